Source: an optimization exercise on an open RTL-to-GDS flow (aim: small area, a short achievable clock period and few clock cycles per item). Production flows keep margins and buffers that such runs may drop.
The RTL was checked by simulation tests, not by an equivalence proof against the original design.
The runs stand in the order in which they began. Some may have run side by side, so a run need not build on the results above it, and the first need not be the original design.
The series may have gaps, and a smaller design here may also do less where the tests do not look.

$ cat flow/config.mk
export PLATFORM = sky130hd
export DESIGN_NAME = diff_drive_odometry
export DESIGN_NICKNAME = diff_drive_odometry
export VERILOG_FILES = /design/flow/design.v
export SDC_FILE = /design/flow/constraint.sdc
export NUM_CORES = 4
export LEC_CHECK = 0
export CAP_MARGIN = 20
export CORE_MARGIN = 2
export CORE_UTILIZATION = 40
export SETUP_SLACK_MARGIN = 5
export SLEW_MARGIN = 20
export TNS_END_PERCENT = 100
$ cat flow/constraint.sdc
create_clock -name core_clock -period 10.0 [get_ports {clk}]
set_input_delay 2.0000 -clock core_clock [delete_from_list [all_inputs] [get_ports {clk}]]
set_output_delay 2.0000 -clock core_clock [all_outputs]
set_load 0.01 [all_outputs]
$ cat flow/design.v
package odo_pkg;
	localparam int CORDIC_STEPS = 24;
endpackage
module odo_dist_tree (input logic [32:0] a, input logic [34:0] a3, input logic [10:0] bneg, input logic [10:0] bm1, input logic [10:0] bm2, input logic [10:0] bm3, input logic [10:0] bm4, output logic [64:0] r0, output logic [64:0] r1);
	logic odo_dist_tree_w1;
	logic odo_dist_tree_w2;
	logic odo_dist_tree_w3;
	logic odo_dist_tree_w4;
	logic odo_dist_tree_w5;
	logic odo_dist_tree_w6;
	logic odo_dist_tree_w7;
	logic odo_dist_tree_w8;
	logic odo_dist_tree_w9;
	logic odo_dist_tree_w10;
	logic odo_dist_tree_w11;
	logic odo_dist_tree_w12;
	logic odo_dist_tree_w13;
	logic odo_dist_tree_w14;
	logic odo_dist_tree_w15;
	logic odo_dist_tree_w16;
	logic odo_dist_tree_w17;
	logic odo_dist_tree_w18;
	logic odo_dist_tree_w19;
	logic odo_dist_tree_w20;
	logic odo_dist_tree_w21;
	logic odo_dist_tree_w22;
	logic odo_dist_tree_w23;
	logic odo_dist_tree_w24;
	logic odo_dist_tree_w25;
	logic odo_dist_tree_w26;
	logic odo_dist_tree_w27;
	logic odo_dist_tree_w28;
	logic odo_dist_tree_w29;
	logic odo_dist_tree_w30;
	logic odo_dist_tree_w31;
	logic odo_dist_tree_w32;
	logic odo_dist_tree_w33;
	logic odo_dist_tree_w34;
	logic odo_dist_tree_w35;
	logic odo_dist_tree_w36;
	logic odo_dist_tree_w37;
	logic odo_dist_tree_w38;
	logic odo_dist_tree_w39;
	logic odo_dist_tree_w40;
	logic odo_dist_tree_w41;
	logic odo_dist_tree_w42;
	logic odo_dist_tree_w43;
	logic odo_dist_tree_w44;
	logic odo_dist_tree_w45;
	logic odo_dist_tree_w46;
	logic odo_dist_tree_w47;
	logic odo_dist_tree_w48;
	logic odo_dist_tree_w49;
	logic odo_dist_tree_w50;
	logic odo_dist_tree_w51;
	logic odo_dist_tree_w52;
	logic odo_dist_tree_w53;
	logic odo_dist_tree_w54;
	logic odo_dist_tree_w55;
	logic odo_dist_tree_w56;
	logic odo_dist_tree_w57;
	logic odo_dist_tree_w58;
	logic odo_dist_tree_w59;
	logic odo_dist_tree_w60;
	logic odo_dist_tree_w61;
	logic odo_dist_tree_w62;
	logic odo_dist_tree_w63;
	logic odo_dist_tree_w64;
	logic odo_dist_tree_w65;
	logic odo_dist_tree_w66;
	logic odo_dist_tree_w67;
	logic odo_dist_tree_w68;
	logic odo_dist_tree_w69;
	logic odo_dist_tree_w70;
	logic odo_dist_tree_w71;
	logic odo_dist_tree_w72;
	logic odo_dist_tree_w73;
	logic odo_dist_tree_w74;
	logic odo_dist_tree_w75;
	logic odo_dist_tree_w76;
	logic odo_dist_tree_w77;
	logic odo_dist_tree_w78;
	logic odo_dist_tree_w79;
	logic odo_dist_tree_w80;
	logic odo_dist_tree_w81;
	logic odo_dist_tree_w82;
	logic odo_dist_tree_w83;
	logic odo_dist_tree_w84;
	logic odo_dist_tree_w85;
	logic odo_dist_tree_w86;
	logic odo_dist_tree_w87;
	logic odo_dist_tree_w88;
	logic odo_dist_tree_w89;
	logic odo_dist_tree_w90;
	logic odo_dist_tree_w91;
	logic odo_dist_tree_w92;
	logic odo_dist_tree_w93;
	logic odo_dist_tree_w94;
	logic odo_dist_tree_w95;
	logic odo_dist_tree_w96;
	logic odo_dist_tree_w97;
	logic odo_dist_tree_w98;
	logic odo_dist_tree_w99;
	logic odo_dist_tree_w100;
	logic odo_dist_tree_w101;
	logic odo_dist_tree_w102;
	logic odo_dist_tree_w103;
	logic odo_dist_tree_w104;
	logic odo_dist_tree_w105;
	logic odo_dist_tree_w106;
	logic odo_dist_tree_w107;
	logic odo_dist_tree_w108;
	logic odo_dist_tree_w109;
	logic odo_dist_tree_w110;
	logic odo_dist_tree_w111;
	logic odo_dist_tree_w112;
	logic odo_dist_tree_w113;
	logic odo_dist_tree_w114;
	logic odo_dist_tree_w115;
	logic odo_dist_tree_w116;
	logic odo_dist_tree_w117;
	logic odo_dist_tree_w118;
	logic odo_dist_tree_w119;
	logic odo_dist_tree_w120;
	logic odo_dist_tree_w121;
	logic odo_dist_tree_w122;
	logic odo_dist_tree_w123;
	logic odo_dist_tree_w124;
	logic odo_dist_tree_w125;
	logic odo_dist_tree_w126;
	logic odo_dist_tree_w127;
	logic odo_dist_tree_w128;
	logic odo_dist_tree_w129;
	logic odo_dist_tree_w130;
	logic odo_dist_tree_w131;
	logic odo_dist_tree_w132;
	logic odo_dist_tree_w133;
	logic odo_dist_tree_w134;
	logic odo_dist_tree_w135;
	logic odo_dist_tree_w136;
	logic odo_dist_tree_w137;
	logic odo_dist_tree_w138;
	logic odo_dist_tree_w139;
	logic odo_dist_tree_w140;
	logic odo_dist_tree_w141;
	logic odo_dist_tree_w142;
	logic odo_dist_tree_w143;
	logic odo_dist_tree_w144;
	logic odo_dist_tree_w145;
	logic odo_dist_tree_w146;
	logic odo_dist_tree_w147;
	logic odo_dist_tree_w148;
	logic odo_dist_tree_w149;
	logic odo_dist_tree_w150;
	logic odo_dist_tree_w151;
	logic odo_dist_tree_w152;
	logic odo_dist_tree_w153;
	logic odo_dist_tree_w154;
	logic odo_dist_tree_w155;
	logic odo_dist_tree_w156;
	logic odo_dist_tree_w157;
	logic odo_dist_tree_w158;
	logic odo_dist_tree_w159;
	logic odo_dist_tree_w160;
	logic odo_dist_tree_w161;
	logic odo_dist_tree_w162;
	logic odo_dist_tree_w163;
	logic odo_dist_tree_w164;
	logic odo_dist_tree_w165;
	logic odo_dist_tree_w166;
	logic odo_dist_tree_w167;
	logic odo_dist_tree_w168;
	logic odo_dist_tree_w169;
	logic odo_dist_tree_w170;
	logic odo_dist_tree_w171;
	logic odo_dist_tree_w172;
	logic odo_dist_tree_w173;
	logic odo_dist_tree_w174;
	logic odo_dist_tree_w175;
	logic odo_dist_tree_w176;
	logic odo_dist_tree_w177;
	logic odo_dist_tree_w178;
	logic odo_dist_tree_w179;
	logic odo_dist_tree_w180;
	logic odo_dist_tree_w181;
	logic odo_dist_tree_w182;
	logic odo_dist_tree_w183;
	logic odo_dist_tree_w184;
	logic odo_dist_tree_w185;
	logic odo_dist_tree_w186;
	logic odo_dist_tree_w187;
	logic odo_dist_tree_w188;
	logic odo_dist_tree_w189;
	logic odo_dist_tree_w190;
	logic odo_dist_tree_w191;
	logic odo_dist_tree_w192;
	logic odo_dist_tree_w193;
	logic odo_dist_tree_w194;
	logic odo_dist_tree_w195;
	logic odo_dist_tree_w196;
	logic odo_dist_tree_w197;
	logic odo_dist_tree_w198;
	logic odo_dist_tree_w199;
	logic odo_dist_tree_w200;
	logic odo_dist_tree_w201;
	logic odo_dist_tree_w202;
	logic odo_dist_tree_w203;
	logic odo_dist_tree_w204;
	logic odo_dist_tree_w205;
	logic odo_dist_tree_w206;
	logic odo_dist_tree_w207;
	logic odo_dist_tree_w208;
	logic odo_dist_tree_w209;
	logic odo_dist_tree_w210;
	logic odo_dist_tree_w211;
	logic odo_dist_tree_w212;
	logic odo_dist_tree_w213;
	logic odo_dist_tree_w214;
	logic odo_dist_tree_w215;
	logic odo_dist_tree_w216;
	logic odo_dist_tree_w217;
	logic odo_dist_tree_w218;
	logic odo_dist_tree_w219;
	logic odo_dist_tree_w220;
	logic odo_dist_tree_w221;
	logic odo_dist_tree_w222;
	logic odo_dist_tree_w223;
	logic odo_dist_tree_w224;
	logic odo_dist_tree_w225;
	logic odo_dist_tree_w226;
	logic odo_dist_tree_w227;
	logic odo_dist_tree_w228;
	logic odo_dist_tree_w229;
	logic odo_dist_tree_w230;
	logic odo_dist_tree_w231;
	logic odo_dist_tree_w232;
	logic odo_dist_tree_w233;
	logic odo_dist_tree_w234;
	logic odo_dist_tree_w235;
	logic odo_dist_tree_w236;
	logic odo_dist_tree_w237;
	logic odo_dist_tree_w238;
	logic odo_dist_tree_w239;
	logic odo_dist_tree_w240;
	logic odo_dist_tree_w241;
	logic odo_dist_tree_w242;
	logic odo_dist_tree_w243;
	logic odo_dist_tree_w244;
	logic odo_dist_tree_w245;
	logic odo_dist_tree_w246;
	logic odo_dist_tree_w247;
	logic odo_dist_tree_w248;
	logic odo_dist_tree_w249;
	logic odo_dist_tree_w250;
	logic odo_dist_tree_w251;
	logic odo_dist_tree_w252;
	logic odo_dist_tree_w253;
	logic odo_dist_tree_w254;
	logic odo_dist_tree_w255;
	logic odo_dist_tree_w256;
	logic odo_dist_tree_w257;
	logic odo_dist_tree_w258;
	logic odo_dist_tree_w259;
	logic odo_dist_tree_w260;
	logic odo_dist_tree_w261;
	logic odo_dist_tree_w262;
	logic odo_dist_tree_w263;
	logic odo_dist_tree_w264;
	logic odo_dist_tree_w265;
	logic odo_dist_tree_w266;
	logic odo_dist_tree_w267;
	logic odo_dist_tree_w268;
	logic odo_dist_tree_w269;
	logic odo_dist_tree_w270;
	logic odo_dist_tree_w271;
	logic odo_dist_tree_w272;
	logic odo_dist_tree_w273;
	logic odo_dist_tree_w274;
	logic odo_dist_tree_w275;
	logic odo_dist_tree_w276;
	logic odo_dist_tree_w277;
	logic odo_dist_tree_w278;
	logic odo_dist_tree_w279;
	logic odo_dist_tree_w280;
	logic odo_dist_tree_w281;
	logic odo_dist_tree_w282;
	logic odo_dist_tree_w283;
	logic odo_dist_tree_w284;
	logic odo_dist_tree_w285;
	logic odo_dist_tree_w286;
	logic odo_dist_tree_w287;
	logic odo_dist_tree_w288;
	logic odo_dist_tree_w289;
	logic odo_dist_tree_w290;
	logic odo_dist_tree_w291;
	logic odo_dist_tree_w292;
	logic odo_dist_tree_w293;
	logic odo_dist_tree_w294;
	logic odo_dist_tree_w295;
	logic odo_dist_tree_w296;
	logic odo_dist_tree_w297;
	logic odo_dist_tree_w298;
	logic odo_dist_tree_w299;
	logic odo_dist_tree_w300;
	logic odo_dist_tree_w301;
	logic odo_dist_tree_w302;
	logic odo_dist_tree_w303;
	logic odo_dist_tree_w304;
	logic odo_dist_tree_w305;
	logic odo_dist_tree_w306;
	logic odo_dist_tree_w307;
	logic odo_dist_tree_w308;
	logic odo_dist_tree_w309;
	logic odo_dist_tree_w310;
	logic odo_dist_tree_w311;
	logic odo_dist_tree_w312;
	logic odo_dist_tree_w313;
	logic odo_dist_tree_w314;
	logic odo_dist_tree_w315;
	logic odo_dist_tree_w316;
	logic odo_dist_tree_w317;
	logic odo_dist_tree_w318;
	logic odo_dist_tree_w319;
	logic odo_dist_tree_w320;
	logic odo_dist_tree_w321;
	logic odo_dist_tree_w322;
	logic odo_dist_tree_w323;
	logic odo_dist_tree_w324;
	logic odo_dist_tree_w325;
	logic odo_dist_tree_w326;
	logic odo_dist_tree_w327;
	logic odo_dist_tree_w328;
	logic odo_dist_tree_w329;
	logic odo_dist_tree_w330;
	logic odo_dist_tree_w331;
	logic odo_dist_tree_w332;
	logic odo_dist_tree_w333;
	logic odo_dist_tree_w334;
	logic odo_dist_tree_w335;
	logic odo_dist_tree_w336;
	logic odo_dist_tree_w337;
	logic odo_dist_tree_w338;
	logic odo_dist_tree_w339;
	logic odo_dist_tree_w340;
	logic odo_dist_tree_w341;
	logic odo_dist_tree_w342;
	logic odo_dist_tree_w343;
	logic odo_dist_tree_w344;
	logic odo_dist_tree_w345;
	logic odo_dist_tree_w346;
	logic odo_dist_tree_w347;
	logic odo_dist_tree_w348;
	logic odo_dist_tree_w349;
	logic odo_dist_tree_w350;
	logic odo_dist_tree_w351;
	logic odo_dist_tree_w352;
	logic odo_dist_tree_w353;
	logic odo_dist_tree_w354;
	logic odo_dist_tree_w355;
	logic odo_dist_tree_w356;
	logic odo_dist_tree_w357;
	logic odo_dist_tree_w358;
	logic odo_dist_tree_w359;
	logic odo_dist_tree_w360;
	logic odo_dist_tree_w361;
	logic odo_dist_tree_w362;
	logic odo_dist_tree_w363;
	logic odo_dist_tree_w364;
	logic odo_dist_tree_w365;
	logic odo_dist_tree_w366;
	logic odo_dist_tree_w367;
	logic odo_dist_tree_w368;
	logic odo_dist_tree_w369;
	logic odo_dist_tree_w370;
	logic odo_dist_tree_w371;
	logic odo_dist_tree_w372;
	logic odo_dist_tree_w373;
	logic odo_dist_tree_w374;
	logic odo_dist_tree_w375;
	logic odo_dist_tree_w376;
	logic odo_dist_tree_w377;
	logic odo_dist_tree_w378;
	logic odo_dist_tree_w379;
	logic odo_dist_tree_w380;
	logic odo_dist_tree_w381;
	logic odo_dist_tree_w382;
	logic odo_dist_tree_w383;
	logic odo_dist_tree_w384;
	logic odo_dist_tree_w385;
	logic odo_dist_tree_w386;
	logic odo_dist_tree_w387;
	logic odo_dist_tree_w388;
	logic odo_dist_tree_w389;
	logic odo_dist_tree_w390;
	logic odo_dist_tree_w391;
	logic odo_dist_tree_w392;
	logic odo_dist_tree_w393;
	logic odo_dist_tree_w394;
	logic odo_dist_tree_w395;
	logic odo_dist_tree_w396;
	logic odo_dist_tree_w397;
	logic odo_dist_tree_w398;
	logic odo_dist_tree_w399;
	logic odo_dist_tree_w400;
	logic odo_dist_tree_w401;
	logic odo_dist_tree_w402;
	logic odo_dist_tree_w403;
	logic odo_dist_tree_w404;
	logic odo_dist_tree_w405;
	logic odo_dist_tree_w406;
	logic odo_dist_tree_w407;
	logic odo_dist_tree_w408;
	logic odo_dist_tree_w409;
	logic odo_dist_tree_w410;
	logic odo_dist_tree_w411;
	logic odo_dist_tree_w412;
	logic odo_dist_tree_w413;
	logic odo_dist_tree_w414;
	logic odo_dist_tree_w415;
	logic odo_dist_tree_w416;
	logic odo_dist_tree_w417;
	logic odo_dist_tree_w418;
	logic odo_dist_tree_w419;
	logic odo_dist_tree_w420;
	logic odo_dist_tree_w421;
	logic odo_dist_tree_w422;
	logic odo_dist_tree_w423;
	logic odo_dist_tree_w424;
	logic odo_dist_tree_w425;
	logic odo_dist_tree_w426;
	logic odo_dist_tree_w427;
	logic odo_dist_tree_w428;
	logic odo_dist_tree_w429;
	logic odo_dist_tree_w430;
	logic odo_dist_tree_w431;
	logic odo_dist_tree_w432;
	logic odo_dist_tree_w433;
	logic odo_dist_tree_w434;
	logic odo_dist_tree_w435;
	logic odo_dist_tree_w436;
	logic odo_dist_tree_w437;
	logic odo_dist_tree_w438;
	logic odo_dist_tree_w439;
	logic odo_dist_tree_w440;
	logic odo_dist_tree_w441;
	logic odo_dist_tree_w442;
	logic odo_dist_tree_w443;
	logic odo_dist_tree_w444;
	logic odo_dist_tree_w445;
	logic odo_dist_tree_w446;
	logic odo_dist_tree_w447;
	logic odo_dist_tree_w448;
	logic odo_dist_tree_w449;
	logic odo_dist_tree_w450;
	logic odo_dist_tree_w451;
	logic odo_dist_tree_w452;
	logic odo_dist_tree_w453;
	logic odo_dist_tree_w454;
	logic odo_dist_tree_w455;
	logic odo_dist_tree_w456;
	logic odo_dist_tree_w457;
	logic odo_dist_tree_w458;
	logic odo_dist_tree_w459;
	logic odo_dist_tree_w460;
	logic odo_dist_tree_w461;
	logic odo_dist_tree_w462;
	logic odo_dist_tree_w463;
	logic odo_dist_tree_w464;
	logic odo_dist_tree_w465;
	logic odo_dist_tree_w466;
	logic odo_dist_tree_w467;
	logic odo_dist_tree_w468;
	logic odo_dist_tree_w469;
	logic odo_dist_tree_w470;
	logic odo_dist_tree_w471;
	logic odo_dist_tree_w472;
	logic odo_dist_tree_w473;
	logic odo_dist_tree_w474;
	logic odo_dist_tree_w475;
	logic odo_dist_tree_w476;
	logic odo_dist_tree_w477;
	logic odo_dist_tree_w478;
	logic odo_dist_tree_w479;
	logic odo_dist_tree_w480;
	logic odo_dist_tree_w481;
	logic odo_dist_tree_w482;
	logic odo_dist_tree_w483;
	logic odo_dist_tree_w484;
	logic odo_dist_tree_w485;
	logic odo_dist_tree_w486;
	logic odo_dist_tree_w487;
	logic odo_dist_tree_w488;
	logic odo_dist_tree_w489;
	logic odo_dist_tree_w490;
	logic odo_dist_tree_w491;
	logic odo_dist_tree_w492;
	logic odo_dist_tree_w493;
	logic odo_dist_tree_w494;
	logic odo_dist_tree_w495;
	logic odo_dist_tree_w496;
	logic odo_dist_tree_w497;
	logic odo_dist_tree_w498;
	logic odo_dist_tree_w499;
	logic odo_dist_tree_w500;
	logic odo_dist_tree_w501;
	logic odo_dist_tree_w502;
	logic odo_dist_tree_w503;
	logic odo_dist_tree_w504;
	logic odo_dist_tree_w505;
	logic odo_dist_tree_w506;
	logic odo_dist_tree_w507;
	logic odo_dist_tree_w508;
	logic odo_dist_tree_w509;
	logic odo_dist_tree_w510;
	logic odo_dist_tree_w511;
	logic odo_dist_tree_w512;
	logic odo_dist_tree_w513;
	logic odo_dist_tree_w514;
	logic odo_dist_tree_w515;
	logic odo_dist_tree_w516;
	logic odo_dist_tree_w517;
	logic odo_dist_tree_w518;
	logic odo_dist_tree_w519;
	logic odo_dist_tree_w520;
	logic odo_dist_tree_w521;
	logic odo_dist_tree_w522;
	logic odo_dist_tree_w523;
	logic odo_dist_tree_w524;
	logic odo_dist_tree_w525;
	logic odo_dist_tree_w526;
	logic odo_dist_tree_w527;
	logic odo_dist_tree_w528;
	logic odo_dist_tree_w529;
	logic odo_dist_tree_w530;
	logic odo_dist_tree_w531;
	logic odo_dist_tree_w532;
	logic odo_dist_tree_w533;
	logic odo_dist_tree_w534;
	logic odo_dist_tree_w535;
	logic odo_dist_tree_w536;
	logic odo_dist_tree_w537;
	logic odo_dist_tree_w538;
	logic odo_dist_tree_w539;
	logic odo_dist_tree_w540;
	logic odo_dist_tree_w541;
	logic odo_dist_tree_w542;
	logic odo_dist_tree_w543;
	logic odo_dist_tree_w544;
	logic odo_dist_tree_w545;
	logic odo_dist_tree_w546;
	logic odo_dist_tree_w547;
	logic odo_dist_tree_w548;
	logic odo_dist_tree_w549;
	logic odo_dist_tree_w550;
	logic odo_dist_tree_w551;
	logic odo_dist_tree_w552;
	logic odo_dist_tree_w553;
	logic odo_dist_tree_w554;
	logic odo_dist_tree_w555;
	logic odo_dist_tree_w556;
	logic odo_dist_tree_w557;
	logic odo_dist_tree_w558;
	logic odo_dist_tree_w559;
	logic odo_dist_tree_w560;
	logic odo_dist_tree_w561;
	logic odo_dist_tree_w562;
	logic odo_dist_tree_w563;
	logic odo_dist_tree_w564;
	logic odo_dist_tree_w565;
	logic odo_dist_tree_w566;
	logic odo_dist_tree_w567;
	logic odo_dist_tree_w568;
	logic odo_dist_tree_w569;
	logic odo_dist_tree_w570;
	logic odo_dist_tree_w571;
	logic odo_dist_tree_w572;
	logic odo_dist_tree_w573;
	logic odo_dist_tree_w574;
	logic odo_dist_tree_w575;
	logic odo_dist_tree_w576;
	logic odo_dist_tree_w577;
	logic odo_dist_tree_w578;
	logic odo_dist_tree_w579;
	logic odo_dist_tree_w580;
	logic odo_dist_tree_w581;
	logic odo_dist_tree_w582;
	logic odo_dist_tree_w583;
	logic odo_dist_tree_w584;
	logic odo_dist_tree_w585;
	logic odo_dist_tree_w586;
	logic odo_dist_tree_w587;
	logic odo_dist_tree_w588;
	logic odo_dist_tree_w589;
	logic odo_dist_tree_w590;
	logic odo_dist_tree_w591;
	logic odo_dist_tree_w592;
	logic odo_dist_tree_w593;
	logic odo_dist_tree_w594;
	logic odo_dist_tree_w595;
	logic odo_dist_tree_w596;
	logic odo_dist_tree_w597;
	logic odo_dist_tree_w598;
	logic odo_dist_tree_w599;
	logic odo_dist_tree_w600;
	logic odo_dist_tree_w601;
	logic odo_dist_tree_w602;
	logic odo_dist_tree_w603;
	logic odo_dist_tree_w604;
	logic odo_dist_tree_w605;
	logic odo_dist_tree_w606;
	logic odo_dist_tree_w607;
	logic odo_dist_tree_w608;
	logic odo_dist_tree_w609;
	logic odo_dist_tree_w610;
	logic odo_dist_tree_w611;
	logic odo_dist_tree_w612;
	logic odo_dist_tree_w613;
	logic odo_dist_tree_w614;
	logic odo_dist_tree_w615;
	logic odo_dist_tree_w616;
	logic odo_dist_tree_w617;
	logic odo_dist_tree_w618;
	logic odo_dist_tree_w619;
	logic odo_dist_tree_w620;
	logic odo_dist_tree_w621;
	logic odo_dist_tree_w622;
	logic odo_dist_tree_w623;
	logic odo_dist_tree_w624;
	logic odo_dist_tree_w625;
	logic odo_dist_tree_w626;
	logic odo_dist_tree_w627;
	logic odo_dist_tree_w628;
	logic odo_dist_tree_w629;
	logic odo_dist_tree_w630;
	logic odo_dist_tree_w631;
	logic odo_dist_tree_w632;
	logic odo_dist_tree_w633;
	logic odo_dist_tree_w634;
	logic odo_dist_tree_w635;
	logic odo_dist_tree_w636;
	logic odo_dist_tree_w637;
	logic odo_dist_tree_w638;
	logic odo_dist_tree_w639;
	logic odo_dist_tree_w640;
	logic odo_dist_tree_w641;
	logic odo_dist_tree_w642;
	logic odo_dist_tree_w643;
	logic odo_dist_tree_w644;
	logic odo_dist_tree_w645;
	logic odo_dist_tree_w646;
	logic odo_dist_tree_w647;
	logic odo_dist_tree_w648;
	logic odo_dist_tree_w649;
	logic odo_dist_tree_w650;
	logic odo_dist_tree_w651;
	logic odo_dist_tree_w652;
	logic odo_dist_tree_w653;
	logic odo_dist_tree_w654;
	logic odo_dist_tree_w655;
	logic odo_dist_tree_w656;
	logic odo_dist_tree_w657;
	logic odo_dist_tree_w658;
	logic odo_dist_tree_w659;
	logic odo_dist_tree_w660;
	logic odo_dist_tree_w661;
	logic odo_dist_tree_w662;
	logic odo_dist_tree_w663;
	logic odo_dist_tree_w664;
	logic odo_dist_tree_w665;
	logic odo_dist_tree_w666;
	logic odo_dist_tree_w667;
	logic odo_dist_tree_w668;
	logic odo_dist_tree_w669;
	logic odo_dist_tree_w670;
	logic odo_dist_tree_w671;
	logic odo_dist_tree_w672;
	logic odo_dist_tree_w673;
	logic odo_dist_tree_w674;
	logic odo_dist_tree_w675;
	logic odo_dist_tree_w676;
	logic odo_dist_tree_w677;
	logic odo_dist_tree_w678;
	logic odo_dist_tree_w679;
	logic odo_dist_tree_w680;
	logic odo_dist_tree_w681;
	logic odo_dist_tree_w682;
	logic odo_dist_tree_w683;
	logic odo_dist_tree_w684;
	logic odo_dist_tree_w685;
	logic odo_dist_tree_w686;
	logic odo_dist_tree_w687;
	logic odo_dist_tree_w688;
	logic odo_dist_tree_w689;
	logic odo_dist_tree_w690;
	logic odo_dist_tree_w691;
	logic odo_dist_tree_w692;
	logic odo_dist_tree_w693;
	logic odo_dist_tree_w694;
	logic odo_dist_tree_w695;
	logic odo_dist_tree_w696;
	logic odo_dist_tree_w697;
	logic odo_dist_tree_w698;
	logic odo_dist_tree_w699;
	logic odo_dist_tree_w700;
	assign odo_dist_tree_w1 = (((bm1[0] & a[24]) | (bm2[0] & a[23]) | (bm3[0] & a3[24]) | (bm4[0] & a[22])) ^ bneg[0]) ^ (((bm1[1] & a[21]) | (bm2[1] & a[20]) | (bm3[1] & a3[21]) | (bm4[1] & a[19])) ^ bneg[1]);
	assign odo_dist_tree_w2 = (((bm1[0] & a[24]) | (bm2[0] & a[23]) | (bm3[0] & a3[24]) | (bm4[0] & a[22])) ^ bneg[0]) & (((bm1[1] & a[21]) | (bm2[1] & a[20]) | (bm3[1] & a3[21]) | (bm4[1] & a[19])) ^ bneg[1]);
	assign odo_dist_tree_w3 = (((bm1[0] & a[25]) | (bm2[0] & a[24]) | (bm3[0] & a3[25]) | (bm4[0] & a[23])) ^ bneg[0]) ^ (((bm1[1] & a[22]) | (bm2[1] & a[21]) | (bm3[1] & a3[22]) | (bm4[1] & a[20])) ^ bneg[1]);
	assign odo_dist_tree_w4 = (((bm1[0] & a[25]) | (bm2[0] & a[24]) | (bm3[0] & a3[25]) | (bm4[0] & a[23])) ^ bneg[0]) & (((bm1[1] & a[22]) | (bm2[1] & a[21]) | (bm3[1] & a3[22]) | (bm4[1] & a[20])) ^ bneg[1]);
	assign odo_dist_tree_w5 = (((bm1[0] & a[26]) | (bm2[0] & a[25]) | (bm3[0] & a3[26]) | (bm4[0] & a[24])) ^ bneg[0]) ^ (((bm1[1] & a[23]) | (bm2[1] & a[22]) | (bm3[1] & a3[23]) | (bm4[1] & a[21])) ^ bneg[1]);
	assign odo_dist_tree_w6 = (((bm1[0] & a[26]) | (bm2[0] & a[25]) | (bm3[0] & a3[26]) | (bm4[0] & a[24])) ^ bneg[0]) & (((bm1[1] & a[23]) | (bm2[1] & a[22]) | (bm3[1] & a3[23]) | (bm4[1] & a[21])) ^ bneg[1]);
	assign odo_dist_tree_w7 = (((bm1[0] & a[27]) | (bm2[0] & a[26]) | (bm3[0] & a3[27]) | (bm4[0] & a[25])) ^ bneg[0]) ^ (((bm1[1] & a[24]) | (bm2[1] & a[23]) | (bm3[1] & a3[24]) | (bm4[1] & a[22])) ^ bneg[1]) ^ (((bm1[2] & a[21]) | (bm2[2] & a[20]) | (bm3[2] & a3[21]) | (bm4[2] & a[19])) ^ bneg[2]);
	assign odo_dist_tree_w8 = ((((bm1[0] & a[27]) | (bm2[0] & a[26]) | (bm3[0] & a3[27]) | (bm4[0] & a[25])) ^ bneg[0]) & (((bm1[1] & a[24]) | (bm2[1] & a[23]) | (bm3[1] & a3[24]) | (bm4[1] & a[22])) ^ bneg[1])) | ((((bm1[0] & a[27]) | (bm2[0] & a[26]) | (bm3[0] & a3[27]) | (bm4[0] & a[25])) ^ bneg[0]) & (((bm1[2] & a[21]) | (bm2[2] & a[20]) | (bm3[2] & a3[21]) | (bm4[2] & a[19])) ^ bneg[2])) | ((((bm1[1] & a[24]) | (bm2[1] & a[23]) | (bm3[1] & a3[24]) | (bm4[1] & a[22])) ^ bneg[1]) & (((bm1[2] & a[21]) | (bm2[2] & a[20]) | (bm3[2] & a3[21]) | (bm4[2] & a[19])) ^ bneg[2]));
	assign odo_dist_tree_w9 = (((bm1[3] & a[18]) | (bm2[3] & a[17]) | (bm3[3] & a3[18]) | (bm4[3] & a[16])) ^ bneg[3]) ^ (((bm1[4] & a[15]) | (bm2[4] & a[14]) | (bm3[4] & a3[15]) | (bm4[4] & a[13])) ^ bneg[4]);
	assign odo_dist_tree_w10 = (((bm1[3] & a[18]) | (bm2[3] & a[17]) | (bm3[3] & a3[18]) | (bm4[3] & a[16])) ^ bneg[3]) & (((bm1[4] & a[15]) | (bm2[4] & a[14]) | (bm3[4] & a3[15]) | (bm4[4] & a[13])) ^ bneg[4]);
	assign odo_dist_tree_w11 = (((bm1[0] & a[28]) | (bm2[0] & a[27]) | (bm3[0] & a3[28]) | (bm4[0] & a[26])) ^ bneg[0]) ^ (((bm1[1] & a[25]) | (bm2[1] & a[24]) | (bm3[1] & a3[25]) | (bm4[1] & a[23])) ^ bneg[1]) ^ (((bm1[2] & a[22]) | (bm2[2] & a[21]) | (bm3[2] & a3[22]) | (bm4[2] & a[20])) ^ bneg[2]);
	assign odo_dist_tree_w12 = ((((bm1[0] & a[28]) | (bm2[0] & a[27]) | (bm3[0] & a3[28]) | (bm4[0] & a[26])) ^ bneg[0]) & (((bm1[1] & a[25]) | (bm2[1] & a[24]) | (bm3[1] & a3[25]) | (bm4[1] & a[23])) ^ bneg[1])) | ((((bm1[0] & a[28]) | (bm2[0] & a[27]) | (bm3[0] & a3[28]) | (bm4[0] & a[26])) ^ bneg[0]) & (((bm1[2] & a[22]) | (bm2[2] & a[21]) | (bm3[2] & a3[22]) | (bm4[2] & a[20])) ^ bneg[2])) | ((((bm1[1] & a[25]) | (bm2[1] & a[24]) | (bm3[1] & a3[25]) | (bm4[1] & a[23])) ^ bneg[1]) & (((bm1[2] & a[22]) | (bm2[2] & a[21]) | (bm3[2] & a3[22]) | (bm4[2] & a[20])) ^ bneg[2]));
	assign odo_dist_tree_w13 = (((bm1[3] & a[19]) | (bm2[3] & a[18]) | (bm3[3] & a3[19]) | (bm4[3] & a[17])) ^ bneg[3]) ^ (((bm1[4] & a[16]) | (bm2[4] & a[15]) | (bm3[4] & a3[16]) | (bm4[4] & a[14])) ^ bneg[4]);
	assign odo_dist_tree_w14 = (((bm1[3] & a[19]) | (bm2[3] & a[18]) | (bm3[3] & a3[19]) | (bm4[3] & a[17])) ^ bneg[3]) & (((bm1[4] & a[16]) | (bm2[4] & a[15]) | (bm3[4] & a3[16]) | (bm4[4] & a[14])) ^ bneg[4]);
	assign odo_dist_tree_w15 = (((bm1[0] & a[29]) | (bm2[0] & a[28]) | (bm3[0] & a3[29]) | (bm4[0] & a[27])) ^ bneg[0]) ^ (((bm1[1] & a[26]) | (bm2[1] & a[25]) | (bm3[1] & a3[26]) | (bm4[1] & a[24])) ^ bneg[1]) ^ (((bm1[2] & a[23]) | (bm2[2] & a[22]) | (bm3[2] & a3[23]) | (bm4[2] & a[21])) ^ bneg[2]);
	assign odo_dist_tree_w16 = ((((bm1[0] & a[29]) | (bm2[0] & a[28]) | (bm3[0] & a3[29]) | (bm4[0] & a[27])) ^ bneg[0]) & (((bm1[1] & a[26]) | (bm2[1] & a[25]) | (bm3[1] & a3[26]) | (bm4[1] & a[24])) ^ bneg[1])) | ((((bm1[0] & a[29]) | (bm2[0] & a[28]) | (bm3[0] & a3[29]) | (bm4[0] & a[27])) ^ bneg[0]) & (((bm1[2] & a[23]) | (bm2[2] & a[22]) | (bm3[2] & a3[23]) | (bm4[2] & a[21])) ^ bneg[2])) | ((((bm1[1] & a[26]) | (bm2[1] & a[25]) | (bm3[1] & a3[26]) | (bm4[1] & a[24])) ^ bneg[1]) & (((bm1[2] & a[23]) | (bm2[2] & a[22]) | (bm3[2] & a3[23]) | (bm4[2] & a[21])) ^ bneg[2]));
	assign odo_dist_tree_w17 = (((bm1[3] & a[20]) | (bm2[3] & a[19]) | (bm3[3] & a3[20]) | (bm4[3] & a[18])) ^ bneg[3]) ^ (((bm1[4] & a[17]) | (bm2[4] & a[16]) | (bm3[4] & a3[17]) | (bm4[4] & a[15])) ^ bneg[4]);
	assign odo_dist_tree_w18 = (((bm1[3] & a[20]) | (bm2[3] & a[19]) | (bm3[3] & a3[20]) | (bm4[3] & a[18])) ^ bneg[3]) & (((bm1[4] & a[17]) | (bm2[4] & a[16]) | (bm3[4] & a3[17]) | (bm4[4] & a[15])) ^ bneg[4]);
	assign odo_dist_tree_w19 = (((bm1[0] & a[30]) | (bm2[0] & a[29]) | (bm3[0] & a3[30]) | (bm4[0] & a[28])) ^ bneg[0]) ^ (((bm1[1] & a[27]) | (bm2[1] & a[26]) | (bm3[1] & a3[27]) | (bm4[1] & a[25])) ^ bneg[1]) ^ (((bm1[2] & a[24]) | (bm2[2] & a[23]) | (bm3[2] & a3[24]) | (bm4[2] & a[22])) ^ bneg[2]);
	assign odo_dist_tree_w20 = ((((bm1[0] & a[30]) | (bm2[0] & a[29]) | (bm3[0] & a3[30]) | (bm4[0] & a[28])) ^ bneg[0]) & (((bm1[1] & a[27]) | (bm2[1] & a[26]) | (bm3[1] & a3[27]) | (bm4[1] & a[25])) ^ bneg[1])) | ((((bm1[0] & a[30]) | (bm2[0] & a[29]) | (bm3[0] & a3[30]) | (bm4[0] & a[28])) ^ bneg[0]) & (((bm1[2] & a[24]) | (bm2[2] & a[23]) | (bm3[2] & a3[24]) | (bm4[2] & a[22])) ^ bneg[2])) | ((((bm1[1] & a[27]) | (bm2[1] & a[26]) | (bm3[1] & a3[27]) | (bm4[1] & a[25])) ^ bneg[1]) & (((bm1[2] & a[24]) | (bm2[2] & a[23]) | (bm3[2] & a3[24]) | (bm4[2] & a[22])) ^ bneg[2]));
	assign odo_dist_tree_w21 = (((bm1[3] & a[21]) | (bm2[3] & a[20]) | (bm3[3] & a3[21]) | (bm4[3] & a[19])) ^ bneg[3]) ^ (((bm1[4] & a[18]) | (bm2[4] & a[17]) | (bm3[4] & a3[18]) | (bm4[4] & a[16])) ^ bneg[4]) ^ (((bm1[5] & a[15]) | (bm2[5] & a[14]) | (bm3[5] & a3[15]) | (bm4[5] & a[13])) ^ bneg[5]);
	assign odo_dist_tree_w22 = ((((bm1[3] & a[21]) | (bm2[3] & a[20]) | (bm3[3] & a3[21]) | (bm4[3] & a[19])) ^ bneg[3]) & (((bm1[4] & a[18]) | (bm2[4] & a[17]) | (bm3[4] & a3[18]) | (bm4[4] & a[16])) ^ bneg[4])) | ((((bm1[3] & a[21]) | (bm2[3] & a[20]) | (bm3[3] & a3[21]) | (bm4[3] & a[19])) ^ bneg[3]) & (((bm1[5] & a[15]) | (bm2[5] & a[14]) | (bm3[5] & a3[15]) | (bm4[5] & a[13])) ^ bneg[5])) | ((((bm1[4] & a[18]) | (bm2[4] & a[17]) | (bm3[4] & a3[18]) | (bm4[4] & a[16])) ^ bneg[4]) & (((bm1[5] & a[15]) | (bm2[5] & a[14]) | (bm3[5] & a3[15]) | (bm4[5] & a[13])) ^ bneg[5]));
	assign odo_dist_tree_w23 = (((bm1[6] & a[12]) | (bm2[6] & a[11]) | (bm3[6] & a3[12]) | (bm4[6] & a[10])) ^ bneg[6]) ^ (((bm1[7] & a[9]) | (bm2[7] & a[8]) | (bm3[7] & a3[9]) | (bm4[7] & a[7])) ^ bneg[7]);
	assign odo_dist_tree_w24 = (((bm1[6] & a[12]) | (bm2[6] & a[11]) | (bm3[6] & a3[12]) | (bm4[6] & a[10])) ^ bneg[6]) & (((bm1[7] & a[9]) | (bm2[7] & a[8]) | (bm3[7] & a3[9]) | (bm4[7] & a[7])) ^ bneg[7]);
	assign odo_dist_tree_w25 = (((bm1[0] & a[31]) | (bm2[0] & a[30]) | (bm3[0] & a3[31]) | (bm4[0] & a[29])) ^ bneg[0]) ^ (((bm1[1] & a[28]) | (bm2[1] & a[27]) | (bm3[1] & a3[28]) | (bm4[1] & a[26])) ^ bneg[1]) ^ (((bm1[2] & a[25]) | (bm2[2] & a[24]) | (bm3[2] & a3[25]) | (bm4[2] & a[23])) ^ bneg[2]);
	assign odo_dist_tree_w26 = ((((bm1[0] & a[31]) | (bm2[0] & a[30]) | (bm3[0] & a3[31]) | (bm4[0] & a[29])) ^ bneg[0]) & (((bm1[1] & a[28]) | (bm2[1] & a[27]) | (bm3[1] & a3[28]) | (bm4[1] & a[26])) ^ bneg[1])) | ((((bm1[0] & a[31]) | (bm2[0] & a[30]) | (bm3[0] & a3[31]) | (bm4[0] & a[29])) ^ bneg[0]) & (((bm1[2] & a[25]) | (bm2[2] & a[24]) | (bm3[2] & a3[25]) | (bm4[2] & a[23])) ^ bneg[2])) | ((((bm1[1] & a[28]) | (bm2[1] & a[27]) | (bm3[1] & a3[28]) | (bm4[1] & a[26])) ^ bneg[1]) & (((bm1[2] & a[25]) | (bm2[2] & a[24]) | (bm3[2] & a3[25]) | (bm4[2] & a[23])) ^ bneg[2]));
	assign odo_dist_tree_w27 = (((bm1[3] & a[22]) | (bm2[3] & a[21]) | (bm3[3] & a3[22]) | (bm4[3] & a[20])) ^ bneg[3]) ^ (((bm1[4] & a[19]) | (bm2[4] & a[18]) | (bm3[4] & a3[19]) | (bm4[4] & a[17])) ^ bneg[4]) ^ (((bm1[5] & a[16]) | (bm2[5] & a[15]) | (bm3[5] & a3[16]) | (bm4[5] & a[14])) ^ bneg[5]);
	assign odo_dist_tree_w28 = ((((bm1[3] & a[22]) | (bm2[3] & a[21]) | (bm3[3] & a3[22]) | (bm4[3] & a[20])) ^ bneg[3]) & (((bm1[4] & a[19]) | (bm2[4] & a[18]) | (bm3[4] & a3[19]) | (bm4[4] & a[17])) ^ bneg[4])) | ((((bm1[3] & a[22]) | (bm2[3] & a[21]) | (bm3[3] & a3[22]) | (bm4[3] & a[20])) ^ bneg[3]) & (((bm1[5] & a[16]) | (bm2[5] & a[15]) | (bm3[5] & a3[16]) | (bm4[5] & a[14])) ^ bneg[5])) | ((((bm1[4] & a[19]) | (bm2[4] & a[18]) | (bm3[4] & a3[19]) | (bm4[4] & a[17])) ^ bneg[4]) & (((bm1[5] & a[16]) | (bm2[5] & a[15]) | (bm3[5] & a3[16]) | (bm4[5] & a[14])) ^ bneg[5]));
	assign odo_dist_tree_w29 = (((bm1[6] & a[13]) | (bm2[6] & a[12]) | (bm3[6] & a3[13]) | (bm4[6] & a[11])) ^ bneg[6]) ^ (((bm1[7] & a[10]) | (bm2[7] & a[9]) | (bm3[7] & a3[10]) | (bm4[7] & a[8])) ^ bneg[7]);
	assign odo_dist_tree_w30 = (((bm1[6] & a[13]) | (bm2[6] & a[12]) | (bm3[6] & a3[13]) | (bm4[6] & a[11])) ^ bneg[6]) & (((bm1[7] & a[10]) | (bm2[7] & a[9]) | (bm3[7] & a3[10]) | (bm4[7] & a[8])) ^ bneg[7]);
	assign odo_dist_tree_w31 = (((bm1[0] & a[32]) | (bm2[0] & a[31]) | (bm3[0] & a3[32]) | (bm4[0] & a[30])) ^ bneg[0]) ^ (((bm1[1] & a[29]) | (bm2[1] & a[28]) | (bm3[1] & a3[29]) | (bm4[1] & a[27])) ^ bneg[1]) ^ (((bm1[2] & a[26]) | (bm2[2] & a[25]) | (bm3[2] & a3[26]) | (bm4[2] & a[24])) ^ bneg[2]);
	assign odo_dist_tree_w32 = ((((bm1[0] & a[32]) | (bm2[0] & a[31]) | (bm3[0] & a3[32]) | (bm4[0] & a[30])) ^ bneg[0]) & (((bm1[1] & a[29]) | (bm2[1] & a[28]) | (bm3[1] & a3[29]) | (bm4[1] & a[27])) ^ bneg[1])) | ((((bm1[0] & a[32]) | (bm2[0] & a[31]) | (bm3[0] & a3[32]) | (bm4[0] & a[30])) ^ bneg[0]) & (((bm1[2] & a[26]) | (bm2[2] & a[25]) | (bm3[2] & a3[26]) | (bm4[2] & a[24])) ^ bneg[2])) | ((((bm1[1] & a[29]) | (bm2[1] & a[28]) | (bm3[1] & a3[29]) | (bm4[1] & a[27])) ^ bneg[1]) & (((bm1[2] & a[26]) | (bm2[2] & a[25]) | (bm3[2] & a3[26]) | (bm4[2] & a[24])) ^ bneg[2]));
	assign odo_dist_tree_w33 = (((bm1[3] & a[23]) | (bm2[3] & a[22]) | (bm3[3] & a3[23]) | (bm4[3] & a[21])) ^ bneg[3]) ^ (((bm1[4] & a[20]) | (bm2[4] & a[19]) | (bm3[4] & a3[20]) | (bm4[4] & a[18])) ^ bneg[4]) ^ (((bm1[5] & a[17]) | (bm2[5] & a[16]) | (bm3[5] & a3[17]) | (bm4[5] & a[15])) ^ bneg[5]);
	assign odo_dist_tree_w34 = ((((bm1[3] & a[23]) | (bm2[3] & a[22]) | (bm3[3] & a3[23]) | (bm4[3] & a[21])) ^ bneg[3]) & (((bm1[4] & a[20]) | (bm2[4] & a[19]) | (bm3[4] & a3[20]) | (bm4[4] & a[18])) ^ bneg[4])) | ((((bm1[3] & a[23]) | (bm2[3] & a[22]) | (bm3[3] & a3[23]) | (bm4[3] & a[21])) ^ bneg[3]) & (((bm1[5] & a[17]) | (bm2[5] & a[16]) | (bm3[5] & a3[17]) | (bm4[5] & a[15])) ^ bneg[5])) | ((((bm1[4] & a[20]) | (bm2[4] & a[19]) | (bm3[4] & a3[20]) | (bm4[4] & a[18])) ^ bneg[4]) & (((bm1[5] & a[17]) | (bm2[5] & a[16]) | (bm3[5] & a3[17]) | (bm4[5] & a[15])) ^ bneg[5]));
	assign odo_dist_tree_w35 = (((bm1[6] & a[14]) | (bm2[6] & a[13]) | (bm3[6] & a3[14]) | (bm4[6] & a[12])) ^ bneg[6]) ^ (((bm1[7] & a[11]) | (bm2[7] & a[10]) | (bm3[7] & a3[11]) | (bm4[7] & a[9])) ^ bneg[7]);
	assign odo_dist_tree_w36 = (((bm1[6] & a[14]) | (bm2[6] & a[13]) | (bm3[6] & a3[14]) | (bm4[6] & a[12])) ^ bneg[6]) & (((bm1[7] & a[11]) | (bm2[7] & a[10]) | (bm3[7] & a3[11]) | (bm4[7] & a[9])) ^ bneg[7]);
	assign odo_dist_tree_w37 = (((bm1[0] & a[32]) | (bm2[0] & a[32]) | (bm3[0] & a3[33]) | (bm4[0] & a[31])) ^ bneg[0]) ^ (((bm1[1] & a[30]) | (bm2[1] & a[29]) | (bm3[1] & a3[30]) | (bm4[1] & a[28])) ^ bneg[1]) ^ (((bm1[2] & a[27]) | (bm2[2] & a[26]) | (bm3[2] & a3[27]) | (bm4[2] & a[25])) ^ bneg[2]);
	assign odo_dist_tree_w38 = ((((bm1[0] & a[32]) | (bm2[0] & a[32]) | (bm3[0] & a3[33]) | (bm4[0] & a[31])) ^ bneg[0]) & (((bm1[1] & a[30]) | (bm2[1] & a[29]) | (bm3[1] & a3[30]) | (bm4[1] & a[28])) ^ bneg[1])) | ((((bm1[0] & a[32]) | (bm2[0] & a[32]) | (bm3[0] & a3[33]) | (bm4[0] & a[31])) ^ bneg[0]) & (((bm1[2] & a[27]) | (bm2[2] & a[26]) | (bm3[2] & a3[27]) | (bm4[2] & a[25])) ^ bneg[2])) | ((((bm1[1] & a[30]) | (bm2[1] & a[29]) | (bm3[1] & a3[30]) | (bm4[1] & a[28])) ^ bneg[1]) & (((bm1[2] & a[27]) | (bm2[2] & a[26]) | (bm3[2] & a3[27]) | (bm4[2] & a[25])) ^ bneg[2]));
	assign odo_dist_tree_w39 = (((bm1[3] & a[24]) | (bm2[3] & a[23]) | (bm3[3] & a3[24]) | (bm4[3] & a[22])) ^ bneg[3]) ^ (((bm1[4] & a[21]) | (bm2[4] & a[20]) | (bm3[4] & a3[21]) | (bm4[4] & a[19])) ^ bneg[4]) ^ (((bm1[5] & a[18]) | (bm2[5] & a[17]) | (bm3[5] & a3[18]) | (bm4[5] & a[16])) ^ bneg[5]);
	assign odo_dist_tree_w40 = ((((bm1[3] & a[24]) | (bm2[3] & a[23]) | (bm3[3] & a3[24]) | (bm4[3] & a[22])) ^ bneg[3]) & (((bm1[4] & a[21]) | (bm2[4] & a[20]) | (bm3[4] & a3[21]) | (bm4[4] & a[19])) ^ bneg[4])) | ((((bm1[3] & a[24]) | (bm2[3] & a[23]) | (bm3[3] & a3[24]) | (bm4[3] & a[22])) ^ bneg[3]) & (((bm1[5] & a[18]) | (bm2[5] & a[17]) | (bm3[5] & a3[18]) | (bm4[5] & a[16])) ^ bneg[5])) | ((((bm1[4] & a[21]) | (bm2[4] & a[20]) | (bm3[4] & a3[21]) | (bm4[4] & a[19])) ^ bneg[4]) & (((bm1[5] & a[18]) | (bm2[5] & a[17]) | (bm3[5] & a3[18]) | (bm4[5] & a[16])) ^ bneg[5]));
	assign odo_dist_tree_w41 = (((bm1[6] & a[15]) | (bm2[6] & a[14]) | (bm3[6] & a3[15]) | (bm4[6] & a[13])) ^ bneg[6]) ^ (((bm1[7] & a[12]) | (bm2[7] & a[11]) | (bm3[7] & a3[12]) | (bm4[7] & a[10])) ^ bneg[7]);
	assign odo_dist_tree_w42 = (((bm1[6] & a[15]) | (bm2[6] & a[14]) | (bm3[6] & a3[15]) | (bm4[6] & a[13])) ^ bneg[6]) & (((bm1[7] & a[12]) | (bm2[7] & a[11]) | (bm3[7] & a3[12]) | (bm4[7] & a[10])) ^ bneg[7]);
	assign odo_dist_tree_w43 = (((bm1[0] & a[32]) | (bm2[0] & a[32]) | (bm3[0] & a3[34]) | (bm4[0] & a[32])) ^ bneg[0]) ^ (((bm1[1] & a[31]) | (bm2[1] & a[30]) | (bm3[1] & a3[31]) | (bm4[1] & a[29])) ^ bneg[1]) ^ (((bm1[2] & a[28]) | (bm2[2] & a[27]) | (bm3[2] & a3[28]) | (bm4[2] & a[26])) ^ bneg[2]);
	assign odo_dist_tree_w44 = ((((bm1[0] & a[32]) | (bm2[0] & a[32]) | (bm3[0] & a3[34]) | (bm4[0] & a[32])) ^ bneg[0]) & (((bm1[1] & a[31]) | (bm2[1] & a[30]) | (bm3[1] & a3[31]) | (bm4[1] & a[29])) ^ bneg[1])) | ((((bm1[0] & a[32]) | (bm2[0] & a[32]) | (bm3[0] & a3[34]) | (bm4[0] & a[32])) ^ bneg[0]) & (((bm1[2] & a[28]) | (bm2[2] & a[27]) | (bm3[2] & a3[28]) | (bm4[2] & a[26])) ^ bneg[2])) | ((((bm1[1] & a[31]) | (bm2[1] & a[30]) | (bm3[1] & a3[31]) | (bm4[1] & a[29])) ^ bneg[1]) & (((bm1[2] & a[28]) | (bm2[2] & a[27]) | (bm3[2] & a3[28]) | (bm4[2] & a[26])) ^ bneg[2]));
	assign odo_dist_tree_w45 = (((bm1[3] & a[25]) | (bm2[3] & a[24]) | (bm3[3] & a3[25]) | (bm4[3] & a[23])) ^ bneg[3]) ^ (((bm1[4] & a[22]) | (bm2[4] & a[21]) | (bm3[4] & a3[22]) | (bm4[4] & a[20])) ^ bneg[4]) ^ (((bm1[5] & a[19]) | (bm2[5] & a[18]) | (bm3[5] & a3[19]) | (bm4[5] & a[17])) ^ bneg[5]);
	assign odo_dist_tree_w46 = ((((bm1[3] & a[25]) | (bm2[3] & a[24]) | (bm3[3] & a3[25]) | (bm4[3] & a[23])) ^ bneg[3]) & (((bm1[4] & a[22]) | (bm2[4] & a[21]) | (bm3[4] & a3[22]) | (bm4[4] & a[20])) ^ bneg[4])) | ((((bm1[3] & a[25]) | (bm2[3] & a[24]) | (bm3[3] & a3[25]) | (bm4[3] & a[23])) ^ bneg[3]) & (((bm1[5] & a[19]) | (bm2[5] & a[18]) | (bm3[5] & a3[19]) | (bm4[5] & a[17])) ^ bneg[5])) | ((((bm1[4] & a[22]) | (bm2[4] & a[21]) | (bm3[4] & a3[22]) | (bm4[4] & a[20])) ^ bneg[4]) & (((bm1[5] & a[19]) | (bm2[5] & a[18]) | (bm3[5] & a3[19]) | (bm4[5] & a[17])) ^ bneg[5]));
	assign odo_dist_tree_w47 = (((bm1[6] & a[16]) | (bm2[6] & a[15]) | (bm3[6] & a3[16]) | (bm4[6] & a[14])) ^ bneg[6]) ^ (((bm1[7] & a[13]) | (bm2[7] & a[12]) | (bm3[7] & a3[13]) | (bm4[7] & a[11])) ^ bneg[7]);
	assign odo_dist_tree_w48 = (((bm1[6] & a[16]) | (bm2[6] & a[15]) | (bm3[6] & a3[16]) | (bm4[6] & a[14])) ^ bneg[6]) & (((bm1[7] & a[13]) | (bm2[7] & a[12]) | (bm3[7] & a3[13]) | (bm4[7] & a[11])) ^ bneg[7]);
	assign odo_dist_tree_w49 = ~(((bm1[0] & a[32]) | (bm2[0] & a[32]) | (bm3[0] & a3[34]) | (bm4[0] & a[32])) ^ bneg[0]) ^ (((bm1[1] & a[32]) | (bm2[1] & a[31]) | (bm3[1] & a3[32]) | (bm4[1] & a[30])) ^ bneg[1]) ^ (((bm1[2] & a[29]) | (bm2[2] & a[28]) | (bm3[2] & a3[29]) | (bm4[2] & a[27])) ^ bneg[2]);
	assign odo_dist_tree_w50 = (~(((bm1[0] & a[32]) | (bm2[0] & a[32]) | (bm3[0] & a3[34]) | (bm4[0] & a[32])) ^ bneg[0]) & (((bm1[1] & a[32]) | (bm2[1] & a[31]) | (bm3[1] & a3[32]) | (bm4[1] & a[30])) ^ bneg[1])) | (~(((bm1[0] & a[32]) | (bm2[0] & a[32]) | (bm3[0] & a3[34]) | (bm4[0] & a[32])) ^ bneg[0]) & (((bm1[2] & a[29]) | (bm2[2] & a[28]) | (bm3[2] & a3[29]) | (bm4[2] & a[27])) ^ bneg[2])) | ((((bm1[1] & a[32]) | (bm2[1] & a[31]) | (bm3[1] & a3[32]) | (bm4[1] & a[30])) ^ bneg[1]) & (((bm1[2] & a[29]) | (bm2[2] & a[28]) | (bm3[2] & a3[29]) | (bm4[2] & a[27])) ^ bneg[2]));
	assign odo_dist_tree_w51 = (((bm1[3] & a[26]) | (bm2[3] & a[25]) | (bm3[3] & a3[26]) | (bm4[3] & a[24])) ^ bneg[3]) ^ (((bm1[4] & a[23]) | (bm2[4] & a[22]) | (bm3[4] & a3[23]) | (bm4[4] & a[21])) ^ bneg[4]) ^ (((bm1[5] & a[20]) | (bm2[5] & a[19]) | (bm3[5] & a3[20]) | (bm4[5] & a[18])) ^ bneg[5]);
	assign odo_dist_tree_w52 = ((((bm1[3] & a[26]) | (bm2[3] & a[25]) | (bm3[3] & a3[26]) | (bm4[3] & a[24])) ^ bneg[3]) & (((bm1[4] & a[23]) | (bm2[4] & a[22]) | (bm3[4] & a3[23]) | (bm4[4] & a[21])) ^ bneg[4])) | ((((bm1[3] & a[26]) | (bm2[3] & a[25]) | (bm3[3] & a3[26]) | (bm4[3] & a[24])) ^ bneg[3]) & (((bm1[5] & a[20]) | (bm2[5] & a[19]) | (bm3[5] & a3[20]) | (bm4[5] & a[18])) ^ bneg[5])) | ((((bm1[4] & a[23]) | (bm2[4] & a[22]) | (bm3[4] & a3[23]) | (bm4[4] & a[21])) ^ bneg[4]) & (((bm1[5] & a[20]) | (bm2[5] & a[19]) | (bm3[5] & a3[20]) | (bm4[5] & a[18])) ^ bneg[5]));
	assign odo_dist_tree_w53 = (((bm1[6] & a[17]) | (bm2[6] & a[16]) | (bm3[6] & a3[17]) | (bm4[6] & a[15])) ^ bneg[6]) ^ (((bm1[7] & a[14]) | (bm2[7] & a[13]) | (bm3[7] & a3[14]) | (bm4[7] & a[12])) ^ bneg[7]) ^ (((bm1[8] & a[11]) | (bm2[8] & a[10]) | (bm3[8] & a3[11]) | (bm4[8] & a[9])) ^ bneg[8]);
	assign odo_dist_tree_w54 = ((((bm1[6] & a[17]) | (bm2[6] & a[16]) | (bm3[6] & a3[17]) | (bm4[6] & a[15])) ^ bneg[6]) & (((bm1[7] & a[14]) | (bm2[7] & a[13]) | (bm3[7] & a3[14]) | (bm4[7] & a[12])) ^ bneg[7])) | ((((bm1[6] & a[17]) | (bm2[6] & a[16]) | (bm3[6] & a3[17]) | (bm4[6] & a[15])) ^ bneg[6]) & (((bm1[8] & a[11]) | (bm2[8] & a[10]) | (bm3[8] & a3[11]) | (bm4[8] & a[9])) ^ bneg[8])) | ((((bm1[7] & a[14]) | (bm2[7] & a[13]) | (bm3[7] & a3[14]) | (bm4[7] & a[12])) ^ bneg[7]) & (((bm1[8] & a[11]) | (bm2[8] & a[10]) | (bm3[8] & a3[11]) | (bm4[8] & a[9])) ^ bneg[8]));
	assign odo_dist_tree_w55 = (((bm1[1] & a[32]) | (bm2[1] & a[32]) | (bm3[1] & a3[33]) | (bm4[1] & a[31])) ^ bneg[1]) ^ (((bm1[2] & a[30]) | (bm2[2] & a[29]) | (bm3[2] & a3[30]) | (bm4[2] & a[28])) ^ bneg[2]) ^ (((bm1[3] & a[27]) | (bm2[3] & a[26]) | (bm3[3] & a3[27]) | (bm4[3] & a[25])) ^ bneg[3]);
	assign odo_dist_tree_w56 = ((((bm1[1] & a[32]) | (bm2[1] & a[32]) | (bm3[1] & a3[33]) | (bm4[1] & a[31])) ^ bneg[1]) & (((bm1[2] & a[30]) | (bm2[2] & a[29]) | (bm3[2] & a3[30]) | (bm4[2] & a[28])) ^ bneg[2])) | ((((bm1[1] & a[32]) | (bm2[1] & a[32]) | (bm3[1] & a3[33]) | (bm4[1] & a[31])) ^ bneg[1]) & (((bm1[3] & a[27]) | (bm2[3] & a[26]) | (bm3[3] & a3[27]) | (bm4[3] & a[25])) ^ bneg[3])) | ((((bm1[2] & a[30]) | (bm2[2] & a[29]) | (bm3[2] & a3[30]) | (bm4[2] & a[28])) ^ bneg[2]) & (((bm1[3] & a[27]) | (bm2[3] & a[26]) | (bm3[3] & a3[27]) | (bm4[3] & a[25])) ^ bneg[3]));
	assign odo_dist_tree_w57 = (((bm1[4] & a[24]) | (bm2[4] & a[23]) | (bm3[4] & a3[24]) | (bm4[4] & a[22])) ^ bneg[4]) ^ (((bm1[5] & a[21]) | (bm2[5] & a[20]) | (bm3[5] & a3[21]) | (bm4[5] & a[19])) ^ bneg[5]) ^ (((bm1[6] & a[18]) | (bm2[6] & a[17]) | (bm3[6] & a3[18]) | (bm4[6] & a[16])) ^ bneg[6]);
	assign odo_dist_tree_w58 = ((((bm1[4] & a[24]) | (bm2[4] & a[23]) | (bm3[4] & a3[24]) | (bm4[4] & a[22])) ^ bneg[4]) & (((bm1[5] & a[21]) | (bm2[5] & a[20]) | (bm3[5] & a3[21]) | (bm4[5] & a[19])) ^ bneg[5])) | ((((bm1[4] & a[24]) | (bm2[4] & a[23]) | (bm3[4] & a3[24]) | (bm4[4] & a[22])) ^ bneg[4]) & (((bm1[6] & a[18]) | (bm2[6] & a[17]) | (bm3[6] & a3[18]) | (bm4[6] & a[16])) ^ bneg[6])) | ((((bm1[5] & a[21]) | (bm2[5] & a[20]) | (bm3[5] & a3[21]) | (bm4[5] & a[19])) ^ bneg[5]) & (((bm1[6] & a[18]) | (bm2[6] & a[17]) | (bm3[6] & a3[18]) | (bm4[6] & a[16])) ^ bneg[6]));
	assign odo_dist_tree_w59 = (((bm1[7] & a[15]) | (bm2[7] & a[14]) | (bm3[7] & a3[15]) | (bm4[7] & a[13])) ^ bneg[7]) ^ (((bm1[8] & a[12]) | (bm2[8] & a[11]) | (bm3[8] & a3[12]) | (bm4[8] & a[10])) ^ bneg[8]);
	assign odo_dist_tree_w60 = (((bm1[7] & a[15]) | (bm2[7] & a[14]) | (bm3[7] & a3[15]) | (bm4[7] & a[13])) ^ bneg[7]) & (((bm1[8] & a[12]) | (bm2[8] & a[11]) | (bm3[8] & a3[12]) | (bm4[8] & a[10])) ^ bneg[8]);
	assign odo_dist_tree_w61 = (((bm1[1] & a[32]) | (bm2[1] & a[32]) | (bm3[1] & a3[34]) | (bm4[1] & a[32])) ^ bneg[1]) ^ (((bm1[2] & a[31]) | (bm2[2] & a[30]) | (bm3[2] & a3[31]) | (bm4[2] & a[29])) ^ bneg[2]) ^ (((bm1[3] & a[28]) | (bm2[3] & a[27]) | (bm3[3] & a3[28]) | (bm4[3] & a[26])) ^ bneg[3]);
	assign odo_dist_tree_w62 = ((((bm1[1] & a[32]) | (bm2[1] & a[32]) | (bm3[1] & a3[34]) | (bm4[1] & a[32])) ^ bneg[1]) & (((bm1[2] & a[31]) | (bm2[2] & a[30]) | (bm3[2] & a3[31]) | (bm4[2] & a[29])) ^ bneg[2])) | ((((bm1[1] & a[32]) | (bm2[1] & a[32]) | (bm3[1] & a3[34]) | (bm4[1] & a[32])) ^ bneg[1]) & (((bm1[3] & a[28]) | (bm2[3] & a[27]) | (bm3[3] & a3[28]) | (bm4[3] & a[26])) ^ bneg[3])) | ((((bm1[2] & a[31]) | (bm2[2] & a[30]) | (bm3[2] & a3[31]) | (bm4[2] & a[29])) ^ bneg[2]) & (((bm1[3] & a[28]) | (bm2[3] & a[27]) | (bm3[3] & a3[28]) | (bm4[3] & a[26])) ^ bneg[3]));
	assign odo_dist_tree_w63 = (((bm1[4] & a[25]) | (bm2[4] & a[24]) | (bm3[4] & a3[25]) | (bm4[4] & a[23])) ^ bneg[4]) ^ (((bm1[5] & a[22]) | (bm2[5] & a[21]) | (bm3[5] & a3[22]) | (bm4[5] & a[20])) ^ bneg[5]) ^ (((bm1[6] & a[19]) | (bm2[6] & a[18]) | (bm3[6] & a3[19]) | (bm4[6] & a[17])) ^ bneg[6]);
	assign odo_dist_tree_w64 = ((((bm1[4] & a[25]) | (bm2[4] & a[24]) | (bm3[4] & a3[25]) | (bm4[4] & a[23])) ^ bneg[4]) & (((bm1[5] & a[22]) | (bm2[5] & a[21]) | (bm3[5] & a3[22]) | (bm4[5] & a[20])) ^ bneg[5])) | ((((bm1[4] & a[25]) | (bm2[4] & a[24]) | (bm3[4] & a3[25]) | (bm4[4] & a[23])) ^ bneg[4]) & (((bm1[6] & a[19]) | (bm2[6] & a[18]) | (bm3[6] & a3[19]) | (bm4[6] & a[17])) ^ bneg[6])) | ((((bm1[5] & a[22]) | (bm2[5] & a[21]) | (bm3[5] & a3[22]) | (bm4[5] & a[20])) ^ bneg[5]) & (((bm1[6] & a[19]) | (bm2[6] & a[18]) | (bm3[6] & a3[19]) | (bm4[6] & a[17])) ^ bneg[6]));
	assign odo_dist_tree_w65 = (((bm1[7] & a[16]) | (bm2[7] & a[15]) | (bm3[7] & a3[16]) | (bm4[7] & a[14])) ^ bneg[7]) ^ (((bm1[8] & a[13]) | (bm2[8] & a[12]) | (bm3[8] & a3[13]) | (bm4[8] & a[11])) ^ bneg[8]);
	assign odo_dist_tree_w66 = (((bm1[7] & a[16]) | (bm2[7] & a[15]) | (bm3[7] & a3[16]) | (bm4[7] & a[14])) ^ bneg[7]) & (((bm1[8] & a[13]) | (bm2[8] & a[12]) | (bm3[8] & a3[13]) | (bm4[8] & a[11])) ^ bneg[8]);
	assign odo_dist_tree_w67 = ~(((bm1[1] & a[32]) | (bm2[1] & a[32]) | (bm3[1] & a3[34]) | (bm4[1] & a[32])) ^ bneg[1]) ^ (((bm1[2] & a[32]) | (bm2[2] & a[31]) | (bm3[2] & a3[32]) | (bm4[2] & a[30])) ^ bneg[2]) ^ (((bm1[3] & a[29]) | (bm2[3] & a[28]) | (bm3[3] & a3[29]) | (bm4[3] & a[27])) ^ bneg[3]);
	assign odo_dist_tree_w68 = (~(((bm1[1] & a[32]) | (bm2[1] & a[32]) | (bm3[1] & a3[34]) | (bm4[1] & a[32])) ^ bneg[1]) & (((bm1[2] & a[32]) | (bm2[2] & a[31]) | (bm3[2] & a3[32]) | (bm4[2] & a[30])) ^ bneg[2])) | (~(((bm1[1] & a[32]) | (bm2[1] & a[32]) | (bm3[1] & a3[34]) | (bm4[1] & a[32])) ^ bneg[1]) & (((bm1[3] & a[29]) | (bm2[3] & a[28]) | (bm3[3] & a3[29]) | (bm4[3] & a[27])) ^ bneg[3])) | ((((bm1[2] & a[32]) | (bm2[2] & a[31]) | (bm3[2] & a3[32]) | (bm4[2] & a[30])) ^ bneg[2]) & (((bm1[3] & a[29]) | (bm2[3] & a[28]) | (bm3[3] & a3[29]) | (bm4[3] & a[27])) ^ bneg[3]));
	assign odo_dist_tree_w69 = (((bm1[4] & a[26]) | (bm2[4] & a[25]) | (bm3[4] & a3[26]) | (bm4[4] & a[24])) ^ bneg[4]) ^ (((bm1[5] & a[23]) | (bm2[5] & a[22]) | (bm3[5] & a3[23]) | (bm4[5] & a[21])) ^ bneg[5]) ^ (((bm1[6] & a[20]) | (bm2[6] & a[19]) | (bm3[6] & a3[20]) | (bm4[6] & a[18])) ^ bneg[6]);
	assign odo_dist_tree_w70 = ((((bm1[4] & a[26]) | (bm2[4] & a[25]) | (bm3[4] & a3[26]) | (bm4[4] & a[24])) ^ bneg[4]) & (((bm1[5] & a[23]) | (bm2[5] & a[22]) | (bm3[5] & a3[23]) | (bm4[5] & a[21])) ^ bneg[5])) | ((((bm1[4] & a[26]) | (bm2[4] & a[25]) | (bm3[4] & a3[26]) | (bm4[4] & a[24])) ^ bneg[4]) & (((bm1[6] & a[20]) | (bm2[6] & a[19]) | (bm3[6] & a3[20]) | (bm4[6] & a[18])) ^ bneg[6])) | ((((bm1[5] & a[23]) | (bm2[5] & a[22]) | (bm3[5] & a3[23]) | (bm4[5] & a[21])) ^ bneg[5]) & (((bm1[6] & a[20]) | (bm2[6] & a[19]) | (bm3[6] & a3[20]) | (bm4[6] & a[18])) ^ bneg[6]));
	assign odo_dist_tree_w71 = (((bm1[2] & a[32]) | (bm2[2] & a[32]) | (bm3[2] & a3[33]) | (bm4[2] & a[31])) ^ bneg[2]) ^ (((bm1[3] & a[30]) | (bm2[3] & a[29]) | (bm3[3] & a3[30]) | (bm4[3] & a[28])) ^ bneg[3]) ^ (((bm1[4] & a[27]) | (bm2[4] & a[26]) | (bm3[4] & a3[27]) | (bm4[4] & a[25])) ^ bneg[4]);
	assign odo_dist_tree_w72 = ((((bm1[2] & a[32]) | (bm2[2] & a[32]) | (bm3[2] & a3[33]) | (bm4[2] & a[31])) ^ bneg[2]) & (((bm1[3] & a[30]) | (bm2[3] & a[29]) | (bm3[3] & a3[30]) | (bm4[3] & a[28])) ^ bneg[3])) | ((((bm1[2] & a[32]) | (bm2[2] & a[32]) | (bm3[2] & a3[33]) | (bm4[2] & a[31])) ^ bneg[2]) & (((bm1[4] & a[27]) | (bm2[4] & a[26]) | (bm3[4] & a3[27]) | (bm4[4] & a[25])) ^ bneg[4])) | ((((bm1[3] & a[30]) | (bm2[3] & a[29]) | (bm3[3] & a3[30]) | (bm4[3] & a[28])) ^ bneg[3]) & (((bm1[4] & a[27]) | (bm2[4] & a[26]) | (bm3[4] & a3[27]) | (bm4[4] & a[25])) ^ bneg[4]));
	assign odo_dist_tree_w73 = (((bm1[5] & a[24]) | (bm2[5] & a[23]) | (bm3[5] & a3[24]) | (bm4[5] & a[22])) ^ bneg[5]) ^ (((bm1[6] & a[21]) | (bm2[6] & a[20]) | (bm3[6] & a3[21]) | (bm4[6] & a[19])) ^ bneg[6]);
	assign odo_dist_tree_w74 = (((bm1[5] & a[24]) | (bm2[5] & a[23]) | (bm3[5] & a3[24]) | (bm4[5] & a[22])) ^ bneg[5]) & (((bm1[6] & a[21]) | (bm2[6] & a[20]) | (bm3[6] & a3[21]) | (bm4[6] & a[19])) ^ bneg[6]);
	assign odo_dist_tree_w75 = (((bm1[2] & a[32]) | (bm2[2] & a[32]) | (bm3[2] & a3[34]) | (bm4[2] & a[32])) ^ bneg[2]) ^ (((bm1[3] & a[31]) | (bm2[3] & a[30]) | (bm3[3] & a3[31]) | (bm4[3] & a[29])) ^ bneg[3]) ^ (((bm1[4] & a[28]) | (bm2[4] & a[27]) | (bm3[4] & a3[28]) | (bm4[4] & a[26])) ^ bneg[4]);
	assign odo_dist_tree_w76 = ((((bm1[2] & a[32]) | (bm2[2] & a[32]) | (bm3[2] & a3[34]) | (bm4[2] & a[32])) ^ bneg[2]) & (((bm1[3] & a[31]) | (bm2[3] & a[30]) | (bm3[3] & a3[31]) | (bm4[3] & a[29])) ^ bneg[3])) | ((((bm1[2] & a[32]) | (bm2[2] & a[32]) | (bm3[2] & a3[34]) | (bm4[2] & a[32])) ^ bneg[2]) & (((bm1[4] & a[28]) | (bm2[4] & a[27]) | (bm3[4] & a3[28]) | (bm4[4] & a[26])) ^ bneg[4])) | ((((bm1[3] & a[31]) | (bm2[3] & a[30]) | (bm3[3] & a3[31]) | (bm4[3] & a[29])) ^ bneg[3]) & (((bm1[4] & a[28]) | (bm2[4] & a[27]) | (bm3[4] & a3[28]) | (bm4[4] & a[26])) ^ bneg[4]));
	assign odo_dist_tree_w77 = (((bm1[5] & a[25]) | (bm2[5] & a[24]) | (bm3[5] & a3[25]) | (bm4[5] & a[23])) ^ bneg[5]) ^ (((bm1[6] & a[22]) | (bm2[6] & a[21]) | (bm3[6] & a3[22]) | (bm4[6] & a[20])) ^ bneg[6]);
	assign odo_dist_tree_w78 = (((bm1[5] & a[25]) | (bm2[5] & a[24]) | (bm3[5] & a3[25]) | (bm4[5] & a[23])) ^ bneg[5]) & (((bm1[6] & a[22]) | (bm2[6] & a[21]) | (bm3[6] & a3[22]) | (bm4[6] & a[20])) ^ bneg[6]);
	assign odo_dist_tree_w79 = ~(((bm1[2] & a[32]) | (bm2[2] & a[32]) | (bm3[2] & a3[34]) | (bm4[2] & a[32])) ^ bneg[2]) ^ (((bm1[3] & a[32]) | (bm2[3] & a[31]) | (bm3[3] & a3[32]) | (bm4[3] & a[30])) ^ bneg[3]) ^ (((bm1[4] & a[29]) | (bm2[4] & a[28]) | (bm3[4] & a3[29]) | (bm4[4] & a[27])) ^ bneg[4]);
	assign odo_dist_tree_w80 = (~(((bm1[2] & a[32]) | (bm2[2] & a[32]) | (bm3[2] & a3[34]) | (bm4[2] & a[32])) ^ bneg[2]) & (((bm1[3] & a[32]) | (bm2[3] & a[31]) | (bm3[3] & a3[32]) | (bm4[3] & a[30])) ^ bneg[3])) | (~(((bm1[2] & a[32]) | (bm2[2] & a[32]) | (bm3[2] & a3[34]) | (bm4[2] & a[32])) ^ bneg[2]) & (((bm1[4] & a[29]) | (bm2[4] & a[28]) | (bm3[4] & a3[29]) | (bm4[4] & a[27])) ^ bneg[4])) | ((((bm1[3] & a[32]) | (bm2[3] & a[31]) | (bm3[3] & a3[32]) | (bm4[3] & a[30])) ^ bneg[3]) & (((bm1[4] & a[29]) | (bm2[4] & a[28]) | (bm3[4] & a3[29]) | (bm4[4] & a[27])) ^ bneg[4]));
	assign odo_dist_tree_w81 = (((bm1[3] & a[32]) | (bm2[3] & a[32]) | (bm3[3] & a3[33]) | (bm4[3] & a[31])) ^ bneg[3]) ^ (((bm1[4] & a[30]) | (bm2[4] & a[29]) | (bm3[4] & a3[30]) | (bm4[4] & a[28])) ^ bneg[4]);
	assign odo_dist_tree_w82 = (((bm1[3] & a[32]) | (bm2[3] & a[32]) | (bm3[3] & a3[33]) | (bm4[3] & a[31])) ^ bneg[3]) & (((bm1[4] & a[30]) | (bm2[4] & a[29]) | (bm3[4] & a3[30]) | (bm4[4] & a[28])) ^ bneg[4]);
	assign odo_dist_tree_w83 = (((bm1[3] & a[32]) | (bm2[3] & a[32]) | (bm3[3] & a3[34]) | (bm4[3] & a[32])) ^ bneg[3]) ^ (((bm1[4] & a[31]) | (bm2[4] & a[30]) | (bm3[4] & a3[31]) | (bm4[4] & a[29])) ^ bneg[4]);
	assign odo_dist_tree_w84 = (((bm1[3] & a[32]) | (bm2[3] & a[32]) | (bm3[3] & a3[34]) | (bm4[3] & a[32])) ^ bneg[3]) & (((bm1[4] & a[31]) | (bm2[4] & a[30]) | (bm3[4] & a3[31]) | (bm4[4] & a[29])) ^ bneg[4]);
	assign odo_dist_tree_w85 = (((bm1[0] & a[15]) | (bm2[0] & a[14]) | (bm3[0] & a3[15]) | (bm4[0] & a[13])) ^ bneg[0]) ^ (((bm1[1] & a[12]) | (bm2[1] & a[11]) | (bm3[1] & a3[12]) | (bm4[1] & a[10])) ^ bneg[1]);
	assign odo_dist_tree_w86 = (((bm1[0] & a[15]) | (bm2[0] & a[14]) | (bm3[0] & a3[15]) | (bm4[0] & a[13])) ^ bneg[0]) & (((bm1[1] & a[12]) | (bm2[1] & a[11]) | (bm3[1] & a3[12]) | (bm4[1] & a[10])) ^ bneg[1]);
	assign odo_dist_tree_w87 = (((bm1[0] & a[16]) | (bm2[0] & a[15]) | (bm3[0] & a3[16]) | (bm4[0] & a[14])) ^ bneg[0]) ^ (((bm1[1] & a[13]) | (bm2[1] & a[12]) | (bm3[1] & a3[13]) | (bm4[1] & a[11])) ^ bneg[1]) ^ (((bm1[2] & a[10]) | (bm2[2] & a[9]) | (bm3[2] & a3[10]) | (bm4[2] & a[8])) ^ bneg[2]);
	assign odo_dist_tree_w88 = ((((bm1[0] & a[16]) | (bm2[0] & a[15]) | (bm3[0] & a3[16]) | (bm4[0] & a[14])) ^ bneg[0]) & (((bm1[1] & a[13]) | (bm2[1] & a[12]) | (bm3[1] & a3[13]) | (bm4[1] & a[11])) ^ bneg[1])) | ((((bm1[0] & a[16]) | (bm2[0] & a[15]) | (bm3[0] & a3[16]) | (bm4[0] & a[14])) ^ bneg[0]) & (((bm1[2] & a[10]) | (bm2[2] & a[9]) | (bm3[2] & a3[10]) | (bm4[2] & a[8])) ^ bneg[2])) | ((((bm1[1] & a[13]) | (bm2[1] & a[12]) | (bm3[1] & a3[13]) | (bm4[1] & a[11])) ^ bneg[1]) & (((bm1[2] & a[10]) | (bm2[2] & a[9]) | (bm3[2] & a3[10]) | (bm4[2] & a[8])) ^ bneg[2]));
	assign odo_dist_tree_w89 = (((bm1[0] & a[17]) | (bm2[0] & a[16]) | (bm3[0] & a3[17]) | (bm4[0] & a[15])) ^ bneg[0]) ^ (((bm1[1] & a[14]) | (bm2[1] & a[13]) | (bm3[1] & a3[14]) | (bm4[1] & a[12])) ^ bneg[1]);
	assign odo_dist_tree_w90 = (((bm1[0] & a[17]) | (bm2[0] & a[16]) | (bm3[0] & a3[17]) | (bm4[0] & a[15])) ^ bneg[0]) & (((bm1[1] & a[14]) | (bm2[1] & a[13]) | (bm3[1] & a3[14]) | (bm4[1] & a[12])) ^ bneg[1]);
	assign odo_dist_tree_w91 = (((bm1[0] & a[18]) | (bm2[0] & a[17]) | (bm3[0] & a3[18]) | (bm4[0] & a[16])) ^ bneg[0]) ^ (((bm1[1] & a[15]) | (bm2[1] & a[14]) | (bm3[1] & a3[15]) | (bm4[1] & a[13])) ^ bneg[1]) ^ (((bm1[2] & a[12]) | (bm2[2] & a[11]) | (bm3[2] & a3[12]) | (bm4[2] & a[10])) ^ bneg[2]);
	assign odo_dist_tree_w92 = ((((bm1[0] & a[18]) | (bm2[0] & a[17]) | (bm3[0] & a3[18]) | (bm4[0] & a[16])) ^ bneg[0]) & (((bm1[1] & a[15]) | (bm2[1] & a[14]) | (bm3[1] & a3[15]) | (bm4[1] & a[13])) ^ bneg[1])) | ((((bm1[0] & a[18]) | (bm2[0] & a[17]) | (bm3[0] & a3[18]) | (bm4[0] & a[16])) ^ bneg[0]) & (((bm1[2] & a[12]) | (bm2[2] & a[11]) | (bm3[2] & a3[12]) | (bm4[2] & a[10])) ^ bneg[2])) | ((((bm1[1] & a[15]) | (bm2[1] & a[14]) | (bm3[1] & a3[15]) | (bm4[1] & a[13])) ^ bneg[1]) & (((bm1[2] & a[12]) | (bm2[2] & a[11]) | (bm3[2] & a3[12]) | (bm4[2] & a[10])) ^ bneg[2]));
	assign odo_dist_tree_w93 = (((bm1[3] & a[9]) | (bm2[3] & a[8]) | (bm3[3] & a3[9]) | (bm4[3] & a[7])) ^ bneg[3]) ^ (((bm1[4] & a[6]) | (bm2[4] & a[5]) | (bm3[4] & a3[6]) | (bm4[4] & a[4])) ^ bneg[4]);
	assign odo_dist_tree_w94 = (((bm1[3] & a[9]) | (bm2[3] & a[8]) | (bm3[3] & a3[9]) | (bm4[3] & a[7])) ^ bneg[3]) & (((bm1[4] & a[6]) | (bm2[4] & a[5]) | (bm3[4] & a3[6]) | (bm4[4] & a[4])) ^ bneg[4]);
	assign odo_dist_tree_w95 = (((bm1[0] & a[19]) | (bm2[0] & a[18]) | (bm3[0] & a3[19]) | (bm4[0] & a[17])) ^ bneg[0]) ^ (((bm1[1] & a[16]) | (bm2[1] & a[15]) | (bm3[1] & a3[16]) | (bm4[1] & a[14])) ^ bneg[1]) ^ (((bm1[2] & a[13]) | (bm2[2] & a[12]) | (bm3[2] & a3[13]) | (bm4[2] & a[11])) ^ bneg[2]);
	assign odo_dist_tree_w96 = ((((bm1[0] & a[19]) | (bm2[0] & a[18]) | (bm3[0] & a3[19]) | (bm4[0] & a[17])) ^ bneg[0]) & (((bm1[1] & a[16]) | (bm2[1] & a[15]) | (bm3[1] & a3[16]) | (bm4[1] & a[14])) ^ bneg[1])) | ((((bm1[0] & a[19]) | (bm2[0] & a[18]) | (bm3[0] & a3[19]) | (bm4[0] & a[17])) ^ bneg[0]) & (((bm1[2] & a[13]) | (bm2[2] & a[12]) | (bm3[2] & a3[13]) | (bm4[2] & a[11])) ^ bneg[2])) | ((((bm1[1] & a[16]) | (bm2[1] & a[15]) | (bm3[1] & a3[16]) | (bm4[1] & a[14])) ^ bneg[1]) & (((bm1[2] & a[13]) | (bm2[2] & a[12]) | (bm3[2] & a3[13]) | (bm4[2] & a[11])) ^ bneg[2]));
	assign odo_dist_tree_w97 = (((bm1[3] & a[10]) | (bm2[3] & a[9]) | (bm3[3] & a3[10]) | (bm4[3] & a[8])) ^ bneg[3]) ^ (((bm1[4] & a[7]) | (bm2[4] & a[6]) | (bm3[4] & a3[7]) | (bm4[4] & a[5])) ^ bneg[4]);
	assign odo_dist_tree_w98 = (((bm1[3] & a[10]) | (bm2[3] & a[9]) | (bm3[3] & a3[10]) | (bm4[3] & a[8])) ^ bneg[3]) & (((bm1[4] & a[7]) | (bm2[4] & a[6]) | (bm3[4] & a3[7]) | (bm4[4] & a[5])) ^ bneg[4]);
	assign odo_dist_tree_w99 = (((bm1[0] & a[20]) | (bm2[0] & a[19]) | (bm3[0] & a3[20]) | (bm4[0] & a[18])) ^ bneg[0]) ^ (((bm1[1] & a[17]) | (bm2[1] & a[16]) | (bm3[1] & a3[17]) | (bm4[1] & a[15])) ^ bneg[1]) ^ (((bm1[2] & a[14]) | (bm2[2] & a[13]) | (bm3[2] & a3[14]) | (bm4[2] & a[12])) ^ bneg[2]);
	assign odo_dist_tree_w100 = ((((bm1[0] & a[20]) | (bm2[0] & a[19]) | (bm3[0] & a3[20]) | (bm4[0] & a[18])) ^ bneg[0]) & (((bm1[1] & a[17]) | (bm2[1] & a[16]) | (bm3[1] & a3[17]) | (bm4[1] & a[15])) ^ bneg[1])) | ((((bm1[0] & a[20]) | (bm2[0] & a[19]) | (bm3[0] & a3[20]) | (bm4[0] & a[18])) ^ bneg[0]) & (((bm1[2] & a[14]) | (bm2[2] & a[13]) | (bm3[2] & a3[14]) | (bm4[2] & a[12])) ^ bneg[2])) | ((((bm1[1] & a[17]) | (bm2[1] & a[16]) | (bm3[1] & a3[17]) | (bm4[1] & a[15])) ^ bneg[1]) & (((bm1[2] & a[14]) | (bm2[2] & a[13]) | (bm3[2] & a3[14]) | (bm4[2] & a[12])) ^ bneg[2]));
	assign odo_dist_tree_w101 = (((bm1[3] & a[11]) | (bm2[3] & a[10]) | (bm3[3] & a3[11]) | (bm4[3] & a[9])) ^ bneg[3]) ^ (((bm1[4] & a[8]) | (bm2[4] & a[7]) | (bm3[4] & a3[8]) | (bm4[4] & a[6])) ^ bneg[4]);
	assign odo_dist_tree_w102 = (((bm1[3] & a[11]) | (bm2[3] & a[10]) | (bm3[3] & a3[11]) | (bm4[3] & a[9])) ^ bneg[3]) & (((bm1[4] & a[8]) | (bm2[4] & a[7]) | (bm3[4] & a3[8]) | (bm4[4] & a[6])) ^ bneg[4]);
	assign odo_dist_tree_w103 = (((bm1[0] & a[21]) | (bm2[0] & a[20]) | (bm3[0] & a3[21]) | (bm4[0] & a[19])) ^ bneg[0]) ^ (((bm1[1] & a[18]) | (bm2[1] & a[17]) | (bm3[1] & a3[18]) | (bm4[1] & a[16])) ^ bneg[1]) ^ (((bm1[2] & a[15]) | (bm2[2] & a[14]) | (bm3[2] & a3[15]) | (bm4[2] & a[13])) ^ bneg[2]);
	assign odo_dist_tree_w104 = ((((bm1[0] & a[21]) | (bm2[0] & a[20]) | (bm3[0] & a3[21]) | (bm4[0] & a[19])) ^ bneg[0]) & (((bm1[1] & a[18]) | (bm2[1] & a[17]) | (bm3[1] & a3[18]) | (bm4[1] & a[16])) ^ bneg[1])) | ((((bm1[0] & a[21]) | (bm2[0] & a[20]) | (bm3[0] & a3[21]) | (bm4[0] & a[19])) ^ bneg[0]) & (((bm1[2] & a[15]) | (bm2[2] & a[14]) | (bm3[2] & a3[15]) | (bm4[2] & a[13])) ^ bneg[2])) | ((((bm1[1] & a[18]) | (bm2[1] & a[17]) | (bm3[1] & a3[18]) | (bm4[1] & a[16])) ^ bneg[1]) & (((bm1[2] & a[15]) | (bm2[2] & a[14]) | (bm3[2] & a3[15]) | (bm4[2] & a[13])) ^ bneg[2]));
	assign odo_dist_tree_w105 = (((bm1[3] & a[12]) | (bm2[3] & a[11]) | (bm3[3] & a3[12]) | (bm4[3] & a[10])) ^ bneg[3]) ^ (((bm1[4] & a[9]) | (bm2[4] & a[8]) | (bm3[4] & a3[9]) | (bm4[4] & a[7])) ^ bneg[4]) ^ (((bm1[5] & a[6]) | (bm2[5] & a[5]) | (bm3[5] & a3[6]) | (bm4[5] & a[4])) ^ bneg[5]);
	assign odo_dist_tree_w106 = ((((bm1[3] & a[12]) | (bm2[3] & a[11]) | (bm3[3] & a3[12]) | (bm4[3] & a[10])) ^ bneg[3]) & (((bm1[4] & a[9]) | (bm2[4] & a[8]) | (bm3[4] & a3[9]) | (bm4[4] & a[7])) ^ bneg[4])) | ((((bm1[3] & a[12]) | (bm2[3] & a[11]) | (bm3[3] & a3[12]) | (bm4[3] & a[10])) ^ bneg[3]) & (((bm1[5] & a[6]) | (bm2[5] & a[5]) | (bm3[5] & a3[6]) | (bm4[5] & a[4])) ^ bneg[5])) | ((((bm1[4] & a[9]) | (bm2[4] & a[8]) | (bm3[4] & a3[9]) | (bm4[4] & a[7])) ^ bneg[4]) & (((bm1[5] & a[6]) | (bm2[5] & a[5]) | (bm3[5] & a3[6]) | (bm4[5] & a[4])) ^ bneg[5]));
	assign odo_dist_tree_w107 = (((bm1[6] & a[3]) | (bm2[6] & a[2]) | (bm3[6] & a3[3]) | (bm4[6] & a[1])) ^ bneg[6]) ^ (((bm1[7] & a[0]) | (bm3[7] & a3[0])) ^ bneg[7]);
	assign odo_dist_tree_w108 = (((bm1[6] & a[3]) | (bm2[6] & a[2]) | (bm3[6] & a3[3]) | (bm4[6] & a[1])) ^ bneg[6]) & (((bm1[7] & a[0]) | (bm3[7] & a3[0])) ^ bneg[7]);
	assign odo_dist_tree_w109 = (((bm1[0] & a[22]) | (bm2[0] & a[21]) | (bm3[0] & a3[22]) | (bm4[0] & a[20])) ^ bneg[0]) ^ (((bm1[1] & a[19]) | (bm2[1] & a[18]) | (bm3[1] & a3[19]) | (bm4[1] & a[17])) ^ bneg[1]) ^ (((bm1[2] & a[16]) | (bm2[2] & a[15]) | (bm3[2] & a3[16]) | (bm4[2] & a[14])) ^ bneg[2]);
	assign odo_dist_tree_w110 = ((((bm1[0] & a[22]) | (bm2[0] & a[21]) | (bm3[0] & a3[22]) | (bm4[0] & a[20])) ^ bneg[0]) & (((bm1[1] & a[19]) | (bm2[1] & a[18]) | (bm3[1] & a3[19]) | (bm4[1] & a[17])) ^ bneg[1])) | ((((bm1[0] & a[22]) | (bm2[0] & a[21]) | (bm3[0] & a3[22]) | (bm4[0] & a[20])) ^ bneg[0]) & (((bm1[2] & a[16]) | (bm2[2] & a[15]) | (bm3[2] & a3[16]) | (bm4[2] & a[14])) ^ bneg[2])) | ((((bm1[1] & a[19]) | (bm2[1] & a[18]) | (bm3[1] & a3[19]) | (bm4[1] & a[17])) ^ bneg[1]) & (((bm1[2] & a[16]) | (bm2[2] & a[15]) | (bm3[2] & a3[16]) | (bm4[2] & a[14])) ^ bneg[2]));
	assign odo_dist_tree_w111 = (((bm1[3] & a[13]) | (bm2[3] & a[12]) | (bm3[3] & a3[13]) | (bm4[3] & a[11])) ^ bneg[3]) ^ (((bm1[4] & a[10]) | (bm2[4] & a[9]) | (bm3[4] & a3[10]) | (bm4[4] & a[8])) ^ bneg[4]) ^ (((bm1[5] & a[7]) | (bm2[5] & a[6]) | (bm3[5] & a3[7]) | (bm4[5] & a[5])) ^ bneg[5]);
	assign odo_dist_tree_w112 = ((((bm1[3] & a[13]) | (bm2[3] & a[12]) | (bm3[3] & a3[13]) | (bm4[3] & a[11])) ^ bneg[3]) & (((bm1[4] & a[10]) | (bm2[4] & a[9]) | (bm3[4] & a3[10]) | (bm4[4] & a[8])) ^ bneg[4])) | ((((bm1[3] & a[13]) | (bm2[3] & a[12]) | (bm3[3] & a3[13]) | (bm4[3] & a[11])) ^ bneg[3]) & (((bm1[5] & a[7]) | (bm2[5] & a[6]) | (bm3[5] & a3[7]) | (bm4[5] & a[5])) ^ bneg[5])) | ((((bm1[4] & a[10]) | (bm2[4] & a[9]) | (bm3[4] & a3[10]) | (bm4[4] & a[8])) ^ bneg[4]) & (((bm1[5] & a[7]) | (bm2[5] & a[6]) | (bm3[5] & a3[7]) | (bm4[5] & a[5])) ^ bneg[5]));
	assign odo_dist_tree_w113 = (((bm1[6] & a[4]) | (bm2[6] & a[3]) | (bm3[6] & a3[4]) | (bm4[6] & a[2])) ^ bneg[6]) ^ (((bm1[7] & a[1]) | (bm2[7] & a[0]) | (bm3[7] & a3[1])) ^ bneg[7]);
	assign odo_dist_tree_w114 = (((bm1[6] & a[4]) | (bm2[6] & a[3]) | (bm3[6] & a3[4]) | (bm4[6] & a[2])) ^ bneg[6]) & (((bm1[7] & a[1]) | (bm2[7] & a[0]) | (bm3[7] & a3[1])) ^ bneg[7]);
	assign odo_dist_tree_w115 = (((bm1[0] & a[23]) | (bm2[0] & a[22]) | (bm3[0] & a3[23]) | (bm4[0] & a[21])) ^ bneg[0]) ^ (((bm1[1] & a[20]) | (bm2[1] & a[19]) | (bm3[1] & a3[20]) | (bm4[1] & a[18])) ^ bneg[1]) ^ (((bm1[2] & a[17]) | (bm2[2] & a[16]) | (bm3[2] & a3[17]) | (bm4[2] & a[15])) ^ bneg[2]);
	assign odo_dist_tree_w116 = ((((bm1[0] & a[23]) | (bm2[0] & a[22]) | (bm3[0] & a3[23]) | (bm4[0] & a[21])) ^ bneg[0]) & (((bm1[1] & a[20]) | (bm2[1] & a[19]) | (bm3[1] & a3[20]) | (bm4[1] & a[18])) ^ bneg[1])) | ((((bm1[0] & a[23]) | (bm2[0] & a[22]) | (bm3[0] & a3[23]) | (bm4[0] & a[21])) ^ bneg[0]) & (((bm1[2] & a[17]) | (bm2[2] & a[16]) | (bm3[2] & a3[17]) | (bm4[2] & a[15])) ^ bneg[2])) | ((((bm1[1] & a[20]) | (bm2[1] & a[19]) | (bm3[1] & a3[20]) | (bm4[1] & a[18])) ^ bneg[1]) & (((bm1[2] & a[17]) | (bm2[2] & a[16]) | (bm3[2] & a3[17]) | (bm4[2] & a[15])) ^ bneg[2]));
	assign odo_dist_tree_w117 = (((bm1[3] & a[14]) | (bm2[3] & a[13]) | (bm3[3] & a3[14]) | (bm4[3] & a[12])) ^ bneg[3]) ^ (((bm1[4] & a[11]) | (bm2[4] & a[10]) | (bm3[4] & a3[11]) | (bm4[4] & a[9])) ^ bneg[4]) ^ (((bm1[5] & a[8]) | (bm2[5] & a[7]) | (bm3[5] & a3[8]) | (bm4[5] & a[6])) ^ bneg[5]);
	assign odo_dist_tree_w118 = ((((bm1[3] & a[14]) | (bm2[3] & a[13]) | (bm3[3] & a3[14]) | (bm4[3] & a[12])) ^ bneg[3]) & (((bm1[4] & a[11]) | (bm2[4] & a[10]) | (bm3[4] & a3[11]) | (bm4[4] & a[9])) ^ bneg[4])) | ((((bm1[3] & a[14]) | (bm2[3] & a[13]) | (bm3[3] & a3[14]) | (bm4[3] & a[12])) ^ bneg[3]) & (((bm1[5] & a[8]) | (bm2[5] & a[7]) | (bm3[5] & a3[8]) | (bm4[5] & a[6])) ^ bneg[5])) | ((((bm1[4] & a[11]) | (bm2[4] & a[10]) | (bm3[4] & a3[11]) | (bm4[4] & a[9])) ^ bneg[4]) & (((bm1[5] & a[8]) | (bm2[5] & a[7]) | (bm3[5] & a3[8]) | (bm4[5] & a[6])) ^ bneg[5]));
	assign odo_dist_tree_w119 = (((bm1[6] & a[5]) | (bm2[6] & a[4]) | (bm3[6] & a3[5]) | (bm4[6] & a[3])) ^ bneg[6]) ^ (((bm1[7] & a[2]) | (bm2[7] & a[1]) | (bm3[7] & a3[2]) | (bm4[7] & a[0])) ^ bneg[7]);
	assign odo_dist_tree_w120 = (((bm1[6] & a[5]) | (bm2[6] & a[4]) | (bm3[6] & a3[5]) | (bm4[6] & a[3])) ^ bneg[6]) & (((bm1[7] & a[2]) | (bm2[7] & a[1]) | (bm3[7] & a3[2]) | (bm4[7] & a[0])) ^ bneg[7]);
	assign odo_dist_tree_w121 = odo_dist_tree_w1 ^ (((bm1[2] & a[18]) | (bm2[2] & a[17]) | (bm3[2] & a3[18]) | (bm4[2] & a[16])) ^ bneg[2]) ^ (((bm1[3] & a[15]) | (bm2[3] & a[14]) | (bm3[3] & a3[15]) | (bm4[3] & a[13])) ^ bneg[3]);
	assign odo_dist_tree_w122 = (odo_dist_tree_w1 & (((bm1[2] & a[18]) | (bm2[2] & a[17]) | (bm3[2] & a3[18]) | (bm4[2] & a[16])) ^ bneg[2])) | (odo_dist_tree_w1 & (((bm1[3] & a[15]) | (bm2[3] & a[14]) | (bm3[3] & a3[15]) | (bm4[3] & a[13])) ^ bneg[3])) | ((((bm1[2] & a[18]) | (bm2[2] & a[17]) | (bm3[2] & a3[18]) | (bm4[2] & a[16])) ^ bneg[2]) & (((bm1[3] & a[15]) | (bm2[3] & a[14]) | (bm3[3] & a3[15]) | (bm4[3] & a[13])) ^ bneg[3]));
	assign odo_dist_tree_w123 = (((bm1[4] & a[12]) | (bm2[4] & a[11]) | (bm3[4] & a3[12]) | (bm4[4] & a[10])) ^ bneg[4]) ^ (((bm1[5] & a[9]) | (bm2[5] & a[8]) | (bm3[5] & a3[9]) | (bm4[5] & a[7])) ^ bneg[5]) ^ (((bm1[6] & a[6]) | (bm2[6] & a[5]) | (bm3[6] & a3[6]) | (bm4[6] & a[4])) ^ bneg[6]);
	assign odo_dist_tree_w124 = ((((bm1[4] & a[12]) | (bm2[4] & a[11]) | (bm3[4] & a3[12]) | (bm4[4] & a[10])) ^ bneg[4]) & (((bm1[5] & a[9]) | (bm2[5] & a[8]) | (bm3[5] & a3[9]) | (bm4[5] & a[7])) ^ bneg[5])) | ((((bm1[4] & a[12]) | (bm2[4] & a[11]) | (bm3[4] & a3[12]) | (bm4[4] & a[10])) ^ bneg[4]) & (((bm1[6] & a[6]) | (bm2[6] & a[5]) | (bm3[6] & a3[6]) | (bm4[6] & a[4])) ^ bneg[6])) | ((((bm1[5] & a[9]) | (bm2[5] & a[8]) | (bm3[5] & a3[9]) | (bm4[5] & a[7])) ^ bneg[5]) & (((bm1[6] & a[6]) | (bm2[6] & a[5]) | (bm3[6] & a3[6]) | (bm4[6] & a[4])) ^ bneg[6]));
	assign odo_dist_tree_w125 = (((bm1[7] & a[3]) | (bm2[7] & a[2]) | (bm3[7] & a3[3]) | (bm4[7] & a[1])) ^ bneg[7]) ^ (((bm1[8] & a[0]) | (bm3[8] & a3[0])) ^ bneg[8]) ^ bneg[8];
	assign odo_dist_tree_w126 = ((((bm1[7] & a[3]) | (bm2[7] & a[2]) | (bm3[7] & a3[3]) | (bm4[7] & a[1])) ^ bneg[7]) & (((bm1[8] & a[0]) | (bm3[8] & a3[0])) ^ bneg[8])) | ((((bm1[7] & a[3]) | (bm2[7] & a[2]) | (bm3[7] & a3[3]) | (bm4[7] & a[1])) ^ bneg[7]) & bneg[8]) | ((((bm1[8] & a[0]) | (bm3[8] & a3[0])) ^ bneg[8]) & bneg[8]);
	assign odo_dist_tree_w127 = odo_dist_tree_w2 ^ odo_dist_tree_w3 ^ (((bm1[2] & a[19]) | (bm2[2] & a[18]) | (bm3[2] & a3[19]) | (bm4[2] & a[17])) ^ bneg[2]);
	assign odo_dist_tree_w128 = (odo_dist_tree_w2 & odo_dist_tree_w3) | (odo_dist_tree_w2 & (((bm1[2] & a[19]) | (bm2[2] & a[18]) | (bm3[2] & a3[19]) | (bm4[2] & a[17])) ^ bneg[2])) | (odo_dist_tree_w3 & (((bm1[2] & a[19]) | (bm2[2] & a[18]) | (bm3[2] & a3[19]) | (bm4[2] & a[17])) ^ bneg[2]));
	assign odo_dist_tree_w129 = (((bm1[3] & a[16]) | (bm2[3] & a[15]) | (bm3[3] & a3[16]) | (bm4[3] & a[14])) ^ bneg[3]) ^ (((bm1[4] & a[13]) | (bm2[4] & a[12]) | (bm3[4] & a3[13]) | (bm4[4] & a[11])) ^ bneg[4]) ^ (((bm1[5] & a[10]) | (bm2[5] & a[9]) | (bm3[5] & a3[10]) | (bm4[5] & a[8])) ^ bneg[5]);
	assign odo_dist_tree_w130 = ((((bm1[3] & a[16]) | (bm2[3] & a[15]) | (bm3[3] & a3[16]) | (bm4[3] & a[14])) ^ bneg[3]) & (((bm1[4] & a[13]) | (bm2[4] & a[12]) | (bm3[4] & a3[13]) | (bm4[4] & a[11])) ^ bneg[4])) | ((((bm1[3] & a[16]) | (bm2[3] & a[15]) | (bm3[3] & a3[16]) | (bm4[3] & a[14])) ^ bneg[3]) & (((bm1[5] & a[10]) | (bm2[5] & a[9]) | (bm3[5] & a3[10]) | (bm4[5] & a[8])) ^ bneg[5])) | ((((bm1[4] & a[13]) | (bm2[4] & a[12]) | (bm3[4] & a3[13]) | (bm4[4] & a[11])) ^ bneg[4]) & (((bm1[5] & a[10]) | (bm2[5] & a[9]) | (bm3[5] & a3[10]) | (bm4[5] & a[8])) ^ bneg[5]));
	assign odo_dist_tree_w131 = (((bm1[6] & a[7]) | (bm2[6] & a[6]) | (bm3[6] & a3[7]) | (bm4[6] & a[5])) ^ bneg[6]) ^ (((bm1[7] & a[4]) | (bm2[7] & a[3]) | (bm3[7] & a3[4]) | (bm4[7] & a[2])) ^ bneg[7]) ^ (((bm1[8] & a[1]) | (bm2[8] & a[0]) | (bm3[8] & a3[1])) ^ bneg[8]);
	assign odo_dist_tree_w132 = ((((bm1[6] & a[7]) | (bm2[6] & a[6]) | (bm3[6] & a3[7]) | (bm4[6] & a[5])) ^ bneg[6]) & (((bm1[7] & a[4]) | (bm2[7] & a[3]) | (bm3[7] & a3[4]) | (bm4[7] & a[2])) ^ bneg[7])) | ((((bm1[6] & a[7]) | (bm2[6] & a[6]) | (bm3[6] & a3[7]) | (bm4[6] & a[5])) ^ bneg[6]) & (((bm1[8] & a[1]) | (bm2[8] & a[0]) | (bm3[8] & a3[1])) ^ bneg[8])) | ((((bm1[7] & a[4]) | (bm2[7] & a[3]) | (bm3[7] & a3[4]) | (bm4[7] & a[2])) ^ bneg[7]) & (((bm1[8] & a[1]) | (bm2[8] & a[0]) | (bm3[8] & a3[1])) ^ bneg[8]));
	assign odo_dist_tree_w133 = odo_dist_tree_w4 ^ odo_dist_tree_w5 ^ (((bm1[2] & a[20]) | (bm2[2] & a[19]) | (bm3[2] & a3[20]) | (bm4[2] & a[18])) ^ bneg[2]);
	assign odo_dist_tree_w134 = (odo_dist_tree_w4 & odo_dist_tree_w5) | (odo_dist_tree_w4 & (((bm1[2] & a[20]) | (bm2[2] & a[19]) | (bm3[2] & a3[20]) | (bm4[2] & a[18])) ^ bneg[2])) | (odo_dist_tree_w5 & (((bm1[2] & a[20]) | (bm2[2] & a[19]) | (bm3[2] & a3[20]) | (bm4[2] & a[18])) ^ bneg[2]));
	assign odo_dist_tree_w135 = (((bm1[3] & a[17]) | (bm2[3] & a[16]) | (bm3[3] & a3[17]) | (bm4[3] & a[15])) ^ bneg[3]) ^ (((bm1[4] & a[14]) | (bm2[4] & a[13]) | (bm3[4] & a3[14]) | (bm4[4] & a[12])) ^ bneg[4]) ^ (((bm1[5] & a[11]) | (bm2[5] & a[10]) | (bm3[5] & a3[11]) | (bm4[5] & a[9])) ^ bneg[5]);
	assign odo_dist_tree_w136 = ((((bm1[3] & a[17]) | (bm2[3] & a[16]) | (bm3[3] & a3[17]) | (bm4[3] & a[15])) ^ bneg[3]) & (((bm1[4] & a[14]) | (bm2[4] & a[13]) | (bm3[4] & a3[14]) | (bm4[4] & a[12])) ^ bneg[4])) | ((((bm1[3] & a[17]) | (bm2[3] & a[16]) | (bm3[3] & a3[17]) | (bm4[3] & a[15])) ^ bneg[3]) & (((bm1[5] & a[11]) | (bm2[5] & a[10]) | (bm3[5] & a3[11]) | (bm4[5] & a[9])) ^ bneg[5])) | ((((bm1[4] & a[14]) | (bm2[4] & a[13]) | (bm3[4] & a3[14]) | (bm4[4] & a[12])) ^ bneg[4]) & (((bm1[5] & a[11]) | (bm2[5] & a[10]) | (bm3[5] & a3[11]) | (bm4[5] & a[9])) ^ bneg[5]));
	assign odo_dist_tree_w137 = (((bm1[6] & a[8]) | (bm2[6] & a[7]) | (bm3[6] & a3[8]) | (bm4[6] & a[6])) ^ bneg[6]) ^ (((bm1[7] & a[5]) | (bm2[7] & a[4]) | (bm3[7] & a3[5]) | (bm4[7] & a[3])) ^ bneg[7]) ^ (((bm1[8] & a[2]) | (bm2[8] & a[1]) | (bm3[8] & a3[2]) | (bm4[8] & a[0])) ^ bneg[8]);
	assign odo_dist_tree_w138 = ((((bm1[6] & a[8]) | (bm2[6] & a[7]) | (bm3[6] & a3[8]) | (bm4[6] & a[6])) ^ bneg[6]) & (((bm1[7] & a[5]) | (bm2[7] & a[4]) | (bm3[7] & a3[5]) | (bm4[7] & a[3])) ^ bneg[7])) | ((((bm1[6] & a[8]) | (bm2[6] & a[7]) | (bm3[6] & a3[8]) | (bm4[6] & a[6])) ^ bneg[6]) & (((bm1[8] & a[2]) | (bm2[8] & a[1]) | (bm3[8] & a3[2]) | (bm4[8] & a[0])) ^ bneg[8])) | ((((bm1[7] & a[5]) | (bm2[7] & a[4]) | (bm3[7] & a3[5]) | (bm4[7] & a[3])) ^ bneg[7]) & (((bm1[8] & a[2]) | (bm2[8] & a[1]) | (bm3[8] & a3[2]) | (bm4[8] & a[0])) ^ bneg[8]));
	assign odo_dist_tree_w139 = odo_dist_tree_w6 ^ odo_dist_tree_w7 ^ odo_dist_tree_w9;
	assign odo_dist_tree_w140 = (odo_dist_tree_w6 & odo_dist_tree_w7) | (odo_dist_tree_w6 & odo_dist_tree_w9) | (odo_dist_tree_w7 & odo_dist_tree_w9);
	assign odo_dist_tree_w141 = (((bm1[5] & a[12]) | (bm2[5] & a[11]) | (bm3[5] & a3[12]) | (bm4[5] & a[10])) ^ bneg[5]) ^ (((bm1[6] & a[9]) | (bm2[6] & a[8]) | (bm3[6] & a3[9]) | (bm4[6] & a[7])) ^ bneg[6]) ^ (((bm1[7] & a[6]) | (bm2[7] & a[5]) | (bm3[7] & a3[6]) | (bm4[7] & a[4])) ^ bneg[7]);
	assign odo_dist_tree_w142 = ((((bm1[5] & a[12]) | (bm2[5] & a[11]) | (bm3[5] & a3[12]) | (bm4[5] & a[10])) ^ bneg[5]) & (((bm1[6] & a[9]) | (bm2[6] & a[8]) | (bm3[6] & a3[9]) | (bm4[6] & a[7])) ^ bneg[6])) | ((((bm1[5] & a[12]) | (bm2[5] & a[11]) | (bm3[5] & a3[12]) | (bm4[5] & a[10])) ^ bneg[5]) & (((bm1[7] & a[6]) | (bm2[7] & a[5]) | (bm3[7] & a3[6]) | (bm4[7] & a[4])) ^ bneg[7])) | ((((bm1[6] & a[9]) | (bm2[6] & a[8]) | (bm3[6] & a3[9]) | (bm4[6] & a[7])) ^ bneg[6]) & (((bm1[7] & a[6]) | (bm2[7] & a[5]) | (bm3[7] & a3[6]) | (bm4[7] & a[4])) ^ bneg[7]));
	assign odo_dist_tree_w143 = (((bm1[8] & a[3]) | (bm2[8] & a[2]) | (bm3[8] & a3[3]) | (bm4[8] & a[1])) ^ bneg[8]) ^ (((bm1[9] & a[0]) | (bm3[9] & a3[0])) ^ bneg[9]) ^ bneg[9];
	assign odo_dist_tree_w144 = ((((bm1[8] & a[3]) | (bm2[8] & a[2]) | (bm3[8] & a3[3]) | (bm4[8] & a[1])) ^ bneg[8]) & (((bm1[9] & a[0]) | (bm3[9] & a3[0])) ^ bneg[9])) | ((((bm1[8] & a[3]) | (bm2[8] & a[2]) | (bm3[8] & a3[3]) | (bm4[8] & a[1])) ^ bneg[8]) & bneg[9]) | ((((bm1[9] & a[0]) | (bm3[9] & a3[0])) ^ bneg[9]) & bneg[9]);
	assign odo_dist_tree_w145 = odo_dist_tree_w8 ^ odo_dist_tree_w10 ^ odo_dist_tree_w11;
	assign odo_dist_tree_w146 = (odo_dist_tree_w8 & odo_dist_tree_w10) | (odo_dist_tree_w8 & odo_dist_tree_w11) | (odo_dist_tree_w10 & odo_dist_tree_w11);
	assign odo_dist_tree_w147 = odo_dist_tree_w13 ^ (((bm1[5] & a[13]) | (bm2[5] & a[12]) | (bm3[5] & a3[13]) | (bm4[5] & a[11])) ^ bneg[5]) ^ (((bm1[6] & a[10]) | (bm2[6] & a[9]) | (bm3[6] & a3[10]) | (bm4[6] & a[8])) ^ bneg[6]);
	assign odo_dist_tree_w148 = (odo_dist_tree_w13 & (((bm1[5] & a[13]) | (bm2[5] & a[12]) | (bm3[5] & a3[13]) | (bm4[5] & a[11])) ^ bneg[5])) | (odo_dist_tree_w13 & (((bm1[6] & a[10]) | (bm2[6] & a[9]) | (bm3[6] & a3[10]) | (bm4[6] & a[8])) ^ bneg[6])) | ((((bm1[5] & a[13]) | (bm2[5] & a[12]) | (bm3[5] & a3[13]) | (bm4[5] & a[11])) ^ bneg[5]) & (((bm1[6] & a[10]) | (bm2[6] & a[9]) | (bm3[6] & a3[10]) | (bm4[6] & a[8])) ^ bneg[6]));
	assign odo_dist_tree_w149 = (((bm1[7] & a[7]) | (bm2[7] & a[6]) | (bm3[7] & a3[7]) | (bm4[7] & a[5])) ^ bneg[7]) ^ (((bm1[8] & a[4]) | (bm2[8] & a[3]) | (bm3[8] & a3[4]) | (bm4[8] & a[2])) ^ bneg[8]) ^ (((bm1[9] & a[1]) | (bm2[9] & a[0]) | (bm3[9] & a3[1])) ^ bneg[9]);
	assign odo_dist_tree_w150 = ((((bm1[7] & a[7]) | (bm2[7] & a[6]) | (bm3[7] & a3[7]) | (bm4[7] & a[5])) ^ bneg[7]) & (((bm1[8] & a[4]) | (bm2[8] & a[3]) | (bm3[8] & a3[4]) | (bm4[8] & a[2])) ^ bneg[8])) | ((((bm1[7] & a[7]) | (bm2[7] & a[6]) | (bm3[7] & a3[7]) | (bm4[7] & a[5])) ^ bneg[7]) & (((bm1[9] & a[1]) | (bm2[9] & a[0]) | (bm3[9] & a3[1])) ^ bneg[9])) | ((((bm1[8] & a[4]) | (bm2[8] & a[3]) | (bm3[8] & a3[4]) | (bm4[8] & a[2])) ^ bneg[8]) & (((bm1[9] & a[1]) | (bm2[9] & a[0]) | (bm3[9] & a3[1])) ^ bneg[9]));
	assign odo_dist_tree_w151 = odo_dist_tree_w12 ^ odo_dist_tree_w14 ^ odo_dist_tree_w15;
	assign odo_dist_tree_w152 = (odo_dist_tree_w12 & odo_dist_tree_w14) | (odo_dist_tree_w12 & odo_dist_tree_w15) | (odo_dist_tree_w14 & odo_dist_tree_w15);
	assign odo_dist_tree_w153 = odo_dist_tree_w17 ^ (((bm1[5] & a[14]) | (bm2[5] & a[13]) | (bm3[5] & a3[14]) | (bm4[5] & a[12])) ^ bneg[5]) ^ (((bm1[6] & a[11]) | (bm2[6] & a[10]) | (bm3[6] & a3[11]) | (bm4[6] & a[9])) ^ bneg[6]);
	assign odo_dist_tree_w154 = (odo_dist_tree_w17 & (((bm1[5] & a[14]) | (bm2[5] & a[13]) | (bm3[5] & a3[14]) | (bm4[5] & a[12])) ^ bneg[5])) | (odo_dist_tree_w17 & (((bm1[6] & a[11]) | (bm2[6] & a[10]) | (bm3[6] & a3[11]) | (bm4[6] & a[9])) ^ bneg[6])) | ((((bm1[5] & a[14]) | (bm2[5] & a[13]) | (bm3[5] & a3[14]) | (bm4[5] & a[12])) ^ bneg[5]) & (((bm1[6] & a[11]) | (bm2[6] & a[10]) | (bm3[6] & a3[11]) | (bm4[6] & a[9])) ^ bneg[6]));
	assign odo_dist_tree_w155 = (((bm1[7] & a[8]) | (bm2[7] & a[7]) | (bm3[7] & a3[8]) | (bm4[7] & a[6])) ^ bneg[7]) ^ (((bm1[8] & a[5]) | (bm2[8] & a[4]) | (bm3[8] & a3[5]) | (bm4[8] & a[3])) ^ bneg[8]) ^ (((bm1[9] & a[2]) | (bm2[9] & a[1]) | (bm3[9] & a3[2]) | (bm4[9] & a[0])) ^ bneg[9]);
	assign odo_dist_tree_w156 = ((((bm1[7] & a[8]) | (bm2[7] & a[7]) | (bm3[7] & a3[8]) | (bm4[7] & a[6])) ^ bneg[7]) & (((bm1[8] & a[5]) | (bm2[8] & a[4]) | (bm3[8] & a3[5]) | (bm4[8] & a[3])) ^ bneg[8])) | ((((bm1[7] & a[8]) | (bm2[7] & a[7]) | (bm3[7] & a3[8]) | (bm4[7] & a[6])) ^ bneg[7]) & (((bm1[9] & a[2]) | (bm2[9] & a[1]) | (bm3[9] & a3[2]) | (bm4[9] & a[0])) ^ bneg[9])) | ((((bm1[8] & a[5]) | (bm2[8] & a[4]) | (bm3[8] & a3[5]) | (bm4[8] & a[3])) ^ bneg[8]) & (((bm1[9] & a[2]) | (bm2[9] & a[1]) | (bm3[9] & a3[2]) | (bm4[9] & a[0])) ^ bneg[9]));
	assign odo_dist_tree_w157 = odo_dist_tree_w16 ^ odo_dist_tree_w18 ^ odo_dist_tree_w19;
	assign odo_dist_tree_w158 = (odo_dist_tree_w16 & odo_dist_tree_w18) | (odo_dist_tree_w16 & odo_dist_tree_w19) | (odo_dist_tree_w18 & odo_dist_tree_w19);
	assign odo_dist_tree_w159 = odo_dist_tree_w21 ^ odo_dist_tree_w23 ^ (((bm1[8] & a[6]) | (bm2[8] & a[5]) | (bm3[8] & a3[6]) | (bm4[8] & a[4])) ^ bneg[8]);
	assign odo_dist_tree_w160 = (odo_dist_tree_w21 & odo_dist_tree_w23) | (odo_dist_tree_w21 & (((bm1[8] & a[6]) | (bm2[8] & a[5]) | (bm3[8] & a3[6]) | (bm4[8] & a[4])) ^ bneg[8])) | (odo_dist_tree_w23 & (((bm1[8] & a[6]) | (bm2[8] & a[5]) | (bm3[8] & a3[6]) | (bm4[8] & a[4])) ^ bneg[8]));
	assign odo_dist_tree_w161 = (((bm1[9] & a[3]) | (bm2[9] & a[2]) | (bm3[9] & a3[3]) | (bm4[9] & a[1])) ^ bneg[9]) ^ (((bm1[10] & a[0]) | (bm3[10] & a3[0])) ^ bneg[10]) ^ bneg[10];
	assign odo_dist_tree_w162 = ((((bm1[9] & a[3]) | (bm2[9] & a[2]) | (bm3[9] & a3[3]) | (bm4[9] & a[1])) ^ bneg[9]) & (((bm1[10] & a[0]) | (bm3[10] & a3[0])) ^ bneg[10])) | ((((bm1[9] & a[3]) | (bm2[9] & a[2]) | (bm3[9] & a3[3]) | (bm4[9] & a[1])) ^ bneg[9]) & bneg[10]) | ((((bm1[10] & a[0]) | (bm3[10] & a3[0])) ^ bneg[10]) & bneg[10]);
	assign odo_dist_tree_w163 = odo_dist_tree_w20 ^ odo_dist_tree_w22 ^ odo_dist_tree_w24;
	assign odo_dist_tree_w164 = (odo_dist_tree_w20 & odo_dist_tree_w22) | (odo_dist_tree_w20 & odo_dist_tree_w24) | (odo_dist_tree_w22 & odo_dist_tree_w24);
	assign odo_dist_tree_w165 = odo_dist_tree_w25 ^ odo_dist_tree_w27 ^ odo_dist_tree_w29;
	assign odo_dist_tree_w166 = (odo_dist_tree_w25 & odo_dist_tree_w27) | (odo_dist_tree_w25 & odo_dist_tree_w29) | (odo_dist_tree_w27 & odo_dist_tree_w29);
	assign odo_dist_tree_w167 = (((bm1[8] & a[7]) | (bm2[8] & a[6]) | (bm3[8] & a3[7]) | (bm4[8] & a[5])) ^ bneg[8]) ^ (((bm1[9] & a[4]) | (bm2[9] & a[3]) | (bm3[9] & a3[4]) | (bm4[9] & a[2])) ^ bneg[9]) ^ (((bm1[10] & a[1]) | (bm2[10] & a[0]) | (bm3[10] & a3[1])) ^ bneg[10]);
	assign odo_dist_tree_w168 = ((((bm1[8] & a[7]) | (bm2[8] & a[6]) | (bm3[8] & a3[7]) | (bm4[8] & a[5])) ^ bneg[8]) & (((bm1[9] & a[4]) | (bm2[9] & a[3]) | (bm3[9] & a3[4]) | (bm4[9] & a[2])) ^ bneg[9])) | ((((bm1[8] & a[7]) | (bm2[8] & a[6]) | (bm3[8] & a3[7]) | (bm4[8] & a[5])) ^ bneg[8]) & (((bm1[10] & a[1]) | (bm2[10] & a[0]) | (bm3[10] & a3[1])) ^ bneg[10])) | ((((bm1[9] & a[4]) | (bm2[9] & a[3]) | (bm3[9] & a3[4]) | (bm4[9] & a[2])) ^ bneg[9]) & (((bm1[10] & a[1]) | (bm2[10] & a[0]) | (bm3[10] & a3[1])) ^ bneg[10]));
	assign odo_dist_tree_w169 = odo_dist_tree_w26 ^ odo_dist_tree_w28 ^ odo_dist_tree_w30;
	assign odo_dist_tree_w170 = (odo_dist_tree_w26 & odo_dist_tree_w28) | (odo_dist_tree_w26 & odo_dist_tree_w30) | (odo_dist_tree_w28 & odo_dist_tree_w30);
	assign odo_dist_tree_w171 = odo_dist_tree_w31 ^ odo_dist_tree_w33 ^ odo_dist_tree_w35;
	assign odo_dist_tree_w172 = (odo_dist_tree_w31 & odo_dist_tree_w33) | (odo_dist_tree_w31 & odo_dist_tree_w35) | (odo_dist_tree_w33 & odo_dist_tree_w35);
	assign odo_dist_tree_w173 = (((bm1[8] & a[8]) | (bm2[8] & a[7]) | (bm3[8] & a3[8]) | (bm4[8] & a[6])) ^ bneg[8]) ^ (((bm1[9] & a[5]) | (bm2[9] & a[4]) | (bm3[9] & a3[5]) | (bm4[9] & a[3])) ^ bneg[9]) ^ (((bm1[10] & a[2]) | (bm2[10] & a[1]) | (bm3[10] & a3[2]) | (bm4[10] & a[0])) ^ bneg[10]);
	assign odo_dist_tree_w174 = ((((bm1[8] & a[8]) | (bm2[8] & a[7]) | (bm3[8] & a3[8]) | (bm4[8] & a[6])) ^ bneg[8]) & (((bm1[9] & a[5]) | (bm2[9] & a[4]) | (bm3[9] & a3[5]) | (bm4[9] & a[3])) ^ bneg[9])) | ((((bm1[8] & a[8]) | (bm2[8] & a[7]) | (bm3[8] & a3[8]) | (bm4[8] & a[6])) ^ bneg[8]) & (((bm1[10] & a[2]) | (bm2[10] & a[1]) | (bm3[10] & a3[2]) | (bm4[10] & a[0])) ^ bneg[10])) | ((((bm1[9] & a[5]) | (bm2[9] & a[4]) | (bm3[9] & a3[5]) | (bm4[9] & a[3])) ^ bneg[9]) & (((bm1[10] & a[2]) | (bm2[10] & a[1]) | (bm3[10] & a3[2]) | (bm4[10] & a[0])) ^ bneg[10]));
	assign odo_dist_tree_w175 = odo_dist_tree_w32 ^ odo_dist_tree_w34 ^ odo_dist_tree_w36;
	assign odo_dist_tree_w176 = (odo_dist_tree_w32 & odo_dist_tree_w34) | (odo_dist_tree_w32 & odo_dist_tree_w36) | (odo_dist_tree_w34 & odo_dist_tree_w36);
	assign odo_dist_tree_w177 = odo_dist_tree_w37 ^ odo_dist_tree_w39 ^ odo_dist_tree_w41;
	assign odo_dist_tree_w178 = (odo_dist_tree_w37 & odo_dist_tree_w39) | (odo_dist_tree_w37 & odo_dist_tree_w41) | (odo_dist_tree_w39 & odo_dist_tree_w41);
	assign odo_dist_tree_w179 = (((bm1[8] & a[9]) | (bm2[8] & a[8]) | (bm3[8] & a3[9]) | (bm4[8] & a[7])) ^ bneg[8]) ^ (((bm1[9] & a[6]) | (bm2[9] & a[5]) | (bm3[9] & a3[6]) | (bm4[9] & a[4])) ^ bneg[9]) ^ (((bm1[10] & a[3]) | (bm2[10] & a[2]) | (bm3[10] & a3[3]) | (bm4[10] & a[1])) ^ bneg[10]);
	assign odo_dist_tree_w180 = ((((bm1[8] & a[9]) | (bm2[8] & a[8]) | (bm3[8] & a3[9]) | (bm4[8] & a[7])) ^ bneg[8]) & (((bm1[9] & a[6]) | (bm2[9] & a[5]) | (bm3[9] & a3[6]) | (bm4[9] & a[4])) ^ bneg[9])) | ((((bm1[8] & a[9]) | (bm2[8] & a[8]) | (bm3[8] & a3[9]) | (bm4[8] & a[7])) ^ bneg[8]) & (((bm1[10] & a[3]) | (bm2[10] & a[2]) | (bm3[10] & a3[3]) | (bm4[10] & a[1])) ^ bneg[10])) | ((((bm1[9] & a[6]) | (bm2[9] & a[5]) | (bm3[9] & a3[6]) | (bm4[9] & a[4])) ^ bneg[9]) & (((bm1[10] & a[3]) | (bm2[10] & a[2]) | (bm3[10] & a3[3]) | (bm4[10] & a[1])) ^ bneg[10]));
	assign odo_dist_tree_w181 = odo_dist_tree_w38 ^ odo_dist_tree_w40 ^ odo_dist_tree_w42;
	assign odo_dist_tree_w182 = (odo_dist_tree_w38 & odo_dist_tree_w40) | (odo_dist_tree_w38 & odo_dist_tree_w42) | (odo_dist_tree_w40 & odo_dist_tree_w42);
	assign odo_dist_tree_w183 = odo_dist_tree_w43 ^ odo_dist_tree_w45 ^ odo_dist_tree_w47;
	assign odo_dist_tree_w184 = (odo_dist_tree_w43 & odo_dist_tree_w45) | (odo_dist_tree_w43 & odo_dist_tree_w47) | (odo_dist_tree_w45 & odo_dist_tree_w47);
	assign odo_dist_tree_w185 = (((bm1[8] & a[10]) | (bm2[8] & a[9]) | (bm3[8] & a3[10]) | (bm4[8] & a[8])) ^ bneg[8]) ^ (((bm1[9] & a[7]) | (bm2[9] & a[6]) | (bm3[9] & a3[7]) | (bm4[9] & a[5])) ^ bneg[9]) ^ (((bm1[10] & a[4]) | (bm2[10] & a[3]) | (bm3[10] & a3[4]) | (bm4[10] & a[2])) ^ bneg[10]);
	assign odo_dist_tree_w186 = ((((bm1[8] & a[10]) | (bm2[8] & a[9]) | (bm3[8] & a3[10]) | (bm4[8] & a[8])) ^ bneg[8]) & (((bm1[9] & a[7]) | (bm2[9] & a[6]) | (bm3[9] & a3[7]) | (bm4[9] & a[5])) ^ bneg[9])) | ((((bm1[8] & a[10]) | (bm2[8] & a[9]) | (bm3[8] & a3[10]) | (bm4[8] & a[8])) ^ bneg[8]) & (((bm1[10] & a[4]) | (bm2[10] & a[3]) | (bm3[10] & a3[4]) | (bm4[10] & a[2])) ^ bneg[10])) | ((((bm1[9] & a[7]) | (bm2[9] & a[6]) | (bm3[9] & a3[7]) | (bm4[9] & a[5])) ^ bneg[9]) & (((bm1[10] & a[4]) | (bm2[10] & a[3]) | (bm3[10] & a3[4]) | (bm4[10] & a[2])) ^ bneg[10]));
	assign odo_dist_tree_w187 = odo_dist_tree_w44 ^ odo_dist_tree_w46 ^ odo_dist_tree_w48;
	assign odo_dist_tree_w188 = (odo_dist_tree_w44 & odo_dist_tree_w46) | (odo_dist_tree_w44 & odo_dist_tree_w48) | (odo_dist_tree_w46 & odo_dist_tree_w48);
	assign odo_dist_tree_w189 = odo_dist_tree_w49 ^ odo_dist_tree_w51 ^ odo_dist_tree_w53;
	assign odo_dist_tree_w190 = (odo_dist_tree_w49 & odo_dist_tree_w51) | (odo_dist_tree_w49 & odo_dist_tree_w53) | (odo_dist_tree_w51 & odo_dist_tree_w53);
	assign odo_dist_tree_w191 = (((bm1[9] & a[8]) | (bm2[9] & a[7]) | (bm3[9] & a3[8]) | (bm4[9] & a[6])) ^ bneg[9]) ^ (((bm1[10] & a[5]) | (bm2[10] & a[4]) | (bm3[10] & a3[5]) | (bm4[10] & a[3])) ^ bneg[10]) ^ 1'b1;
	assign odo_dist_tree_w192 = ((((bm1[9] & a[8]) | (bm2[9] & a[7]) | (bm3[9] & a3[8]) | (bm4[9] & a[6])) ^ bneg[9]) & (((bm1[10] & a[5]) | (bm2[10] & a[4]) | (bm3[10] & a3[5]) | (bm4[10] & a[3])) ^ bneg[10])) | ((((bm1[9] & a[8]) | (bm2[9] & a[7]) | (bm3[9] & a3[8]) | (bm4[9] & a[6])) ^ bneg[9]) & 1'b1) | ((((bm1[10] & a[5]) | (bm2[10] & a[4]) | (bm3[10] & a3[5]) | (bm4[10] & a[3])) ^ bneg[10]) & 1'b1);
	assign odo_dist_tree_w193 = odo_dist_tree_w50 ^ odo_dist_tree_w52 ^ odo_dist_tree_w54;
	assign odo_dist_tree_w194 = (odo_dist_tree_w50 & odo_dist_tree_w52) | (odo_dist_tree_w50 & odo_dist_tree_w54) | (odo_dist_tree_w52 & odo_dist_tree_w54);
	assign odo_dist_tree_w195 = odo_dist_tree_w55 ^ odo_dist_tree_w57 ^ odo_dist_tree_w59;
	assign odo_dist_tree_w196 = (odo_dist_tree_w55 & odo_dist_tree_w57) | (odo_dist_tree_w55 & odo_dist_tree_w59) | (odo_dist_tree_w57 & odo_dist_tree_w59);
	assign odo_dist_tree_w197 = (((bm1[9] & a[9]) | (bm2[9] & a[8]) | (bm3[9] & a3[9]) | (bm4[9] & a[7])) ^ bneg[9]) ^ (((bm1[10] & a[6]) | (bm2[10] & a[5]) | (bm3[10] & a3[6]) | (bm4[10] & a[4])) ^ bneg[10]) ^ 1'b1;
	assign odo_dist_tree_w198 = ((((bm1[9] & a[9]) | (bm2[9] & a[8]) | (bm3[9] & a3[9]) | (bm4[9] & a[7])) ^ bneg[9]) & (((bm1[10] & a[6]) | (bm2[10] & a[5]) | (bm3[10] & a3[6]) | (bm4[10] & a[4])) ^ bneg[10])) | ((((bm1[9] & a[9]) | (bm2[9] & a[8]) | (bm3[9] & a3[9]) | (bm4[9] & a[7])) ^ bneg[9]) & 1'b1) | ((((bm1[10] & a[6]) | (bm2[10] & a[5]) | (bm3[10] & a3[6]) | (bm4[10] & a[4])) ^ bneg[10]) & 1'b1);
	assign odo_dist_tree_w199 = odo_dist_tree_w56 ^ odo_dist_tree_w58 ^ odo_dist_tree_w60;
	assign odo_dist_tree_w200 = (odo_dist_tree_w56 & odo_dist_tree_w58) | (odo_dist_tree_w56 & odo_dist_tree_w60) | (odo_dist_tree_w58 & odo_dist_tree_w60);
	assign odo_dist_tree_w201 = odo_dist_tree_w61 ^ odo_dist_tree_w63 ^ odo_dist_tree_w65;
	assign odo_dist_tree_w202 = (odo_dist_tree_w61 & odo_dist_tree_w63) | (odo_dist_tree_w61 & odo_dist_tree_w65) | (odo_dist_tree_w63 & odo_dist_tree_w65);
	assign odo_dist_tree_w203 = (((bm1[9] & a[10]) | (bm2[9] & a[9]) | (bm3[9] & a3[10]) | (bm4[9] & a[8])) ^ bneg[9]) ^ (((bm1[10] & a[7]) | (bm2[10] & a[6]) | (bm3[10] & a3[7]) | (bm4[10] & a[5])) ^ bneg[10]) ^ 1'b1;
	assign odo_dist_tree_w204 = ((((bm1[9] & a[10]) | (bm2[9] & a[9]) | (bm3[9] & a3[10]) | (bm4[9] & a[8])) ^ bneg[9]) & (((bm1[10] & a[7]) | (bm2[10] & a[6]) | (bm3[10] & a3[7]) | (bm4[10] & a[5])) ^ bneg[10])) | ((((bm1[9] & a[10]) | (bm2[9] & a[9]) | (bm3[9] & a3[10]) | (bm4[9] & a[8])) ^ bneg[9]) & 1'b1) | ((((bm1[10] & a[7]) | (bm2[10] & a[6]) | (bm3[10] & a3[7]) | (bm4[10] & a[5])) ^ bneg[10]) & 1'b1);
	assign odo_dist_tree_w205 = odo_dist_tree_w62 ^ odo_dist_tree_w64 ^ odo_dist_tree_w66;
	assign odo_dist_tree_w206 = (odo_dist_tree_w62 & odo_dist_tree_w64) | (odo_dist_tree_w62 & odo_dist_tree_w66) | (odo_dist_tree_w64 & odo_dist_tree_w66);
	assign odo_dist_tree_w207 = odo_dist_tree_w67 ^ odo_dist_tree_w69 ^ (((bm1[7] & a[17]) | (bm2[7] & a[16]) | (bm3[7] & a3[17]) | (bm4[7] & a[15])) ^ bneg[7]);
	assign odo_dist_tree_w208 = (odo_dist_tree_w67 & odo_dist_tree_w69) | (odo_dist_tree_w67 & (((bm1[7] & a[17]) | (bm2[7] & a[16]) | (bm3[7] & a3[17]) | (bm4[7] & a[15])) ^ bneg[7])) | (odo_dist_tree_w69 & (((bm1[7] & a[17]) | (bm2[7] & a[16]) | (bm3[7] & a3[17]) | (bm4[7] & a[15])) ^ bneg[7]));
	assign odo_dist_tree_w209 = (((bm1[8] & a[14]) | (bm2[8] & a[13]) | (bm3[8] & a3[14]) | (bm4[8] & a[12])) ^ bneg[8]) ^ (((bm1[9] & a[11]) | (bm2[9] & a[10]) | (bm3[9] & a3[11]) | (bm4[9] & a[9])) ^ bneg[9]) ^ (((bm1[10] & a[8]) | (bm2[10] & a[7]) | (bm3[10] & a3[8]) | (bm4[10] & a[6])) ^ bneg[10]);
	assign odo_dist_tree_w210 = ((((bm1[8] & a[14]) | (bm2[8] & a[13]) | (bm3[8] & a3[14]) | (bm4[8] & a[12])) ^ bneg[8]) & (((bm1[9] & a[11]) | (bm2[9] & a[10]) | (bm3[9] & a3[11]) | (bm4[9] & a[9])) ^ bneg[9])) | ((((bm1[8] & a[14]) | (bm2[8] & a[13]) | (bm3[8] & a3[14]) | (bm4[8] & a[12])) ^ bneg[8]) & (((bm1[10] & a[8]) | (bm2[10] & a[7]) | (bm3[10] & a3[8]) | (bm4[10] & a[6])) ^ bneg[10])) | ((((bm1[9] & a[11]) | (bm2[9] & a[10]) | (bm3[9] & a3[11]) | (bm4[9] & a[9])) ^ bneg[9]) & (((bm1[10] & a[8]) | (bm2[10] & a[7]) | (bm3[10] & a3[8]) | (bm4[10] & a[6])) ^ bneg[10]));
	assign odo_dist_tree_w211 = odo_dist_tree_w68 ^ odo_dist_tree_w70 ^ odo_dist_tree_w71;
	assign odo_dist_tree_w212 = (odo_dist_tree_w68 & odo_dist_tree_w70) | (odo_dist_tree_w68 & odo_dist_tree_w71) | (odo_dist_tree_w70 & odo_dist_tree_w71);
	assign odo_dist_tree_w213 = odo_dist_tree_w73 ^ (((bm1[7] & a[18]) | (bm2[7] & a[17]) | (bm3[7] & a3[18]) | (bm4[7] & a[16])) ^ bneg[7]) ^ (((bm1[8] & a[15]) | (bm2[8] & a[14]) | (bm3[8] & a3[15]) | (bm4[8] & a[13])) ^ bneg[8]);
	assign odo_dist_tree_w214 = (odo_dist_tree_w73 & (((bm1[7] & a[18]) | (bm2[7] & a[17]) | (bm3[7] & a3[18]) | (bm4[7] & a[16])) ^ bneg[7])) | (odo_dist_tree_w73 & (((bm1[8] & a[15]) | (bm2[8] & a[14]) | (bm3[8] & a3[15]) | (bm4[8] & a[13])) ^ bneg[8])) | ((((bm1[7] & a[18]) | (bm2[7] & a[17]) | (bm3[7] & a3[18]) | (bm4[7] & a[16])) ^ bneg[7]) & (((bm1[8] & a[15]) | (bm2[8] & a[14]) | (bm3[8] & a3[15]) | (bm4[8] & a[13])) ^ bneg[8]));
	assign odo_dist_tree_w215 = (((bm1[9] & a[12]) | (bm2[9] & a[11]) | (bm3[9] & a3[12]) | (bm4[9] & a[10])) ^ bneg[9]) ^ (((bm1[10] & a[9]) | (bm2[10] & a[8]) | (bm3[10] & a3[9]) | (bm4[10] & a[7])) ^ bneg[10]) ^ 1'b1;
	assign odo_dist_tree_w216 = ((((bm1[9] & a[12]) | (bm2[9] & a[11]) | (bm3[9] & a3[12]) | (bm4[9] & a[10])) ^ bneg[9]) & (((bm1[10] & a[9]) | (bm2[10] & a[8]) | (bm3[10] & a3[9]) | (bm4[10] & a[7])) ^ bneg[10])) | ((((bm1[9] & a[12]) | (bm2[9] & a[11]) | (bm3[9] & a3[12]) | (bm4[9] & a[10])) ^ bneg[9]) & 1'b1) | ((((bm1[10] & a[9]) | (bm2[10] & a[8]) | (bm3[10] & a3[9]) | (bm4[10] & a[7])) ^ bneg[10]) & 1'b1);
	assign odo_dist_tree_w217 = odo_dist_tree_w72 ^ odo_dist_tree_w74 ^ odo_dist_tree_w75;
	assign odo_dist_tree_w218 = (odo_dist_tree_w72 & odo_dist_tree_w74) | (odo_dist_tree_w72 & odo_dist_tree_w75) | (odo_dist_tree_w74 & odo_dist_tree_w75);
	assign odo_dist_tree_w219 = odo_dist_tree_w77 ^ (((bm1[7] & a[19]) | (bm2[7] & a[18]) | (bm3[7] & a3[19]) | (bm4[7] & a[17])) ^ bneg[7]) ^ (((bm1[8] & a[16]) | (bm2[8] & a[15]) | (bm3[8] & a3[16]) | (bm4[8] & a[14])) ^ bneg[8]);
	assign odo_dist_tree_w220 = (odo_dist_tree_w77 & (((bm1[7] & a[19]) | (bm2[7] & a[18]) | (bm3[7] & a3[19]) | (bm4[7] & a[17])) ^ bneg[7])) | (odo_dist_tree_w77 & (((bm1[8] & a[16]) | (bm2[8] & a[15]) | (bm3[8] & a3[16]) | (bm4[8] & a[14])) ^ bneg[8])) | ((((bm1[7] & a[19]) | (bm2[7] & a[18]) | (bm3[7] & a3[19]) | (bm4[7] & a[17])) ^ bneg[7]) & (((bm1[8] & a[16]) | (bm2[8] & a[15]) | (bm3[8] & a3[16]) | (bm4[8] & a[14])) ^ bneg[8]));
	assign odo_dist_tree_w221 = (((bm1[9] & a[13]) | (bm2[9] & a[12]) | (bm3[9] & a3[13]) | (bm4[9] & a[11])) ^ bneg[9]) ^ (((bm1[10] & a[10]) | (bm2[10] & a[9]) | (bm3[10] & a3[10]) | (bm4[10] & a[8])) ^ bneg[10]) ^ 1'b1;
	assign odo_dist_tree_w222 = ((((bm1[9] & a[13]) | (bm2[9] & a[12]) | (bm3[9] & a3[13]) | (bm4[9] & a[11])) ^ bneg[9]) & (((bm1[10] & a[10]) | (bm2[10] & a[9]) | (bm3[10] & a3[10]) | (bm4[10] & a[8])) ^ bneg[10])) | ((((bm1[9] & a[13]) | (bm2[9] & a[12]) | (bm3[9] & a3[13]) | (bm4[9] & a[11])) ^ bneg[9]) & 1'b1) | ((((bm1[10] & a[10]) | (bm2[10] & a[9]) | (bm3[10] & a3[10]) | (bm4[10] & a[8])) ^ bneg[10]) & 1'b1);
	assign odo_dist_tree_w223 = odo_dist_tree_w76 ^ odo_dist_tree_w78 ^ odo_dist_tree_w79;
	assign odo_dist_tree_w224 = (odo_dist_tree_w76 & odo_dist_tree_w78) | (odo_dist_tree_w76 & odo_dist_tree_w79) | (odo_dist_tree_w78 & odo_dist_tree_w79);
	assign odo_dist_tree_w225 = (((bm1[5] & a[26]) | (bm2[5] & a[25]) | (bm3[5] & a3[26]) | (bm4[5] & a[24])) ^ bneg[5]) ^ (((bm1[6] & a[23]) | (bm2[6] & a[22]) | (bm3[6] & a3[23]) | (bm4[6] & a[21])) ^ bneg[6]) ^ (((bm1[7] & a[20]) | (bm2[7] & a[19]) | (bm3[7] & a3[20]) | (bm4[7] & a[18])) ^ bneg[7]);
	assign odo_dist_tree_w226 = ((((bm1[5] & a[26]) | (bm2[5] & a[25]) | (bm3[5] & a3[26]) | (bm4[5] & a[24])) ^ bneg[5]) & (((bm1[6] & a[23]) | (bm2[6] & a[22]) | (bm3[6] & a3[23]) | (bm4[6] & a[21])) ^ bneg[6])) | ((((bm1[5] & a[26]) | (bm2[5] & a[25]) | (bm3[5] & a3[26]) | (bm4[5] & a[24])) ^ bneg[5]) & (((bm1[7] & a[20]) | (bm2[7] & a[19]) | (bm3[7] & a3[20]) | (bm4[7] & a[18])) ^ bneg[7])) | ((((bm1[6] & a[23]) | (bm2[6] & a[22]) | (bm3[6] & a3[23]) | (bm4[6] & a[21])) ^ bneg[6]) & (((bm1[7] & a[20]) | (bm2[7] & a[19]) | (bm3[7] & a3[20]) | (bm4[7] & a[18])) ^ bneg[7]));
	assign odo_dist_tree_w227 = (((bm1[8] & a[17]) | (bm2[8] & a[16]) | (bm3[8] & a3[17]) | (bm4[8] & a[15])) ^ bneg[8]) ^ (((bm1[9] & a[14]) | (bm2[9] & a[13]) | (bm3[9] & a3[14]) | (bm4[9] & a[12])) ^ bneg[9]) ^ (((bm1[10] & a[11]) | (bm2[10] & a[10]) | (bm3[10] & a3[11]) | (bm4[10] & a[9])) ^ bneg[10]);
	assign odo_dist_tree_w228 = ((((bm1[8] & a[17]) | (bm2[8] & a[16]) | (bm3[8] & a3[17]) | (bm4[8] & a[15])) ^ bneg[8]) & (((bm1[9] & a[14]) | (bm2[9] & a[13]) | (bm3[9] & a3[14]) | (bm4[9] & a[12])) ^ bneg[9])) | ((((bm1[8] & a[17]) | (bm2[8] & a[16]) | (bm3[8] & a3[17]) | (bm4[8] & a[15])) ^ bneg[8]) & (((bm1[10] & a[11]) | (bm2[10] & a[10]) | (bm3[10] & a3[11]) | (bm4[10] & a[9])) ^ bneg[10])) | ((((bm1[9] & a[14]) | (bm2[9] & a[13]) | (bm3[9] & a3[14]) | (bm4[9] & a[12])) ^ bneg[9]) & (((bm1[10] & a[11]) | (bm2[10] & a[10]) | (bm3[10] & a3[11]) | (bm4[10] & a[9])) ^ bneg[10]));
	assign odo_dist_tree_w229 = odo_dist_tree_w80 ^ odo_dist_tree_w81 ^ (((bm1[5] & a[27]) | (bm2[5] & a[26]) | (bm3[5] & a3[27]) | (bm4[5] & a[25])) ^ bneg[5]);
	assign odo_dist_tree_w230 = (odo_dist_tree_w80 & odo_dist_tree_w81) | (odo_dist_tree_w80 & (((bm1[5] & a[27]) | (bm2[5] & a[26]) | (bm3[5] & a3[27]) | (bm4[5] & a[25])) ^ bneg[5])) | (odo_dist_tree_w81 & (((bm1[5] & a[27]) | (bm2[5] & a[26]) | (bm3[5] & a3[27]) | (bm4[5] & a[25])) ^ bneg[5]));
	assign odo_dist_tree_w231 = (((bm1[6] & a[24]) | (bm2[6] & a[23]) | (bm3[6] & a3[24]) | (bm4[6] & a[22])) ^ bneg[6]) ^ (((bm1[7] & a[21]) | (bm2[7] & a[20]) | (bm3[7] & a3[21]) | (bm4[7] & a[19])) ^ bneg[7]) ^ (((bm1[8] & a[18]) | (bm2[8] & a[17]) | (bm3[8] & a3[18]) | (bm4[8] & a[16])) ^ bneg[8]);
	assign odo_dist_tree_w232 = ((((bm1[6] & a[24]) | (bm2[6] & a[23]) | (bm3[6] & a3[24]) | (bm4[6] & a[22])) ^ bneg[6]) & (((bm1[7] & a[21]) | (bm2[7] & a[20]) | (bm3[7] & a3[21]) | (bm4[7] & a[19])) ^ bneg[7])) | ((((bm1[6] & a[24]) | (bm2[6] & a[23]) | (bm3[6] & a3[24]) | (bm4[6] & a[22])) ^ bneg[6]) & (((bm1[8] & a[18]) | (bm2[8] & a[17]) | (bm3[8] & a3[18]) | (bm4[8] & a[16])) ^ bneg[8])) | ((((bm1[7] & a[21]) | (bm2[7] & a[20]) | (bm3[7] & a3[21]) | (bm4[7] & a[19])) ^ bneg[7]) & (((bm1[8] & a[18]) | (bm2[8] & a[17]) | (bm3[8] & a3[18]) | (bm4[8] & a[16])) ^ bneg[8]));
	assign odo_dist_tree_w233 = (((bm1[9] & a[15]) | (bm2[9] & a[14]) | (bm3[9] & a3[15]) | (bm4[9] & a[13])) ^ bneg[9]) ^ (((bm1[10] & a[12]) | (bm2[10] & a[11]) | (bm3[10] & a3[12]) | (bm4[10] & a[10])) ^ bneg[10]) ^ 1'b1;
	assign odo_dist_tree_w234 = ((((bm1[9] & a[15]) | (bm2[9] & a[14]) | (bm3[9] & a3[15]) | (bm4[9] & a[13])) ^ bneg[9]) & (((bm1[10] & a[12]) | (bm2[10] & a[11]) | (bm3[10] & a3[12]) | (bm4[10] & a[10])) ^ bneg[10])) | ((((bm1[9] & a[15]) | (bm2[9] & a[14]) | (bm3[9] & a3[15]) | (bm4[9] & a[13])) ^ bneg[9]) & 1'b1) | ((((bm1[10] & a[12]) | (bm2[10] & a[11]) | (bm3[10] & a3[12]) | (bm4[10] & a[10])) ^ bneg[10]) & 1'b1);
	assign odo_dist_tree_w235 = odo_dist_tree_w82 ^ odo_dist_tree_w83 ^ (((bm1[5] & a[28]) | (bm2[5] & a[27]) | (bm3[5] & a3[28]) | (bm4[5] & a[26])) ^ bneg[5]);
	assign odo_dist_tree_w236 = (odo_dist_tree_w82 & odo_dist_tree_w83) | (odo_dist_tree_w82 & (((bm1[5] & a[28]) | (bm2[5] & a[27]) | (bm3[5] & a3[28]) | (bm4[5] & a[26])) ^ bneg[5])) | (odo_dist_tree_w83 & (((bm1[5] & a[28]) | (bm2[5] & a[27]) | (bm3[5] & a3[28]) | (bm4[5] & a[26])) ^ bneg[5]));
	assign odo_dist_tree_w237 = (((bm1[6] & a[25]) | (bm2[6] & a[24]) | (bm3[6] & a3[25]) | (bm4[6] & a[23])) ^ bneg[6]) ^ (((bm1[7] & a[22]) | (bm2[7] & a[21]) | (bm3[7] & a3[22]) | (bm4[7] & a[20])) ^ bneg[7]) ^ (((bm1[8] & a[19]) | (bm2[8] & a[18]) | (bm3[8] & a3[19]) | (bm4[8] & a[17])) ^ bneg[8]);
	assign odo_dist_tree_w238 = ((((bm1[6] & a[25]) | (bm2[6] & a[24]) | (bm3[6] & a3[25]) | (bm4[6] & a[23])) ^ bneg[6]) & (((bm1[7] & a[22]) | (bm2[7] & a[21]) | (bm3[7] & a3[22]) | (bm4[7] & a[20])) ^ bneg[7])) | ((((bm1[6] & a[25]) | (bm2[6] & a[24]) | (bm3[6] & a3[25]) | (bm4[6] & a[23])) ^ bneg[6]) & (((bm1[8] & a[19]) | (bm2[8] & a[18]) | (bm3[8] & a3[19]) | (bm4[8] & a[17])) ^ bneg[8])) | ((((bm1[7] & a[22]) | (bm2[7] & a[21]) | (bm3[7] & a3[22]) | (bm4[7] & a[20])) ^ bneg[7]) & (((bm1[8] & a[19]) | (bm2[8] & a[18]) | (bm3[8] & a3[19]) | (bm4[8] & a[17])) ^ bneg[8]));
	assign odo_dist_tree_w239 = (((bm1[9] & a[16]) | (bm2[9] & a[15]) | (bm3[9] & a3[16]) | (bm4[9] & a[14])) ^ bneg[9]) ^ (((bm1[10] & a[13]) | (bm2[10] & a[12]) | (bm3[10] & a3[13]) | (bm4[10] & a[11])) ^ bneg[10]) ^ 1'b1;
	assign odo_dist_tree_w240 = ((((bm1[9] & a[16]) | (bm2[9] & a[15]) | (bm3[9] & a3[16]) | (bm4[9] & a[14])) ^ bneg[9]) & (((bm1[10] & a[13]) | (bm2[10] & a[12]) | (bm3[10] & a3[13]) | (bm4[10] & a[11])) ^ bneg[10])) | ((((bm1[9] & a[16]) | (bm2[9] & a[15]) | (bm3[9] & a3[16]) | (bm4[9] & a[14])) ^ bneg[9]) & 1'b1) | ((((bm1[10] & a[13]) | (bm2[10] & a[12]) | (bm3[10] & a3[13]) | (bm4[10] & a[11])) ^ bneg[10]) & 1'b1);
	assign odo_dist_tree_w241 = odo_dist_tree_w84 ^ ~(((bm1[3] & a[32]) | (bm2[3] & a[32]) | (bm3[3] & a3[34]) | (bm4[3] & a[32])) ^ bneg[3]) ^ (((bm1[4] & a[32]) | (bm2[4] & a[31]) | (bm3[4] & a3[32]) | (bm4[4] & a[30])) ^ bneg[4]);
	assign odo_dist_tree_w242 = (odo_dist_tree_w84 & ~(((bm1[3] & a[32]) | (bm2[3] & a[32]) | (bm3[3] & a3[34]) | (bm4[3] & a[32])) ^ bneg[3])) | (odo_dist_tree_w84 & (((bm1[4] & a[32]) | (bm2[4] & a[31]) | (bm3[4] & a3[32]) | (bm4[4] & a[30])) ^ bneg[4])) | (~(((bm1[3] & a[32]) | (bm2[3] & a[32]) | (bm3[3] & a3[34]) | (bm4[3] & a[32])) ^ bneg[3]) & (((bm1[4] & a[32]) | (bm2[4] & a[31]) | (bm3[4] & a3[32]) | (bm4[4] & a[30])) ^ bneg[4]));
	assign odo_dist_tree_w243 = (((bm1[5] & a[29]) | (bm2[5] & a[28]) | (bm3[5] & a3[29]) | (bm4[5] & a[27])) ^ bneg[5]) ^ (((bm1[6] & a[26]) | (bm2[6] & a[25]) | (bm3[6] & a3[26]) | (bm4[6] & a[24])) ^ bneg[6]) ^ (((bm1[7] & a[23]) | (bm2[7] & a[22]) | (bm3[7] & a3[23]) | (bm4[7] & a[21])) ^ bneg[7]);
	assign odo_dist_tree_w244 = ((((bm1[5] & a[29]) | (bm2[5] & a[28]) | (bm3[5] & a3[29]) | (bm4[5] & a[27])) ^ bneg[5]) & (((bm1[6] & a[26]) | (bm2[6] & a[25]) | (bm3[6] & a3[26]) | (bm4[6] & a[24])) ^ bneg[6])) | ((((bm1[5] & a[29]) | (bm2[5] & a[28]) | (bm3[5] & a3[29]) | (bm4[5] & a[27])) ^ bneg[5]) & (((bm1[7] & a[23]) | (bm2[7] & a[22]) | (bm3[7] & a3[23]) | (bm4[7] & a[21])) ^ bneg[7])) | ((((bm1[6] & a[26]) | (bm2[6] & a[25]) | (bm3[6] & a3[26]) | (bm4[6] & a[24])) ^ bneg[6]) & (((bm1[7] & a[23]) | (bm2[7] & a[22]) | (bm3[7] & a3[23]) | (bm4[7] & a[21])) ^ bneg[7]));
	assign odo_dist_tree_w245 = (((bm1[8] & a[20]) | (bm2[8] & a[19]) | (bm3[8] & a3[20]) | (bm4[8] & a[18])) ^ bneg[8]) ^ (((bm1[9] & a[17]) | (bm2[9] & a[16]) | (bm3[9] & a3[17]) | (bm4[9] & a[15])) ^ bneg[9]) ^ (((bm1[10] & a[14]) | (bm2[10] & a[13]) | (bm3[10] & a3[14]) | (bm4[10] & a[12])) ^ bneg[10]);
	assign odo_dist_tree_w246 = ((((bm1[8] & a[20]) | (bm2[8] & a[19]) | (bm3[8] & a3[20]) | (bm4[8] & a[18])) ^ bneg[8]) & (((bm1[9] & a[17]) | (bm2[9] & a[16]) | (bm3[9] & a3[17]) | (bm4[9] & a[15])) ^ bneg[9])) | ((((bm1[8] & a[20]) | (bm2[8] & a[19]) | (bm3[8] & a3[20]) | (bm4[8] & a[18])) ^ bneg[8]) & (((bm1[10] & a[14]) | (bm2[10] & a[13]) | (bm3[10] & a3[14]) | (bm4[10] & a[12])) ^ bneg[10])) | ((((bm1[9] & a[17]) | (bm2[9] & a[16]) | (bm3[9] & a3[17]) | (bm4[9] & a[15])) ^ bneg[9]) & (((bm1[10] & a[14]) | (bm2[10] & a[13]) | (bm3[10] & a3[14]) | (bm4[10] & a[12])) ^ bneg[10]));
	assign odo_dist_tree_w247 = (((bm1[4] & a[32]) | (bm2[4] & a[32]) | (bm3[4] & a3[33]) | (bm4[4] & a[31])) ^ bneg[4]) ^ (((bm1[5] & a[30]) | (bm2[5] & a[29]) | (bm3[5] & a3[30]) | (bm4[5] & a[28])) ^ bneg[5]) ^ (((bm1[6] & a[27]) | (bm2[6] & a[26]) | (bm3[6] & a3[27]) | (bm4[6] & a[25])) ^ bneg[6]);
	assign odo_dist_tree_w248 = ((((bm1[4] & a[32]) | (bm2[4] & a[32]) | (bm3[4] & a3[33]) | (bm4[4] & a[31])) ^ bneg[4]) & (((bm1[5] & a[30]) | (bm2[5] & a[29]) | (bm3[5] & a3[30]) | (bm4[5] & a[28])) ^ bneg[5])) | ((((bm1[4] & a[32]) | (bm2[4] & a[32]) | (bm3[4] & a3[33]) | (bm4[4] & a[31])) ^ bneg[4]) & (((bm1[6] & a[27]) | (bm2[6] & a[26]) | (bm3[6] & a3[27]) | (bm4[6] & a[25])) ^ bneg[6])) | ((((bm1[5] & a[30]) | (bm2[5] & a[29]) | (bm3[5] & a3[30]) | (bm4[5] & a[28])) ^ bneg[5]) & (((bm1[6] & a[27]) | (bm2[6] & a[26]) | (bm3[6] & a3[27]) | (bm4[6] & a[25])) ^ bneg[6]));
	assign odo_dist_tree_w249 = (((bm1[7] & a[24]) | (bm2[7] & a[23]) | (bm3[7] & a3[24]) | (bm4[7] & a[22])) ^ bneg[7]) ^ (((bm1[8] & a[21]) | (bm2[8] & a[20]) | (bm3[8] & a3[21]) | (bm4[8] & a[19])) ^ bneg[8]) ^ (((bm1[9] & a[18]) | (bm2[9] & a[17]) | (bm3[9] & a3[18]) | (bm4[9] & a[16])) ^ bneg[9]);
	assign odo_dist_tree_w250 = ((((bm1[7] & a[24]) | (bm2[7] & a[23]) | (bm3[7] & a3[24]) | (bm4[7] & a[22])) ^ bneg[7]) & (((bm1[8] & a[21]) | (bm2[8] & a[20]) | (bm3[8] & a3[21]) | (bm4[8] & a[19])) ^ bneg[8])) | ((((bm1[7] & a[24]) | (bm2[7] & a[23]) | (bm3[7] & a3[24]) | (bm4[7] & a[22])) ^ bneg[7]) & (((bm1[9] & a[18]) | (bm2[9] & a[17]) | (bm3[9] & a3[18]) | (bm4[9] & a[16])) ^ bneg[9])) | ((((bm1[8] & a[21]) | (bm2[8] & a[20]) | (bm3[8] & a3[21]) | (bm4[8] & a[19])) ^ bneg[8]) & (((bm1[9] & a[18]) | (bm2[9] & a[17]) | (bm3[9] & a3[18]) | (bm4[9] & a[16])) ^ bneg[9]));
	assign odo_dist_tree_w251 = (((bm1[10] & a[15]) | (bm2[10] & a[14]) | (bm3[10] & a3[15]) | (bm4[10] & a[13])) ^ bneg[10]) ^ 1'b1;
	assign odo_dist_tree_w252 = (((bm1[10] & a[15]) | (bm2[10] & a[14]) | (bm3[10] & a3[15]) | (bm4[10] & a[13])) ^ bneg[10]) & 1'b1;
	assign odo_dist_tree_w253 = (((bm1[4] & a[32]) | (bm2[4] & a[32]) | (bm3[4] & a3[34]) | (bm4[4] & a[32])) ^ bneg[4]) ^ (((bm1[5] & a[31]) | (bm2[5] & a[30]) | (bm3[5] & a3[31]) | (bm4[5] & a[29])) ^ bneg[5]) ^ (((bm1[6] & a[28]) | (bm2[6] & a[27]) | (bm3[6] & a3[28]) | (bm4[6] & a[26])) ^ bneg[6]);
	assign odo_dist_tree_w254 = ((((bm1[4] & a[32]) | (bm2[4] & a[32]) | (bm3[4] & a3[34]) | (bm4[4] & a[32])) ^ bneg[4]) & (((bm1[5] & a[31]) | (bm2[5] & a[30]) | (bm3[5] & a3[31]) | (bm4[5] & a[29])) ^ bneg[5])) | ((((bm1[4] & a[32]) | (bm2[4] & a[32]) | (bm3[4] & a3[34]) | (bm4[4] & a[32])) ^ bneg[4]) & (((bm1[6] & a[28]) | (bm2[6] & a[27]) | (bm3[6] & a3[28]) | (bm4[6] & a[26])) ^ bneg[6])) | ((((bm1[5] & a[31]) | (bm2[5] & a[30]) | (bm3[5] & a3[31]) | (bm4[5] & a[29])) ^ bneg[5]) & (((bm1[6] & a[28]) | (bm2[6] & a[27]) | (bm3[6] & a3[28]) | (bm4[6] & a[26])) ^ bneg[6]));
	assign odo_dist_tree_w255 = (((bm1[7] & a[25]) | (bm2[7] & a[24]) | (bm3[7] & a3[25]) | (bm4[7] & a[23])) ^ bneg[7]) ^ (((bm1[8] & a[22]) | (bm2[8] & a[21]) | (bm3[8] & a3[22]) | (bm4[8] & a[20])) ^ bneg[8]) ^ (((bm1[9] & a[19]) | (bm2[9] & a[18]) | (bm3[9] & a3[19]) | (bm4[9] & a[17])) ^ bneg[9]);
	assign odo_dist_tree_w256 = ((((bm1[7] & a[25]) | (bm2[7] & a[24]) | (bm3[7] & a3[25]) | (bm4[7] & a[23])) ^ bneg[7]) & (((bm1[8] & a[22]) | (bm2[8] & a[21]) | (bm3[8] & a3[22]) | (bm4[8] & a[20])) ^ bneg[8])) | ((((bm1[7] & a[25]) | (bm2[7] & a[24]) | (bm3[7] & a3[25]) | (bm4[7] & a[23])) ^ bneg[7]) & (((bm1[9] & a[19]) | (bm2[9] & a[18]) | (bm3[9] & a3[19]) | (bm4[9] & a[17])) ^ bneg[9])) | ((((bm1[8] & a[22]) | (bm2[8] & a[21]) | (bm3[8] & a3[22]) | (bm4[8] & a[20])) ^ bneg[8]) & (((bm1[9] & a[19]) | (bm2[9] & a[18]) | (bm3[9] & a3[19]) | (bm4[9] & a[17])) ^ bneg[9]));
	assign odo_dist_tree_w257 = (((bm1[10] & a[16]) | (bm2[10] & a[15]) | (bm3[10] & a3[16]) | (bm4[10] & a[14])) ^ bneg[10]) ^ 1'b1;
	assign odo_dist_tree_w258 = (((bm1[10] & a[16]) | (bm2[10] & a[15]) | (bm3[10] & a3[16]) | (bm4[10] & a[14])) ^ bneg[10]) & 1'b1;
	assign odo_dist_tree_w259 = ~(((bm1[4] & a[32]) | (bm2[4] & a[32]) | (bm3[4] & a3[34]) | (bm4[4] & a[32])) ^ bneg[4]) ^ (((bm1[5] & a[32]) | (bm2[5] & a[31]) | (bm3[5] & a3[32]) | (bm4[5] & a[30])) ^ bneg[5]) ^ (((bm1[6] & a[29]) | (bm2[6] & a[28]) | (bm3[6] & a3[29]) | (bm4[6] & a[27])) ^ bneg[6]);
	assign odo_dist_tree_w260 = (~(((bm1[4] & a[32]) | (bm2[4] & a[32]) | (bm3[4] & a3[34]) | (bm4[4] & a[32])) ^ bneg[4]) & (((bm1[5] & a[32]) | (bm2[5] & a[31]) | (bm3[5] & a3[32]) | (bm4[5] & a[30])) ^ bneg[5])) | (~(((bm1[4] & a[32]) | (bm2[4] & a[32]) | (bm3[4] & a3[34]) | (bm4[4] & a[32])) ^ bneg[4]) & (((bm1[6] & a[29]) | (bm2[6] & a[28]) | (bm3[6] & a3[29]) | (bm4[6] & a[27])) ^ bneg[6])) | ((((bm1[5] & a[32]) | (bm2[5] & a[31]) | (bm3[5] & a3[32]) | (bm4[5] & a[30])) ^ bneg[5]) & (((bm1[6] & a[29]) | (bm2[6] & a[28]) | (bm3[6] & a3[29]) | (bm4[6] & a[27])) ^ bneg[6]));
	assign odo_dist_tree_w261 = (((bm1[7] & a[26]) | (bm2[7] & a[25]) | (bm3[7] & a3[26]) | (bm4[7] & a[24])) ^ bneg[7]) ^ (((bm1[8] & a[23]) | (bm2[8] & a[22]) | (bm3[8] & a3[23]) | (bm4[8] & a[21])) ^ bneg[8]) ^ (((bm1[9] & a[20]) | (bm2[9] & a[19]) | (bm3[9] & a3[20]) | (bm4[9] & a[18])) ^ bneg[9]);
	assign odo_dist_tree_w262 = ((((bm1[7] & a[26]) | (bm2[7] & a[25]) | (bm3[7] & a3[26]) | (bm4[7] & a[24])) ^ bneg[7]) & (((bm1[8] & a[23]) | (bm2[8] & a[22]) | (bm3[8] & a3[23]) | (bm4[8] & a[21])) ^ bneg[8])) | ((((bm1[7] & a[26]) | (bm2[7] & a[25]) | (bm3[7] & a3[26]) | (bm4[7] & a[24])) ^ bneg[7]) & (((bm1[9] & a[20]) | (bm2[9] & a[19]) | (bm3[9] & a3[20]) | (bm4[9] & a[18])) ^ bneg[9])) | ((((bm1[8] & a[23]) | (bm2[8] & a[22]) | (bm3[8] & a3[23]) | (bm4[8] & a[21])) ^ bneg[8]) & (((bm1[9] & a[20]) | (bm2[9] & a[19]) | (bm3[9] & a3[20]) | (bm4[9] & a[18])) ^ bneg[9]));
	assign odo_dist_tree_w263 = (((bm1[5] & a[32]) | (bm2[5] & a[32]) | (bm3[5] & a3[33]) | (bm4[5] & a[31])) ^ bneg[5]) ^ (((bm1[6] & a[30]) | (bm2[6] & a[29]) | (bm3[6] & a3[30]) | (bm4[6] & a[28])) ^ bneg[6]) ^ (((bm1[7] & a[27]) | (bm2[7] & a[26]) | (bm3[7] & a3[27]) | (bm4[7] & a[25])) ^ bneg[7]);
	assign odo_dist_tree_w264 = ((((bm1[5] & a[32]) | (bm2[5] & a[32]) | (bm3[5] & a3[33]) | (bm4[5] & a[31])) ^ bneg[5]) & (((bm1[6] & a[30]) | (bm2[6] & a[29]) | (bm3[6] & a3[30]) | (bm4[6] & a[28])) ^ bneg[6])) | ((((bm1[5] & a[32]) | (bm2[5] & a[32]) | (bm3[5] & a3[33]) | (bm4[5] & a[31])) ^ bneg[5]) & (((bm1[7] & a[27]) | (bm2[7] & a[26]) | (bm3[7] & a3[27]) | (bm4[7] & a[25])) ^ bneg[7])) | ((((bm1[6] & a[30]) | (bm2[6] & a[29]) | (bm3[6] & a3[30]) | (bm4[6] & a[28])) ^ bneg[6]) & (((bm1[7] & a[27]) | (bm2[7] & a[26]) | (bm3[7] & a3[27]) | (bm4[7] & a[25])) ^ bneg[7]));
	assign odo_dist_tree_w265 = (((bm1[8] & a[24]) | (bm2[8] & a[23]) | (bm3[8] & a3[24]) | (bm4[8] & a[22])) ^ bneg[8]) ^ (((bm1[9] & a[21]) | (bm2[9] & a[20]) | (bm3[9] & a3[21]) | (bm4[9] & a[19])) ^ bneg[9]);
	assign odo_dist_tree_w266 = (((bm1[8] & a[24]) | (bm2[8] & a[23]) | (bm3[8] & a3[24]) | (bm4[8] & a[22])) ^ bneg[8]) & (((bm1[9] & a[21]) | (bm2[9] & a[20]) | (bm3[9] & a3[21]) | (bm4[9] & a[19])) ^ bneg[9]);
	assign odo_dist_tree_w267 = (((bm1[5] & a[32]) | (bm2[5] & a[32]) | (bm3[5] & a3[34]) | (bm4[5] & a[32])) ^ bneg[5]) ^ (((bm1[6] & a[31]) | (bm2[6] & a[30]) | (bm3[6] & a3[31]) | (bm4[6] & a[29])) ^ bneg[6]) ^ (((bm1[7] & a[28]) | (bm2[7] & a[27]) | (bm3[7] & a3[28]) | (bm4[7] & a[26])) ^ bneg[7]);
	assign odo_dist_tree_w268 = ((((bm1[5] & a[32]) | (bm2[5] & a[32]) | (bm3[5] & a3[34]) | (bm4[5] & a[32])) ^ bneg[5]) & (((bm1[6] & a[31]) | (bm2[6] & a[30]) | (bm3[6] & a3[31]) | (bm4[6] & a[29])) ^ bneg[6])) | ((((bm1[5] & a[32]) | (bm2[5] & a[32]) | (bm3[5] & a3[34]) | (bm4[5] & a[32])) ^ bneg[5]) & (((bm1[7] & a[28]) | (bm2[7] & a[27]) | (bm3[7] & a3[28]) | (bm4[7] & a[26])) ^ bneg[7])) | ((((bm1[6] & a[31]) | (bm2[6] & a[30]) | (bm3[6] & a3[31]) | (bm4[6] & a[29])) ^ bneg[6]) & (((bm1[7] & a[28]) | (bm2[7] & a[27]) | (bm3[7] & a3[28]) | (bm4[7] & a[26])) ^ bneg[7]));
	assign odo_dist_tree_w269 = (((bm1[8] & a[25]) | (bm2[8] & a[24]) | (bm3[8] & a3[25]) | (bm4[8] & a[23])) ^ bneg[8]) ^ (((bm1[9] & a[22]) | (bm2[9] & a[21]) | (bm3[9] & a3[22]) | (bm4[9] & a[20])) ^ bneg[9]);
	assign odo_dist_tree_w270 = (((bm1[8] & a[25]) | (bm2[8] & a[24]) | (bm3[8] & a3[25]) | (bm4[8] & a[23])) ^ bneg[8]) & (((bm1[9] & a[22]) | (bm2[9] & a[21]) | (bm3[9] & a3[22]) | (bm4[9] & a[20])) ^ bneg[9]);
	assign odo_dist_tree_w271 = ~(((bm1[5] & a[32]) | (bm2[5] & a[32]) | (bm3[5] & a3[34]) | (bm4[5] & a[32])) ^ bneg[5]) ^ (((bm1[6] & a[32]) | (bm2[6] & a[31]) | (bm3[6] & a3[32]) | (bm4[6] & a[30])) ^ bneg[6]) ^ (((bm1[7] & a[29]) | (bm2[7] & a[28]) | (bm3[7] & a3[29]) | (bm4[7] & a[27])) ^ bneg[7]);
	assign odo_dist_tree_w272 = (~(((bm1[5] & a[32]) | (bm2[5] & a[32]) | (bm3[5] & a3[34]) | (bm4[5] & a[32])) ^ bneg[5]) & (((bm1[6] & a[32]) | (bm2[6] & a[31]) | (bm3[6] & a3[32]) | (bm4[6] & a[30])) ^ bneg[6])) | (~(((bm1[5] & a[32]) | (bm2[5] & a[32]) | (bm3[5] & a3[34]) | (bm4[5] & a[32])) ^ bneg[5]) & (((bm1[7] & a[29]) | (bm2[7] & a[28]) | (bm3[7] & a3[29]) | (bm4[7] & a[27])) ^ bneg[7])) | ((((bm1[6] & a[32]) | (bm2[6] & a[31]) | (bm3[6] & a3[32]) | (bm4[6] & a[30])) ^ bneg[6]) & (((bm1[7] & a[29]) | (bm2[7] & a[28]) | (bm3[7] & a3[29]) | (bm4[7] & a[27])) ^ bneg[7]));
	assign odo_dist_tree_w273 = (((bm1[6] & a[32]) | (bm2[6] & a[32]) | (bm3[6] & a3[33]) | (bm4[6] & a[31])) ^ bneg[6]) ^ (((bm1[7] & a[30]) | (bm2[7] & a[29]) | (bm3[7] & a3[30]) | (bm4[7] & a[28])) ^ bneg[7]);
	assign odo_dist_tree_w274 = (((bm1[6] & a[32]) | (bm2[6] & a[32]) | (bm3[6] & a3[33]) | (bm4[6] & a[31])) ^ bneg[6]) & (((bm1[7] & a[30]) | (bm2[7] & a[29]) | (bm3[7] & a3[30]) | (bm4[7] & a[28])) ^ bneg[7]);
	assign odo_dist_tree_w275 = (((bm1[6] & a[32]) | (bm2[6] & a[32]) | (bm3[6] & a3[34]) | (bm4[6] & a[32])) ^ bneg[6]) ^ (((bm1[7] & a[31]) | (bm2[7] & a[30]) | (bm3[7] & a3[31]) | (bm4[7] & a[29])) ^ bneg[7]);
	assign odo_dist_tree_w276 = (((bm1[6] & a[32]) | (bm2[6] & a[32]) | (bm3[6] & a3[34]) | (bm4[6] & a[32])) ^ bneg[6]) & (((bm1[7] & a[31]) | (bm2[7] & a[30]) | (bm3[7] & a3[31]) | (bm4[7] & a[29])) ^ bneg[7]);
	assign odo_dist_tree_w277 = (((bm1[0] & a[9]) | (bm2[0] & a[8]) | (bm3[0] & a3[9]) | (bm4[0] & a[7])) ^ bneg[0]) ^ (((bm1[1] & a[6]) | (bm2[1] & a[5]) | (bm3[1] & a3[6]) | (bm4[1] & a[4])) ^ bneg[1]);
	assign odo_dist_tree_w278 = (((bm1[0] & a[9]) | (bm2[0] & a[8]) | (bm3[0] & a3[9]) | (bm4[0] & a[7])) ^ bneg[0]) & (((bm1[1] & a[6]) | (bm2[1] & a[5]) | (bm3[1] & a3[6]) | (bm4[1] & a[4])) ^ bneg[1]);
	assign odo_dist_tree_w279 = (((bm1[0] & a[10]) | (bm2[0] & a[9]) | (bm3[0] & a3[10]) | (bm4[0] & a[8])) ^ bneg[0]) ^ (((bm1[1] & a[7]) | (bm2[1] & a[6]) | (bm3[1] & a3[7]) | (bm4[1] & a[5])) ^ bneg[1]);
	assign odo_dist_tree_w280 = (((bm1[0] & a[10]) | (bm2[0] & a[9]) | (bm3[0] & a3[10]) | (bm4[0] & a[8])) ^ bneg[0]) & (((bm1[1] & a[7]) | (bm2[1] & a[6]) | (bm3[1] & a3[7]) | (bm4[1] & a[5])) ^ bneg[1]);
	assign odo_dist_tree_w281 = (((bm1[0] & a[11]) | (bm2[0] & a[10]) | (bm3[0] & a3[11]) | (bm4[0] & a[9])) ^ bneg[0]) ^ (((bm1[1] & a[8]) | (bm2[1] & a[7]) | (bm3[1] & a3[8]) | (bm4[1] & a[6])) ^ bneg[1]);
	assign odo_dist_tree_w282 = (((bm1[0] & a[11]) | (bm2[0] & a[10]) | (bm3[0] & a3[11]) | (bm4[0] & a[9])) ^ bneg[0]) & (((bm1[1] & a[8]) | (bm2[1] & a[7]) | (bm3[1] & a3[8]) | (bm4[1] & a[6])) ^ bneg[1]);
	assign odo_dist_tree_w283 = (((bm1[0] & a[12]) | (bm2[0] & a[11]) | (bm3[0] & a3[12]) | (bm4[0] & a[10])) ^ bneg[0]) ^ (((bm1[1] & a[9]) | (bm2[1] & a[8]) | (bm3[1] & a3[9]) | (bm4[1] & a[7])) ^ bneg[1]) ^ (((bm1[2] & a[6]) | (bm2[2] & a[5]) | (bm3[2] & a3[6]) | (bm4[2] & a[4])) ^ bneg[2]);
	assign odo_dist_tree_w284 = ((((bm1[0] & a[12]) | (bm2[0] & a[11]) | (bm3[0] & a3[12]) | (bm4[0] & a[10])) ^ bneg[0]) & (((bm1[1] & a[9]) | (bm2[1] & a[8]) | (bm3[1] & a3[9]) | (bm4[1] & a[7])) ^ bneg[1])) | ((((bm1[0] & a[12]) | (bm2[0] & a[11]) | (bm3[0] & a3[12]) | (bm4[0] & a[10])) ^ bneg[0]) & (((bm1[2] & a[6]) | (bm2[2] & a[5]) | (bm3[2] & a3[6]) | (bm4[2] & a[4])) ^ bneg[2])) | ((((bm1[1] & a[9]) | (bm2[1] & a[8]) | (bm3[1] & a3[9]) | (bm4[1] & a[7])) ^ bneg[1]) & (((bm1[2] & a[6]) | (bm2[2] & a[5]) | (bm3[2] & a3[6]) | (bm4[2] & a[4])) ^ bneg[2]));
	assign odo_dist_tree_w285 = (((bm1[3] & a[3]) | (bm2[3] & a[2]) | (bm3[3] & a3[3]) | (bm4[3] & a[1])) ^ bneg[3]) ^ (((bm1[4] & a[0]) | (bm3[4] & a3[0])) ^ bneg[4]);
	assign odo_dist_tree_w286 = (((bm1[3] & a[3]) | (bm2[3] & a[2]) | (bm3[3] & a3[3]) | (bm4[3] & a[1])) ^ bneg[3]) & (((bm1[4] & a[0]) | (bm3[4] & a3[0])) ^ bneg[4]);
	assign odo_dist_tree_w287 = (((bm1[0] & a[13]) | (bm2[0] & a[12]) | (bm3[0] & a3[13]) | (bm4[0] & a[11])) ^ bneg[0]) ^ (((bm1[1] & a[10]) | (bm2[1] & a[9]) | (bm3[1] & a3[10]) | (bm4[1] & a[8])) ^ bneg[1]) ^ (((bm1[2] & a[7]) | (bm2[2] & a[6]) | (bm3[2] & a3[7]) | (bm4[2] & a[5])) ^ bneg[2]);
	assign odo_dist_tree_w288 = ((((bm1[0] & a[13]) | (bm2[0] & a[12]) | (bm3[0] & a3[13]) | (bm4[0] & a[11])) ^ bneg[0]) & (((bm1[1] & a[10]) | (bm2[1] & a[9]) | (bm3[1] & a3[10]) | (bm4[1] & a[8])) ^ bneg[1])) | ((((bm1[0] & a[13]) | (bm2[0] & a[12]) | (bm3[0] & a3[13]) | (bm4[0] & a[11])) ^ bneg[0]) & (((bm1[2] & a[7]) | (bm2[2] & a[6]) | (bm3[2] & a3[7]) | (bm4[2] & a[5])) ^ bneg[2])) | ((((bm1[1] & a[10]) | (bm2[1] & a[9]) | (bm3[1] & a3[10]) | (bm4[1] & a[8])) ^ bneg[1]) & (((bm1[2] & a[7]) | (bm2[2] & a[6]) | (bm3[2] & a3[7]) | (bm4[2] & a[5])) ^ bneg[2]));
	assign odo_dist_tree_w289 = (((bm1[3] & a[4]) | (bm2[3] & a[3]) | (bm3[3] & a3[4]) | (bm4[3] & a[2])) ^ bneg[3]) ^ (((bm1[4] & a[1]) | (bm2[4] & a[0]) | (bm3[4] & a3[1])) ^ bneg[4]);
	assign odo_dist_tree_w290 = (((bm1[3] & a[4]) | (bm2[3] & a[3]) | (bm3[3] & a3[4]) | (bm4[3] & a[2])) ^ bneg[3]) & (((bm1[4] & a[1]) | (bm2[4] & a[0]) | (bm3[4] & a3[1])) ^ bneg[4]);
	assign odo_dist_tree_w291 = (((bm1[0] & a[14]) | (bm2[0] & a[13]) | (bm3[0] & a3[14]) | (bm4[0] & a[12])) ^ bneg[0]) ^ (((bm1[1] & a[11]) | (bm2[1] & a[10]) | (bm3[1] & a3[11]) | (bm4[1] & a[9])) ^ bneg[1]) ^ (((bm1[2] & a[8]) | (bm2[2] & a[7]) | (bm3[2] & a3[8]) | (bm4[2] & a[6])) ^ bneg[2]);
	assign odo_dist_tree_w292 = ((((bm1[0] & a[14]) | (bm2[0] & a[13]) | (bm3[0] & a3[14]) | (bm4[0] & a[12])) ^ bneg[0]) & (((bm1[1] & a[11]) | (bm2[1] & a[10]) | (bm3[1] & a3[11]) | (bm4[1] & a[9])) ^ bneg[1])) | ((((bm1[0] & a[14]) | (bm2[0] & a[13]) | (bm3[0] & a3[14]) | (bm4[0] & a[12])) ^ bneg[0]) & (((bm1[2] & a[8]) | (bm2[2] & a[7]) | (bm3[2] & a3[8]) | (bm4[2] & a[6])) ^ bneg[2])) | ((((bm1[1] & a[11]) | (bm2[1] & a[10]) | (bm3[1] & a3[11]) | (bm4[1] & a[9])) ^ bneg[1]) & (((bm1[2] & a[8]) | (bm2[2] & a[7]) | (bm3[2] & a3[8]) | (bm4[2] & a[6])) ^ bneg[2]));
	assign odo_dist_tree_w293 = (((bm1[3] & a[5]) | (bm2[3] & a[4]) | (bm3[3] & a3[5]) | (bm4[3] & a[3])) ^ bneg[3]) ^ (((bm1[4] & a[2]) | (bm2[4] & a[1]) | (bm3[4] & a3[2]) | (bm4[4] & a[0])) ^ bneg[4]);
	assign odo_dist_tree_w294 = (((bm1[3] & a[5]) | (bm2[3] & a[4]) | (bm3[3] & a3[5]) | (bm4[3] & a[3])) ^ bneg[3]) & (((bm1[4] & a[2]) | (bm2[4] & a[1]) | (bm3[4] & a3[2]) | (bm4[4] & a[0])) ^ bneg[4]);
	assign odo_dist_tree_w295 = odo_dist_tree_w85 ^ (((bm1[2] & a[9]) | (bm2[2] & a[8]) | (bm3[2] & a3[9]) | (bm4[2] & a[7])) ^ bneg[2]) ^ (((bm1[3] & a[6]) | (bm2[3] & a[5]) | (bm3[3] & a3[6]) | (bm4[3] & a[4])) ^ bneg[3]);
	assign odo_dist_tree_w296 = (odo_dist_tree_w85 & (((bm1[2] & a[9]) | (bm2[2] & a[8]) | (bm3[2] & a3[9]) | (bm4[2] & a[7])) ^ bneg[2])) | (odo_dist_tree_w85 & (((bm1[3] & a[6]) | (bm2[3] & a[5]) | (bm3[3] & a3[6]) | (bm4[3] & a[4])) ^ bneg[3])) | ((((bm1[2] & a[9]) | (bm2[2] & a[8]) | (bm3[2] & a3[9]) | (bm4[2] & a[7])) ^ bneg[2]) & (((bm1[3] & a[6]) | (bm2[3] & a[5]) | (bm3[3] & a3[6]) | (bm4[3] & a[4])) ^ bneg[3]));
	assign odo_dist_tree_w297 = (((bm1[4] & a[3]) | (bm2[4] & a[2]) | (bm3[4] & a3[3]) | (bm4[4] & a[1])) ^ bneg[4]) ^ (((bm1[5] & a[0]) | (bm3[5] & a3[0])) ^ bneg[5]) ^ bneg[5];
	assign odo_dist_tree_w298 = ((((bm1[4] & a[3]) | (bm2[4] & a[2]) | (bm3[4] & a3[3]) | (bm4[4] & a[1])) ^ bneg[4]) & (((bm1[5] & a[0]) | (bm3[5] & a3[0])) ^ bneg[5])) | ((((bm1[4] & a[3]) | (bm2[4] & a[2]) | (bm3[4] & a3[3]) | (bm4[4] & a[1])) ^ bneg[4]) & bneg[5]) | ((((bm1[5] & a[0]) | (bm3[5] & a3[0])) ^ bneg[5]) & bneg[5]);
	assign odo_dist_tree_w299 = odo_dist_tree_w86 ^ odo_dist_tree_w87 ^ (((bm1[3] & a[7]) | (bm2[3] & a[6]) | (bm3[3] & a3[7]) | (bm4[3] & a[5])) ^ bneg[3]);
	assign odo_dist_tree_w300 = (odo_dist_tree_w86 & odo_dist_tree_w87) | (odo_dist_tree_w86 & (((bm1[3] & a[7]) | (bm2[3] & a[6]) | (bm3[3] & a3[7]) | (bm4[3] & a[5])) ^ bneg[3])) | (odo_dist_tree_w87 & (((bm1[3] & a[7]) | (bm2[3] & a[6]) | (bm3[3] & a3[7]) | (bm4[3] & a[5])) ^ bneg[3]));
	assign odo_dist_tree_w301 = (((bm1[4] & a[4]) | (bm2[4] & a[3]) | (bm3[4] & a3[4]) | (bm4[4] & a[2])) ^ bneg[4]) ^ (((bm1[5] & a[1]) | (bm2[5] & a[0]) | (bm3[5] & a3[1])) ^ bneg[5]) ^ 1'b1;
	assign odo_dist_tree_w302 = ((((bm1[4] & a[4]) | (bm2[4] & a[3]) | (bm3[4] & a3[4]) | (bm4[4] & a[2])) ^ bneg[4]) & (((bm1[5] & a[1]) | (bm2[5] & a[0]) | (bm3[5] & a3[1])) ^ bneg[5])) | ((((bm1[4] & a[4]) | (bm2[4] & a[3]) | (bm3[4] & a3[4]) | (bm4[4] & a[2])) ^ bneg[4]) & 1'b1) | ((((bm1[5] & a[1]) | (bm2[5] & a[0]) | (bm3[5] & a3[1])) ^ bneg[5]) & 1'b1);
	assign odo_dist_tree_w303 = odo_dist_tree_w88 ^ odo_dist_tree_w89 ^ (((bm1[2] & a[11]) | (bm2[2] & a[10]) | (bm3[2] & a3[11]) | (bm4[2] & a[9])) ^ bneg[2]);
	assign odo_dist_tree_w304 = (odo_dist_tree_w88 & odo_dist_tree_w89) | (odo_dist_tree_w88 & (((bm1[2] & a[11]) | (bm2[2] & a[10]) | (bm3[2] & a3[11]) | (bm4[2] & a[9])) ^ bneg[2])) | (odo_dist_tree_w89 & (((bm1[2] & a[11]) | (bm2[2] & a[10]) | (bm3[2] & a3[11]) | (bm4[2] & a[9])) ^ bneg[2]));
	assign odo_dist_tree_w305 = (((bm1[3] & a[8]) | (bm2[3] & a[7]) | (bm3[3] & a3[8]) | (bm4[3] & a[6])) ^ bneg[3]) ^ (((bm1[4] & a[5]) | (bm2[4] & a[4]) | (bm3[4] & a3[5]) | (bm4[4] & a[3])) ^ bneg[4]) ^ (((bm1[5] & a[2]) | (bm2[5] & a[1]) | (bm3[5] & a3[2]) | (bm4[5] & a[0])) ^ bneg[5]);
	assign odo_dist_tree_w306 = ((((bm1[3] & a[8]) | (bm2[3] & a[7]) | (bm3[3] & a3[8]) | (bm4[3] & a[6])) ^ bneg[3]) & (((bm1[4] & a[5]) | (bm2[4] & a[4]) | (bm3[4] & a3[5]) | (bm4[4] & a[3])) ^ bneg[4])) | ((((bm1[3] & a[8]) | (bm2[3] & a[7]) | (bm3[3] & a3[8]) | (bm4[3] & a[6])) ^ bneg[3]) & (((bm1[5] & a[2]) | (bm2[5] & a[1]) | (bm3[5] & a3[2]) | (bm4[5] & a[0])) ^ bneg[5])) | ((((bm1[4] & a[5]) | (bm2[4] & a[4]) | (bm3[4] & a3[5]) | (bm4[4] & a[3])) ^ bneg[4]) & (((bm1[5] & a[2]) | (bm2[5] & a[1]) | (bm3[5] & a3[2]) | (bm4[5] & a[0])) ^ bneg[5]));
	assign odo_dist_tree_w307 = odo_dist_tree_w90 ^ odo_dist_tree_w91 ^ odo_dist_tree_w93;
	assign odo_dist_tree_w308 = (odo_dist_tree_w90 & odo_dist_tree_w91) | (odo_dist_tree_w90 & odo_dist_tree_w93) | (odo_dist_tree_w91 & odo_dist_tree_w93);
	assign odo_dist_tree_w309 = (((bm1[5] & a[3]) | (bm2[5] & a[2]) | (bm3[5] & a3[3]) | (bm4[5] & a[1])) ^ bneg[5]) ^ (((bm1[6] & a[0]) | (bm3[6] & a3[0])) ^ bneg[6]) ^ bneg[6];
	assign odo_dist_tree_w310 = ((((bm1[5] & a[3]) | (bm2[5] & a[2]) | (bm3[5] & a3[3]) | (bm4[5] & a[1])) ^ bneg[5]) & (((bm1[6] & a[0]) | (bm3[6] & a3[0])) ^ bneg[6])) | ((((bm1[5] & a[3]) | (bm2[5] & a[2]) | (bm3[5] & a3[3]) | (bm4[5] & a[1])) ^ bneg[5]) & bneg[6]) | ((((bm1[6] & a[0]) | (bm3[6] & a3[0])) ^ bneg[6]) & bneg[6]);
	assign odo_dist_tree_w311 = odo_dist_tree_w92 ^ odo_dist_tree_w94 ^ odo_dist_tree_w95;
	assign odo_dist_tree_w312 = (odo_dist_tree_w92 & odo_dist_tree_w94) | (odo_dist_tree_w92 & odo_dist_tree_w95) | (odo_dist_tree_w94 & odo_dist_tree_w95);
	assign odo_dist_tree_w313 = odo_dist_tree_w97 ^ (((bm1[5] & a[4]) | (bm2[5] & a[3]) | (bm3[5] & a3[4]) | (bm4[5] & a[2])) ^ bneg[5]) ^ (((bm1[6] & a[1]) | (bm2[6] & a[0]) | (bm3[6] & a3[1])) ^ bneg[6]);
	assign odo_dist_tree_w314 = (odo_dist_tree_w97 & (((bm1[5] & a[4]) | (bm2[5] & a[3]) | (bm3[5] & a3[4]) | (bm4[5] & a[2])) ^ bneg[5])) | (odo_dist_tree_w97 & (((bm1[6] & a[1]) | (bm2[6] & a[0]) | (bm3[6] & a3[1])) ^ bneg[6])) | ((((bm1[5] & a[4]) | (bm2[5] & a[3]) | (bm3[5] & a3[4]) | (bm4[5] & a[2])) ^ bneg[5]) & (((bm1[6] & a[1]) | (bm2[6] & a[0]) | (bm3[6] & a3[1])) ^ bneg[6]));
	assign odo_dist_tree_w315 = odo_dist_tree_w96 ^ odo_dist_tree_w98 ^ odo_dist_tree_w99;
	assign odo_dist_tree_w316 = (odo_dist_tree_w96 & odo_dist_tree_w98) | (odo_dist_tree_w96 & odo_dist_tree_w99) | (odo_dist_tree_w98 & odo_dist_tree_w99);
	assign odo_dist_tree_w317 = odo_dist_tree_w101 ^ (((bm1[5] & a[5]) | (bm2[5] & a[4]) | (bm3[5] & a3[5]) | (bm4[5] & a[3])) ^ bneg[5]) ^ (((bm1[6] & a[2]) | (bm2[6] & a[1]) | (bm3[6] & a3[2]) | (bm4[6] & a[0])) ^ bneg[6]);
	assign odo_dist_tree_w318 = (odo_dist_tree_w101 & (((bm1[5] & a[5]) | (bm2[5] & a[4]) | (bm3[5] & a3[5]) | (bm4[5] & a[3])) ^ bneg[5])) | (odo_dist_tree_w101 & (((bm1[6] & a[2]) | (bm2[6] & a[1]) | (bm3[6] & a3[2]) | (bm4[6] & a[0])) ^ bneg[6])) | ((((bm1[5] & a[5]) | (bm2[5] & a[4]) | (bm3[5] & a3[5]) | (bm4[5] & a[3])) ^ bneg[5]) & (((bm1[6] & a[2]) | (bm2[6] & a[1]) | (bm3[6] & a3[2]) | (bm4[6] & a[0])) ^ bneg[6]));
	assign odo_dist_tree_w319 = odo_dist_tree_w100 ^ odo_dist_tree_w102 ^ odo_dist_tree_w103;
	assign odo_dist_tree_w320 = (odo_dist_tree_w100 & odo_dist_tree_w102) | (odo_dist_tree_w100 & odo_dist_tree_w103) | (odo_dist_tree_w102 & odo_dist_tree_w103);
	assign odo_dist_tree_w321 = odo_dist_tree_w105 ^ odo_dist_tree_w107 ^ bneg[7];
	assign odo_dist_tree_w322 = (odo_dist_tree_w105 & odo_dist_tree_w107) | (odo_dist_tree_w105 & bneg[7]) | (odo_dist_tree_w107 & bneg[7]);
	assign odo_dist_tree_w323 = odo_dist_tree_w104 ^ odo_dist_tree_w106 ^ odo_dist_tree_w108;
	assign odo_dist_tree_w324 = (odo_dist_tree_w104 & odo_dist_tree_w106) | (odo_dist_tree_w104 & odo_dist_tree_w108) | (odo_dist_tree_w106 & odo_dist_tree_w108);
	assign odo_dist_tree_w325 = odo_dist_tree_w109 ^ odo_dist_tree_w111 ^ odo_dist_tree_w113;
	assign odo_dist_tree_w326 = (odo_dist_tree_w109 & odo_dist_tree_w111) | (odo_dist_tree_w109 & odo_dist_tree_w113) | (odo_dist_tree_w111 & odo_dist_tree_w113);
	assign odo_dist_tree_w327 = odo_dist_tree_w110 ^ odo_dist_tree_w112 ^ odo_dist_tree_w114;
	assign odo_dist_tree_w328 = (odo_dist_tree_w110 & odo_dist_tree_w112) | (odo_dist_tree_w110 & odo_dist_tree_w114) | (odo_dist_tree_w112 & odo_dist_tree_w114);
	assign odo_dist_tree_w329 = odo_dist_tree_w115 ^ odo_dist_tree_w117 ^ odo_dist_tree_w119;
	assign odo_dist_tree_w330 = (odo_dist_tree_w115 & odo_dist_tree_w117) | (odo_dist_tree_w115 & odo_dist_tree_w119) | (odo_dist_tree_w117 & odo_dist_tree_w119);
	assign odo_dist_tree_w331 = odo_dist_tree_w116 ^ odo_dist_tree_w118 ^ odo_dist_tree_w120;
	assign odo_dist_tree_w332 = (odo_dist_tree_w116 & odo_dist_tree_w118) | (odo_dist_tree_w116 & odo_dist_tree_w120) | (odo_dist_tree_w118 & odo_dist_tree_w120);
	assign odo_dist_tree_w333 = odo_dist_tree_w121 ^ odo_dist_tree_w123 ^ odo_dist_tree_w125;
	assign odo_dist_tree_w334 = (odo_dist_tree_w121 & odo_dist_tree_w123) | (odo_dist_tree_w121 & odo_dist_tree_w125) | (odo_dist_tree_w123 & odo_dist_tree_w125);
	assign odo_dist_tree_w335 = odo_dist_tree_w122 ^ odo_dist_tree_w124 ^ odo_dist_tree_w126;
	assign odo_dist_tree_w336 = (odo_dist_tree_w122 & odo_dist_tree_w124) | (odo_dist_tree_w122 & odo_dist_tree_w126) | (odo_dist_tree_w124 & odo_dist_tree_w126);
	assign odo_dist_tree_w337 = odo_dist_tree_w127 ^ odo_dist_tree_w129 ^ odo_dist_tree_w131;
	assign odo_dist_tree_w338 = (odo_dist_tree_w127 & odo_dist_tree_w129) | (odo_dist_tree_w127 & odo_dist_tree_w131) | (odo_dist_tree_w129 & odo_dist_tree_w131);
	assign odo_dist_tree_w339 = odo_dist_tree_w128 ^ odo_dist_tree_w130 ^ odo_dist_tree_w132;
	assign odo_dist_tree_w340 = (odo_dist_tree_w128 & odo_dist_tree_w130) | (odo_dist_tree_w128 & odo_dist_tree_w132) | (odo_dist_tree_w130 & odo_dist_tree_w132);
	assign odo_dist_tree_w341 = odo_dist_tree_w133 ^ odo_dist_tree_w135 ^ odo_dist_tree_w137;
	assign odo_dist_tree_w342 = (odo_dist_tree_w133 & odo_dist_tree_w135) | (odo_dist_tree_w133 & odo_dist_tree_w137) | (odo_dist_tree_w135 & odo_dist_tree_w137);
	assign odo_dist_tree_w343 = odo_dist_tree_w134 ^ odo_dist_tree_w136 ^ odo_dist_tree_w138;
	assign odo_dist_tree_w344 = (odo_dist_tree_w134 & odo_dist_tree_w136) | (odo_dist_tree_w134 & odo_dist_tree_w138) | (odo_dist_tree_w136 & odo_dist_tree_w138);
	assign odo_dist_tree_w345 = odo_dist_tree_w139 ^ odo_dist_tree_w141 ^ odo_dist_tree_w143;
	assign odo_dist_tree_w346 = (odo_dist_tree_w139 & odo_dist_tree_w141) | (odo_dist_tree_w139 & odo_dist_tree_w143) | (odo_dist_tree_w141 & odo_dist_tree_w143);
	assign odo_dist_tree_w347 = odo_dist_tree_w140 ^ odo_dist_tree_w142 ^ odo_dist_tree_w144;
	assign odo_dist_tree_w348 = (odo_dist_tree_w140 & odo_dist_tree_w142) | (odo_dist_tree_w140 & odo_dist_tree_w144) | (odo_dist_tree_w142 & odo_dist_tree_w144);
	assign odo_dist_tree_w349 = odo_dist_tree_w145 ^ odo_dist_tree_w147 ^ odo_dist_tree_w149;
	assign odo_dist_tree_w350 = (odo_dist_tree_w145 & odo_dist_tree_w147) | (odo_dist_tree_w145 & odo_dist_tree_w149) | (odo_dist_tree_w147 & odo_dist_tree_w149);
	assign odo_dist_tree_w351 = odo_dist_tree_w146 ^ odo_dist_tree_w148 ^ odo_dist_tree_w150;
	assign odo_dist_tree_w352 = (odo_dist_tree_w146 & odo_dist_tree_w148) | (odo_dist_tree_w146 & odo_dist_tree_w150) | (odo_dist_tree_w148 & odo_dist_tree_w150);
	assign odo_dist_tree_w353 = odo_dist_tree_w151 ^ odo_dist_tree_w153 ^ odo_dist_tree_w155;
	assign odo_dist_tree_w354 = (odo_dist_tree_w151 & odo_dist_tree_w153) | (odo_dist_tree_w151 & odo_dist_tree_w155) | (odo_dist_tree_w153 & odo_dist_tree_w155);
	assign odo_dist_tree_w355 = odo_dist_tree_w152 ^ odo_dist_tree_w154 ^ odo_dist_tree_w156;
	assign odo_dist_tree_w356 = (odo_dist_tree_w152 & odo_dist_tree_w154) | (odo_dist_tree_w152 & odo_dist_tree_w156) | (odo_dist_tree_w154 & odo_dist_tree_w156);
	assign odo_dist_tree_w357 = odo_dist_tree_w157 ^ odo_dist_tree_w159 ^ odo_dist_tree_w161;
	assign odo_dist_tree_w358 = (odo_dist_tree_w157 & odo_dist_tree_w159) | (odo_dist_tree_w157 & odo_dist_tree_w161) | (odo_dist_tree_w159 & odo_dist_tree_w161);
	assign odo_dist_tree_w359 = odo_dist_tree_w158 ^ odo_dist_tree_w160 ^ odo_dist_tree_w162;
	assign odo_dist_tree_w360 = (odo_dist_tree_w158 & odo_dist_tree_w160) | (odo_dist_tree_w158 & odo_dist_tree_w162) | (odo_dist_tree_w160 & odo_dist_tree_w162);
	assign odo_dist_tree_w361 = odo_dist_tree_w163 ^ odo_dist_tree_w165 ^ odo_dist_tree_w167;
	assign odo_dist_tree_w362 = (odo_dist_tree_w163 & odo_dist_tree_w165) | (odo_dist_tree_w163 & odo_dist_tree_w167) | (odo_dist_tree_w165 & odo_dist_tree_w167);
	assign odo_dist_tree_w363 = odo_dist_tree_w164 ^ odo_dist_tree_w166 ^ odo_dist_tree_w168;
	assign odo_dist_tree_w364 = (odo_dist_tree_w164 & odo_dist_tree_w166) | (odo_dist_tree_w164 & odo_dist_tree_w168) | (odo_dist_tree_w166 & odo_dist_tree_w168);
	assign odo_dist_tree_w365 = odo_dist_tree_w169 ^ odo_dist_tree_w171 ^ odo_dist_tree_w173;
	assign odo_dist_tree_w366 = (odo_dist_tree_w169 & odo_dist_tree_w171) | (odo_dist_tree_w169 & odo_dist_tree_w173) | (odo_dist_tree_w171 & odo_dist_tree_w173);
	assign odo_dist_tree_w367 = odo_dist_tree_w170 ^ odo_dist_tree_w172 ^ odo_dist_tree_w174;
	assign odo_dist_tree_w368 = (odo_dist_tree_w170 & odo_dist_tree_w172) | (odo_dist_tree_w170 & odo_dist_tree_w174) | (odo_dist_tree_w172 & odo_dist_tree_w174);
	assign odo_dist_tree_w369 = odo_dist_tree_w175 ^ odo_dist_tree_w177 ^ odo_dist_tree_w179;
	assign odo_dist_tree_w370 = (odo_dist_tree_w175 & odo_dist_tree_w177) | (odo_dist_tree_w175 & odo_dist_tree_w179) | (odo_dist_tree_w177 & odo_dist_tree_w179);
	assign odo_dist_tree_w371 = odo_dist_tree_w176 ^ odo_dist_tree_w178 ^ odo_dist_tree_w180;
	assign odo_dist_tree_w372 = (odo_dist_tree_w176 & odo_dist_tree_w178) | (odo_dist_tree_w176 & odo_dist_tree_w180) | (odo_dist_tree_w178 & odo_dist_tree_w180);
	assign odo_dist_tree_w373 = odo_dist_tree_w181 ^ odo_dist_tree_w183 ^ odo_dist_tree_w185;
	assign odo_dist_tree_w374 = (odo_dist_tree_w181 & odo_dist_tree_w183) | (odo_dist_tree_w181 & odo_dist_tree_w185) | (odo_dist_tree_w183 & odo_dist_tree_w185);
	assign odo_dist_tree_w375 = odo_dist_tree_w182 ^ odo_dist_tree_w184 ^ odo_dist_tree_w186;
	assign odo_dist_tree_w376 = (odo_dist_tree_w182 & odo_dist_tree_w184) | (odo_dist_tree_w182 & odo_dist_tree_w186) | (odo_dist_tree_w184 & odo_dist_tree_w186);
	assign odo_dist_tree_w377 = odo_dist_tree_w187 ^ odo_dist_tree_w189 ^ odo_dist_tree_w191;
	assign odo_dist_tree_w378 = (odo_dist_tree_w187 & odo_dist_tree_w189) | (odo_dist_tree_w187 & odo_dist_tree_w191) | (odo_dist_tree_w189 & odo_dist_tree_w191);
	assign odo_dist_tree_w379 = odo_dist_tree_w188 ^ odo_dist_tree_w190 ^ odo_dist_tree_w192;
	assign odo_dist_tree_w380 = (odo_dist_tree_w188 & odo_dist_tree_w190) | (odo_dist_tree_w188 & odo_dist_tree_w192) | (odo_dist_tree_w190 & odo_dist_tree_w192);
	assign odo_dist_tree_w381 = odo_dist_tree_w193 ^ odo_dist_tree_w195 ^ odo_dist_tree_w197;
	assign odo_dist_tree_w382 = (odo_dist_tree_w193 & odo_dist_tree_w195) | (odo_dist_tree_w193 & odo_dist_tree_w197) | (odo_dist_tree_w195 & odo_dist_tree_w197);
	assign odo_dist_tree_w383 = odo_dist_tree_w194 ^ odo_dist_tree_w196 ^ odo_dist_tree_w198;
	assign odo_dist_tree_w384 = (odo_dist_tree_w194 & odo_dist_tree_w196) | (odo_dist_tree_w194 & odo_dist_tree_w198) | (odo_dist_tree_w196 & odo_dist_tree_w198);
	assign odo_dist_tree_w385 = odo_dist_tree_w199 ^ odo_dist_tree_w201 ^ odo_dist_tree_w203;
	assign odo_dist_tree_w386 = (odo_dist_tree_w199 & odo_dist_tree_w201) | (odo_dist_tree_w199 & odo_dist_tree_w203) | (odo_dist_tree_w201 & odo_dist_tree_w203);
	assign odo_dist_tree_w387 = odo_dist_tree_w200 ^ odo_dist_tree_w202 ^ odo_dist_tree_w204;
	assign odo_dist_tree_w388 = (odo_dist_tree_w200 & odo_dist_tree_w202) | (odo_dist_tree_w200 & odo_dist_tree_w204) | (odo_dist_tree_w202 & odo_dist_tree_w204);
	assign odo_dist_tree_w389 = odo_dist_tree_w205 ^ odo_dist_tree_w207 ^ odo_dist_tree_w209;
	assign odo_dist_tree_w390 = (odo_dist_tree_w205 & odo_dist_tree_w207) | (odo_dist_tree_w205 & odo_dist_tree_w209) | (odo_dist_tree_w207 & odo_dist_tree_w209);
	assign odo_dist_tree_w391 = odo_dist_tree_w206 ^ odo_dist_tree_w208 ^ odo_dist_tree_w210;
	assign odo_dist_tree_w392 = (odo_dist_tree_w206 & odo_dist_tree_w208) | (odo_dist_tree_w206 & odo_dist_tree_w210) | (odo_dist_tree_w208 & odo_dist_tree_w210);
	assign odo_dist_tree_w393 = odo_dist_tree_w211 ^ odo_dist_tree_w213 ^ odo_dist_tree_w215;
	assign odo_dist_tree_w394 = (odo_dist_tree_w211 & odo_dist_tree_w213) | (odo_dist_tree_w211 & odo_dist_tree_w215) | (odo_dist_tree_w213 & odo_dist_tree_w215);
	assign odo_dist_tree_w395 = odo_dist_tree_w212 ^ odo_dist_tree_w214 ^ odo_dist_tree_w216;
	assign odo_dist_tree_w396 = (odo_dist_tree_w212 & odo_dist_tree_w214) | (odo_dist_tree_w212 & odo_dist_tree_w216) | (odo_dist_tree_w214 & odo_dist_tree_w216);
	assign odo_dist_tree_w397 = odo_dist_tree_w217 ^ odo_dist_tree_w219 ^ odo_dist_tree_w221;
	assign odo_dist_tree_w398 = (odo_dist_tree_w217 & odo_dist_tree_w219) | (odo_dist_tree_w217 & odo_dist_tree_w221) | (odo_dist_tree_w219 & odo_dist_tree_w221);
	assign odo_dist_tree_w399 = odo_dist_tree_w218 ^ odo_dist_tree_w220 ^ odo_dist_tree_w222;
	assign odo_dist_tree_w400 = (odo_dist_tree_w218 & odo_dist_tree_w220) | (odo_dist_tree_w218 & odo_dist_tree_w222) | (odo_dist_tree_w220 & odo_dist_tree_w222);
	assign odo_dist_tree_w401 = odo_dist_tree_w223 ^ odo_dist_tree_w225 ^ odo_dist_tree_w227;
	assign odo_dist_tree_w402 = (odo_dist_tree_w223 & odo_dist_tree_w225) | (odo_dist_tree_w223 & odo_dist_tree_w227) | (odo_dist_tree_w225 & odo_dist_tree_w227);
	assign odo_dist_tree_w403 = odo_dist_tree_w224 ^ odo_dist_tree_w226 ^ odo_dist_tree_w228;
	assign odo_dist_tree_w404 = (odo_dist_tree_w224 & odo_dist_tree_w226) | (odo_dist_tree_w224 & odo_dist_tree_w228) | (odo_dist_tree_w226 & odo_dist_tree_w228);
	assign odo_dist_tree_w405 = odo_dist_tree_w229 ^ odo_dist_tree_w231 ^ odo_dist_tree_w233;
	assign odo_dist_tree_w406 = (odo_dist_tree_w229 & odo_dist_tree_w231) | (odo_dist_tree_w229 & odo_dist_tree_w233) | (odo_dist_tree_w231 & odo_dist_tree_w233);
	assign odo_dist_tree_w407 = odo_dist_tree_w230 ^ odo_dist_tree_w232 ^ odo_dist_tree_w234;
	assign odo_dist_tree_w408 = (odo_dist_tree_w230 & odo_dist_tree_w232) | (odo_dist_tree_w230 & odo_dist_tree_w234) | (odo_dist_tree_w232 & odo_dist_tree_w234);
	assign odo_dist_tree_w409 = odo_dist_tree_w235 ^ odo_dist_tree_w237 ^ odo_dist_tree_w239;
	assign odo_dist_tree_w410 = (odo_dist_tree_w235 & odo_dist_tree_w237) | (odo_dist_tree_w235 & odo_dist_tree_w239) | (odo_dist_tree_w237 & odo_dist_tree_w239);
	assign odo_dist_tree_w411 = odo_dist_tree_w236 ^ odo_dist_tree_w238 ^ odo_dist_tree_w240;
	assign odo_dist_tree_w412 = (odo_dist_tree_w236 & odo_dist_tree_w238) | (odo_dist_tree_w236 & odo_dist_tree_w240) | (odo_dist_tree_w238 & odo_dist_tree_w240);
	assign odo_dist_tree_w413 = odo_dist_tree_w241 ^ odo_dist_tree_w243 ^ odo_dist_tree_w245;
	assign odo_dist_tree_w414 = (odo_dist_tree_w241 & odo_dist_tree_w243) | (odo_dist_tree_w241 & odo_dist_tree_w245) | (odo_dist_tree_w243 & odo_dist_tree_w245);
	assign odo_dist_tree_w415 = odo_dist_tree_w242 ^ odo_dist_tree_w244 ^ odo_dist_tree_w246;
	assign odo_dist_tree_w416 = (odo_dist_tree_w242 & odo_dist_tree_w244) | (odo_dist_tree_w242 & odo_dist_tree_w246) | (odo_dist_tree_w244 & odo_dist_tree_w246);
	assign odo_dist_tree_w417 = odo_dist_tree_w247 ^ odo_dist_tree_w249 ^ odo_dist_tree_w251;
	assign odo_dist_tree_w418 = (odo_dist_tree_w247 & odo_dist_tree_w249) | (odo_dist_tree_w247 & odo_dist_tree_w251) | (odo_dist_tree_w249 & odo_dist_tree_w251);
	assign odo_dist_tree_w419 = odo_dist_tree_w248 ^ odo_dist_tree_w250 ^ odo_dist_tree_w252;
	assign odo_dist_tree_w420 = (odo_dist_tree_w248 & odo_dist_tree_w250) | (odo_dist_tree_w248 & odo_dist_tree_w252) | (odo_dist_tree_w250 & odo_dist_tree_w252);
	assign odo_dist_tree_w421 = odo_dist_tree_w253 ^ odo_dist_tree_w255 ^ odo_dist_tree_w257;
	assign odo_dist_tree_w422 = (odo_dist_tree_w253 & odo_dist_tree_w255) | (odo_dist_tree_w253 & odo_dist_tree_w257) | (odo_dist_tree_w255 & odo_dist_tree_w257);
	assign odo_dist_tree_w423 = odo_dist_tree_w254 ^ odo_dist_tree_w256 ^ odo_dist_tree_w258;
	assign odo_dist_tree_w424 = (odo_dist_tree_w254 & odo_dist_tree_w256) | (odo_dist_tree_w254 & odo_dist_tree_w258) | (odo_dist_tree_w256 & odo_dist_tree_w258);
	assign odo_dist_tree_w425 = odo_dist_tree_w259 ^ odo_dist_tree_w261 ^ (((bm1[10] & a[17]) | (bm2[10] & a[16]) | (bm3[10] & a3[17]) | (bm4[10] & a[15])) ^ bneg[10]);
	assign odo_dist_tree_w426 = (odo_dist_tree_w259 & odo_dist_tree_w261) | (odo_dist_tree_w259 & (((bm1[10] & a[17]) | (bm2[10] & a[16]) | (bm3[10] & a3[17]) | (bm4[10] & a[15])) ^ bneg[10])) | (odo_dist_tree_w261 & (((bm1[10] & a[17]) | (bm2[10] & a[16]) | (bm3[10] & a3[17]) | (bm4[10] & a[15])) ^ bneg[10]));
	assign odo_dist_tree_w427 = odo_dist_tree_w260 ^ odo_dist_tree_w262 ^ odo_dist_tree_w263;
	assign odo_dist_tree_w428 = (odo_dist_tree_w260 & odo_dist_tree_w262) | (odo_dist_tree_w260 & odo_dist_tree_w263) | (odo_dist_tree_w262 & odo_dist_tree_w263);
	assign odo_dist_tree_w429 = odo_dist_tree_w265 ^ (((bm1[10] & a[18]) | (bm2[10] & a[17]) | (bm3[10] & a3[18]) | (bm4[10] & a[16])) ^ bneg[10]) ^ 1'b1;
	assign odo_dist_tree_w430 = (odo_dist_tree_w265 & (((bm1[10] & a[18]) | (bm2[10] & a[17]) | (bm3[10] & a3[18]) | (bm4[10] & a[16])) ^ bneg[10])) | (odo_dist_tree_w265 & 1'b1) | ((((bm1[10] & a[18]) | (bm2[10] & a[17]) | (bm3[10] & a3[18]) | (bm4[10] & a[16])) ^ bneg[10]) & 1'b1);
	assign odo_dist_tree_w431 = odo_dist_tree_w264 ^ odo_dist_tree_w266 ^ odo_dist_tree_w267;
	assign odo_dist_tree_w432 = (odo_dist_tree_w264 & odo_dist_tree_w266) | (odo_dist_tree_w264 & odo_dist_tree_w267) | (odo_dist_tree_w266 & odo_dist_tree_w267);
	assign odo_dist_tree_w433 = odo_dist_tree_w269 ^ (((bm1[10] & a[19]) | (bm2[10] & a[18]) | (bm3[10] & a3[19]) | (bm4[10] & a[17])) ^ bneg[10]) ^ 1'b1;
	assign odo_dist_tree_w434 = (odo_dist_tree_w269 & (((bm1[10] & a[19]) | (bm2[10] & a[18]) | (bm3[10] & a3[19]) | (bm4[10] & a[17])) ^ bneg[10])) | (odo_dist_tree_w269 & 1'b1) | ((((bm1[10] & a[19]) | (bm2[10] & a[18]) | (bm3[10] & a3[19]) | (bm4[10] & a[17])) ^ bneg[10]) & 1'b1);
	assign odo_dist_tree_w435 = odo_dist_tree_w268 ^ odo_dist_tree_w270 ^ odo_dist_tree_w271;
	assign odo_dist_tree_w436 = (odo_dist_tree_w268 & odo_dist_tree_w270) | (odo_dist_tree_w268 & odo_dist_tree_w271) | (odo_dist_tree_w270 & odo_dist_tree_w271);
	assign odo_dist_tree_w437 = (((bm1[8] & a[26]) | (bm2[8] & a[25]) | (bm3[8] & a3[26]) | (bm4[8] & a[24])) ^ bneg[8]) ^ (((bm1[9] & a[23]) | (bm2[9] & a[22]) | (bm3[9] & a3[23]) | (bm4[9] & a[21])) ^ bneg[9]) ^ (((bm1[10] & a[20]) | (bm2[10] & a[19]) | (bm3[10] & a3[20]) | (bm4[10] & a[18])) ^ bneg[10]);
	assign odo_dist_tree_w438 = ((((bm1[8] & a[26]) | (bm2[8] & a[25]) | (bm3[8] & a3[26]) | (bm4[8] & a[24])) ^ bneg[8]) & (((bm1[9] & a[23]) | (bm2[9] & a[22]) | (bm3[9] & a3[23]) | (bm4[9] & a[21])) ^ bneg[9])) | ((((bm1[8] & a[26]) | (bm2[8] & a[25]) | (bm3[8] & a3[26]) | (bm4[8] & a[24])) ^ bneg[8]) & (((bm1[10] & a[20]) | (bm2[10] & a[19]) | (bm3[10] & a3[20]) | (bm4[10] & a[18])) ^ bneg[10])) | ((((bm1[9] & a[23]) | (bm2[9] & a[22]) | (bm3[9] & a3[23]) | (bm4[9] & a[21])) ^ bneg[9]) & (((bm1[10] & a[20]) | (bm2[10] & a[19]) | (bm3[10] & a3[20]) | (bm4[10] & a[18])) ^ bneg[10]));
	assign odo_dist_tree_w439 = odo_dist_tree_w272 ^ odo_dist_tree_w273 ^ (((bm1[8] & a[27]) | (bm2[8] & a[26]) | (bm3[8] & a3[27]) | (bm4[8] & a[25])) ^ bneg[8]);
	assign odo_dist_tree_w440 = (odo_dist_tree_w272 & odo_dist_tree_w273) | (odo_dist_tree_w272 & (((bm1[8] & a[27]) | (bm2[8] & a[26]) | (bm3[8] & a3[27]) | (bm4[8] & a[25])) ^ bneg[8])) | (odo_dist_tree_w273 & (((bm1[8] & a[27]) | (bm2[8] & a[26]) | (bm3[8] & a3[27]) | (bm4[8] & a[25])) ^ bneg[8]));
	assign odo_dist_tree_w441 = (((bm1[9] & a[24]) | (bm2[9] & a[23]) | (bm3[9] & a3[24]) | (bm4[9] & a[22])) ^ bneg[9]) ^ (((bm1[10] & a[21]) | (bm2[10] & a[20]) | (bm3[10] & a3[21]) | (bm4[10] & a[19])) ^ bneg[10]) ^ 1'b1;
	assign odo_dist_tree_w442 = ((((bm1[9] & a[24]) | (bm2[9] & a[23]) | (bm3[9] & a3[24]) | (bm4[9] & a[22])) ^ bneg[9]) & (((bm1[10] & a[21]) | (bm2[10] & a[20]) | (bm3[10] & a3[21]) | (bm4[10] & a[19])) ^ bneg[10])) | ((((bm1[9] & a[24]) | (bm2[9] & a[23]) | (bm3[9] & a3[24]) | (bm4[9] & a[22])) ^ bneg[9]) & 1'b1) | ((((bm1[10] & a[21]) | (bm2[10] & a[20]) | (bm3[10] & a3[21]) | (bm4[10] & a[19])) ^ bneg[10]) & 1'b1);
	assign odo_dist_tree_w443 = odo_dist_tree_w274 ^ odo_dist_tree_w275 ^ (((bm1[8] & a[28]) | (bm2[8] & a[27]) | (bm3[8] & a3[28]) | (bm4[8] & a[26])) ^ bneg[8]);
	assign odo_dist_tree_w444 = (odo_dist_tree_w274 & odo_dist_tree_w275) | (odo_dist_tree_w274 & (((bm1[8] & a[28]) | (bm2[8] & a[27]) | (bm3[8] & a3[28]) | (bm4[8] & a[26])) ^ bneg[8])) | (odo_dist_tree_w275 & (((bm1[8] & a[28]) | (bm2[8] & a[27]) | (bm3[8] & a3[28]) | (bm4[8] & a[26])) ^ bneg[8]));
	assign odo_dist_tree_w445 = (((bm1[9] & a[25]) | (bm2[9] & a[24]) | (bm3[9] & a3[25]) | (bm4[9] & a[23])) ^ bneg[9]) ^ (((bm1[10] & a[22]) | (bm2[10] & a[21]) | (bm3[10] & a3[22]) | (bm4[10] & a[20])) ^ bneg[10]) ^ 1'b1;
	assign odo_dist_tree_w446 = ((((bm1[9] & a[25]) | (bm2[9] & a[24]) | (bm3[9] & a3[25]) | (bm4[9] & a[23])) ^ bneg[9]) & (((bm1[10] & a[22]) | (bm2[10] & a[21]) | (bm3[10] & a3[22]) | (bm4[10] & a[20])) ^ bneg[10])) | ((((bm1[9] & a[25]) | (bm2[9] & a[24]) | (bm3[9] & a3[25]) | (bm4[9] & a[23])) ^ bneg[9]) & 1'b1) | ((((bm1[10] & a[22]) | (bm2[10] & a[21]) | (bm3[10] & a3[22]) | (bm4[10] & a[20])) ^ bneg[10]) & 1'b1);
	assign odo_dist_tree_w447 = odo_dist_tree_w276 ^ ~(((bm1[6] & a[32]) | (bm2[6] & a[32]) | (bm3[6] & a3[34]) | (bm4[6] & a[32])) ^ bneg[6]) ^ (((bm1[7] & a[32]) | (bm2[7] & a[31]) | (bm3[7] & a3[32]) | (bm4[7] & a[30])) ^ bneg[7]);
	assign odo_dist_tree_w448 = (odo_dist_tree_w276 & ~(((bm1[6] & a[32]) | (bm2[6] & a[32]) | (bm3[6] & a3[34]) | (bm4[6] & a[32])) ^ bneg[6])) | (odo_dist_tree_w276 & (((bm1[7] & a[32]) | (bm2[7] & a[31]) | (bm3[7] & a3[32]) | (bm4[7] & a[30])) ^ bneg[7])) | (~(((bm1[6] & a[32]) | (bm2[6] & a[32]) | (bm3[6] & a3[34]) | (bm4[6] & a[32])) ^ bneg[6]) & (((bm1[7] & a[32]) | (bm2[7] & a[31]) | (bm3[7] & a3[32]) | (bm4[7] & a[30])) ^ bneg[7]));
	assign odo_dist_tree_w449 = (((bm1[8] & a[29]) | (bm2[8] & a[28]) | (bm3[8] & a3[29]) | (bm4[8] & a[27])) ^ bneg[8]) ^ (((bm1[9] & a[26]) | (bm2[9] & a[25]) | (bm3[9] & a3[26]) | (bm4[9] & a[24])) ^ bneg[9]) ^ (((bm1[10] & a[23]) | (bm2[10] & a[22]) | (bm3[10] & a3[23]) | (bm4[10] & a[21])) ^ bneg[10]);
	assign odo_dist_tree_w450 = ((((bm1[8] & a[29]) | (bm2[8] & a[28]) | (bm3[8] & a3[29]) | (bm4[8] & a[27])) ^ bneg[8]) & (((bm1[9] & a[26]) | (bm2[9] & a[25]) | (bm3[9] & a3[26]) | (bm4[9] & a[24])) ^ bneg[9])) | ((((bm1[8] & a[29]) | (bm2[8] & a[28]) | (bm3[8] & a3[29]) | (bm4[8] & a[27])) ^ bneg[8]) & (((bm1[10] & a[23]) | (bm2[10] & a[22]) | (bm3[10] & a3[23]) | (bm4[10] & a[21])) ^ bneg[10])) | ((((bm1[9] & a[26]) | (bm2[9] & a[25]) | (bm3[9] & a3[26]) | (bm4[9] & a[24])) ^ bneg[9]) & (((bm1[10] & a[23]) | (bm2[10] & a[22]) | (bm3[10] & a3[23]) | (bm4[10] & a[21])) ^ bneg[10]));
	assign odo_dist_tree_w451 = (((bm1[7] & a[32]) | (bm2[7] & a[32]) | (bm3[7] & a3[33]) | (bm4[7] & a[31])) ^ bneg[7]) ^ (((bm1[8] & a[30]) | (bm2[8] & a[29]) | (bm3[8] & a3[30]) | (bm4[8] & a[28])) ^ bneg[8]) ^ (((bm1[9] & a[27]) | (bm2[9] & a[26]) | (bm3[9] & a3[27]) | (bm4[9] & a[25])) ^ bneg[9]);
	assign odo_dist_tree_w452 = ((((bm1[7] & a[32]) | (bm2[7] & a[32]) | (bm3[7] & a3[33]) | (bm4[7] & a[31])) ^ bneg[7]) & (((bm1[8] & a[30]) | (bm2[8] & a[29]) | (bm3[8] & a3[30]) | (bm4[8] & a[28])) ^ bneg[8])) | ((((bm1[7] & a[32]) | (bm2[7] & a[32]) | (bm3[7] & a3[33]) | (bm4[7] & a[31])) ^ bneg[7]) & (((bm1[9] & a[27]) | (bm2[9] & a[26]) | (bm3[9] & a3[27]) | (bm4[9] & a[25])) ^ bneg[9])) | ((((bm1[8] & a[30]) | (bm2[8] & a[29]) | (bm3[8] & a3[30]) | (bm4[8] & a[28])) ^ bneg[8]) & (((bm1[9] & a[27]) | (bm2[9] & a[26]) | (bm3[9] & a3[27]) | (bm4[9] & a[25])) ^ bneg[9]));
	assign odo_dist_tree_w453 = (((bm1[10] & a[24]) | (bm2[10] & a[23]) | (bm3[10] & a3[24]) | (bm4[10] & a[22])) ^ bneg[10]) ^ 1'b1;
	assign odo_dist_tree_w454 = (((bm1[10] & a[24]) | (bm2[10] & a[23]) | (bm3[10] & a3[24]) | (bm4[10] & a[22])) ^ bneg[10]) & 1'b1;
	assign odo_dist_tree_w455 = (((bm1[7] & a[32]) | (bm2[7] & a[32]) | (bm3[7] & a3[34]) | (bm4[7] & a[32])) ^ bneg[7]) ^ (((bm1[8] & a[31]) | (bm2[8] & a[30]) | (bm3[8] & a3[31]) | (bm4[8] & a[29])) ^ bneg[8]) ^ (((bm1[9] & a[28]) | (bm2[9] & a[27]) | (bm3[9] & a3[28]) | (bm4[9] & a[26])) ^ bneg[9]);
	assign odo_dist_tree_w456 = ((((bm1[7] & a[32]) | (bm2[7] & a[32]) | (bm3[7] & a3[34]) | (bm4[7] & a[32])) ^ bneg[7]) & (((bm1[8] & a[31]) | (bm2[8] & a[30]) | (bm3[8] & a3[31]) | (bm4[8] & a[29])) ^ bneg[8])) | ((((bm1[7] & a[32]) | (bm2[7] & a[32]) | (bm3[7] & a3[34]) | (bm4[7] & a[32])) ^ bneg[7]) & (((bm1[9] & a[28]) | (bm2[9] & a[27]) | (bm3[9] & a3[28]) | (bm4[9] & a[26])) ^ bneg[9])) | ((((bm1[8] & a[31]) | (bm2[8] & a[30]) | (bm3[8] & a3[31]) | (bm4[8] & a[29])) ^ bneg[8]) & (((bm1[9] & a[28]) | (bm2[9] & a[27]) | (bm3[9] & a3[28]) | (bm4[9] & a[26])) ^ bneg[9]));
	assign odo_dist_tree_w457 = (((bm1[10] & a[25]) | (bm2[10] & a[24]) | (bm3[10] & a3[25]) | (bm4[10] & a[23])) ^ bneg[10]) ^ 1'b1;
	assign odo_dist_tree_w458 = (((bm1[10] & a[25]) | (bm2[10] & a[24]) | (bm3[10] & a3[25]) | (bm4[10] & a[23])) ^ bneg[10]) & 1'b1;
	assign odo_dist_tree_w459 = ~(((bm1[7] & a[32]) | (bm2[7] & a[32]) | (bm3[7] & a3[34]) | (bm4[7] & a[32])) ^ bneg[7]) ^ (((bm1[8] & a[32]) | (bm2[8] & a[31]) | (bm3[8] & a3[32]) | (bm4[8] & a[30])) ^ bneg[8]) ^ (((bm1[9] & a[29]) | (bm2[9] & a[28]) | (bm3[9] & a3[29]) | (bm4[9] & a[27])) ^ bneg[9]);
	assign odo_dist_tree_w460 = (~(((bm1[7] & a[32]) | (bm2[7] & a[32]) | (bm3[7] & a3[34]) | (bm4[7] & a[32])) ^ bneg[7]) & (((bm1[8] & a[32]) | (bm2[8] & a[31]) | (bm3[8] & a3[32]) | (bm4[8] & a[30])) ^ bneg[8])) | (~(((bm1[7] & a[32]) | (bm2[7] & a[32]) | (bm3[7] & a3[34]) | (bm4[7] & a[32])) ^ bneg[7]) & (((bm1[9] & a[29]) | (bm2[9] & a[28]) | (bm3[9] & a3[29]) | (bm4[9] & a[27])) ^ bneg[9])) | ((((bm1[8] & a[32]) | (bm2[8] & a[31]) | (bm3[8] & a3[32]) | (bm4[8] & a[30])) ^ bneg[8]) & (((bm1[9] & a[29]) | (bm2[9] & a[28]) | (bm3[9] & a3[29]) | (bm4[9] & a[27])) ^ bneg[9]));
	assign odo_dist_tree_w461 = (((bm1[8] & a[32]) | (bm2[8] & a[32]) | (bm3[8] & a3[33]) | (bm4[8] & a[31])) ^ bneg[8]) ^ (((bm1[9] & a[30]) | (bm2[9] & a[29]) | (bm3[9] & a3[30]) | (bm4[9] & a[28])) ^ bneg[9]);
	assign odo_dist_tree_w462 = (((bm1[8] & a[32]) | (bm2[8] & a[32]) | (bm3[8] & a3[33]) | (bm4[8] & a[31])) ^ bneg[8]) & (((bm1[9] & a[30]) | (bm2[9] & a[29]) | (bm3[9] & a3[30]) | (bm4[9] & a[28])) ^ bneg[9]);
	assign odo_dist_tree_w463 = (((bm1[8] & a[32]) | (bm2[8] & a[32]) | (bm3[8] & a3[34]) | (bm4[8] & a[32])) ^ bneg[8]) ^ (((bm1[9] & a[31]) | (bm2[9] & a[30]) | (bm3[9] & a3[31]) | (bm4[9] & a[29])) ^ bneg[9]);
	assign odo_dist_tree_w464 = (((bm1[8] & a[32]) | (bm2[8] & a[32]) | (bm3[8] & a3[34]) | (bm4[8] & a[32])) ^ bneg[8]) & (((bm1[9] & a[31]) | (bm2[9] & a[30]) | (bm3[9] & a3[31]) | (bm4[9] & a[29])) ^ bneg[9]);
	assign odo_dist_tree_w465 = (((bm1[0] & a[6]) | (bm2[0] & a[5]) | (bm3[0] & a3[6]) | (bm4[0] & a[4])) ^ bneg[0]) ^ (((bm1[1] & a[3]) | (bm2[1] & a[2]) | (bm3[1] & a3[3]) | (bm4[1] & a[1])) ^ bneg[1]);
	assign odo_dist_tree_w466 = (((bm1[0] & a[6]) | (bm2[0] & a[5]) | (bm3[0] & a3[6]) | (bm4[0] & a[4])) ^ bneg[0]) & (((bm1[1] & a[3]) | (bm2[1] & a[2]) | (bm3[1] & a3[3]) | (bm4[1] & a[1])) ^ bneg[1]);
	assign odo_dist_tree_w467 = (((bm1[0] & a[7]) | (bm2[0] & a[6]) | (bm3[0] & a3[7]) | (bm4[0] & a[5])) ^ bneg[0]) ^ (((bm1[1] & a[4]) | (bm2[1] & a[3]) | (bm3[1] & a3[4]) | (bm4[1] & a[2])) ^ bneg[1]);
	assign odo_dist_tree_w468 = (((bm1[0] & a[7]) | (bm2[0] & a[6]) | (bm3[0] & a3[7]) | (bm4[0] & a[5])) ^ bneg[0]) & (((bm1[1] & a[4]) | (bm2[1] & a[3]) | (bm3[1] & a3[4]) | (bm4[1] & a[2])) ^ bneg[1]);
	assign odo_dist_tree_w469 = (((bm1[0] & a[8]) | (bm2[0] & a[7]) | (bm3[0] & a3[8]) | (bm4[0] & a[6])) ^ bneg[0]) ^ (((bm1[1] & a[5]) | (bm2[1] & a[4]) | (bm3[1] & a3[5]) | (bm4[1] & a[3])) ^ bneg[1]);
	assign odo_dist_tree_w470 = (((bm1[0] & a[8]) | (bm2[0] & a[7]) | (bm3[0] & a3[8]) | (bm4[0] & a[6])) ^ bneg[0]) & (((bm1[1] & a[5]) | (bm2[1] & a[4]) | (bm3[1] & a3[5]) | (bm4[1] & a[3])) ^ bneg[1]);
	assign odo_dist_tree_w471 = odo_dist_tree_w277 ^ (((bm1[2] & a[3]) | (bm2[2] & a[2]) | (bm3[2] & a3[3]) | (bm4[2] & a[1])) ^ bneg[2]) ^ (((bm1[3] & a[0]) | (bm3[3] & a3[0])) ^ bneg[3]);
	assign odo_dist_tree_w472 = (odo_dist_tree_w277 & (((bm1[2] & a[3]) | (bm2[2] & a[2]) | (bm3[2] & a3[3]) | (bm4[2] & a[1])) ^ bneg[2])) | (odo_dist_tree_w277 & (((bm1[3] & a[0]) | (bm3[3] & a3[0])) ^ bneg[3])) | ((((bm1[2] & a[3]) | (bm2[2] & a[2]) | (bm3[2] & a3[3]) | (bm4[2] & a[1])) ^ bneg[2]) & (((bm1[3] & a[0]) | (bm3[3] & a3[0])) ^ bneg[3]));
	assign odo_dist_tree_w473 = odo_dist_tree_w278 ^ odo_dist_tree_w279 ^ (((bm1[2] & a[4]) | (bm2[2] & a[3]) | (bm3[2] & a3[4]) | (bm4[2] & a[2])) ^ bneg[2]);
	assign odo_dist_tree_w474 = (odo_dist_tree_w278 & odo_dist_tree_w279) | (odo_dist_tree_w278 & (((bm1[2] & a[4]) | (bm2[2] & a[3]) | (bm3[2] & a3[4]) | (bm4[2] & a[2])) ^ bneg[2])) | (odo_dist_tree_w279 & (((bm1[2] & a[4]) | (bm2[2] & a[3]) | (bm3[2] & a3[4]) | (bm4[2] & a[2])) ^ bneg[2]));
	assign odo_dist_tree_w475 = odo_dist_tree_w280 ^ odo_dist_tree_w281 ^ (((bm1[2] & a[5]) | (bm2[2] & a[4]) | (bm3[2] & a3[5]) | (bm4[2] & a[3])) ^ bneg[2]);
	assign odo_dist_tree_w476 = (odo_dist_tree_w280 & odo_dist_tree_w281) | (odo_dist_tree_w280 & (((bm1[2] & a[5]) | (bm2[2] & a[4]) | (bm3[2] & a3[5]) | (bm4[2] & a[3])) ^ bneg[2])) | (odo_dist_tree_w281 & (((bm1[2] & a[5]) | (bm2[2] & a[4]) | (bm3[2] & a3[5]) | (bm4[2] & a[3])) ^ bneg[2]));
	assign odo_dist_tree_w477 = odo_dist_tree_w282 ^ odo_dist_tree_w283 ^ odo_dist_tree_w285;
	assign odo_dist_tree_w478 = (odo_dist_tree_w282 & odo_dist_tree_w283) | (odo_dist_tree_w282 & odo_dist_tree_w285) | (odo_dist_tree_w283 & odo_dist_tree_w285);
	assign odo_dist_tree_w479 = odo_dist_tree_w284 ^ odo_dist_tree_w286 ^ odo_dist_tree_w287;
	assign odo_dist_tree_w480 = (odo_dist_tree_w284 & odo_dist_tree_w286) | (odo_dist_tree_w284 & odo_dist_tree_w287) | (odo_dist_tree_w286 & odo_dist_tree_w287);
	assign odo_dist_tree_w481 = odo_dist_tree_w288 ^ odo_dist_tree_w290 ^ odo_dist_tree_w291;
	assign odo_dist_tree_w482 = (odo_dist_tree_w288 & odo_dist_tree_w290) | (odo_dist_tree_w288 & odo_dist_tree_w291) | (odo_dist_tree_w290 & odo_dist_tree_w291);
	assign odo_dist_tree_w483 = odo_dist_tree_w292 ^ odo_dist_tree_w294 ^ odo_dist_tree_w295;
	assign odo_dist_tree_w484 = (odo_dist_tree_w292 & odo_dist_tree_w294) | (odo_dist_tree_w292 & odo_dist_tree_w295) | (odo_dist_tree_w294 & odo_dist_tree_w295);
	assign odo_dist_tree_w485 = odo_dist_tree_w296 ^ odo_dist_tree_w298 ^ odo_dist_tree_w299;
	assign odo_dist_tree_w486 = (odo_dist_tree_w296 & odo_dist_tree_w298) | (odo_dist_tree_w296 & odo_dist_tree_w299) | (odo_dist_tree_w298 & odo_dist_tree_w299);
	assign odo_dist_tree_w487 = odo_dist_tree_w300 ^ odo_dist_tree_w302 ^ odo_dist_tree_w303;
	assign odo_dist_tree_w488 = (odo_dist_tree_w300 & odo_dist_tree_w302) | (odo_dist_tree_w300 & odo_dist_tree_w303) | (odo_dist_tree_w302 & odo_dist_tree_w303);
	assign odo_dist_tree_w489 = odo_dist_tree_w304 ^ odo_dist_tree_w306 ^ odo_dist_tree_w307;
	assign odo_dist_tree_w490 = (odo_dist_tree_w304 & odo_dist_tree_w306) | (odo_dist_tree_w304 & odo_dist_tree_w307) | (odo_dist_tree_w306 & odo_dist_tree_w307);
	assign odo_dist_tree_w491 = odo_dist_tree_w308 ^ odo_dist_tree_w310 ^ odo_dist_tree_w311;
	assign odo_dist_tree_w492 = (odo_dist_tree_w308 & odo_dist_tree_w310) | (odo_dist_tree_w308 & odo_dist_tree_w311) | (odo_dist_tree_w310 & odo_dist_tree_w311);
	assign odo_dist_tree_w493 = odo_dist_tree_w312 ^ odo_dist_tree_w314 ^ odo_dist_tree_w315;
	assign odo_dist_tree_w494 = (odo_dist_tree_w312 & odo_dist_tree_w314) | (odo_dist_tree_w312 & odo_dist_tree_w315) | (odo_dist_tree_w314 & odo_dist_tree_w315);
	assign odo_dist_tree_w495 = odo_dist_tree_w316 ^ odo_dist_tree_w318 ^ odo_dist_tree_w319;
	assign odo_dist_tree_w496 = (odo_dist_tree_w316 & odo_dist_tree_w318) | (odo_dist_tree_w316 & odo_dist_tree_w319) | (odo_dist_tree_w318 & odo_dist_tree_w319);
	assign odo_dist_tree_w497 = odo_dist_tree_w320 ^ odo_dist_tree_w322 ^ odo_dist_tree_w323;
	assign odo_dist_tree_w498 = (odo_dist_tree_w320 & odo_dist_tree_w322) | (odo_dist_tree_w320 & odo_dist_tree_w323) | (odo_dist_tree_w322 & odo_dist_tree_w323);
	assign odo_dist_tree_w499 = odo_dist_tree_w324 ^ odo_dist_tree_w326 ^ odo_dist_tree_w327;
	assign odo_dist_tree_w500 = (odo_dist_tree_w324 & odo_dist_tree_w326) | (odo_dist_tree_w324 & odo_dist_tree_w327) | (odo_dist_tree_w326 & odo_dist_tree_w327);
	assign odo_dist_tree_w501 = odo_dist_tree_w328 ^ odo_dist_tree_w330 ^ odo_dist_tree_w331;
	assign odo_dist_tree_w502 = (odo_dist_tree_w328 & odo_dist_tree_w330) | (odo_dist_tree_w328 & odo_dist_tree_w331) | (odo_dist_tree_w330 & odo_dist_tree_w331);
	assign odo_dist_tree_w503 = odo_dist_tree_w332 ^ odo_dist_tree_w334 ^ odo_dist_tree_w335;
	assign odo_dist_tree_w504 = (odo_dist_tree_w332 & odo_dist_tree_w334) | (odo_dist_tree_w332 & odo_dist_tree_w335) | (odo_dist_tree_w334 & odo_dist_tree_w335);
	assign odo_dist_tree_w505 = odo_dist_tree_w336 ^ odo_dist_tree_w338 ^ odo_dist_tree_w339;
	assign odo_dist_tree_w506 = (odo_dist_tree_w336 & odo_dist_tree_w338) | (odo_dist_tree_w336 & odo_dist_tree_w339) | (odo_dist_tree_w338 & odo_dist_tree_w339);
	assign odo_dist_tree_w507 = odo_dist_tree_w340 ^ odo_dist_tree_w342 ^ odo_dist_tree_w343;
	assign odo_dist_tree_w508 = (odo_dist_tree_w340 & odo_dist_tree_w342) | (odo_dist_tree_w340 & odo_dist_tree_w343) | (odo_dist_tree_w342 & odo_dist_tree_w343);
	assign odo_dist_tree_w509 = odo_dist_tree_w344 ^ odo_dist_tree_w346 ^ odo_dist_tree_w347;
	assign odo_dist_tree_w510 = (odo_dist_tree_w344 & odo_dist_tree_w346) | (odo_dist_tree_w344 & odo_dist_tree_w347) | (odo_dist_tree_w346 & odo_dist_tree_w347);
	assign odo_dist_tree_w511 = odo_dist_tree_w348 ^ odo_dist_tree_w350 ^ odo_dist_tree_w351;
	assign odo_dist_tree_w512 = (odo_dist_tree_w348 & odo_dist_tree_w350) | (odo_dist_tree_w348 & odo_dist_tree_w351) | (odo_dist_tree_w350 & odo_dist_tree_w351);
	assign odo_dist_tree_w513 = odo_dist_tree_w352 ^ odo_dist_tree_w354 ^ odo_dist_tree_w355;
	assign odo_dist_tree_w514 = (odo_dist_tree_w352 & odo_dist_tree_w354) | (odo_dist_tree_w352 & odo_dist_tree_w355) | (odo_dist_tree_w354 & odo_dist_tree_w355);
	assign odo_dist_tree_w515 = odo_dist_tree_w356 ^ odo_dist_tree_w358 ^ odo_dist_tree_w359;
	assign odo_dist_tree_w516 = (odo_dist_tree_w356 & odo_dist_tree_w358) | (odo_dist_tree_w356 & odo_dist_tree_w359) | (odo_dist_tree_w358 & odo_dist_tree_w359);
	assign odo_dist_tree_w517 = odo_dist_tree_w360 ^ odo_dist_tree_w362 ^ odo_dist_tree_w363;
	assign odo_dist_tree_w518 = (odo_dist_tree_w360 & odo_dist_tree_w362) | (odo_dist_tree_w360 & odo_dist_tree_w363) | (odo_dist_tree_w362 & odo_dist_tree_w363);
	assign odo_dist_tree_w519 = odo_dist_tree_w364 ^ odo_dist_tree_w366 ^ odo_dist_tree_w367;
	assign odo_dist_tree_w520 = (odo_dist_tree_w364 & odo_dist_tree_w366) | (odo_dist_tree_w364 & odo_dist_tree_w367) | (odo_dist_tree_w366 & odo_dist_tree_w367);
	assign odo_dist_tree_w521 = odo_dist_tree_w368 ^ odo_dist_tree_w370 ^ odo_dist_tree_w371;
	assign odo_dist_tree_w522 = (odo_dist_tree_w368 & odo_dist_tree_w370) | (odo_dist_tree_w368 & odo_dist_tree_w371) | (odo_dist_tree_w370 & odo_dist_tree_w371);
	assign odo_dist_tree_w523 = odo_dist_tree_w372 ^ odo_dist_tree_w374 ^ odo_dist_tree_w375;
	assign odo_dist_tree_w524 = (odo_dist_tree_w372 & odo_dist_tree_w374) | (odo_dist_tree_w372 & odo_dist_tree_w375) | (odo_dist_tree_w374 & odo_dist_tree_w375);
	assign odo_dist_tree_w525 = odo_dist_tree_w376 ^ odo_dist_tree_w378 ^ odo_dist_tree_w379;
	assign odo_dist_tree_w526 = (odo_dist_tree_w376 & odo_dist_tree_w378) | (odo_dist_tree_w376 & odo_dist_tree_w379) | (odo_dist_tree_w378 & odo_dist_tree_w379);
	assign odo_dist_tree_w527 = odo_dist_tree_w380 ^ odo_dist_tree_w382 ^ odo_dist_tree_w383;
	assign odo_dist_tree_w528 = (odo_dist_tree_w380 & odo_dist_tree_w382) | (odo_dist_tree_w380 & odo_dist_tree_w383) | (odo_dist_tree_w382 & odo_dist_tree_w383);
	assign odo_dist_tree_w529 = odo_dist_tree_w384 ^ odo_dist_tree_w386 ^ odo_dist_tree_w387;
	assign odo_dist_tree_w530 = (odo_dist_tree_w384 & odo_dist_tree_w386) | (odo_dist_tree_w384 & odo_dist_tree_w387) | (odo_dist_tree_w386 & odo_dist_tree_w387);
	assign odo_dist_tree_w531 = odo_dist_tree_w388 ^ odo_dist_tree_w390 ^ odo_dist_tree_w391;
	assign odo_dist_tree_w532 = (odo_dist_tree_w388 & odo_dist_tree_w390) | (odo_dist_tree_w388 & odo_dist_tree_w391) | (odo_dist_tree_w390 & odo_dist_tree_w391);
	assign odo_dist_tree_w533 = odo_dist_tree_w392 ^ odo_dist_tree_w394 ^ odo_dist_tree_w395;
	assign odo_dist_tree_w534 = (odo_dist_tree_w392 & odo_dist_tree_w394) | (odo_dist_tree_w392 & odo_dist_tree_w395) | (odo_dist_tree_w394 & odo_dist_tree_w395);
	assign odo_dist_tree_w535 = odo_dist_tree_w396 ^ odo_dist_tree_w398 ^ odo_dist_tree_w399;
	assign odo_dist_tree_w536 = (odo_dist_tree_w396 & odo_dist_tree_w398) | (odo_dist_tree_w396 & odo_dist_tree_w399) | (odo_dist_tree_w398 & odo_dist_tree_w399);
	assign odo_dist_tree_w537 = odo_dist_tree_w400 ^ odo_dist_tree_w402 ^ odo_dist_tree_w403;
	assign odo_dist_tree_w538 = (odo_dist_tree_w400 & odo_dist_tree_w402) | (odo_dist_tree_w400 & odo_dist_tree_w403) | (odo_dist_tree_w402 & odo_dist_tree_w403);
	assign odo_dist_tree_w539 = odo_dist_tree_w404 ^ odo_dist_tree_w406 ^ odo_dist_tree_w407;
	assign odo_dist_tree_w540 = (odo_dist_tree_w404 & odo_dist_tree_w406) | (odo_dist_tree_w404 & odo_dist_tree_w407) | (odo_dist_tree_w406 & odo_dist_tree_w407);
	assign odo_dist_tree_w541 = odo_dist_tree_w408 ^ odo_dist_tree_w410 ^ odo_dist_tree_w411;
	assign odo_dist_tree_w542 = (odo_dist_tree_w408 & odo_dist_tree_w410) | (odo_dist_tree_w408 & odo_dist_tree_w411) | (odo_dist_tree_w410 & odo_dist_tree_w411);
	assign odo_dist_tree_w543 = odo_dist_tree_w412 ^ odo_dist_tree_w414 ^ odo_dist_tree_w415;
	assign odo_dist_tree_w544 = (odo_dist_tree_w412 & odo_dist_tree_w414) | (odo_dist_tree_w412 & odo_dist_tree_w415) | (odo_dist_tree_w414 & odo_dist_tree_w415);
	assign odo_dist_tree_w545 = odo_dist_tree_w416 ^ odo_dist_tree_w418 ^ odo_dist_tree_w419;
	assign odo_dist_tree_w546 = (odo_dist_tree_w416 & odo_dist_tree_w418) | (odo_dist_tree_w416 & odo_dist_tree_w419) | (odo_dist_tree_w418 & odo_dist_tree_w419);
	assign odo_dist_tree_w547 = odo_dist_tree_w420 ^ odo_dist_tree_w422 ^ odo_dist_tree_w423;
	assign odo_dist_tree_w548 = (odo_dist_tree_w420 & odo_dist_tree_w422) | (odo_dist_tree_w420 & odo_dist_tree_w423) | (odo_dist_tree_w422 & odo_dist_tree_w423);
	assign odo_dist_tree_w549 = odo_dist_tree_w424 ^ odo_dist_tree_w426 ^ odo_dist_tree_w427;
	assign odo_dist_tree_w550 = (odo_dist_tree_w424 & odo_dist_tree_w426) | (odo_dist_tree_w424 & odo_dist_tree_w427) | (odo_dist_tree_w426 & odo_dist_tree_w427);
	assign odo_dist_tree_w551 = odo_dist_tree_w428 ^ odo_dist_tree_w430 ^ odo_dist_tree_w431;
	assign odo_dist_tree_w552 = (odo_dist_tree_w428 & odo_dist_tree_w430) | (odo_dist_tree_w428 & odo_dist_tree_w431) | (odo_dist_tree_w430 & odo_dist_tree_w431);
	assign odo_dist_tree_w553 = odo_dist_tree_w432 ^ odo_dist_tree_w434 ^ odo_dist_tree_w435;
	assign odo_dist_tree_w554 = (odo_dist_tree_w432 & odo_dist_tree_w434) | (odo_dist_tree_w432 & odo_dist_tree_w435) | (odo_dist_tree_w434 & odo_dist_tree_w435);
	assign odo_dist_tree_w555 = odo_dist_tree_w436 ^ odo_dist_tree_w438 ^ odo_dist_tree_w439;
	assign odo_dist_tree_w556 = (odo_dist_tree_w436 & odo_dist_tree_w438) | (odo_dist_tree_w436 & odo_dist_tree_w439) | (odo_dist_tree_w438 & odo_dist_tree_w439);
	assign odo_dist_tree_w557 = odo_dist_tree_w440 ^ odo_dist_tree_w442 ^ odo_dist_tree_w443;
	assign odo_dist_tree_w558 = (odo_dist_tree_w440 & odo_dist_tree_w442) | (odo_dist_tree_w440 & odo_dist_tree_w443) | (odo_dist_tree_w442 & odo_dist_tree_w443);
	assign odo_dist_tree_w559 = odo_dist_tree_w444 ^ odo_dist_tree_w446 ^ odo_dist_tree_w447;
	assign odo_dist_tree_w560 = (odo_dist_tree_w444 & odo_dist_tree_w446) | (odo_dist_tree_w444 & odo_dist_tree_w447) | (odo_dist_tree_w446 & odo_dist_tree_w447);
	assign odo_dist_tree_w561 = odo_dist_tree_w448 ^ odo_dist_tree_w450 ^ odo_dist_tree_w451;
	assign odo_dist_tree_w562 = (odo_dist_tree_w448 & odo_dist_tree_w450) | (odo_dist_tree_w448 & odo_dist_tree_w451) | (odo_dist_tree_w450 & odo_dist_tree_w451);
	assign odo_dist_tree_w563 = odo_dist_tree_w452 ^ odo_dist_tree_w454 ^ odo_dist_tree_w455;
	assign odo_dist_tree_w564 = (odo_dist_tree_w452 & odo_dist_tree_w454) | (odo_dist_tree_w452 & odo_dist_tree_w455) | (odo_dist_tree_w454 & odo_dist_tree_w455);
	assign odo_dist_tree_w565 = odo_dist_tree_w456 ^ odo_dist_tree_w458 ^ odo_dist_tree_w459;
	assign odo_dist_tree_w566 = (odo_dist_tree_w456 & odo_dist_tree_w458) | (odo_dist_tree_w456 & odo_dist_tree_w459) | (odo_dist_tree_w458 & odo_dist_tree_w459);
	assign odo_dist_tree_w567 = odo_dist_tree_w460 ^ odo_dist_tree_w461 ^ (((bm1[10] & a[27]) | (bm2[10] & a[26]) | (bm3[10] & a3[27]) | (bm4[10] & a[25])) ^ bneg[10]);
	assign odo_dist_tree_w568 = (odo_dist_tree_w460 & odo_dist_tree_w461) | (odo_dist_tree_w460 & (((bm1[10] & a[27]) | (bm2[10] & a[26]) | (bm3[10] & a3[27]) | (bm4[10] & a[25])) ^ bneg[10])) | (odo_dist_tree_w461 & (((bm1[10] & a[27]) | (bm2[10] & a[26]) | (bm3[10] & a3[27]) | (bm4[10] & a[25])) ^ bneg[10]));
	assign odo_dist_tree_w569 = odo_dist_tree_w462 ^ odo_dist_tree_w463 ^ (((bm1[10] & a[28]) | (bm2[10] & a[27]) | (bm3[10] & a3[28]) | (bm4[10] & a[26])) ^ bneg[10]);
	assign odo_dist_tree_w570 = (odo_dist_tree_w462 & odo_dist_tree_w463) | (odo_dist_tree_w462 & (((bm1[10] & a[28]) | (bm2[10] & a[27]) | (bm3[10] & a3[28]) | (bm4[10] & a[26])) ^ bneg[10])) | (odo_dist_tree_w463 & (((bm1[10] & a[28]) | (bm2[10] & a[27]) | (bm3[10] & a3[28]) | (bm4[10] & a[26])) ^ bneg[10]));
	assign odo_dist_tree_w571 = odo_dist_tree_w464 ^ ~(((bm1[8] & a[32]) | (bm2[8] & a[32]) | (bm3[8] & a3[34]) | (bm4[8] & a[32])) ^ bneg[8]) ^ (((bm1[9] & a[32]) | (bm2[9] & a[31]) | (bm3[9] & a3[32]) | (bm4[9] & a[30])) ^ bneg[9]);
	assign odo_dist_tree_w572 = (odo_dist_tree_w464 & ~(((bm1[8] & a[32]) | (bm2[8] & a[32]) | (bm3[8] & a3[34]) | (bm4[8] & a[32])) ^ bneg[8])) | (odo_dist_tree_w464 & (((bm1[9] & a[32]) | (bm2[9] & a[31]) | (bm3[9] & a3[32]) | (bm4[9] & a[30])) ^ bneg[9])) | (~(((bm1[8] & a[32]) | (bm2[8] & a[32]) | (bm3[8] & a3[34]) | (bm4[8] & a[32])) ^ bneg[8]) & (((bm1[9] & a[32]) | (bm2[9] & a[31]) | (bm3[9] & a3[32]) | (bm4[9] & a[30])) ^ bneg[9]));
	assign odo_dist_tree_w573 = (((bm1[9] & a[32]) | (bm2[9] & a[32]) | (bm3[9] & a3[33]) | (bm4[9] & a[31])) ^ bneg[9]) ^ (((bm1[10] & a[30]) | (bm2[10] & a[29]) | (bm3[10] & a3[30]) | (bm4[10] & a[28])) ^ bneg[10]);
	assign odo_dist_tree_w574 = (((bm1[9] & a[32]) | (bm2[9] & a[32]) | (bm3[9] & a3[33]) | (bm4[9] & a[31])) ^ bneg[9]) & (((bm1[10] & a[30]) | (bm2[10] & a[29]) | (bm3[10] & a3[30]) | (bm4[10] & a[28])) ^ bneg[10]);
	assign odo_dist_tree_w575 = (((bm1[9] & a[32]) | (bm2[9] & a[32]) | (bm3[9] & a3[34]) | (bm4[9] & a[32])) ^ bneg[9]) ^ (((bm1[10] & a[31]) | (bm2[10] & a[30]) | (bm3[10] & a3[31]) | (bm4[10] & a[29])) ^ bneg[10]);
	assign odo_dist_tree_w576 = (((bm1[9] & a[32]) | (bm2[9] & a[32]) | (bm3[9] & a3[34]) | (bm4[9] & a[32])) ^ bneg[9]) & (((bm1[10] & a[31]) | (bm2[10] & a[30]) | (bm3[10] & a3[31]) | (bm4[10] & a[29])) ^ bneg[10]);
	assign odo_dist_tree_w577 = (((bm1[0] & a[3]) | (bm2[0] & a[2]) | (bm3[0] & a3[3]) | (bm4[0] & a[1])) ^ bneg[0]) ^ (((bm1[1] & a[0]) | (bm3[1] & a3[0])) ^ bneg[1]);
	assign odo_dist_tree_w578 = (((bm1[0] & a[3]) | (bm2[0] & a[2]) | (bm3[0] & a3[3]) | (bm4[0] & a[1])) ^ bneg[0]) & (((bm1[1] & a[0]) | (bm3[1] & a3[0])) ^ bneg[1]);
	assign odo_dist_tree_w579 = (((bm1[0] & a[4]) | (bm2[0] & a[3]) | (bm3[0] & a3[4]) | (bm4[0] & a[2])) ^ bneg[0]) ^ (((bm1[1] & a[1]) | (bm2[1] & a[0]) | (bm3[1] & a3[1])) ^ bneg[1]);
	assign odo_dist_tree_w580 = (((bm1[0] & a[4]) | (bm2[0] & a[3]) | (bm3[0] & a3[4]) | (bm4[0] & a[2])) ^ bneg[0]) & (((bm1[1] & a[1]) | (bm2[1] & a[0]) | (bm3[1] & a3[1])) ^ bneg[1]);
	assign odo_dist_tree_w581 = (((bm1[0] & a[5]) | (bm2[0] & a[4]) | (bm3[0] & a3[5]) | (bm4[0] & a[3])) ^ bneg[0]) ^ (((bm1[1] & a[2]) | (bm2[1] & a[1]) | (bm3[1] & a3[2]) | (bm4[1] & a[0])) ^ bneg[1]);
	assign odo_dist_tree_w582 = (((bm1[0] & a[5]) | (bm2[0] & a[4]) | (bm3[0] & a3[5]) | (bm4[0] & a[3])) ^ bneg[0]) & (((bm1[1] & a[2]) | (bm2[1] & a[1]) | (bm3[1] & a3[2]) | (bm4[1] & a[0])) ^ bneg[1]);
	assign odo_dist_tree_w583 = odo_dist_tree_w465 ^ (((bm1[2] & a[0]) | (bm3[2] & a3[0])) ^ bneg[2]) ^ bneg[2];
	assign odo_dist_tree_w584 = (odo_dist_tree_w465 & (((bm1[2] & a[0]) | (bm3[2] & a3[0])) ^ bneg[2])) | (odo_dist_tree_w465 & bneg[2]) | ((((bm1[2] & a[0]) | (bm3[2] & a3[0])) ^ bneg[2]) & bneg[2]);
	assign odo_dist_tree_w585 = odo_dist_tree_w466 ^ odo_dist_tree_w467 ^ (((bm1[2] & a[1]) | (bm2[2] & a[0]) | (bm3[2] & a3[1])) ^ bneg[2]);
	assign odo_dist_tree_w586 = (odo_dist_tree_w466 & odo_dist_tree_w467) | (odo_dist_tree_w466 & (((bm1[2] & a[1]) | (bm2[2] & a[0]) | (bm3[2] & a3[1])) ^ bneg[2])) | (odo_dist_tree_w467 & (((bm1[2] & a[1]) | (bm2[2] & a[0]) | (bm3[2] & a3[1])) ^ bneg[2]));
	assign odo_dist_tree_w587 = odo_dist_tree_w468 ^ odo_dist_tree_w469 ^ (((bm1[2] & a[2]) | (bm2[2] & a[1]) | (bm3[2] & a3[2]) | (bm4[2] & a[0])) ^ bneg[2]);
	assign odo_dist_tree_w588 = (odo_dist_tree_w468 & odo_dist_tree_w469) | (odo_dist_tree_w468 & (((bm1[2] & a[2]) | (bm2[2] & a[1]) | (bm3[2] & a3[2]) | (bm4[2] & a[0])) ^ bneg[2])) | (odo_dist_tree_w469 & (((bm1[2] & a[2]) | (bm2[2] & a[1]) | (bm3[2] & a3[2]) | (bm4[2] & a[0])) ^ bneg[2]));
	assign odo_dist_tree_w589 = odo_dist_tree_w470 ^ odo_dist_tree_w471 ^ bneg[3];
	assign odo_dist_tree_w590 = (odo_dist_tree_w470 & odo_dist_tree_w471) | (odo_dist_tree_w470 & bneg[3]) | (odo_dist_tree_w471 & bneg[3]);
	assign odo_dist_tree_w591 = odo_dist_tree_w472 ^ odo_dist_tree_w473 ^ (((bm1[3] & a[1]) | (bm2[3] & a[0]) | (bm3[3] & a3[1])) ^ bneg[3]);
	assign odo_dist_tree_w592 = (odo_dist_tree_w472 & odo_dist_tree_w473) | (odo_dist_tree_w472 & (((bm1[3] & a[1]) | (bm2[3] & a[0]) | (bm3[3] & a3[1])) ^ bneg[3])) | (odo_dist_tree_w473 & (((bm1[3] & a[1]) | (bm2[3] & a[0]) | (bm3[3] & a3[1])) ^ bneg[3]));
	assign odo_dist_tree_w593 = odo_dist_tree_w474 ^ odo_dist_tree_w475 ^ (((bm1[3] & a[2]) | (bm2[3] & a[1]) | (bm3[3] & a3[2]) | (bm4[3] & a[0])) ^ bneg[3]);
	assign odo_dist_tree_w594 = (odo_dist_tree_w474 & odo_dist_tree_w475) | (odo_dist_tree_w474 & (((bm1[3] & a[2]) | (bm2[3] & a[1]) | (bm3[3] & a3[2]) | (bm4[3] & a[0])) ^ bneg[3])) | (odo_dist_tree_w475 & (((bm1[3] & a[2]) | (bm2[3] & a[1]) | (bm3[3] & a3[2]) | (bm4[3] & a[0])) ^ bneg[3]));
	assign odo_dist_tree_w595 = odo_dist_tree_w476 ^ odo_dist_tree_w477 ^ bneg[4];
	assign odo_dist_tree_w596 = (odo_dist_tree_w476 & odo_dist_tree_w477) | (odo_dist_tree_w476 & bneg[4]) | (odo_dist_tree_w477 & bneg[4]);
	assign odo_dist_tree_w597 = odo_dist_tree_w478 ^ odo_dist_tree_w479 ^ odo_dist_tree_w289;
	assign odo_dist_tree_w598 = (odo_dist_tree_w478 & odo_dist_tree_w479) | (odo_dist_tree_w478 & odo_dist_tree_w289) | (odo_dist_tree_w479 & odo_dist_tree_w289);
	assign odo_dist_tree_w599 = odo_dist_tree_w480 ^ odo_dist_tree_w481 ^ odo_dist_tree_w293;
	assign odo_dist_tree_w600 = (odo_dist_tree_w480 & odo_dist_tree_w481) | (odo_dist_tree_w480 & odo_dist_tree_w293) | (odo_dist_tree_w481 & odo_dist_tree_w293);
	assign odo_dist_tree_w601 = odo_dist_tree_w482 ^ odo_dist_tree_w483 ^ odo_dist_tree_w297;
	assign odo_dist_tree_w602 = (odo_dist_tree_w482 & odo_dist_tree_w483) | (odo_dist_tree_w482 & odo_dist_tree_w297) | (odo_dist_tree_w483 & odo_dist_tree_w297);
	assign odo_dist_tree_w603 = odo_dist_tree_w484 ^ odo_dist_tree_w485 ^ odo_dist_tree_w301;
	assign odo_dist_tree_w604 = (odo_dist_tree_w484 & odo_dist_tree_w485) | (odo_dist_tree_w484 & odo_dist_tree_w301) | (odo_dist_tree_w485 & odo_dist_tree_w301);
	assign odo_dist_tree_w605 = odo_dist_tree_w486 ^ odo_dist_tree_w487 ^ odo_dist_tree_w305;
	assign odo_dist_tree_w606 = (odo_dist_tree_w486 & odo_dist_tree_w487) | (odo_dist_tree_w486 & odo_dist_tree_w305) | (odo_dist_tree_w487 & odo_dist_tree_w305);
	assign odo_dist_tree_w607 = odo_dist_tree_w488 ^ odo_dist_tree_w489 ^ odo_dist_tree_w309;
	assign odo_dist_tree_w608 = (odo_dist_tree_w488 & odo_dist_tree_w489) | (odo_dist_tree_w488 & odo_dist_tree_w309) | (odo_dist_tree_w489 & odo_dist_tree_w309);
	assign odo_dist_tree_w609 = odo_dist_tree_w490 ^ odo_dist_tree_w491 ^ odo_dist_tree_w313;
	assign odo_dist_tree_w610 = (odo_dist_tree_w490 & odo_dist_tree_w491) | (odo_dist_tree_w490 & odo_dist_tree_w313) | (odo_dist_tree_w491 & odo_dist_tree_w313);
	assign odo_dist_tree_w611 = odo_dist_tree_w492 ^ odo_dist_tree_w493 ^ odo_dist_tree_w317;
	assign odo_dist_tree_w612 = (odo_dist_tree_w492 & odo_dist_tree_w493) | (odo_dist_tree_w492 & odo_dist_tree_w317) | (odo_dist_tree_w493 & odo_dist_tree_w317);
	assign odo_dist_tree_w613 = odo_dist_tree_w494 ^ odo_dist_tree_w495 ^ odo_dist_tree_w321;
	assign odo_dist_tree_w614 = (odo_dist_tree_w494 & odo_dist_tree_w495) | (odo_dist_tree_w494 & odo_dist_tree_w321) | (odo_dist_tree_w495 & odo_dist_tree_w321);
	assign odo_dist_tree_w615 = odo_dist_tree_w496 ^ odo_dist_tree_w497 ^ odo_dist_tree_w325;
	assign odo_dist_tree_w616 = (odo_dist_tree_w496 & odo_dist_tree_w497) | (odo_dist_tree_w496 & odo_dist_tree_w325) | (odo_dist_tree_w497 & odo_dist_tree_w325);
	assign odo_dist_tree_w617 = odo_dist_tree_w498 ^ odo_dist_tree_w499 ^ odo_dist_tree_w329;
	assign odo_dist_tree_w618 = (odo_dist_tree_w498 & odo_dist_tree_w499) | (odo_dist_tree_w498 & odo_dist_tree_w329) | (odo_dist_tree_w499 & odo_dist_tree_w329);
	assign odo_dist_tree_w619 = odo_dist_tree_w500 ^ odo_dist_tree_w501 ^ odo_dist_tree_w333;
	assign odo_dist_tree_w620 = (odo_dist_tree_w500 & odo_dist_tree_w501) | (odo_dist_tree_w500 & odo_dist_tree_w333) | (odo_dist_tree_w501 & odo_dist_tree_w333);
	assign odo_dist_tree_w621 = odo_dist_tree_w502 ^ odo_dist_tree_w503 ^ odo_dist_tree_w337;
	assign odo_dist_tree_w622 = (odo_dist_tree_w502 & odo_dist_tree_w503) | (odo_dist_tree_w502 & odo_dist_tree_w337) | (odo_dist_tree_w503 & odo_dist_tree_w337);
	assign odo_dist_tree_w623 = odo_dist_tree_w504 ^ odo_dist_tree_w505 ^ odo_dist_tree_w341;
	assign odo_dist_tree_w624 = (odo_dist_tree_w504 & odo_dist_tree_w505) | (odo_dist_tree_w504 & odo_dist_tree_w341) | (odo_dist_tree_w505 & odo_dist_tree_w341);
	assign odo_dist_tree_w625 = odo_dist_tree_w506 ^ odo_dist_tree_w507 ^ odo_dist_tree_w345;
	assign odo_dist_tree_w626 = (odo_dist_tree_w506 & odo_dist_tree_w507) | (odo_dist_tree_w506 & odo_dist_tree_w345) | (odo_dist_tree_w507 & odo_dist_tree_w345);
	assign odo_dist_tree_w627 = odo_dist_tree_w508 ^ odo_dist_tree_w509 ^ odo_dist_tree_w349;
	assign odo_dist_tree_w628 = (odo_dist_tree_w508 & odo_dist_tree_w509) | (odo_dist_tree_w508 & odo_dist_tree_w349) | (odo_dist_tree_w509 & odo_dist_tree_w349);
	assign odo_dist_tree_w629 = odo_dist_tree_w510 ^ odo_dist_tree_w511 ^ odo_dist_tree_w353;
	assign odo_dist_tree_w630 = (odo_dist_tree_w510 & odo_dist_tree_w511) | (odo_dist_tree_w510 & odo_dist_tree_w353) | (odo_dist_tree_w511 & odo_dist_tree_w353);
	assign odo_dist_tree_w631 = odo_dist_tree_w512 ^ odo_dist_tree_w513 ^ odo_dist_tree_w357;
	assign odo_dist_tree_w632 = (odo_dist_tree_w512 & odo_dist_tree_w513) | (odo_dist_tree_w512 & odo_dist_tree_w357) | (odo_dist_tree_w513 & odo_dist_tree_w357);
	assign odo_dist_tree_w633 = odo_dist_tree_w514 ^ odo_dist_tree_w515 ^ odo_dist_tree_w361;
	assign odo_dist_tree_w634 = (odo_dist_tree_w514 & odo_dist_tree_w515) | (odo_dist_tree_w514 & odo_dist_tree_w361) | (odo_dist_tree_w515 & odo_dist_tree_w361);
	assign odo_dist_tree_w635 = odo_dist_tree_w516 ^ odo_dist_tree_w517 ^ odo_dist_tree_w365;
	assign odo_dist_tree_w636 = (odo_dist_tree_w516 & odo_dist_tree_w517) | (odo_dist_tree_w516 & odo_dist_tree_w365) | (odo_dist_tree_w517 & odo_dist_tree_w365);
	assign odo_dist_tree_w637 = odo_dist_tree_w518 ^ odo_dist_tree_w519 ^ odo_dist_tree_w369;
	assign odo_dist_tree_w638 = (odo_dist_tree_w518 & odo_dist_tree_w519) | (odo_dist_tree_w518 & odo_dist_tree_w369) | (odo_dist_tree_w519 & odo_dist_tree_w369);
	assign odo_dist_tree_w639 = odo_dist_tree_w520 ^ odo_dist_tree_w521 ^ odo_dist_tree_w373;
	assign odo_dist_tree_w640 = (odo_dist_tree_w520 & odo_dist_tree_w521) | (odo_dist_tree_w520 & odo_dist_tree_w373) | (odo_dist_tree_w521 & odo_dist_tree_w373);
	assign odo_dist_tree_w641 = odo_dist_tree_w522 ^ odo_dist_tree_w523 ^ odo_dist_tree_w377;
	assign odo_dist_tree_w642 = (odo_dist_tree_w522 & odo_dist_tree_w523) | (odo_dist_tree_w522 & odo_dist_tree_w377) | (odo_dist_tree_w523 & odo_dist_tree_w377);
	assign odo_dist_tree_w643 = odo_dist_tree_w524 ^ odo_dist_tree_w525 ^ odo_dist_tree_w381;
	assign odo_dist_tree_w644 = (odo_dist_tree_w524 & odo_dist_tree_w525) | (odo_dist_tree_w524 & odo_dist_tree_w381) | (odo_dist_tree_w525 & odo_dist_tree_w381);
	assign odo_dist_tree_w645 = odo_dist_tree_w526 ^ odo_dist_tree_w527 ^ odo_dist_tree_w385;
	assign odo_dist_tree_w646 = (odo_dist_tree_w526 & odo_dist_tree_w527) | (odo_dist_tree_w526 & odo_dist_tree_w385) | (odo_dist_tree_w527 & odo_dist_tree_w385);
	assign odo_dist_tree_w647 = odo_dist_tree_w528 ^ odo_dist_tree_w529 ^ odo_dist_tree_w389;
	assign odo_dist_tree_w648 = (odo_dist_tree_w528 & odo_dist_tree_w529) | (odo_dist_tree_w528 & odo_dist_tree_w389) | (odo_dist_tree_w529 & odo_dist_tree_w389);
	assign odo_dist_tree_w649 = odo_dist_tree_w530 ^ odo_dist_tree_w531 ^ odo_dist_tree_w393;
	assign odo_dist_tree_w650 = (odo_dist_tree_w530 & odo_dist_tree_w531) | (odo_dist_tree_w530 & odo_dist_tree_w393) | (odo_dist_tree_w531 & odo_dist_tree_w393);
	assign odo_dist_tree_w651 = odo_dist_tree_w532 ^ odo_dist_tree_w533 ^ odo_dist_tree_w397;
	assign odo_dist_tree_w652 = (odo_dist_tree_w532 & odo_dist_tree_w533) | (odo_dist_tree_w532 & odo_dist_tree_w397) | (odo_dist_tree_w533 & odo_dist_tree_w397);
	assign odo_dist_tree_w653 = odo_dist_tree_w534 ^ odo_dist_tree_w535 ^ odo_dist_tree_w401;
	assign odo_dist_tree_w654 = (odo_dist_tree_w534 & odo_dist_tree_w535) | (odo_dist_tree_w534 & odo_dist_tree_w401) | (odo_dist_tree_w535 & odo_dist_tree_w401);
	assign odo_dist_tree_w655 = odo_dist_tree_w536 ^ odo_dist_tree_w537 ^ odo_dist_tree_w405;
	assign odo_dist_tree_w656 = (odo_dist_tree_w536 & odo_dist_tree_w537) | (odo_dist_tree_w536 & odo_dist_tree_w405) | (odo_dist_tree_w537 & odo_dist_tree_w405);
	assign odo_dist_tree_w657 = odo_dist_tree_w538 ^ odo_dist_tree_w539 ^ odo_dist_tree_w409;
	assign odo_dist_tree_w658 = (odo_dist_tree_w538 & odo_dist_tree_w539) | (odo_dist_tree_w538 & odo_dist_tree_w409) | (odo_dist_tree_w539 & odo_dist_tree_w409);
	assign odo_dist_tree_w659 = odo_dist_tree_w540 ^ odo_dist_tree_w541 ^ odo_dist_tree_w413;
	assign odo_dist_tree_w660 = (odo_dist_tree_w540 & odo_dist_tree_w541) | (odo_dist_tree_w540 & odo_dist_tree_w413) | (odo_dist_tree_w541 & odo_dist_tree_w413);
	assign odo_dist_tree_w661 = odo_dist_tree_w542 ^ odo_dist_tree_w543 ^ odo_dist_tree_w417;
	assign odo_dist_tree_w662 = (odo_dist_tree_w542 & odo_dist_tree_w543) | (odo_dist_tree_w542 & odo_dist_tree_w417) | (odo_dist_tree_w543 & odo_dist_tree_w417);
	assign odo_dist_tree_w663 = odo_dist_tree_w544 ^ odo_dist_tree_w545 ^ odo_dist_tree_w421;
	assign odo_dist_tree_w664 = (odo_dist_tree_w544 & odo_dist_tree_w545) | (odo_dist_tree_w544 & odo_dist_tree_w421) | (odo_dist_tree_w545 & odo_dist_tree_w421);
	assign odo_dist_tree_w665 = odo_dist_tree_w546 ^ odo_dist_tree_w547 ^ odo_dist_tree_w425;
	assign odo_dist_tree_w666 = (odo_dist_tree_w546 & odo_dist_tree_w547) | (odo_dist_tree_w546 & odo_dist_tree_w425) | (odo_dist_tree_w547 & odo_dist_tree_w425);
	assign odo_dist_tree_w667 = odo_dist_tree_w548 ^ odo_dist_tree_w549 ^ odo_dist_tree_w429;
	assign odo_dist_tree_w668 = (odo_dist_tree_w548 & odo_dist_tree_w549) | (odo_dist_tree_w548 & odo_dist_tree_w429) | (odo_dist_tree_w549 & odo_dist_tree_w429);
	assign odo_dist_tree_w669 = odo_dist_tree_w550 ^ odo_dist_tree_w551 ^ odo_dist_tree_w433;
	assign odo_dist_tree_w670 = (odo_dist_tree_w550 & odo_dist_tree_w551) | (odo_dist_tree_w550 & odo_dist_tree_w433) | (odo_dist_tree_w551 & odo_dist_tree_w433);
	assign odo_dist_tree_w671 = odo_dist_tree_w552 ^ odo_dist_tree_w553 ^ odo_dist_tree_w437;
	assign odo_dist_tree_w672 = (odo_dist_tree_w552 & odo_dist_tree_w553) | (odo_dist_tree_w552 & odo_dist_tree_w437) | (odo_dist_tree_w553 & odo_dist_tree_w437);
	assign odo_dist_tree_w673 = odo_dist_tree_w554 ^ odo_dist_tree_w555 ^ odo_dist_tree_w441;
	assign odo_dist_tree_w674 = (odo_dist_tree_w554 & odo_dist_tree_w555) | (odo_dist_tree_w554 & odo_dist_tree_w441) | (odo_dist_tree_w555 & odo_dist_tree_w441);
	assign odo_dist_tree_w675 = odo_dist_tree_w556 ^ odo_dist_tree_w557 ^ odo_dist_tree_w445;
	assign odo_dist_tree_w676 = (odo_dist_tree_w556 & odo_dist_tree_w557) | (odo_dist_tree_w556 & odo_dist_tree_w445) | (odo_dist_tree_w557 & odo_dist_tree_w445);
	assign odo_dist_tree_w677 = odo_dist_tree_w558 ^ odo_dist_tree_w559 ^ odo_dist_tree_w449;
	assign odo_dist_tree_w678 = (odo_dist_tree_w558 & odo_dist_tree_w559) | (odo_dist_tree_w558 & odo_dist_tree_w449) | (odo_dist_tree_w559 & odo_dist_tree_w449);
	assign odo_dist_tree_w679 = odo_dist_tree_w560 ^ odo_dist_tree_w561 ^ odo_dist_tree_w453;
	assign odo_dist_tree_w680 = (odo_dist_tree_w560 & odo_dist_tree_w561) | (odo_dist_tree_w560 & odo_dist_tree_w453) | (odo_dist_tree_w561 & odo_dist_tree_w453);
	assign odo_dist_tree_w681 = odo_dist_tree_w562 ^ odo_dist_tree_w563 ^ odo_dist_tree_w457;
	assign odo_dist_tree_w682 = (odo_dist_tree_w562 & odo_dist_tree_w563) | (odo_dist_tree_w562 & odo_dist_tree_w457) | (odo_dist_tree_w563 & odo_dist_tree_w457);
	assign odo_dist_tree_w683 = odo_dist_tree_w564 ^ odo_dist_tree_w565 ^ (((bm1[10] & a[26]) | (bm2[10] & a[25]) | (bm3[10] & a3[26]) | (bm4[10] & a[24])) ^ bneg[10]);
	assign odo_dist_tree_w684 = (odo_dist_tree_w564 & odo_dist_tree_w565) | (odo_dist_tree_w564 & (((bm1[10] & a[26]) | (bm2[10] & a[25]) | (bm3[10] & a3[26]) | (bm4[10] & a[24])) ^ bneg[10])) | (odo_dist_tree_w565 & (((bm1[10] & a[26]) | (bm2[10] & a[25]) | (bm3[10] & a3[26]) | (bm4[10] & a[24])) ^ bneg[10]));
	assign odo_dist_tree_w685 = odo_dist_tree_w566 ^ odo_dist_tree_w567 ^ 1'b1;
	assign odo_dist_tree_w686 = (odo_dist_tree_w566 & odo_dist_tree_w567) | (odo_dist_tree_w566 & 1'b1) | (odo_dist_tree_w567 & 1'b1);
	assign odo_dist_tree_w687 = odo_dist_tree_w568 ^ odo_dist_tree_w569 ^ 1'b1;
	assign odo_dist_tree_w688 = (odo_dist_tree_w568 & odo_dist_tree_w569) | (odo_dist_tree_w568 & 1'b1) | (odo_dist_tree_w569 & 1'b1);
	assign odo_dist_tree_w689 = odo_dist_tree_w570 ^ odo_dist_tree_w571 ^ (((bm1[10] & a[29]) | (bm2[10] & a[28]) | (bm3[10] & a3[29]) | (bm4[10] & a[27])) ^ bneg[10]);
	assign odo_dist_tree_w690 = (odo_dist_tree_w570 & odo_dist_tree_w571) | (odo_dist_tree_w570 & (((bm1[10] & a[29]) | (bm2[10] & a[28]) | (bm3[10] & a3[29]) | (bm4[10] & a[27])) ^ bneg[10])) | (odo_dist_tree_w571 & (((bm1[10] & a[29]) | (bm2[10] & a[28]) | (bm3[10] & a3[29]) | (bm4[10] & a[27])) ^ bneg[10]));
	assign odo_dist_tree_w691 = odo_dist_tree_w572 ^ odo_dist_tree_w573 ^ 1'b1;
	assign odo_dist_tree_w692 = (odo_dist_tree_w572 & odo_dist_tree_w573) | (odo_dist_tree_w572 & 1'b1) | (odo_dist_tree_w573 & 1'b1);
	assign odo_dist_tree_w693 = odo_dist_tree_w574 ^ odo_dist_tree_w575 ^ 1'b1;
	assign odo_dist_tree_w694 = (odo_dist_tree_w574 & odo_dist_tree_w575) | (odo_dist_tree_w574 & 1'b1) | (odo_dist_tree_w575 & 1'b1);
	assign odo_dist_tree_w695 = odo_dist_tree_w576 ^ ~(((bm1[9] & a[32]) | (bm2[9] & a[32]) | (bm3[9] & a3[34]) | (bm4[9] & a[32])) ^ bneg[9]) ^ (((bm1[10] & a[32]) | (bm2[10] & a[31]) | (bm3[10] & a3[32]) | (bm4[10] & a[30])) ^ bneg[10]);
	assign odo_dist_tree_w696 = (odo_dist_tree_w576 & ~(((bm1[9] & a[32]) | (bm2[9] & a[32]) | (bm3[9] & a3[34]) | (bm4[9] & a[32])) ^ bneg[9])) | (odo_dist_tree_w576 & (((bm1[10] & a[32]) | (bm2[10] & a[31]) | (bm3[10] & a3[32]) | (bm4[10] & a[30])) ^ bneg[10])) | (~(((bm1[9] & a[32]) | (bm2[9] & a[32]) | (bm3[9] & a3[34]) | (bm4[9] & a[32])) ^ bneg[9]) & (((bm1[10] & a[32]) | (bm2[10] & a[31]) | (bm3[10] & a3[32]) | (bm4[10] & a[30])) ^ bneg[10]));
	assign odo_dist_tree_w697 = (((bm1[10] & a[32]) | (bm2[10] & a[32]) | (bm3[10] & a3[33]) | (bm4[10] & a[31])) ^ bneg[10]) ^ 1'b1;
	assign odo_dist_tree_w698 = (((bm1[10] & a[32]) | (bm2[10] & a[32]) | (bm3[10] & a3[33]) | (bm4[10] & a[31])) ^ bneg[10]) & 1'b1;
	assign odo_dist_tree_w699 = (((bm1[10] & a[32]) | (bm2[10] & a[32]) | (bm3[10] & a3[34]) | (bm4[10] & a[32])) ^ bneg[10]) ^ 1'b1;
	assign odo_dist_tree_w700 = (((bm1[10] & a[32]) | (bm2[10] & a[32]) | (bm3[10] & a3[34]) | (bm4[10] & a[32])) ^ bneg[10]) & 1'b1;
	assign r0[0] = (((bm1[0] & a[0]) | (bm3[0] & a3[0])) ^ bneg[0]);
	assign r1[0] = bneg[0];
	assign r0[1] = (((bm1[0] & a[1]) | (bm2[0] & a[0]) | (bm3[0] & a3[1])) ^ bneg[0]);
	assign r1[1] = 1'b0;
	assign r0[2] = (((bm1[0] & a[2]) | (bm2[0] & a[1]) | (bm3[0] & a3[2]) | (bm4[0] & a[0])) ^ bneg[0]);
	assign r1[2] = 1'b0;
	assign r0[3] = odo_dist_tree_w577;
	assign r1[3] = bneg[1];
	assign r0[4] = odo_dist_tree_w578;
	assign r1[4] = odo_dist_tree_w579;
	assign r0[5] = odo_dist_tree_w580;
	assign r1[5] = odo_dist_tree_w581;
	assign r0[6] = odo_dist_tree_w582;
	assign r1[6] = odo_dist_tree_w583;
	assign r0[7] = odo_dist_tree_w584;
	assign r1[7] = odo_dist_tree_w585;
	assign r0[8] = odo_dist_tree_w586;
	assign r1[8] = odo_dist_tree_w587;
	assign r0[9] = odo_dist_tree_w588;
	assign r1[9] = odo_dist_tree_w589;
	assign r0[10] = odo_dist_tree_w590;
	assign r1[10] = odo_dist_tree_w591;
	assign r0[11] = odo_dist_tree_w592;
	assign r1[11] = odo_dist_tree_w593;
	assign r0[12] = odo_dist_tree_w594;
	assign r1[12] = odo_dist_tree_w595;
	assign r0[13] = odo_dist_tree_w596;
	assign r1[13] = odo_dist_tree_w597;
	assign r0[14] = odo_dist_tree_w598;
	assign r1[14] = odo_dist_tree_w599;
	assign r0[15] = odo_dist_tree_w600;
	assign r1[15] = odo_dist_tree_w601;
	assign r0[16] = odo_dist_tree_w602;
	assign r1[16] = odo_dist_tree_w603;
	assign r0[17] = odo_dist_tree_w604;
	assign r1[17] = odo_dist_tree_w605;
	assign r0[18] = odo_dist_tree_w606;
	assign r1[18] = odo_dist_tree_w607;
	assign r0[19] = odo_dist_tree_w608;
	assign r1[19] = odo_dist_tree_w609;
	assign r0[20] = odo_dist_tree_w610;
	assign r1[20] = odo_dist_tree_w611;
	assign r0[21] = odo_dist_tree_w612;
	assign r1[21] = odo_dist_tree_w613;
	assign r0[22] = odo_dist_tree_w614;
	assign r1[22] = odo_dist_tree_w615;
	assign r0[23] = odo_dist_tree_w616;
	assign r1[23] = odo_dist_tree_w617;
	assign r0[24] = odo_dist_tree_w618;
	assign r1[24] = odo_dist_tree_w619;
	assign r0[25] = odo_dist_tree_w620;
	assign r1[25] = odo_dist_tree_w621;
	assign r0[26] = odo_dist_tree_w622;
	assign r1[26] = odo_dist_tree_w623;
	assign r0[27] = odo_dist_tree_w624;
	assign r1[27] = odo_dist_tree_w625;
	assign r0[28] = odo_dist_tree_w626;
	assign r1[28] = odo_dist_tree_w627;
	assign r0[29] = odo_dist_tree_w628;
	assign r1[29] = odo_dist_tree_w629;
	assign r0[30] = odo_dist_tree_w630;
	assign r1[30] = odo_dist_tree_w631;
	assign r0[31] = odo_dist_tree_w632;
	assign r1[31] = odo_dist_tree_w633;
	assign r0[32] = odo_dist_tree_w634;
	assign r1[32] = odo_dist_tree_w635;
	assign r0[33] = odo_dist_tree_w636;
	assign r1[33] = odo_dist_tree_w637;
	assign r0[34] = odo_dist_tree_w638;
	assign r1[34] = odo_dist_tree_w639;
	assign r0[35] = odo_dist_tree_w640;
	assign r1[35] = odo_dist_tree_w641;
	assign r0[36] = odo_dist_tree_w642;
	assign r1[36] = odo_dist_tree_w643;
	assign r0[37] = odo_dist_tree_w644;
	assign r1[37] = odo_dist_tree_w645;
	assign r0[38] = odo_dist_tree_w646;
	assign r1[38] = odo_dist_tree_w647;
	assign r0[39] = odo_dist_tree_w648;
	assign r1[39] = odo_dist_tree_w649;
	assign r0[40] = odo_dist_tree_w650;
	assign r1[40] = odo_dist_tree_w651;
	assign r0[41] = odo_dist_tree_w652;
	assign r1[41] = odo_dist_tree_w653;
	assign r0[42] = odo_dist_tree_w654;
	assign r1[42] = odo_dist_tree_w655;
	assign r0[43] = odo_dist_tree_w656;
	assign r1[43] = odo_dist_tree_w657;
	assign r0[44] = odo_dist_tree_w658;
	assign r1[44] = odo_dist_tree_w659;
	assign r0[45] = odo_dist_tree_w660;
	assign r1[45] = odo_dist_tree_w661;
	assign r0[46] = odo_dist_tree_w662;
	assign r1[46] = odo_dist_tree_w663;
	assign r0[47] = odo_dist_tree_w664;
	assign r1[47] = odo_dist_tree_w665;
	assign r0[48] = odo_dist_tree_w666;
	assign r1[48] = odo_dist_tree_w667;
	assign r0[49] = odo_dist_tree_w668;
	assign r1[49] = odo_dist_tree_w669;
	assign r0[50] = odo_dist_tree_w670;
	assign r1[50] = odo_dist_tree_w671;
	assign r0[51] = odo_dist_tree_w672;
	assign r1[51] = odo_dist_tree_w673;
	assign r0[52] = odo_dist_tree_w674;
	assign r1[52] = odo_dist_tree_w675;
	assign r0[53] = odo_dist_tree_w676;
	assign r1[53] = odo_dist_tree_w677;
	assign r0[54] = odo_dist_tree_w678;
	assign r1[54] = odo_dist_tree_w679;
	assign r0[55] = odo_dist_tree_w680;
	assign r1[55] = odo_dist_tree_w681;
	assign r0[56] = odo_dist_tree_w682;
	assign r1[56] = odo_dist_tree_w683;
	assign r0[57] = odo_dist_tree_w684;
	assign r1[57] = odo_dist_tree_w685;
	assign r0[58] = odo_dist_tree_w686;
	assign r1[58] = odo_dist_tree_w687;
	assign r0[59] = odo_dist_tree_w688;
	assign r1[59] = odo_dist_tree_w689;
	assign r0[60] = odo_dist_tree_w690;
	assign r1[60] = odo_dist_tree_w691;
	assign r0[61] = odo_dist_tree_w692;
	assign r1[61] = odo_dist_tree_w693;
	assign r0[62] = odo_dist_tree_w694;
	assign r1[62] = odo_dist_tree_w695;
	assign r0[63] = odo_dist_tree_w696;
	assign r1[63] = odo_dist_tree_w697;
	assign r0[64] = odo_dist_tree_w698;
	assign r1[64] = odo_dist_tree_w699;
endmodule
module odo_step_tree (input logic [32:0] a, input logic [34:0] a3, input logic [4:0] bneg, input logic [4:0] bm1, input logic [4:0] bm2, input logic [4:0] bm3, input logic [4:0] bm4, input logic sg, output logic [47:0] r0, output logic [47:0] r1);
	logic odo_step_tree_w1;
	logic odo_step_tree_w2;
	logic odo_step_tree_w3;
	logic odo_step_tree_w4;
	logic odo_step_tree_w5;
	logic odo_step_tree_w6;
	logic odo_step_tree_w7;
	logic odo_step_tree_w8;
	logic odo_step_tree_w9;
	logic odo_step_tree_w10;
	logic odo_step_tree_w11;
	logic odo_step_tree_w12;
	logic odo_step_tree_w13;
	logic odo_step_tree_w14;
	logic odo_step_tree_w15;
	logic odo_step_tree_w16;
	logic odo_step_tree_w17;
	logic odo_step_tree_w18;
	logic odo_step_tree_w19;
	logic odo_step_tree_w20;
	logic odo_step_tree_w21;
	logic odo_step_tree_w22;
	logic odo_step_tree_w23;
	logic odo_step_tree_w24;
	logic odo_step_tree_w25;
	logic odo_step_tree_w26;
	logic odo_step_tree_w27;
	logic odo_step_tree_w28;
	logic odo_step_tree_w29;
	logic odo_step_tree_w30;
	logic odo_step_tree_w31;
	logic odo_step_tree_w32;
	logic odo_step_tree_w33;
	logic odo_step_tree_w34;
	logic odo_step_tree_w35;
	logic odo_step_tree_w36;
	logic odo_step_tree_w37;
	logic odo_step_tree_w38;
	logic odo_step_tree_w39;
	logic odo_step_tree_w40;
	logic odo_step_tree_w41;
	logic odo_step_tree_w42;
	logic odo_step_tree_w43;
	logic odo_step_tree_w44;
	logic odo_step_tree_w45;
	logic odo_step_tree_w46;
	logic odo_step_tree_w47;
	logic odo_step_tree_w48;
	logic odo_step_tree_w49;
	logic odo_step_tree_w50;
	logic odo_step_tree_w51;
	logic odo_step_tree_w52;
	logic odo_step_tree_w53;
	logic odo_step_tree_w54;
	logic odo_step_tree_w55;
	logic odo_step_tree_w56;
	logic odo_step_tree_w57;
	logic odo_step_tree_w58;
	logic odo_step_tree_w59;
	logic odo_step_tree_w60;
	logic odo_step_tree_w61;
	logic odo_step_tree_w62;
	logic odo_step_tree_w63;
	logic odo_step_tree_w64;
	logic odo_step_tree_w65;
	logic odo_step_tree_w66;
	logic odo_step_tree_w67;
	logic odo_step_tree_w68;
	logic odo_step_tree_w69;
	logic odo_step_tree_w70;
	logic odo_step_tree_w71;
	logic odo_step_tree_w72;
	logic odo_step_tree_w73;
	logic odo_step_tree_w74;
	logic odo_step_tree_w75;
	logic odo_step_tree_w76;
	logic odo_step_tree_w77;
	logic odo_step_tree_w78;
	logic odo_step_tree_w79;
	logic odo_step_tree_w80;
	logic odo_step_tree_w81;
	logic odo_step_tree_w82;
	logic odo_step_tree_w83;
	logic odo_step_tree_w84;
	logic odo_step_tree_w85;
	logic odo_step_tree_w86;
	logic odo_step_tree_w87;
	logic odo_step_tree_w88;
	logic odo_step_tree_w89;
	logic odo_step_tree_w90;
	logic odo_step_tree_w91;
	logic odo_step_tree_w92;
	logic odo_step_tree_w93;
	logic odo_step_tree_w94;
	logic odo_step_tree_w95;
	logic odo_step_tree_w96;
	logic odo_step_tree_w97;
	logic odo_step_tree_w98;
	logic odo_step_tree_w99;
	logic odo_step_tree_w100;
	logic odo_step_tree_w101;
	logic odo_step_tree_w102;
	logic odo_step_tree_w103;
	logic odo_step_tree_w104;
	logic odo_step_tree_w105;
	logic odo_step_tree_w106;
	logic odo_step_tree_w107;
	logic odo_step_tree_w108;
	logic odo_step_tree_w109;
	logic odo_step_tree_w110;
	logic odo_step_tree_w111;
	logic odo_step_tree_w112;
	logic odo_step_tree_w113;
	logic odo_step_tree_w114;
	logic odo_step_tree_w115;
	logic odo_step_tree_w116;
	logic odo_step_tree_w117;
	logic odo_step_tree_w118;
	logic odo_step_tree_w119;
	logic odo_step_tree_w120;
	logic odo_step_tree_w121;
	logic odo_step_tree_w122;
	logic odo_step_tree_w123;
	logic odo_step_tree_w124;
	logic odo_step_tree_w125;
	logic odo_step_tree_w126;
	logic odo_step_tree_w127;
	logic odo_step_tree_w128;
	logic odo_step_tree_w129;
	logic odo_step_tree_w130;
	logic odo_step_tree_w131;
	logic odo_step_tree_w132;
	logic odo_step_tree_w133;
	logic odo_step_tree_w134;
	logic odo_step_tree_w135;
	logic odo_step_tree_w136;
	logic odo_step_tree_w137;
	logic odo_step_tree_w138;
	logic odo_step_tree_w139;
	logic odo_step_tree_w140;
	logic odo_step_tree_w141;
	logic odo_step_tree_w142;
	logic odo_step_tree_w143;
	logic odo_step_tree_w144;
	logic odo_step_tree_w145;
	logic odo_step_tree_w146;
	logic odo_step_tree_w147;
	logic odo_step_tree_w148;
	logic odo_step_tree_w149;
	logic odo_step_tree_w150;
	logic odo_step_tree_w151;
	logic odo_step_tree_w152;
	logic odo_step_tree_w153;
	logic odo_step_tree_w154;
	logic odo_step_tree_w155;
	logic odo_step_tree_w156;
	logic odo_step_tree_w157;
	logic odo_step_tree_w158;
	logic odo_step_tree_w159;
	logic odo_step_tree_w160;
	logic odo_step_tree_w161;
	logic odo_step_tree_w162;
	logic odo_step_tree_w163;
	logic odo_step_tree_w164;
	logic odo_step_tree_w165;
	logic odo_step_tree_w166;
	logic odo_step_tree_w167;
	logic odo_step_tree_w168;
	logic odo_step_tree_w169;
	logic odo_step_tree_w170;
	logic odo_step_tree_w171;
	logic odo_step_tree_w172;
	logic odo_step_tree_w173;
	logic odo_step_tree_w174;
	logic odo_step_tree_w175;
	logic odo_step_tree_w176;
	logic odo_step_tree_w177;
	logic odo_step_tree_w178;
	logic odo_step_tree_w179;
	logic odo_step_tree_w180;
	logic odo_step_tree_w181;
	logic odo_step_tree_w182;
	logic odo_step_tree_w183;
	logic odo_step_tree_w184;
	logic odo_step_tree_w185;
	logic odo_step_tree_w186;
	logic odo_step_tree_w187;
	logic odo_step_tree_w188;
	logic odo_step_tree_w189;
	logic odo_step_tree_w190;
	logic odo_step_tree_w191;
	logic odo_step_tree_w192;
	logic odo_step_tree_w193;
	logic odo_step_tree_w194;
	logic odo_step_tree_w195;
	logic odo_step_tree_w196;
	logic odo_step_tree_w197;
	logic odo_step_tree_w198;
	logic odo_step_tree_w199;
	logic odo_step_tree_w200;
	logic odo_step_tree_w201;
	logic odo_step_tree_w202;
	logic odo_step_tree_w203;
	logic odo_step_tree_w204;
	logic odo_step_tree_w205;
	logic odo_step_tree_w206;
	logic odo_step_tree_w207;
	logic odo_step_tree_w208;
	logic odo_step_tree_w209;
	logic odo_step_tree_w210;
	logic odo_step_tree_w211;
	logic odo_step_tree_w212;
	logic odo_step_tree_w213;
	logic odo_step_tree_w214;
	logic odo_step_tree_w215;
	logic odo_step_tree_w216;
	logic odo_step_tree_w217;
	logic odo_step_tree_w218;
	logic odo_step_tree_w219;
	logic odo_step_tree_w220;
	logic odo_step_tree_w221;
	logic odo_step_tree_w222;
	logic odo_step_tree_w223;
	logic odo_step_tree_w224;
	logic odo_step_tree_w225;
	logic odo_step_tree_w226;
	logic odo_step_tree_w227;
	logic odo_step_tree_w228;
	logic odo_step_tree_w229;
	logic odo_step_tree_w230;
	logic odo_step_tree_w231;
	logic odo_step_tree_w232;
	logic odo_step_tree_w233;
	logic odo_step_tree_w234;
	logic odo_step_tree_w235;
	logic odo_step_tree_w236;
	logic odo_step_tree_w237;
	logic odo_step_tree_w238;
	logic odo_step_tree_w239;
	logic odo_step_tree_w240;
	logic odo_step_tree_w241;
	logic odo_step_tree_w242;
	logic odo_step_tree_w243;
	logic odo_step_tree_w244;
	logic odo_step_tree_w245;
	logic odo_step_tree_w246;
	logic odo_step_tree_w247;
	logic odo_step_tree_w248;
	logic odo_step_tree_w249;
	logic odo_step_tree_w250;
	logic odo_step_tree_w251;
	logic odo_step_tree_w252;
	logic odo_step_tree_w253;
	logic odo_step_tree_w254;
	logic odo_step_tree_w255;
	logic odo_step_tree_w256;
	logic odo_step_tree_w257;
	logic odo_step_tree_w258;
	logic odo_step_tree_w259;
	logic odo_step_tree_w260;
	logic odo_step_tree_w261;
	logic odo_step_tree_w262;
	logic odo_step_tree_w263;
	logic odo_step_tree_w264;
	logic odo_step_tree_w265;
	logic odo_step_tree_w266;
	logic odo_step_tree_w267;
	logic odo_step_tree_w268;
	logic odo_step_tree_w269;
	logic odo_step_tree_w270;
	logic odo_step_tree_w271;
	logic odo_step_tree_w272;
	logic odo_step_tree_w273;
	logic odo_step_tree_w274;
	logic odo_step_tree_w275;
	logic odo_step_tree_w276;
	logic odo_step_tree_w277;
	logic odo_step_tree_w278;
	logic odo_step_tree_w279;
	logic odo_step_tree_w280;
	logic odo_step_tree_w281;
	logic odo_step_tree_w282;
	logic odo_step_tree_w283;
	logic odo_step_tree_w284;
	logic odo_step_tree_w285;
	logic odo_step_tree_w286;
	logic odo_step_tree_w287;
	logic odo_step_tree_w288;
	logic odo_step_tree_w289;
	logic odo_step_tree_w290;
	logic odo_step_tree_w291;
	logic odo_step_tree_w292;
	logic odo_step_tree_w293;
	logic odo_step_tree_w294;
	logic odo_step_tree_w295;
	logic odo_step_tree_w296;
	logic odo_step_tree_w297;
	logic odo_step_tree_w298;
	logic odo_step_tree_w299;
	logic odo_step_tree_w300;
	logic odo_step_tree_w301;
	logic odo_step_tree_w302;
	logic odo_step_tree_w303;
	logic odo_step_tree_w304;
	logic odo_step_tree_w305;
	logic odo_step_tree_w306;
	logic odo_step_tree_w307;
	logic odo_step_tree_w308;
	assign odo_step_tree_w1 = (((bm1[0] & a[12]) | (bm2[0] & a[11]) | (bm3[0] & a3[12]) | (bm4[0] & a[10])) ^ bneg[0]) ^ (((bm1[1] & a[9]) | (bm2[1] & a[8]) | (bm3[1] & a3[9]) | (bm4[1] & a[7])) ^ bneg[1]);
	assign odo_step_tree_w2 = (((bm1[0] & a[12]) | (bm2[0] & a[11]) | (bm3[0] & a3[12]) | (bm4[0] & a[10])) ^ bneg[0]) & (((bm1[1] & a[9]) | (bm2[1] & a[8]) | (bm3[1] & a3[9]) | (bm4[1] & a[7])) ^ bneg[1]);
	assign odo_step_tree_w3 = (((bm1[0] & a[6]) | (bm2[0] & a[5]) | (bm3[0] & a3[6]) | (bm4[0] & a[4])) ^ bneg[0]) ^ (((bm1[1] & a[3]) | (bm2[1] & a[2]) | (bm3[1] & a3[3]) | (bm4[1] & a[1])) ^ bneg[1]);
	assign odo_step_tree_w4 = (((bm1[0] & a[6]) | (bm2[0] & a[5]) | (bm3[0] & a3[6]) | (bm4[0] & a[4])) ^ bneg[0]) & (((bm1[1] & a[3]) | (bm2[1] & a[2]) | (bm3[1] & a3[3]) | (bm4[1] & a[1])) ^ bneg[1]);
	assign odo_step_tree_w5 = (((bm1[0] & a[7]) | (bm2[0] & a[6]) | (bm3[0] & a3[7]) | (bm4[0] & a[5])) ^ bneg[0]) ^ (((bm1[1] & a[4]) | (bm2[1] & a[3]) | (bm3[1] & a3[4]) | (bm4[1] & a[2])) ^ bneg[1]);
	assign odo_step_tree_w6 = (((bm1[0] & a[7]) | (bm2[0] & a[6]) | (bm3[0] & a3[7]) | (bm4[0] & a[5])) ^ bneg[0]) & (((bm1[1] & a[4]) | (bm2[1] & a[3]) | (bm3[1] & a3[4]) | (bm4[1] & a[2])) ^ bneg[1]);
	assign odo_step_tree_w7 = (((bm1[0] & a[8]) | (bm2[0] & a[7]) | (bm3[0] & a3[8]) | (bm4[0] & a[6])) ^ bneg[0]) ^ (((bm1[1] & a[5]) | (bm2[1] & a[4]) | (bm3[1] & a3[5]) | (bm4[1] & a[3])) ^ bneg[1]);
	assign odo_step_tree_w8 = (((bm1[0] & a[8]) | (bm2[0] & a[7]) | (bm3[0] & a3[8]) | (bm4[0] & a[6])) ^ bneg[0]) & (((bm1[1] & a[5]) | (bm2[1] & a[4]) | (bm3[1] & a3[5]) | (bm4[1] & a[3])) ^ bneg[1]);
	assign odo_step_tree_w9 = (((bm1[0] & a[9]) | (bm2[0] & a[8]) | (bm3[0] & a3[9]) | (bm4[0] & a[7])) ^ bneg[0]) ^ (((bm1[1] & a[6]) | (bm2[1] & a[5]) | (bm3[1] & a3[6]) | (bm4[1] & a[4])) ^ bneg[1]) ^ (((bm1[2] & a[3]) | (bm2[2] & a[2]) | (bm3[2] & a3[3]) | (bm4[2] & a[1])) ^ bneg[2]);
	assign odo_step_tree_w10 = ((((bm1[0] & a[9]) | (bm2[0] & a[8]) | (bm3[0] & a3[9]) | (bm4[0] & a[7])) ^ bneg[0]) & (((bm1[1] & a[6]) | (bm2[1] & a[5]) | (bm3[1] & a3[6]) | (bm4[1] & a[4])) ^ bneg[1])) | ((((bm1[0] & a[9]) | (bm2[0] & a[8]) | (bm3[0] & a3[9]) | (bm4[0] & a[7])) ^ bneg[0]) & (((bm1[2] & a[3]) | (bm2[2] & a[2]) | (bm3[2] & a3[3]) | (bm4[2] & a[1])) ^ bneg[2])) | ((((bm1[1] & a[6]) | (bm2[1] & a[5]) | (bm3[1] & a3[6]) | (bm4[1] & a[4])) ^ bneg[1]) & (((bm1[2] & a[3]) | (bm2[2] & a[2]) | (bm3[2] & a3[3]) | (bm4[2] & a[1])) ^ bneg[2]));
	assign odo_step_tree_w11 = (((bm1[3] & a[0]) | (bm3[3] & a3[0])) ^ bneg[3]) ^ bneg[3];
	assign odo_step_tree_w12 = (((bm1[3] & a[0]) | (bm3[3] & a3[0])) ^ bneg[3]) & bneg[3];
	assign odo_step_tree_w13 = (((bm1[0] & a[10]) | (bm2[0] & a[9]) | (bm3[0] & a3[10]) | (bm4[0] & a[8])) ^ bneg[0]) ^ (((bm1[1] & a[7]) | (bm2[1] & a[6]) | (bm3[1] & a3[7]) | (bm4[1] & a[5])) ^ bneg[1]) ^ (((bm1[2] & a[4]) | (bm2[2] & a[3]) | (bm3[2] & a3[4]) | (bm4[2] & a[2])) ^ bneg[2]);
	assign odo_step_tree_w14 = ((((bm1[0] & a[10]) | (bm2[0] & a[9]) | (bm3[0] & a3[10]) | (bm4[0] & a[8])) ^ bneg[0]) & (((bm1[1] & a[7]) | (bm2[1] & a[6]) | (bm3[1] & a3[7]) | (bm4[1] & a[5])) ^ bneg[1])) | ((((bm1[0] & a[10]) | (bm2[0] & a[9]) | (bm3[0] & a3[10]) | (bm4[0] & a[8])) ^ bneg[0]) & (((bm1[2] & a[4]) | (bm2[2] & a[3]) | (bm3[2] & a3[4]) | (bm4[2] & a[2])) ^ bneg[2])) | ((((bm1[1] & a[7]) | (bm2[1] & a[6]) | (bm3[1] & a3[7]) | (bm4[1] & a[5])) ^ bneg[1]) & (((bm1[2] & a[4]) | (bm2[2] & a[3]) | (bm3[2] & a3[4]) | (bm4[2] & a[2])) ^ bneg[2]));
	assign odo_step_tree_w15 = (((bm1[3] & a[1]) | (bm2[3] & a[0]) | (bm3[3] & a3[1])) ^ bneg[3]) ^ 1'b1;
	assign odo_step_tree_w16 = (((bm1[3] & a[1]) | (bm2[3] & a[0]) | (bm3[3] & a3[1])) ^ bneg[3]) & 1'b1;
	assign odo_step_tree_w17 = (((bm1[0] & a[11]) | (bm2[0] & a[10]) | (bm3[0] & a3[11]) | (bm4[0] & a[9])) ^ bneg[0]) ^ (((bm1[1] & a[8]) | (bm2[1] & a[7]) | (bm3[1] & a3[8]) | (bm4[1] & a[6])) ^ bneg[1]) ^ (((bm1[2] & a[5]) | (bm2[2] & a[4]) | (bm3[2] & a3[5]) | (bm4[2] & a[3])) ^ bneg[2]);
	assign odo_step_tree_w18 = ((((bm1[0] & a[11]) | (bm2[0] & a[10]) | (bm3[0] & a3[11]) | (bm4[0] & a[9])) ^ bneg[0]) & (((bm1[1] & a[8]) | (bm2[1] & a[7]) | (bm3[1] & a3[8]) | (bm4[1] & a[6])) ^ bneg[1])) | ((((bm1[0] & a[11]) | (bm2[0] & a[10]) | (bm3[0] & a3[11]) | (bm4[0] & a[9])) ^ bneg[0]) & (((bm1[2] & a[5]) | (bm2[2] & a[4]) | (bm3[2] & a3[5]) | (bm4[2] & a[3])) ^ bneg[2])) | ((((bm1[1] & a[8]) | (bm2[1] & a[7]) | (bm3[1] & a3[8]) | (bm4[1] & a[6])) ^ bneg[1]) & (((bm1[2] & a[5]) | (bm2[2] & a[4]) | (bm3[2] & a3[5]) | (bm4[2] & a[3])) ^ bneg[2]));
	assign odo_step_tree_w19 = (((bm1[3] & a[2]) | (bm2[3] & a[1]) | (bm3[3] & a3[2]) | (bm4[3] & a[0])) ^ bneg[3]) ^ 1'b1;
	assign odo_step_tree_w20 = (((bm1[3] & a[2]) | (bm2[3] & a[1]) | (bm3[3] & a3[2]) | (bm4[3] & a[0])) ^ bneg[3]) & 1'b1;
	assign odo_step_tree_w21 = odo_step_tree_w1 ^ (((bm1[2] & a[6]) | (bm2[2] & a[5]) | (bm3[2] & a3[6]) | (bm4[2] & a[4])) ^ bneg[2]) ^ (((bm1[3] & a[3]) | (bm2[3] & a[2]) | (bm3[3] & a3[3]) | (bm4[3] & a[1])) ^ bneg[3]);
	assign odo_step_tree_w22 = (odo_step_tree_w1 & (((bm1[2] & a[6]) | (bm2[2] & a[5]) | (bm3[2] & a3[6]) | (bm4[2] & a[4])) ^ bneg[2])) | (odo_step_tree_w1 & (((bm1[3] & a[3]) | (bm2[3] & a[2]) | (bm3[3] & a3[3]) | (bm4[3] & a[1])) ^ bneg[3])) | ((((bm1[2] & a[6]) | (bm2[2] & a[5]) | (bm3[2] & a3[6]) | (bm4[2] & a[4])) ^ bneg[2]) & (((bm1[3] & a[3]) | (bm2[3] & a[2]) | (bm3[3] & a3[3]) | (bm4[3] & a[1])) ^ bneg[3]));
	assign odo_step_tree_w23 = (((bm1[4] & a[0]) | (bm3[4] & a3[0])) ^ bneg[4]) ^ bneg[4] ^ 1'b1;
	assign odo_step_tree_w24 = ((((bm1[4] & a[0]) | (bm3[4] & a3[0])) ^ bneg[4]) & bneg[4]) | ((((bm1[4] & a[0]) | (bm3[4] & a3[0])) ^ bneg[4]) & 1'b1) | (bneg[4] & 1'b1);
	assign odo_step_tree_w25 = odo_step_tree_w2 ^ (((bm1[0] & a[13]) | (bm2[0] & a[12]) | (bm3[0] & a3[13]) | (bm4[0] & a[11])) ^ bneg[0]) ^ (((bm1[1] & a[10]) | (bm2[1] & a[9]) | (bm3[1] & a3[10]) | (bm4[1] & a[8])) ^ bneg[1]);
	assign odo_step_tree_w26 = (odo_step_tree_w2 & (((bm1[0] & a[13]) | (bm2[0] & a[12]) | (bm3[0] & a3[13]) | (bm4[0] & a[11])) ^ bneg[0])) | (odo_step_tree_w2 & (((bm1[1] & a[10]) | (bm2[1] & a[9]) | (bm3[1] & a3[10]) | (bm4[1] & a[8])) ^ bneg[1])) | ((((bm1[0] & a[13]) | (bm2[0] & a[12]) | (bm3[0] & a3[13]) | (bm4[0] & a[11])) ^ bneg[0]) & (((bm1[1] & a[10]) | (bm2[1] & a[9]) | (bm3[1] & a3[10]) | (bm4[1] & a[8])) ^ bneg[1]));
	assign odo_step_tree_w27 = (((bm1[2] & a[7]) | (bm2[2] & a[6]) | (bm3[2] & a3[7]) | (bm4[2] & a[5])) ^ bneg[2]) ^ (((bm1[3] & a[4]) | (bm2[3] & a[3]) | (bm3[3] & a3[4]) | (bm4[3] & a[2])) ^ bneg[3]) ^ (((bm1[4] & a[1]) | (bm2[4] & a[0]) | (bm3[4] & a3[1])) ^ bneg[4]);
	assign odo_step_tree_w28 = ((((bm1[2] & a[7]) | (bm2[2] & a[6]) | (bm3[2] & a3[7]) | (bm4[2] & a[5])) ^ bneg[2]) & (((bm1[3] & a[4]) | (bm2[3] & a[3]) | (bm3[3] & a3[4]) | (bm4[3] & a[2])) ^ bneg[3])) | ((((bm1[2] & a[7]) | (bm2[2] & a[6]) | (bm3[2] & a3[7]) | (bm4[2] & a[5])) ^ bneg[2]) & (((bm1[4] & a[1]) | (bm2[4] & a[0]) | (bm3[4] & a3[1])) ^ bneg[4])) | ((((bm1[3] & a[4]) | (bm2[3] & a[3]) | (bm3[3] & a3[4]) | (bm4[3] & a[2])) ^ bneg[3]) & (((bm1[4] & a[1]) | (bm2[4] & a[0]) | (bm3[4] & a3[1])) ^ bneg[4]));
	assign odo_step_tree_w29 = (((bm1[0] & a[14]) | (bm2[0] & a[13]) | (bm3[0] & a3[14]) | (bm4[0] & a[12])) ^ bneg[0]) ^ (((bm1[1] & a[11]) | (bm2[1] & a[10]) | (bm3[1] & a3[11]) | (bm4[1] & a[9])) ^ bneg[1]) ^ (((bm1[2] & a[8]) | (bm2[2] & a[7]) | (bm3[2] & a3[8]) | (bm4[2] & a[6])) ^ bneg[2]);
	assign odo_step_tree_w30 = ((((bm1[0] & a[14]) | (bm2[0] & a[13]) | (bm3[0] & a3[14]) | (bm4[0] & a[12])) ^ bneg[0]) & (((bm1[1] & a[11]) | (bm2[1] & a[10]) | (bm3[1] & a3[11]) | (bm4[1] & a[9])) ^ bneg[1])) | ((((bm1[0] & a[14]) | (bm2[0] & a[13]) | (bm3[0] & a3[14]) | (bm4[0] & a[12])) ^ bneg[0]) & (((bm1[2] & a[8]) | (bm2[2] & a[7]) | (bm3[2] & a3[8]) | (bm4[2] & a[6])) ^ bneg[2])) | ((((bm1[1] & a[11]) | (bm2[1] & a[10]) | (bm3[1] & a3[11]) | (bm4[1] & a[9])) ^ bneg[1]) & (((bm1[2] & a[8]) | (bm2[2] & a[7]) | (bm3[2] & a3[8]) | (bm4[2] & a[6])) ^ bneg[2]));
	assign odo_step_tree_w31 = (((bm1[3] & a[5]) | (bm2[3] & a[4]) | (bm3[3] & a3[5]) | (bm4[3] & a[3])) ^ bneg[3]) ^ (((bm1[4] & a[2]) | (bm2[4] & a[1]) | (bm3[4] & a3[2]) | (bm4[4] & a[0])) ^ bneg[4]);
	assign odo_step_tree_w32 = (((bm1[3] & a[5]) | (bm2[3] & a[4]) | (bm3[3] & a3[5]) | (bm4[3] & a[3])) ^ bneg[3]) & (((bm1[4] & a[2]) | (bm2[4] & a[1]) | (bm3[4] & a3[2]) | (bm4[4] & a[0])) ^ bneg[4]);
	assign odo_step_tree_w33 = (((bm1[0] & a[15]) | (bm2[0] & a[14]) | (bm3[0] & a3[15]) | (bm4[0] & a[13])) ^ bneg[0]) ^ (((bm1[1] & a[12]) | (bm2[1] & a[11]) | (bm3[1] & a3[12]) | (bm4[1] & a[10])) ^ bneg[1]) ^ (((bm1[2] & a[9]) | (bm2[2] & a[8]) | (bm3[2] & a3[9]) | (bm4[2] & a[7])) ^ bneg[2]);
	assign odo_step_tree_w34 = ((((bm1[0] & a[15]) | (bm2[0] & a[14]) | (bm3[0] & a3[15]) | (bm4[0] & a[13])) ^ bneg[0]) & (((bm1[1] & a[12]) | (bm2[1] & a[11]) | (bm3[1] & a3[12]) | (bm4[1] & a[10])) ^ bneg[1])) | ((((bm1[0] & a[15]) | (bm2[0] & a[14]) | (bm3[0] & a3[15]) | (bm4[0] & a[13])) ^ bneg[0]) & (((bm1[2] & a[9]) | (bm2[2] & a[8]) | (bm3[2] & a3[9]) | (bm4[2] & a[7])) ^ bneg[2])) | ((((bm1[1] & a[12]) | (bm2[1] & a[11]) | (bm3[1] & a3[12]) | (bm4[1] & a[10])) ^ bneg[1]) & (((bm1[2] & a[9]) | (bm2[2] & a[8]) | (bm3[2] & a3[9]) | (bm4[2] & a[7])) ^ bneg[2]));
	assign odo_step_tree_w35 = (((bm1[3] & a[6]) | (bm2[3] & a[5]) | (bm3[3] & a3[6]) | (bm4[3] & a[4])) ^ bneg[3]) ^ (((bm1[4] & a[3]) | (bm2[4] & a[2]) | (bm3[4] & a3[3]) | (bm4[4] & a[1])) ^ bneg[4]);
	assign odo_step_tree_w36 = (((bm1[3] & a[6]) | (bm2[3] & a[5]) | (bm3[3] & a3[6]) | (bm4[3] & a[4])) ^ bneg[3]) & (((bm1[4] & a[3]) | (bm2[4] & a[2]) | (bm3[4] & a3[3]) | (bm4[4] & a[1])) ^ bneg[4]);
	assign odo_step_tree_w37 = (((bm1[0] & a[16]) | (bm2[0] & a[15]) | (bm3[0] & a3[16]) | (bm4[0] & a[14])) ^ bneg[0]) ^ (((bm1[1] & a[13]) | (bm2[1] & a[12]) | (bm3[1] & a3[13]) | (bm4[1] & a[11])) ^ bneg[1]) ^ (((bm1[2] & a[10]) | (bm2[2] & a[9]) | (bm3[2] & a3[10]) | (bm4[2] & a[8])) ^ bneg[2]);
	assign odo_step_tree_w38 = ((((bm1[0] & a[16]) | (bm2[0] & a[15]) | (bm3[0] & a3[16]) | (bm4[0] & a[14])) ^ bneg[0]) & (((bm1[1] & a[13]) | (bm2[1] & a[12]) | (bm3[1] & a3[13]) | (bm4[1] & a[11])) ^ bneg[1])) | ((((bm1[0] & a[16]) | (bm2[0] & a[15]) | (bm3[0] & a3[16]) | (bm4[0] & a[14])) ^ bneg[0]) & (((bm1[2] & a[10]) | (bm2[2] & a[9]) | (bm3[2] & a3[10]) | (bm4[2] & a[8])) ^ bneg[2])) | ((((bm1[1] & a[13]) | (bm2[1] & a[12]) | (bm3[1] & a3[13]) | (bm4[1] & a[11])) ^ bneg[1]) & (((bm1[2] & a[10]) | (bm2[2] & a[9]) | (bm3[2] & a3[10]) | (bm4[2] & a[8])) ^ bneg[2]));
	assign odo_step_tree_w39 = (((bm1[3] & a[7]) | (bm2[3] & a[6]) | (bm3[3] & a3[7]) | (bm4[3] & a[5])) ^ bneg[3]) ^ (((bm1[4] & a[4]) | (bm2[4] & a[3]) | (bm3[4] & a3[4]) | (bm4[4] & a[2])) ^ bneg[4]);
	assign odo_step_tree_w40 = (((bm1[3] & a[7]) | (bm2[3] & a[6]) | (bm3[3] & a3[7]) | (bm4[3] & a[5])) ^ bneg[3]) & (((bm1[4] & a[4]) | (bm2[4] & a[3]) | (bm3[4] & a3[4]) | (bm4[4] & a[2])) ^ bneg[4]);
	assign odo_step_tree_w41 = (((bm1[0] & a[17]) | (bm2[0] & a[16]) | (bm3[0] & a3[17]) | (bm4[0] & a[15])) ^ bneg[0]) ^ (((bm1[1] & a[14]) | (bm2[1] & a[13]) | (bm3[1] & a3[14]) | (bm4[1] & a[12])) ^ bneg[1]) ^ (((bm1[2] & a[11]) | (bm2[2] & a[10]) | (bm3[2] & a3[11]) | (bm4[2] & a[9])) ^ bneg[2]);
	assign odo_step_tree_w42 = ((((bm1[0] & a[17]) | (bm2[0] & a[16]) | (bm3[0] & a3[17]) | (bm4[0] & a[15])) ^ bneg[0]) & (((bm1[1] & a[14]) | (bm2[1] & a[13]) | (bm3[1] & a3[14]) | (bm4[1] & a[12])) ^ bneg[1])) | ((((bm1[0] & a[17]) | (bm2[0] & a[16]) | (bm3[0] & a3[17]) | (bm4[0] & a[15])) ^ bneg[0]) & (((bm1[2] & a[11]) | (bm2[2] & a[10]) | (bm3[2] & a3[11]) | (bm4[2] & a[9])) ^ bneg[2])) | ((((bm1[1] & a[14]) | (bm2[1] & a[13]) | (bm3[1] & a3[14]) | (bm4[1] & a[12])) ^ bneg[1]) & (((bm1[2] & a[11]) | (bm2[2] & a[10]) | (bm3[2] & a3[11]) | (bm4[2] & a[9])) ^ bneg[2]));
	assign odo_step_tree_w43 = (((bm1[3] & a[8]) | (bm2[3] & a[7]) | (bm3[3] & a3[8]) | (bm4[3] & a[6])) ^ bneg[3]) ^ (((bm1[4] & a[5]) | (bm2[4] & a[4]) | (bm3[4] & a3[5]) | (bm4[4] & a[3])) ^ bneg[4]);
	assign odo_step_tree_w44 = (((bm1[3] & a[8]) | (bm2[3] & a[7]) | (bm3[3] & a3[8]) | (bm4[3] & a[6])) ^ bneg[3]) & (((bm1[4] & a[5]) | (bm2[4] & a[4]) | (bm3[4] & a3[5]) | (bm4[4] & a[3])) ^ bneg[4]);
	assign odo_step_tree_w45 = (((bm1[0] & a[18]) | (bm2[0] & a[17]) | (bm3[0] & a3[18]) | (bm4[0] & a[16])) ^ bneg[0]) ^ (((bm1[1] & a[15]) | (bm2[1] & a[14]) | (bm3[1] & a3[15]) | (bm4[1] & a[13])) ^ bneg[1]) ^ (((bm1[2] & a[12]) | (bm2[2] & a[11]) | (bm3[2] & a3[12]) | (bm4[2] & a[10])) ^ bneg[2]);
	assign odo_step_tree_w46 = ((((bm1[0] & a[18]) | (bm2[0] & a[17]) | (bm3[0] & a3[18]) | (bm4[0] & a[16])) ^ bneg[0]) & (((bm1[1] & a[15]) | (bm2[1] & a[14]) | (bm3[1] & a3[15]) | (bm4[1] & a[13])) ^ bneg[1])) | ((((bm1[0] & a[18]) | (bm2[0] & a[17]) | (bm3[0] & a3[18]) | (bm4[0] & a[16])) ^ bneg[0]) & (((bm1[2] & a[12]) | (bm2[2] & a[11]) | (bm3[2] & a3[12]) | (bm4[2] & a[10])) ^ bneg[2])) | ((((bm1[1] & a[15]) | (bm2[1] & a[14]) | (bm3[1] & a3[15]) | (bm4[1] & a[13])) ^ bneg[1]) & (((bm1[2] & a[12]) | (bm2[2] & a[11]) | (bm3[2] & a3[12]) | (bm4[2] & a[10])) ^ bneg[2]));
	assign odo_step_tree_w47 = (((bm1[3] & a[9]) | (bm2[3] & a[8]) | (bm3[3] & a3[9]) | (bm4[3] & a[7])) ^ bneg[3]) ^ (((bm1[4] & a[6]) | (bm2[4] & a[5]) | (bm3[4] & a3[6]) | (bm4[4] & a[4])) ^ bneg[4]);
	assign odo_step_tree_w48 = (((bm1[3] & a[9]) | (bm2[3] & a[8]) | (bm3[3] & a3[9]) | (bm4[3] & a[7])) ^ bneg[3]) & (((bm1[4] & a[6]) | (bm2[4] & a[5]) | (bm3[4] & a3[6]) | (bm4[4] & a[4])) ^ bneg[4]);
	assign odo_step_tree_w49 = (((bm1[0] & a[19]) | (bm2[0] & a[18]) | (bm3[0] & a3[19]) | (bm4[0] & a[17])) ^ bneg[0]) ^ (((bm1[1] & a[16]) | (bm2[1] & a[15]) | (bm3[1] & a3[16]) | (bm4[1] & a[14])) ^ bneg[1]) ^ (((bm1[2] & a[13]) | (bm2[2] & a[12]) | (bm3[2] & a3[13]) | (bm4[2] & a[11])) ^ bneg[2]);
	assign odo_step_tree_w50 = ((((bm1[0] & a[19]) | (bm2[0] & a[18]) | (bm3[0] & a3[19]) | (bm4[0] & a[17])) ^ bneg[0]) & (((bm1[1] & a[16]) | (bm2[1] & a[15]) | (bm3[1] & a3[16]) | (bm4[1] & a[14])) ^ bneg[1])) | ((((bm1[0] & a[19]) | (bm2[0] & a[18]) | (bm3[0] & a3[19]) | (bm4[0] & a[17])) ^ bneg[0]) & (((bm1[2] & a[13]) | (bm2[2] & a[12]) | (bm3[2] & a3[13]) | (bm4[2] & a[11])) ^ bneg[2])) | ((((bm1[1] & a[16]) | (bm2[1] & a[15]) | (bm3[1] & a3[16]) | (bm4[1] & a[14])) ^ bneg[1]) & (((bm1[2] & a[13]) | (bm2[2] & a[12]) | (bm3[2] & a3[13]) | (bm4[2] & a[11])) ^ bneg[2]));
	assign odo_step_tree_w51 = (((bm1[3] & a[10]) | (bm2[3] & a[9]) | (bm3[3] & a3[10]) | (bm4[3] & a[8])) ^ bneg[3]) ^ (((bm1[4] & a[7]) | (bm2[4] & a[6]) | (bm3[4] & a3[7]) | (bm4[4] & a[5])) ^ bneg[4]);
	assign odo_step_tree_w52 = (((bm1[3] & a[10]) | (bm2[3] & a[9]) | (bm3[3] & a3[10]) | (bm4[3] & a[8])) ^ bneg[3]) & (((bm1[4] & a[7]) | (bm2[4] & a[6]) | (bm3[4] & a3[7]) | (bm4[4] & a[5])) ^ bneg[4]);
	assign odo_step_tree_w53 = (((bm1[0] & a[20]) | (bm2[0] & a[19]) | (bm3[0] & a3[20]) | (bm4[0] & a[18])) ^ bneg[0]) ^ (((bm1[1] & a[17]) | (bm2[1] & a[16]) | (bm3[1] & a3[17]) | (bm4[1] & a[15])) ^ bneg[1]) ^ (((bm1[2] & a[14]) | (bm2[2] & a[13]) | (bm3[2] & a3[14]) | (bm4[2] & a[12])) ^ bneg[2]);
	assign odo_step_tree_w54 = ((((bm1[0] & a[20]) | (bm2[0] & a[19]) | (bm3[0] & a3[20]) | (bm4[0] & a[18])) ^ bneg[0]) & (((bm1[1] & a[17]) | (bm2[1] & a[16]) | (bm3[1] & a3[17]) | (bm4[1] & a[15])) ^ bneg[1])) | ((((bm1[0] & a[20]) | (bm2[0] & a[19]) | (bm3[0] & a3[20]) | (bm4[0] & a[18])) ^ bneg[0]) & (((bm1[2] & a[14]) | (bm2[2] & a[13]) | (bm3[2] & a3[14]) | (bm4[2] & a[12])) ^ bneg[2])) | ((((bm1[1] & a[17]) | (bm2[1] & a[16]) | (bm3[1] & a3[17]) | (bm4[1] & a[15])) ^ bneg[1]) & (((bm1[2] & a[14]) | (bm2[2] & a[13]) | (bm3[2] & a3[14]) | (bm4[2] & a[12])) ^ bneg[2]));
	assign odo_step_tree_w55 = (((bm1[3] & a[11]) | (bm2[3] & a[10]) | (bm3[3] & a3[11]) | (bm4[3] & a[9])) ^ bneg[3]) ^ (((bm1[4] & a[8]) | (bm2[4] & a[7]) | (bm3[4] & a3[8]) | (bm4[4] & a[6])) ^ bneg[4]);
	assign odo_step_tree_w56 = (((bm1[3] & a[11]) | (bm2[3] & a[10]) | (bm3[3] & a3[11]) | (bm4[3] & a[9])) ^ bneg[3]) & (((bm1[4] & a[8]) | (bm2[4] & a[7]) | (bm3[4] & a3[8]) | (bm4[4] & a[6])) ^ bneg[4]);
	assign odo_step_tree_w57 = (((bm1[0] & a[21]) | (bm2[0] & a[20]) | (bm3[0] & a3[21]) | (bm4[0] & a[19])) ^ bneg[0]) ^ (((bm1[1] & a[18]) | (bm2[1] & a[17]) | (bm3[1] & a3[18]) | (bm4[1] & a[16])) ^ bneg[1]) ^ (((bm1[2] & a[15]) | (bm2[2] & a[14]) | (bm3[2] & a3[15]) | (bm4[2] & a[13])) ^ bneg[2]);
	assign odo_step_tree_w58 = ((((bm1[0] & a[21]) | (bm2[0] & a[20]) | (bm3[0] & a3[21]) | (bm4[0] & a[19])) ^ bneg[0]) & (((bm1[1] & a[18]) | (bm2[1] & a[17]) | (bm3[1] & a3[18]) | (bm4[1] & a[16])) ^ bneg[1])) | ((((bm1[0] & a[21]) | (bm2[0] & a[20]) | (bm3[0] & a3[21]) | (bm4[0] & a[19])) ^ bneg[0]) & (((bm1[2] & a[15]) | (bm2[2] & a[14]) | (bm3[2] & a3[15]) | (bm4[2] & a[13])) ^ bneg[2])) | ((((bm1[1] & a[18]) | (bm2[1] & a[17]) | (bm3[1] & a3[18]) | (bm4[1] & a[16])) ^ bneg[1]) & (((bm1[2] & a[15]) | (bm2[2] & a[14]) | (bm3[2] & a3[15]) | (bm4[2] & a[13])) ^ bneg[2]));
	assign odo_step_tree_w59 = (((bm1[3] & a[12]) | (bm2[3] & a[11]) | (bm3[3] & a3[12]) | (bm4[3] & a[10])) ^ bneg[3]) ^ (((bm1[4] & a[9]) | (bm2[4] & a[8]) | (bm3[4] & a3[9]) | (bm4[4] & a[7])) ^ bneg[4]);
	assign odo_step_tree_w60 = (((bm1[3] & a[12]) | (bm2[3] & a[11]) | (bm3[3] & a3[12]) | (bm4[3] & a[10])) ^ bneg[3]) & (((bm1[4] & a[9]) | (bm2[4] & a[8]) | (bm3[4] & a3[9]) | (bm4[4] & a[7])) ^ bneg[4]);
	assign odo_step_tree_w61 = (((bm1[0] & a[22]) | (bm2[0] & a[21]) | (bm3[0] & a3[22]) | (bm4[0] & a[20])) ^ bneg[0]) ^ (((bm1[1] & a[19]) | (bm2[1] & a[18]) | (bm3[1] & a3[19]) | (bm4[1] & a[17])) ^ bneg[1]) ^ (((bm1[2] & a[16]) | (bm2[2] & a[15]) | (bm3[2] & a3[16]) | (bm4[2] & a[14])) ^ bneg[2]);
	assign odo_step_tree_w62 = ((((bm1[0] & a[22]) | (bm2[0] & a[21]) | (bm3[0] & a3[22]) | (bm4[0] & a[20])) ^ bneg[0]) & (((bm1[1] & a[19]) | (bm2[1] & a[18]) | (bm3[1] & a3[19]) | (bm4[1] & a[17])) ^ bneg[1])) | ((((bm1[0] & a[22]) | (bm2[0] & a[21]) | (bm3[0] & a3[22]) | (bm4[0] & a[20])) ^ bneg[0]) & (((bm1[2] & a[16]) | (bm2[2] & a[15]) | (bm3[2] & a3[16]) | (bm4[2] & a[14])) ^ bneg[2])) | ((((bm1[1] & a[19]) | (bm2[1] & a[18]) | (bm3[1] & a3[19]) | (bm4[1] & a[17])) ^ bneg[1]) & (((bm1[2] & a[16]) | (bm2[2] & a[15]) | (bm3[2] & a3[16]) | (bm4[2] & a[14])) ^ bneg[2]));
	assign odo_step_tree_w63 = (((bm1[3] & a[13]) | (bm2[3] & a[12]) | (bm3[3] & a3[13]) | (bm4[3] & a[11])) ^ bneg[3]) ^ (((bm1[4] & a[10]) | (bm2[4] & a[9]) | (bm3[4] & a3[10]) | (bm4[4] & a[8])) ^ bneg[4]);
	assign odo_step_tree_w64 = (((bm1[3] & a[13]) | (bm2[3] & a[12]) | (bm3[3] & a3[13]) | (bm4[3] & a[11])) ^ bneg[3]) & (((bm1[4] & a[10]) | (bm2[4] & a[9]) | (bm3[4] & a3[10]) | (bm4[4] & a[8])) ^ bneg[4]);
	assign odo_step_tree_w65 = (((bm1[0] & a[23]) | (bm2[0] & a[22]) | (bm3[0] & a3[23]) | (bm4[0] & a[21])) ^ bneg[0]) ^ (((bm1[1] & a[20]) | (bm2[1] & a[19]) | (bm3[1] & a3[20]) | (bm4[1] & a[18])) ^ bneg[1]) ^ (((bm1[2] & a[17]) | (bm2[2] & a[16]) | (bm3[2] & a3[17]) | (bm4[2] & a[15])) ^ bneg[2]);
	assign odo_step_tree_w66 = ((((bm1[0] & a[23]) | (bm2[0] & a[22]) | (bm3[0] & a3[23]) | (bm4[0] & a[21])) ^ bneg[0]) & (((bm1[1] & a[20]) | (bm2[1] & a[19]) | (bm3[1] & a3[20]) | (bm4[1] & a[18])) ^ bneg[1])) | ((((bm1[0] & a[23]) | (bm2[0] & a[22]) | (bm3[0] & a3[23]) | (bm4[0] & a[21])) ^ bneg[0]) & (((bm1[2] & a[17]) | (bm2[2] & a[16]) | (bm3[2] & a3[17]) | (bm4[2] & a[15])) ^ bneg[2])) | ((((bm1[1] & a[20]) | (bm2[1] & a[19]) | (bm3[1] & a3[20]) | (bm4[1] & a[18])) ^ bneg[1]) & (((bm1[2] & a[17]) | (bm2[2] & a[16]) | (bm3[2] & a3[17]) | (bm4[2] & a[15])) ^ bneg[2]));
	assign odo_step_tree_w67 = (((bm1[3] & a[14]) | (bm2[3] & a[13]) | (bm3[3] & a3[14]) | (bm4[3] & a[12])) ^ bneg[3]) ^ (((bm1[4] & a[11]) | (bm2[4] & a[10]) | (bm3[4] & a3[11]) | (bm4[4] & a[9])) ^ bneg[4]);
	assign odo_step_tree_w68 = (((bm1[3] & a[14]) | (bm2[3] & a[13]) | (bm3[3] & a3[14]) | (bm4[3] & a[12])) ^ bneg[3]) & (((bm1[4] & a[11]) | (bm2[4] & a[10]) | (bm3[4] & a3[11]) | (bm4[4] & a[9])) ^ bneg[4]);
	assign odo_step_tree_w69 = (((bm1[0] & a[24]) | (bm2[0] & a[23]) | (bm3[0] & a3[24]) | (bm4[0] & a[22])) ^ bneg[0]) ^ (((bm1[1] & a[21]) | (bm2[1] & a[20]) | (bm3[1] & a3[21]) | (bm4[1] & a[19])) ^ bneg[1]) ^ (((bm1[2] & a[18]) | (bm2[2] & a[17]) | (bm3[2] & a3[18]) | (bm4[2] & a[16])) ^ bneg[2]);
	assign odo_step_tree_w70 = ((((bm1[0] & a[24]) | (bm2[0] & a[23]) | (bm3[0] & a3[24]) | (bm4[0] & a[22])) ^ bneg[0]) & (((bm1[1] & a[21]) | (bm2[1] & a[20]) | (bm3[1] & a3[21]) | (bm4[1] & a[19])) ^ bneg[1])) | ((((bm1[0] & a[24]) | (bm2[0] & a[23]) | (bm3[0] & a3[24]) | (bm4[0] & a[22])) ^ bneg[0]) & (((bm1[2] & a[18]) | (bm2[2] & a[17]) | (bm3[2] & a3[18]) | (bm4[2] & a[16])) ^ bneg[2])) | ((((bm1[1] & a[21]) | (bm2[1] & a[20]) | (bm3[1] & a3[21]) | (bm4[1] & a[19])) ^ bneg[1]) & (((bm1[2] & a[18]) | (bm2[2] & a[17]) | (bm3[2] & a3[18]) | (bm4[2] & a[16])) ^ bneg[2]));
	assign odo_step_tree_w71 = (((bm1[3] & a[15]) | (bm2[3] & a[14]) | (bm3[3] & a3[15]) | (bm4[3] & a[13])) ^ bneg[3]) ^ (((bm1[4] & a[12]) | (bm2[4] & a[11]) | (bm3[4] & a3[12]) | (bm4[4] & a[10])) ^ bneg[4]);
	assign odo_step_tree_w72 = (((bm1[3] & a[15]) | (bm2[3] & a[14]) | (bm3[3] & a3[15]) | (bm4[3] & a[13])) ^ bneg[3]) & (((bm1[4] & a[12]) | (bm2[4] & a[11]) | (bm3[4] & a3[12]) | (bm4[4] & a[10])) ^ bneg[4]);
	assign odo_step_tree_w73 = (((bm1[0] & a[25]) | (bm2[0] & a[24]) | (bm3[0] & a3[25]) | (bm4[0] & a[23])) ^ bneg[0]) ^ (((bm1[1] & a[22]) | (bm2[1] & a[21]) | (bm3[1] & a3[22]) | (bm4[1] & a[20])) ^ bneg[1]) ^ (((bm1[2] & a[19]) | (bm2[2] & a[18]) | (bm3[2] & a3[19]) | (bm4[2] & a[17])) ^ bneg[2]);
	assign odo_step_tree_w74 = ((((bm1[0] & a[25]) | (bm2[0] & a[24]) | (bm3[0] & a3[25]) | (bm4[0] & a[23])) ^ bneg[0]) & (((bm1[1] & a[22]) | (bm2[1] & a[21]) | (bm3[1] & a3[22]) | (bm4[1] & a[20])) ^ bneg[1])) | ((((bm1[0] & a[25]) | (bm2[0] & a[24]) | (bm3[0] & a3[25]) | (bm4[0] & a[23])) ^ bneg[0]) & (((bm1[2] & a[19]) | (bm2[2] & a[18]) | (bm3[2] & a3[19]) | (bm4[2] & a[17])) ^ bneg[2])) | ((((bm1[1] & a[22]) | (bm2[1] & a[21]) | (bm3[1] & a3[22]) | (bm4[1] & a[20])) ^ bneg[1]) & (((bm1[2] & a[19]) | (bm2[2] & a[18]) | (bm3[2] & a3[19]) | (bm4[2] & a[17])) ^ bneg[2]));
	assign odo_step_tree_w75 = (((bm1[3] & a[16]) | (bm2[3] & a[15]) | (bm3[3] & a3[16]) | (bm4[3] & a[14])) ^ bneg[3]) ^ (((bm1[4] & a[13]) | (bm2[4] & a[12]) | (bm3[4] & a3[13]) | (bm4[4] & a[11])) ^ bneg[4]);
	assign odo_step_tree_w76 = (((bm1[3] & a[16]) | (bm2[3] & a[15]) | (bm3[3] & a3[16]) | (bm4[3] & a[14])) ^ bneg[3]) & (((bm1[4] & a[13]) | (bm2[4] & a[12]) | (bm3[4] & a3[13]) | (bm4[4] & a[11])) ^ bneg[4]);
	assign odo_step_tree_w77 = (((bm1[0] & a[26]) | (bm2[0] & a[25]) | (bm3[0] & a3[26]) | (bm4[0] & a[24])) ^ bneg[0]) ^ (((bm1[1] & a[23]) | (bm2[1] & a[22]) | (bm3[1] & a3[23]) | (bm4[1] & a[21])) ^ bneg[1]) ^ (((bm1[2] & a[20]) | (bm2[2] & a[19]) | (bm3[2] & a3[20]) | (bm4[2] & a[18])) ^ bneg[2]);
	assign odo_step_tree_w78 = ((((bm1[0] & a[26]) | (bm2[0] & a[25]) | (bm3[0] & a3[26]) | (bm4[0] & a[24])) ^ bneg[0]) & (((bm1[1] & a[23]) | (bm2[1] & a[22]) | (bm3[1] & a3[23]) | (bm4[1] & a[21])) ^ bneg[1])) | ((((bm1[0] & a[26]) | (bm2[0] & a[25]) | (bm3[0] & a3[26]) | (bm4[0] & a[24])) ^ bneg[0]) & (((bm1[2] & a[20]) | (bm2[2] & a[19]) | (bm3[2] & a3[20]) | (bm4[2] & a[18])) ^ bneg[2])) | ((((bm1[1] & a[23]) | (bm2[1] & a[22]) | (bm3[1] & a3[23]) | (bm4[1] & a[21])) ^ bneg[1]) & (((bm1[2] & a[20]) | (bm2[2] & a[19]) | (bm3[2] & a3[20]) | (bm4[2] & a[18])) ^ bneg[2]));
	assign odo_step_tree_w79 = (((bm1[3] & a[17]) | (bm2[3] & a[16]) | (bm3[3] & a3[17]) | (bm4[3] & a[15])) ^ bneg[3]) ^ (((bm1[4] & a[14]) | (bm2[4] & a[13]) | (bm3[4] & a3[14]) | (bm4[4] & a[12])) ^ bneg[4]);
	assign odo_step_tree_w80 = (((bm1[3] & a[17]) | (bm2[3] & a[16]) | (bm3[3] & a3[17]) | (bm4[3] & a[15])) ^ bneg[3]) & (((bm1[4] & a[14]) | (bm2[4] & a[13]) | (bm3[4] & a3[14]) | (bm4[4] & a[12])) ^ bneg[4]);
	assign odo_step_tree_w81 = (((bm1[0] & a[27]) | (bm2[0] & a[26]) | (bm3[0] & a3[27]) | (bm4[0] & a[25])) ^ bneg[0]) ^ (((bm1[1] & a[24]) | (bm2[1] & a[23]) | (bm3[1] & a3[24]) | (bm4[1] & a[22])) ^ bneg[1]) ^ (((bm1[2] & a[21]) | (bm2[2] & a[20]) | (bm3[2] & a3[21]) | (bm4[2] & a[19])) ^ bneg[2]);
	assign odo_step_tree_w82 = ((((bm1[0] & a[27]) | (bm2[0] & a[26]) | (bm3[0] & a3[27]) | (bm4[0] & a[25])) ^ bneg[0]) & (((bm1[1] & a[24]) | (bm2[1] & a[23]) | (bm3[1] & a3[24]) | (bm4[1] & a[22])) ^ bneg[1])) | ((((bm1[0] & a[27]) | (bm2[0] & a[26]) | (bm3[0] & a3[27]) | (bm4[0] & a[25])) ^ bneg[0]) & (((bm1[2] & a[21]) | (bm2[2] & a[20]) | (bm3[2] & a3[21]) | (bm4[2] & a[19])) ^ bneg[2])) | ((((bm1[1] & a[24]) | (bm2[1] & a[23]) | (bm3[1] & a3[24]) | (bm4[1] & a[22])) ^ bneg[1]) & (((bm1[2] & a[21]) | (bm2[2] & a[20]) | (bm3[2] & a3[21]) | (bm4[2] & a[19])) ^ bneg[2]));
	assign odo_step_tree_w83 = (((bm1[3] & a[18]) | (bm2[3] & a[17]) | (bm3[3] & a3[18]) | (bm4[3] & a[16])) ^ bneg[3]) ^ (((bm1[4] & a[15]) | (bm2[4] & a[14]) | (bm3[4] & a3[15]) | (bm4[4] & a[13])) ^ bneg[4]);
	assign odo_step_tree_w84 = (((bm1[3] & a[18]) | (bm2[3] & a[17]) | (bm3[3] & a3[18]) | (bm4[3] & a[16])) ^ bneg[3]) & (((bm1[4] & a[15]) | (bm2[4] & a[14]) | (bm3[4] & a3[15]) | (bm4[4] & a[13])) ^ bneg[4]);
	assign odo_step_tree_w85 = (((bm1[0] & a[28]) | (bm2[0] & a[27]) | (bm3[0] & a3[28]) | (bm4[0] & a[26])) ^ bneg[0]) ^ (((bm1[1] & a[25]) | (bm2[1] & a[24]) | (bm3[1] & a3[25]) | (bm4[1] & a[23])) ^ bneg[1]) ^ (((bm1[2] & a[22]) | (bm2[2] & a[21]) | (bm3[2] & a3[22]) | (bm4[2] & a[20])) ^ bneg[2]);
	assign odo_step_tree_w86 = ((((bm1[0] & a[28]) | (bm2[0] & a[27]) | (bm3[0] & a3[28]) | (bm4[0] & a[26])) ^ bneg[0]) & (((bm1[1] & a[25]) | (bm2[1] & a[24]) | (bm3[1] & a3[25]) | (bm4[1] & a[23])) ^ bneg[1])) | ((((bm1[0] & a[28]) | (bm2[0] & a[27]) | (bm3[0] & a3[28]) | (bm4[0] & a[26])) ^ bneg[0]) & (((bm1[2] & a[22]) | (bm2[2] & a[21]) | (bm3[2] & a3[22]) | (bm4[2] & a[20])) ^ bneg[2])) | ((((bm1[1] & a[25]) | (bm2[1] & a[24]) | (bm3[1] & a3[25]) | (bm4[1] & a[23])) ^ bneg[1]) & (((bm1[2] & a[22]) | (bm2[2] & a[21]) | (bm3[2] & a3[22]) | (bm4[2] & a[20])) ^ bneg[2]));
	assign odo_step_tree_w87 = (((bm1[3] & a[19]) | (bm2[3] & a[18]) | (bm3[3] & a3[19]) | (bm4[3] & a[17])) ^ bneg[3]) ^ (((bm1[4] & a[16]) | (bm2[4] & a[15]) | (bm3[4] & a3[16]) | (bm4[4] & a[14])) ^ bneg[4]);
	assign odo_step_tree_w88 = (((bm1[3] & a[19]) | (bm2[3] & a[18]) | (bm3[3] & a3[19]) | (bm4[3] & a[17])) ^ bneg[3]) & (((bm1[4] & a[16]) | (bm2[4] & a[15]) | (bm3[4] & a3[16]) | (bm4[4] & a[14])) ^ bneg[4]);
	assign odo_step_tree_w89 = (((bm1[0] & a[29]) | (bm2[0] & a[28]) | (bm3[0] & a3[29]) | (bm4[0] & a[27])) ^ bneg[0]) ^ (((bm1[1] & a[26]) | (bm2[1] & a[25]) | (bm3[1] & a3[26]) | (bm4[1] & a[24])) ^ bneg[1]) ^ (((bm1[2] & a[23]) | (bm2[2] & a[22]) | (bm3[2] & a3[23]) | (bm4[2] & a[21])) ^ bneg[2]);
	assign odo_step_tree_w90 = ((((bm1[0] & a[29]) | (bm2[0] & a[28]) | (bm3[0] & a3[29]) | (bm4[0] & a[27])) ^ bneg[0]) & (((bm1[1] & a[26]) | (bm2[1] & a[25]) | (bm3[1] & a3[26]) | (bm4[1] & a[24])) ^ bneg[1])) | ((((bm1[0] & a[29]) | (bm2[0] & a[28]) | (bm3[0] & a3[29]) | (bm4[0] & a[27])) ^ bneg[0]) & (((bm1[2] & a[23]) | (bm2[2] & a[22]) | (bm3[2] & a3[23]) | (bm4[2] & a[21])) ^ bneg[2])) | ((((bm1[1] & a[26]) | (bm2[1] & a[25]) | (bm3[1] & a3[26]) | (bm4[1] & a[24])) ^ bneg[1]) & (((bm1[2] & a[23]) | (bm2[2] & a[22]) | (bm3[2] & a3[23]) | (bm4[2] & a[21])) ^ bneg[2]));
	assign odo_step_tree_w91 = (((bm1[3] & a[20]) | (bm2[3] & a[19]) | (bm3[3] & a3[20]) | (bm4[3] & a[18])) ^ bneg[3]) ^ (((bm1[4] & a[17]) | (bm2[4] & a[16]) | (bm3[4] & a3[17]) | (bm4[4] & a[15])) ^ bneg[4]);
	assign odo_step_tree_w92 = (((bm1[3] & a[20]) | (bm2[3] & a[19]) | (bm3[3] & a3[20]) | (bm4[3] & a[18])) ^ bneg[3]) & (((bm1[4] & a[17]) | (bm2[4] & a[16]) | (bm3[4] & a3[17]) | (bm4[4] & a[15])) ^ bneg[4]);
	assign odo_step_tree_w93 = (((bm1[0] & a[30]) | (bm2[0] & a[29]) | (bm3[0] & a3[30]) | (bm4[0] & a[28])) ^ bneg[0]) ^ (((bm1[1] & a[27]) | (bm2[1] & a[26]) | (bm3[1] & a3[27]) | (bm4[1] & a[25])) ^ bneg[1]) ^ (((bm1[2] & a[24]) | (bm2[2] & a[23]) | (bm3[2] & a3[24]) | (bm4[2] & a[22])) ^ bneg[2]);
	assign odo_step_tree_w94 = ((((bm1[0] & a[30]) | (bm2[0] & a[29]) | (bm3[0] & a3[30]) | (bm4[0] & a[28])) ^ bneg[0]) & (((bm1[1] & a[27]) | (bm2[1] & a[26]) | (bm3[1] & a3[27]) | (bm4[1] & a[25])) ^ bneg[1])) | ((((bm1[0] & a[30]) | (bm2[0] & a[29]) | (bm3[0] & a3[30]) | (bm4[0] & a[28])) ^ bneg[0]) & (((bm1[2] & a[24]) | (bm2[2] & a[23]) | (bm3[2] & a3[24]) | (bm4[2] & a[22])) ^ bneg[2])) | ((((bm1[1] & a[27]) | (bm2[1] & a[26]) | (bm3[1] & a3[27]) | (bm4[1] & a[25])) ^ bneg[1]) & (((bm1[2] & a[24]) | (bm2[2] & a[23]) | (bm3[2] & a3[24]) | (bm4[2] & a[22])) ^ bneg[2]));
	assign odo_step_tree_w95 = (((bm1[3] & a[21]) | (bm2[3] & a[20]) | (bm3[3] & a3[21]) | (bm4[3] & a[19])) ^ bneg[3]) ^ (((bm1[4] & a[18]) | (bm2[4] & a[17]) | (bm3[4] & a3[18]) | (bm4[4] & a[16])) ^ bneg[4]);
	assign odo_step_tree_w96 = (((bm1[3] & a[21]) | (bm2[3] & a[20]) | (bm3[3] & a3[21]) | (bm4[3] & a[19])) ^ bneg[3]) & (((bm1[4] & a[18]) | (bm2[4] & a[17]) | (bm3[4] & a3[18]) | (bm4[4] & a[16])) ^ bneg[4]);
	assign odo_step_tree_w97 = (((bm1[0] & a[31]) | (bm2[0] & a[30]) | (bm3[0] & a3[31]) | (bm4[0] & a[29])) ^ bneg[0]) ^ (((bm1[1] & a[28]) | (bm2[1] & a[27]) | (bm3[1] & a3[28]) | (bm4[1] & a[26])) ^ bneg[1]) ^ (((bm1[2] & a[25]) | (bm2[2] & a[24]) | (bm3[2] & a3[25]) | (bm4[2] & a[23])) ^ bneg[2]);
	assign odo_step_tree_w98 = ((((bm1[0] & a[31]) | (bm2[0] & a[30]) | (bm3[0] & a3[31]) | (bm4[0] & a[29])) ^ bneg[0]) & (((bm1[1] & a[28]) | (bm2[1] & a[27]) | (bm3[1] & a3[28]) | (bm4[1] & a[26])) ^ bneg[1])) | ((((bm1[0] & a[31]) | (bm2[0] & a[30]) | (bm3[0] & a3[31]) | (bm4[0] & a[29])) ^ bneg[0]) & (((bm1[2] & a[25]) | (bm2[2] & a[24]) | (bm3[2] & a3[25]) | (bm4[2] & a[23])) ^ bneg[2])) | ((((bm1[1] & a[28]) | (bm2[1] & a[27]) | (bm3[1] & a3[28]) | (bm4[1] & a[26])) ^ bneg[1]) & (((bm1[2] & a[25]) | (bm2[2] & a[24]) | (bm3[2] & a3[25]) | (bm4[2] & a[23])) ^ bneg[2]));
	assign odo_step_tree_w99 = (((bm1[3] & a[22]) | (bm2[3] & a[21]) | (bm3[3] & a3[22]) | (bm4[3] & a[20])) ^ bneg[3]) ^ (((bm1[4] & a[19]) | (bm2[4] & a[18]) | (bm3[4] & a3[19]) | (bm4[4] & a[17])) ^ bneg[4]);
	assign odo_step_tree_w100 = (((bm1[3] & a[22]) | (bm2[3] & a[21]) | (bm3[3] & a3[22]) | (bm4[3] & a[20])) ^ bneg[3]) & (((bm1[4] & a[19]) | (bm2[4] & a[18]) | (bm3[4] & a3[19]) | (bm4[4] & a[17])) ^ bneg[4]);
	assign odo_step_tree_w101 = (((bm1[0] & a[32]) | (bm2[0] & a[31]) | (bm3[0] & a3[32]) | (bm4[0] & a[30])) ^ bneg[0]) ^ (((bm1[1] & a[29]) | (bm2[1] & a[28]) | (bm3[1] & a3[29]) | (bm4[1] & a[27])) ^ bneg[1]) ^ (((bm1[2] & a[26]) | (bm2[2] & a[25]) | (bm3[2] & a3[26]) | (bm4[2] & a[24])) ^ bneg[2]);
	assign odo_step_tree_w102 = ((((bm1[0] & a[32]) | (bm2[0] & a[31]) | (bm3[0] & a3[32]) | (bm4[0] & a[30])) ^ bneg[0]) & (((bm1[1] & a[29]) | (bm2[1] & a[28]) | (bm3[1] & a3[29]) | (bm4[1] & a[27])) ^ bneg[1])) | ((((bm1[0] & a[32]) | (bm2[0] & a[31]) | (bm3[0] & a3[32]) | (bm4[0] & a[30])) ^ bneg[0]) & (((bm1[2] & a[26]) | (bm2[2] & a[25]) | (bm3[2] & a3[26]) | (bm4[2] & a[24])) ^ bneg[2])) | ((((bm1[1] & a[29]) | (bm2[1] & a[28]) | (bm3[1] & a3[29]) | (bm4[1] & a[27])) ^ bneg[1]) & (((bm1[2] & a[26]) | (bm2[2] & a[25]) | (bm3[2] & a3[26]) | (bm4[2] & a[24])) ^ bneg[2]));
	assign odo_step_tree_w103 = (((bm1[3] & a[23]) | (bm2[3] & a[22]) | (bm3[3] & a3[23]) | (bm4[3] & a[21])) ^ bneg[3]) ^ (((bm1[4] & a[20]) | (bm2[4] & a[19]) | (bm3[4] & a3[20]) | (bm4[4] & a[18])) ^ bneg[4]);
	assign odo_step_tree_w104 = (((bm1[3] & a[23]) | (bm2[3] & a[22]) | (bm3[3] & a3[23]) | (bm4[3] & a[21])) ^ bneg[3]) & (((bm1[4] & a[20]) | (bm2[4] & a[19]) | (bm3[4] & a3[20]) | (bm4[4] & a[18])) ^ bneg[4]);
	assign odo_step_tree_w105 = (((bm1[0] & a[32]) | (bm2[0] & a[32]) | (bm3[0] & a3[33]) | (bm4[0] & a[31])) ^ bneg[0]) ^ (((bm1[1] & a[30]) | (bm2[1] & a[29]) | (bm3[1] & a3[30]) | (bm4[1] & a[28])) ^ bneg[1]) ^ (((bm1[2] & a[27]) | (bm2[2] & a[26]) | (bm3[2] & a3[27]) | (bm4[2] & a[25])) ^ bneg[2]);
	assign odo_step_tree_w106 = ((((bm1[0] & a[32]) | (bm2[0] & a[32]) | (bm3[0] & a3[33]) | (bm4[0] & a[31])) ^ bneg[0]) & (((bm1[1] & a[30]) | (bm2[1] & a[29]) | (bm3[1] & a3[30]) | (bm4[1] & a[28])) ^ bneg[1])) | ((((bm1[0] & a[32]) | (bm2[0] & a[32]) | (bm3[0] & a3[33]) | (bm4[0] & a[31])) ^ bneg[0]) & (((bm1[2] & a[27]) | (bm2[2] & a[26]) | (bm3[2] & a3[27]) | (bm4[2] & a[25])) ^ bneg[2])) | ((((bm1[1] & a[30]) | (bm2[1] & a[29]) | (bm3[1] & a3[30]) | (bm4[1] & a[28])) ^ bneg[1]) & (((bm1[2] & a[27]) | (bm2[2] & a[26]) | (bm3[2] & a3[27]) | (bm4[2] & a[25])) ^ bneg[2]));
	assign odo_step_tree_w107 = (((bm1[3] & a[24]) | (bm2[3] & a[23]) | (bm3[3] & a3[24]) | (bm4[3] & a[22])) ^ bneg[3]) ^ (((bm1[4] & a[21]) | (bm2[4] & a[20]) | (bm3[4] & a3[21]) | (bm4[4] & a[19])) ^ bneg[4]);
	assign odo_step_tree_w108 = (((bm1[3] & a[24]) | (bm2[3] & a[23]) | (bm3[3] & a3[24]) | (bm4[3] & a[22])) ^ bneg[3]) & (((bm1[4] & a[21]) | (bm2[4] & a[20]) | (bm3[4] & a3[21]) | (bm4[4] & a[19])) ^ bneg[4]);
	assign odo_step_tree_w109 = (((bm1[0] & a[32]) | (bm2[0] & a[32]) | (bm3[0] & a3[34]) | (bm4[0] & a[32])) ^ bneg[0]) ^ (((bm1[1] & a[31]) | (bm2[1] & a[30]) | (bm3[1] & a3[31]) | (bm4[1] & a[29])) ^ bneg[1]) ^ (((bm1[2] & a[28]) | (bm2[2] & a[27]) | (bm3[2] & a3[28]) | (bm4[2] & a[26])) ^ bneg[2]);
	assign odo_step_tree_w110 = ((((bm1[0] & a[32]) | (bm2[0] & a[32]) | (bm3[0] & a3[34]) | (bm4[0] & a[32])) ^ bneg[0]) & (((bm1[1] & a[31]) | (bm2[1] & a[30]) | (bm3[1] & a3[31]) | (bm4[1] & a[29])) ^ bneg[1])) | ((((bm1[0] & a[32]) | (bm2[0] & a[32]) | (bm3[0] & a3[34]) | (bm4[0] & a[32])) ^ bneg[0]) & (((bm1[2] & a[28]) | (bm2[2] & a[27]) | (bm3[2] & a3[28]) | (bm4[2] & a[26])) ^ bneg[2])) | ((((bm1[1] & a[31]) | (bm2[1] & a[30]) | (bm3[1] & a3[31]) | (bm4[1] & a[29])) ^ bneg[1]) & (((bm1[2] & a[28]) | (bm2[2] & a[27]) | (bm3[2] & a3[28]) | (bm4[2] & a[26])) ^ bneg[2]));
	assign odo_step_tree_w111 = (((bm1[3] & a[25]) | (bm2[3] & a[24]) | (bm3[3] & a3[25]) | (bm4[3] & a[23])) ^ bneg[3]) ^ (((bm1[4] & a[22]) | (bm2[4] & a[21]) | (bm3[4] & a3[22]) | (bm4[4] & a[20])) ^ bneg[4]);
	assign odo_step_tree_w112 = (((bm1[3] & a[25]) | (bm2[3] & a[24]) | (bm3[3] & a3[25]) | (bm4[3] & a[23])) ^ bneg[3]) & (((bm1[4] & a[22]) | (bm2[4] & a[21]) | (bm3[4] & a3[22]) | (bm4[4] & a[20])) ^ bneg[4]);
	assign odo_step_tree_w113 = ~(((bm1[0] & a[32]) | (bm2[0] & a[32]) | (bm3[0] & a3[34]) | (bm4[0] & a[32])) ^ bneg[0]) ^ (((bm1[1] & a[32]) | (bm2[1] & a[31]) | (bm3[1] & a3[32]) | (bm4[1] & a[30])) ^ bneg[1]) ^ (((bm1[2] & a[29]) | (bm2[2] & a[28]) | (bm3[2] & a3[29]) | (bm4[2] & a[27])) ^ bneg[2]);
	assign odo_step_tree_w114 = (~(((bm1[0] & a[32]) | (bm2[0] & a[32]) | (bm3[0] & a3[34]) | (bm4[0] & a[32])) ^ bneg[0]) & (((bm1[1] & a[32]) | (bm2[1] & a[31]) | (bm3[1] & a3[32]) | (bm4[1] & a[30])) ^ bneg[1])) | (~(((bm1[0] & a[32]) | (bm2[0] & a[32]) | (bm3[0] & a3[34]) | (bm4[0] & a[32])) ^ bneg[0]) & (((bm1[2] & a[29]) | (bm2[2] & a[28]) | (bm3[2] & a3[29]) | (bm4[2] & a[27])) ^ bneg[2])) | ((((bm1[1] & a[32]) | (bm2[1] & a[31]) | (bm3[1] & a3[32]) | (bm4[1] & a[30])) ^ bneg[1]) & (((bm1[2] & a[29]) | (bm2[2] & a[28]) | (bm3[2] & a3[29]) | (bm4[2] & a[27])) ^ bneg[2]));
	assign odo_step_tree_w115 = (((bm1[3] & a[26]) | (bm2[3] & a[25]) | (bm3[3] & a3[26]) | (bm4[3] & a[24])) ^ bneg[3]) ^ (((bm1[4] & a[23]) | (bm2[4] & a[22]) | (bm3[4] & a3[23]) | (bm4[4] & a[21])) ^ bneg[4]) ^ 1'b1;
	assign odo_step_tree_w116 = ((((bm1[3] & a[26]) | (bm2[3] & a[25]) | (bm3[3] & a3[26]) | (bm4[3] & a[24])) ^ bneg[3]) & (((bm1[4] & a[23]) | (bm2[4] & a[22]) | (bm3[4] & a3[23]) | (bm4[4] & a[21])) ^ bneg[4])) | ((((bm1[3] & a[26]) | (bm2[3] & a[25]) | (bm3[3] & a3[26]) | (bm4[3] & a[24])) ^ bneg[3]) & 1'b1) | ((((bm1[4] & a[23]) | (bm2[4] & a[22]) | (bm3[4] & a3[23]) | (bm4[4] & a[21])) ^ bneg[4]) & 1'b1);
	assign odo_step_tree_w117 = (((bm1[1] & a[32]) | (bm2[1] & a[32]) | (bm3[1] & a3[33]) | (bm4[1] & a[31])) ^ bneg[1]) ^ (((bm1[2] & a[30]) | (bm2[2] & a[29]) | (bm3[2] & a3[30]) | (bm4[2] & a[28])) ^ bneg[2]) ^ (((bm1[3] & a[27]) | (bm2[3] & a[26]) | (bm3[3] & a3[27]) | (bm4[3] & a[25])) ^ bneg[3]);
	assign odo_step_tree_w118 = ((((bm1[1] & a[32]) | (bm2[1] & a[32]) | (bm3[1] & a3[33]) | (bm4[1] & a[31])) ^ bneg[1]) & (((bm1[2] & a[30]) | (bm2[2] & a[29]) | (bm3[2] & a3[30]) | (bm4[2] & a[28])) ^ bneg[2])) | ((((bm1[1] & a[32]) | (bm2[1] & a[32]) | (bm3[1] & a3[33]) | (bm4[1] & a[31])) ^ bneg[1]) & (((bm1[3] & a[27]) | (bm2[3] & a[26]) | (bm3[3] & a3[27]) | (bm4[3] & a[25])) ^ bneg[3])) | ((((bm1[2] & a[30]) | (bm2[2] & a[29]) | (bm3[2] & a3[30]) | (bm4[2] & a[28])) ^ bneg[2]) & (((bm1[3] & a[27]) | (bm2[3] & a[26]) | (bm3[3] & a3[27]) | (bm4[3] & a[25])) ^ bneg[3]));
	assign odo_step_tree_w119 = (((bm1[4] & a[24]) | (bm2[4] & a[23]) | (bm3[4] & a3[24]) | (bm4[4] & a[22])) ^ bneg[4]) ^ 1'b1;
	assign odo_step_tree_w120 = (((bm1[4] & a[24]) | (bm2[4] & a[23]) | (bm3[4] & a3[24]) | (bm4[4] & a[22])) ^ bneg[4]) & 1'b1;
	assign odo_step_tree_w121 = (((bm1[1] & a[32]) | (bm2[1] & a[32]) | (bm3[1] & a3[34]) | (bm4[1] & a[32])) ^ bneg[1]) ^ (((bm1[2] & a[31]) | (bm2[2] & a[30]) | (bm3[2] & a3[31]) | (bm4[2] & a[29])) ^ bneg[2]) ^ (((bm1[3] & a[28]) | (bm2[3] & a[27]) | (bm3[3] & a3[28]) | (bm4[3] & a[26])) ^ bneg[3]);
	assign odo_step_tree_w122 = ((((bm1[1] & a[32]) | (bm2[1] & a[32]) | (bm3[1] & a3[34]) | (bm4[1] & a[32])) ^ bneg[1]) & (((bm1[2] & a[31]) | (bm2[2] & a[30]) | (bm3[2] & a3[31]) | (bm4[2] & a[29])) ^ bneg[2])) | ((((bm1[1] & a[32]) | (bm2[1] & a[32]) | (bm3[1] & a3[34]) | (bm4[1] & a[32])) ^ bneg[1]) & (((bm1[3] & a[28]) | (bm2[3] & a[27]) | (bm3[3] & a3[28]) | (bm4[3] & a[26])) ^ bneg[3])) | ((((bm1[2] & a[31]) | (bm2[2] & a[30]) | (bm3[2] & a3[31]) | (bm4[2] & a[29])) ^ bneg[2]) & (((bm1[3] & a[28]) | (bm2[3] & a[27]) | (bm3[3] & a3[28]) | (bm4[3] & a[26])) ^ bneg[3]));
	assign odo_step_tree_w123 = (((bm1[4] & a[25]) | (bm2[4] & a[24]) | (bm3[4] & a3[25]) | (bm4[4] & a[23])) ^ bneg[4]) ^ 1'b1;
	assign odo_step_tree_w124 = (((bm1[4] & a[25]) | (bm2[4] & a[24]) | (bm3[4] & a3[25]) | (bm4[4] & a[23])) ^ bneg[4]) & 1'b1;
	assign odo_step_tree_w125 = ~(((bm1[1] & a[32]) | (bm2[1] & a[32]) | (bm3[1] & a3[34]) | (bm4[1] & a[32])) ^ bneg[1]) ^ (((bm1[2] & a[32]) | (bm2[2] & a[31]) | (bm3[2] & a3[32]) | (bm4[2] & a[30])) ^ bneg[2]) ^ (((bm1[3] & a[29]) | (bm2[3] & a[28]) | (bm3[3] & a3[29]) | (bm4[3] & a[27])) ^ bneg[3]);
	assign odo_step_tree_w126 = (~(((bm1[1] & a[32]) | (bm2[1] & a[32]) | (bm3[1] & a3[34]) | (bm4[1] & a[32])) ^ bneg[1]) & (((bm1[2] & a[32]) | (bm2[2] & a[31]) | (bm3[2] & a3[32]) | (bm4[2] & a[30])) ^ bneg[2])) | (~(((bm1[1] & a[32]) | (bm2[1] & a[32]) | (bm3[1] & a3[34]) | (bm4[1] & a[32])) ^ bneg[1]) & (((bm1[3] & a[29]) | (bm2[3] & a[28]) | (bm3[3] & a3[29]) | (bm4[3] & a[27])) ^ bneg[3])) | ((((bm1[2] & a[32]) | (bm2[2] & a[31]) | (bm3[2] & a3[32]) | (bm4[2] & a[30])) ^ bneg[2]) & (((bm1[3] & a[29]) | (bm2[3] & a[28]) | (bm3[3] & a3[29]) | (bm4[3] & a[27])) ^ bneg[3]));
	assign odo_step_tree_w127 = (((bm1[2] & a[32]) | (bm2[2] & a[32]) | (bm3[2] & a3[33]) | (bm4[2] & a[31])) ^ bneg[2]) ^ (((bm1[3] & a[30]) | (bm2[3] & a[29]) | (bm3[3] & a3[30]) | (bm4[3] & a[28])) ^ bneg[3]);
	assign odo_step_tree_w128 = (((bm1[2] & a[32]) | (bm2[2] & a[32]) | (bm3[2] & a3[33]) | (bm4[2] & a[31])) ^ bneg[2]) & (((bm1[3] & a[30]) | (bm2[3] & a[29]) | (bm3[3] & a3[30]) | (bm4[3] & a[28])) ^ bneg[3]);
	assign odo_step_tree_w129 = (((bm1[2] & a[32]) | (bm2[2] & a[32]) | (bm3[2] & a3[34]) | (bm4[2] & a[32])) ^ bneg[2]) ^ (((bm1[3] & a[31]) | (bm2[3] & a[30]) | (bm3[3] & a3[31]) | (bm4[3] & a[29])) ^ bneg[3]);
	assign odo_step_tree_w130 = (((bm1[2] & a[32]) | (bm2[2] & a[32]) | (bm3[2] & a3[34]) | (bm4[2] & a[32])) ^ bneg[2]) & (((bm1[3] & a[31]) | (bm2[3] & a[30]) | (bm3[3] & a3[31]) | (bm4[3] & a[29])) ^ bneg[3]);
	assign odo_step_tree_w131 = (((bm1[0] & a[0]) | (bm3[0] & a3[0])) ^ bneg[0]) ^ bneg[0];
	assign odo_step_tree_w132 = (((bm1[0] & a[0]) | (bm3[0] & a3[0])) ^ bneg[0]) & bneg[0];
	assign odo_step_tree_w133 = (((bm1[0] & a[3]) | (bm2[0] & a[2]) | (bm3[0] & a3[3]) | (bm4[0] & a[1])) ^ bneg[0]) ^ (((bm1[1] & a[0]) | (bm3[1] & a3[0])) ^ bneg[1]);
	assign odo_step_tree_w134 = (((bm1[0] & a[3]) | (bm2[0] & a[2]) | (bm3[0] & a3[3]) | (bm4[0] & a[1])) ^ bneg[0]) & (((bm1[1] & a[0]) | (bm3[1] & a3[0])) ^ bneg[1]);
	assign odo_step_tree_w135 = (((bm1[0] & a[4]) | (bm2[0] & a[3]) | (bm3[0] & a3[4]) | (bm4[0] & a[2])) ^ bneg[0]) ^ (((bm1[1] & a[1]) | (bm2[1] & a[0]) | (bm3[1] & a3[1])) ^ bneg[1]);
	assign odo_step_tree_w136 = (((bm1[0] & a[4]) | (bm2[0] & a[3]) | (bm3[0] & a3[4]) | (bm4[0] & a[2])) ^ bneg[0]) & (((bm1[1] & a[1]) | (bm2[1] & a[0]) | (bm3[1] & a3[1])) ^ bneg[1]);
	assign odo_step_tree_w137 = (((bm1[0] & a[5]) | (bm2[0] & a[4]) | (bm3[0] & a3[5]) | (bm4[0] & a[3])) ^ bneg[0]) ^ (((bm1[1] & a[2]) | (bm2[1] & a[1]) | (bm3[1] & a3[2]) | (bm4[1] & a[0])) ^ bneg[1]);
	assign odo_step_tree_w138 = (((bm1[0] & a[5]) | (bm2[0] & a[4]) | (bm3[0] & a3[5]) | (bm4[0] & a[3])) ^ bneg[0]) & (((bm1[1] & a[2]) | (bm2[1] & a[1]) | (bm3[1] & a3[2]) | (bm4[1] & a[0])) ^ bneg[1]);
	assign odo_step_tree_w139 = odo_step_tree_w3 ^ (((bm1[2] & a[0]) | (bm3[2] & a3[0])) ^ bneg[2]) ^ bneg[2];
	assign odo_step_tree_w140 = (odo_step_tree_w3 & (((bm1[2] & a[0]) | (bm3[2] & a3[0])) ^ bneg[2])) | (odo_step_tree_w3 & bneg[2]) | ((((bm1[2] & a[0]) | (bm3[2] & a3[0])) ^ bneg[2]) & bneg[2]);
	assign odo_step_tree_w141 = odo_step_tree_w4 ^ odo_step_tree_w5 ^ (((bm1[2] & a[1]) | (bm2[2] & a[0]) | (bm3[2] & a3[1])) ^ bneg[2]);
	assign odo_step_tree_w142 = (odo_step_tree_w4 & odo_step_tree_w5) | (odo_step_tree_w4 & (((bm1[2] & a[1]) | (bm2[2] & a[0]) | (bm3[2] & a3[1])) ^ bneg[2])) | (odo_step_tree_w5 & (((bm1[2] & a[1]) | (bm2[2] & a[0]) | (bm3[2] & a3[1])) ^ bneg[2]));
	assign odo_step_tree_w143 = odo_step_tree_w6 ^ odo_step_tree_w7 ^ (((bm1[2] & a[2]) | (bm2[2] & a[1]) | (bm3[2] & a3[2]) | (bm4[2] & a[0])) ^ bneg[2]);
	assign odo_step_tree_w144 = (odo_step_tree_w6 & odo_step_tree_w7) | (odo_step_tree_w6 & (((bm1[2] & a[2]) | (bm2[2] & a[1]) | (bm3[2] & a3[2]) | (bm4[2] & a[0])) ^ bneg[2])) | (odo_step_tree_w7 & (((bm1[2] & a[2]) | (bm2[2] & a[1]) | (bm3[2] & a3[2]) | (bm4[2] & a[0])) ^ bneg[2]));
	assign odo_step_tree_w145 = odo_step_tree_w8 ^ odo_step_tree_w9 ^ odo_step_tree_w11;
	assign odo_step_tree_w146 = (odo_step_tree_w8 & odo_step_tree_w9) | (odo_step_tree_w8 & odo_step_tree_w11) | (odo_step_tree_w9 & odo_step_tree_w11);
	assign odo_step_tree_w147 = odo_step_tree_w10 ^ odo_step_tree_w12 ^ odo_step_tree_w13;
	assign odo_step_tree_w148 = (odo_step_tree_w10 & odo_step_tree_w12) | (odo_step_tree_w10 & odo_step_tree_w13) | (odo_step_tree_w12 & odo_step_tree_w13);
	assign odo_step_tree_w149 = odo_step_tree_w14 ^ odo_step_tree_w16 ^ odo_step_tree_w17;
	assign odo_step_tree_w150 = (odo_step_tree_w14 & odo_step_tree_w16) | (odo_step_tree_w14 & odo_step_tree_w17) | (odo_step_tree_w16 & odo_step_tree_w17);
	assign odo_step_tree_w151 = odo_step_tree_w18 ^ odo_step_tree_w20 ^ odo_step_tree_w21;
	assign odo_step_tree_w152 = (odo_step_tree_w18 & odo_step_tree_w20) | (odo_step_tree_w18 & odo_step_tree_w21) | (odo_step_tree_w20 & odo_step_tree_w21);
	assign odo_step_tree_w153 = odo_step_tree_w22 ^ odo_step_tree_w24 ^ odo_step_tree_w25;
	assign odo_step_tree_w154 = (odo_step_tree_w22 & odo_step_tree_w24) | (odo_step_tree_w22 & odo_step_tree_w25) | (odo_step_tree_w24 & odo_step_tree_w25);
	assign odo_step_tree_w155 = odo_step_tree_w26 ^ odo_step_tree_w28 ^ odo_step_tree_w29;
	assign odo_step_tree_w156 = (odo_step_tree_w26 & odo_step_tree_w28) | (odo_step_tree_w26 & odo_step_tree_w29) | (odo_step_tree_w28 & odo_step_tree_w29);
	assign odo_step_tree_w157 = odo_step_tree_w30 ^ odo_step_tree_w32 ^ odo_step_tree_w33;
	assign odo_step_tree_w158 = (odo_step_tree_w30 & odo_step_tree_w32) | (odo_step_tree_w30 & odo_step_tree_w33) | (odo_step_tree_w32 & odo_step_tree_w33);
	assign odo_step_tree_w159 = odo_step_tree_w34 ^ odo_step_tree_w36 ^ odo_step_tree_w37;
	assign odo_step_tree_w160 = (odo_step_tree_w34 & odo_step_tree_w36) | (odo_step_tree_w34 & odo_step_tree_w37) | (odo_step_tree_w36 & odo_step_tree_w37);
	assign odo_step_tree_w161 = odo_step_tree_w38 ^ odo_step_tree_w40 ^ odo_step_tree_w41;
	assign odo_step_tree_w162 = (odo_step_tree_w38 & odo_step_tree_w40) | (odo_step_tree_w38 & odo_step_tree_w41) | (odo_step_tree_w40 & odo_step_tree_w41);
	assign odo_step_tree_w163 = odo_step_tree_w42 ^ odo_step_tree_w44 ^ odo_step_tree_w45;
	assign odo_step_tree_w164 = (odo_step_tree_w42 & odo_step_tree_w44) | (odo_step_tree_w42 & odo_step_tree_w45) | (odo_step_tree_w44 & odo_step_tree_w45);
	assign odo_step_tree_w165 = odo_step_tree_w46 ^ odo_step_tree_w48 ^ odo_step_tree_w49;
	assign odo_step_tree_w166 = (odo_step_tree_w46 & odo_step_tree_w48) | (odo_step_tree_w46 & odo_step_tree_w49) | (odo_step_tree_w48 & odo_step_tree_w49);
	assign odo_step_tree_w167 = odo_step_tree_w50 ^ odo_step_tree_w52 ^ odo_step_tree_w53;
	assign odo_step_tree_w168 = (odo_step_tree_w50 & odo_step_tree_w52) | (odo_step_tree_w50 & odo_step_tree_w53) | (odo_step_tree_w52 & odo_step_tree_w53);
	assign odo_step_tree_w169 = odo_step_tree_w54 ^ odo_step_tree_w56 ^ odo_step_tree_w57;
	assign odo_step_tree_w170 = (odo_step_tree_w54 & odo_step_tree_w56) | (odo_step_tree_w54 & odo_step_tree_w57) | (odo_step_tree_w56 & odo_step_tree_w57);
	assign odo_step_tree_w171 = odo_step_tree_w58 ^ odo_step_tree_w60 ^ odo_step_tree_w61;
	assign odo_step_tree_w172 = (odo_step_tree_w58 & odo_step_tree_w60) | (odo_step_tree_w58 & odo_step_tree_w61) | (odo_step_tree_w60 & odo_step_tree_w61);
	assign odo_step_tree_w173 = odo_step_tree_w62 ^ odo_step_tree_w64 ^ odo_step_tree_w65;
	assign odo_step_tree_w174 = (odo_step_tree_w62 & odo_step_tree_w64) | (odo_step_tree_w62 & odo_step_tree_w65) | (odo_step_tree_w64 & odo_step_tree_w65);
	assign odo_step_tree_w175 = odo_step_tree_w66 ^ odo_step_tree_w68 ^ odo_step_tree_w69;
	assign odo_step_tree_w176 = (odo_step_tree_w66 & odo_step_tree_w68) | (odo_step_tree_w66 & odo_step_tree_w69) | (odo_step_tree_w68 & odo_step_tree_w69);
	assign odo_step_tree_w177 = odo_step_tree_w70 ^ odo_step_tree_w72 ^ odo_step_tree_w73;
	assign odo_step_tree_w178 = (odo_step_tree_w70 & odo_step_tree_w72) | (odo_step_tree_w70 & odo_step_tree_w73) | (odo_step_tree_w72 & odo_step_tree_w73);
	assign odo_step_tree_w179 = odo_step_tree_w74 ^ odo_step_tree_w76 ^ odo_step_tree_w77;
	assign odo_step_tree_w180 = (odo_step_tree_w74 & odo_step_tree_w76) | (odo_step_tree_w74 & odo_step_tree_w77) | (odo_step_tree_w76 & odo_step_tree_w77);
	assign odo_step_tree_w181 = odo_step_tree_w78 ^ odo_step_tree_w80 ^ odo_step_tree_w81;
	assign odo_step_tree_w182 = (odo_step_tree_w78 & odo_step_tree_w80) | (odo_step_tree_w78 & odo_step_tree_w81) | (odo_step_tree_w80 & odo_step_tree_w81);
	assign odo_step_tree_w183 = odo_step_tree_w82 ^ odo_step_tree_w84 ^ odo_step_tree_w85;
	assign odo_step_tree_w184 = (odo_step_tree_w82 & odo_step_tree_w84) | (odo_step_tree_w82 & odo_step_tree_w85) | (odo_step_tree_w84 & odo_step_tree_w85);
	assign odo_step_tree_w185 = odo_step_tree_w86 ^ odo_step_tree_w88 ^ odo_step_tree_w89;
	assign odo_step_tree_w186 = (odo_step_tree_w86 & odo_step_tree_w88) | (odo_step_tree_w86 & odo_step_tree_w89) | (odo_step_tree_w88 & odo_step_tree_w89);
	assign odo_step_tree_w187 = odo_step_tree_w90 ^ odo_step_tree_w92 ^ odo_step_tree_w93;
	assign odo_step_tree_w188 = (odo_step_tree_w90 & odo_step_tree_w92) | (odo_step_tree_w90 & odo_step_tree_w93) | (odo_step_tree_w92 & odo_step_tree_w93);
	assign odo_step_tree_w189 = odo_step_tree_w94 ^ odo_step_tree_w96 ^ odo_step_tree_w97;
	assign odo_step_tree_w190 = (odo_step_tree_w94 & odo_step_tree_w96) | (odo_step_tree_w94 & odo_step_tree_w97) | (odo_step_tree_w96 & odo_step_tree_w97);
	assign odo_step_tree_w191 = odo_step_tree_w98 ^ odo_step_tree_w100 ^ odo_step_tree_w101;
	assign odo_step_tree_w192 = (odo_step_tree_w98 & odo_step_tree_w100) | (odo_step_tree_w98 & odo_step_tree_w101) | (odo_step_tree_w100 & odo_step_tree_w101);
	assign odo_step_tree_w193 = odo_step_tree_w102 ^ odo_step_tree_w104 ^ odo_step_tree_w105;
	assign odo_step_tree_w194 = (odo_step_tree_w102 & odo_step_tree_w104) | (odo_step_tree_w102 & odo_step_tree_w105) | (odo_step_tree_w104 & odo_step_tree_w105);
	assign odo_step_tree_w195 = odo_step_tree_w106 ^ odo_step_tree_w108 ^ odo_step_tree_w109;
	assign odo_step_tree_w196 = (odo_step_tree_w106 & odo_step_tree_w108) | (odo_step_tree_w106 & odo_step_tree_w109) | (odo_step_tree_w108 & odo_step_tree_w109);
	assign odo_step_tree_w197 = odo_step_tree_w110 ^ odo_step_tree_w112 ^ odo_step_tree_w113;
	assign odo_step_tree_w198 = (odo_step_tree_w110 & odo_step_tree_w112) | (odo_step_tree_w110 & odo_step_tree_w113) | (odo_step_tree_w112 & odo_step_tree_w113);
	assign odo_step_tree_w199 = odo_step_tree_w114 ^ odo_step_tree_w116 ^ odo_step_tree_w117;
	assign odo_step_tree_w200 = (odo_step_tree_w114 & odo_step_tree_w116) | (odo_step_tree_w114 & odo_step_tree_w117) | (odo_step_tree_w116 & odo_step_tree_w117);
	assign odo_step_tree_w201 = odo_step_tree_w118 ^ odo_step_tree_w120 ^ odo_step_tree_w121;
	assign odo_step_tree_w202 = (odo_step_tree_w118 & odo_step_tree_w120) | (odo_step_tree_w118 & odo_step_tree_w121) | (odo_step_tree_w120 & odo_step_tree_w121);
	assign odo_step_tree_w203 = odo_step_tree_w122 ^ odo_step_tree_w124 ^ odo_step_tree_w125;
	assign odo_step_tree_w204 = (odo_step_tree_w122 & odo_step_tree_w124) | (odo_step_tree_w122 & odo_step_tree_w125) | (odo_step_tree_w124 & odo_step_tree_w125);
	assign odo_step_tree_w205 = odo_step_tree_w126 ^ odo_step_tree_w127 ^ (((bm1[4] & a[27]) | (bm2[4] & a[26]) | (bm3[4] & a3[27]) | (bm4[4] & a[25])) ^ bneg[4]);
	assign odo_step_tree_w206 = (odo_step_tree_w126 & odo_step_tree_w127) | (odo_step_tree_w126 & (((bm1[4] & a[27]) | (bm2[4] & a[26]) | (bm3[4] & a3[27]) | (bm4[4] & a[25])) ^ bneg[4])) | (odo_step_tree_w127 & (((bm1[4] & a[27]) | (bm2[4] & a[26]) | (bm3[4] & a3[27]) | (bm4[4] & a[25])) ^ bneg[4]));
	assign odo_step_tree_w207 = odo_step_tree_w128 ^ odo_step_tree_w129 ^ (((bm1[4] & a[28]) | (bm2[4] & a[27]) | (bm3[4] & a3[28]) | (bm4[4] & a[26])) ^ bneg[4]);
	assign odo_step_tree_w208 = (odo_step_tree_w128 & odo_step_tree_w129) | (odo_step_tree_w128 & (((bm1[4] & a[28]) | (bm2[4] & a[27]) | (bm3[4] & a3[28]) | (bm4[4] & a[26])) ^ bneg[4])) | (odo_step_tree_w129 & (((bm1[4] & a[28]) | (bm2[4] & a[27]) | (bm3[4] & a3[28]) | (bm4[4] & a[26])) ^ bneg[4]));
	assign odo_step_tree_w209 = odo_step_tree_w130 ^ ~(((bm1[2] & a[32]) | (bm2[2] & a[32]) | (bm3[2] & a3[34]) | (bm4[2] & a[32])) ^ bneg[2]) ^ (((bm1[3] & a[32]) | (bm2[3] & a[31]) | (bm3[3] & a3[32]) | (bm4[3] & a[30])) ^ bneg[3]);
	assign odo_step_tree_w210 = (odo_step_tree_w130 & ~(((bm1[2] & a[32]) | (bm2[2] & a[32]) | (bm3[2] & a3[34]) | (bm4[2] & a[32])) ^ bneg[2])) | (odo_step_tree_w130 & (((bm1[3] & a[32]) | (bm2[3] & a[31]) | (bm3[3] & a3[32]) | (bm4[3] & a[30])) ^ bneg[3])) | (~(((bm1[2] & a[32]) | (bm2[2] & a[32]) | (bm3[2] & a3[34]) | (bm4[2] & a[32])) ^ bneg[2]) & (((bm1[3] & a[32]) | (bm2[3] & a[31]) | (bm3[3] & a3[32]) | (bm4[3] & a[30])) ^ bneg[3]));
	assign odo_step_tree_w211 = (((bm1[3] & a[32]) | (bm2[3] & a[32]) | (bm3[3] & a3[33]) | (bm4[3] & a[31])) ^ bneg[3]) ^ (((bm1[4] & a[30]) | (bm2[4] & a[29]) | (bm3[4] & a3[30]) | (bm4[4] & a[28])) ^ bneg[4]);
	assign odo_step_tree_w212 = (((bm1[3] & a[32]) | (bm2[3] & a[32]) | (bm3[3] & a3[33]) | (bm4[3] & a[31])) ^ bneg[3]) & (((bm1[4] & a[30]) | (bm2[4] & a[29]) | (bm3[4] & a3[30]) | (bm4[4] & a[28])) ^ bneg[4]);
	assign odo_step_tree_w213 = (((bm1[3] & a[32]) | (bm2[3] & a[32]) | (bm3[3] & a3[34]) | (bm4[3] & a[32])) ^ bneg[3]) ^ (((bm1[4] & a[31]) | (bm2[4] & a[30]) | (bm3[4] & a3[31]) | (bm4[4] & a[29])) ^ bneg[4]);
	assign odo_step_tree_w214 = (((bm1[3] & a[32]) | (bm2[3] & a[32]) | (bm3[3] & a3[34]) | (bm4[3] & a[32])) ^ bneg[3]) & (((bm1[4] & a[31]) | (bm2[4] & a[30]) | (bm3[4] & a3[31]) | (bm4[4] & a[29])) ^ bneg[4]);
	assign odo_step_tree_w215 = odo_step_tree_w131 ^ ~sg;
	assign odo_step_tree_w216 = odo_step_tree_w131 & ~sg;
	assign odo_step_tree_w217 = odo_step_tree_w132 ^ (((bm1[0] & a[1]) | (bm2[0] & a[0]) | (bm3[0] & a3[1])) ^ bneg[0]) ^ 1'b1;
	assign odo_step_tree_w218 = (odo_step_tree_w132 & (((bm1[0] & a[1]) | (bm2[0] & a[0]) | (bm3[0] & a3[1])) ^ bneg[0])) | (odo_step_tree_w132 & 1'b1) | ((((bm1[0] & a[1]) | (bm2[0] & a[0]) | (bm3[0] & a3[1])) ^ bneg[0]) & 1'b1);
	assign odo_step_tree_w219 = (((bm1[0] & a[2]) | (bm2[0] & a[1]) | (bm3[0] & a3[2]) | (bm4[0] & a[0])) ^ bneg[0]) ^ 1'b1;
	assign odo_step_tree_w220 = (((bm1[0] & a[2]) | (bm2[0] & a[1]) | (bm3[0] & a3[2]) | (bm4[0] & a[0])) ^ bneg[0]) & 1'b1;
	assign odo_step_tree_w221 = odo_step_tree_w133 ^ bneg[1] ^ 1'b1;
	assign odo_step_tree_w222 = (odo_step_tree_w133 & bneg[1]) | (odo_step_tree_w133 & 1'b1) | (bneg[1] & 1'b1);
	assign odo_step_tree_w223 = odo_step_tree_w134 ^ odo_step_tree_w135 ^ 1'b1;
	assign odo_step_tree_w224 = (odo_step_tree_w134 & odo_step_tree_w135) | (odo_step_tree_w134 & 1'b1) | (odo_step_tree_w135 & 1'b1);
	assign odo_step_tree_w225 = odo_step_tree_w136 ^ odo_step_tree_w137 ^ 1'b1;
	assign odo_step_tree_w226 = (odo_step_tree_w136 & odo_step_tree_w137) | (odo_step_tree_w136 & 1'b1) | (odo_step_tree_w137 & 1'b1);
	assign odo_step_tree_w227 = odo_step_tree_w138 ^ odo_step_tree_w139 ^ 1'b1;
	assign odo_step_tree_w228 = (odo_step_tree_w138 & odo_step_tree_w139) | (odo_step_tree_w138 & 1'b1) | (odo_step_tree_w139 & 1'b1);
	assign odo_step_tree_w229 = odo_step_tree_w140 ^ odo_step_tree_w141 ^ 1'b1;
	assign odo_step_tree_w230 = (odo_step_tree_w140 & odo_step_tree_w141) | (odo_step_tree_w140 & 1'b1) | (odo_step_tree_w141 & 1'b1);
	assign odo_step_tree_w231 = odo_step_tree_w142 ^ odo_step_tree_w143 ^ 1'b1;
	assign odo_step_tree_w232 = (odo_step_tree_w142 & odo_step_tree_w143) | (odo_step_tree_w142 & 1'b1) | (odo_step_tree_w143 & 1'b1);
	assign odo_step_tree_w233 = odo_step_tree_w144 ^ odo_step_tree_w145 ^ 1'b1;
	assign odo_step_tree_w234 = (odo_step_tree_w144 & odo_step_tree_w145) | (odo_step_tree_w144 & 1'b1) | (odo_step_tree_w145 & 1'b1);
	assign odo_step_tree_w235 = odo_step_tree_w146 ^ odo_step_tree_w147 ^ odo_step_tree_w15;
	assign odo_step_tree_w236 = (odo_step_tree_w146 & odo_step_tree_w147) | (odo_step_tree_w146 & odo_step_tree_w15) | (odo_step_tree_w147 & odo_step_tree_w15);
	assign odo_step_tree_w237 = odo_step_tree_w148 ^ odo_step_tree_w149 ^ odo_step_tree_w19;
	assign odo_step_tree_w238 = (odo_step_tree_w148 & odo_step_tree_w149) | (odo_step_tree_w148 & odo_step_tree_w19) | (odo_step_tree_w149 & odo_step_tree_w19);
	assign odo_step_tree_w239 = odo_step_tree_w150 ^ odo_step_tree_w151 ^ odo_step_tree_w23;
	assign odo_step_tree_w240 = (odo_step_tree_w150 & odo_step_tree_w151) | (odo_step_tree_w150 & odo_step_tree_w23) | (odo_step_tree_w151 & odo_step_tree_w23);
	assign odo_step_tree_w241 = odo_step_tree_w152 ^ odo_step_tree_w153 ^ odo_step_tree_w27;
	assign odo_step_tree_w242 = (odo_step_tree_w152 & odo_step_tree_w153) | (odo_step_tree_w152 & odo_step_tree_w27) | (odo_step_tree_w153 & odo_step_tree_w27);
	assign odo_step_tree_w243 = odo_step_tree_w154 ^ odo_step_tree_w155 ^ odo_step_tree_w31;
	assign odo_step_tree_w244 = (odo_step_tree_w154 & odo_step_tree_w155) | (odo_step_tree_w154 & odo_step_tree_w31) | (odo_step_tree_w155 & odo_step_tree_w31);
	assign odo_step_tree_w245 = odo_step_tree_w156 ^ odo_step_tree_w157 ^ odo_step_tree_w35;
	assign odo_step_tree_w246 = (odo_step_tree_w156 & odo_step_tree_w157) | (odo_step_tree_w156 & odo_step_tree_w35) | (odo_step_tree_w157 & odo_step_tree_w35);
	assign odo_step_tree_w247 = odo_step_tree_w158 ^ odo_step_tree_w159 ^ odo_step_tree_w39;
	assign odo_step_tree_w248 = (odo_step_tree_w158 & odo_step_tree_w159) | (odo_step_tree_w158 & odo_step_tree_w39) | (odo_step_tree_w159 & odo_step_tree_w39);
	assign odo_step_tree_w249 = odo_step_tree_w160 ^ odo_step_tree_w161 ^ odo_step_tree_w43;
	assign odo_step_tree_w250 = (odo_step_tree_w160 & odo_step_tree_w161) | (odo_step_tree_w160 & odo_step_tree_w43) | (odo_step_tree_w161 & odo_step_tree_w43);
	assign odo_step_tree_w251 = odo_step_tree_w162 ^ odo_step_tree_w163 ^ odo_step_tree_w47;
	assign odo_step_tree_w252 = (odo_step_tree_w162 & odo_step_tree_w163) | (odo_step_tree_w162 & odo_step_tree_w47) | (odo_step_tree_w163 & odo_step_tree_w47);
	assign odo_step_tree_w253 = odo_step_tree_w164 ^ odo_step_tree_w165 ^ odo_step_tree_w51;
	assign odo_step_tree_w254 = (odo_step_tree_w164 & odo_step_tree_w165) | (odo_step_tree_w164 & odo_step_tree_w51) | (odo_step_tree_w165 & odo_step_tree_w51);
	assign odo_step_tree_w255 = odo_step_tree_w166 ^ odo_step_tree_w167 ^ odo_step_tree_w55;
	assign odo_step_tree_w256 = (odo_step_tree_w166 & odo_step_tree_w167) | (odo_step_tree_w166 & odo_step_tree_w55) | (odo_step_tree_w167 & odo_step_tree_w55);
	assign odo_step_tree_w257 = odo_step_tree_w168 ^ odo_step_tree_w169 ^ odo_step_tree_w59;
	assign odo_step_tree_w258 = (odo_step_tree_w168 & odo_step_tree_w169) | (odo_step_tree_w168 & odo_step_tree_w59) | (odo_step_tree_w169 & odo_step_tree_w59);
	assign odo_step_tree_w259 = odo_step_tree_w170 ^ odo_step_tree_w171 ^ odo_step_tree_w63;
	assign odo_step_tree_w260 = (odo_step_tree_w170 & odo_step_tree_w171) | (odo_step_tree_w170 & odo_step_tree_w63) | (odo_step_tree_w171 & odo_step_tree_w63);
	assign odo_step_tree_w261 = odo_step_tree_w172 ^ odo_step_tree_w173 ^ odo_step_tree_w67;
	assign odo_step_tree_w262 = (odo_step_tree_w172 & odo_step_tree_w173) | (odo_step_tree_w172 & odo_step_tree_w67) | (odo_step_tree_w173 & odo_step_tree_w67);
	assign odo_step_tree_w263 = odo_step_tree_w174 ^ odo_step_tree_w175 ^ odo_step_tree_w71;
	assign odo_step_tree_w264 = (odo_step_tree_w174 & odo_step_tree_w175) | (odo_step_tree_w174 & odo_step_tree_w71) | (odo_step_tree_w175 & odo_step_tree_w71);
	assign odo_step_tree_w265 = odo_step_tree_w176 ^ odo_step_tree_w177 ^ odo_step_tree_w75;
	assign odo_step_tree_w266 = (odo_step_tree_w176 & odo_step_tree_w177) | (odo_step_tree_w176 & odo_step_tree_w75) | (odo_step_tree_w177 & odo_step_tree_w75);
	assign odo_step_tree_w267 = odo_step_tree_w178 ^ odo_step_tree_w179 ^ odo_step_tree_w79;
	assign odo_step_tree_w268 = (odo_step_tree_w178 & odo_step_tree_w179) | (odo_step_tree_w178 & odo_step_tree_w79) | (odo_step_tree_w179 & odo_step_tree_w79);
	assign odo_step_tree_w269 = odo_step_tree_w180 ^ odo_step_tree_w181 ^ odo_step_tree_w83;
	assign odo_step_tree_w270 = (odo_step_tree_w180 & odo_step_tree_w181) | (odo_step_tree_w180 & odo_step_tree_w83) | (odo_step_tree_w181 & odo_step_tree_w83);
	assign odo_step_tree_w271 = odo_step_tree_w182 ^ odo_step_tree_w183 ^ odo_step_tree_w87;
	assign odo_step_tree_w272 = (odo_step_tree_w182 & odo_step_tree_w183) | (odo_step_tree_w182 & odo_step_tree_w87) | (odo_step_tree_w183 & odo_step_tree_w87);
	assign odo_step_tree_w273 = odo_step_tree_w184 ^ odo_step_tree_w185 ^ odo_step_tree_w91;
	assign odo_step_tree_w274 = (odo_step_tree_w184 & odo_step_tree_w185) | (odo_step_tree_w184 & odo_step_tree_w91) | (odo_step_tree_w185 & odo_step_tree_w91);
	assign odo_step_tree_w275 = odo_step_tree_w186 ^ odo_step_tree_w187 ^ odo_step_tree_w95;
	assign odo_step_tree_w276 = (odo_step_tree_w186 & odo_step_tree_w187) | (odo_step_tree_w186 & odo_step_tree_w95) | (odo_step_tree_w187 & odo_step_tree_w95);
	assign odo_step_tree_w277 = odo_step_tree_w188 ^ odo_step_tree_w189 ^ odo_step_tree_w99;
	assign odo_step_tree_w278 = (odo_step_tree_w188 & odo_step_tree_w189) | (odo_step_tree_w188 & odo_step_tree_w99) | (odo_step_tree_w189 & odo_step_tree_w99);
	assign odo_step_tree_w279 = odo_step_tree_w190 ^ odo_step_tree_w191 ^ odo_step_tree_w103;
	assign odo_step_tree_w280 = (odo_step_tree_w190 & odo_step_tree_w191) | (odo_step_tree_w190 & odo_step_tree_w103) | (odo_step_tree_w191 & odo_step_tree_w103);
	assign odo_step_tree_w281 = odo_step_tree_w192 ^ odo_step_tree_w193 ^ odo_step_tree_w107;
	assign odo_step_tree_w282 = (odo_step_tree_w192 & odo_step_tree_w193) | (odo_step_tree_w192 & odo_step_tree_w107) | (odo_step_tree_w193 & odo_step_tree_w107);
	assign odo_step_tree_w283 = odo_step_tree_w194 ^ odo_step_tree_w195 ^ odo_step_tree_w111;
	assign odo_step_tree_w284 = (odo_step_tree_w194 & odo_step_tree_w195) | (odo_step_tree_w194 & odo_step_tree_w111) | (odo_step_tree_w195 & odo_step_tree_w111);
	assign odo_step_tree_w285 = odo_step_tree_w196 ^ odo_step_tree_w197 ^ odo_step_tree_w115;
	assign odo_step_tree_w286 = (odo_step_tree_w196 & odo_step_tree_w197) | (odo_step_tree_w196 & odo_step_tree_w115) | (odo_step_tree_w197 & odo_step_tree_w115);
	assign odo_step_tree_w287 = odo_step_tree_w198 ^ odo_step_tree_w199 ^ odo_step_tree_w119;
	assign odo_step_tree_w288 = (odo_step_tree_w198 & odo_step_tree_w199) | (odo_step_tree_w198 & odo_step_tree_w119) | (odo_step_tree_w199 & odo_step_tree_w119);
	assign odo_step_tree_w289 = odo_step_tree_w200 ^ odo_step_tree_w201 ^ odo_step_tree_w123;
	assign odo_step_tree_w290 = (odo_step_tree_w200 & odo_step_tree_w201) | (odo_step_tree_w200 & odo_step_tree_w123) | (odo_step_tree_w201 & odo_step_tree_w123);
	assign odo_step_tree_w291 = odo_step_tree_w202 ^ odo_step_tree_w203 ^ (((bm1[4] & a[26]) | (bm2[4] & a[25]) | (bm3[4] & a3[26]) | (bm4[4] & a[24])) ^ bneg[4]);
	assign odo_step_tree_w292 = (odo_step_tree_w202 & odo_step_tree_w203) | (odo_step_tree_w202 & (((bm1[4] & a[26]) | (bm2[4] & a[25]) | (bm3[4] & a3[26]) | (bm4[4] & a[24])) ^ bneg[4])) | (odo_step_tree_w203 & (((bm1[4] & a[26]) | (bm2[4] & a[25]) | (bm3[4] & a3[26]) | (bm4[4] & a[24])) ^ bneg[4]));
	assign odo_step_tree_w293 = odo_step_tree_w204 ^ odo_step_tree_w205 ^ 1'b1;
	assign odo_step_tree_w294 = (odo_step_tree_w204 & odo_step_tree_w205) | (odo_step_tree_w204 & 1'b1) | (odo_step_tree_w205 & 1'b1);
	assign odo_step_tree_w295 = odo_step_tree_w206 ^ odo_step_tree_w207 ^ 1'b1;
	assign odo_step_tree_w296 = (odo_step_tree_w206 & odo_step_tree_w207) | (odo_step_tree_w206 & 1'b1) | (odo_step_tree_w207 & 1'b1);
	assign odo_step_tree_w297 = odo_step_tree_w208 ^ odo_step_tree_w209 ^ (((bm1[4] & a[29]) | (bm2[4] & a[28]) | (bm3[4] & a3[29]) | (bm4[4] & a[27])) ^ bneg[4]);
	assign odo_step_tree_w298 = (odo_step_tree_w208 & odo_step_tree_w209) | (odo_step_tree_w208 & (((bm1[4] & a[29]) | (bm2[4] & a[28]) | (bm3[4] & a3[29]) | (bm4[4] & a[27])) ^ bneg[4])) | (odo_step_tree_w209 & (((bm1[4] & a[29]) | (bm2[4] & a[28]) | (bm3[4] & a3[29]) | (bm4[4] & a[27])) ^ bneg[4]));
	assign odo_step_tree_w299 = odo_step_tree_w210 ^ odo_step_tree_w211 ^ 1'b1;
	assign odo_step_tree_w300 = (odo_step_tree_w210 & odo_step_tree_w211) | (odo_step_tree_w210 & 1'b1) | (odo_step_tree_w211 & 1'b1);
	assign odo_step_tree_w301 = odo_step_tree_w212 ^ odo_step_tree_w213 ^ 1'b1;
	assign odo_step_tree_w302 = (odo_step_tree_w212 & odo_step_tree_w213) | (odo_step_tree_w212 & 1'b1) | (odo_step_tree_w213 & 1'b1);
	assign odo_step_tree_w303 = odo_step_tree_w214 ^ ~(((bm1[3] & a[32]) | (bm2[3] & a[32]) | (bm3[3] & a3[34]) | (bm4[3] & a[32])) ^ bneg[3]) ^ (((bm1[4] & a[32]) | (bm2[4] & a[31]) | (bm3[4] & a3[32]) | (bm4[4] & a[30])) ^ bneg[4]);
	assign odo_step_tree_w304 = (odo_step_tree_w214 & ~(((bm1[3] & a[32]) | (bm2[3] & a[32]) | (bm3[3] & a3[34]) | (bm4[3] & a[32])) ^ bneg[3])) | (odo_step_tree_w214 & (((bm1[4] & a[32]) | (bm2[4] & a[31]) | (bm3[4] & a3[32]) | (bm4[4] & a[30])) ^ bneg[4])) | (~(((bm1[3] & a[32]) | (bm2[3] & a[32]) | (bm3[3] & a3[34]) | (bm4[3] & a[32])) ^ bneg[3]) & (((bm1[4] & a[32]) | (bm2[4] & a[31]) | (bm3[4] & a3[32]) | (bm4[4] & a[30])) ^ bneg[4]));
	assign odo_step_tree_w305 = (((bm1[4] & a[32]) | (bm2[4] & a[32]) | (bm3[4] & a3[33]) | (bm4[4] & a[31])) ^ bneg[4]) ^ 1'b1;
	assign odo_step_tree_w306 = (((bm1[4] & a[32]) | (bm2[4] & a[32]) | (bm3[4] & a3[33]) | (bm4[4] & a[31])) ^ bneg[4]) & 1'b1;
	assign odo_step_tree_w307 = (((bm1[4] & a[32]) | (bm2[4] & a[32]) | (bm3[4] & a3[34]) | (bm4[4] & a[32])) ^ bneg[4]) ^ 1'b1;
	assign odo_step_tree_w308 = (((bm1[4] & a[32]) | (bm2[4] & a[32]) | (bm3[4] & a3[34]) | (bm4[4] & a[32])) ^ bneg[4]) & 1'b1;
	assign r0[0] = odo_step_tree_w215;
	assign r1[0] = 1'b1;
	assign r0[1] = odo_step_tree_w216;
	assign r1[1] = odo_step_tree_w217;
	assign r0[2] = odo_step_tree_w218;
	assign r1[2] = odo_step_tree_w219;
	assign r0[3] = odo_step_tree_w220;
	assign r1[3] = odo_step_tree_w221;
	assign r0[4] = odo_step_tree_w222;
	assign r1[4] = odo_step_tree_w223;
	assign r0[5] = odo_step_tree_w224;
	assign r1[5] = odo_step_tree_w225;
	assign r0[6] = odo_step_tree_w226;
	assign r1[6] = odo_step_tree_w227;
	assign r0[7] = odo_step_tree_w228;
	assign r1[7] = odo_step_tree_w229;
	assign r0[8] = odo_step_tree_w230;
	assign r1[8] = odo_step_tree_w231;
	assign r0[9] = odo_step_tree_w232;
	assign r1[9] = odo_step_tree_w233;
	assign r0[10] = odo_step_tree_w234;
	assign r1[10] = odo_step_tree_w235;
	assign r0[11] = odo_step_tree_w236;
	assign r1[11] = odo_step_tree_w237;
	assign r0[12] = odo_step_tree_w238;
	assign r1[12] = odo_step_tree_w239;
	assign r0[13] = odo_step_tree_w240;
	assign r1[13] = odo_step_tree_w241;
	assign r0[14] = odo_step_tree_w242;
	assign r1[14] = odo_step_tree_w243;
	assign r0[15] = odo_step_tree_w244;
	assign r1[15] = odo_step_tree_w245;
	assign r0[16] = odo_step_tree_w246;
	assign r1[16] = odo_step_tree_w247;
	assign r0[17] = odo_step_tree_w248;
	assign r1[17] = odo_step_tree_w249;
	assign r0[18] = odo_step_tree_w250;
	assign r1[18] = odo_step_tree_w251;
	assign r0[19] = odo_step_tree_w252;
	assign r1[19] = odo_step_tree_w253;
	assign r0[20] = odo_step_tree_w254;
	assign r1[20] = odo_step_tree_w255;
	assign r0[21] = odo_step_tree_w256;
	assign r1[21] = odo_step_tree_w257;
	assign r0[22] = odo_step_tree_w258;
	assign r1[22] = odo_step_tree_w259;
	assign r0[23] = odo_step_tree_w260;
	assign r1[23] = odo_step_tree_w261;
	assign r0[24] = odo_step_tree_w262;
	assign r1[24] = odo_step_tree_w263;
	assign r0[25] = odo_step_tree_w264;
	assign r1[25] = odo_step_tree_w265;
	assign r0[26] = odo_step_tree_w266;
	assign r1[26] = odo_step_tree_w267;
	assign r0[27] = odo_step_tree_w268;
	assign r1[27] = odo_step_tree_w269;
	assign r0[28] = odo_step_tree_w270;
	assign r1[28] = odo_step_tree_w271;
	assign r0[29] = odo_step_tree_w272;
	assign r1[29] = odo_step_tree_w273;
	assign r0[30] = odo_step_tree_w274;
	assign r1[30] = odo_step_tree_w275;
	assign r0[31] = odo_step_tree_w276;
	assign r1[31] = odo_step_tree_w277;
	assign r0[32] = odo_step_tree_w278;
	assign r1[32] = odo_step_tree_w279;
	assign r0[33] = odo_step_tree_w280;
	assign r1[33] = odo_step_tree_w281;
	assign r0[34] = odo_step_tree_w282;
	assign r1[34] = odo_step_tree_w283;
	assign r0[35] = odo_step_tree_w284;
	assign r1[35] = odo_step_tree_w285;
	assign r0[36] = odo_step_tree_w286;
	assign r1[36] = odo_step_tree_w287;
	assign r0[37] = odo_step_tree_w288;
	assign r1[37] = odo_step_tree_w289;
	assign r0[38] = odo_step_tree_w290;
	assign r1[38] = odo_step_tree_w291;
	assign r0[39] = odo_step_tree_w292;
	assign r1[39] = odo_step_tree_w293;
	assign r0[40] = odo_step_tree_w294;
	assign r1[40] = odo_step_tree_w295;
	assign r0[41] = odo_step_tree_w296;
	assign r1[41] = odo_step_tree_w297;
	assign r0[42] = odo_step_tree_w298;
	assign r1[42] = odo_step_tree_w299;
	assign r0[43] = odo_step_tree_w300;
	assign r1[43] = odo_step_tree_w301;
	assign r0[44] = odo_step_tree_w302;
	assign r1[44] = odo_step_tree_w303;
	assign r0[45] = odo_step_tree_w304;
	assign r1[45] = odo_step_tree_w305;
	assign r0[46] = odo_step_tree_w306;
	assign r1[46] = odo_step_tree_w307;
	assign r0[47] = odo_step_tree_w308;
	assign r1[47] = ~(((bm1[4] & a[32]) | (bm2[4] & a[32]) | (bm3[4] & a3[34]) | (bm4[4] & a[32])) ^ bneg[4]);
endmodule
module odo_add #(parameter int W = 32, parameter int L = 5) (input logic [W-1:0] a, input logic [W-1:0] b, input logic ci, output logic [W-1:0] s);
	logic [W-1:0] p0, g0;
	logic [W-1:0] gg [0:2*L];
	logic [W-1:0] pp [0:2*L];
	assign p0 = a ^ b;
	assign g0 = a & b;
	assign gg[0] = {g0[W-1:1], g0[0] | (p0[0] & ci)};
	assign pp[0] = p0;
	for (genvar l = 0; l < L; l++) begin : g_up
		for (genvar i = 0; i < W; i++) begin : g_b
			if (((i + 1) % (1 << (l + 1))) == 0) begin : g_n
				assign gg[l+1][i] = gg[l][i] | (pp[l][i] & gg[l][i - (1 << l)]);
				assign pp[l+1][i] = pp[l][i] & pp[l][i - (1 << l)];
			end else begin : g_w
				assign gg[l+1][i] = gg[l][i];
				assign pp[l+1][i] = pp[l][i];
			end
		end
	end
	for (genvar l = L - 2; l >= 0; l--) begin : g_dn
		for (genvar i = 0; i < W; i++) begin : g_b
			if (((i + 1) % (1 << (l + 1))) == (1 << l) && i >= (1 << (l + 1))) begin : g_n
				assign gg[2*L-1-l][i] = gg[2*L-2-l][i] | (pp[2*L-2-l][i] & gg[2*L-2-l][i - (1 << l)]);
				assign pp[2*L-1-l][i] = pp[2*L-2-l][i] & pp[2*L-2-l][i - (1 << l)];
			end else begin : g_w
				assign gg[2*L-1-l][i] = gg[2*L-2-l][i];
				assign pp[2*L-1-l][i] = pp[2*L-2-l][i];
			end
		end
	end
	assign s = p0 ^ {gg[2*L-1][W-2:0], ci};
endmodule
module odo_benc8 (input logic [14:0] b, output logic [4:0] neg, output logic [4:0] m1, output logic [4:0] m2, output logic [4:0] m3, output logic [4:0] m4);
	logic [15:0] e;
	assign e = {b[13:0], 1'b0, 1'b0} >> 1;
	for (genvar j = 0; j < 4; j++) begin : g_d
		logic [3:0] q;
		assign q = e[3*j+3 -: 4];
		assign neg[j] = q[3];
		assign m1[j] = (q == 4'b0001) || (q == 4'b0010) || (q == 4'b1101) || (q == 4'b1110);
		assign m2[j] = (q == 4'b0011) || (q == 4'b0100) || (q == 4'b1011) || (q == 4'b1100);
		assign m3[j] = (q == 4'b0101) || (q == 4'b0110) || (q == 4'b1001) || (q == 4'b1010);
		assign m4[j] = (q == 4'b0111) || (q == 4'b1000);
	end
	assign neg[4] = 1'b0;
	assign m1[4] = !b[14] && ({b[13], b[12], b[11]} == 3'b001 || {b[13], b[12], b[11]} == 3'b010);
	assign m2[4] = !b[14] && ({b[13], b[12], b[11]} == 3'b011 || {b[13], b[12], b[11]} == 3'b100);
	assign m3[4] = !b[14] && ({b[13], b[12], b[11]} == 3'b101 || {b[13], b[12], b[11]} == 3'b110);
	assign m4[4] = b[14] || ({b[13], b[12], b[11]} == 3'b111);
endmodule
module odo_benc11 (input logic [32:0] b, output logic [10:0] neg, output logic [10:0] m1, output logic [10:0] m2, output logic [10:0] m3, output logic [10:0] m4);
	logic [33:0] e;
	assign e = {b, 1'b0};
	for (genvar j = 0; j < 11; j++) begin : g_d
		logic [3:0] q;
		assign q = e[3*j+3 -: 4];
		assign neg[j] = q[3];
		assign m1[j] = (q == 4'b0001) || (q == 4'b0010) || (q == 4'b1101) || (q == 4'b1110);
		assign m2[j] = (q == 4'b0011) || (q == 4'b0100) || (q == 4'b1011) || (q == 4'b1100);
		assign m3[j] = (q == 4'b0101) || (q == 4'b0110) || (q == 4'b1001) || (q == 4'b1010);
		assign m4[j] = (q == 4'b0111) || (q == 4'b1000);
	end
endmodule
module odo_sigma (input logic signed [15:0] m, output logic [5:0] code);
	logic [0:0] c0;
	logic [1:0] c1;
	logic [3:0] c2;
	logic [7:0] c3;
	logic [15:0] c4;
	logic [31:0] c5;
	assign c0[0] = (m >= 16'sd0);
	assign c1[0] = (m >= -16'sd8192);
	assign c1[1] = (m >= 16'sd8192);
	assign c2[0] = (m >= -16'sd13028);
	assign c2[1] = (m >= -16'sd3355);
	assign c2[2] = (m >= 16'sd3356);
	assign c2[3] = (m >= 16'sd13029);
	assign c3[0] = (m >= -16'sd15583);
	assign c3[1] = (m >= -16'sd10472);
	assign c3[2] = (m >= -16'sd5911);
	assign c3[3] = (m >= -16'sd800);
	assign c3[4] = (m >= 16'sd801);
	assign c3[5] = (m >= 16'sd5912);
	assign c3[6] = (m >= 16'sd10473);
	assign c3[7] = (m >= 16'sd15584);
	assign c4[0] = (m >= -16'sd16880);
	assign c4[1] = (m >= -16'sd14286);
	assign c4[2] = (m >= -16'sd11769);
	assign c4[3] = (m >= -16'sd9175);
	assign c4[4] = (m >= -16'sd7208);
	assign c4[5] = (m >= -16'sd4614);
	assign c4[6] = (m >= -16'sd2097);
	assign c4[7] = (m >= 16'sd497);
	assign c4[8] = (m >= -16'sd496);
	assign c4[9] = (m >= 16'sd2098);
	assign c4[10] = (m >= 16'sd4615);
	assign c4[11] = (m >= 16'sd7209);
	assign c4[12] = (m >= 16'sd9176);
	assign c4[13] = (m >= 16'sd11770);
	assign c4[14] = (m >= 16'sd14287);
	assign c4[15] = (m >= 16'sd16881);
	assign c5[0] = (m >= -16'sd17531);
	assign c5[1] = (m >= -16'sd16229);
	assign c5[2] = (m >= -16'sd14937);
	assign c5[3] = (m >= -16'sd13635);
	assign c5[4] = (m >= -16'sd12420);
	assign c5[5] = (m >= -16'sd11118);
	assign c5[6] = (m >= -16'sd9826);
	assign c5[7] = (m >= -16'sd8524);
	assign c5[8] = (m >= -16'sd7859);
	assign c5[9] = (m >= -16'sd6557);
	assign c5[10] = (m >= -16'sd5265);
	assign c5[11] = (m >= -16'sd3963);
	assign c5[12] = (m >= -16'sd2748);
	assign c5[13] = (m >= -16'sd1446);
	assign c5[14] = (m >= -16'sd154);
	assign c5[15] = (m >= 16'sd1148);
	assign c5[16] = (m >= -16'sd1147);
	assign c5[17] = (m >= 16'sd155);
	assign c5[18] = (m >= 16'sd1447);
	assign c5[19] = (m >= 16'sd2749);
	assign c5[20] = (m >= 16'sd3964);
	assign c5[21] = (m >= 16'sd5266);
	assign c5[22] = (m >= 16'sd6558);
	assign c5[23] = (m >= 16'sd7860);
	assign c5[24] = (m >= 16'sd8525);
	assign c5[25] = (m >= 16'sd9827);
	assign c5[26] = (m >= 16'sd11119);
	assign c5[27] = (m >= 16'sd12421);
	assign c5[28] = (m >= 16'sd13636);
	assign c5[29] = (m >= 16'sd14938);
	assign c5[30] = (m >= 16'sd16230);
	assign c5[31] = (m >= 16'sd17532);
	logic q0;
	logic q1;
	logic q2;
	logic q3;
	logic q4;
	logic q5;
	assign q0 = c0[0];
	assign q1 = c1[{q0}];
	assign q2 = c2[{q0, q1}];
	assign q3 = c3[{q0, q1, q2}];
	assign q4 = c4[{q0, q1, q2, q3}];
	assign q5 = c5[{q0, q1, q2, q3, q4}];
	assign code = {q0, q1, q2, q3, q4, q5};
endmodule
module odo_rom (input logic [5:0] code, input logic signed [15:0] m, output logic [31:0] x, output logic [31:0] y, output logic [25:0] z);
	localparam logic [2047:0] XT = 2048'hf6fdf4fffaf71b0dfef34a6402f2830406dd161e0ad2976e0ebb58271297584915dd5a9b1993b46b1d2ebaaf20ae6d6323fec279273a72052a4d71f92d37c2512d46f0bf30031a61328e140534e7dda73703b6b538f29ff53aa7d8d13c2361493d3ab7673e454ce93f1156603f9ed3cc3febf2cf3ffb21393fca8cae3f5a352e3f5a35323fca8cb03ffb213b3febf2cf3f9ed3ce3f1156603e454ce93d3ab7653c23614b3aa7d8d138f29ff53703b6b334e7dda7328e140330031a5f2d46f0bb2d37c2552a4d71fb273a720723fec27920ae6d651d2ebaaf1993b46b15dd5a991297584b0ebb58270ad2976e06dd161c02f28304fef34a62faf71b0bf6fdf4fb;
	localparam logic [2047:0] YT = 2048'h3f5a352e3fca8cae3ffb21393febf2cf3f9ed3cc3f1156603e454ce93d3ab7673c2361493aa7d8d138f29ff53703b6b534e7dda7328e140530031a612d46f0bf2d37c2512a4d71f9273a720523fec27920ae6d631d2ebaaf1993b46b15dd5a9b129758490ebb58270ad2976e06dd161e02f28304fef34a64faf71b0df6fdf4ff09020b010508e4f3010cb59cfd0d7cfcf922e9e2f52d6892f144a7d9ed68a7b7ea22a565e66c4b95e2d14551df51929ddc013d87d8c58dfbd5b28e07d2c83dafd2b90f41cffce59fcd71ebfccb182258c8fc494bc70d600bc558272fc3dc9eb7c2c54899c1bab317c0eea9a0c0612c34c0140d31c004dec7c0357352c0a5cad2;
	localparam logic [1023:0] HT = 1024'hba3ebccabf54c1e0c460c6ecc977cc02ce35d0c0d34bd5d7d857dae3dd6ddff9e006e292e51ce7a8ea28ecb4ef3ff1caf3fdf688f913fb9ffe1f00ab033505c1fa3efccaff5401e0046006ec09770c020e3510c0134b15d718571ae31d6d1ff920062292251c27a82a282cb42f3f31ca33fd368839133b9f3e1f40ab433545c1;
	localparam logic [1023:0] LT = 1024'hcb8f7b51e61595d7ef379ef909bdb97f3c45ec0756cb068d5fed0faf7a732a35d5cb858df051a013f973a93513f9c3bb4681f643610710c96a2919eb84af3471cb8f7b51e61595d7ef379ef909bdb97f3c45ec0756cb068d5fed0faf7a732a35d5cb858df051a013f973a93513f9c3bb4681f643610710c96a2919eb84af3471;
	logic [15:0] nh, nl, zh;
	assign x = XT[32*code +: 32];
	assign y = YT[32*code +: 32];
	assign nh = HT[16*code +: 16];
	assign nl = LT[16*code +: 16];
	assign zh = m + nh;
	assign z = 26'({zh, nl});
endmodule
module diff_drive_odometry (
	input  logic         clk,
	input  logic         arst_n,
	input  logic         cfg_wen,
	input  logic [31:0]  cfg_wdata,
	input  logic         s_tvalid,
	output logic         s_tready,
	input  logic [159:0] s_tdata,
	input  logic         s_tuser,
	output logic         m_tvalid,
	input  logic         m_tready,
	output logic [79:0]  m_tdata
);
	logic adv, rdy_q, kv_q, ov_q;
	logic acc;
	assign adv = !kv_q;
	logic [24:0] kvs_q;      
	logic [24:0] advs;
	assign advs = ~kvs_q;
	assign s_tready = rdy_q;
	assign acc = s_tvalid && rdy_q;
	logic [24:0] v_q;      
	logic [24:1] set_q;    
	logic [24:1] upd_q;    
	logic [24:1][15:0] th_q;
	logic [21:1] fl_q;
	logic [31:0] l0_q, r0_q;
	logic [15:0] h0_q;
	logic u0_q;
	always_ff @(posedge clk) begin
		if (advs[0]) begin
			l0_q <= s_tdata[31:0];
			r0_q <= s_tdata[63:32];
			h0_q <= s_tuser ? s_tdata[159:144] : s_tdata[79:64];
			u0_q <= s_tuser;
		end
	end
	logic [31:0] ll_q, lr_q;
	logic [15:0] hd_q;
	logic bv_q;
	logic [31:0] dl, dr;
	logic [15:0] dh, mid, thn, mp;
	logic flip;
	assign dl = l0_q - ll_q;
	assign dr = r0_q - lr_q;
	assign dh = h0_q - hd_q;
	assign mid = hd_q + {dh[15], dh[15:1]};
	assign thn = (u0_q || bv_q) ? h0_q : hd_q;
	assign flip = (mid[15:14] == 2'b10) || (mid[15:14] == 2'b01 && mid[13:0] != 14'd0);
	assign mp = {mid[15] ^ flip, mid[14:0]};
	logic [31:0] dl1_q, dr1_q;
	logic [15:0] mp1_q;
	always_ff @(posedge clk or negedge arst_n) begin
		if (!arst_n) begin
			ll_q <= '0; lr_q <= '0; hd_q <= '0; bv_q <= 1'b0;
		end else if (advs[1] && v_q[0]) begin
			ll_q <= l0_q; lr_q <= r0_q; hd_q <= thn; bv_q <= 1'b1;
		end
	end
	always_ff @(posedge clk) begin
		if (advs[1]) begin
			dl1_q <= dl; dr1_q <= dr; mp1_q <= mp;
			set_q[1] <= u0_q; upd_q[1] <= !u0_q && bv_q; th_q[1] <= thn; fl_q[1] <= flip;
		end
	end
	logic [32:0] sum2_q;
	logic [15:0] mp2_q;
	logic [5:0] code, code2_q;
	odo_sigma u_sigma (.m(mp1_q), .code(code));
	always_ff @(posedge clk) begin
		if (advs[2]) begin
			sum2_q <= {dl1_q[31], dl1_q} + {dr1_q[31], dr1_q};
			mp2_q <= mp1_q; code2_q <= code;
		end
	end
	logic [31:0] scale_q;
	logic [34:0] s3_q;
	always_ff @(posedge clk or negedge arst_n) begin
		if (!arst_n) scale_q <= 32'h00010000;
		else if (cfg_wen) scale_q <= cfg_wdata;
	end
	always_ff @(posedge clk) s3_q <= {3'b000, scale_q} + {2'b00, scale_q, 1'b0};
	logic [31:0] x3_q, y3_q;
	logic [31:0] x4_q, y4_q;
	logic [31:0] x5_q, y5_q;
	logic [31:0] x6_q, y6_q;
	logic [31:0] x7_q, y7_q;
	logic [31:0] x8_q, y8_q;
	logic [31:0] x9_q, y9_q;
	logic [31:0] x10_q, y10_q;
	logic [31:0] x11_q, y11_q;
	logic [31:0] x12_q, y12_q;
	logic [31:0] x13_q, y13_q;
	logic [31:0] x14_q, y14_q;
	logic [31:0] x15_q, y15_q;
	logic [31:0] x16_q, y16_q;
	logic [31:0] x17_q, y17_q;
	logic [31:0] x18_q, y18_q;
	logic [31:0] x19_q, y19_q;
	logic [31:0] x20_q, y20_q;
	logic [31:0] x21_q, y21_q;
	logic [25:0] z3_q;
	logic [24:0] z4_q;
	logic [23:0] z5_q;
	logic [22:0] z6_q;
	logic [21:0] z7_q;
	logic [20:0] z8_q;
	logic [19:0] z9_q;
	logic [18:0] z10_q;
	logic [17:0] z11_q;
	logic [16:0] z12_q;
	logic [15:0] z13_q;
	logic [14:0] z14_q;
	logic [13:0] z15_q;
	logic [12:0] z16_q;
	logic [11:0] z17_q;
	logic [10:0] z18_q;
	logic [9:0] z19_q;
	logic [8:0] z20_q;
	logic [31:0] xr, yr;
	logic [25:0] zr;
	logic [64:0] dt0, dt1;
	logic [64:0] dt0_q, dt1_q;
	odo_rom u_rom (.code(code2_q), .m(mp2_q), .x(xr), .y(yr), .z(zr));
	logic [10:0] bdn, dm1, dm2, dm3, dm4;
	odo_benc11 u_denc (.b(sum2_q), .neg(bdn), .m1(dm1), .m2(dm2), .m3(dm3), .m4(dm4));
	odo_dist_tree u_dtree (.a({1'b0, scale_q}), .a3(s3_q), .bneg(bdn), .bm1(dm1), .bm2(dm2), .bm3(dm3), .bm4(dm4), .r0(dt0), .r1(dt1));
	always_ff @(posedge clk) begin
		if (advs[3]) begin
			x3_q <= xr; y3_q <= yr; z3_q <= zr;
			dt0_q <= dt0; dt1_q <= dt1;
		end
	end
	logic [64:0] dfull;
	logic [47:0] ds_q;
	assign dfull = dt0_q + dt1_q;
	logic [32:0] dist5_q;
	logic [32:0] dist6_q;
	logic [32:0] dist7_q;
	logic [32:0] dist8_q;
	logic [32:0] dist9_q;
	logic [32:0] dist10_q;
	logic [32:0] dist11_q;
	logic [32:0] dist12_q;
	logic [32:0] dist13_q;
	logic [32:0] dist14_q;
	logic [32:0] dist15_q;
	logic [32:0] dist16_q;
	logic [32:0] dist17_q;
	logic [32:0] dist18_q;
	logic [32:0] dist19_q;
	logic [32:0] dist20_q;
	logic [32:0] dist21_q;
	logic [32:0] dist22_q;
	logic dpos, dneg;
	assign dpos = !ds_q[47] && (ds_q[46:32] != 15'd0);
	assign dneg = ds_q[47] && ((ds_q[46:32] != 15'h7fff) || (ds_q[31:0] == 32'd0));
	always_ff @(posedge clk) begin
		if (advs[4]) ds_q <= dfull[64:17];
		if (advs[5]) begin
			dist5_q <= dpos ? {1'b0, 32'hffffffff} : (dneg ? {1'b1, 32'h00000001} : ds_q[32:0]);
		end
	end
	always_ff @(posedge clk) begin
		begin
			if (advs[6]) dist6_q <= dist5_q;
			if (advs[7]) dist7_q <= dist6_q;
			if (advs[8]) dist8_q <= dist7_q;
			if (advs[9]) dist9_q <= dist8_q;
			if (advs[10]) dist10_q <= dist9_q;
			if (advs[11]) dist11_q <= dist10_q;
			if (advs[12]) dist12_q <= dist11_q;
			if (advs[13]) dist13_q <= dist12_q;
			if (advs[14]) dist14_q <= dist13_q;
			if (advs[15]) dist15_q <= dist14_q;
			if (advs[16]) dist16_q <= dist15_q;
			if (advs[17]) dist17_q <= dist16_q;
			if (advs[18]) dist18_q <= dist17_q;
			if (advs[19]) dist19_q <= dist18_q;
			if (advs[20]) dist20_q <= dist19_q;
			if (advs[21]) dist21_q <= dist20_q;
			if (advs[22]) dist22_q <= dist21_q;
		end
	end
	logic s4;
	logic [31:0] xa4, ya4;
	logic [32:0] xs4, ys4;
	assign s4 = !z3_q[25];
	assign xa4 = {{6{y3_q[31]}}, y3_q[31:6]};
	assign ya4 = {{6{x3_q[31]}}, x3_q[31:6]};
	assign xs4 = {x3_q, s4} + {xa4 ^ {32{s4}}, s4};
	assign ys4 = {y3_q, !s4} + {ya4 ^ {32{!s4}}, !s4};
	logic [25:0] zn4;
	assign zn4 = z3_q + (s4 ? 26'd56429026 : 26'd10679838);
	always_ff @(posedge clk) begin
		if (advs[4]) begin
			x4_q <= xs4[32:1]; y4_q <= ys4[32:1];
			z4_q <= zn4[24:0];
		end
	end
	logic s5;
	logic [31:0] xa5, ya5;
	logic [32:0] xs5, ys5;
	assign s5 = !z4_q[24];
	assign xa5 = {{7{y4_q[31]}}, y4_q[31:7]};
	assign ya5 = {{7{x4_q[31]}}, x4_q[31:7]};
	assign xs5 = {x4_q, s5} + {xa5 ^ {32{s5}}, s5};
	assign ys5 = {y4_q, !s5} + {ya5 ^ {32{!s5}}, !s5};
	logic [24:0] zn5;
	assign zn5 = z4_q + (s5 ? 25'd28214187 : 25'd5340245);
	always_ff @(posedge clk) begin
		if (advs[5]) begin
			x5_q <= xs5[32:1]; y5_q <= ys5[32:1];
			z5_q <= zn5[23:0];
		end
	end
	logic s6;
	logic [31:0] xa6, ya6;
	logic [32:0] xs6, ys6;
	assign s6 = !z5_q[23];
	assign xa6 = {{8{y5_q[31]}}, y5_q[31:8]};
	assign ya6 = {{8{x5_q[31]}}, x5_q[31:8]};
	assign xs6 = {x5_q, s6} + {xa6 ^ {32{s6}}, s6};
	assign ys6 = {y5_q, !s6} + {ya6 ^ {32{!s6}}, !s6};
	logic [23:0] zn6;
	assign zn6 = z5_q + (s6 ? 24'd14107053 : 24'd2670163);
	always_ff @(posedge clk) begin
		if (advs[6]) begin
			x6_q <= xs6[32:1]; y6_q <= ys6[32:1];
			z6_q <= zn6[22:0];
		end
	end
	logic s7;
	logic [31:0] xa7, ya7;
	logic [32:0] xs7, ys7;
	assign s7 = !z6_q[22];
	assign xa7 = {{9{y6_q[31]}}, y6_q[31:9]};
	assign ya7 = {{9{x6_q[31]}}, x6_q[31:9]};
	assign xs7 = {x6_q, s7} + {xa7 ^ {32{s7}}, s7};
	assign ys7 = {y6_q, !s7} + {ya7 ^ {32{!s7}}, !s7};
	logic [22:0] zn7;
	assign zn7 = z6_q + (s7 ? 23'd7053521 : 23'd1335087);
	always_ff @(posedge clk) begin
		if (advs[7]) begin
			x7_q <= xs7[32:1]; y7_q <= ys7[32:1];
			z7_q <= zn7[21:0];
		end
	end
	logic s8;
	logic [31:0] xa8, ya8;
	logic [32:0] xs8, ys8;
	assign s8 = !z7_q[21];
	assign xa8 = {{10{y7_q[31]}}, y7_q[31:10]};
	assign ya8 = {{10{x7_q[31]}}, x7_q[31:10]};
	assign xs8 = {x7_q, s8} + {xa8 ^ {32{s8}}, s8};
	assign ys8 = {y7_q, !s8} + {ya8 ^ {32{!s8}}, !s8};
	logic [21:0] zn8;
	assign zn8 = z7_q + (s8 ? 22'd3526760 : 22'd667544);
	always_ff @(posedge clk) begin
		if (advs[8]) begin
			x8_q <= xs8[32:1]; y8_q <= ys8[32:1];
			z8_q <= zn8[20:0];
		end
	end
	logic s9;
	logic [31:0] xa9, ya9;
	logic [32:0] xs9, ys9;
	assign s9 = !z8_q[20];
	assign xa9 = {{11{y8_q[31]}}, y8_q[31:11]};
	assign ya9 = {{11{x8_q[31]}}, x8_q[31:11]};
	assign xs9 = {x8_q, s9} + {xa9 ^ {32{s9}}, s9};
	assign ys9 = {y8_q, !s9} + {ya9 ^ {32{!s9}}, !s9};
	logic [20:0] zn9;
	assign zn9 = z8_q + (s9 ? 21'd1763380 : 21'd333772);
	always_ff @(posedge clk) begin
		if (advs[9]) begin
			x9_q <= xs9[32:1]; y9_q <= ys9[32:1];
			z9_q <= zn9[19:0];
		end
	end
	logic s10;
	logic [31:0] xa10, ya10;
	logic [32:0] xs10, ys10;
	assign s10 = !z9_q[19];
	assign xa10 = {{12{y9_q[31]}}, y9_q[31:12]};
	assign ya10 = {{12{x9_q[31]}}, x9_q[31:12]};
	assign xs10 = {x9_q, s10} + {xa10 ^ {32{s10}}, s10};
	assign ys10 = {y9_q, !s10} + {ya10 ^ {32{!s10}}, !s10};
	logic [19:0] zn10;
	assign zn10 = z9_q + (s10 ? 20'd881690 : 20'd166886);
	always_ff @(posedge clk) begin
		if (advs[10]) begin
			x10_q <= xs10[32:1]; y10_q <= ys10[32:1];
			z10_q <= zn10[18:0];
		end
	end
	logic s11;
	logic [31:0] xa11, ya11;
	logic [32:0] xs11, ys11;
	assign s11 = !z10_q[18];
	assign xa11 = {{13{y10_q[31]}}, y10_q[31:13]};
	assign ya11 = {{13{x10_q[31]}}, x10_q[31:13]};
	assign xs11 = {x10_q, s11} + {xa11 ^ {32{s11}}, s11};
	assign ys11 = {y10_q, !s11} + {ya11 ^ {32{!s11}}, !s11};
	logic [18:0] zn11;
	assign zn11 = z10_q + (s11 ? 19'd440845 : 19'd83443);
	always_ff @(posedge clk) begin
		if (advs[11]) begin
			x11_q <= xs11[32:1]; y11_q <= ys11[32:1];
			z11_q <= zn11[17:0];
		end
	end
	logic s12;
	logic [31:0] xa12, ya12;
	logic [32:0] xs12, ys12;
	assign s12 = !z11_q[17];
	assign xa12 = {{14{y11_q[31]}}, y11_q[31:14]};
	assign ya12 = {{14{x11_q[31]}}, x11_q[31:14]};
	assign xs12 = {x11_q, s12} + {xa12 ^ {32{s12}}, s12};
	assign ys12 = {y11_q, !s12} + {ya12 ^ {32{!s12}}, !s12};
	logic [17:0] zn12;
	assign zn12 = z11_q + (s12 ? 18'd220422 : 18'd41722);
	always_ff @(posedge clk) begin
		if (advs[12]) begin
			x12_q <= xs12[32:1]; y12_q <= ys12[32:1];
			z12_q <= zn12[16:0];
		end
	end
	logic s13;
	logic [31:0] xa13, ya13;
	logic [32:0] xs13, ys13;
	assign s13 = !z12_q[16];
	assign xa13 = {{15{y12_q[31]}}, y12_q[31:15]};
	assign ya13 = {{15{x12_q[31]}}, x12_q[31:15]};
	assign xs13 = {x12_q, s13} + {xa13 ^ {32{s13}}, s13};
	assign ys13 = {y12_q, !s13} + {ya13 ^ {32{!s13}}, !s13};
	logic [16:0] zn13;
	assign zn13 = z12_q + (s13 ? 17'd110211 : 17'd20861);
	always_ff @(posedge clk) begin
		if (advs[13]) begin
			x13_q <= xs13[32:1]; y13_q <= ys13[32:1];
			z13_q <= zn13[15:0];
		end
	end
	logic s14;
	logic [31:0] xa14, ya14;
	logic [32:0] xs14, ys14;
	assign s14 = !z13_q[15];
	assign xa14 = {{16{y13_q[31]}}, y13_q[31:16]};
	assign ya14 = {{16{x13_q[31]}}, x13_q[31:16]};
	assign xs14 = {x13_q, s14} + {xa14 ^ {32{s14}}, s14};
	assign ys14 = {y13_q, !s14} + {ya14 ^ {32{!s14}}, !s14};
	logic [15:0] zn14;
	assign zn14 = z13_q + (s14 ? 16'd55106 : 16'd10430);
	always_ff @(posedge clk) begin
		if (advs[14]) begin
			x14_q <= xs14[32:1]; y14_q <= ys14[32:1];
			z14_q <= zn14[14:0];
		end
	end
	logic s15;
	logic [31:0] xa15, ya15;
	logic [32:0] xs15, ys15;
	assign s15 = !z14_q[14];
	assign xa15 = {{17{y14_q[31]}}, y14_q[31:17]};
	assign ya15 = {{17{x14_q[31]}}, x14_q[31:17]};
	assign xs15 = {x14_q, s15} + {xa15 ^ {32{s15}}, s15};
	assign ys15 = {y14_q, !s15} + {ya15 ^ {32{!s15}}, !s15};
	logic [14:0] zn15;
	assign zn15 = z14_q + (s15 ? 15'd27553 : 15'd5215);
	always_ff @(posedge clk) begin
		if (advs[15]) begin
			x15_q <= xs15[32:1]; y15_q <= ys15[32:1];
			z15_q <= zn15[13:0];
		end
	end
	logic s16;
	logic [31:0] xa16, ya16;
	logic [32:0] xs16, ys16;
	assign s16 = !z15_q[13];
	assign xa16 = {{18{y15_q[31]}}, y15_q[31:18]};
	assign ya16 = {{18{x15_q[31]}}, x15_q[31:18]};
	assign xs16 = {x15_q, s16} + {xa16 ^ {32{s16}}, s16};
	assign ys16 = {y15_q, !s16} + {ya16 ^ {32{!s16}}, !s16};
	logic [13:0] zn16;
	assign zn16 = z15_q + (s16 ? 14'd13776 : 14'd2608);
	always_ff @(posedge clk) begin
		if (advs[16]) begin
			x16_q <= xs16[32:1]; y16_q <= ys16[32:1];
			z16_q <= zn16[12:0];
		end
	end
	logic s17;
	logic [31:0] xa17, ya17;
	logic [32:0] xs17, ys17;
	assign s17 = !z16_q[12];
	assign xa17 = {{19{y16_q[31]}}, y16_q[31:19]};
	assign ya17 = {{19{x16_q[31]}}, x16_q[31:19]};
	assign xs17 = {x16_q, s17} + {xa17 ^ {32{s17}}, s17};
	assign ys17 = {y16_q, !s17} + {ya17 ^ {32{!s17}}, !s17};
	logic [12:0] zn17;
	assign zn17 = z16_q + (s17 ? 13'd6888 : 13'd1304);
	always_ff @(posedge clk) begin
		if (advs[17]) begin
			x17_q <= xs17[32:1]; y17_q <= ys17[32:1];
			z17_q <= zn17[11:0];
		end
	end
	logic s18;
	logic [31:0] xa18, ya18;
	logic [32:0] xs18, ys18;
	assign s18 = !z17_q[11];
	assign xa18 = {{20{y17_q[31]}}, y17_q[31:20]};
	assign ya18 = {{20{x17_q[31]}}, x17_q[31:20]};
	assign xs18 = {x17_q, s18} + {xa18 ^ {32{s18}}, s18};
	assign ys18 = {y17_q, !s18} + {ya18 ^ {32{!s18}}, !s18};
	logic [11:0] zn18;
	assign zn18 = z17_q + (s18 ? 12'd3444 : 12'd652);
	always_ff @(posedge clk) begin
		if (advs[18]) begin
			x18_q <= xs18[32:1]; y18_q <= ys18[32:1];
			z18_q <= zn18[10:0];
		end
	end
	logic s19;
	logic [31:0] xa19, ya19;
	logic [32:0] xs19, ys19;
	assign s19 = !z18_q[10];
	assign xa19 = {{21{y18_q[31]}}, y18_q[31:21]};
	assign ya19 = {{21{x18_q[31]}}, x18_q[31:21]};
	assign xs19 = {x18_q, s19} + {xa19 ^ {32{s19}}, s19};
	assign ys19 = {y18_q, !s19} + {ya19 ^ {32{!s19}}, !s19};
	logic [10:0] zn19;
	assign zn19 = z18_q + (s19 ? 11'd1722 : 11'd326);
	always_ff @(posedge clk) begin
		if (advs[19]) begin
			x19_q <= xs19[32:1]; y19_q <= ys19[32:1];
			z19_q <= zn19[9:0];
		end
	end
	logic s20;
	logic [31:0] xa20, ya20;
	logic [32:0] xs20, ys20;
	assign s20 = !z19_q[9];
	assign xa20 = {{22{y19_q[31]}}, y19_q[31:22]};
	assign ya20 = {{22{x19_q[31]}}, x19_q[31:22]};
	assign xs20 = {x19_q, s20} + {xa20 ^ {32{s20}}, s20};
	assign ys20 = {y19_q, !s20} + {ya20 ^ {32{!s20}}, !s20};
	logic [9:0] zn20;
	assign zn20 = z19_q + (s20 ? 10'd861 : 10'd163);
	always_ff @(posedge clk) begin
		if (advs[20]) begin
			x20_q <= xs20[32:1]; y20_q <= ys20[32:1];
			z20_q <= zn20[8:0];
		end
	end
	logic s21;
	logic [31:0] xa21, ya21;
	logic [32:0] xs21, ys21;
	assign s21 = !z20_q[8];
	assign xa21 = {{23{y20_q[31]}}, y20_q[31:23]};
	assign ya21 = {{23{x20_q[31]}}, x20_q[31:23]};
	assign xs21 = {x20_q, s21} + {xa21 ^ {32{s21}}, s21};
	assign ys21 = {y20_q, !s21} + {ya21 ^ {32{!s21}}, !s21};
	always_ff @(posedge clk) begin
		if (advs[21]) begin
			x21_q <= xs21[32:1]; y21_q <= ys21[32:1];
		end
	end
	logic [14:0] ac_q, as_q;
	logic sgc_q, sgs_q;
	logic [34:0] d3_q;
	logic [16:0] rc, ac;
	logic cbc, nc;
	assign cbc = fl_q[21] ? (x21_q[15] && (x21_q[14:0] != 15'd0)) : x21_q[15];
	assign rc = {x21_q[31], x21_q[31:16]} + {16'd0, cbc};
	assign nc = rc[16];
	assign ac = (rc ^ {17{nc}}) + {16'd0, nc};
	logic [16:0] rs, as;
	logic cbs, ns;
	assign cbs = fl_q[21] ? (y21_q[15] && (y21_q[14:0] != 15'd0)) : y21_q[15];
	assign rs = {y21_q[31], y21_q[31:16]} + {16'd0, cbs};
	assign ns = rs[16];
	assign as = (rs ^ {17{ns}}) + {16'd0, ns};
	always_ff @(posedge clk) begin
		if (advs[22]) begin
			ac_q <= (ac > 17'd16384) ? 15'd16384 : ac[14:0];
			as_q <= (as > 17'd16384) ? 15'd16384 : as[14:0];
			d3_q <= {dist21_q[32], dist21_q[32], dist21_q} + {dist21_q[32], dist21_q, 1'b0};
			sgc_q <= fl_q[21] ^ nc;
			sgs_q <= fl_q[21] ^ ns;
		end
	end
	logic [4:0] cneg, cm1, cm2, cm3, cm4, sneg, sm1, sm2, sm3, sm4;
	odo_benc8 u_cenc (.b(ac_q), .neg(cneg), .m1(cm1), .m2(cm2), .m3(cm3), .m4(cm4));
	odo_benc8 u_senc8 (.b(as_q), .neg(sneg), .m1(sm1), .m2(sm2), .m3(sm3), .m4(sm4));
	logic [47:0] px0, px1, py0, py1;
	logic [47:0] px0_q, px1_q, py0_q, py1_q;
	logic sgc2_q, sgs2_q;
	odo_step_tree u_xtree (.a(dist22_q), .a3(d3_q), .bneg(cneg), .bm1(cm1), .bm2(cm2), .bm3(cm3), .bm4(cm4), .sg(sgc_q), .r0(px0), .r1(px1));
	odo_step_tree u_ytree (.a(dist22_q), .a3(d3_q), .bneg(sneg), .bm1(sm1), .bm2(sm2), .bm3(sm3), .bm4(sm4), .sg(sgs_q), .r0(py0), .r1(py1));
	always_ff @(posedge clk) begin
		if (advs[23]) begin
			px0_q <= px0; px1_q <= px1; py0_q <= py0; py1_q <= py1;
			sgc2_q <= sgc_q; sgs2_q <= sgs_q;
		end
	end
	logic [47:0] pxs, pys;
	assign pxs = px0_q + px1_q;
	assign pys = py0_q + py1_q;
	logic [33:0] ux_q, uy_q;
	logic sgx_q, sgy_q;
	always_ff @(posedge clk) begin
		if (advs[24]) begin
			ux_q <= pxs[47:14]; uy_q <= pys[47:14];
			sgx_q <= sgc2_q; sgy_q <= sgs2_q;
		end
	end
	always_ff @(posedge clk or negedge arst_n) begin
		if (!arst_n) v_q <= '0;
		else begin
			for (int k = 0; k <= 24; k++) if (advs[k]) v_q[k] <= (k == 0) ? acc : v_q[k == 0 ? 0 : k-1];
		end
	end
	always_ff @(posedge clk) begin
		begin
			for (int k = 2; k <= 24; k++) if (advs[k]) begin
				set_q[k] <= set_q[k-1]; upd_q[k] <= upd_q[k-1]; th_q[k] <= th_q[k-1];
			end
			end
			for (int k = 2; k <= 21; k++) if (advs[k]) fl_q[k] <= fl_q[k-1];
	end
	logic [3:0][31:0] fx_q;
	logic [3:0][31:0] fy_q;
	logic [1:0] wp_q, rp_q;
	logic [2:0] sc_q, sc_d;
	always_ff @(posedge clk) begin
		for (int i = 0; i < 4; i++) begin
			if (wp_q == 2'(i) && sc_q != 3'd4) begin
				fx_q[i] <= s_tdata[111:80];
				fy_q[i] <= s_tdata[143:112];
			end
		end
	end
	logic kset_q, kupd_q, ksgx_q, ksgy_q;
	logic [33:0] kux_q, kuy_q;
	logic [15:0] kth_q;
	logic can_load, rav, load;
	assign can_load = !ov_q || m_tready;
	assign rav = adv && v_q[24];
	assign load = can_load && (kv_q || rav);
	logic e_set, e_upd, e_sgx, e_sgy;
	logic [33:0] e_ux, e_uy;
	logic [15:0] e_th;
	assign e_set = kv_q ? kset_q : set_q[24];
	assign e_upd = kv_q ? kupd_q : upd_q[24];
	assign e_sgx = kv_q ? ksgx_q : sgx_q;
	assign e_sgy = kv_q ? ksgy_q : sgy_q;
	assign e_ux = kv_q ? kux_q : ux_q;
	assign e_uy = kv_q ? kuy_q : uy_q;
	assign e_th = kv_q ? kth_q : th_q[24];
	logic signed [31:0] px_q, py_q;
	logic [15:0] pt_q;
	logic [35:0] ax, ay;
	assign ax = {px_q[31], px_q[31], px_q[31], px_q, 1'b1} + {e_ux[33] ^ e_sgx, e_ux ^ {34{e_sgx}}, e_sgx};
	assign ay = {py_q[31], py_q[31], py_q[31], py_q, 1'b1} + {e_uy[33] ^ e_sgy, e_uy ^ {34{e_sgy}}, e_sgy};
	logic [31:0] nx, ny;
	assign nx = (ax[35:32] == 4'h0 || ax[35:32] == 4'hf) ? ax[32:1] : (ax[35] ? 32'h80000000 : 32'h7fffffff);
	assign ny = (ay[35:32] == 4'h0 || ay[35:32] == 4'hf) ? ay[32:1] : (ay[35] ? 32'h80000000 : 32'h7fffffff);
	always_ff @(posedge clk) begin
		if (!kv_q && rav && !can_load) begin
			kset_q <= set_q[24]; kupd_q <= upd_q[24]; ksgx_q <= sgx_q; ksgy_q <= sgy_q;
			kux_q <= ux_q; kuy_q <= uy_q; kth_q <= th_q[24];
		end
	end
	always_ff @(posedge clk or negedge arst_n) begin
		if (!arst_n) begin
			px_q <= '0; py_q <= '0; pt_q <= '0;
			ov_q <= 1'b0; kv_q <= 1'b0; kvs_q <= '0; rdy_q <= 1'b0;
			wp_q <= '0; rp_q <= '0; sc_q <= '0;
		end else begin
			if (load) begin
				pt_q <= e_th;
				if (e_set) begin
					px_q <= fx_q[rp_q]; py_q <= fy_q[rp_q];
				end else if (e_upd) begin
					px_q <= nx; py_q <= ny;
				end
			end
			if (load && e_set) rp_q <= rp_q + 2'd1;
			if (acc && s_tuser) wp_q <= wp_q + 2'd1;
			sc_q <= sc_d;
			ov_q <= load ? 1'b1 : (m_tready ? 1'b0 : ov_q);
			kv_q <= kv_q ? !can_load : (rav && !can_load);
			for (int k = 0; k <= 24; k++) kvs_q[k] <= !can_load && (kvs_q[k] || v_q[24]);
			rdy_q <= !(kv_q ? !can_load : (rav && !can_load)) && (sc_d < 3'd4);
		end
	end
	assign sc_d = sc_q + {2'd0, acc && s_tuser} - {2'd0, load && e_set};
	assign m_tvalid = ov_q;
	assign m_tdata = {pt_q, py_q, px_q};
endmodule
$ cat flow/run.sh
#!/bin/bash
# synth_recipe.tcl (not shown) runs the flow's synth.tcl, then flattens the netlist and writes it again
# the make line also repeats each setting of config.mk as NAME=value (left out here)
make -C /OpenROAD-flow-scripts/flow DESIGN_CONFIG=/design/flow/config.mk WORK_HOME=/design/flow/orfs CLKGATE_MAP_FILE= SYNTH_SCRIPT=/design/flow/synth_recipe.tcl finish
==> run_results.csv, run 1 <==
group,metric,value,unit
clock_tree,cts_sinks,3892,
global_routing,grt_max_degree,111,
hold_path,hold_depth,0,
synthesis,async_flop_share,6.501,%
die,core,620100,um^2
synthesis,synth.cells.most_frequent,"edfxtp_1 (3,605), xnor2_1 (2,027), ha_1 (1,968)",
sta,slew_headroom,12.41,%
placement,io_buffers,279,
synthesis,synth_top_area_share,43.44,%
synthesis,synth.area.top_cells,"edfxtp_1 (43%), ha_1 (9.9%), xnor2_1 (7.1%), fa_1 (3.9%), xor2_1 (3.1%)",
final_layout,fin_cells,30973,
worst_setup_path,arrival,5780,ps
sta,fmax,0.1990,GHz
sta,final_max_slew_viol_count,0,
route,drt_iter0_drc,14627,
synthesis,syn_avg_cell_area,11.27,um^2
worst_setup_path,startpoint_type,"register",
sta,finalHoldViolations,0,
route,vias,172923,
worst_setup_path,cpLargestDelayFamily,"adder cells",
clock_tree,htree_levels,5,
worst_setup_path,r2r-start,"sum2_q[31]$_DFFE_PN_",
die,die_area,629400,um^2
die,ios,280,
worst_setup_path,cp_slowest_cell,"xnor2_1",
worst_setup_path,rrSetupSlack,4970,ps
run,drv_cap,0,
clock_tree,cts_inserted_buffers,433,
synthesis,seq_area_frac_synth,46.25,%
hold_path,min_path_type,"reg -> reg",
route,firstDrtPassIters,11,
global_routing,overflow,0,
synthesis,yosysMostFrequentCell,"edfxtp_1",
sta,layout_min_cycle_time,5025,ps
final_layout,fin_nets,24941,
route,drc,0,
sta,finalCritPeriodShare,50.25,%
placement,place_inst,29999,
worst_setup_path,crit_fanout,16,
route,ant_nets,0,
die,die_w,793.3,um
clock_tree,clock_latency,1070,ps
final_layout,syn_to_final_growth,12.25,%
sta,setup_viol,0,
synthesis,synth_fp_nets,24773,
global_routing,grt_pass1_vias,169299,
synthesis,synthFlopType,"edfxtp_1",
synthesis,synth_edf_count,3605,
worst_setup_path,endpoint_kind,"register",
worst_setup_path,reg2regPathDepth,10,
global_routing,grt_usage,20.54,%
route,wl,670.5,mm
sta,setup_slack,4975,ps
synthesis,synth_top_area_cell,"edfxtp_1",
worst_setup_path,path_buf_inv,1,
worst_setup_path,worst-setup-path-type,"reg -> reg",
clock_tree,cts_hold_buf,0,
hold_path,holdCritStartpoint,"dist10_q[9]$_DFFE_PN_",
final_layout,post-route-util,45.11,%
clock_tree,cts_tree,"built",
die,initial_utilization,40.19,%
synthesis,synth_cells,22121,
sta,rsz0062_at_grt,"yes",
global_routing,antenna_found_initial,18,
worst_setup_path,path_cells,"xnor2_1, nor2b_4, a22o_1, a221oi_1, xnor2_1, fa_1, fa_1, fa_1, inv_1, fa_1",
die,core.rowCount,289,
synthesis,ys_types,112,
die,die_h,793.3,um
route,viasPerCell,5.583,
placement,dp_hpwl,475.2,mm
worst_setup_path,critical_path.most_common_cell,"fa_1",
placement,pre_cts_ws,3694,ps
synthesis,ys_seq_elements,3892,
route,wl_per_cell,21.65,um
hold_path,hold-path-endpoint,"dist11_q[9]$_DFFE_PN_",
placement,globalplace.congestion,0.9118,
synthesis,ys_warn_count,1,
sta,worstMarginPinSlew,1312,ps
worst_setup_path,worst_ep_required_time,10750,ps
worst_setup_path,timing.rr.end,"dt1_q[42]$_DFFE_PN_",
clock_tree,clockBufferDepth,4,
final_layout,drive_gt1_share,8.002,%
worst_setup_path,cpPeakStageDelay,800,ps
sta,fin_skew,131.5,ps
global_routing,grt_pass1_wl,1020,mm
status,outcome,"finished clean",
clock_tree,clkTransAtPathRegs,60,ps
clock_tree,clockRootBuffer,"clkbuf_16",
sta,fin_setup_tns,0,ps
synthesis,syn_area,249200,um^2
==> per-layer routing <==
layer | vias to the layer above | share of wire (%) | global-route usage, %
met5 | - | 0.0085 | 0
met4 | 8 | 4.3 | 7.462
met3 | 1535 | 6.6 | 3.274
met2 | 5516 | 47 | 34.65
met1 | 83577 | 42 | 26.70
li1 | 82287 | - | -
==> cells in the final DEF, fill, tap and decap left out, types with 243 or more instances in the layout <==
| cell | Yosys | routed |
|---|---|---|
| xnor2_1 | 2027 | 2012 |
| a221oi_1 | 505 | 492 |
| nor2b_1 | 268 | 247 |
| nor3_1 | 384 | 382 |
| clkdlybuf4s50_1 | 0 | 277 |
| xor2_1 | 886 | 882 |
| ha_1 | 1968 | 1966 |
| a21oi_1 | 1394 | 1374 |
| o21a_1 | 313 | 313 |
| a21o_1 | 453 | 453 |
| fa_1 | 486 | 474 |
| nand3_1 | 313 | 311 |
| nand2_1 | 1166 | 1163 |
| clkbuf_16 | 0 | 451 |
| edfxtp_1 | 3605 | 3605 |
| dfrtp_1 | 252 | 243 |
| mux2i_1 | 256 | 245 |
| nor2_1 | 1413 | 1394 |
| a22o_1 | 468 | 468 |
| inv_1 | 1100 | 1071 |
| o21ai_0 | 1089 | 1072 |
| nand2b_1 | 262 | 260 |
| buf_4 | 2 | 380 |
==> repair_timing <==
action                     in CTS  in global routing
setup buffers                  35                 87
resized for setup             131                233
pin swaps                      11                 47
gates cloned                   11                 14
setup endpoints to repair     248                247
==> flip-flops by register name, summed over array words and instances (netlist names), 48 cells and up <==
| name | cells |
|---|---|
| py0_q | 48 |
| dt0_q | 65 |
| dt1_q | 63 |
| fy_q | 128 |
| px0_q | 48 |
| th_q | 384 |
| fx_q | 128 |
| ds_q | 48 |
==> per-stage QoR <==
| stage | hold WS [ps] | cell area, um^2 |
|---|---|---|
| floorplan | 371.6 | 249300 |
| global placement | 400.1 | 261700 |
| detailed placement | 404.5 | 261700 |
| CTS | 341.1 | 277600 |
| global route | 350.6 | 279700 |
| finish | 358.9 | 279800 |
==> logic make-up after synthesis <==
group           share of synthesized area (%)
mux                                     2.320
flops                                   46.25
simple gates                            8.406
compound gates                          15.75
xor+xnor                                10.24
fa+ha+maj                               13.80
buf+inv                                 3.238
==> worst max-delay path by stage <==
| stage | from | to | depth (start not counted) |
|---|---|---|---|
| final | sum2_q[31]$_DFFE_PN_ | dt1_q[42]$_DFFE_PN_ | 10 |
| after global routing | z8_q[20]$_DFFE_PN_ | y9_q[31]$_DFFE_PN_ | 17 |
| after CTS | z14_q[14]$_DFFE_PN_ | x15_q[30]$_DFFE_PN_ | 17 |
| after detailed placement | kv_q$_DFF_PN0_ | py_q[10]$_DFFE_PN0P_ | 18 |
| after global placement | kv_q$_DFF_PN0_ | py_q[8]$_DFFE_PN0P_ | 18 |
| after floorplan | z6_q[22]$_DFFE_PN_ | z7_q[21]$_DFFE_PN_ | 19 |
==> final cells by class <==
class	count	area, um^2
repair buffers	752	7431
multi-input cells	16099	127500
well taps	8293	10380
clock buffers	540	11520
fillers	56725	340400
inverters	1111	4292
diodes	11	27.53
flip-flops and latches	3892	115300
clock inverters	275	3293
Testbench counts, summed over its fixed seeds: cycles 5,052, items 4,800.
Power of run 1 is left out: the tool's default activity adds up to more than one toggle a clock period on the data nets, which glitch-free logic cannot reach.
==> run 2, diff against run 1 <==
--- a/flow/design.v
+++ b/flow/design.v
@@ -2310,13 +2310,14 @@
 		assign m4[j] = (q == 4'b0111) || (q == 4'b1000);
 	end
 endmodule
-module odo_sigma (input logic signed [15:0] m, output logic [5:0] code);
+module odo_sigma (input logic signed [15:0] m, output logic [6:0] code);
 	logic [0:0] c0;
 	logic [1:0] c1;
 	logic [3:0] c2;
 	logic [7:0] c3;
 	logic [15:0] c4;
 	logic [31:0] c5;
+	logic [63:0] c6;
 	assign c0[0] = (m >= 16'sd0);
 	assign c1[0] = (m >= -16'sd8192);
 	assign c1[1] = (m >= 16'sd8192);
@@ -2380,32 +2381,98 @@
 	assign c5[29] = (m >= 16'sd14938);
 	assign c5[30] = (m >= 16'sd16230);
 	assign c5[31] = (m >= 16'sd17532);
+	assign c6[0] = (m >= -16'sd17857);
+	assign c6[1] = (m >= -16'sd17205);
+	assign c6[2] = (m >= -16'sd16555);
+	assign c6[3] = (m >= -16'sd15903);
+	assign c6[4] = (m >= -16'sd15263);
+	assign c6[5] = (m >= -16'sd14611);
+	assign c6[6] = (m >= -16'sd13960);
+	assign c6[7] = (m >= -16'sd13309);
+	assign c6[8] = (m >= -16'sd12746);
+	assign c6[9] = (m >= -16'sd12095);
+	assign c6[10] = (m >= -16'sd11444);
+	assign c6[11] = (m >= -16'sd10792);
+	assign c6[12] = (m >= -16'sd10152);
+	assign c6[13] = (m >= -16'sd9500);
+	assign c6[14] = (m >= -16'sd8850);
+	assign c6[15] = (m >= -16'sd8198);
+	assign c6[16] = (m >= -16'sd8185);
+	assign c6[17] = (m >= -16'sd7533);
+	assign c6[18] = (m >= -16'sd6883);
+	assign c6[19] = (m >= -16'sd6231);
+	assign c6[20] = (m >= -16'sd5591);
+	assign c6[21] = (m >= -16'sd4939);
+	assign c6[22] = (m >= -16'sd4288);
+	assign c6[23] = (m >= -16'sd3637);
+	assign c6[24] = (m >= -16'sd3074);
+	assign c6[25] = (m >= -16'sd2423);
+	assign c6[26] = (m >= -16'sd1772);
+	assign c6[27] = (m >= -16'sd1120);
+	assign c6[28] = (m >= -16'sd480);
+	assign c6[29] = (m >= 16'sd172);
+	assign c6[30] = (m >= 16'sd822);
+	assign c6[31] = (m >= 16'sd1474);
+	assign c6[32] = (m >= -16'sd1473);
+	assign c6[33] = (m >= -16'sd821);
+	assign c6[34] = (m >= -16'sd171);
+	assign c6[35] = (m >= 16'sd481);
+	assign c6[36] = (m >= 16'sd1121);
+	assign c6[37] = (m >= 16'sd1773);
+	assign c6[38] = (m >= 16'sd2424);
+	assign c6[39] = (m >= 16'sd3075);
+	assign c6[40] = (m >= 16'sd3638);
+	assign c6[41] = (m >= 16'sd4289);
+	assign c6[42] = (m >= 16'sd4940);
+	assign c6[43] = (m >= 16'sd5592);
+	assign c6[44] = (m >= 16'sd6232);
+	assign c6[45] = (m >= 16'sd6884);
+	assign c6[46] = (m >= 16'sd7534);
+	assign c6[47] = (m >= 16'sd8186);
+	assign c6[48] = (m >= 16'sd8199);
+	assign c6[49] = (m >= 16'sd8851);
+	assign c6[50] = (m >= 16'sd9501);
+	assign c6[51] = (m >= 16'sd10153);
+	assign c6[52] = (m >= 16'sd10793);
+	assign c6[53] = (m >= 16'sd11445);
+	assign c6[54] = (m >= 16'sd12096);
+	assign c6[55] = (m >= 16'sd12747);
+	assign c6[56] = (m >= 16'sd13310);
+	assign c6[57] = (m >= 16'sd13961);
+	assign c6[58] = (m >= 16'sd14612);
+	assign c6[59] = (m >= 16'sd15264);
+	assign c6[60] = (m >= 16'sd15904);
+	assign c6[61] = (m >= 16'sd16556);
+	assign c6[62] = (m >= 16'sd17206);
+	assign c6[63] = (m >= 16'sd17858);
 	logic q0;
 	logic q1;
 	logic q2;
 	logic q3;
 	logic q4;
 	logic q5;
+	logic q6;
 	assign q0 = c0[0];
 	assign q1 = c1[{q0}];
 	assign q2 = c2[{q0, q1}];
 	assign q3 = c3[{q0, q1, q2}];
 	assign q4 = c4[{q0, q1, q2, q3}];
 	assign q5 = c5[{q0, q1, q2, q3, q4}];
-	assign code = {q0, q1, q2, q3, q4, q5};
+	assign q6 = c6[{q0, q1, q2, q3, q4, q5}];
+	assign code = {q0, q1, q2, q3, q4, q5, q6};
 endmodule
-module odo_rom (input logic [5:0] code, input logic signed [15:0] m, output logic [31:0] x, output logic [31:0] y, output logic [25:0] z);
-	localparam logic [2047:0] XT = 2048'hf6fdf4fffaf71b0dfef34a6402f2830406dd161e0ad2976e0ebb58271297584915dd5a9b1993b46b1d2ebaaf20ae6d6323fec279273a72052a4d71f92d37c2512d46f0bf30031a61328e140534e7dda73703b6b538f29ff53aa7d8d13c2361493d3ab7673e454ce93f1156603f9ed3cc3febf2cf3ffb21393fca8cae3f5a352e3f5a35323fca8cb03ffb213b3febf2cf3f9ed3ce3f1156603e454ce93d3ab7653c23614b3aa7d8d138f29ff53703b6b334e7dda7328e140330031a5f2d46f0bb2d37c2552a4d71fb273a720723fec27920ae6d651d2ebaaf1993b46b15dd5a991297584b0ebb58270ad2976e06dd161c02f28304fef34a62faf71b0bf6fdf4fb;
-	localparam logic [2047:0] YT = 2048'h3f5a352e3fca8cae3ffb21393febf2cf3f9ed3cc3f1156603e454ce93d3ab7673c2361493aa7d8d138f29ff53703b6b534e7dda7328e140530031a612d46f0bf2d37c2512a4d71f9273a720523fec27920ae6d631d2ebaaf1993b46b15dd5a9b129758490ebb58270ad2976e06dd161e02f28304fef34a64faf71b0df6fdf4ff09020b010508e4f3010cb59cfd0d7cfcf922e9e2f52d6892f144a7d9ed68a7b7ea22a565e66c4b95e2d14551df51929ddc013d87d8c58dfbd5b28e07d2c83dafd2b90f41cffce59fcd71ebfccb182258c8fc494bc70d600bc558272fc3dc9eb7c2c54899c1bab317c0eea9a0c0612c34c0140d31c004dec7c0357352c0a5cad2;
-	localparam logic [1023:0] HT = 1024'hba3ebccabf54c1e0c460c6ecc977cc02ce35d0c0d34bd5d7d857dae3dd6ddff9e006e292e51ce7a8ea28ecb4ef3ff1caf3fdf688f913fb9ffe1f00ab033505c1fa3efccaff5401e0046006ec09770c020e3510c0134b15d718571ae31d6d1ff920062292251c27a82a282cb42f3f31ca33fd368839133b9f3e1f40ab433545c1;
-	localparam logic [1023:0] LT = 1024'hcb8f7b51e61595d7ef379ef909bdb97f3c45ec0756cb068d5fed0faf7a732a35d5cb858df051a013f973a93513f9c3bb4681f643610710c96a2919eb84af3471cb8f7b51e61595d7ef379ef909bdb97f3c45ec0756cb068d5fed0faf7a732a35d5cb858df051a013f973a93513f9c3bb4681f643610710c96a2919eb84af3471;
+module odo_rom (input logic [6:0] code, input logic signed [15:0] m, output logic [31:0] x, output logic [31:0] y, output logic [24:0] z);
+	localparam logic [4095:0] XT = 4096'hf6008c2bf7fb5dd3f9f7f0dbfbf6453ffdf35de0fff336e801f2d33903f232cf05de9acf07db916d09d652150bcedcc70dc242f40fb46d5a11a26d6c138c432614eccd1616cde82018a915081a7e53ce1c4af0301e12852e1fd25e89218a7c3d232b230324d261ef267039b52804aa55298d65902b0d7e622c82a68f2decde132c9211b62dfbcfc82f59e49a30ac502831f12a3d332afdcd3457e29e3577d8b03680fd003786706a387de50b39675adf3a418a003b0e27a23bcbebdf3c7ad6b33cf05a063d8514c83e0a5f893e803a493ee60c033f3ca0bd3f835f743fba48243fe028c33ff7bcdb3fff54103ff6ee623fdeb0423fb6691a3f7e3d5b3f362d013f362d063f7e3d5e3fb6691d3fdeb0433ff6ee653fff54113ff7bcdc3fe028c23fba48273f835f753f3ca0be3ee60c023e803a4a3e0a5f883d8514c73cf05a033c7ad6b63bcbebe03b0e27a33a4189ff39675ae0387de50a378670693680fcfd3577d8b13457e29d332afdcc31f12a3a30ac50272f59e4972dfbcfc52c9211b12decde182c82a6922b0d7e65298d65912804aa58267039b624d261f0232b2302218a7c401fd25e8a1e12852f1c4af02f1a7e53cf18a9150716cde81f14eccd13138c432911a26d6d0fb46d5b0dc242f30bcedcc809d6521407db916c05de9acc03f232d001f2d338fff336e7fdf35dddfbf6453ef9f7f0d8f7fb5dd0f6008c26;
+	localparam logic [4095:0] YT = 4096'h3f362d013f7e3d5b3fb6691a3fdeb0423ff6ee623fff54103ff7bcdb3fe028c33fba48243f835f743f3ca0bd3ee60c033e803a493e0a5f893d8514c83cf05a063c7ad6b33bcbebdf3b0e27a23a418a0039675adf387de50b3786706a3680fd003577d8b03457e29e332afdcd31f12a3d30ac50282f59e49a2dfbcfc82c9211b62decde132c82a68f2b0d7e62298d65902804aa55267039b524d261ef232b2303218a7c3d1fd25e891e12852e1c4af0301a7e53ce18a9150816cde82014eccd16138c432611a26d6c0fb46d5a0dc242f40bcedcc709d6521507db916d05de9acf03f232cf01f2d339fff336e8fdf35de0fbf6453ff9f7f0dbf7fb5dd3f6008c2b09ff73d50804a22d06080f250409bac1020ca220000cc918fe0d2cc7fc0dcd31fa216531f8246e93f629adebf4312339f23dbd0cf04b92a6ee5d9294ec73bcdaeb1332eae93217e0e756eaf8e581ac32e3b50fd0e1ed7ad2e02da177de7583c3dcd4dcfddb2d9e11d98fc64bd7fb55abd6729a70d4f2819ed37d5971d21321edd36dee4ad2043038d0a61b66cf53afd8ce0ed5c4ccd50234cba81d61ca88274fc97f0300c8798f96c7821af5c698a521c5be7600c4f1d85ec4341421c385294dc30fa5fac27aeb38c1f5a077c17fc5b7c119f3fdc0c35f43c07ca08cc045b7dcc01fd73dc0084325c000abf0c009119ec0214fbec04996e6c081c2a5c0c9d2ff;
+	localparam logic [2047:0] HT = 2048'hb99bbae1bc27bd6dbeb1bff7c13dc283c3bdc503c649c78fc8d4ca19cb5fcca5cd92ced8d01dd163d2a8d3eed534d679d7b4d8fada40db86dccade10df56e09cdf63e0a9e1efe335e479e5bfe705e84be986eacbec11ed57ee9cefe2f127f26df35af4a0f5e6f72bf870f9b6fafcfc42fd7cfec20008014e029203d8051e0664f99bfae1fc27fd6dfeb1fff7013d028303bd05030649078f08d40a190b5f0ca50d920ed8101d116312a813ee1534167917b418fa1a401b861cca1e101f56209c1f6320a921ef2335247925bf2705284b29862acb2c112d572e9c2fe23127326d335a34a035e6372b387039b63afc3c423d7c3ec24008414e429243d8451e4664;
+	localparam logic [2047:0] LT = 2048'hd571c1ad8533716feff7dc339fb98bf5f919e555a8db9517139fffdbc361af9d46273263f5e9e22560ad4ce9106ffcab69cf560b199105cd8455709134172053dfadcbe98f6f7babfa33e66fa9f596310355ef91b3179f531ddb0a17cd9db9d950633c9f0025ec616ae957251aab06e7740b604723cd10098e917acd3e532a8fd571c1ad8533716feff7dc339fb98bf5f919e555a8db9517139fffdbc361af9d46273263f5e9e22560ad4ce9106ffcab69cf560b199105cd8455709134172053dfadcbe98f6f7babfa33e66fa9f596310355ef91b3179f531ddb0a17cd9db9d950633c9f0025ec616ae957251aab06e7740b604723cd10098e917acd3e532a8f;
 	logic [15:0] nh, nl, zh;
 	assign x = XT[32*code +: 32];
 	assign y = YT[32*code +: 32];
 	assign nh = HT[16*code +: 16];
 	assign nl = LT[16*code +: 16];
 	assign zh = m + nh;
-	assign z = 26'({zh, nl});
+	assign z = 25'({zh, nl});
 endmodule
 module diff_drive_odometry (
 	input  logic         clk,
@@ -2423,27 +2490,23 @@
 	logic adv, rdy_q, kv_q, ov_q;
 	logic acc;
 	assign adv = !kv_q;
-	logic [24:0] kvs_q;      
-	logic [24:0] advs;
+	logic [23:0] kvs_q;      
+	logic [23:0] advs;
 	assign advs = ~kvs_q;
 	assign s_tready = rdy_q;
 	assign acc = s_tvalid && rdy_q;
-	logic [24:0] v_q;      
-	logic [24:1] set_q;    
-	logic [24:1] upd_q;    
-	logic [24:1][15:0] th_q;
-	logic [21:1] fl_q;
+	logic [23:0] v_q;      
+	logic [23:1] set_q;    
+	logic [23:1] upd_q;    
+	logic [23:1][15:0] th_q;
+	logic [20:1] fl_q;
 	logic [31:0] l0_q, r0_q;
 	logic [15:0] h0_q;
 	logic u0_q;
-	always_ff @(posedge clk) begin
-		if (advs[0]) begin
-			l0_q <= s_tdata[31:0];
-			r0_q <= s_tdata[63:32];
-			h0_q <= s_tuser ? s_tdata[159:144] : s_tdata[79:64];
-			u0_q <= s_tuser;
-		end
-	end
+	assign l0_q = s_tdata[31:0];
+	assign r0_q = s_tdata[63:32];
+	assign h0_q = s_tuser ? s_tdata[159:144] : s_tdata[79:64];
+	assign u0_q = s_tuser;
 	logic [31:0] ll_q, lr_q;
 	logic [15:0] hd_q;
 	logic bv_q;
@@ -2462,7 +2525,7 @@
 	always_ff @(posedge clk or negedge arst_n) begin
 		if (!arst_n) begin
 			ll_q <= '0; lr_q <= '0; hd_q <= '0; bv_q <= 1'b0;
-		end else if (advs[1] && v_q[0]) begin
+		end else if (acc) begin
 			ll_q <= l0_q; lr_q <= r0_q; hd_q <= thn; bv_q <= 1'b1;
 		end
 	end
@@ -2474,7 +2537,7 @@
 	end
 	logic [32:0] sum2_q;
 	logic [15:0] mp2_q;
-	logic [5:0] code, code2_q;
+	logic [6:0] code, code2_q;
 	odo_sigma u_sigma (.m(mp1_q), .code(code));
 	always_ff @(posedge clk) begin
 		if (advs[2]) begin
@@ -2507,27 +2570,25 @@
 	logic [31:0] x18_q, y18_q;
 	logic [31:0] x19_q, y19_q;
 	logic [31:0] x20_q, y20_q;
-	logic [31:0] x21_q, y21_q;
-	logic [25:0] z3_q;
-	logic [24:0] z4_q;
-	logic [23:0] z5_q;
-	logic [22:0] z6_q;
-	logic [21:0] z7_q;
-	logic [20:0] z8_q;
-	logic [19:0] z9_q;
-	logic [18:0] z10_q;
-	logic [17:0] z11_q;
-	logic [16:0] z12_q;
-	logic [15:0] z13_q;
-	logic [14:0] z14_q;
-	logic [13:0] z15_q;
-	logic [12:0] z16_q;
-	logic [11:0] z17_q;
-	logic [10:0] z18_q;
-	logic [9:0] z19_q;
-	logic [8:0] z20_q;
+	logic [24:0] z3_q;
+	logic [23:0] z4_q;
+	logic [22:0] z5_q;
+	logic [21:0] z6_q;
+	logic [20:0] z7_q;
+	logic [19:0] z8_q;
+	logic [18:0] z9_q;
+	logic [17:0] z10_q;
+	logic [16:0] z11_q;
+	logic [15:0] z12_q;
+	logic [14:0] z13_q;
+	logic [13:0] z14_q;
+	logic [12:0] z15_q;
+	logic [11:0] z16_q;
+	logic [10:0] z17_q;
+	logic [9:0] z18_q;
+	logic [8:0] z19_q;
 	logic [31:0] xr, yr;
-	logic [25:0] zr;
+	logic [24:0] zr;
 	logic [64:0] dt0, dt1;
 	logic [64:0] dt0_q, dt1_q;
 	odo_rom u_rom (.code(code2_q), .m(mp2_q), .x(xr), .y(yr), .z(zr));
@@ -2560,7 +2621,6 @@
 	logic [32:0] dist19_q;
 	logic [32:0] dist20_q;
 	logic [32:0] dist21_q;
-	logic [32:0] dist22_q;
 	logic dpos, dneg;
 	assign dpos = !ds_q[47] && (ds_q[46:32] != 15'd0);
 	assign dneg = ds_q[47] && ((ds_q[46:32] != 15'h7fff) || (ds_q[31:0] == 32'd0));
@@ -2588,292 +2648,275 @@
 			if (advs[19]) dist19_q <= dist18_q;
 			if (advs[20]) dist20_q <= dist19_q;
 			if (advs[21]) dist21_q <= dist20_q;
-			if (advs[22]) dist22_q <= dist21_q;
 		end
 	end
 	logic s4;
 	logic [31:0] xa4, ya4;
 	logic [32:0] xs4, ys4;
-	assign s4 = !z3_q[25];
-	assign xa4 = {{6{y3_q[31]}}, y3_q[31:6]};
-	assign ya4 = {{6{x3_q[31]}}, x3_q[31:6]};
+	assign s4 = !z3_q[24];
+	assign xa4 = {{7{y3_q[31]}}, y3_q[31:7]};
+	assign ya4 = {{7{x3_q[31]}}, x3_q[31:7]};
 	assign xs4 = {x3_q, s4} + {xa4 ^ {32{s4}}, s4};
 	assign ys4 = {y3_q, !s4} + {ya4 ^ {32{!s4}}, !s4};
-	logic [25:0] zn4;
-	assign zn4 = z3_q + (s4 ? 26'd56429026 : 26'd10679838);
+	logic [24:0] zn4;
+	assign zn4 = z3_q + (s4 ? 25'd28214187 : 25'd5340245);
 	always_ff @(posedge clk) begin
 		if (advs[4]) begin
 			x4_q <= xs4[32:1]; y4_q <= ys4[32:1];
-			z4_q <= zn4[24:0];
+			z4_q <= zn4[23:0];
 		end
 	end
 	logic s5;
 	logic [31:0] xa5, ya5;
 	logic [32:0] xs5, ys5;
-	assign s5 = !z4_q[24];
-	assign xa5 = {{7{y4_q[31]}}, y4_q[31:7]};
-	assign ya5 = {{7{x4_q[31]}}, x4_q[31:7]};
+	assign s5 = !z4_q[23];
+	assign xa5 = {{8{y4_q[31]}}, y4_q[31:8]};
+	assign ya5 = {{8{x4_q[31]}}, x4_q[31:8]};
 	assign xs5 = {x4_q, s5} + {xa5 ^ {32{s5}}, s5};
 	assign ys5 = {y4_q, !s5} + {ya5 ^ {32{!s5}}, !s5};
-	logic [24:0] zn5;
-	assign zn5 = z4_q + (s5 ? 25'd28214187 : 25'd5340245);
+	logic [23:0] zn5;
+	assign zn5 = z4_q + (s5 ? 24'd14107053 : 24'd2670163);
 	always_ff @(posedge clk) begin
 		if (advs[5]) begin
 			x5_q <= xs5[32:1]; y5_q <= ys5[32:1];
-			z5_q <= zn5[23:0];
+			z5_q <= zn5[22:0];
 		end
 	end
 	logic s6;
 	logic [31:0] xa6, ya6;
 	logic [32:0] xs6, ys6;
-	assign s6 = !z5_q[23];
-	assign xa6 = {{8{y5_q[31]}}, y5_q[31:8]};
-	assign ya6 = {{8{x5_q[31]}}, x5_q[31:8]};
+	assign s6 = !z5_q[22];
+	assign xa6 = {{9{y5_q[31]}}, y5_q[31:9]};
+	assign ya6 = {{9{x5_q[31]}}, x5_q[31:9]};
 	assign xs6 = {x5_q, s6} + {xa6 ^ {32{s6}}, s6};
 	assign ys6 = {y5_q, !s6} + {ya6 ^ {32{!s6}}, !s6};
-	logic [23:0] zn6;
-	assign zn6 = z5_q + (s6 ? 24'd14107053 : 24'd2670163);
+	logic [22:0] zn6;
+	assign zn6 = z5_q + (s6 ? 23'd7053521 : 23'd1335087);
 	always_ff @(posedge clk) begin
 		if (advs[6]) begin
 			x6_q <= xs6[32:1]; y6_q <= ys6[32:1];
-			z6_q <= zn6[22:0];
+			z6_q <= zn6[21:0];
 		end
 	end
 	logic s7;
 	logic [31:0] xa7, ya7;
 	logic [32:0] xs7, ys7;
-	assign s7 = !z6_q[22];
-	assign xa7 = {{9{y6_q[31]}}, y6_q[31:9]};
-	assign ya7 = {{9{x6_q[31]}}, x6_q[31:9]};
+	assign s7 = !z6_q[21];
+	assign xa7 = {{10{y6_q[31]}}, y6_q[31:10]};
+	assign ya7 = {{10{x6_q[31]}}, x6_q[31:10]};
 	assign xs7 = {x6_q, s7} + {xa7 ^ {32{s7}}, s7};
 	assign ys7 = {y6_q, !s7} + {ya7 ^ {32{!s7}}, !s7};
-	logic [22:0] zn7;
-	assign zn7 = z6_q + (s7 ? 23'd7053521 : 23'd1335087);
+	logic [21:0] zn7;
+	assign zn7 = z6_q + (s7 ? 22'd3526760 : 22'd667544);
 	always_ff @(posedge clk) begin
 		if (advs[7]) begin
 			x7_q <= xs7[32:1]; y7_q <= ys7[32:1];
-			z7_q <= zn7[21:0];
+			z7_q <= zn7[20:0];
 		end
 	end
 	logic s8;
 	logic [31:0] xa8, ya8;
 	logic [32:0] xs8, ys8;
-	assign s8 = !z7_q[21];
-	assign xa8 = {{10{y7_q[31]}}, y7_q[31:10]};
-	assign ya8 = {{10{x7_q[31]}}, x7_q[31:10]};
+	assign s8 = !z7_q[20];
+	assign xa8 = {{11{y7_q[31]}}, y7_q[31:11]};
+	assign ya8 = {{11{x7_q[31]}}, x7_q[31:11]};
 	assign xs8 = {x7_q, s8} + {xa8 ^ {32{s8}}, s8};
 	assign ys8 = {y7_q, !s8} + {ya8 ^ {32{!s8}}, !s8};
-	logic [21:0] zn8;
-	assign zn8 = z7_q + (s8 ? 22'd3526760 : 22'd667544);
+	logic [20:0] zn8;
+	assign zn8 = z7_q + (s8 ? 21'd1763380 : 21'd333772);
 	always_ff @(posedge clk) begin
 		if (advs[8]) begin
 			x8_q <= xs8[32:1]; y8_q <= ys8[32:1];
-			z8_q <= zn8[20:0];
+			z8_q <= zn8[19:0];
 		end
 	end
 	logic s9;
 	logic [31:0] xa9, ya9;
 	logic [32:0] xs9, ys9;
-	assign s9 = !z8_q[20];
-	assign xa9 = {{11{y8_q[31]}}, y8_q[31:11]};
-	assign ya9 = {{11{x8_q[31]}}, x8_q[31:11]};
+	assign s9 = !z8_q[19];
+	assign xa9 = {{12{y8_q[31]}}, y8_q[31:12]};
+	assign ya9 = {{12{x8_q[31]}}, x8_q[31:12]};
 	assign xs9 = {x8_q, s9} + {xa9 ^ {32{s9}}, s9};
 	assign ys9 = {y8_q, !s9} + {ya9 ^ {32{!s9}}, !s9};
-	logic [20:0] zn9;
-	assign zn9 = z8_q + (s9 ? 21'd1763380 : 21'd333772);
+	logic [19:0] zn9;
+	assign zn9 = z8_q + (s9 ? 20'd881690 : 20'd166886);
 	always_ff @(posedge clk) begin
 		if (advs[9]) begin
 			x9_q <= xs9[32:1]; y9_q <= ys9[32:1];
-			z9_q <= zn9[19:0];
+			z9_q <= zn9[18:0];
 		end
 	end
 	logic s10;
 	logic [31:0] xa10, ya10;
 	logic [32:0] xs10, ys10;
-	assign s10 = !z9_q[19];
-	assign xa10 = {{12{y9_q[31]}}, y9_q[31:12]};
-	assign ya10 = {{12{x9_q[31]}}, x9_q[31:12]};
+	assign s10 = !z9_q[18];
+	assign xa10 = {{13{y9_q[31]}}, y9_q[31:13]};
+	assign ya10 = {{13{x9_q[31]}}, x9_q[31:13]};
 	assign xs10 = {x9_q, s10} + {xa10 ^ {32{s10}}, s10};
 	assign ys10 = {y9_q, !s10} + {ya10 ^ {32{!s10}}, !s10};
-	logic [19:0] zn10;
-	assign zn10 = z9_q + (s10 ? 20'd881690 : 20'd166886);
+	logic [18:0] zn10;
+	assign zn10 = z9_q + (s10 ? 19'd440845 : 19'd83443);
 	always_ff @(posedge clk) begin
 		if (advs[10]) begin
 			x10_q <= xs10[32:1]; y10_q <= ys10[32:1];
-			z10_q <= zn10[18:0];
+			z10_q <= zn10[17:0];
 		end
 	end
 	logic s11;
 	logic [31:0] xa11, ya11;
 	logic [32:0] xs11, ys11;
-	assign s11 = !z10_q[18];
-	assign xa11 = {{13{y10_q[31]}}, y10_q[31:13]};
-	assign ya11 = {{13{x10_q[31]}}, x10_q[31:13]};
+	assign s11 = !z10_q[17];
+	assign xa11 = {{14{y10_q[31]}}, y10_q[31:14]};
+	assign ya11 = {{14{x10_q[31]}}, x10_q[31:14]};
 	assign xs11 = {x10_q, s11} + {xa11 ^ {32{s11}}, s11};
 	assign ys11 = {y10_q, !s11} + {ya11 ^ {32{!s11}}, !s11};
-	logic [18:0] zn11;
-	assign zn11 = z10_q + (s11 ? 19'd440845 : 19'd83443);
+	logic [17:0] zn11;
+	assign zn11 = z10_q + (s11 ? 18'd220422 : 18'd41722);
 	always_ff @(posedge clk) begin
 		if (advs[11]) begin
 			x11_q <= xs11[32:1]; y11_q <= ys11[32:1];
-			z11_q <= zn11[17:0];
+			z11_q <= zn11[16:0];
 		end
 	end
 	logic s12;
 	logic [31:0] xa12, ya12;
 	logic [32:0] xs12, ys12;
-	assign s12 = !z11_q[17];
-	assign xa12 = {{14{y11_q[31]}}, y11_q[31:14]};
-	assign ya12 = {{14{x11_q[31]}}, x11_q[31:14]};
+	assign s12 = !z11_q[16];
+	assign xa12 = {{15{y11_q[31]}}, y11_q[31:15]};
+	assign ya12 = {{15{x11_q[31]}}, x11_q[31:15]};
 	assign xs12 = {x11_q, s12} + {xa12 ^ {32{s12}}, s12};
 	assign ys12 = {y11_q, !s12} + {ya12 ^ {32{!s12}}, !s12};
-	logic [17:0] zn12;
-	assign zn12 = z11_q + (s12 ? 18'd220422 : 18'd41722);
+	logic [16:0] zn12;
+	assign zn12 = z11_q + (s12 ? 17'd110211 : 17'd20861);
 	always_ff @(posedge clk) begin
 		if (advs[12]) begin
 			x12_q <= xs12[32:1]; y12_q <= ys12[32:1];
-			z12_q <= zn12[16:0];
+			z12_q <= zn12[15:0];
 		end
 	end
 	logic s13;
 	logic [31:0] xa13, ya13;
 	logic [32:0] xs13, ys13;
-	assign s13 = !z12_q[16];
-	assign xa13 = {{15{y12_q[31]}}, y12_q[31:15]};
-	assign ya13 = {{15{x12_q[31]}}, x12_q[31:15]};
+	assign s13 = !z12_q[15];
+	assign xa13 = {{16{y12_q[31]}}, y12_q[31:16]};
+	assign ya13 = {{16{x12_q[31]}}, x12_q[31:16]};
 	assign xs13 = {x12_q, s13} + {xa13 ^ {32{s13}}, s13};
 	assign ys13 = {y12_q, !s13} + {ya13 ^ {32{!s13}}, !s13};
-	logic [16:0] zn13;
-	assign zn13 = z12_q + (s13 ? 17'd110211 : 17'd20861);
+	logic [15:0] zn13;
+	assign zn13 = z12_q + (s13 ? 16'd55106 : 16'd10430);
 	always_ff @(posedge clk) begin
 		if (advs[13]) begin
 			x13_q <= xs13[32:1]; y13_q <= ys13[32:1];
-			z13_q <= zn13[15:0];
+			z13_q <= zn13[14:0];
 		end
 	end
 	logic s14;
 	logic [31:0] xa14, ya14;
 	logic [32:0] xs14, ys14;
-	assign s14 = !z13_q[15];
-	assign xa14 = {{16{y13_q[31]}}, y13_q[31:16]};
-	assign ya14 = {{16{x13_q[31]}}, x13_q[31:16]};
+	assign s14 = !z13_q[14];
+	assign xa14 = {{17{y13_q[31]}}, y13_q[31:17]};
+	assign ya14 = {{17{x13_q[31]}}, x13_q[31:17]};
 	assign xs14 = {x13_q, s14} + {xa14 ^ {32{s14}}, s14};
 	assign ys14 = {y13_q, !s14} + {ya14 ^ {32{!s14}}, !s14};
-	logic [15:0] zn14;
-	assign zn14 = z13_q + (s14 ? 16'd55106 : 16'd10430);
+	logic [14:0] zn14;
+	assign zn14 = z13_q + (s14 ? 15'd27553 : 15'd5215);
 	always_ff @(posedge clk) begin
 		if (advs[14]) begin
 			x14_q <= xs14[32:1]; y14_q <= ys14[32:1];
-			z14_q <= zn14[14:0];
+			z14_q <= zn14[13:0];
 		end
 	end
 	logic s15;
 	logic [31:0] xa15, ya15;
 	logic [32:0] xs15, ys15;
-	assign s15 = !z14_q[14];
-	assign xa15 = {{17{y14_q[31]}}, y14_q[31:17]};
-	assign ya15 = {{17{x14_q[31]}}, x14_q[31:17]};
+	assign s15 = !z14_q[13];
+	assign xa15 = {{18{y14_q[31]}}, y14_q[31:18]};
+	assign ya15 = {{18{x14_q[31]}}, x14_q[31:18]};
 	assign xs15 = {x14_q, s15} + {xa15 ^ {32{s15}}, s15};
 	assign ys15 = {y14_q, !s15} + {ya15 ^ {32{!s15}}, !s15};
-	logic [14:0] zn15;
-	assign zn15 = z14_q + (s15 ? 15'd27553 : 15'd5215);
+	logic [13:0] zn15;
+	assign zn15 = z14_q + (s15 ? 14'd13776 : 14'd2608);
 	always_ff @(posedge clk) begin
 		if (advs[15]) begin
 			x15_q <= xs15[32:1]; y15_q <= ys15[32:1];
-			z15_q <= zn15[13:0];
+			z15_q <= zn15[12:0];
 		end
 	end
 	logic s16;
 	logic [31:0] xa16, ya16;
 	logic [32:0] xs16, ys16;
-	assign s16 = !z15_q[13];
-	assign xa16 = {{18{y15_q[31]}}, y15_q[31:18]};
-	assign ya16 = {{18{x15_q[31]}}, x15_q[31:18]};
+	assign s16 = !z15_q[12];
+	assign xa16 = {{19{y15_q[31]}}, y15_q[31:19]};
+	assign ya16 = {{19{x15_q[31]}}, x15_q[31:19]};
 	assign xs16 = {x15_q, s16} + {xa16 ^ {32{s16}}, s16};
 	assign ys16 = {y15_q, !s16} + {ya16 ^ {32{!s16}}, !s16};
-	logic [13:0] zn16;
-	assign zn16 = z15_q + (s16 ? 14'd13776 : 14'd2608);
+	logic [12:0] zn16;
+	assign zn16 = z15_q + (s16 ? 13'd6888 : 13'd1304);
 	always_ff @(posedge clk) begin
 		if (advs[16]) begin
 			x16_q <= xs16[32:1]; y16_q <= ys16[32:1];
-			z16_q <= zn16[12:0];
+			z16_q <= zn16[11:0];
 		end
 	end
 	logic s17;
 	logic [31:0] xa17, ya17;
 	logic [32:0] xs17, ys17;
-	assign s17 = !z16_q[12];
-	assign xa17 = {{19{y16_q[31]}}, y16_q[31:19]};
-	assign ya17 = {{19{x16_q[31]}}, x16_q[31:19]};
+	assign s17 = !z16_q[11];
+	assign xa17 = {{20{y16_q[31]}}, y16_q[31:20]};
+	assign ya17 = {{20{x16_q[31]}}, x16_q[31:20]};
 	assign xs17 = {x16_q, s17} + {xa17 ^ {32{s17}}, s17};
 	assign ys17 = {y16_q, !s17} + {ya17 ^ {32{!s17}}, !s17};
-	logic [12:0] zn17;
-	assign zn17 = z16_q + (s17 ? 13'd6888 : 13'd1304);
+	logic [11:0] zn17;
+	assign zn17 = z16_q + (s17 ? 12'd3444 : 12'd652);
 	always_ff @(posedge clk) begin
 		if (advs[17]) begin
 			x17_q <= xs17[32:1]; y17_q <= ys17[32:1];
-			z17_q <= zn17[11:0];
+			z17_q <= zn17[10:0];
 		end
 	end
 	logic s18;
 	logic [31:0] xa18, ya18;
 	logic [32:0] xs18, ys18;
-	assign s18 = !z17_q[11];
-	assign xa18 = {{20{y17_q[31]}}, y17_q[31:20]};
-	assign ya18 = {{20{x17_q[31]}}, x17_q[31:20]};
+	assign s18 = !z17_q[10];
+	assign xa18 = {{21{y17_q[31]}}, y17_q[31:21]};
+	assign ya18 = {{21{x17_q[31]}}, x17_q[31:21]};
 	assign xs18 = {x17_q, s18} + {xa18 ^ {32{s18}}, s18};
 	assign ys18 = {y17_q, !s18} + {ya18 ^ {32{!s18}}, !s18};
-	logic [11:0] zn18;
-	assign zn18 = z17_q + (s18 ? 12'd3444 : 12'd652);
+	logic [10:0] zn18;
+	assign zn18 = z17_q + (s18 ? 11'd1722 : 11'd326);
 	always_ff @(posedge clk) begin
 		if (advs[18]) begin
 			x18_q <= xs18[32:1]; y18_q <= ys18[32:1];
-			z18_q <= zn18[10:0];
+			z18_q <= zn18[9:0];
 		end
 	end
 	logic s19;
 	logic [31:0] xa19, ya19;
 	logic [32:0] xs19, ys19;
-	assign s19 = !z18_q[10];
-	assign xa19 = {{21{y18_q[31]}}, y18_q[31:21]};
-	assign ya19 = {{21{x18_q[31]}}, x18_q[31:21]};
+	assign s19 = !z18_q[9];
+	assign xa19 = {{22{y18_q[31]}}, y18_q[31:22]};
+	assign ya19 = {{22{x18_q[31]}}, x18_q[31:22]};
 	assign xs19 = {x18_q, s19} + {xa19 ^ {32{s19}}, s19};
 	assign ys19 = {y18_q, !s19} + {ya19 ^ {32{!s19}}, !s19};
-	logic [10:0] zn19;
-	assign zn19 = z18_q + (s19 ? 11'd1722 : 11'd326);
+	logic [9:0] zn19;
+	assign zn19 = z18_q + (s19 ? 10'd861 : 10'd163);
 	always_ff @(posedge clk) begin
 		if (advs[19]) begin
 			x19_q <= xs19[32:1]; y19_q <= ys19[32:1];
-			z19_q <= zn19[9:0];
+			z19_q <= zn19[8:0];
 		end
 	end
 	logic s20;
 	logic [31:0] xa20, ya20;
 	logic [32:0] xs20, ys20;
-	assign s20 = !z19_q[9];
-	assign xa20 = {{22{y19_q[31]}}, y19_q[31:22]};
-	assign ya20 = {{22{x19_q[31]}}, x19_q[31:22]};
+	assign s20 = !z19_q[8];
+	assign xa20 = {{23{y19_q[31]}}, y19_q[31:23]};
+	assign ya20 = {{23{x19_q[31]}}, x19_q[31:23]};
 	assign xs20 = {x19_q, s20} + {xa20 ^ {32{s20}}, s20};
 	assign ys20 = {y19_q, !s20} + {ya20 ^ {32{!s20}}, !s20};
-	logic [9:0] zn20;
-	assign zn20 = z19_q + (s20 ? 10'd861 : 10'd163);
 	always_ff @(posedge clk) begin
 		if (advs[20]) begin
 			x20_q <= xs20[32:1]; y20_q <= ys20[32:1];
-			z20_q <= zn20[8:0];
-		end
-	end
-	logic s21;
-	logic [31:0] xa21, ya21;
-	logic [32:0] xs21, ys21;
-	assign s21 = !z20_q[8];
-	assign xa21 = {{23{y20_q[31]}}, y20_q[31:23]};
-	assign ya21 = {{23{x20_q[31]}}, x20_q[31:23]};
-	assign xs21 = {x20_q, s21} + {xa21 ^ {32{s21}}, s21};
-	assign ys21 = {y20_q, !s21} + {ya21 ^ {32{!s21}}, !s21};
-	always_ff @(posedge clk) begin
-		if (advs[21]) begin
-			x21_q <= xs21[32:1]; y21_q <= ys21[32:1];
 		end
 	end
 	logic [14:0] ac_q, as_q;
@@ -2881,23 +2924,23 @@
 	logic [34:0] d3_q;
 	logic [16:0] rc, ac;
 	logic cbc, nc;
-	assign cbc = fl_q[21] ? (x21_q[15] && (x21_q[14:0] != 15'd0)) : x21_q[15];
-	assign rc = {x21_q[31], x21_q[31:16]} + {16'd0, cbc};
+	assign cbc = fl_q[20] ? (x20_q[15] && (x20_q[14:0] != 15'd0)) : x20_q[15];
+	assign rc = {x20_q[31], x20_q[31:16]} + {16'd0, cbc};
 	assign nc = rc[16];
 	assign ac = (rc ^ {17{nc}}) + {16'd0, nc};
 	logic [16:0] rs, as;
 	logic cbs, ns;
-	assign cbs = fl_q[21] ? (y21_q[15] && (y21_q[14:0] != 15'd0)) : y21_q[15];
-	assign rs = {y21_q[31], y21_q[31:16]} + {16'd0, cbs};
+	assign cbs = fl_q[20] ? (y20_q[15] && (y20_q[14:0] != 15'd0)) : y20_q[15];
+	assign rs = {y20_q[31], y20_q[31:16]} + {16'd0, cbs};
 	assign ns = rs[16];
 	assign as = (rs ^ {17{ns}}) + {16'd0, ns};
 	always_ff @(posedge clk) begin
-		if (advs[22]) begin
+		if (advs[21]) begin
 			ac_q <= (ac > 17'd16384) ? 15'd16384 : ac[14:0];
 			as_q <= (as > 17'd16384) ? 15'd16384 : as[14:0];
-			d3_q <= {dist21_q[32], dist21_q[32], dist21_q} + {dist21_q[32], dist21_q, 1'b0};
-			sgc_q <= fl_q[21] ^ nc;
-			sgs_q <= fl_q[21] ^ ns;
+			d3_q <= {dist20_q[32], dist20_q[32], dist20_q} + {dist20_q[32], dist20_q, 1'b0};
+			sgc_q <= fl_q[20] ^ nc;
+			sgs_q <= fl_q[20] ^ ns;
 		end
 	end
 	logic [4:0] cneg, cm1, cm2, cm3, cm4, sneg, sm1, sm2, sm3, sm4;
@@ -2906,10 +2949,10 @@
 	logic [47:0] px0, px1, py0, py1;
 	logic [47:0] px0_q, px1_q, py0_q, py1_q;
 	logic sgc2_q, sgs2_q;
-	odo_step_tree u_xtree (.a(dist22_q), .a3(d3_q), .bneg(cneg), .bm1(cm1), .bm2(cm2), .bm3(cm3), .bm4(cm4), .sg(sgc_q), .r0(px0), .r1(px1));
-	odo_step_tree u_ytree (.a(dist22_q), .a3(d3_q), .bneg(sneg), .bm1(sm1), .bm2(sm2), .bm3(sm3), .bm4(sm4), .sg(sgs_q), .r0(py0), .r1(py1));
+	odo_step_tree u_xtree (.a(dist21_q), .a3(d3_q), .bneg(cneg), .bm1(cm1), .bm2(cm2), .bm3(cm3), .bm4(cm4), .sg(sgc_q), .r0(px0), .r1(px1));
+	odo_step_tree u_ytree (.a(dist21_q), .a3(d3_q), .bneg(sneg), .bm1(sm1), .bm2(sm2), .bm3(sm3), .bm4(sm4), .sg(sgs_q), .r0(py0), .r1(py1));
 	always_ff @(posedge clk) begin
-		if (advs[23]) begin
+		if (advs[22]) begin
 			px0_q <= px0; px1_q <= px1; py0_q <= py0; py1_q <= py1;
 			sgc2_q <= sgc_q; sgs2_q <= sgs_q;
 		end
@@ -2920,7 +2963,7 @@
 	logic [33:0] ux_q, uy_q;
 	logic sgx_q, sgy_q;
 	always_ff @(posedge clk) begin
-		if (advs[24]) begin
+		if (advs[23]) begin
 			ux_q <= pxs[47:14]; uy_q <= pys[47:14];
 			sgx_q <= sgc2_q; sgy_q <= sgs2_q;
 		end
@@ -2928,16 +2971,16 @@
 	always_ff @(posedge clk or negedge arst_n) begin
 		if (!arst_n) v_q <= '0;
 		else begin
-			for (int k = 0; k <= 24; k++) if (advs[k]) v_q[k] <= (k == 0) ? acc : v_q[k == 0 ? 0 : k-1];
+			for (int k = 0; k <= 23; k++) if (advs[k]) v_q[k] <= (k == 0) ? 1'b0 : (k == 1) ? acc : v_q[k == 0 ? 0 : k-1];
 		end
 	end
 	always_ff @(posedge clk) begin
 		begin
-			for (int k = 2; k <= 24; k++) if (advs[k]) begin
+			for (int k = 2; k <= 23; k++) if (advs[k]) begin
 				set_q[k] <= set_q[k-1]; upd_q[k] <= upd_q[k-1]; th_q[k] <= th_q[k-1];
 			end
 			end
-			for (int k = 2; k <= 21; k++) if (advs[k]) fl_q[k] <= fl_q[k-1];
+			for (int k = 2; k <= 20; k++) if (advs[k]) fl_q[k] <= fl_q[k-1];
 	end
 	logic [3:0][31:0] fx_q;
 	logic [3:0][31:0] fy_q;
@@ -2956,18 +2999,18 @@
 	logic [15:0] kth_q;
 	logic can_load, rav, load;
 	assign can_load = !ov_q || m_tready;
-	assign rav = adv && v_q[24];
+	assign rav = adv && v_q[23];
 	assign load = can_load && (kv_q || rav);
 	logic e_set, e_upd, e_sgx, e_sgy;
 	logic [33:0] e_ux, e_uy;
 	logic [15:0] e_th;
-	assign e_set = kv_q ? kset_q : set_q[24];
-	assign e_upd = kv_q ? kupd_q : upd_q[24];
+	assign e_set = kv_q ? kset_q : set_q[23];
+	assign e_upd = kv_q ? kupd_q : upd_q[23];
 	assign e_sgx = kv_q ? ksgx_q : sgx_q;
 	assign e_sgy = kv_q ? ksgy_q : sgy_q;
 	assign e_ux = kv_q ? kux_q : ux_q;
 	assign e_uy = kv_q ? kuy_q : uy_q;
-	assign e_th = kv_q ? kth_q : th_q[24];
+	assign e_th = kv_q ? kth_q : th_q[23];
 	logic signed [31:0] px_q, py_q;
 	logic [15:0] pt_q;
 	logic [35:0] ax, ay;
@@ -2978,8 +3021,8 @@
 	assign ny = (ay[35:32] == 4'h0 || ay[35:32] == 4'hf) ? ay[32:1] : (ay[35] ? 32'h80000000 : 32'h7fffffff);
 	always_ff @(posedge clk) begin
 		if (!kv_q && rav && !can_load) begin
-			kset_q <= set_q[24]; kupd_q <= upd_q[24]; ksgx_q <= sgx_q; ksgy_q <= sgy_q;
-			kux_q <= ux_q; kuy_q <= uy_q; kth_q <= th_q[24];
+			kset_q <= set_q[23]; kupd_q <= upd_q[23]; ksgx_q <= sgx_q; ksgy_q <= sgy_q;
+			kux_q <= ux_q; kuy_q <= uy_q; kth_q <= th_q[23];
 		end
 	end
 	always_ff @(posedge clk or negedge arst_n) begin
@@ -3001,7 +3044,7 @@
 			sc_q <= sc_d;
 			ov_q <= load ? 1'b1 : (m_tready ? 1'b0 : ov_q);
 			kv_q <= kv_q ? !can_load : (rav && !can_load);
-			for (int k = 0; k <= 24; k++) kvs_q[k] <= !can_load && (kvs_q[k] || v_q[24]);
+			for (int k = 0; k <= 23; k++) kvs_q[k] <= !can_load && (kvs_q[k] || v_q[23]);
 			rdy_q <= !(kv_q ? !can_load : (rav && !can_load)) && (sc_d < 3'd4);
 		end
 	end
--- a/flow/config.mk
+++ b/flow/config.mk
@@ -5,6 +5,7 @@
 export SDC_FILE = /design/flow/constraint.sdc
 export NUM_CORES = 4
 export LEC_CHECK = 0
+export ABC_AREA = 1
 export CAP_MARGIN = 20
 export CORE_MARGIN = 2
 export CORE_UTILIZATION = 40
==> run_results.csv, run 2 <==
group,metric,value,unit
status,outcome,"finished clean",
synthesis,ys_seq_elements,3667,
synthesis,synth_cells,23823,
sta,final_max_slew_viol_count,0,
synthesis,synth.area.top_cells,"edfxtp_1 (43%), ha_1 (9.9%), xor2_1 (8.1%), nand2_1 (5.5%), a21oi_1 (5.0%)",
die,die_h,776.2,um
placement,globalplace.congestion,0.9748,
sta,finalCritPeriodShare,50.03,%
final_layout,final_cell_mix,"nand2_1 (3,494), edfxtp_1 (3,384), a21oi_1 (2,315), xor2_1 (2,198), inv_1 (2,170)",
clock_tree,clkTransAtPathRegs,60,ps
worst_setup_path,rrSetupSlack,5000,ps
route,vias,181562,
sta,fmax,0.1999,GHz
clock_tree,cts_inserted_buffers,404,
placement,place_inst,31458,
hold_path,hold_depth,0,
synthesis,seq_area_frac_synth,45.50,%
synthesis,syn_avg_cell_area,10.01,um^2
global_routing,grt_usage,25.59,%
route,ant_nets,0,
synthesis,ys_types,85,
clock_tree,htree_levels,5,
route,firstDrtPassIters,9,
worst_setup_path,startpoint_type,"input pin",
synthesis,synthFlopType,"edfxtp_1",
synthesis,syn_area,238500,um^2
worst_setup_path,crit_fanout,4,
final_layout,syn_to_final_growth,12.78,%
final_layout,fillers,56144,
sta,finalHoldViolations,0,
clock_tree,clock_latency,1090,ps
clock_tree,clockRootBuffer,"clkbuf_16",
sta,hold_ws,364.0,ps
hold_path,min_path_type,"reg -> reg",
synthesis,ys_warn_count,1,
run,drv_cap,0,
global_routing,grt_max_degree,119,
route,viasPerCell,5.594,
route,drt_iter0_drc,16996,
sta,fin_skew,79.78,ps
final_layout,fin_cells,32458,
final_layout,post-route-util,45.28,%
route,wl,804.8,mm
synthesis,synth_top_area_share,42.60,%
sta,fin_setup_tns,0,ps
final_layout,largest_register_ff_count,368,
die,die_area,602500,um^2
route,wl_per_cell,24.79,um
sta,slew_headroom,23.93,%
synthesis,synth_fp_nets,26392,
sta,rsz0062_at_grt,"yes",
die,core.rowCount,283,
route,drc,0,
placement,io_buffers,279,
global_routing,grt_pass1_wl,1167,mm
worst_setup_path,endpoint_kind,"register",
die,core,594200,um^2
clock_tree,cts_tree,"built",
global_routing,grt_pass1_vias,175778,
sta,setup_viol,0,
worst_setup_path,worst_ep_required_time,10750,ps
worst_setup_path,reg2regPathDepth,11,
final_layout,top_regs,"th_q (368), fx_q (128), fy_q (128)",
global_routing,antenna_found_initial,62,
synthesis,synth_top_area_cell,"edfxtp_1",
final_layout,drive_gt1_share,6.797,%
die,ios,280,
die,initial_utilization,40.15,%
worst_setup_path,worst-setup-path-type,"in -> reg",
synthesis,synth_edf_count,3384,
worst_setup_path,arrival,5750,ps
placement,dp_hpwl,595.2,mm
die,die_w,776.2,um
clock_tree,cts_sinks,3667,
sta,worstMarginPinSlew,1133,ps
final_layout,final_common_cell,"nand2_1",
synthesis,async_flop_share,6.790,%
sta,layout_min_cycle_time,5003,ps
final_layout,fin_nets,26808,
synthesis,yosysMostFrequentCell,"nand2_1",
clock_tree,clockBufferDepth,4,
synthesis,synth.cells.most_frequent,"nand2_1 (3,521), edfxtp_1 (3,384), a21oi_1 (2,364)",
final_layout,regMostFlops,"th_q",
global_routing,overflow,0,
run 2: cell types whose count changed in the layout (fill, tap and decap cells not counted), sizes merged, moves of 529 or more:
cell,previous run,this run
nand2,1166,3547
o21ai,1119,1648
inv,1120,2264
xor2,886,2213
a21oi,1395,2364
xnor2,2027,870
run 2: area by class of cell:
cell class              count  area [um^2]  area share, %
flip-flops and latches   3667       108500          40.35
clock buffers             483        10510          3.906
multi-input cells       17017       120000          44.62
repair buffers            845         8023          2.982
repair inverters            7        43.79        0.01628
clock inverters           269         3037          1.129
inverters                2297         8922          3.317
diodes                     36        90.09        0.03349
well taps                7837         9806          3.645
run 2: logic make-up (layout without fill, tap and decap cells):
family          Yosys count  count (layout)  synth area share [%]
buf+inv                3146            3901                 5.007
xor+xnor               3083            3083                 11.32
flops                  3667            3667                 45.50
fa+ha+maj              2374            2374                 13.98
mux                     130             130                0.5460
other cells               0              36                     0
compound gates         5698            5698                 13.83
simple gates           5725            5732                 9.825
run 2: per-layer routing:
metal | GRT usage [%] | part of all wire, % | up-vias
li1 | - | - | 84846
met1 | 33.97 | 42 | 87878
met2 | 41.55 | 45 | 6966
met3 | 4.354 | 7.2 | 1846
met4 | 10.55 | 5.2 | 26
met5 | 0 | 0.023 | -
run 2: worst paths after layout:
check / from / end
min reg2reg: dist7_q[5]$_DFFE_PN_ / dist8_q[5]$_DFFE_PN_
max: s_tdata[147] / fl_q[1]$_DFFE_PN_
min: dist7_q[5]$_DFFE_PN_ / dist8_q[5]$_DFFE_PN_
max reg2reg: code2_q[4]$_DFFE_PN_ / x3_q[25]$_DFFE_PN_
max in group asynchronous: arst_n / py_q[17]$_DFFE_PN0P_
min in group asynchronous: arst_n / lr_q[14]$_DFFE_PN0P_
run 2: metrics by stage:
stage	worst slack, ps	instance area [um^2]
4_1_cts	5000	265900
3_3_place_gp	3163	251200
5_1_grt	4835	269000
6_report	4997	269000
2_1_floorplan	4484	238700
3_5_place_dp	3300	251200
run 2: timing repair:
| action | in CTS | in global routing |
|---|---|---|
| hold buffers | 0 | 0 |
| gates resized for setup | 157 | 455 |
| endpoints found under the setup margin | 253 | 381 |
| pin swaps | 20 | 117 |
| gates cloned | 8 | 28 |
| setup buffers | 58 | 118 |
run 2: worst max-delay path, stage by stage:
cell	delay (ps)
clkdlybuf4s50_1	460
nand2_1	70
nand2_2	100
ha_4	230
a21oi_4	140
inv_2	50
a31oi_4	180
xnor2_2	160
ha_4	250
buf_6	120
a21oi_4	100
o21bai_1	90
a21oi_1	190
o21ai_2	110
a21oi_2	140
nor2_1	50
nor2_1	140
o21bai_1	90
a21o_1	200
nand3_1	80
nand2_2	70
a21oi_2	140
nor2_1	60
nor2_1	140
xor2_1	250
a21oi_1	130
Testbench counts for the RTL of run 2, summed over its fixed seeds: cycles 5,028, items 4,800.
Power of run 2 is left out for the same reason.

afterwards: timing with drivers on the ports:
The results above use ideal ports. As a check the final layouts listed here were re-extracted and re-timed, cells and wires unchanged. Step 1, drivers: a clkbuf_16 drives clk and a buf_2 each remaining input, both assumed. Step 2 adds t to the input delays and takes it off the output delays; t is the mean of the earliest and latest rising clock arrival at the registers after step 1. Input paths then give back, and output paths get back, about the clock's delay inside the block. Three values: no drivers, after step 1, after step 2; two values: the first two.
run	t (ns)	setup WS [ns]	worst setup path at the end	slew at the worst register clock pin (ns)	pins driven straight from the clock port
run 1	1.151	4.975 / 4.975 / 4.184	input to register	0.08 / 0.08	1
run 2	1.148	4.997 / 5.001 / 3.957	input to register	0.08 / 0.08	1
After both steps every run listed still meets setup and hold. For run 2, which loses most, drivers alone change the setup slack by +0.004 ns; drivers and shift together by -1.040 ns.
